From an optimization exercise on the open Yosys and OpenROAD flow, aimed at small area, a short achievable clock period and few clock cycles; shortcuts taken in it are not production practice.
Where RTL was checked, it was by simulation tests only, not by an equivalence proof against the original.
The runs stand in the order in which they began. Some may have run side by side, so a run need not build on the results above it, and the first need not be the original design.
Some runs may be left out. An edit can pass the tests and still lose a function that they never use.
Function not checked in runs 2 to 12, 16 and 23: the RTL went through the layout flow alone.

## flow/config.mk

```make
export PLATFORM = sky130hd
export DESIGN_NAME = softmax_top
export DESIGN_NICKNAME = softmax_top
export VERILOG_FILES = /design/flow/design.v
export SDC_FILE = /design/flow/constraint.sdc
export NUM_CORES = 4
export LEC_CHECK = 0
export CAP_MARGIN = 20
export CORE_MARGIN = 2
export CORE_UTILIZATION = 40
export SLEW_MARGIN = 20
```

## flow/constraint.sdc

```tcl
create_clock -name core_clock -period 5.5 [get_ports {clk}]
set_input_delay 1.1000 -clock core_clock [delete_from_list [all_inputs] [get_ports {clk}]]
set_output_delay 1.1000 -clock core_clock [all_outputs]
set_load 0.01 [all_outputs]
```

## flow/design.v

```verilog
package softmax_pkg;
  localparam int LANE_WIDTH = 16;
  localparam int LANES = 4;
  localparam int ADDR_WIDTH = 3;
  localparam int DEPTH = 2 ** ADDR_WIDTH;
  localparam int DIFF_WIDTH = LANE_WIDTH + 1;
  localparam int SUM_WIDTH = DIFF_WIDTH + 5;
  typedef logic signed [LANE_WIDTH-1:0] lane_t;
  typedef logic [LANES*LANE_WIDTH-1:0] row_t;
  typedef logic signed [DIFF_WIDTH-1:0] diff_t;
  typedef logic [LANES*DIFF_WIDTH-1:0] diff_row_t;
  typedef logic [ADDR_WIDTH-1:0] addr_t;
  typedef logic signed [SUM_WIDTH-1:0] sum_t;
  localparam lane_t LANE_MIN = {1'b1, {(LANE_WIDTH-1){1'b0}}};
endpackage
`timescale 1ns/10ps
module row_buffer (
  input  logic               clk,
  input  logic               wr_en,
  input  softmax_pkg::addr_t wr_addr,
  input  softmax_pkg::row_t  wr_data,
  input  logic               rd_en,
  input  softmax_pkg::addr_t rd_addr,
  output softmax_pkg::row_t  rd_data
);
  softmax_pkg::row_t mem [0:softmax_pkg::DEPTH-1];
  always_ff @(posedge clk) begin
    if (wr_en) begin
      mem[wr_addr] <= wr_data;
    end
  end
  always_ff @(posedge clk) begin
    if (rd_en) begin
      rd_data <= mem[rd_addr];
    end
  end
endmodule
`timescale 1ns/10ps
module row_fetch (
  input  logic               clk,
  input  logic               reset,
  input  logic               fetch_go,
  input  softmax_pkg::addr_t first_addr,
  input  softmax_pkg::addr_t last_addr,
  input  softmax_pkg::row_t  wb_rdata,
  input  logic               wb_ack,
  output logic               wb_cyc,
  output logic               wb_stb,
  output softmax_pkg::addr_t wb_adr,
  output logic               row_valid,
  output softmax_pkg::addr_t row_addr,
  output softmax_pkg::row_t  row_data,
  output logic               fetch_last
);
  typedef enum logic [1:0] {
    f_idle,
    f_req,
    f_gap
  } fetch_state_t;
  fetch_state_t state;
  softmax_pkg::addr_t        next_adr;
  assign next_adr = wb_adr + 1'b1;
  assign wb_cyc   = (state != f_idle);
  assign wb_stb   = (state == f_req);
  always_ff @(posedge clk) begin
    if (reset) begin
      state      <= f_idle;
      wb_adr     <= '0;
      row_valid  <= 1'b0;
      fetch_last <= 1'b0;
    end else begin
      row_valid  <= 1'b0;
      fetch_last <= 1'b0;
      case (state)
        f_idle: begin
          if (fetch_go) begin
            wb_adr <= first_addr;
            state  <= f_req;
          end
        end
        f_req: begin
          if (wb_ack) begin
            row_valid  <= 1'b1;
            fetch_last <= (next_adr == last_addr);
            wb_adr     <= next_adr;
            state      <= (next_adr == last_addr) ? f_idle : f_gap;
          end
        end
        default: state <= f_req;
      endcase
    end
  end
  always_ff @(posedge clk) begin
    if (state == f_req && wb_ack) begin
      row_data <= wb_rdata;
      row_addr <= wb_adr;
    end
  end
endmodule
`timescale 1ns/10ps
module max_tree (
  input  logic               clk,
  input  logic               reset,
  input  logic               clear_max,
  input  logic               row_valid,
  input  softmax_pkg::row_t  row_data,
  output softmax_pkg::lane_t max_value
);
  softmax_pkg::lane_t lane [0:softmax_pkg::LANES-1];
  softmax_pkg::lane_t max01;
  softmax_pkg::lane_t max23;
  softmax_pkg::lane_t row_max;
  softmax_pkg::lane_t stage_max;
  logic  stage_valid;
  for (genvar i = 0; i < softmax_pkg::LANES; i++) begin : g_lane
    assign lane[i] = row_data[i*softmax_pkg::LANE_WIDTH +: softmax_pkg::LANE_WIDTH];
  end
  assign max01   = ($signed(lane[0]) > $signed(lane[1])) ? lane[0] : lane[1];
  assign max23   = ($signed(lane[2]) > $signed(lane[3])) ? lane[2] : lane[3];
  assign row_max = ($signed(max01) > $signed(max23)) ? max01 : max23;
  always_ff @(posedge clk) begin
    if (row_valid) begin
      stage_max <= row_max;
    end
  end
  always_ff @(posedge clk) begin
    if (reset) begin
      stage_valid <= 1'b0;
      max_value   <= softmax_pkg::LANE_MIN;
    end else begin
      stage_valid <= row_valid;
      if (clear_max) begin
        max_value <= softmax_pkg::LANE_MIN;
      end else if (stage_valid && $signed(stage_max) > $signed(max_value)) begin
        max_value <= stage_max;
      end
    end
  end
endmodule
`timescale 1ns/10ps
module max_subtract (
  input  logic                   clk,
  input  logic                   reset,
  input  logic                   sub_go,
  input  softmax_pkg::addr_t     first_addr,
  input  softmax_pkg::addr_t     last_addr,
  input  softmax_pkg::lane_t     max_value,
  input  softmax_pkg::row_t      rd_data,
  output logic                   rd_en,
  output softmax_pkg::addr_t     rd_addr,
  output logic                   out_valid,
  output softmax_pkg::diff_row_t out_row,
  output logic                   sub_last
);
  softmax_pkg::addr_t     next_addr;
  logic      rd_last;
  logic      data_valid;
  logic      data_last;
  softmax_pkg::diff_row_t diff_next;
  assign next_addr = rd_addr + 1'b1;
  assign rd_last   = rd_en && (next_addr == last_addr);
  for (genvar i = 0; i < softmax_pkg::LANES; i++) begin : g_lane
    assign diff_next[i*softmax_pkg::DIFF_WIDTH +: softmax_pkg::DIFF_WIDTH] =
      {rd_data[i*softmax_pkg::LANE_WIDTH + softmax_pkg::LANE_WIDTH-1],
       rd_data[i*softmax_pkg::LANE_WIDTH +: softmax_pkg::LANE_WIDTH]} -
      {max_value[softmax_pkg::LANE_WIDTH-1], max_value};
  end
  always_ff @(posedge clk) begin
    if (reset) begin
      rd_en      <= 1'b0;
      rd_addr    <= '0;
      data_valid <= 1'b0;
      data_last  <= 1'b0;
      out_valid  <= 1'b0;
      sub_last   <= 1'b0;
    end else begin
      if (sub_go) begin
        rd_en   <= 1'b1;
        rd_addr <= first_addr;
      end else if (rd_en) begin
        rd_addr <= next_addr;
        rd_en   <= !rd_last;
      end
      data_valid <= rd_en;
      data_last  <= rd_last;
      out_valid  <= data_valid;
      sub_last   <= data_last;
    end
  end
  always_ff @(posedge clk) begin
    if (data_valid) begin
      out_row <= diff_next;
    end
  end
endmodule
`timescale 1ns/10ps
module sum_tree (
  input  logic                   clk,
  input  logic                   reset,
  input  logic                   clear_max,
  input  logic                   out_valid,
  input  softmax_pkg::diff_row_t out_row,
  input  logic                   sub_last,
  output softmax_pkg::sum_t      sum,
  output logic                   sum_last_done
);
  softmax_pkg::diff_t lane [0:softmax_pkg::LANES-1];
  softmax_pkg::sum_t  pair_sum0;
  softmax_pkg::sum_t  pair_sum1;
  softmax_pkg::sum_t  row_total;
  logic  valid1;
  logic  valid2;
  logic  last1;
  logic  last2;
  for (genvar i = 0; i < softmax_pkg::LANES; i++) begin : g_lane
    assign lane[i] = out_row[i*softmax_pkg::DIFF_WIDTH +: softmax_pkg::DIFF_WIDTH];
  end
  always_ff @(posedge clk) begin
    if (out_valid) begin
      pair_sum0 <= {{(softmax_pkg::SUM_WIDTH-softmax_pkg::DIFF_WIDTH){lane[0][softmax_pkg::DIFF_WIDTH-1]}}, lane[0]} + {{(softmax_pkg::SUM_WIDTH-softmax_pkg::DIFF_WIDTH){lane[1][softmax_pkg::DIFF_WIDTH-1]}}, lane[1]};
      pair_sum1 <= {{(softmax_pkg::SUM_WIDTH-softmax_pkg::DIFF_WIDTH){lane[2][softmax_pkg::DIFF_WIDTH-1]}}, lane[2]} + {{(softmax_pkg::SUM_WIDTH-softmax_pkg::DIFF_WIDTH){lane[3][softmax_pkg::DIFF_WIDTH-1]}}, lane[3]};
    end
    if (valid1) begin
      row_total <= pair_sum0 + pair_sum1;
    end
  end
  always_ff @(posedge clk) begin
    if (reset) begin
      valid1 <= 1'b0;
      valid2 <= 1'b0;
      last1  <= 1'b0;
      last2  <= 1'b0;
      sum    <= '0;
    end else begin
      valid1 <= out_valid;
      last1  <= out_valid && sub_last;
      valid2 <= valid1;
      last2  <= last1;
      if (clear_max) begin
        sum <= '0;
      end else if (valid2) begin
        sum <= sum + row_total;
      end
    end
  end
  assign sum_last_done = last2;
endmodule
`timescale 1ns/10ps
module softmax_ctrl (
  input  logic               clk,
  input  logic               reset,
  input  logic               start,
  input  softmax_pkg::addr_t start_addr,
  input  softmax_pkg::addr_t end_addr,
  input  logic               fetch_last,
  input  logic               sub_last,
  input  logic               sum_last_done,
  output logic               fetch_go,
  output logic               sub_go,
  output softmax_pkg::addr_t first_addr,
  output softmax_pkg::addr_t last_addr,
  output logic               clear_max,
  output logic               busy,
  output logic               done
);
  typedef enum logic [2:0] {
    s_idle,
    s_fetch,
    s_max_drain,
    s_sub,
    s_sum_drain,
    s_finish
  } phase_t;
  phase_t state;
  always_ff @(posedge clk) begin
    if (reset) begin
      state     <= s_idle;
      fetch_go  <= 1'b0;
      sub_go    <= 1'b0;
      clear_max <= 1'b0;
      busy      <= 1'b0;
      done      <= 1'b0;
    end else begin
      fetch_go  <= 1'b0;
      sub_go    <= 1'b0;
      clear_max <= 1'b0;
      done      <= 1'b0;
      case (state)
        s_idle: begin
          if (start) begin
            busy      <= 1'b1;
            clear_max <= 1'b1;
            if (start_addr == end_addr) begin
              state <= s_finish;
            end else begin
              fetch_go <= 1'b1;
              state    <= s_fetch;
            end
          end
        end
        s_fetch: begin
          if (fetch_last) begin
            state <= s_max_drain;
          end
        end
        s_max_drain: begin
          sub_go <= 1'b1;
          state  <= s_sub;
        end
        s_sub: begin
          if (sub_last) begin
            state <= s_sum_drain;
          end
        end
        s_sum_drain: begin
          if (sum_last_done) begin
            done  <= 1'b1;
            busy  <= 1'b0;
            state <= s_idle;
          end
        end
        default: begin
          done  <= 1'b1;
          busy  <= 1'b0;
          state <= s_idle;
        end
      endcase
    end
  end
  always_ff @(posedge clk) begin
    if (state == s_idle && start) begin
      first_addr <= start_addr;
      last_addr  <= end_addr;
    end
  end
endmodule
`timescale 1ns/10ps
module softmax_top (
  input  logic                   clk,
  input  logic                   reset,
  input  logic                   start,
  input  softmax_pkg::addr_t     start_addr,
  input  softmax_pkg::addr_t     end_addr,
  output logic                   wb_cyc,
  output logic                   wb_stb,
  output softmax_pkg::addr_t     wb_adr,
  input  softmax_pkg::row_t      wb_rdata,
  input  logic                   wb_ack,
  output logic                   out_valid,
  output softmax_pkg::diff_row_t out_row,
  output softmax_pkg::sum_t      sum,
  output logic                   busy,
  output logic                   done
);
  logic  fetch_go;
  logic  sub_go;
  logic  clear_max;
  softmax_pkg::addr_t first_addr;
  softmax_pkg::addr_t last_addr;
  logic  row_valid;
  softmax_pkg::addr_t row_addr;
  softmax_pkg::row_t  row_data;
  logic  fetch_last;
  logic  rd_en;
  softmax_pkg::addr_t rd_addr;
  softmax_pkg::row_t  rd_data;
  softmax_pkg::lane_t max_value;
  logic  sub_last;
  logic  sum_last_done;
  softmax_ctrl u_ctrl (
    .clk           (clk),
    .reset         (reset),
    .start         (start),
    .start_addr    (start_addr),
    .end_addr      (end_addr),
    .fetch_last    (fetch_last),
    .sub_last      (sub_last),
    .sum_last_done (sum_last_done),
    .fetch_go      (fetch_go),
    .sub_go        (sub_go),
    .first_addr    (first_addr),
    .last_addr     (last_addr),
    .clear_max     (clear_max),
    .busy          (busy),
    .done          (done)
  );
  row_fetch u_fetch (
    .clk        (clk),
    .reset      (reset),
    .fetch_go   (fetch_go),
    .first_addr (first_addr),
    .last_addr  (last_addr),
    .wb_rdata   (wb_rdata),
    .wb_ack     (wb_ack),
    .wb_cyc     (wb_cyc),
    .wb_stb     (wb_stb),
    .wb_adr     (wb_adr),
    .row_valid  (row_valid),
    .row_addr   (row_addr),
    .row_data   (row_data),
    .fetch_last (fetch_last)
  );
  row_buffer u_buffer (
    .clk     (clk),
    .wr_en   (row_valid),
    .wr_addr (row_addr),
    .wr_data (row_data),
    .rd_en   (rd_en),
    .rd_addr (rd_addr),
    .rd_data (rd_data)
  );
  max_tree u_max (
    .clk       (clk),
    .reset     (reset),
    .clear_max (clear_max),
    .row_valid (row_valid),
    .row_data  (row_data),
    .max_value (max_value)
  );
  max_subtract u_sub (
    .clk        (clk),
    .reset      (reset),
    .sub_go     (sub_go),
    .first_addr (first_addr),
    .last_addr  (last_addr),
    .max_value  (max_value),
    .rd_data    (rd_data),
    .rd_en      (rd_en),
    .rd_addr    (rd_addr),
    .out_valid  (out_valid),
    .out_row    (out_row),
    .sub_last   (sub_last)
  );
  sum_tree u_sum (
    .clk           (clk),
    .reset         (reset),
    .clear_max     (clear_max),
    .out_valid     (out_valid),
    .out_row       (out_row),
    .sub_last      (sub_last),
    .sum           (sum),
    .sum_last_done (sum_last_done)
  );
endmodule
```

## flow/run.sh

```bash
#!/bin/bash
# synth_recipe.tcl (not shown) runs the flow's synth.tcl, then flattens the netlist and writes it again
# the make line also repeats each setting of config.mk as NAME=value (left out here)
make -C /OpenROAD-flow-scripts/flow DESIGN_CONFIG=/design/flow/config.mk WORK_HOME=/design/flow/orfs CLKGATE_MAP_FILE= SYNTH_SCRIPT=/design/flow/synth_recipe.tcl finish
```

==> run summary, run 1 <==
Outcome:
- The run finished with no timing, DRC or antenna violations.

Flow run:
- Across the run, the number of max-cap violations was 0.

Global route:
- The first-pass GRT wire length is 134000 µm.
- The number of antenna violations at the first check in global routing was 6.
- The number of global-route vias before repair is 21430.
- Entering global routing, the biggest net connects 91 pins.
- Global routing used 18.3% of the available tracks across all layers.
- The total congestion overflow after global routing is 0.

Clock network:
- The hold buffer count at cts is 0.
- The TritonCTS clock tree is built.
- The root cell of the clock tree is clkbuf_16.
- The clock passes through at most 3 buffers.
- The count of instances resized after the clock tree is built is 0.
- The clock latency of the later-clocked register in the worst-skew pair is 0.66 ns.
- Once the clock tree was built, the setup fixing pass inserted 0 buffers.
- The TritonCTS buffer count is 92.
- Clock-pin slew was measured on the worst setup and hold paths at 0.06 ns.
- The number of levels the H-tree was split into is 3.
- For this design, the sink count on the clock tree is 857.

STA:
- Setup repair after global routing left no endpoint under its margin.
- The minimum period implied by the final worst setup slack is 4.83 ns.
- The worst path uses 87.7% of the clock period.
- The worst clock skew on the final layout is 0.0161 ns.
- The slew at the pin with the worst max-slew slack is 1.09 ns.
- The maximum clock frequency is 207 MHz.
- The final sum of negative setup slack is 0 ns.
- The number of max-slew violations in the final report came to 0.
- Setup violations remaining at the end of the flow were counted as 0.
- The hold violation total from the final report was 0.
- The headroom to the max-slew limit is 27.1%.
- Once routing completed, OpenROAD measured the worst setup slack at 0.675 ns.

Worst setup path:
- The largest fanout on the critical path is 10.
- The endpoint type of the worst setup path is a flip-flop.
- The endpoint arrival time on the critical path is 5.32 ns.
- Data on the critical path is required at its endpoint by 5.99 ns.
- The worst-case reg-to-reg path depth is 18.
- The startpoint type of the worst setup path is a flip-flop.
- The critical path is of the reg2reg type.

Cells and area:
- In the final layout, flip-flops and latches occupy 25100 µm².
- In the final layout, the multi-input gates occupy 12500 µm².
- Leaving out fill and tap cells, the most frequent cells in the layout are edfxtp_1 (791), ha_1 (203), clkdlybuf4s50_1 (171).
- The share of cells above drive strength 1 is 14.8%.
- The area growth from synthesis to layout is 17.2%.
- The layout has 7952 filler cells.
- The library cell used most frequently in the layout, excluding fill and tap cells, is edfxtp_1.
- In the final design database the tool counted 2935 nets.
- Once layout is done, the placed cells without fillers occupy 44800 µm².
- The repair_antennas step left the layout with diodes totalling 0.

Placement:
- The congestion estimate from routability-driven global placement came to 0.854.
- The number of port buffers is 171.
- Once placement finished, the instance area stood at 41700 µm².
- The worst slack at placement is 0.667 ns.
- Once detailed placement completed, the half-perimeter wirelength came to 61100 µm.

Worst hold path:
- The min-delay analysis places its worst path in the category reg2reg.
- The worst hold path cell count is 1.

Floorplanning:
- The total core area is 94900 µm².
- In this run the count of I/O pins placed on the die edge is 172.
- The die is 313 µm tall.
- The initial utilization of the core area, before any placement, comes to 40.3%.
- Measured along the x axis, the die boundary spans 313 µm.
- The floorplan has 113 rows.
- The die covers 98100 µm².

Route:
- The count of nets left with antenna violations once routing finished came out at 0.
- For this run, design rule violations remaining after detail routing come to 0.
- The DRC marker count from the first detailed-route iteration is 1637.
- Using the TritonRoute via totals, the vias-per-cell ratio works out to 5.32.
- After detailed routing, no signal wire sits above met4.
- The number of iterations in the first detailed-routing pass is 5.
- The total length of routed wires is 90000 µm.
- After detailed routing, the wire length on met1 is 38700 µm.
- Dividing the detail-routed wire length by the instance count gives 22.6 µm.
- The wire length on met3 is 4750 µm.
- The total via count in the routed design is 21232.
- The met2 wirelength from detailed routing is 44600 µm.

Yosys:
- In this run the cell area of the synthesized design comes to 38200 µm².
- The synthesized area per cell is 15.9 µm².
- The number of distinct library cell variants in the gate-level netlist after synthesis is 75.
- In this run, synthesis produced a sequential element count of 857.
- The area share of xor/xnor cells in the synthesized design is 2.70%.
- In the synthesized netlist, the number of instances is 2410.
- The Yosys step of the flow raised 8 warnings.
- The number of enable-type register cells in the synthesized netlist is 791.
- The net count of the mapped netlist is 2695.
- After Yosys synthesis, full adders, half adders and majority gates account for 7.06% of the synthesized area.
- The synthesized netlist devotes 4.89% of its cell area to simple gates.
- The largest family of logic cells by synthesized area is multiplexers.
- The most instantiated flip-flop cell in the synthesis netlist is edfxtp_1.
- The portion of synthesized area spent on multiplexers is 10.9%.
- The part of the Yosys area used for sequential elements is 65.6%.
- The fraction of the mapped netlist area in compound gates is 6.87%.
- For this run, asynchronously set or reset flops after synthesis account for 0%.
kinds of logic after synthesis:
| family | after synthesis |
|---|---|
| compound gates | 407 |
| fa+ha+maj | 211 |
| mux | 250 |
| xor+xnor | 118 |
| simple gates | 378 |
| buf+inv | 189 |
| flops | 857 |
layout make-up:
cell class	instances	area share (%)
flip-flops and latches	857	56.0
multi-input cells	1364	27.9
clock buffers	114	5.46
repair buffers	202	4.59
well taps	1265	3.53
clock inverters	54	1.44
inverters	133	1.11
cell usage after synthesis (4+ instances only):
| cell | instances | area, µm² |
|---|---|---|
| a2111oi_0 | 5 | 43.8 |
| a211oi_1 | 11 | 82.6 |
| a21boi_0 | 9 | 67.6 |
| a21o_1 | 51 | 383 |
| a21oi_1 | 113 | 566 |
| a31o_2 | 6 | 52.6 |
| a31oi_1 | 5 | 31.3 |
| and2_1 | 7 | 43.8 |
| and3_1 | 6 | 37.5 |
| buf_1 | 9 | 33.8 |
| buf_2 | 10 | 50.1 |
| clkbuf_1 | 33 | 124 |
| dfxtp_1 | 66 | 1320 |
| edfxtp_1 | 791 | 23800 |
| fa_1 | 8 | 160 |
| ha_1 | 203 | 2540 |
| inv_1 | 133 | 499 |
| mux2_2 | 64 | 721 |
| mux2i_1 | 58 | 581 |
| mux4_2 | 128 | 2880 |
| nand2_1 | 77 | 289 |
| nand2b_1 | 22 | 138 |
| nand3_1 | 35 | 175 |
| nand4_1 | 19 | 119 |
| nor2_1 | 108 | 405 |
| nor2b_1 | 32 | 200 |
| nor3_1 | 32 | 160 |
| nor4_1 | 6 | 37.5 |
| o211ai_1 | 12 | 90.1 |
| o21a_1 | 35 | 263 |
| o21ai_0 | 85 | 425 |
| o21bai_1 | 10 | 75.1 |
| o22ai_1 | 7 | 43.8 |
| o31a_1 | 7 | 61.3 |
| o31ai_1 | 8 | 60.1 |
| or2_2 | 6 | 37.5 |
| or3_1 | 7 | 43.8 |
| or4_1 | 4 | 30.0 |
| xnor2_1 | 85 | 744 |
| xor2_1 | 33 | 289 |
state kept, by name, summed over array words and instances (netlist names), 16 cells and up:
| signal | flops |
|---|---|
| u_max.max_value | 16 |
| u_sum.row_total | 22 |
| u_sum.pair_sum1 | 18 |
| u_sum.pair_sum0 | 18 |
| u_buffer.mem | 512 |
| u_fetch.row_data | 64 |
| u_max.stage_max | 16 |
| u_sub.out_row | 68 |
| u_buffer.rd_data | 64 |
| u_sum.sum | 22 |
critical path, stage by stage (launching register included):
cell,delay (ns)
edfxtp_1,0.54
ha_1,0.41
nand4_1,0.17
a2111oi_0,0.34
o22ai_1,0.17
a21oi_2,0.38
buf_4,0.29
mux2i_1,0.32
inv_1,0.08
ha_1,0.30
nand3_1,0.09
nor3_1,0.29
nand4_1,0.17
a21oi_1,0.15
a211oi_1,0.08
and3_1,0.23
nor3_4,0.19
buf_4,0.22
mux2i_1,0.24
final timing paths:
kind         slack [ns]                           start                            to
max reg2reg        0.67  u_fetch.row_data[15]$_DFFE_PP_  u_max.stage_max[5]$_DFFE_PP_
max                0.67  u_fetch.row_data[15]$_DFFE_PP_  u_max.stage_max[5]$_DFFE_PP_
min                0.44      u_sub.data_last$_SDFF_PP0_     u_sub.sub_last$_SDFF_PP0_
min reg2reg        0.44      u_sub.data_last$_SDFF_PP0_     u_sub.sub_last$_SDFF_PP0_
through the flow:
step	hold WS, ns	utilization, %	std cells
2_1_floorplan	0.414	-	2410
6_report	0.438	47.2	3989
5_1_grt	0.455	47.2	3989
3_3_place_gp	0.430	44.0	3821
3_5_place_dp	0.426	44.0	3821
4_1_cts	0.441	47.2	3989
per-layer routing:
layer	vias to the layer above	track usage [%]
met5	-	0
met4	0	5.01
met3	116	2.77
met2	552	31.2
li1	9894	-
met1	10670	24.4
Testbench counts, summed over its fixed seeds: cycles 37,754.
Power of run 1 is not shown: the default activity estimate is doubtful for this run.
==> run 2: changes to the inputs <==
==> flow/design.v (replaced) <==
package softmax_pkg;
  localparam int LANE_WIDTH = 16;
  localparam int LANES = 4;
  localparam int ADDR_WIDTH = 3;
  localparam int DEPTH = 2 ** ADDR_WIDTH;
  localparam int MAX_ROWS = DEPTH - 1;
  localparam int DIFF_WIDTH = LANE_WIDTH + 1;
  localparam int SUM_WIDTH = DIFF_WIDTH + 5;
  typedef logic signed [LANE_WIDTH-1:0] lane_t;
  typedef logic [LANES*LANE_WIDTH-1:0] row_t;
  typedef logic signed [DIFF_WIDTH-1:0] diff_t;
  typedef logic [LANES*DIFF_WIDTH-1:0] diff_row_t;
  typedef logic [ADDR_WIDTH-1:0] addr_t;
  typedef logic signed [SUM_WIDTH-1:0] sum_t;
  localparam lane_t LANE_MIN = {1'b1, {(LANE_WIDTH-1){1'b0}}};
endpackage
`timescale 1ns/10ps
module row_buffer (
  input  logic               clk,
  input  logic [softmax_pkg::MAX_ROWS-2:0] wr_slot,
  input  softmax_pkg::row_t  last_row,
  input  logic [softmax_pkg::ADDR_WIDTH-1:0] rd_idx,
  output softmax_pkg::row_t  rd_data
);
  softmax_pkg::row_t mem [0:softmax_pkg::MAX_ROWS-2];
  always_ff @(posedge clk) begin
    for (int k = 0; k < softmax_pkg::MAX_ROWS-1; k++)
      if (wr_slot[k]) mem[k] <= last_row;
  end
  always_comb begin
    rd_data = last_row;
    for (int k = 0; k < softmax_pkg::MAX_ROWS-1; k++)
      if (rd_idx == k) rd_data = mem[k];
  end
endmodule
`timescale 1ns/10ps
module row_fetch (
  input  logic               clk,
  input  logic               reset,
  input  logic               accept,
  input  softmax_pkg::addr_t start_addr,
  input  softmax_pkg::addr_t end_addr,
  input  softmax_pkg::row_t  wb_rdata,
  input  logic               wb_ack,
  output logic               wb_cyc,
  output logic               wb_stb,
  output softmax_pkg::addr_t wb_adr,
  output logic               row_valid,
  output logic               row_last,
  output logic [softmax_pkg::MAX_ROWS-2:0] row_slot,
  output softmax_pkg::row_t  last_row
);
  softmax_pkg::addr_t end_r;
  softmax_pkg::addr_t next_adr;
  logic [softmax_pkg::ADDR_WIDTH-1:0] wcnt;
  logic take;
  logic is_last;
  assign next_adr = wb_adr + 1'b1;
  assign is_last  = (next_adr == end_r);
  assign take     = wb_stb && wb_ack;
  assign wb_cyc   = wb_stb;
  always_ff @(posedge clk) begin
    if (reset) begin
      wb_stb    <= 1'b0;
      row_valid <= 1'b0;
      row_last  <= 1'b0;
      row_slot  <= '0;
    end else begin
      row_valid <= take;
      row_last  <= take && is_last;
      for (int k = 0; k < softmax_pkg::MAX_ROWS-1; k++)
        row_slot[k] <= take && (wcnt == k);
      if (accept) begin
        wb_stb <= (start_addr != end_addr);
      end else if (take && is_last) begin
        wb_stb <= 1'b0;
      end
    end
  end
  always_ff @(posedge clk) begin
    if (accept) begin
      wb_adr <= start_addr;
      end_r  <= end_addr;
      wcnt   <= '0;
    end else if (take) begin
      wb_adr <= next_adr;
      wcnt   <= wcnt + 1'b1;
    end
  end
  always_ff @(posedge clk) begin
    if (take) begin
      last_row <= wb_rdata;
    end
  end
endmodule
`timescale 1ns/10ps
module max_tree (
  input  logic               clk,
  input  logic               reset,
  input  logic               clear_max,
  input  logic               row_valid,
  input  softmax_pkg::row_t  row_data,
  output softmax_pkg::lane_t max_value
);
  localparam int C = softmax_pkg::LANES + 1;
  softmax_pkg::lane_t cand [0:C-1];
  logic [C*C-1:0] ge;
  logic [C-1:0] win;
  softmax_pkg::lane_t best;
  assign cand[0] = max_value;
  for (genvar i = 0; i < softmax_pkg::LANES; i++) begin : g_lane
    assign cand[i+1] = row_data[i*softmax_pkg::LANE_WIDTH +: softmax_pkg::LANE_WIDTH];
  end
  for (genvar i = 0; i < C; i++) begin : g_i
    for (genvar j = 0; j < C; j++) begin : g_j
      if (j > i) begin : g_cmp
        assign ge[i*C+j] = $signed(cand[i]) >= $signed(cand[j]);
      end else begin : g_none
        assign ge[i*C+j] = 1'b0;
      end
    end
  end
  always_comb begin
    for (int i = 0; i < C; i++) begin
      win[i] = 1'b1;
      for (int j = 0; j < C; j++) begin
        if (j > i) win[i] = win[i] & ge[i*C+j];
        if (j < i) win[i] = win[i] & !ge[j*C+i];
      end
    end
    best = '0;
    for (int i = 0; i < C; i++)
      best = best | (cand[i] & {softmax_pkg::LANE_WIDTH{win[i]}});
  end
  always_ff @(posedge clk) begin
    if (reset || clear_max) begin
      max_value <= softmax_pkg::LANE_MIN;
    end else if (row_valid) begin
      max_value <= best;
    end
  end
endmodule
`timescale 1ns/10ps
module max_subtract (
  input  logic                   clk,
  input  softmax_pkg::lane_t     max_value,
  input  softmax_pkg::row_t      rd_data,
  output softmax_pkg::diff_row_t out_row
);
  softmax_pkg::diff_row_t diff_next;
  for (genvar i = 0; i < softmax_pkg::LANES; i++) begin : g_lane
    assign diff_next[i*softmax_pkg::DIFF_WIDTH +: softmax_pkg::DIFF_WIDTH] =
      {rd_data[i*softmax_pkg::LANE_WIDTH + softmax_pkg::LANE_WIDTH-1],
       rd_data[i*softmax_pkg::LANE_WIDTH +: softmax_pkg::LANE_WIDTH]} -
      {max_value[softmax_pkg::LANE_WIDTH-1], max_value};
  end
  always_ff @(posedge clk) begin
    out_row <= diff_next;
  end
endmodule
`timescale 1ns/10ps
module sum_tree (
  input  logic               clk,
  input  logic               reset,
  input  logic               clear_sum,
  input  logic               row_valid,
  input  softmax_pkg::row_t  row_data,
  input  logic               sub_max,
  input  softmax_pkg::lane_t max_value,
  output softmax_pkg::sum_t  sum
);
  localparam int W = softmax_pkg::SUM_WIDTH;
  localparam int LW = softmax_pkg::LANE_WIDTH;
  logic [LW:0] pair0;
  logic [LW:0] pair1;
  logic [W-1:0] pair0_x;
  logic [W-1:0] pair1_x;
  logic [W-1:0] max4_x;
  always_ff @(posedge clk) begin
    if (reset || !row_valid) begin
      pair0 <= '0;
      pair1 <= '0;
    end else begin
      pair0 <= {row_data[LW-1], row_data[0 +: LW]} + {row_data[2*LW-1], row_data[LW +: LW]};
      pair1 <= {row_data[3*LW-1], row_data[2*LW +: LW]} + {row_data[4*LW-1], row_data[3*LW +: LW]};
    end
  end
  assign pair0_x = {{(W-LW-1){pair0[LW]}}, pair0};
  assign pair1_x = {{(W-LW-1){pair1[LW]}}, pair1};
  assign max4_x  = sub_max ? {{(W-LW-2){max_value[LW-1]}}, max_value, 2'b00} : '0;
  always_ff @(posedge clk) begin
    if (reset || clear_sum) begin
      sum <= '0;
    end else begin
      sum <= sum + pair0_x + pair1_x - max4_x;
    end
  end
endmodule
`timescale 1ns/10ps
module softmax_ctrl (
  input  logic               clk,
  input  logic               reset,
  input  logic               start,
  input  softmax_pkg::addr_t start_addr,
  input  softmax_pkg::addr_t end_addr,
  input  logic               row_last,
  output logic               accept,
  output logic               out_pass,
  output logic [softmax_pkg::ADDR_WIDTH-1:0] rd_idx,
  output logic               out_valid,
  output logic               busy,
  output logic               done
);
  logic [softmax_pkg::ADDR_WIDTH-1:0] last_idx;
  assign accept = start && !busy;
  always_ff @(posedge clk) begin
    if (reset) begin
      busy      <= 1'b0;
      done      <= 1'b0;
      out_pass  <= 1'b0;
      out_valid <= 1'b0;
    end else begin
      done      <= 1'b0;
      out_valid <= out_pass;
      if (accept) begin
        if (start_addr == end_addr) begin
          done <= 1'b1;
        end else begin
          busy <= 1'b1;
        end
      end
      if (row_last) begin
        out_pass <= 1'b1;
      end else if (out_pass && rd_idx == last_idx) begin
        out_pass <= 1'b0;
        busy     <= 1'b0;
        done     <= 1'b1;
      end
    end
  end
  always_ff @(posedge clk) begin
    if (accept) begin
      last_idx <= end_addr - start_addr - 1'b1;
    end
    if (row_last) begin
      rd_idx <= '0;
    end else if (out_pass) begin
      rd_idx <= rd_idx + 1'b1;
    end
  end
endmodule
`timescale 1ns/10ps
module softmax_top (
  input  logic                   clk,
  input  logic                   reset,
  input  logic                   start,
  input  softmax_pkg::addr_t     start_addr,
  input  softmax_pkg::addr_t     end_addr,
  output logic                   wb_cyc,
  output logic                   wb_stb,
  output softmax_pkg::addr_t     wb_adr,
  input  softmax_pkg::row_t      wb_rdata,
  input  logic                   wb_ack,
  output logic                   out_valid,
  output softmax_pkg::diff_row_t out_row,
  output softmax_pkg::sum_t      sum,
  output logic                   busy,
  output logic                   done
);
  logic  accept;
  logic  row_valid;
  logic  row_last;
  logic [softmax_pkg::MAX_ROWS-2:0] row_slot;
  softmax_pkg::row_t  last_row;
  logic  out_pass;
  logic [softmax_pkg::ADDR_WIDTH-1:0] rd_idx;
  softmax_pkg::row_t  rd_data;
  softmax_pkg::lane_t max_value;
  softmax_ctrl u_ctrl (
    .clk        (clk),
    .reset      (reset),
    .start      (start),
    .start_addr (start_addr),
    .end_addr   (end_addr),
    .row_last   (row_last),
    .accept     (accept),
    .out_pass   (out_pass),
    .rd_idx     (rd_idx),
    .out_valid  (out_valid),
    .busy       (busy),
    .done       (done)
  );
  row_fetch u_fetch (
    .clk        (clk),
    .reset      (reset),
    .accept     (accept),
    .start_addr (start_addr),
    .end_addr   (end_addr),
    .wb_rdata   (wb_rdata),
    .wb_ack     (wb_ack),
    .wb_cyc     (wb_cyc),
    .wb_stb     (wb_stb),
    .wb_adr     (wb_adr),
    .row_valid  (row_valid),
    .row_last   (row_last),
    .row_slot   (row_slot),
    .last_row   (last_row)
  );
  row_buffer u_buffer (
    .clk      (clk),
    .wr_slot  (row_slot),
    .last_row (last_row),
    .rd_idx   (rd_idx),
    .rd_data  (rd_data)
  );
  max_tree u_max (
    .clk       (clk),
    .reset     (reset),
    .clear_max (done),
    .row_valid (row_valid),
    .row_data  (last_row),
    .max_value (max_value)
  );
  max_subtract u_sub (
    .clk       (clk),
    .max_value (max_value),
    .rd_data   (rd_data),
    .out_row   (out_row)
  );
  sum_tree u_sum (
    .clk       (clk),
    .reset     (reset),
    .clear_sum (accept),
    .row_valid (row_valid),
    .row_data  (last_row),
    .sub_max   (out_pass),
    .max_value (max_value),
    .sum       (sum)
  );
endmodule
==> run summary, run 2 <==
Route:
- The number of iterations in the first detailed-routing pass is 5 (unchanged).
- The count of nets left with antenna violations after detail routing was 0 (unchanged).
- The count of unresolved DRC violations after routing came to 0 (unchanged).
- The total via count in the routed design is 22767 (+7.2%).
- The DRC marker count from the first detailed-route iteration was 1847 (+13%).
- The average wire per standard cell is 22.6 µm (+0.27%).
- The detail-routed via count per cell is 5.47 (+2.7%).
- The total length of routed wires came to 94200 µm (+4.7%).

Worst setup path:
- The largest fanout on the critical path is 36 (+26).
- The endpoint type of the worst setup path is a flip-flop.
- The worst setup path is launched from a flip-flop.
- The data required time at the worst endpoint is 6.04 ns (+0.05 ns).
- The endpoint arrival time on the critical path came to 5.46 ns (+0.14 ns).
- The classification of the worst setup path is reg2reg.

Clock network:
- The root cell of the clock tree is clkbuf_16.
- The count of instances resized after the clock tree is built is 0 (unchanged).
- The clock sink count is 616 (-28%).
- The maximum buffer depth of the clock tree is 3 (unchanged).
- TritonCTS built the clock tree.
- The TritonCTS buffer count was 69 (-25%).
- The register clock-pin slew on the reported worst setup and hold paths is 0.06 ns (about the same).
- The number of post-CTS setup repair buffers is 0 (unchanged).
- The number of levels the H-tree was split into was 3 (unchanged).
- The clock latency of the later-clocked register in the worst-skew pair came to 0.62 ns (-0.04 ns).
- The hold buffer count at cts was 0 (unchanged).

Global route:
- The number of global-route vias before repair is 22564 (+5.3%).
- The number of antenna violations at the first check in global routing was 1 (-5).
- The total congestion overflow after global routing is 0 (unchanged).
- The first-pass GRT wire length is 140000 µm (+4.7%).
- The largest net degree at the start of global routing is 78 (-14%).
- The total routing usage reported by global routing is 22.8% (+4.6 points).

STA:
- The slew at the pin with the worst max-slew slack is 1.12 ns (+0.0249 ns).
- The worst clock skew on the final layout is 0.0293 ns (+0.0133 ns).
- The headroom to the max-slew limit was 25.4% (-1.7 points).
- The hold violation total from the final report came to 0 (unchanged).
- Setup repair after global routing left no endpoint under its margin.
- The maximum clock frequency came to 204 MHz (-1.8%).
- The share of the cycle needed by the critical path after routing is 89.3% (+1.6 points).
- The final sum of negative setup slack came to 0 ns (unchanged).
- The final setup violation count came to 0 (unchanged).
- The minimum period implied by the final worst setup slack came to 4.91 ns (+0.0871 ns).
- The number of max-slew violations in the final report is 0 (unchanged).

Cells and area:
- The post-layout net count is 3471 (+18%).
- In the final layout, the registers with the most flip-flops are u_buffer.mem: 384 flops, u_sub.out_row: 68 flops, u_fetch.last_row: 64 flops.
- Leaving out fill and tap cells, the most frequent cells in the layout are edfxtp_1 (457), nor2_1 (338), ha_1 (291).
- The register with the most flip-flops in the final layout is u_buffer.mem.
- The share of cells above drive strength 1 is 6.49% (-8.3 points).
- The most common cell after layout, fill and taps aside is edfxtp_1.
- The flip-flop count of the largest register, all copies and words added was 384 (-25%).
- The area growth from synthesis to layout is 17.0%.

Yosys:
- By area the synthesized netlist is led by edfxtp_1 (43%), ha_1 (11%), dfxtp_1 (10%).
- The number of distinct library cell variants in the gate-level netlist after synthesis was 77 (+2.7%).
- The most common cell in the synthesized netlist is edfxtp_1.
- The proportion of synthesized flip-flops having asynchronous set or reset is 0% (unchanged).
- The number of synthesized register bits is 616 (-28%).
- The number of enable-type register cells in the synthesized netlist is 457 (-42%).
- The post-synthesis instance area is 31800 µm² (-17%).
- The number of warnings printed during yosys synthesis is 8 (unchanged).
- The most instantiated flip-flop cell in the synthesis netlist is edfxtp_1.
- edfxtp_1 takes more of the synthesized area than any other cell.
- The share of the synthesized area in the top cell type is 43.2% (-19 points).
- The synthesized area per cell was 11.1 µm² (-30%).
- By count the netlist is led by edfxtp_1 (457), nor2_1 (338), ha_1 (292).
- The net count of the mapped netlist is 3264 (+21%).
- The synthesized instance count is 2854 (+18%).
- The part of the Yosys area used for sequential elements is 53.2% (-12 points).

Outcome:
- The run finished with no timing, DRC or antenna violations.

Flow run:
- The number of max-cap violations is 0 (unchanged).

Floorplanning:
- The I/O pin count is 172 (unchanged).
- The die footprint is 81800 µm² (-17%).
- The total core area is 78900 µm² (-17%).
- The height of the die is 286 µm (-8.7%).
- The placement row count is 103 (-8.8%).
- The starting density of the core was 40.3% (about the same).
- The die extent in x is 286 µm (-8.7%).

Placement:
- The number of port buffers was 171 (unchanged).
- The placer's final routability congestion estimate is 0.920 (+7.7%).
- The total half-perimeter wirelength after legalization and detailed placement was 67500 µm (+11%).

Worst hold path:
- In this run the worst hold path is classified as reg2reg.
## run 2: final cells by class
| cell class | count | area (µm²) |
|---|---|---|
| fill | 7265 | 41600 |
| clock inverter | 28 | 309 |
| timing repair buffer | 237 | 2230 |
| sequential | 616 | 16900 |
| inverter | 238 | 893 |
| antenna | 1 | 2.50 |
| tap | 1050 | 1310 |
| multi-input combinational | 1899 | 13600 |
| clock buffer | 95 | 1910 |
## run 2: layer usage
layer  wire length (µm)  vias up  GRT usage (%)
met1              41000    11096           30.3
li1                   -    10740              -
met5                 13        -              0
met3               5320      176           3.21
met2              43600      753           37.0
met4               4330        2           11.0
## run 2: through the flow
| step | std cells | hold slack (ns) | util, % | setup WS [ns] | cell area [µm²] |
|---|---|---|---|---|---|
| final | 4164 | 0.513 | 47.2 | 0.588 | 37200 |
| after global routing | 4163 | 0.541 | 47.2 | 0.167 | 37200 |
| after CTS | 4163 | 0.513 | 47.2 | 0.608 | 37200 |
| after detailed placement | 4040 | 0.505 | 44.4 | 0.624 | 35000 |
| after global placement | 4040 | 0.479 | 44.4 | 0.699 | 35000 |
| after floorplan | 2854 | 0.433 | - | 0.986 | 31800 |
## run 2: final timing paths
path                            startpoint                            to  slack, ns  depth (start not counted)
max          u_ctrl.rd_idx[0]$_SDFFE_PP0P_     u_sub.out_row[32]$_DFF_P_       0.59                         21
min           u_fetch.wcnt[1]$_SDFFE_PP0P_  u_fetch.wcnt[1]$_SDFFE_PP0P_       0.51                          2
max reg2reg  u_ctrl.rd_idx[0]$_SDFFE_PP0P_     u_sub.out_row[32]$_DFF_P_       0.59                         21
min reg2reg   u_fetch.wcnt[1]$_SDFFE_PP0P_  u_fetch.wcnt[1]$_SDFFE_PP0P_       0.51                          2
## run 2: cell families after synthesis
| logic type | after synthesis | synth area share [%] |
|---|---|---|
| and+or+nand+nor | 696 | 9.88 |
| AOI/OAI and AO/OA | 690 | 13.5 |
| DFF | 616 | 53.2 |
| buffers and inverters | 339 | 4.04 |
| adders and majority gates | 336 | 14.3 |
| xor gates and xnor gates | 101 | 2.78 |
| muxes | 76 | 2.42 |
## run 2: worst max-delay path, cell delays in order, from the launching register on
cell,delay [ns]
dfxtp_1,0.44
inv_1,0.10
ha_1,0.25
nand2b_4,0.16
buf_12,0.29
mux2i_1,0.22
a211oi_1,0.09
a21oi_1,0.14
nor2_1,0.05
a21oi_1,0.13
o21ai_0,0.08
mux2i_1,0.18
ha_1,0.18
inv_1,0.07
a21oi_1,0.20
o21ai_0,0.26
o41ai_1,0.60
o21ai_0,0.24
o41ai_1,0.58
o2111ai_1,0.23
a21oi_1,0.21
xnor2_1,0.13
Power of run 2 is not shown: the default activity estimate is doubtful for this run.
==> run 3: changes to the inputs <==
--- a/flow/design.v
+++ b/flow/design.v
@@ -21,5 +21,6 @@
   input  softmax_pkg::row_t  last_row,
-  input  logic [softmax_pkg::ADDR_WIDTH-1:0] rd_idx,
+  input  logic [softmax_pkg::MAX_ROWS-1:0] rd_sel,
   output softmax_pkg::row_t  rd_data
 );
+  localparam int RBITS = softmax_pkg::LANES * softmax_pkg::LANE_WIDTH;
   softmax_pkg::row_t mem [0:softmax_pkg::MAX_ROWS-2];
@@ -30,5 +31,5 @@
   always_comb begin
-    rd_data = last_row;
+    rd_data = last_row & {RBITS{rd_sel[softmax_pkg::MAX_ROWS-1]}};
     for (int k = 0; k < softmax_pkg::MAX_ROWS-1; k++)
-      if (rd_idx == k) rd_data = mem[k];
+      rd_data = rd_data | (mem[k] & {RBITS{rd_sel[k]}});
   end
@@ -96,2 +97,31 @@
 `timescale 1ns/10ps
+module lane_ge (
+  input  softmax_pkg::lane_t a,
+  input  softmax_pkg::lane_t b,
+  output logic               ge
+);
+  localparam int W = softmax_pkg::LANE_WIDTH;
+  localparam int L = $clog2(W + 1);
+  logic [W-1:0] ua;
+  logic [W-1:0] nb;
+  logic [W:0] g [0:L];
+  logic [W:0] p [0:L];
+  assign ua = {~a[W-1], a[W-2:0]};
+  assign nb = ~{~b[W-1], b[W-2:0]};
+  assign g[0] = {ua & nb, 1'b1};
+  assign p[0] = {ua ^ nb, 1'b0};
+  for (genvar l = 0; l < L; l++) begin : g_lvl
+    for (genvar i = 0; i <= W; i++) begin : g_bit
+      if (((i >> l) & 1) == 1) begin : g_merge
+        localparam int J = ((i >> l) << l) - 1;
+        assign g[l+1][i] = g[l][i] | (p[l][i] & g[l][J]);
+        assign p[l+1][i] = p[l][i] & p[l][J];
+      end else begin : g_pass
+        assign g[l+1][i] = g[l][i];
+        assign p[l+1][i] = p[l][i];
+      end
+    end
+  end
+  assign ge = g[L][W];
+endmodule
 module max_tree (
@@ -116,3 +146,3 @@
       if (j > i) begin : g_cmp
-        assign ge[i*C+j] = $signed(cand[i]) >= $signed(cand[j]);
+        lane_ge u_ge (.a(cand[i]), .b(cand[j]), .ge(ge[i*C+j]));
       end else begin : g_none
@@ -143,2 +173,31 @@
 `timescale 1ns/10ps
+module pfx_add #(
+  parameter int W = 16
+) (
+  input  logic [W-1:0] a,
+  input  logic [W-1:0] b,
+  input  logic         cin,
+  output logic [W-1:0] s
+);
+  localparam int L = $clog2(W + 1);
+  logic [W:0] g [0:L];
+  logic [W:0] p [0:L];
+  logic [W-1:0] h;
+  assign h = a ^ b;
+  assign g[0] = {a & b, cin};
+  assign p[0] = {h, 1'b0};
+  for (genvar l = 0; l < L; l++) begin : g_lvl
+    for (genvar i = 0; i <= W; i++) begin : g_bit
+      if (((i >> l) & 1) == 1) begin : g_merge
+        localparam int J = ((i >> l) << l) - 1;
+        assign g[l+1][i] = g[l][i] | (p[l][i] & g[l][J]);
+        assign p[l+1][i] = p[l][i] & p[l][J];
+      end else begin : g_pass
+        assign g[l+1][i] = g[l][i];
+        assign p[l+1][i] = p[l][i];
+      end
+    end
+  end
+  assign s = h ^ g[L][W-1:0];
+endmodule
 module max_subtract (
@@ -149,8 +208,12 @@
 );
+  localparam int LW = softmax_pkg::LANE_WIDTH;
+  localparam int DW = softmax_pkg::DIFF_WIDTH;
   softmax_pkg::diff_row_t diff_next;
   for (genvar i = 0; i < softmax_pkg::LANES; i++) begin : g_lane
-    assign diff_next[i*softmax_pkg::DIFF_WIDTH +: softmax_pkg::DIFF_WIDTH] =
-      {rd_data[i*softmax_pkg::LANE_WIDTH + softmax_pkg::LANE_WIDTH-1],
-       rd_data[i*softmax_pkg::LANE_WIDTH +: softmax_pkg::LANE_WIDTH]} -
-      {max_value[softmax_pkg::LANE_WIDTH-1], max_value};
+    pfx_add #(.W(DW)) u_sub (
+      .a   ({rd_data[i*LW + LW-1], rd_data[i*LW +: LW]}),
+      .b   (~{max_value[LW-1], max_value}),
+      .cin (1'b1),
+      .s   (diff_next[i*DW +: DW])
+    );
   end
@@ -173,19 +236,31 @@
   localparam int LW = softmax_pkg::LANE_WIDTH;
-  logic [LW:0] pair0;
-  logic [LW:0] pair1;
-  logic [W-1:0] pair0_x;
-  logic [W-1:0] pair1_x;
+  localparam int RW = LW + 2;
+  logic [RW-1:0] lane_x [0:3];
+  logic [RW-1:0] r1s, r1c, r2s, r2c;
+  logic [RW-1:0] row_next;
+  logic [RW-1:0] row_sum;
+  logic [W-1:0] row_x;
   logic [W-1:0] max4_x;
+  logic [W-1:0] t1s, t1c;
+  logic [W-1:0] sum_next;
+  for (genvar i = 0; i < 4; i++) begin : g_lane
+    assign lane_x[i] = {{2{row_data[i*LW + LW-1]}}, row_data[i*LW +: LW]};
+  end
+  assign r1s = lane_x[0] ^ lane_x[1] ^ lane_x[2];
+  assign r1c = {((lane_x[0] & lane_x[1]) | (lane_x[0] & lane_x[2]) | (lane_x[1] & lane_x[2])), 1'b0};
+  assign r2s = r1s ^ r1c ^ lane_x[3];
+  assign r2c = {((r1s & r1c) | (r1s & lane_x[3]) | (r1c & lane_x[3])), 1'b0};
+  pfx_add #(.W(RW)) u_row (.a(r2s), .b(r2c), .cin(1'b0), .s(row_next));
   always_ff @(posedge clk) begin
     if (reset || !row_valid) begin
-      pair0 <= '0;
-      pair1 <= '0;
+      row_sum <= '0;
     end else begin
-      pair0 <= {row_data[LW-1], row_data[0 +: LW]} + {row_data[2*LW-1], row_data[LW +: LW]};
-      pair1 <= {row_data[3*LW-1], row_data[2*LW +: LW]} + {row_data[4*LW-1], row_data[3*LW +: LW]};
+      row_sum <= row_next;
     end
   end
-  assign pair0_x = {{(W-LW-1){pair0[LW]}}, pair0};
-  assign pair1_x = {{(W-LW-1){pair1[LW]}}, pair1};
-  assign max4_x  = sub_max ? {{(W-LW-2){max_value[LW-1]}}, max_value, 2'b00} : '0;
+  assign row_x  = {{(W-RW){row_sum[RW-1]}}, row_sum};
+  assign max4_x = sub_max ? ~{{(W-LW-2){max_value[LW-1]}}, max_value, 2'b00} : '0;
+  assign t1s = sum ^ row_x ^ max4_x;
+  assign t1c = {((sum & row_x) | (sum & max4_x) | (row_x & max4_x)), 1'b0};
+  pfx_add #(.W(W)) u_acc (.a(t1s), .b(t1c), .cin(sub_max), .s(sum_next));
   always_ff @(posedge clk) begin
@@ -194,3 +269,3 @@
     end else begin
-      sum <= sum + pair0_x + pair1_x - max4_x;
+      sum <= sum_next;
     end
@@ -208,3 +283,3 @@
   output logic               out_pass,
-  output logic [softmax_pkg::ADDR_WIDTH-1:0] rd_idx,
+  output logic [softmax_pkg::MAX_ROWS-1:0] rd_sel,
   output logic               out_valid,
@@ -213,4 +288,7 @@
 );
-  logic [softmax_pkg::ADDR_WIDTH-1:0] last_idx;
+  localparam int R = softmax_pkg::MAX_ROWS;
+  softmax_pkg::addr_t len_m1;
+  logic [R-1:0] last_sel;
   assign accept = start && !busy;
+  assign len_m1 = end_addr - start_addr - 1'b1;
   always_ff @(posedge clk) begin
@@ -233,3 +311,3 @@
         out_pass <= 1'b1;
-      end else if (out_pass && rd_idx == last_idx) begin
+      end else if (out_pass && (rd_sel & last_sel) != '0) begin
         out_pass <= 1'b0;
@@ -242,8 +320,9 @@
     if (accept) begin
-      last_idx <= end_addr - start_addr - 1'b1;
+      for (int k = 0; k < R; k++)
+        last_sel[k] <= (len_m1 == k);
     end
     if (row_last) begin
-      rd_idx <= '0;
+      rd_sel <= {{(R-1){1'b0}}, 1'b1};
     end else if (out_pass) begin
-      rd_idx <= rd_idx + 1'b1;
+      rd_sel <= {rd_sel[R-2:0], 1'b0};
     end
@@ -275,3 +354,3 @@
   logic  out_pass;
-  logic [softmax_pkg::ADDR_WIDTH-1:0] rd_idx;
+  logic [softmax_pkg::MAX_ROWS-1:0] rd_sel;
   softmax_pkg::row_t  rd_data;
@@ -287,3 +366,3 @@
     .out_pass   (out_pass),
-    .rd_idx     (rd_idx),
+    .rd_sel     (rd_sel),
     .out_valid  (out_valid),
@@ -312,3 +391,3 @@
     .last_row (last_row),
-    .rd_idx   (rd_idx),
+    .rd_sel   (rd_sel),
     .rd_data  (rd_data)
==> run summary, run 3 <==
Global route:
- The most congested layer reported by global routing is met2.
- The total routing usage reported by global routing is 21.9% (-0.99 points).
- The global-route track usage on met2 was 38.1% (+1.2 points).
- The total congestion overflow after global routing is 0 (unchanged).
- The number of global-route vias before repair was 19117 (-15%).
- The met1 global-route usage is 27.7% (-2.6 points).
- The number of antenna violations at the first check in global routing is 1 (unchanged).
- The first-pass GRT wire length came to 121000 µm (-14%).
- The largest net degree at the start of global routing is 50 (-36%).
- The met3 global-route usage is 3.26% (+0.049 points).

Route:
- The average wire per standard cell is 24.4 µm (+7.7%).
- The DRC marker count from the first detailed-route iteration is 1758 (-4.8%).
- The total length of routed wires was 81300 µm (-14%).
- The count of unresolved DRC violations after routing is 0 (unchanged).
- The detail-routed via count per cell is 5.64 (+3.2%).
- The number of iterations in the first detailed-routing pass came to 9 (+4).
- The total via count in the routed design is 18826 (-17%).
- The count of nets left with antenna violations after detail routing is 0 (unchanged).

Clock network:
- The clock sink count came to 608 (-1.3%).
- The hold buffer count at cts was 0 (unchanged).
- The tree is rooted in a clkbuf_16.
- The clock latency of the later-clocked register in the worst-skew pair is 0.63 ns (about the same).
- The number of levels the H-tree was split into is 3 (unchanged).
- The TritonCTS buffer count was 69 (unchanged).
- The number of post-CTS setup repair buffers is 0 (unchanged).
- The count of instances resized after the clock tree is built is 0 (unchanged).
- The register clock-pin slew on the reported worst setup and hold paths is 0.06 ns (about the same).
- TritonCTS built the clock tree.
- The maximum buffer depth of the clock tree is 3 (unchanged).

Worst setup path:
- The maximum cell stage delay along the critical path is 0.88 ns (+0.28 ns).
- In this run the critical register-to-register path is launched from u_max.max_value[1]$_SDFFE_PP0P_.
- Tracing the worst setup path back leads to its startpoint at u_max.max_value[1]$_SDFFE_PP0P_.
- The worst-case reg-to-reg path depth is 12 (-43%).
- The buffer and inverter count on the worst path was 1 (-2).
- The startpoint type of the worst setup path is a flip-flop.
- The largest fanout on the critical path is 10 (-72%).
- The master of the slowest instance on the critical path is a211oi_1.
- The capturing point of the worst reg2reg path is u_sub.out_row[49]$_DFF_P_.
- The cell depth of the worst setup path is 12 (-43%).
- The endpoint arrival time on the critical path is 5.15 ns (-0.31 ns).
- The slack of the worst reg-to-reg path came to 0.85 ns (+0.27 ns).
- The critical path ends at u_sub.out_row[49]$_DFF_P_.
- On the critical path the largest part of the delay comes from compound AO/OA/AOI/OAI gates.
- The data required time at the worst endpoint was 6.00 ns (-0.04 ns).
- The classification of the worst setup path is reg2reg.
- The endpoint type of the worst setup path is a flip-flop.
- The critical path goes through inv_1 > ha_1 > nor2b_1 > o21a_1 > o21ai_0 > a21oi_1 > a211oi_1 > o21ai_0 > a21oi_1 > o21bai_1 > a21o_1 > fa_1.

Yosys:
- The number of distinct library cell variants in the gate-level netlist after synthesis was 60 (-22%).
- The simple logic cell fraction of the synthesized area is 6.48% (-3.4 points).
- The share of the synthesized area in the top cell type is 48.4% (+5.3 points).
- The part of the Yosys area used for sequential elements was 58.7% (+5.5 points).
- The synthesized area per cell was 13.6 µm² (+22%).
- The fraction of the mapped netlist area in compound gates was 12.2% (-1.3 points).
- The number of warnings printed during yosys synthesis is 22 (+14).
- The net count of the mapped netlist is 2517 (-23%).
- The cell with the most instances after synthesis is edfxtp_1.
- The area share of fa/ha/maj cells after synthesis is 16.7% (+2.4 points).
- The largest area contributor in the netlist is edfxtp_1.
- The proportion of synthesized flip-flops having asynchronous set or reset is 0% (unchanged).
- Ranked by total cell area, the synthesized netlist is headed by edfxtp_1 (48%), ha_1 (11%), dfxtp_1 (10%).
- The area share of xor/xnor cells in the synthesized design is 2.39% (-0.39 points).
- The synthesized instance count came to 2108 (-26%).
- The post-synthesis instance area is 28600 µm² (-10%).
- The largest family of logic cells by synthesized area is adder cells.
- The most instantiated flip-flop cell in the synthesis netlist is edfxtp_1.
- The commonest cells after synthesis are edfxtp_1 (461), ha_1 (257), inv_1 (174).
- The number of synthesized register bits is 608 (-1.3%).
- The number of enable-type register cells in the synthesized netlist is 461 (+0.88%).
- The mux share of post-synthesis cell area was 0.245% (-2.2 points).

Placement:
- The total half-perimeter wirelength after legalization and detailed placement is 56600 µm (-16%).
- The placer's final routability congestion estimate came to 0.901 (-2.1%).
- The number of port buffers came to 171 (unchanged).

STA:
- The hold violation total from the final report is 0 (unchanged).
- The final-layout worst hold slack is 0.489 ns (-0.0236 ns).
- The maximum clock frequency is 215 MHz (+5.7%).
- The share of the cycle needed by the critical path after routing is 84.5% (-4.8 points).
- The final sum of negative setup slack was 0 ns (unchanged).
- The worst clock skew on the final layout is 0.0266 ns (-0.00277 ns).
- The final setup violation count is 0 (unchanged).
- The number of max-slew violations in the final report is 0 (unchanged).
- The headroom to the max-slew limit is 22.0% (-3.4 points).
- The minimum period implied by the final worst setup slack is 4.65 ns (-0.266 ns).
- The slew at the pin with the worst max-slew slack is 1.17 ns (+0.0517 ns).
- Setup repair after global routing left no endpoint under its margin.

Cells and area:
- The area growth from synthesis to layout is 18.2%.
- The area of all sequential standard cells is 16800 µm² (-0.66%).
- u_buffer.mem holds more flip-flops than any other register.
- The post-layout net count is 2738 (-21%).
- The count of fill cells added during filler insertion is 6286 (-13%).
- The share of cells above drive strength 1 is 6.96% (+0.47 points).
- The footprint of the multi-input gates is 10900 µm² (-20%).
- In the final layout, the registers with the most flip-flops are u_buffer.mem: 384 flops, u_sub.out_row: 68 flops, u_fetch.last_row: 64 flops.
- The top cell types in the final layout, fill and taps aside, are edfxtp_1 (461), ha_1 (257), inv_1 (173).
- Leaving out fill and tap cells, the most frequent cell in the layout is edfxtp_1.
- The flip-flop count of the largest register, all copies and words added is 384 (unchanged).

Flow run:
- The number of max-cap violations is 0 (unchanged).

Worst hold path:
- The type of the worst min-delay path is reg2reg.

Outcome:
- The run finished with no timing, DRC or antenna violations.

Floorplanning:
- The starting density of the core is 40.2% (-0.11 points).
- The I/O pin count is 172 (unchanged).
- The total core area came to 71100 µm² (-9.8%).
- The height of the die is 271 µm (-5.1%).
- The placement row count is 98 (-4.9%).
- The die footprint is 73600 µm² (-9.9%).
- The die extent in x is 271 µm (-5.1%).
==> run 3: changes by cell type after synthesis, sizes merged, moves of 35 or more <==
cell and delta:
nor2 -263, nand2 -62, a211oi -75, a222oi +80, a22oi +144, a21oi -209, clkbuf -38, o21ai -82
mux2i -66, xnor2 -37, inv -64, ha -35, nand3 +37
==> run 3: worst min-delay path by stage <==
| stage | slack (ns) | cells after the start | start | endpoint |
|---|---|---|---|---|
| 5_1_grt | 0.52 | 2 | u_fetch.wcnt[1]$_SDFFE_PP0P_ | u_fetch.wcnt[1]$_SDFFE_PP0P_ |
| 3_5_place_dp | 0.48 | 2 | u_ctrl.out_pass$_SDFFE_PP0P_ | u_ctrl.out_pass$_SDFFE_PP0P_ |
| 6_report | 0.49 | 2 | u_ctrl.out_pass$_SDFFE_PP0P_ | u_ctrl.out_pass$_SDFFE_PP0P_ |
| 3_3_place_gp | 0.47 | 2 | u_ctrl.out_pass$_SDFFE_PP0P_ | u_ctrl.out_pass$_SDFFE_PP0P_ |
| 4_1_cts | 0.50 | 2 | u_ctrl.out_pass$_SDFFE_PP0P_ | u_ctrl.out_pass$_SDFFE_PP0P_ |
| 2_1_floorplan | 0.47 | 2 | u_fetch.wcnt[1]$_SDFFE_PP0P_ | u_fetch.wcnt[1]$_SDFFE_PP0P_ |
==> run 3: per-stage QoR <==
stage               std cells  setup WS (ns)  util [%]  area, µm²
floorplan                2108           1.66         -      28600
detailed placement       3207          0.966      44.4      31600
global route             3336          0.613      47.5      33800
CTS                      3335          0.928      47.5      33800
global placement         3207           1.03      44.4      31600
finish                   3337          0.854      47.5      33800
==> run 3: kinds of logic after synthesis <==
family          count (synthesis)
simple gates                  368
compound gates                471
xor+xnor                       78
buf+inv                       241
fa+ha+maj                     335
flops                         608
mux                             7
==> run 3: final cells by class <==
class | instances | share of cell area (%)
antenna | 1 | 0.00740
clock buffer | 98 | 5.80
clock inverter | 30 | 0.718
inverter | 175 | 1.95
multi-input combinational | 1259 | 32.2
sequential | 608 | 49.7
tap | 950 | 3.52
timing repair buffer | 216 | 6.14
==> run 3: tightest hold or removal path: cells and delay by family, from the launching register on <==
family             cells  cell delay (ns)
and+or+nand+nor        1             0.07
DFF                    1             0.32
AOI/OAI and AO/OA      1             0.06
==> run 3: per-layer routing <==
metal	share of wire, %	wire [µm]	vias up
met1	41	33400	9524
met3	5.4	4360	146
met5	0	0	-
met2	51	41200	686
li1	-	-	8470
met4	2.9	2380	0
Power of run 3 is not shown: the default activity estimate is doubtful for this run.
==> run 4: changes to the inputs <==
--- a/flow/config.mk
+++ b/flow/config.mk
@@ -10,2 +10,3 @@
 export CORE_UTILIZATION = 40
+export SETUP_SLACK_MARGIN = 3.0
 export SLEW_MARGIN = 20
==> run summary, run 4 <==
Worst setup path:
- The worst register-to-register path ends at u_sub.out_row[49]$_DFF_P_.
- The maximum cell stage delay along the critical path is 0.43 ns (-0.45 ns).
- Walking the worst path, the cells encountered are buf_4 > buf_6 > a222oi_1 > nand3_1 > ha_1 > nor2b_1 > o21a_1 > o21ai_2 > a21oi_4 > a211oi_4 > o21ai_2 > a21oi_2 > o21bai_2 > a21o_1 > fa_1.
- The critical path in this run is classified as reg2reg.
- The master of the slowest instance on the critical path is fa_1.
- The slack of the worst reg-to-reg path is 1.69 ns (+0.84 ns).
- The worst-case reg-to-reg path depth came to 15 (+3).
- The worst flop-to-flop path startpoint is u_fetch.last_row[33]$_DFFE_PP_.
- The most common cell type on the critical path is o21ai_2.
- The worst setup path is launched from a flip-flop.
- The buffer and inverter count on the worst path came to 2 (+1).
- The endpoint arrival time on the critical path is 4.33 ns (-0.82 ns).
- The largest fanout on the critical path was 7 (-3).
- The endpoint type of the worst setup path is a flip-flop.
- The data required time at the worst endpoint is 6.02 ns (+0.02 ns).
- The category of cells accounting for the largest share of critical-path delay is compound AO/OA/AOI/OAI gates.

Floorplanning:
- The die footprint came to 73600 µm² (unchanged).
- The total core area is 71100 µm² (unchanged).
- The height of the die is 271 µm (unchanged).
- The placement row count is 98 (unchanged).
- The die extent in x was 271 µm (unchanged).
- The starting density of the core is 40.2% (unchanged).
- The I/O pin count was 172 (unchanged).

Yosys:
- The number of synthesized register bits was 608 (unchanged).
- The number of warnings printed during yosys synthesis came to 22 (unchanged).
- The share of the synthesized area in the top cell type came to 48.4% (unchanged).
- The largest total area in the synthesized netlist belongs to edfxtp_1.
- The number of distinct library cell variants in the gate-level netlist after synthesis was 60 (unchanged).
- The part of the Yosys area used for sequential elements is 58.7% (unchanged).
- The most instantiated flip-flop cell in the synthesis netlist is edfxtp_1.
- Yosys attributes the largest share of cell area to edfxtp_1 (48%), ha_1 (11%), dfxtp_1 (10%).
- By count the netlist is led by edfxtp_1 (461), ha_1 (257), inv_1 (174).
- edfxtp_1 is the most common cell in the netlist.
- The number of enable-type register cells in the synthesized netlist is 461 (unchanged).
- The proportion of synthesized flip-flops having asynchronous set or reset is 0% (unchanged).
- The net count of the mapped netlist came to 2517 (unchanged).
- The synthesized area per cell is 13.6 µm² (unchanged).
- The post-synthesis instance area is 28600 µm² (unchanged).
- The synthesized instance count was 2108 (unchanged).

Route:
- The count of unresolved DRC violations after routing is 0 (unchanged).
- The detail-routed via count per cell is 5.61 (-0.53%).
- The number of iterations in the first detailed-routing pass is 8 (-1).
- The average wire per standard cell was 25.7 µm (+5.6%).
- The DRC marker count from the first detailed-route iteration is 2192 (+25%).
- The total length of routed wires is 92500 µm (+14%).
- The total via count in the routed design is 20174 (+7.2%).
- The count of nets left with antenna violations after detail routing is 0 (unchanged).

STA:
- Setup repair after global routing could not meet its margin everywhere.
- The worst clock skew on the final layout came to 0.0335 ns (+0.00691 ns).
- The minimum period implied by the final worst setup slack came to 3.81 ns (-0.840 ns).
- The share of the cycle needed by the critical path after routing is 69.2% (-15 points).
- The final setup violation count is 0 (unchanged).
- The number of max-slew violations in the final report was 0 (unchanged).
- The hold violation total from the final report was 0 (unchanged).
- The maximum clock frequency is 263 MHz (+22%).
- The headroom to the max-slew limit came to 25.0% (+3.0 points).
- The final sum of negative setup slack is 0 ns (unchanged).
- The slew at the pin with the worst max-slew slack is 1.12 ns (-0.0456 ns).

Clock network:
- The clock latency of the later-clocked register in the worst-skew pair is 0.65 ns (+0.02 ns).
- In this run the clock root is driven by a clkbuf_16.
- The maximum buffer depth of the clock tree is 3 (unchanged).
- The register clock-pin slew on the reported worst setup and hold paths is 0.06 ns (about the same).
- The number of levels the H-tree was split into is 3 (unchanged).
- The TritonCTS buffer count was 70 (+1.4%).
- The TritonCTS clock tree is built.
- The clock sink count is 608 (unchanged).

Global route:
- The first-pass GRT wire length is 135000 µm (+11%).
- The total congestion overflow after global routing came to 0 (unchanged).
- The number of antenna violations at the first check in global routing was 0 (-1).
- The number of global-route vias before repair is 20762 (+8.6%).
- The total routing usage reported by global routing is 24.7% (+2.8 points).
- The largest net degree at the start of global routing is 40 (-20%).

Cells and area:
- The largest registers in the layout are u_buffer.mem: 384 flops, u_sub.out_row: 68 flops, u_fetch.last_row: 64 flops.
- The footprint of the multi-input gates came to 12400 µm² (+14%).
- The area of all sequential standard cells came to 16900 µm² (+0.36%).
- The share of cells above drive strength 1 is 25.9% (+19 points).
- The flip-flop count of the largest register, all copies and words added is 384 (unchanged).
- Leaving out fill and tap cells, the most frequent cell in the layout is edfxtp_1.
- The count of fill cells added during filler insertion was 5931 (-5.6%).
- The register with the most flip-flops is u_buffer.mem.
- Leaving out fill and tap cells, the most frequent cells in the layout are edfxtp_1 (461), ha_1 (228), buf_4 (178).
- The post-layout net count came to 2996 (+9.4%).
- The antenna diode count is 0 (-1).
- Compared with the post-synthesis result, the final layout area differs by 32.7%.

Placement:
- The number of port buffers is 171 (unchanged).
- The total half-perimeter wirelength after legalization and detailed placement came to 55400 µm (-2.2%).
- The placer's final routability congestion estimate is 0.888 (-1.5%).

Worst hold path:
- The worst hold path cell count is 2 (unchanged).
- The worst hold path terminates at u_fetch.wcnt[1]$_SDFFE_PP0P_.
- The hold path startpoint is u_fetch.wcnt[1]$_SDFFE_PP0P_.
- The type of the worst min-delay path is reg2reg.

Outcome:
- The flow ran to the end and the layout has no timing, DRC or antenna violations.

Flow run:
- The number of max-cap violations was 0 (unchanged).
run 4: cell counts after synthesis:
No cell type changed its count.
run 4: area by class of cell:
type / instances / area share, %
well taps: 950 / 3.13
multi-input cells: 1259 / 32.7
repair buffers: 472 / 11.9
repair inverters: 1 / 0.0198
flip-flops and latches: 608 / 44.4
clock buffers: 95 / 4.97
clock inverters: 35 / 0.973
inverters: 175 / 1.89
run 4: how the worst max path moves through the flow:
stage / startpoint / to / slack [ns] / depth (start not counted)
final: u_fetch.last_row[33]$_DFFE_PP_ / u_sub.out_row[49]$_DFF_P_ / 1.69 / 15
after global routing: u_fetch.last_row[33]$_DFFE_PP_ / u_sub.out_row[49]$_DFF_P_ / 1.53 / 15
after CTS: u_fetch.last_row[1]$_DFFE_PP_ / u_sum.row_sum[15]$_SDFF_PP0_ / 1.76 / 14
after detailed placement: u_ctrl.rd_sel[2]$_SDFFE_PP0P_ / u_sub.out_row[32]$_DFF_P_ / 1.33 / 12
after global placement: u_ctrl.rd_sel[2]$_SDFFE_PP0P_ / u_sub.out_row[49]$_DFF_P_ / 1.41 / 12
after floorplan: u_fetch.last_row[33]$_DFFE_PP_ / u_sum.row_sum[15]$_SDFF_PP0_ / 1.87 / 14
run 4: worst min-delay path, stage by stage, from the launching register on:
cell	delay, ns
dfxtp_1	0.34
nand2_1	0.07
a21oi_1	0.05
run 4: cell families after synthesis:
logic type,count (synthesis),synth area share (%)
and+or+nand+nor,368,6.48
DFF,608,58.7
adders and majority gates,335,16.7
xor gates and xnor gates,78,2.39
muxes,7,0.245
buffers and inverters,241,3.28
AOI/OAI and AO/OA,471,12.2
run 4: repair_timing:
item                       CTS  global route
gates resized for setup    316           143
setup buffers              239            27
gates cloned                 5             0
hold buffers                 0             0
setup endpoints to repair  275           114
pin swaps                  104            92
run 4: layer usage:
metal,GRT usage (%),wire (µm),vias to the layer above
li1,-,-,8977
met2,42.1,45400,854
met4,11.7,5130,0
met3,3.95,5880,226
met1,30.7,36100,10117
met5,0,0,-
run 4: stage by stage:
step	util [%]	instances	area [µm²]	hold WS (ns)	setup WS (ns)
floorplan	-	2108	29200	0.469	1.87
global placement	44.9	3194	31900	0.485	1.41
detailed placement	44.9	3194	31900	0.500	1.33
CTS	52.2	3568	37200	0.508	1.76
global route	53.4	3595	38000	0.548	1.53
finish	53.4	3595	38000	0.508	1.69
Power of run 4 is not shown: the default activity estimate is doubtful for this run.
==> run 5: changes to the inputs <==
--- a/flow/design.v
+++ b/flow/design.v
@@ -21,3 +21,4 @@
   input  softmax_pkg::row_t  last_row,
-  input  logic [softmax_pkg::MAX_ROWS-1:0] rd_sel,
+  input  logic [softmax_pkg::MAX_ROWS-2:0] rd_slot,
+  input  logic               rd_last,
   output softmax_pkg::row_t  rd_data
@@ -31,5 +32,5 @@
   always_comb begin
-    rd_data = last_row & {RBITS{rd_sel[softmax_pkg::MAX_ROWS-1]}};
+    rd_data = last_row & {RBITS{rd_last}};
     for (int k = 0; k < softmax_pkg::MAX_ROWS-1; k++)
-      rd_data = rd_data | (mem[k] & {RBITS{rd_sel[k]}});
+      rd_data = rd_data | (mem[k] & {RBITS{rd_slot[k]}});
   end
@@ -48,4 +49,4 @@
   output softmax_pkg::addr_t wb_adr,
-  output logic               row_valid,
-  output logic               row_last,
+  output logic               take,
+  output logic               take_last,
   output logic [softmax_pkg::MAX_ROWS-2:0] row_slot,
@@ -56,17 +57,11 @@
   logic [softmax_pkg::ADDR_WIDTH-1:0] wcnt;
-  logic take;
-  logic is_last;
-  assign next_adr = wb_adr + 1'b1;
-  assign is_last  = (next_adr == end_r);
-  assign take     = wb_stb && wb_ack;
-  assign wb_cyc   = wb_stb;
+  assign next_adr  = wb_adr + 1'b1;
+  assign take      = wb_stb && wb_ack;
+  assign take_last = take && (next_adr == end_r);
+  assign wb_cyc    = wb_stb;
   always_ff @(posedge clk) begin
     if (reset) begin
-      wb_stb    <= 1'b0;
-      row_valid <= 1'b0;
-      row_last  <= 1'b0;
-      row_slot  <= '0;
+      wb_stb   <= 1'b0;
+      row_slot <= '0;
     end else begin
-      row_valid <= take;
-      row_last  <= take && is_last;
       for (int k = 0; k < softmax_pkg::MAX_ROWS-1; k++)
@@ -75,3 +70,3 @@
         wb_stb <= (start_addr != end_addr);
-      end else if (take && is_last) begin
+      end else if (take_last) begin
         wb_stb <= 1'b0;
@@ -230,3 +225,5 @@
   input  softmax_pkg::row_t  row_data,
-  input  logic               sub_max,
+  input  logic               load_m0,
+  input  logic               load_m1,
+  input  logic               direct_m,
   input  softmax_pkg::lane_t max_value,
@@ -234,33 +231,41 @@
 );
-  localparam int W = softmax_pkg::SUM_WIDTH;
+  localparam int W  = softmax_pkg::SUM_WIDTH;
   localparam int LW = softmax_pkg::LANE_WIDTH;
-  localparam int RW = LW + 2;
-  logic [RW-1:0] lane_x [0:3];
-  logic [RW-1:0] r1s, r1c, r2s, r2c;
-  logic [RW-1:0] row_next;
-  logic [RW-1:0] row_sum;
-  logic [W-1:0] row_x;
-  logic [W-1:0] max4_x;
-  logic [W-1:0] t1s, t1c;
-  logic [W-1:0] sum_next;
-  for (genvar i = 0; i < 4; i++) begin : g_lane
-    assign lane_x[i] = {{2{row_data[i*LW + LW-1]}}, row_data[i*LW +: LW]};
-  end
-  assign r1s = lane_x[0] ^ lane_x[1] ^ lane_x[2];
-  assign r1c = {((lane_x[0] & lane_x[1]) | (lane_x[0] & lane_x[2]) | (lane_x[1] & lane_x[2])), 1'b0};
-  assign r2s = r1s ^ r1c ^ lane_x[3];
-  assign r2c = {((r1s & r1c) | (r1s & lane_x[3]) | (r1c & lane_x[3])), 1'b0};
-  pfx_add #(.W(RW)) u_row (.a(r2s), .b(r2c), .cin(1'b0), .s(row_next));
+  localparam int PW = LW + 3;
+  logic [PW-1:0] pair0, pair1;
+  logic [PW-1:0] pair0_next, pair1_next;
+  logic [PW-1:0] nmax4;
+  logic          pc0, pc1;
+  logic [W-1:0]  op_a, op_b, op_c;
+  logic [W-1:0]  t_s, t_c;
+  logic [W-1:0]  sum_next;
+  assign nmax4 = ~{max_value[LW-1], max_value[LW-1], max_value[LW-1:0], 2'b00};
+  assign pair0_next = {{3{row_data[LW-1]}}, row_data[0 +: LW]} +
+                      {{3{row_data[2*LW-1]}}, row_data[LW +: LW]};
+  assign pair1_next = {{3{row_data[3*LW-1]}}, row_data[2*LW +: LW]} +
+                      {{3{row_data[4*LW-1]}}, row_data[3*LW +: LW]};
   always_ff @(posedge clk) begin
-    if (reset || !row_valid) begin
-      row_sum <= '0;
+    if (reset) begin
+      pair0 <= '0;
+      pair1 <= '0;
+      pc0   <= 1'b0;
+      pc1   <= 1'b0;
     end else begin
-      row_sum <= row_next;
+      pc0 <= !row_valid && load_m0;
+      pc1 <= !row_valid && load_m1;
+      if (row_valid) begin
+        pair0 <= pair0_next;
+        pair1 <= pair1_next;
+      end else begin
+        pair0 <= load_m0 ? nmax4 : '0;
+        pair1 <= load_m1 ? nmax4 : '0;
+      end
     end
   end
-  assign row_x  = {{(W-RW){row_sum[RW-1]}}, row_sum};
-  assign max4_x = sub_max ? ~{{(W-LW-2){max_value[LW-1]}}, max_value, 2'b00} : '0;
-  assign t1s = sum ^ row_x ^ max4_x;
-  assign t1c = {((sum & row_x) | (sum & max4_x) | (row_x & max4_x)), 1'b0};
-  pfx_add #(.W(W)) u_acc (.a(t1s), .b(t1c), .cin(sub_max), .s(sum_next));
+  assign op_a = direct_m ? {{(W-PW){nmax4[PW-1]}}, nmax4} : sum;
+  assign op_b = {{(W-PW){pair0[PW-1]}}, pair0};
+  assign op_c = {{(W-PW){pair1[PW-1]}}, pair1};
+  assign t_s  = op_a ^ op_b ^ op_c;
+  assign t_c  = {((op_a & op_b) | (op_a & op_c) | (op_b & op_c)), pc0 | direct_m};
+  pfx_add #(.W(W)) u_acc (.a(t_s), .b(t_c), .cin(pc1), .s(sum_next));
   always_ff @(posedge clk) begin
@@ -280,6 +285,9 @@
   input  softmax_pkg::addr_t end_addr,
-  input  logic               row_last,
+  input  logic               take_last,
   output logic               accept,
-  output logic               out_pass,
-  output logic [softmax_pkg::MAX_ROWS-1:0] rd_sel,
+  output logic [softmax_pkg::MAX_ROWS-2:0] rd_slot,
+  output logic               rd_last,
+  output logic               load_m0,
+  output logic               load_m1,
+  output logic               direct_m,
   output logic               out_valid,
@@ -289,6 +297,14 @@
   localparam int R = softmax_pkg::MAX_ROWS;
-  softmax_pkg::addr_t len_m1;
+  softmax_pkg::addr_t len;
+  softmax_pkg::addr_t len_r;
   logic [R-1:0] last_sel;
+  logic [R-1:0] rd_sel;
+  logic [R-1:0] rd_sel_next;
+  logic         out_pass;
+  softmax_pkg::addr_t m_left;
   assign accept = start && !busy;
-  assign len_m1 = end_addr - start_addr - 1'b1;
+  assign len    = end_addr - start_addr;
+  assign rd_sel_next = take_last ? {{(R-1){1'b0}}, 1'b1} : {rd_sel[R-2:0], 1'b0};
+  assign load_m0 = (m_left != '0);
+  assign load_m1 = (m_left[softmax_pkg::ADDR_WIDTH-1:1] != '0);
   always_ff @(posedge clk) begin
@@ -299,4 +315,9 @@
       out_valid <= 1'b0;
+      rd_slot   <= '0;
+      rd_last   <= 1'b0;
+      direct_m  <= 1'b0;
+      m_left    <= '0;
     end else begin
       done      <= 1'b0;
+      direct_m  <= 1'b0;
       out_valid <= out_pass;
@@ -309,8 +330,17 @@
       end
-      if (row_last) begin
+      if (take_last) begin
         out_pass <= 1'b1;
-      end else if (out_pass && (rd_sel & last_sel) != '0) begin
-        out_pass <= 1'b0;
-        busy     <= 1'b0;
-        done     <= 1'b1;
+        direct_m <= (len_r == 3'd1);
+        m_left   <= (len_r == 3'd1) ? '0 : len_r;
+      end else begin
+        if (out_pass && rd_last) begin
+          out_pass <= 1'b0;
+          busy     <= 1'b0;
+          done     <= 1'b1;
+        end
+        m_left <= load_m1 ? m_left - 2'd2 : '0;
+      end
+      if (take_last || out_pass) begin
+        rd_slot <= rd_sel_next[R-2:0] & ~last_sel[R-2:0];
+        rd_last <= (rd_sel_next & last_sel) != '0;
       end
@@ -320,9 +350,8 @@
     if (accept) begin
+      len_r <= len;
       for (int k = 0; k < R; k++)
-        last_sel[k] <= (len_m1 == k);
+        last_sel[k] <= (len == k + 1);
     end
-    if (row_last) begin
-      rd_sel <= {{(R-1){1'b0}}, 1'b1};
-    end else if (out_pass) begin
-      rd_sel <= {rd_sel[R-2:0], 1'b0};
+    if (take_last || out_pass) begin
+      rd_sel <= rd_sel_next;
     end
@@ -349,8 +378,11 @@
   logic  accept;
-  logic  row_valid;
-  logic  row_last;
+  logic  take;
+  logic  take_last;
   logic [softmax_pkg::MAX_ROWS-2:0] row_slot;
   softmax_pkg::row_t  last_row;
-  logic  out_pass;
-  logic [softmax_pkg::MAX_ROWS-1:0] rd_sel;
+  logic [softmax_pkg::MAX_ROWS-2:0] rd_slot;
+  logic  rd_last;
+  logic  load_m0;
+  logic  load_m1;
+  logic  direct_m;
   softmax_pkg::row_t  rd_data;
@@ -363,6 +395,9 @@
     .end_addr   (end_addr),
-    .row_last   (row_last),
+    .take_last  (take_last),
     .accept     (accept),
-    .out_pass   (out_pass),
-    .rd_sel     (rd_sel),
+    .rd_slot    (rd_slot),
+    .rd_last    (rd_last),
+    .load_m0    (load_m0),
+    .load_m1    (load_m1),
+    .direct_m   (direct_m),
     .out_valid  (out_valid),
@@ -382,4 +417,4 @@
     .wb_adr     (wb_adr),
-    .row_valid  (row_valid),
-    .row_last   (row_last),
+    .take       (take),
+    .take_last  (take_last),
     .row_slot   (row_slot),
@@ -391,3 +426,4 @@
     .last_row (last_row),
-    .rd_sel   (rd_sel),
+    .rd_slot  (rd_slot),
+    .rd_last  (rd_last),
     .rd_data  (rd_data)
@@ -398,4 +434,4 @@
     .clear_max (done),
-    .row_valid (row_valid),
-    .row_data  (last_row),
+    .row_valid (take),
+    .row_data  (wb_rdata),
     .max_value (max_value)
@@ -412,5 +448,7 @@
     .clear_sum (accept),
-    .row_valid (row_valid),
-    .row_data  (last_row),
-    .sub_max   (out_pass),
+    .row_valid (take),
+    .row_data  (wb_rdata),
+    .load_m0   (load_m0),
+    .load_m1   (load_m1),
+    .direct_m  (direct_m),
     .max_value (max_value),
--- a/flow/config.mk
+++ b/flow/config.mk
@@ -10,3 +10,2 @@
 export CORE_UTILIZATION = 40
-export SETUP_SLACK_MARGIN = 3.0
 export SLEW_MARGIN = 20
==> run summary, run 5 <==
Yosys:
- The net count of the mapped netlist was 2767 (+9.9%).
- The post-synthesis instance area came to 30400 µm² (+6.2%).
- The most instantiated flip-flop cell in the synthesis netlist is edfxtp_1.
- The largest area contributor in the netlist is edfxtp_1.
- The synthesized instance count is 2376 (+13%).
- The number of distinct library cell variants in the gate-level netlist after synthesis is 79 (+32%).
- The number of enable-type register cells in the synthesized netlist was 470 (+2.0%).
- The proportion of synthesized flip-flops having asynchronous set or reset is 0% (unchanged).
- The part of the Yosys area used for sequential elements is 57.6% (-1.1 points).
- By area the synthesized netlist is led by edfxtp_1 (46%), ha_1 (11%), dfxtp_1 (11%).
- After synthesis, the most frequently instantiated cells are edfxtp_1 (470), ha_1 (272), inv_1 (220).
- The number of warnings printed during yosys synthesis is 18 (-18%).
- The synthesized area per cell is 12.8 µm² (-5.8%).
- By instance count, the leading cell after synthesis is edfxtp_1.
- The share of the synthesized area in the top cell type was 46.5% (-1.9 points).
- The number of synthesized register bits is 639 (+5.1%).

STA:
- The number of max-slew violations in the final report is 0 (unchanged).
- The final sum of negative setup slack is 0 ns (unchanged).
- The share of the cycle needed by the critical path after routing is 85.0% (+16 points).
- The maximum clock frequency is 214 MHz (-19%).
- The final setup violation count is 0 (unchanged).
- The hold violation total from the final report is 0 (unchanged).
- The minimum period implied by the final worst setup slack is 4.67 ns (+0.868 ns).
- Setup repair after global routing left no endpoint under its margin.
- The slew at the pin with the worst max-slew slack is 1.06 ns (-0.0695 ns).
- The headroom to the max-slew limit is 29.6% (+4.6 points).
- The worst clock skew on the final layout came to 0.0235 ns (-0.0100 ns).

Floorplanning:
- The total core area is 75600 µm² (+6.3%).
- The die extent in x is 279 µm (+3.0%).
- The I/O pin count is 172 (unchanged).
- The starting density of the core was 40.2% (-0.041 points).
- The height of the die is 279 µm (+3.0%).
- The placement row count came to 101 (+3.1%).
- The die footprint came to 78100 µm² (+6.1%).

Worst setup path:
- The data required time at the worst endpoint is 6.06 ns (+0.04 ns).
- The largest fanout on the critical path is 22 (+15).
- In this run the critical register-to-register path is captured at u_sum.sum[15]$_SDFF_PP0_.
- The startpoint type of the worst setup path is a flip-flop.
- The endpoint arrival time on the critical path came to 5.23 ns (+0.90 ns).
- The worst-case reg-to-reg path depth is 12 (-3).
- The slack of the worst reg-to-reg path is 0.83 ns (-0.87 ns).
- The endpoint type of the worst setup path is a flip-flop.
- The classification of the worst setup path is reg2reg.
- In this run the critical register-to-register path is launched from u_ctrl.direct_m$_SDFF_PP0_.

Clock network:
- The maximum buffer depth of the clock tree came to 3 (unchanged).
- The TritonCTS clock tree is built.
- The count of instances resized after the clock tree is built is 0 (-100%).
- The clock sink count was 639 (+5.1%).
- The register clock-pin slew on the reported worst setup and hold paths came to 0.06 ns (about the same).
- The number of post-CTS setup repair buffers is 0 (-100%).
- The number of levels the H-tree was split into was 3 (unchanged).
- The TritonCTS buffer count is 70 (unchanged).
- The hold buffer count at cts is 0 (unchanged).
- The root cell of the clock tree is clkbuf_16.
- The clock latency of the later-clocked register in the worst-skew pair is 0.62 ns (-0.03 ns).

Worst hold path:
- The hold path startpoint is u_ctrl.len_r[2]$_DFFE_PP_.
- The tightest min-delay check is of the reg2reg type.
- The worst hold path terminates at u_ctrl.direct_m$_SDFF_PP0_.
- The worst hold path cell count is 1 (-1).

Route:
- The detail-routed via count per cell came to 5.77 (+2.8%).
- The number of iterations in the first detailed-routing pass is 6 (-2).
- The total length of routed wires is 92600 µm (+0.13%).
- The total via count in the routed design is 20959 (+3.9%).
- The count of unresolved DRC violations after routing was 0 (unchanged).
- The average wire per standard cell is 25.5 µm (-0.89%).
- The count of nets left with antenna violations after detail routing came to 0 (unchanged).
- The DRC marker count from the first detailed-route iteration is 2012 (-8.2%).

Placement:
- The placer's final routability congestion estimate is 0.962 (+8.4%).
- The total half-perimeter wirelength after legalization and detailed placement was 66100 µm (+19%).
- The number of port buffers came to 171 (unchanged).

Global route:
- The number of antenna violations at the first check in global routing is 4 (+4).
- The number of global-route vias before repair is 21276 (+2.5%).
- The first-pass GRT wire length was 137000 µm (+1.7%).
- The total congestion overflow after global routing is 0 (unchanged).
- The largest net degree at the start of global routing is 54 (+35%).
- The total routing usage reported by global routing came to 23.5% (-1.2 points).

Cells and area:
- The register with the most flip-flops is u_buffer.mem.
- The most common cell after layout, fill and taps aside is edfxtp_1.
- The largest registers in the layout are u_buffer.mem: 384 flops, u_sub.out_row: 68 flops, u_fetch.last_row: 64 flops.
- The flip-flop count of the largest register, all copies and words added is 384 (unchanged).
- The top cell types in the final layout, fill and taps aside, are edfxtp_1 (470), ha_1 (272), inv_1 (219).
- The post-layout net count is 2986 (-0.33%).
- The share of cells above drive strength 1 is 7.96% (-18 points).
- The area growth from synthesis to layout is 18.0%.

Flow run:
- The number of max-cap violations was 0 (unchanged).

Outcome:
- The flow ran to the end and the layout has no timing, DRC or antenna violations.
[run 5: cell families after synthesis]
kind of cell / share of synthesized area, %
compound gates: 14.0
xor+xnor: 2.22
fa+ha+maj: 14.2
buf+inv: 3.85
flops: 57.6
mux: 0.606
simple gates: 7.47
[run 5: cell type report]
type / count / area, µm²
flip-flops and latches: 639 / 17500
multi-input cells: 1434 / 11700
fillers: 6649 / 39800
clock buffers: 93 / 1910
repair buffers: 230 / 2190
inverters: 220 / 826
well taps: 978 / 1220
diodes: 2 / 5.00
clock inverters: 36 / 444
[run 5: worst max-delay path by stage]
stage	end	cells after the start	slack [ns]	start
floorplan	u_ctrl.rd_last$_SDFFE_PP0P_	8	0.67	wb_ack
CTS	u_sum.sum[16]$_SDFF_PP0_	14	0.86	u_ctrl.direct_m$_SDFF_PP0_
global route	u_sum.sum[15]$_SDFF_PP0_	12	0.57	u_ctrl.direct_m$_SDFF_PP0_
global placement	u_max.max_value[11]$_SDFFE_PP0P_	11	0.89	wb_rdata[28]
finish	u_sum.sum[15]$_SDFF_PP0_	12	0.83	u_ctrl.direct_m$_SDFF_PP0_
detailed placement	u_max.max_value[11]$_SDFFE_PP0P_	11	0.77	wb_rdata[28]
[run 5: metal layers]
| layer | global-route usage [%] | share of wire (%) | up-vias | routed length (µm) |
|---|---|---|---|---|
| met5 | 0 | 0 | - | 0 |
| met4 | 7.46 | 2.7 | 0 | 2510 |
| met3 | 3.69 | 6.9 | 144 | 6370 |
| met2 | 39.0 | 48 | 852 | 44100 |
| met1 | 31.7 | 43 | 10441 | 39600 |
| li1 | - | - | 9522 | - |
[run 5: through the flow]
| step | setup WS [ns] | hold slack [ns] | utilization [%] | instance area, µm² | cells |
|---|---|---|---|---|---|
| 6_report | 0.826 | 0.484 | 47.4 | 35800 | 3632 |
| 4_1_cts | 0.858 | 0.480 | 47.4 | 35800 | 3630 |
| 3_3_place_gp | 0.889 | 0.473 | 44.3 | 33400 | 3501 |
| 3_5_place_dp | 0.773 | 0.464 | 44.3 | 33400 | 3501 |
| 2_1_floorplan | 0.672 | 0.440 | - | 30400 | 2376 |
| 5_1_grt | 0.570 | 0.510 | 47.4 | 35800 | 3632 |
[run 5: worst max-delay path, stage by stage (launching register included)]
cell     delay, ns
dfxtp_1       0.34
inv_1         0.77
mux2_2        0.44
fa_1          0.52
ha_1          0.33
a21o_1        0.18
a21oi_1       0.23
a21oi_1       0.19
o31ai_1       0.46
o21ai_0       0.33
a21oi_1       0.27
fa_1          0.44
nor2_1        0.10
Power of run 5 is not shown: the default activity estimate is doubtful for this run.
==> run 6: changes to the inputs <==
--- a/flow/config.mk
+++ b/flow/config.mk
@@ -10,2 +10,3 @@
 export CORE_UTILIZATION = 40
+export SETUP_SLACK_MARGIN = 3.0
 export SLEW_MARGIN = 20
==> run summary, run 6 <==
Outcome:
- The flow ran to the end and the layout has no timing, DRC or antenna violations.

Floorplanning:
- The die footprint came to 78100 µm² (unchanged).
- The starting density of the core is 40.2% (unchanged).
- The die extent in x is 279 µm (unchanged).
- The height of the die is 279 µm (unchanged).
- The placement row count is 101 (unchanged).
- The I/O pin count is 172 (unchanged).
- The total core area came to 75600 µm² (unchanged).

STA:
- Setup repair after global routing could not meet its margin everywhere.
- The worst clock skew on the final layout is 0.0186 ns (-0.00490 ns).
- The final-layout worst hold slack is 0.501 ns (+0.0171 ns).
- The number of max-slew violations in the final report was 0 (unchanged).
- The share of the cycle needed by the critical path after routing came to 69.3% (-16 points).
- The final setup violation count was 0 (unchanged).
- The maximum clock frequency came to 262 MHz (+23%).
- The final sum of negative setup slack came to 0 ns (unchanged).
- The minimum period implied by the final worst setup slack is 3.81 ns (-0.860 ns).
- The slew at the pin with the worst max-slew slack is 1.12 ns (+0.0691 ns).
- The headroom to the max-slew limit is 25.0% (-4.5 points).
- The hold violation total from the final report is 0 (unchanged).

Yosys:
- The part of the Yosys area used for sequential elements is 57.6% (unchanged).
- The share of the synthesized area in the top cell type is 46.5% (unchanged).
- The proportion of synthesized flip-flops having asynchronous set or reset was 0% (unchanged).
- Of all cell types, the one taking the most synthesized area is edfxtp_1.
- In the post-synthesis netlist, the biggest area contributors are edfxtp_1 (46%), ha_1 (11%), dfxtp_1 (11%).
- The most instantiated flip-flop cell in the synthesis netlist is edfxtp_1.
- The number of synthesized register bits is 639 (unchanged).
- The synthesized instance count is 2376 (unchanged).
- The cell with the most instances after synthesis is edfxtp_1.
- The number of enable-type register cells in the synthesized netlist is 470 (unchanged).
- The synthesized area per cell is 12.8 µm² (unchanged).
- The number of distinct library cell variants in the gate-level netlist after synthesis was 79 (unchanged).
- The net count of the mapped netlist is 2767 (unchanged).
- The commonest cells after synthesis are edfxtp_1 (470), ha_1 (272), inv_1 (220).
- The post-synthesis instance area is 30400 µm² (unchanged).
- The number of warnings printed during yosys synthesis is 18 (unchanged).

Clock network:
- TritonCTS built the clock tree.
- The clock sink count is 639 (unchanged).
- The hold buffer count at cts was 0 (unchanged).
- The maximum buffer depth of the clock tree is 3 (unchanged).
- The TritonCTS buffer count is 70 (unchanged).
- The register clock-pin slew on the reported worst setup and hold paths is 0.06 ns (about the same).
- The root cell of the clock tree is clkbuf_16.
- The clock latency of the later-clocked register in the worst-skew pair is 0.63 ns (about the same).
- The number of levels the H-tree was split into came to 3 (unchanged).

Global route:
- The number of global-route vias before repair is 22568 (+6.1%).
- The total routing usage reported by global routing came to 25.5% (+2.0 points).
- The total congestion overflow after global routing was 0 (unchanged).
- The number of antenna violations at the first check in global routing is 2 (-2).
- The largest net degree at the start of global routing is 52 (-3.7%).
- The first-pass GRT wire length is 148000 µm (+7.8%).

Worst setup path:
- The category of cells accounting for the largest share of critical-path delay is compound AO/OA/AOI/OAI gates.
- The data required time at the worst endpoint is 6.06 ns (about the same).
- The slack of the worst reg-to-reg path is 1.69 ns (+0.86 ns).
- The master of the slowest instance on the critical path is fa_2.
- The worst register-to-register path begins at u_ctrl.rd_last$_SDFFE_PP0P_.
- The classification of the worst setup path is reg2reg.
- The worst-case reg-to-reg path depth is 14 (+2).
- STA classifies the critical path endpoint as a flip-flop.
- The buffer and inverter count on the worst path came to 3 (+2).
- The endpoint arrival time on the critical path is 4.38 ns (-0.85 ns).
- STA classifies the critical path startpoint as a flip-flop.
- The largest fanout on the critical path is 6 (-73%).
- The endpoint identified for the worst register-to-register timing path is u_sub.out_row[49]$_DFF_P_.
- Walking the worst path, the cells encountered are buf_12 > buf_4 > buf_8 > a222oi_1 > nand3_1 > ha_4 > o21a_1 > o21ai_2 > a21oi_4 > a221o_1 > o211a_1 > o31a_1 > or2_4 > fa_2.
- The maximum cell stage delay along the critical path is 0.52 ns (-0.25 ns).

Route:
- The number of iterations in the first detailed-routing pass is 8 (+2).
- The DRC marker count from the first detailed-route iteration was 2353 (+17%).
- The count of nets left with antenna violations after detail routing is 0 (unchanged).
- The total length of routed wires is 102000 µm (+10%).
- The count of unresolved DRC violations after routing is 0 (unchanged).
- The detail-routed via count per cell was 5.80 (+0.53%).
- The total via count in the routed design is 22486 (+7.3%).
- The average wire per standard cell is 26.3 µm (+3.2%).

Worst hold path:
- The worst hold path belongs to the class reg2reg.
- The worst hold path cell count is 1 (unchanged).
- For hold timing, the worst endpoint is u_fetch.row_slot[5]$_SDFF_PP0_.
- In this run the most critical hold path is launched from u_fetch.wcnt[2]$_SDFFE_PP0P_.

Placement:
- The total half-perimeter wirelength after legalization and detailed placement came to 67400 µm (+1.9%).
- The number of port buffers is 171 (unchanged).
- The placer's final routability congestion estimate came to 0.927 (-3.7%).
- The total instance count after detailed placement is 3502 (+0.029%).

Cells and area:
- The largest registers in the layout are u_buffer.mem: 384 flops, u_sub.out_row: 68 flops, u_fetch.last_row: 64 flops.
- In the layout the commonest cells are edfxtp_1 (470), ha_1 (193), buf_4 (188).
- u_buffer.mem holds more flip-flops than any other register.
- The share of cells above drive strength 1 is 32.7% (+25 points).
- The area growth from synthesis to layout is 35.4%.
- The flip-flop count of the largest register, all copies and words added is 384 (unchanged).
- The post-layout net count is 3229 (+8.1%).
- The filler-free cell count of the finished design was 3876 (+6.7%).
- The most common cell after layout, fill and taps aside is edfxtp_1.

Flow run:
- The number of max-cap violations is 0 (unchanged).
## run 6: cell counts after synthesis
No cell type changed its count.
## run 6: cells by family after synthesis
family / share of synthesized area [%]
DFF: 57.6
AOI/OAI and AO/OA: 14.0
and+or+nand+nor: 7.47
adders and majority gates: 14.2
buffers and inverters: 3.85
xor gates and xnor gates: 2.22
muxes: 0.606
## run 6: what timing repair did
action / CTS / global route
hold endpoints to repair: 0 / 0
pin swaps: 180 / 151
cloned: 6 / 0
resized for setup: 819 / 230
setup buffers: 171 / 65
endpoints found under the setup margin: 218 / 135
## run 6: routing by layer
metal / vias to the layer above / wire length (µm) / global-route usage, %
met1: 11292 / 41500 / 33.5
met2: 965 / 49800 / 43.0
met5: - / 0 / 0
met3: 204 / 6770 / 3.57
met4: 0 / 3860 / 9.82
li1: 10025 / - / -
## run 6: metrics by stage
stage	cell area (µm²)	util, %	setup WS (ns)
final	41100	54.4	1.69
after global routing	41100	54.4	1.57
after CTS	39600	52.5	1.75
after detailed placement	34100	45.1	0.774
after global placement	34100	45.1	0.785
after floorplan	31100	-	2.15
## run 6: final cells by class
class	instances	area, µm²
diodes	2	5.00
clock buffers	94	2030
clock inverters	36	480
fillers	6126	34500
inverters	220	988
multi-input cells	1437	14400
flip-flops and latches	639	17600
well taps	978	1220
repair buffers	468	4380
repair inverters	2	17.5
## run 6: worst max-delay path by stage
| stage | from | to | cells past startpoint |
|---|---|---|---|
| 6_report | u_ctrl.rd_last$_SDFFE_PP0P_ | u_sub.out_row[49]$_DFF_P_ | 14 |
| 5_1_grt | u_ctrl.rd_last$_SDFFE_PP0P_ | u_sub.out_row[15]$_DFF_P_ | 13 |
| 4_1_cts | u_ctrl.rd_last$_SDFFE_PP0P_ | u_sub.out_row[49]$_DFF_P_ | 13 |
| 3_5_place_dp | wb_rdata[14] | u_max.max_value[11]$_SDFFE_PP0P_ | 11 |
| 3_3_place_gp | wb_rdata[49] | u_max.max_value[12]$_SDFFE_PP0P_ | 12 |
| 2_1_floorplan | u_ctrl.rd_last$_SDFFE_PP0P_ | u_sub.out_row[49]$_DFF_P_ | 13 |
Power of run 6 is not shown: the default activity estimate is doubtful for this run.
==> run 7: changes to the inputs <==
--- a/flow/design.v
+++ b/flow/design.v
@@ -19,7 +19,8 @@
   input  logic               clk,
-  input  logic [softmax_pkg::MAX_ROWS-2:0] wr_slot,
-  input  softmax_pkg::row_t  last_row,
+  input  logic               take,
+  input  logic [softmax_pkg::MAX_ROWS-1:0] row_idx,
+  input  softmax_pkg::row_t  wb_rdata,
+  input  logic               advance,
   input  logic [softmax_pkg::MAX_ROWS-2:0] rd_slot,
-  input  logic               rd_last,
-  output softmax_pkg::row_t  rd_data
+  output softmax_pkg::row_t  head
 );
@@ -27,8 +28,9 @@
   softmax_pkg::row_t mem [0:softmax_pkg::MAX_ROWS-2];
+  softmax_pkg::row_t rd_data;
   always_ff @(posedge clk) begin
     for (int k = 0; k < softmax_pkg::MAX_ROWS-1; k++)
-      if (wr_slot[k]) mem[k] <= last_row;
+      if (take && row_idx[k+1]) mem[k] <= wb_rdata;
   end
   always_comb begin
-    rd_data = last_row & {RBITS{rd_last}};
+    rd_data = '0;
     for (int k = 0; k < softmax_pkg::MAX_ROWS-1; k++)
@@ -36,2 +38,9 @@
   end
+  always_ff @(posedge clk) begin
+    if (advance) begin
+      head <= rd_data;
+    end else if (take && row_idx[0]) begin
+      head <= wb_rdata;
+    end
+  end
 endmodule
@@ -44,3 +53,2 @@
   input  softmax_pkg::addr_t end_addr,
-  input  softmax_pkg::row_t  wb_rdata,
   input  logic               wb_ack,
@@ -51,4 +59,3 @@
   output logic               take_last,
-  output logic [softmax_pkg::MAX_ROWS-2:0] row_slot,
-  output softmax_pkg::row_t  last_row
+  output logic [softmax_pkg::MAX_ROWS-1:0] row_idx
 );
@@ -56,3 +63,2 @@
   softmax_pkg::addr_t next_adr;
-  logic [softmax_pkg::ADDR_WIDTH-1:0] wcnt;
   assign next_adr  = wb_adr + 1'b1;
@@ -63,12 +69,7 @@
     if (reset) begin
-      wb_stb   <= 1'b0;
-      row_slot <= '0;
-    end else begin
-      for (int k = 0; k < softmax_pkg::MAX_ROWS-1; k++)
-        row_slot[k] <= take && (wcnt == k);
-      if (accept) begin
-        wb_stb <= (start_addr != end_addr);
-      end else if (take_last) begin
-        wb_stb <= 1'b0;
-      end
+      wb_stb <= 1'b0;
+    end else if (accept) begin
+      wb_stb <= (start_addr != end_addr);
+    end else if (take_last) begin
+      wb_stb <= 1'b0;
     end
@@ -77,13 +78,8 @@
     if (accept) begin
-      wb_adr <= start_addr;
-      end_r  <= end_addr;
-      wcnt   <= '0;
+      wb_adr  <= start_addr;
+      end_r   <= end_addr;
+      row_idx <= {{(softmax_pkg::MAX_ROWS-1){1'b0}}, 1'b1};
     end else if (take) begin
-      wb_adr <= next_adr;
-      wcnt   <= wcnt + 1'b1;
-    end
-  end
-  always_ff @(posedge clk) begin
-    if (take) begin
-      last_row <= wb_rdata;
+      wb_adr  <= next_adr;
+      row_idx <= {row_idx[softmax_pkg::MAX_ROWS-2:0], 1'b0};
     end
@@ -287,4 +283,4 @@
   output logic               accept,
+  output logic               advance,
   output logic [softmax_pkg::MAX_ROWS-2:0] rd_slot,
-  output logic               rd_last,
   output logic               load_m0,
@@ -299,10 +295,6 @@
   softmax_pkg::addr_t len_r;
-  logic [R-1:0] last_sel;
-  logic [R-1:0] rd_sel;
-  logic [R-1:0] rd_sel_next;
-  logic         out_pass;
+  softmax_pkg::addr_t rows_left;
   softmax_pkg::addr_t m_left;
-  assign accept = start && !busy;
-  assign len    = end_addr - start_addr;
-  assign rd_sel_next = take_last ? {{(R-1){1'b0}}, 1'b1} : {rd_sel[R-2:0], 1'b0};
+  assign accept  = start && !busy;
+  assign len     = end_addr - start_addr;
   assign load_m0 = (m_left != '0);
@@ -313,6 +305,4 @@
       done      <= 1'b0;
-      out_pass  <= 1'b0;
+      advance   <= 1'b0;
       out_valid <= 1'b0;
-      rd_slot   <= '0;
-      rd_last   <= 1'b0;
       direct_m  <= 1'b0;
@@ -322,3 +312,3 @@
       direct_m  <= 1'b0;
-      out_valid <= out_pass;
+      out_valid <= advance;
       if (accept) begin
@@ -331,3 +321,3 @@
       if (take_last) begin
-        out_pass <= 1'b1;
+        advance  <= 1'b1;
         direct_m <= (len_r == 3'd1);
@@ -335,6 +325,6 @@
       end else begin
-        if (out_pass && rd_last) begin
-          out_pass <= 1'b0;
-          busy     <= 1'b0;
-          done     <= 1'b1;
+        if (advance && rows_left == '0) begin
+          advance <= 1'b0;
+          busy    <= 1'b0;
+          done    <= 1'b1;
         end
@@ -342,6 +332,2 @@
       end
-      if (take_last || out_pass) begin
-        rd_slot <= rd_sel_next[R-2:0] & ~last_sel[R-2:0];
-        rd_last <= (rd_sel_next & last_sel) != '0;
-      end
     end
@@ -351,7 +337,9 @@
       len_r <= len;
-      for (int k = 0; k < R; k++)
-        last_sel[k] <= (len == k + 1);
     end
-    if (take_last || out_pass) begin
-      rd_sel <= rd_sel_next;
+    if (take_last) begin
+      rows_left <= len_r - 1'b1;
+      rd_slot   <= {{(R-2){1'b0}}, 1'b1};
+    end else if (advance) begin
+      rows_left <= rows_left - 1'b1;
+      rd_slot   <= {rd_slot[R-3:0], 1'b0};
     end
@@ -380,6 +368,5 @@
   logic  take_last;
-  logic [softmax_pkg::MAX_ROWS-2:0] row_slot;
-  softmax_pkg::row_t  last_row;
+  logic [softmax_pkg::MAX_ROWS-1:0] row_idx;
+  logic  advance;
   logic [softmax_pkg::MAX_ROWS-2:0] rd_slot;
-  logic  rd_last;
   logic  load_m0;
@@ -387,3 +374,3 @@
   logic  direct_m;
-  softmax_pkg::row_t  rd_data;
+  softmax_pkg::row_t  head;
   softmax_pkg::lane_t max_value;
@@ -397,4 +384,4 @@
     .accept     (accept),
+    .advance    (advance),
     .rd_slot    (rd_slot),
-    .rd_last    (rd_last),
     .load_m0    (load_m0),
@@ -412,3 +399,2 @@
     .end_addr   (end_addr),
-    .wb_rdata   (wb_rdata),
     .wb_ack     (wb_ack),
@@ -419,4 +405,3 @@
     .take_last  (take_last),
-    .row_slot   (row_slot),
-    .last_row   (last_row)
+    .row_idx    (row_idx)
   );
@@ -424,7 +409,8 @@
     .clk      (clk),
-    .wr_slot  (row_slot),
-    .last_row (last_row),
+    .take     (take),
+    .row_idx  (row_idx),
+    .wb_rdata (wb_rdata),
+    .advance  (advance),
     .rd_slot  (rd_slot),
-    .rd_last  (rd_last),
-    .rd_data  (rd_data)
+    .head     (head)
   );
@@ -441,3 +427,3 @@
     .max_value (max_value),
-    .rd_data   (rd_data),
+    .rd_data   (head),
     .out_row   (out_row)
==> run summary, run 7 <==
Outcome:
- The flow ran to the end and the layout has no timing, DRC or antenna violations.

Floorplanning:
- The I/O pin count came to 172 (unchanged).
- The die extent in x was 280 µm (+0.30%).
- The total core area is 75800 µm² (+0.33%).
- The die footprint is 78600 µm² (+0.61%).
- The starting density of the core is 40.3% (+0.11 points).
- The placement row count was 101 (unchanged).
- The height of the die is 280 µm (+0.30%).

Clock network:
- The number of levels the H-tree was split into is 3 (unchanged).
- The TritonCTS clock tree is built.
- The maximum buffer depth of the clock tree is 3 (unchanged).
- The clock sink count came to 626 (-2.0%).
- The register clock-pin slew on the reported worst setup and hold paths is 0.06 ns (about the same).
- The TritonCTS buffer count is 70 (unchanged).
- The tree is rooted in a clkbuf_16.
- The hold buffer count at cts was 0 (unchanged).
- The clock latency of the later-clocked register in the worst-skew pair is 0.63 ns (about the same).

Worst setup path:
- The data required time at the worst endpoint is 6.06 ns (about the same).
- The startpoint of the worst setup timing path is wb_rdata[9].
- The largest fanout on the critical path is 13 (+7).
- The classification of the worst setup path is in2reg.
- The master of the slowest instance on the critical path is nor4_4.
- The maximum cell stage delay along the critical path was 0.48 ns (-0.04 ns).
- The endpoint arrival time on the critical path came to 3.77 ns (-0.61 ns).
- STA classifies the critical path endpoint as a flip-flop.
- STA classifies the critical path startpoint as an input port.
- The worst register-to-register path begins at u_max.max_value[8]$_SDFFE_PP0P_.
- The signal on the critical path passes through buf_2 > ha_4 > inv_2 > o31ai_1 > a211o_1 > a211oi_2 > o211ai_1 > nor4_4 > buf_6 > a32oi_1 > nand3_1.

Cells and area:
- The count of fill cells added during filler insertion is 6377 (+4.1%).
- The post-layout net count is 3339 (+3.4%).
- The largest registers in the layout are u_buffer.mem: 384 flops, u_sub.out_row: 68 flops, u_buffer.head: 64 flops.
- Leaving out fill and tap cells, the most frequent cell in the layout is edfxtp_1.
- The flip-flop count of the largest register, all copies and words added came to 384 (unchanged).
- u_buffer.mem holds more flip-flops than any other register.
- The share of cells above drive strength 1 is 27.2% (-5.5 points).
- The top cell types in the final layout, fill and taps aside, are edfxtp_1 (460), buf_4 (204), ha_1 (200).
- The area growth from synthesis to layout is 31.4%.

Route:
- The average wire per standard cell is 27.8 µm (+5.6%).
- The count of unresolved DRC violations after routing was 0 (unchanged).
- The total length of routed wires is 111000 µm (+8.6%).
- The total via count in the routed design is 23583 (+4.9%).
- The DRC marker count from the first detailed-route iteration is 2631 (+12%).
- The number of iterations in the first detailed-routing pass was 6 (-2).
- The detail-routed via count per cell was 5.92 (+2.0%).
- The count of nets left with antenna violations after detail routing is 0 (unchanged).

Worst hold path:
- In this run the worst hold path is classified as reg2reg.
- The startpoint identified for the worst hold timing path is u_fetch.row_idx[0]$_SDFFE_PP1P_.

Yosys:
- The synthesized instance count is 2495 (+5.0%).
- Ranked by instance count, the synthesized netlist is headed by edfxtp_1 (460), ha_1 (271), inv_1 (237).
- Among all cell types in the netlist, the one instantiated most often is edfxtp_1.
- The number of synthesized register bits is 626 (-2.0%).
- The number of enable-type register cells in the synthesized netlist is 460 (-2.1%).
- By area the synthesized netlist is led by edfxtp_1 (45%), ha_1 (11%), dfxtp_1 (11%).
- The synthesized area per cell is 12.2 µm² (-4.2%).
- The number of warnings printed during yosys synthesis is 18 (unchanged).
- The net count of the mapped netlist was 2885 (+4.3%).
- The number of distinct library cell variants in the gate-level netlist after synthesis came to 73 (-7.6%).
- The part of the Yosys area used for sequential elements is 56.1% (-1.5 points).
- The share of the synthesized area in the top cell type is 45.2% (-1.3 points).
- The proportion of synthesized flip-flops having asynchronous set or reset was 0% (unchanged).
- The post-synthesis instance area is 30500 µm² (+0.62%).
- The most instantiated flip-flop cell in the synthesis netlist is edfxtp_1.
- The largest area contributor in the netlist is edfxtp_1.

STA:
- Setup repair after global routing could not meet its margin everywhere.
- The final sum of negative setup slack came to 0 ns (unchanged).
- The final-layout worst hold slack is 0.474 ns (-0.0267 ns).
- The slew at the pin with the worst max-slew slack is 0.852 ns (-0.272 ns).
- The hold violation total from the final report is 0 (unchanged).
- The final setup violation count was 0 (unchanged).
- The headroom to the max-slew limit came to 43.2% (+18 points).
- The share of the cycle needed by the critical path after routing came to 58.4% (-11 points).
- The worst clock skew on the final layout is 0.0333 ns (+0.0147 ns).
- The minimum period implied by the final worst setup slack is 3.21 ns (-0.604 ns).
- The maximum clock frequency came to 312 MHz (+19%).
- The number of max-slew violations in the final report came to 0 (unchanged).

Global route:
- The number of antenna violations at the first check in global routing is 3 (+1).
- The largest net degree at the start of global routing is 68 (+31%).
- The first-pass GRT wire length came to 157000 µm (+6.3%).
- The number of global-route vias before repair is 23305 (+3.3%).
- The total routing usage reported by global routing is 27.5% (+2.0 points).
- The total congestion overflow after global routing is 0 (unchanged).

Placement:
- The number of port buffers is 171 (unchanged).
- The total half-perimeter wirelength after legalization and detailed placement was 69100 µm (+2.6%).
- The placer's final routability congestion estimate is 0.943 (+1.8%).

Flow run:
- The number of max-cap violations was 0 (unchanged).
## run 7: cell types whose count changed after synthesis, moves of 14 or more
| cell | change |
|---|---|
| o21ai_0 | -14 |
| nand3_1 | -49 |
| a222oi_1 | -64 |
| inv_1 | +17 |
| a41oi_1 | +62 |
| a221o_1 | -15 |
| nor2_1 | +65 |
| a22oi_1 | +64 |
| nand2_1 | +36 |
| a32oi_1 | +25 |
| o21ai_1 | +21 |
| a21oi_1 | +18 |
## run 7: critical path: cells and delay by family
kind	cells	cell delay [ns]
buffers and inverters	3	0.70
adder cells (fa/ha/maj)	1	0.31
AO/OA/AOI/OAI	5	1.03
AND/OR/NAND/NOR	2	0.61
## run 7: cells by family after synthesis
| family | count (synthesis) | synth area share [%] |
|---|---|---|
| AND/OR/NAND/NOR | 457 | 7.26 |
| XOR/XNOR | 72 | 2.06 |
| flip-flops | 626 | 56.1 |
| multiplexers | 30 | 0.996 |
| buffers and inverters | 327 | 4.08 |
| AO/OA/AOI/OAI | 667 | 15.4 |
| adder cells (fa/ha/maj) | 316 | 14.1 |
## run 7: path summary, 6_finish.rpt
path / end / slack [ns] / cells after the start
setup / recovery: u_max.max_value[0]$_SDFFE_PP0P_ / 2.29 / 11
hold / removal: u_fetch.row_idx[0]$_SDFFE_PP1P_ / 0.47 / 1
setup reg to reg: u_sum.sum[21]$_SDFF_PP0_ / 2.34 / 12
hold reg to reg: u_fetch.row_idx[0]$_SDFFE_PP1P_ / 0.47 / 1
## run 7: repair_timing
action / 4_1_cts / 5_1_grt
endpoints found under the setup margin: 573 / 144
pin swaps: 146 / 113
setup buffers: 148 / 48
gates cloned: 10 / 2
resized for setup: 658 / 160
## run 7: area by class of cell
cell class / count / area [µm²] / share of cell area, %
Clock buffer: 94 / 1950 / 4.85
Tap cell: 978 / 1220 / 3.05
Inverter: 239 / 1040 / 2.58
Sequential cell: 626 / 17200 / 42.8
Timing Repair inverter: 5 / 38.8 / 0.0966
Clock inverter: 36 / 385 / 0.960
Timing Repair Buffer: 461 / 4130 / 10.3
Antenna cell: 1 / 2.50 / 0.00624
Multi-Input combinational cell: 1546 / 14200 / 35.4
## run 7: metal layers
metal | global-route usage (%) | share of wire [%]
met2 | 43.2 | 45
met1 | 36.9 | 41
met5 | 0 | 0.024
met4 | 13.9 | 5.4
met3 | 4.45 | 8.1
## run 7: stage by stage
step | instances | instance area (µm²) | worst slack [ns] | util (%)
finish | 3986 | 40100 | 2.29 | 52.9
floorplan | 2495 | 31100 | 2.13 | -
CTS | 3935 | 39200 | 2.32 | 51.7
global route | 3985 | 40100 | 2.25 | 52.9
global placement | 3646 | 34400 | 0.838 | 45.3
detailed placement | 3647 | 34400 | 0.901 | 45.4
Power of run 7 is not shown: the default activity estimate is doubtful for this run.
==> run 8: changes to the inputs <==
--- a/flow/design.v
+++ b/flow/design.v
@@ -125,65 +125,36 @@
 );
-  localparam int C = softmax_pkg::LANES + 1;
-  softmax_pkg::lane_t cand [0:C-1];
-  logic [C*C-1:0] ge;
-  logic [C-1:0] win;
+  localparam int LW = softmax_pkg::LANE_WIDTH;
+  softmax_pkg::lane_t lane [0:3];
+  softmax_pkg::lane_t pmax0, pmax1;
+  logic ge01, ge23;
+  logic pvalid;
+  logic ge_a, ge_b, ge_c;
+  logic [2:0] win;
   softmax_pkg::lane_t best;
-  assign cand[0] = max_value;
-  for (genvar i = 0; i < softmax_pkg::LANES; i++) begin : g_lane
-    assign cand[i+1] = row_data[i*softmax_pkg::LANE_WIDTH +: softmax_pkg::LANE_WIDTH];
-  end
-  for (genvar i = 0; i < C; i++) begin : g_i
-    for (genvar j = 0; j < C; j++) begin : g_j
-      if (j > i) begin : g_cmp
-        lane_ge u_ge (.a(cand[i]), .b(cand[j]), .ge(ge[i*C+j]));
-      end else begin : g_none
-        assign ge[i*C+j] = 1'b0;
-      end
-    end
+  for (genvar i = 0; i < 4; i++) begin : g_lane
+    assign lane[i] = row_data[i*LW +: LW];
   end
-  always_comb begin
-    for (int i = 0; i < C; i++) begin
-      win[i] = 1'b1;
-      for (int j = 0; j < C; j++) begin
-        if (j > i) win[i] = win[i] & ge[i*C+j];
-        if (j < i) win[i] = win[i] & !ge[j*C+i];
-      end
-    end
-    best = '0;
-    for (int i = 0; i < C; i++)
-      best = best | (cand[i] & {softmax_pkg::LANE_WIDTH{win[i]}});
+  lane_ge u_ge01 (.a(lane[0]), .b(lane[1]), .ge(ge01));
+  lane_ge u_ge23 (.a(lane[2]), .b(lane[3]), .ge(ge23));
+  always_ff @(posedge clk) begin
+    pmax0 <= ge01 ? lane[0] : lane[1];
+    pmax1 <= ge23 ? lane[2] : lane[3];
   end
+  lane_ge u_ge_a (.a(max_value), .b(pmax0), .ge(ge_a));
+  lane_ge u_ge_b (.a(max_value), .b(pmax1), .ge(ge_b));
+  lane_ge u_ge_c (.a(pmax0),     .b(pmax1), .ge(ge_c));
+  assign win[0] = ge_a & ge_b;
+  assign win[1] = !ge_a & ge_c;
+  assign win[2] = !ge_b & !ge_c;
+  assign best = (max_value & {LW{win[0]}}) | (pmax0 & {LW{win[1]}}) | (pmax1 & {LW{win[2]}});
   always_ff @(posedge clk) begin
-    if (reset || clear_max) begin
+    if (reset) begin
+      pvalid    <= 1'b0;
       max_value <= softmax_pkg::LANE_MIN;
-    end else if (row_valid) begin
-      max_value <= best;
-    end
-  end
-endmodule
-`timescale 1ns/10ps
-module pfx_add #(
-  parameter int W = 16
-) (
-  input  logic [W-1:0] a,
-  input  logic [W-1:0] b,
-  input  logic         cin,
-  output logic [W-1:0] s
-);
-  localparam int L = $clog2(W + 1);
-  logic [W:0] g [0:L];
-  logic [W:0] p [0:L];
-  logic [W-1:0] h;
-  assign h = a ^ b;
-  assign g[0] = {a & b, cin};
-  assign p[0] = {h, 1'b0};
-  for (genvar l = 0; l < L; l++) begin : g_lvl
-    for (genvar i = 0; i <= W; i++) begin : g_bit
-      if (((i >> l) & 1) == 1) begin : g_merge
-        localparam int J = ((i >> l) << l) - 1;
-        assign g[l+1][i] = g[l][i] | (p[l][i] & g[l][J]);
-        assign p[l+1][i] = p[l][i] & p[l][J];
-      end else begin : g_pass
-        assign g[l+1][i] = g[l][i];
-        assign p[l+1][i] = p[l][i];
+    end else begin
+      pvalid <= row_valid;
+      if (clear_max) begin
+        max_value <= softmax_pkg::LANE_MIN;
+      end else if (pvalid) begin
+        max_value <= best;
       end
@@ -191,4 +162,4 @@
   end
-  assign s = h ^ g[L][W-1:0];
 endmodule
+`timescale 1ns/10ps
 module max_subtract (
@@ -203,8 +174,4 @@
   for (genvar i = 0; i < softmax_pkg::LANES; i++) begin : g_lane
-    pfx_add #(.W(DW)) u_sub (
-      .a   ({rd_data[i*LW + LW-1], rd_data[i*LW +: LW]}),
-      .b   (~{max_value[LW-1], max_value}),
-      .cin (1'b1),
-      .s   (diff_next[i*DW +: DW])
-    );
+    assign diff_next[i*DW +: DW] =
+      {rd_data[i*LW + LW-1], rd_data[i*LW +: LW]} - {max_value[LW-1], max_value};
   end
@@ -221,5 +188,5 @@
   input  softmax_pkg::row_t  row_data,
-  input  logic               load_m0,
-  input  logic               load_m1,
-  input  logic               direct_m,
+  input  softmax_pkg::addr_t len,
+  input  logic               load_len,
+  input  logic               max_term,
   input  softmax_pkg::lane_t max_value,
@@ -229,39 +196,44 @@
   localparam int LW = softmax_pkg::LANE_WIDTH;
-  localparam int PW = LW + 3;
+  localparam int PW = LW + 1;
   logic [PW-1:0] pair0, pair1;
-  logic [PW-1:0] pair0_next, pair1_next;
-  logic [PW-1:0] nmax4;
-  logic          pc0, pc1;
-  logic [W-1:0]  op_a, op_b, op_c;
-  logic [W-1:0]  t_s, t_c;
-  logic [W-1:0]  sum_next;
-  assign nmax4 = ~{max_value[LW-1], max_value[LW-1], max_value[LW-1:0], 2'b00};
-  assign pair0_next = {{3{row_data[LW-1]}}, row_data[0 +: LW]} +
-                      {{3{row_data[2*LW-1]}}, row_data[LW +: LW]};
-  assign pair1_next = {{3{row_data[3*LW-1]}}, row_data[2*LW +: LW]} +
-                      {{3{row_data[4*LW-1]}}, row_data[3*LW +: LW]};
+  logic [W-1:0]  m_x;
+  logic [W-1:0]  x1, x2;
+  logic [W-1:0]  op0, op1;
+  logic [W-1:0]  row_sum;
+  logic          row_cin;
+  logic [3:0]    x1_sel;
+  logic [2:0]    x2_sel;
+  logic          x_cin;
   always_ff @(posedge clk) begin
-    if (reset) begin
+    if (reset || !row_valid) begin
       pair0 <= '0;
       pair1 <= '0;
-      pc0   <= 1'b0;
-      pc1   <= 1'b0;
     end else begin
-      pc0 <= !row_valid && load_m0;
-      pc1 <= !row_valid && load_m1;
-      if (row_valid) begin
-        pair0 <= pair0_next;
-        pair1 <= pair1_next;
-      end else begin
-        pair0 <= load_m0 ? nmax4 : '0;
-        pair1 <= load_m1 ? nmax4 : '0;
-      end
+      pair0 <= {row_data[LW-1], row_data[0 +: LW]} + {row_data[2*LW-1], row_data[LW +: LW]};
+      pair1 <= {row_data[3*LW-1], row_data[2*LW +: LW]} + {row_data[4*LW-1], row_data[3*LW +: LW]};
+    end
+  end
+  always_ff @(posedge clk) begin
+    if (load_len) begin
+      x1_sel <= {len == 3'd7, len[2] && len != 3'd7, len == 3'd2 || len == 3'd3, len == 3'd1};
+      x2_sel <= {len == 3'd7, len == 3'd6, len == 3'd3 || len == 3'd5};
+      x_cin  <= (len == 3'd3) || (len == 3'd5) || (len == 3'd6);
+    end
+  end
+  assign m_x = {{(W-LW){max_value[LW-1]}}, max_value};
+  assign x1 = ~(((m_x << 2) & {W{x1_sel[0]}}) | ((m_x << 3) & {W{x1_sel[1]}}) |
+                ((m_x << 4) & {W{x1_sel[2]}}) | ((m_x << 5) & {W{x1_sel[3]}}));
+  assign x2 = (~(m_x << 2) & {W{x2_sel[0]}}) | (~(m_x << 3) & {W{x2_sel[1]}}) |
+              ((m_x << 2) & {W{x2_sel[2]}});
+  assign op0 = max_term ? x1 : {{(W-PW){pair0[PW-1]}}, pair0};
+  assign op1 = max_term ? x2 : {{(W-PW){pair1[PW-1]}}, pair1};
+  always_ff @(posedge clk) begin
+    if (reset) begin
+      row_sum <= '0;
+      row_cin <= 1'b0;
+    end else begin
+      row_sum <= op0 + op1 + (max_term & x_cin);
+      row_cin <= max_term;
     end
   end
-  assign op_a = direct_m ? {{(W-PW){nmax4[PW-1]}}, nmax4} : sum;
-  assign op_b = {{(W-PW){pair0[PW-1]}}, pair0};
-  assign op_c = {{(W-PW){pair1[PW-1]}}, pair1};
-  assign t_s  = op_a ^ op_b ^ op_c;
-  assign t_c  = {((op_a & op_b) | (op_a & op_c) | (op_b & op_c)), pc0 | direct_m};
-  pfx_add #(.W(W)) u_acc (.a(t_s), .b(t_c), .cin(pc1), .s(sum_next));
   always_ff @(posedge clk) begin
@@ -270,3 +242,3 @@
     end else begin
-      sum <= sum_next;
+      sum <= sum + row_sum + row_cin;
     end
@@ -283,7 +255,6 @@
   output logic               accept,
+  output softmax_pkg::addr_t len,
   output logic               advance,
   output logic [softmax_pkg::MAX_ROWS-2:0] rd_slot,
-  output logic               load_m0,
-  output logic               load_m1,
-  output logic               direct_m,
+  output logic               max_term,
   output logic               out_valid,
@@ -293,10 +264,9 @@
   localparam int R = softmax_pkg::MAX_ROWS;
-  softmax_pkg::addr_t len;
   softmax_pkg::addr_t len_r;
+  logic last_q;
+  logic one_row;
+  logic late_done;
   softmax_pkg::addr_t rows_left;
-  softmax_pkg::addr_t m_left;
-  assign accept  = start && !busy;
-  assign len     = end_addr - start_addr;
-  assign load_m0 = (m_left != '0);
-  assign load_m1 = (m_left[softmax_pkg::ADDR_WIDTH-1:1] != '0);
+  assign accept = start && !busy;
+  assign len    = end_addr - start_addr;
   always_ff @(posedge clk) begin
@@ -305,9 +275,12 @@
       done      <= 1'b0;
+      last_q    <= 1'b0;
       advance   <= 1'b0;
       out_valid <= 1'b0;
-      direct_m  <= 1'b0;
-      m_left    <= '0;
+      max_term  <= 1'b0;
+      late_done <= 1'b0;
     end else begin
       done      <= 1'b0;
-      direct_m  <= 1'b0;
+      late_done <= 1'b0;
+      last_q    <= take_last;
+      max_term  <= last_q;
       out_valid <= advance;
@@ -320,13 +293,16 @@
       end
-      if (take_last) begin
-        advance  <= 1'b1;
-        direct_m <= (len_r == 3'd1);
-        m_left   <= (len_r == 3'd1) ? '0 : len_r;
-      end else begin
-        if (advance && rows_left == '0) begin
-          advance <= 1'b0;
-          busy    <= 1'b0;
-          done    <= 1'b1;
+      if (last_q) begin
+        advance <= 1'b1;
+      end else if (advance && rows_left == '0) begin
+        advance <= 1'b0;
+        if (one_row) begin
+          late_done <= 1'b1;
+        end else begin
+          busy <= 1'b0;
+          done <= 1'b1;
         end
-        m_left <= load_m1 ? m_left - 2'd2 : '0;
+      end
+      if (late_done) begin
+        busy <= 1'b0;
+        done <= 1'b1;
       end
@@ -336,5 +312,6 @@
     if (accept) begin
-      len_r <= len;
+      len_r   <= len;
+      one_row <= (len == 3'd1);
     end
-    if (take_last) begin
+    if (last_q) begin
       rows_left <= len_r - 1'b1;
@@ -371,5 +348,4 @@
   logic [softmax_pkg::MAX_ROWS-2:0] rd_slot;
-  logic  load_m0;
-  logic  load_m1;
-  logic  direct_m;
+  softmax_pkg::addr_t len;
+  logic  max_term;
   softmax_pkg::row_t  head;
@@ -384,7 +360,6 @@
     .accept     (accept),
+    .len        (len),
     .advance    (advance),
     .rd_slot    (rd_slot),
-    .load_m0    (load_m0),
-    .load_m1    (load_m1),
-    .direct_m   (direct_m),
+    .max_term   (max_term),
     .out_valid  (out_valid),
@@ -436,5 +411,5 @@
     .row_data  (wb_rdata),
-    .load_m0   (load_m0),
-    .load_m1   (load_m1),
-    .direct_m  (direct_m),
+    .len       (len),
+    .load_len  (accept),
+    .max_term  (max_term),
     .max_value (max_value),
==> run summary, run 8 <==
Worst setup path:
- The worst flop-to-flop path startpoint is u_sum.x2_sel[0]$_DFFE_PP_.
- The most common cell type on the critical path is a21o_1.
- The master of the slowest instance on the critical path is or4_1.
- The kind of cell with the highest combined delay along the critical path is compound AO/OA/AOI/OAI gates.
- The data required time at the worst endpoint was 6.02 ns (-0.04 ns).
- The endpoint arrival time on the critical path is 3.82 ns (+0.05 ns).
- By startpoint and endpoint, the worst setup path is classified as reg2reg.
- The buffer and inverter count on the worst path is 2 (-1).
- The endpoint type of the worst setup path is a flip-flop.
- The capturing point of the worst reg2reg path is u_sum.row_sum[19]$_SDFF_PP0_.
- STA classifies the critical path startpoint as a flip-flop.
- Walking the worst path, the cells encountered are buf_6 > buf_12 > a221oi_1 > a21oi_1 > ha_2 > a21o_1 > a21o_1 > a21oi_2 > o21bai_1 > a211oi_1 > nor2_1 > or4_1 > and3b_1.
- The largest fanout on the critical path came to 6 (-7).
- The maximum cell stage delay along the critical path was 0.45 ns (-0.03 ns).
- The slack of the worst reg-to-reg path came to 2.20 ns (-0.14 ns).
- The worst-case reg-to-reg path depth is 13 (+1).

Yosys:
- The cell with the most instances after synthesis is edfxtp_1.
- The biggest area contributor in the post-synthesis netlist is edfxtp_1.
- The commonest cells after synthesis are edfxtp_1 (467), nor2_1 (246), ha_1 (219).
- The synthesized area per cell came to 12.0 µm² (-2.2%).
- The synthesized instance count is 2644 (+6.0%).
- The number of warnings printed during yosys synthesis is 12 (-6).
- The number of synthesized register bits is 684 (+9.3%).
- The post-synthesis instance area is 31700 µm² (+3.6%).
- The share of the synthesized area in the top cell type is 44.3% (-0.92 points).
- The part of the Yosys area used for sequential elements is 58.0% (+1.9 points).
- The most instantiated flip-flop cell in the synthesis netlist is edfxtp_1.
- The proportion of synthesized flip-flops having asynchronous set or reset was 0% (unchanged).
- The number of distinct library cell variants in the gate-level netlist after synthesis is 74 (+1.4%).
- By area the synthesized netlist is led by edfxtp_1 (44%), dfxtp_1 (14%), ha_1 (8.7%).
- The net count of the mapped netlist is 2948 (+2.2%).
- The number of enable-type register cells in the synthesized netlist is 467 (+1.5%).

Clock network:
- The maximum buffer depth of the clock tree is 3 (unchanged).
- The register clock-pin slew on the reported worst setup and hold paths came to 0.06 ns (about the same).
- The clock latency of the later-clocked register in the worst-skew pair was 0.64 ns (about the same).
- The TritonCTS buffer count is 75 (+7.1%).
- TritonCTS built the clock tree.
- The hold buffer count at cts came to 0 (unchanged).
- The root buffer cell chosen for the clock tree is clkbuf_16.
- The number of levels the H-tree was split into is 3 (unchanged).
- The clock sink count is 684 (+9.3%).

Route:
- The total via count in the routed design was 24053 (+2.0%).
- The count of nets left with antenna violations after detail routing is 0 (unchanged).
- The number of iterations in the first detailed-routing pass is 6 (unchanged).
- The count of unresolved DRC violations after routing is 0 (unchanged).
- The total length of routed wires was 106000 µm (-3.8%).
- The detail-routed via count per cell was 5.83 (-1.5%).
- The average wire per standard cell is 25.8 µm (-7.1%).
- The DRC marker count from the first detailed-route iteration is 2227 (-15%).

Placement:
- The total half-perimeter wirelength after legalization and detailed placement came to 67400 µm (-2.5%).
- The number of port buffers is 171 (unchanged).
- The placer's final routability congestion estimate is 0.933 (-1.1%).

STA:
- The share of the cycle needed by the critical path after routing is 60.0% (+1.6 points).
- The worst clock skew on the final layout is 0.0234 ns (-0.00993 ns).
- The slew at the pin with the worst max-slew slack is 1.01 ns (+0.153 ns).
- Setup repair after global routing could not meet its margin everywhere.
- The final setup violation count is 0 (unchanged).
- The final-layout worst hold slack is 0.471 ns (-0.00309 ns).
- The hold violation total from the final report was 0 (unchanged).
- The number of max-slew violations in the final report is 0 (unchanged).
- The minimum period implied by the final worst setup slack is 3.30 ns (+0.0877 ns).
- The final sum of negative setup slack is 0 ns (unchanged).
- The maximum clock frequency came to 303 MHz (-2.7%).
- The headroom to the max-slew limit is 32.1% (-11 points).

Cells and area:
- The post-layout net count came to 3321 (-0.54%).
- In the layout the commonest cells are edfxtp_1 (467), nor2_1 (240), a22oi_1 (214).
- The most common cell after layout, fill and taps aside is edfxtp_1.
- In the final layout, the registers with the most flip-flops are u_buffer.mem: 384 flops, u_sub.out_row: 68 flops, u_buffer.head: 64 flops.
- The antenna diode count is 0 (-1).
- The utilization after layout is 51.9% (-1.0 points).
- The area growth from synthesis to layout is 28.9%.
- The flip-flop count of the largest register, all copies and words added is 384 (unchanged).
- The register with the most flip-flops is u_buffer.mem.
- The share of cells above drive strength 1 was 25.3% (-1.9 points).

Floorplanning:
- The total core area is 78600 µm² (+3.7%).
- The starting density of the core is 40.3% (about the same).
- The placement row count is 103 (+2.0%).
- The height of the die was 285 µm (+1.8%).
- The die footprint came to 81400 µm² (+3.6%).
- The I/O pin count is 172 (unchanged).
- The die extent in x was 285 µm (+1.8%).

Global route:
- The first-pass GRT wire length is 154000 µm (-1.8%).
- The total congestion overflow after global routing came to 0 (unchanged).
- The number of global-route vias before repair is 23164 (-0.61%).
- The largest net degree at the start of global routing is 66 (-2.9%).
- The number of antenna violations at the first check in global routing is 5 (+2).
- The total routing usage reported by global routing is 25.5% (-2.0 points).

Outcome:
- The run finished with no timing, DRC or antenna violations.

Worst hold path:
- The worst hold path terminates at u_ctrl.done$_SDFF_PP0_.
- In this run the most critical hold path is launched from u_ctrl.late_done$_SDFF_PP0_.
- The worst hold path cell count is 2 (+1).
- The worst hold path belongs to the class reg2reg.

Flow run:
- The number of max-cap violations was 0 (unchanged).
[run 8: changes by cell type in the layout (fill, tap and decap cells not counted), moves of 25 or more]
cell | before | now
buf_6 | 75 | 50
buf_4 | 204 | 172
dfxtp_1 | 143 | 175
nor3_1 | 25 | 66
mux2_4 | 1 | 28
inv_1 | 184 | 122
ha_1 | 200 | 162
fa_1 | 32 | 0
nor2_1 | 158 | 240
[run 8: metrics by stage]
stage / area (µm²) / instances / worst slack, ns
2_1_floorplan: 32300 / 2644 / 2.36
4_1_cts: 39800 / 4077 / 2.34
5_1_grt: 40800 / 4126 / 2.08
6_report: 40800 / 4126 / 2.20
3_5_place_dp: 35200 / 3798 / 1.11
3_3_place_gp: 35200 / 3798 / 1.26
[run 8: what timing repair did]
action | 4_1_cts | 5_1_grt
gates resized for setup | 651 | 181
setup buffers | 134 | 48
cloned | 9 | 1
setup endpoints to repair | 352 | 174
pin swaps | 141 | 118
[run 8: final cells by class]
type | instances | area (µm²)
timing repair inverter | 2 | 12.5
clock buffer | 106 | 2100
tap | 1050 | 1310
multi-input combinational | 1685 | 14200
clock inverter | 30 | 256
fill | 6777 | 37800
sequential | 684 | 18500
timing repair buffer | 401 | 3730
inverter | 168 | 754
[run 8: worst register-to-register path: stages, from the launching register on]
cell and delay, ns:
edfxtp_1 0.39, buf_6 0.16, buf_12 0.14, a221oi_1 0.35, a21oi_1 0.16, ha_2 0.31, a21o_1 0.19, a21o_1 0.23
a21oi_2 0.20, o21bai_1 0.11, a211oi_1 0.22, nor2_1 0.09, or4_1 0.45, and3b_1 0.17
[run 8: worst max-delay path by stage]
stage	from	to	slack (ns)	cells after the start
detailed placement	wb_rdata[17]	u_max.pmax0[6]$_DFF_P_	1.11	12
global route	u_sum.x2_sel[0]$_DFFE_PP_	u_sum.row_sum[19]$_SDFF_PP0_	2.08	13
floorplan	wb_rdata[49]	u_max.pmax1[10]$_DFF_P_	2.36	11
finish	u_sum.x2_sel[0]$_DFFE_PP_	u_sum.row_sum[19]$_SDFF_PP0_	2.20	13
CTS	u_sum.x2_sel[0]$_DFFE_PP_	u_sum.row_sum[19]$_SDFF_PP0_	2.34	13
global placement	wb_rdata[17]	u_max.pmax0[5]$_DFF_P_	1.26	12
[run 8: logic make-up after synthesis]
kind of cell / share of synthesized area (%)
DFF: 58.0
AOI/OAI and AO/OA: 15.1
and+or+nand+nor: 9.73
buffers and inverters: 3.32
adders and majority gates: 9.35
xor gates and xnor gates: 2.74
muxes: 1.75
[run 8: metal layers]
metal	part of all wire, %	vias up	global-route usage [%]	wire, µm
li1	-	10763	-	-
met1	42	11930	34.6	45200
met2	45	1102	40.3	48300
met3	7.8	252	4.99	8290
met4	4.3	6	9.63	4630
met5	0.038	-	0	40
Power of run 8 is not shown: the default activity estimate is doubtful for this run.
==> run 9: changes to the inputs <==
--- a/flow/design.v
+++ b/flow/design.v
@@ -125,37 +125,37 @@
 );
-  localparam int LW = softmax_pkg::LANE_WIDTH;
-  softmax_pkg::lane_t lane [0:3];
-  softmax_pkg::lane_t pmax0, pmax1;
-  logic ge01, ge23;
-  logic pvalid;
-  logic ge_a, ge_b, ge_c;
-  logic [2:0] win;
+  localparam int C = softmax_pkg::LANES + 1;
+  softmax_pkg::lane_t cand [0:C-1];
+  logic [C*C-1:0] ge;
+  logic [C-1:0] win;
   softmax_pkg::lane_t best;
-  for (genvar i = 0; i < 4; i++) begin : g_lane
-    assign lane[i] = row_data[i*LW +: LW];
+  assign cand[0] = max_value;
+  for (genvar i = 0; i < softmax_pkg::LANES; i++) begin : g_lane
+    assign cand[i+1] = row_data[i*softmax_pkg::LANE_WIDTH +: softmax_pkg::LANE_WIDTH];
   end
-  lane_ge u_ge01 (.a(lane[0]), .b(lane[1]), .ge(ge01));
-  lane_ge u_ge23 (.a(lane[2]), .b(lane[3]), .ge(ge23));
-  always_ff @(posedge clk) begin
-    pmax0 <= ge01 ? lane[0] : lane[1];
-    pmax1 <= ge23 ? lane[2] : lane[3];
+  for (genvar i = 0; i < C; i++) begin : g_i
+    for (genvar j = 0; j < C; j++) begin : g_j
+      if (j > i) begin : g_cmp
+        lane_ge u_ge (.a(cand[i]), .b(cand[j]), .ge(ge[i*C+j]));
+      end else begin : g_none
+        assign ge[i*C+j] = 1'b0;
+      end
+    end
+  end
+  always_comb begin
+    for (int i = 0; i < C; i++) begin
+      win[i] = 1'b1;
+      for (int j = 0; j < C; j++) begin
+        if (j > i) win[i] = win[i] & ge[i*C+j];
+        if (j < i) win[i] = win[i] & !ge[j*C+i];
+      end
+    end
+    best = '0;
+    for (int i = 0; i < C; i++)
+      best = best | (cand[i] & {softmax_pkg::LANE_WIDTH{win[i]}});
   end
-  lane_ge u_ge_a (.a(max_value), .b(pmax0), .ge(ge_a));
-  lane_ge u_ge_b (.a(max_value), .b(pmax1), .ge(ge_b));
-  lane_ge u_ge_c (.a(pmax0),     .b(pmax1), .ge(ge_c));
-  assign win[0] = ge_a & ge_b;
-  assign win[1] = !ge_a & ge_c;
-  assign win[2] = !ge_b & !ge_c;
-  assign best = (max_value & {LW{win[0]}}) | (pmax0 & {LW{win[1]}}) | (pmax1 & {LW{win[2]}});
   always_ff @(posedge clk) begin
-    if (reset) begin
-      pvalid    <= 1'b0;
+    if (reset || clear_max) begin
       max_value <= softmax_pkg::LANE_MIN;
-    end else begin
-      pvalid <= row_valid;
-      if (clear_max) begin
-        max_value <= softmax_pkg::LANE_MIN;
-      end else if (pvalid) begin
-        max_value <= best;
-      end
+    end else if (row_valid) begin
+      max_value <= best;
     end
@@ -188,5 +188,5 @@
   input  softmax_pkg::row_t  row_data,
-  input  softmax_pkg::addr_t len,
-  input  logic               load_len,
-  input  logic               max_term,
+  input  logic               load_m0,
+  input  logic               load_m1,
+  input  logic               direct_m,
   input  softmax_pkg::lane_t max_value,
@@ -196,44 +196,39 @@
   localparam int LW = softmax_pkg::LANE_WIDTH;
-  localparam int PW = LW + 1;
+  localparam int PW = LW + 3;
   logic [PW-1:0] pair0, pair1;
-  logic [W-1:0]  m_x;
-  logic [W-1:0]  x1, x2;
-  logic [W-1:0]  op0, op1;
-  logic [W-1:0]  row_sum;
-  logic          row_cin;
-  logic [3:0]    x1_sel;
-  logic [2:0]    x2_sel;
-  logic          x_cin;
+  logic [PW-1:0] pair0_next, pair1_next;
+  logic [PW-1:0] nmax4;
+  logic          pc0, pc1;
+  logic [W-1:0]  op_a, op_b, op_c;
+  logic [W-1:0]  t_s, t_c;
+  logic [W-1:0]  sum_next;
+  assign nmax4 = ~{max_value[LW-1], max_value[LW-1], max_value[LW-1:0], 2'b00};
+  assign pair0_next = {{3{row_data[LW-1]}}, row_data[0 +: LW]} +
+                      {{3{row_data[2*LW-1]}}, row_data[LW +: LW]};
+  assign pair1_next = {{3{row_data[3*LW-1]}}, row_data[2*LW +: LW]} +
+                      {{3{row_data[4*LW-1]}}, row_data[3*LW +: LW]};
   always_ff @(posedge clk) begin
-    if (reset || !row_valid) begin
+    if (reset) begin
       pair0 <= '0;
       pair1 <= '0;
+      pc0   <= 1'b0;
+      pc1   <= 1'b0;
     end else begin
-      pair0 <= {row_data[LW-1], row_data[0 +: LW]} + {row_data[2*LW-1], row_data[LW +: LW]};
-      pair1 <= {row_data[3*LW-1], row_data[2*LW +: LW]} + {row_data[4*LW-1], row_data[3*LW +: LW]};
-    end
-  end
-  always_ff @(posedge clk) begin
-    if (load_len) begin
-      x1_sel <= {len == 3'd7, len[2] && len != 3'd7, len == 3'd2 || len == 3'd3, len == 3'd1};
-      x2_sel <= {len == 3'd7, len == 3'd6, len == 3'd3 || len == 3'd5};
-      x_cin  <= (len == 3'd3) || (len == 3'd5) || (len == 3'd6);
-    end
-  end
-  assign m_x = {{(W-LW){max_value[LW-1]}}, max_value};
-  assign x1 = ~(((m_x << 2) & {W{x1_sel[0]}}) | ((m_x << 3) & {W{x1_sel[1]}}) |
-                ((m_x << 4) & {W{x1_sel[2]}}) | ((m_x << 5) & {W{x1_sel[3]}}));
-  assign x2 = (~(m_x << 2) & {W{x2_sel[0]}}) | (~(m_x << 3) & {W{x2_sel[1]}}) |
-              ((m_x << 2) & {W{x2_sel[2]}});
-  assign op0 = max_term ? x1 : {{(W-PW){pair0[PW-1]}}, pair0};
-  assign op1 = max_term ? x2 : {{(W-PW){pair1[PW-1]}}, pair1};
-  always_ff @(posedge clk) begin
-    if (reset) begin
-      row_sum <= '0;
-      row_cin <= 1'b0;
-    end else begin
-      row_sum <= op0 + op1 + (max_term & x_cin);
-      row_cin <= max_term;
+      pc0 <= !row_valid && load_m0;
+      pc1 <= !row_valid && load_m1;
+      if (row_valid) begin
+        pair0 <= pair0_next;
+        pair1 <= pair1_next;
+      end else begin
+        pair0 <= load_m0 ? nmax4 : '0;
+        pair1 <= load_m1 ? nmax4 : '0;
+      end
     end
   end
+  assign op_a = direct_m ? {{(W-PW){nmax4[PW-1]}}, nmax4} : sum;
+  assign op_b = {{(W-PW){pair0[PW-1]}}, pair0};
+  assign op_c = {{(W-PW){pair1[PW-1]}}, pair1};
+  assign t_s  = op_a ^ op_b ^ op_c;
+  assign t_c  = {((op_a & op_b) | (op_a & op_c) | (op_b & op_c)), pc0 | direct_m};
+  pfx_add #(.W(W)) u_acc (.a(t_s), .b(t_c), .cin(pc1), .s(sum_next));
   always_ff @(posedge clk) begin
@@ -242,3 +237,3 @@
     end else begin
-      sum <= sum + row_sum + row_cin;
+      sum <= sum_next;
     end
@@ -255,6 +250,7 @@
   output logic               accept,
-  output softmax_pkg::addr_t len,
   output logic               advance,
   output logic [softmax_pkg::MAX_ROWS-2:0] rd_slot,
-  output logic               max_term,
+  output logic               load_m0,
+  output logic               load_m1,
+  output logic               direct_m,
   output logic               out_valid,
@@ -264,9 +260,10 @@
   localparam int R = softmax_pkg::MAX_ROWS;
+  softmax_pkg::addr_t len;
   softmax_pkg::addr_t len_r;
-  logic last_q;
-  logic one_row;
-  logic late_done;
   softmax_pkg::addr_t rows_left;
-  assign accept = start && !busy;
-  assign len    = end_addr - start_addr;
+  softmax_pkg::addr_t m_left;
+  assign accept  = start && !busy;
+  assign len     = end_addr - start_addr;
+  assign load_m0 = (m_left != '0);
+  assign load_m1 = (m_left[softmax_pkg::ADDR_WIDTH-1:1] != '0);
   always_ff @(posedge clk) begin
@@ -275,12 +272,9 @@
       done      <= 1'b0;
-      last_q    <= 1'b0;
       advance   <= 1'b0;
       out_valid <= 1'b0;
-      max_term  <= 1'b0;
-      late_done <= 1'b0;
+      direct_m  <= 1'b0;
+      m_left    <= '0;
     end else begin
       done      <= 1'b0;
-      late_done <= 1'b0;
-      last_q    <= take_last;
-      max_term  <= last_q;
+      direct_m  <= 1'b0;
       out_valid <= advance;
@@ -293,16 +287,13 @@
       end
-      if (last_q) begin
-        advance <= 1'b1;
-      end else if (advance && rows_left == '0) begin
-        advance <= 1'b0;
-        if (one_row) begin
-          late_done <= 1'b1;
-        end else begin
-          busy <= 1'b0;
-          done <= 1'b1;
+      if (take_last) begin
+        advance  <= 1'b1;
+        direct_m <= (len_r == 3'd1);
+        m_left   <= (len_r == 3'd1) ? '0 : len_r;
+      end else begin
+        if (advance && rows_left == '0) begin
+          advance <= 1'b0;
+          busy    <= 1'b0;
+          done    <= 1'b1;
         end
-      end
-      if (late_done) begin
-        busy <= 1'b0;
-        done <= 1'b1;
+        m_left <= load_m1 ? m_left - 2'd2 : '0;
       end
@@ -312,6 +303,5 @@
     if (accept) begin
-      len_r   <= len;
-      one_row <= (len == 3'd1);
+      len_r <= len;
     end
-    if (last_q) begin
+    if (take_last) begin
       rows_left <= len_r - 1'b1;
@@ -348,4 +338,5 @@
   logic [softmax_pkg::MAX_ROWS-2:0] rd_slot;
-  softmax_pkg::addr_t len;
-  logic  max_term;
+  logic  load_m0;
+  logic  load_m1;
+  logic  direct_m;
   softmax_pkg::row_t  head;
@@ -360,6 +351,7 @@
     .accept     (accept),
-    .len        (len),
     .advance    (advance),
     .rd_slot    (rd_slot),
-    .max_term   (max_term),
+    .load_m0    (load_m0),
+    .load_m1    (load_m1),
+    .direct_m   (direct_m),
     .out_valid  (out_valid),
@@ -411,5 +403,5 @@
     .row_data  (wb_rdata),
-    .len       (len),
-    .load_len  (accept),
-    .max_term  (max_term),
+    .load_m0   (load_m0),
+    .load_m1   (load_m1),
+    .direct_m  (direct_m),
     .max_value (max_value),
==> run summary, run 9 <==
Outcome:
- The run stopped with a tool error.
- The first error in the log reads "ERROR: Module `\pfx_add' referenced in module `\sum_tree' in cell `\u_acc' is not part of the design".
- The run ended at 1_1_yosys_canonicalize.

Yosys:
- The number of warnings printed during yosys synthesis is 0 (-12).
==> run 10: changes to the inputs <==
--- a/flow/config.mk
+++ b/flow/config.mk
@@ -7,2 +7,3 @@
 export LEC_CHECK = 0
+export ABC_AREA = 1
 export CAP_MARGIN = 20
==> run summary, run 10 <==
Outcome:
- The flow did not finish.
- The first error in the log reads "ERROR: Module `\pfx_add' referenced in module `\sum_tree' in cell `\u_acc' is not part of the design".
- The flow halted during 1_1_yosys_canonicalize.

Yosys:
- The number of warnings printed during yosys synthesis is 0 (unchanged).
==> run 11: changes to the inputs <==
--- a/flow/design.v
+++ b/flow/design.v
@@ -202,3 +202,2 @@
   logic [W-1:0]  op_a, op_b, op_c;
-  logic [W-1:0]  t_s, t_c;
   logic [W-1:0]  sum_next;
@@ -230,5 +229,3 @@
   assign op_c = {{(W-PW){pair1[PW-1]}}, pair1};
-  assign t_s  = op_a ^ op_b ^ op_c;
-  assign t_c  = {((op_a & op_b) | (op_a & op_c) | (op_b & op_c)), pc0 | direct_m};
-  pfx_add #(.W(W)) u_acc (.a(t_s), .b(t_c), .cin(pc1), .s(sum_next));
+  assign sum_next = op_a + op_b + op_c + (pc0 | direct_m) + pc1;
   always_ff @(posedge clk) begin
--- a/flow/config.mk
+++ b/flow/config.mk
@@ -7,3 +7,2 @@
 export LEC_CHECK = 0
-export ABC_AREA = 1
 export CAP_MARGIN = 20
==> run summary, run 11 <==
Floorplanning:
- The floorplan step defined a core boundary enclosing 75900 µm².
- From bottom edge to top edge, the die measures 281 µm.
- The die extent in x is 281 µm.
- The die covers 78900 µm².
- For this configuration, the core starts out at a cell density of 40.4%.
- The I/O pin count is 172.
- The placement row count is 101.

Clock network:
- The clock sink count is 626.
- The root cell of the clock tree is clkbuf_16.
- For the worst-skew pair, the clock arrives at the later sink with an insertion delay of 0.63 ns.
- The maximum buffer depth of the clock tree is 3.
- The TritonCTS clock tree is built.
- After clock tree synthesis, the clock-pin slew on the worst setup and hold paths is 0.06 ns.
- The TritonCTS buffer count is 71.
- The hold buffer count at cts is 0.
- The H-tree was split into 3 levels.

Yosys:
- By area the synthesized netlist is led by edfxtp_1 (45%), ha_1 (11%), dfxtp_1 (11%).
- Sequential cells were found to cover 55.9% of the synthesized design area.
- The share of the synthesized area in the top cell type is 45.0%.
- The average instance in the mapped netlist occupies 12.1 µm².
- The number of distinct library cell variants in the gate-level netlist after synthesis is 76.
- For this run, asynchronously set or reset flops after synthesis account for 0%.
- The post-synthesis instance area is 30700 µm².
- The number of warnings printed during yosys synthesis is 12 (+12).
- The net count of the mapped netlist is 2918.
- Synthesis handed over a netlist of 2539 instances.
- Sorting the synthesized cells by how often they occur yields edfxtp_1 (460), ha_1 (275), inv_1 (217).
- The number of synthesized register bits is 626.
- The largest area contributor in the netlist is edfxtp_1.
- Among all flip-flop cells after synthesis, the most frequent one is edfxtp_1.
- The number of enable-type register cells in the synthesized netlist is 460.
- The cell with the most instances after synthesis is edfxtp_1.

Cells and area:
- The flip-flop count of the largest register, all copies and words added is 384.
- Of the cells placed in the final design, the portion with a size suffix greater than 1 is 25.3%.
- In the final layout, the registers with the most flip-flops are u_buffer.mem: 384 flops, u_sub.out_row: 68 flops, u_buffer.head: 64 flops.
- The post-layout net count is 3318.
- The filler cells instantiated in the layout total 6467.
- The most common cell after layout, fill and taps aside is edfxtp_1.
- Summing all non-filler instances in the final layout gives an area of 40100 µm².
- For this run, the share of the core covered by cells in the final layout is 52.8%.
- The top cell types in the final layout, fill and taps aside, are edfxtp_1 (460), ha_1 (207), a22oi_1 (192).
- The register with the most flip-flops is u_buffer.mem.
- The area growth from synthesis to layout is 30.7%.
- The filler-free cell count of the finished design is 4026.

Placement:
- The number of port buffers is 171.
- Routability-driven placement finished with a final weighted congestion of 0.915.
- The total instance count after detailed placement is 3719.
- The total half-perimeter wirelength after legalization and detailed placement is 64500 µm.
- The instance area after placement is 34400 µm².

Worst setup path:
- The slack of the worst reg-to-reg path is 1.94 ns.
- The startpoint type of the worst setup path is a flip-flop.
- The maximum cell stage delay along the critical path is 0.53 ns.
- The endpoint type of the worst setup path is a flip-flop.
- In this design, the largest share of critical-path delay is due to adder cells.
- The classification of the worst setup path is reg2reg.
- STA puts the critical path data arrival time at 4.07 ns.
- For this design, the slowest cell found on the critical path is fa_1.
- The largest fanout on the critical path is 6.
- The data required time at the worst endpoint is 6.01 ns.
- The number of buffers and inverters on the critical path is 2.
- The critical path goes through nor2_4 > fa_1 > inv_2 > fa_2 > buf_6 > fa_2 > a21oi_4 > o211a_1 > o211ai_1 > nand3_1 > nand3_2 > o211ai_1 > a31oi_2 > xnor2_1 > nor2_1.

Outcome:
- The run finished with no timing, DRC or antenna violations.

Route:
- After detailed routing, the number of vias per cell comes to 5.77.
- The routed layout has 23241 vias.
- The count of unresolved DRC violations after routing is 0.
- The average wire per standard cell is 25.8 µm.
- The number of iterations in the first detailed-routing pass is 5.
- For this block, the routed nets add up to 104000 µm of wire.
- The count of nets left with antenna violations after detail routing is 0.
- The first routing iteration left 2059 violations.

STA:
- The final setup violation count is 0.
- Summed over all failing endpoints, the final setup total negative slack is 0 ns.
- The hold violation total from the final report was 0.
- The routed design could run at a clock period as short as 3.56 ns.
- The worst clock skew on the final layout is 0.0222 ns.
- The headroom to the max-slew limit is 26.3%.
- Setup repair after global routing could not meet its margin everywhere.
- Based on the critical path, the design can be clocked at up to 281 MHz.
- At the pin with the least slew margin, the transition time is 1.11 ns.
- The number of max-slew violations in the final report is 0.
- Of the available clock period, the critical path in the final layout requires 64.7%.

Global route:
- The number of global-route vias before repair came to 22818.
- The number of antenna violations at the first check in global routing is 9.
- The total congestion overflow after global routing is 0.
- The first-pass GRT wire length is 149000 µm.
- For this run, the total global-route usage over all layers was measured as 25.8%.
- The largest net degree at the start of global routing is 73.

Worst hold path:
- The type of the worst min-delay path is reg2reg.

Flow run:
- The number of max-cap violations is 0.
==> run 11: per-layer routing <==
| metal | vias up | track usage (%) | share of wire [%] |
|---|---|---|---|
| met5 | - | 0 | 0.099 |
| met4 | 16 | 10.1 | 3.7 |
| met3 | 179 | 3.83 | 6.6 |
| met2 | 881 | 42.3 | 47 |
| met1 | 11715 | 34.3 | 42 |
| li1 | 10450 | - | - |
==> run 11: final cells by class <==
type / count / area, µm² / area share (%)
timing repair buffer: 404 / 3650 / 9.11
timing repair inverter: 4 / 30.0 / 0.0749
inverter: 219 / 978 / 2.44
clock buffer: 85 / 1990 / 4.95
tap: 1030 / 1290 / 3.21
clock inverter: 44 / 473 / 1.18
multi-input combinational: 1613 / 14500 / 36.1
sequential: 626 / 17200 / 42.9
antenna: 1 / 2.50 / 0.00624
==> run 11: logic make-up (layout without fill, tap and decap cells) <==
kind of cell,count (synthesis),after routing,synth area share (%)
AND/OR/NAND/NOR,509,513,8.02
XOR/XNOR,90,90,2.57
flip-flops,626,626,55.9
multiplexers,23,23,0.759
other,0,1,0
AO/OA/AOI/OAI,682,682,15.8
adder cells (fa/ha/maj),305,305,13.2
buffers and inverters,304,756,3.77
==> run 11: path summary, 6_finish.rpt <==
kind	startpoint	to	cells past startpoint
setup / recovery	u_ctrl.direct_m$_SDFF_PP0_	u_sum.sum[20]$_SDFF_PP0_	15
hold reg to reg	u_fetch.row_idx[0]$_SDFFE_PP1P_	u_fetch.row_idx[0]$_SDFFE_PP1P_	1
setup reg to reg	u_ctrl.direct_m$_SDFF_PP0_	u_sum.sum[20]$_SDFF_PP0_	15
hold / removal	u_fetch.row_idx[0]$_SDFFE_PP1P_	u_fetch.row_idx[0]$_SDFFE_PP1P_	1
==> run 11: per-stage QoR <==
stage / worst slack (ns) / hold slack, ns
2_1_floorplan: 2.13 / 0.426
3_3_place_gp: 0.640 / 0.435
3_5_place_dp: 0.698 / 0.456
4_1_cts: 2.04 / 0.490
5_1_grt: 1.77 / 0.502
6_report: 1.94 / 0.483
==> run 11: what timing repair did <==
item | 4_1_cts | 5_1_grt
setup buffers | 108 | 58
endpoints found under the setup margin | 388 | 113
pin swaps | 153 | 132
cloned | 7 | 4
gates resized for setup | 617 | 231
Power of run 11 is not shown: the default activity estimate is doubtful for this run.
==> run 12: changes to the inputs <==
--- a/flow/config.mk
+++ b/flow/config.mk
@@ -7,2 +7,3 @@
 export LEC_CHECK = 0
+export ABC_AREA = 1
 export CAP_MARGIN = 20
==> run summary, run 12 <==
Route:
- The DRC marker count from the first detailed-route iteration was 2283 (+11%).
- The count of nets left with antenna violations after detail routing is 0 (unchanged).
- The number of iterations in the first detailed-routing pass is 7 (+2).
- The total via count in the routed design is 25138 (+8.2%).
- The average wire per standard cell came to 23.4 µm (-9.5%).
- The detail-routed via count per cell was 5.48 (-5.1%).
- The total length of routed wires is 107000 µm (+3.1%).
- The count of unresolved DRC violations after routing came to 0 (unchanged).

Yosys:
- The cell with the most instances after synthesis is nand2_1.
- By count the netlist is led by nand2_1 (624), edfxtp_1 (460), inv_1 (371).
- Of all cell types, the one taking the most synthesized area is edfxtp_1.
- The most instantiated flip-flop cell in the synthesis netlist is edfxtp_1.
- The number of synthesized register bits came to 626 (unchanged).
- The post-synthesis instance area is 31600 µm² (+3.0%).
- The number of distinct library cell variants in the gate-level netlist after synthesis was 51 (-33%).
- The synthesized area per cell is 10.3 µm² (-15%).
- The number of enable-type register cells in the synthesized netlist was 460 (unchanged).
- The number of warnings printed during yosys synthesis came to 12 (unchanged).
- The part of the Yosys area used for sequential elements is 54.3% (-1.6 points).
- Ranked by total cell area, the synthesized netlist is headed by edfxtp_1 (44%), ha_1 (11%), dfxtp_1 (11%).
- The share of the synthesized area in the top cell type came to 43.7% (-1.3 points).
- The synthesized instance count is 3061 (+21%).
- The proportion of synthesized flip-flops having asynchronous set or reset is 0% (unchanged).
- The net count of the mapped netlist came to 3440 (+18%).

Floorplanning:
- The I/O pin count is 172 (unchanged).
- The die extent in x is 285 µm (+1.5%).
- The total core area is 78600 µm² (+3.5%).
- The placement row count is 103 (+2.0%).
- The starting density of the core came to 40.2% (-0.20 points).
- The height of the die is 285 µm (+1.5%).
- The die footprint is 81200 µm² (+2.9%).

Cells and area:
- The library cells used most frequently in the layout, excluding fill and tap cells, are nand2_1 (551), edfxtp_1 (460), inv_1 (312).
- The largest registers in the layout are u_buffer.mem: 384 flops, u_sub.out_row: 68 flops, u_buffer.head: 64 flops.
- From synthesis to final layout, the design area changed by 30.3%.
- The share of cells above drive strength 1 was 24.5% (-0.79 points).
- The library cell used most frequently in the layout, excluding fill and tap cells, is nand2_1.
- The footprint of the multi-input gates came to 14700 µm² (+1.4%).
- The flip-flop count of the largest register, all copies and words added is 384 (unchanged).
- The count of fill cells added during filler insertion is 6909 (+6.8%).
- More flip-flops sit in one register than any other, and that register is u_buffer.mem.
- The area of all sequential standard cells is 17200 µm² (about the same).
- The post-layout net count is 3860 (+16%).

Global route:
- The total routing usage reported by global routing is 25.5% (-0.26 points).
- The number of antenna violations at the first check in global routing is 7 (-2).
- The total congestion overflow after global routing was 0 (unchanged).
- The first-pass GRT wire length was 154000 µm (+3.0%).
- The largest net degree at the start of global routing is 74 (+1.4%).
- The number of global-route vias before repair is 23971 (+5.1%).

Clock network:
- Clock tree synthesis selected as its root buffer the cell clkbuf_16.
- The clock latency of the later-clocked register in the worst-skew pair was 0.64 ns (about the same).
- The register clock-pin slew on the reported worst setup and hold paths is 0.05 ns (about the same).
- The maximum buffer depth of the clock tree is 3 (unchanged).
- The TritonCTS buffer count came to 69 (-2.8%).
- The TritonCTS clock tree is built.
- The number of levels the H-tree was split into came to 3 (unchanged).
- The clock sink count came to 626 (unchanged).

Placement:
- The number of port buffers is 171 (unchanged).
- The total half-perimeter wirelength after legalization and detailed placement is 70100 µm (+8.6%).
- The placer's final routability congestion estimate came to 0.979 (+7.0%).
- The worst slack at placement was 1.12 ns (+0.426 ns).

STA:
- The minimum period implied by the final worst setup slack is 2.98 ns (-0.572 ns).
- The final sum of negative setup slack came to 0 ns (unchanged).
- The worst clock skew on the final layout is 0.0364 ns (+0.0141 ns).
- Setup repair after global routing could not meet its margin everywhere.
- The setup slack after layout is 2.52 ns (+0.572 ns).
- The maximum clock frequency is 335 MHz (+19%).
- The number of max-slew violations in the final report is 0 (unchanged).
- The final setup violation count is 0 (unchanged).
- The slew at the pin with the worst max-slew slack is 0.962 ns (-0.143 ns).
- The share of the cycle needed by the critical path after routing came to 54.3% (-10 points).
- The hold violation total from the final report came to 0 (unchanged).
- The headroom to the max-slew limit is 35.9% (+9.5 points).

Worst setup path:
- The buffer and inverter count on the worst path is 4 (+2).
- The critical path goes through buf_12 > nor2_4 > fa_1 > inv_2 > fa_2 > fa_2 > nand3_2 > nand2_2 > inv_2 > nor2_4 > nor2_4 > o21ai_2 > nand2_1 > nand2_2 > a21o_1 > xor2_1 > inv_1 > nor2_1.
- The cell depth of the worst setup path is 18 (+3).
- The data required time at the worst endpoint is 5.97 ns (-0.04 ns).
- The worst-case reg-to-reg path depth came to 18 (+3).
- The cell that appears most often on the critical path is nor2_4.
- The cell family contributing the most delay on the critical path is adder cells.
- In this run the critical register-to-register path is launched from u_ctrl.direct_m$_SDFF_PP0_.
- The largest fanout on the critical path is 4 (-2).
- The capturing point of the worst reg2reg path is u_sum.sum[14]$_SDFF_PP0_.
- The endpoint of the worst setup timing path is u_sum.sum[14]$_SDFF_PP0_.
- The slack of the worst reg-to-reg path is 2.52 ns (+0.57 ns).
- The startpoint type of the worst setup path is a flip-flop.
- The endpoint type of the worst setup path is a flip-flop.
- The maximum cell stage delay along the critical path is 0.51 ns (-0.02 ns).
- The critical path is of the reg2reg type.
- The startpoint of the worst setup timing path is u_ctrl.direct_m$_SDFF_PP0_.
- On the critical path, the stage with the largest delay is an instance of fa_1.
- The endpoint arrival time on the critical path is 3.45 ns (-0.62 ns).

Worst hold path:
- The type of the worst min-delay path is reg2reg.

Outcome:
- The run finished with no timing, DRC or antenna violations.

Flow run:
- The number of max-cap violations came to 0 (unchanged).
==> run 12: routing by layer <==
layer,GRT usage [%],routed length [µm],up-vias
met4,11.5,5390,6
met5,0,39,-
met2,40.0,47400,1200
li1,-,-,11562
met1,34.3,44700,12068
met3,4.92,9660,302
==> run 12: worst min-delay path by stage <==
stage,startpoint,end,slack (ns),cells past startpoint
after CTS,u_fetch.row_idx[0]$_SDFFE_PP1P_,u_fetch.row_idx[0]$_SDFFE_PP1P_,0.45,2
after global routing,u_ctrl.m_left[0]$_SDFFE_PP0P_,u_ctrl.m_left[0]$_SDFFE_PP0P_,0.47,2
after detailed placement,u_fetch.row_idx[0]$_SDFFE_PP1P_,u_fetch.row_idx[0]$_SDFFE_PP1P_,0.44,2
after global placement,u_fetch.row_idx[0]$_SDFFE_PP1P_,u_fetch.row_idx[0]$_SDFFE_PP1P_,0.44,2
after floorplan,u_fetch.row_idx[0]$_SDFFE_PP1P_,u_fetch.row_idx[0]$_SDFFE_PP1P_,0.43,2
final,u_fetch.row_idx[0]$_SDFFE_PP1P_,u_fetch.row_idx[0]$_SDFFE_PP1P_,0.45,2
==> run 12: logic make-up after synthesis <==
family          Yosys count  synth area share [%]
buf+inv                 462                  5.89
flops                   626                  54.3
compound gates          588                  11.3
xor+xnor                 76                  2.11
simple gates           1003                  13.6
fa+ha+maj               305                  12.8
mux                       1                0.0317
==> run 12: cell type report <==
class                           instances  area share [%]
Timing Repair inverter                  1          0.0213
Multi-Input combinational cell       1974            35.7
Tap cell                             1050            3.19
Sequential cell                       626            41.7
Inverter                              377            3.74
Timing Repair Buffer                  432            10.0
Clock inverter                         45            1.18
Clock buffer                           81            4.43
Antenna cell                            2          0.0122
==> run 12: repair_timing <==
action,CTS,global route
hold buffers,0,0
endpoints found under the setup margin,442,120
setup buffers,142,51
cloned,2,7
resized for setup,560,389
pin swaps,81,175
==> run 12: through the flow <==
| step | area (µm²) | instances | hold WS, ns | utilization, % |
|---|---|---|---|---|
| after floorplan | 32100 | 3061 | 0.427 | - |
| after global placement | 35100 | 4258 | 0.439 | 44.7 |
| after detailed placement | 35100 | 4258 | 0.442 | 44.7 |
| after CTS | 39500 | 4528 | 0.451 | 50.2 |
| after global routing | 41200 | 4587 | 0.475 | 52.4 |
| final | 41200 | 4588 | 0.452 | 52.4 |
==> run 12: worst min-delay path, cell delays in order, from the launching register on <==
cell and delay [ns]:
dfxtp_1 0.31, nand2_1 0.06, nand2_1 0.04
Power of run 12 is not shown: the default activity estimate is doubtful for this run.
==> run 13: changes to the inputs <==
--- a/flow/design.v
+++ b/flow/design.v
@@ -94,3 +94,3 @@
   localparam int W = softmax_pkg::LANE_WIDTH;
-  localparam int L = $clog2(W + 1);
+  localparam int L = ((W + 1 <= 16) ? 4 : (W + 1 <= 32) ? 5 : 6);
   logic [W-1:0] ua;
==> run summary, run 13 <==
Outcome:
- The flow ran to the end and the layout has no timing, DRC or antenna violations.

Route:
- The average wire per standard cell came to 23.4 µm (unchanged).
- The number of iterations in the first detailed-routing pass came to 7 (unchanged).
- The count of nets left with antenna violations after detail routing was 0 (unchanged).
- The DRC marker count from the first detailed-route iteration was 2283 (unchanged).
- The total via count in the routed design came to 25138 (unchanged).
- The total length of routed wires is 107000 µm (unchanged).
- The detail-routed via count per cell is 5.48 (unchanged).
- The count of unresolved DRC violations after routing came to 0 (unchanged).

Clock network:
- The clock latency of the later-clocked register in the worst-skew pair is 0.64 ns (about the same).
- TritonCTS built the clock tree.
- The maximum buffer depth of the clock tree is 3 (unchanged).
- The clock sink count was 626 (unchanged).
- The root cell of the clock tree is clkbuf_16.
- The hold buffer count at cts is 0 (unchanged).
- The register clock-pin slew on the reported worst setup and hold paths is 0.05 ns (about the same).
- The number of levels the H-tree was split into is 3 (unchanged).
- The TritonCTS buffer count is 69 (unchanged).

Worst setup path:
- The worst flop-to-flop path startpoint is u_ctrl.direct_m$_SDFF_PP0_.
- The setup path with the least slack is of type reg2reg.
- The data required time at the worst endpoint is 5.97 ns (about the same).
- STA classifies the critical path startpoint as a flip-flop.
- The largest fanout on the critical path is 4 (unchanged).
- The capturing point of the worst reg2reg path is u_sum.sum[14]$_SDFF_PP0_.
- The slack of the worst reg-to-reg path is 2.52 ns (about the same).
- The endpoint arrival time on the critical path was 3.45 ns (about the same).
- STA classifies the critical path endpoint as a flip-flop.
- The worst-case reg-to-reg path depth is 18 (unchanged).

Yosys:
- The number of distinct library cell variants in the gate-level netlist after synthesis was 51 (unchanged).
- The share of the synthesized area in the top cell type is 43.7% (unchanged).
- Of all cell types, the one taking the most synthesized area is edfxtp_1.
- The number of enable-type register cells in the synthesized netlist is 460 (unchanged).
- Ranked by instance count, the synthesized netlist is headed by nand2_1 (624), edfxtp_1 (460), inv_1 (371).
- The synthesized instance count is 3061 (unchanged).
- The post-synthesis instance area was 31600 µm² (unchanged).
- The proportion of synthesized flip-flops having asynchronous set or reset is 0% (unchanged).
- The most instantiated flip-flop cell in the synthesis netlist is edfxtp_1.
- The part of the Yosys area used for sequential elements is 54.3% (unchanged).
- The synthesized area per cell was 10.3 µm² (unchanged).
- The most common cell in the synthesized netlist is nand2_1.
- The number of synthesized register bits is 626 (unchanged).
- Yosys attributes the largest share of cell area to edfxtp_1 (44%), ha_1 (11%), dfxtp_1 (11%).
- The number of warnings printed during yosys synthesis is 12 (unchanged).
- The net count of the mapped netlist is 3440 (unchanged).

Global route:
- The total congestion overflow after global routing came to 0 (unchanged).
- The number of global-route vias before repair is 23971 (unchanged).
- The total routing usage reported by global routing came to 25.5% (unchanged).
- The number of antenna violations at the first check in global routing is 7 (unchanged).
- The first-pass GRT wire length is 154000 µm (unchanged).
- The largest net degree at the start of global routing came to 74 (unchanged).

Floorplanning:
- The placement row count is 103 (unchanged).
- The I/O pin count came to 172 (unchanged).
- The starting density of the core came to 40.2% (unchanged).
- The height of the die is 285 µm (unchanged).
- The total core area is 78600 µm² (unchanged).
- The die footprint is 81200 µm² (unchanged).
- The die extent in x is 285 µm (unchanged).

Cells and area:
- The library cell used most frequently in the layout, excluding fill and tap cells, is nand2_1.
- The footprint of the multi-input gates is 14700 µm² (unchanged).
- The area growth from synthesis to layout is 30.3% (unchanged).
- The library cells used most frequently in the layout, excluding fill and tap cells, are nand2_1 (551), edfxtp_1 (460), inv_1 (312).
- The flip-flop count of the largest register, all copies and words added came to 384 (unchanged).
- The share of cells above drive strength 1 was 24.5% (unchanged).
- Ranked by flip-flop count, first place goes to u_buffer.mem.
- The post-layout net count is 3860 (unchanged).
- In the final layout, the registers with the most flip-flops are u_buffer.mem: 384 flops, u_sub.out_row: 68 flops, u_buffer.head: 64 flops.
- The area of all sequential standard cells is 17200 µm² (unchanged).
- The count of fill cells added during filler insertion is 6909 (unchanged).

STA:
- The headroom to the max-slew limit is 35.9% (unchanged).
- The final sum of negative setup slack is 0 ns (unchanged).
- The maximum clock frequency is 335 MHz (unchanged).
- The final-layout worst hold slack is 0.452 ns (unchanged).
- The hold violation total from the final report is 0 (unchanged).
- The minimum period implied by the final worst setup slack was 2.98 ns (unchanged).
- Setup repair after global routing could not meet its margin everywhere.
- The worst clock skew on the final layout is 0.0364 ns (unchanged).
- The number of max-slew violations in the final report is 0 (unchanged).
- The final setup violation count was 0 (unchanged).
- The share of the cycle needed by the critical path after routing is 54.3% (unchanged).
- The slew at the pin with the worst max-slew slack came to 0.962 ns (unchanged).

Worst hold path:
- The worst hold path begins at u_fetch.row_idx[0]$_SDFFE_PP1P_.
- The endpoint of the worst hold path is u_fetch.row_idx[0]$_SDFFE_PP1P_.
- The worst hold path cell count is 2 (unchanged).
- The min-delay analysis places its worst path in the category reg2reg.

Placement:
- The total half-perimeter wirelength after legalization and detailed placement is 70100 µm (unchanged).
- The number of port buffers is 171 (unchanged).
- The placer's final routability congestion estimate is 0.979 (unchanged).

Flow run:
- The number of max-cap violations is 0 (unchanged).
run 13: cell counts after synthesis:
Identical to the previous run, type by type.
run 13: worst max-delay path by stage:
stage                                           from                                to  depth (start not counted)
final                     u_ctrl.direct_m$_SDFF_PP0_          u_sum.sum[14]$_SDFF_PP0_                         18
after global routing      u_ctrl.direct_m$_SDFF_PP0_          u_sum.sum[21]$_SDFF_PP0_                         14
after CTS                 u_ctrl.direct_m$_SDFF_PP0_          u_sum.sum[21]$_SDFF_PP0_                         14
after detailed placement                wb_rdata[38]  u_max.max_value[13]$_SDFFE_PP0P_                         15
after global placement                  wb_rdata[38]  u_max.max_value[15]$_SDFFE_PP1P_                         17
after floorplan           u_ctrl.direct_m$_SDFF_PP0_          u_sum.sum[16]$_SDFF_PP0_                         20
run 13: cells by family (layout without fill, tap and decap cells):
family / Yosys count / in the layout / synth area share, %
simple gates: 1003 / 1004 / 13.6
flops: 626 / 626 / 54.3
compound gates: 588 / 588 / 11.3
buf+inv: 462 / 936 / 5.89
fa+ha+maj: 305 / 305 / 12.8
xor+xnor: 76 / 76 / 2.11
mux: 1 / 1 / 0.0317
other cells: 0 / 2 / 0
run 13: cell type report:
type / instances / share of cell area, %
Clock buffer: 81 / 4.43
Sequential cell: 626 / 41.7
Multi-Input combinational cell: 1974 / 35.7
Clock inverter: 45 / 1.18
Timing Repair Buffer: 432 / 10.0
Tap cell: 1050 / 3.19
Antenna cell: 2 / 0.0122
Inverter: 377 / 3.74
Timing Repair inverter: 1 / 0.0213
run 13: critical path, cell delays in order, from the launching register on:
cell and delay (ns):
dfxtp_4 0.36, buf_12 0.13, nor2_4 0.04, fa_1 0.51, inv_2 0.04, fa_2 0.39
fa_2 0.36, nand3_2 0.07, nand2_2 0.06, inv_2 0.09, nor2_4 0.04, nor2_4 0.10
o21ai_2 0.07, nand2_1 0.08, nand2_2 0.06, a21o_1 0.19, xor2_1 0.16, inv_1 0.05
nor2_1 0.03
run 13: layer usage:
metal / track usage, % / share of wire (%) / vias up
met5: 0 / 0.036 / -
met4: 11.5 / 5.0 / 6
met3: 4.92 / 9.0 / 302
met2: 40.0 / 44 / 1200
met1: 34.3 / 42 / 12068
li1: - / - / 11562
run 13: what timing repair did:
action	in CTS	in global routing
hold endpoints to repair	0	0
resized for setup	560	389
gates cloned	2	7
setup buffers	142	51
pin swaps	81	175
endpoints found under the setup margin	442	120
run 13: metrics by stage:
step / cell area [µm²] / utilization, % / worst slack (ns) / cells
after global placement: 35100 / 44.7 / 1.16 / 4258
after detailed placement: 35100 / 44.7 / 1.12 / 4258
after global routing: 41200 / 52.4 / 2.35 / 4587
after CTS: 39500 / 50.2 / 2.53 / 4528
after floorplan: 32100 / - / 2.44 / 3061
final: 41200 / 52.4 / 2.52 / 4588
Testbench counts for the RTL of run 13, summed over its fixed seeds: cycles 20,100.
Power of run 13 is not shown: the default activity estimate is doubtful for this run.
==> run 14: changes to the inputs <==
--- a/flow/config.mk
+++ b/flow/config.mk
@@ -10,3 +10,4 @@
 export CORE_MARGIN = 2
-export CORE_UTILIZATION = 40
+export CORE_UTILIZATION = 55
+export CTS_BUF_LIST = sky130_fd_sc_hd__clkbuf_8
 export SETUP_SLACK_MARGIN = 3.0
==> run summary, run 14 <==
Worst setup path:
- The signal on the critical path passes through nor2_4 > fa_1 > inv_2 > fa_2 > fa_2 > nand3_2 > nand2_2 > inv_2 > nor2_4 > nor2_4 > o21ai_2 > nand2_1 > nand2_2 > a21o_1 > xor2_1 > inv_1 > nor2_1.
- The worst-case reg-to-reg path depth is 17 (-1).
- The slack of the worst reg-to-reg path came to 2.48 ns (-0.04 ns).
- The capturing point of the worst reg2reg path is u_sum.sum[14]$_SDFF_PP0_.
- The buffer and inverter count on the worst path is 3 (-1).
- The classification of the worst setup path is reg2reg.
- STA classifies the critical path endpoint as a flip-flop.
- The data required time at the worst endpoint is 6.06 ns (+0.09 ns).
- The most common cell type on the critical path is nor2_4.
- The master of the slowest instance on the critical path is fa_1.
- The largest fanout on the critical path is 5 (+1).
- The endpoint arrival time on the critical path is 3.58 ns (+0.13 ns).
- In this run the critical register-to-register path is launched from u_ctrl.direct_m$_SDFF_PP0_.
- The category of cells accounting for the largest share of critical-path delay is adder cells.
- The maximum cell stage delay along the critical path is 0.51 ns (about the same).
- The startpoint type of the worst setup path is a flip-flop.

STA:
- The number of max-slew violations in the final report came to 0 (unchanged).
- The worst clock skew on the final layout is 0.0428 ns (+0.00646 ns).
- The minimum period implied by the final worst setup slack is 3.02 ns (+0.0365 ns).
- The final sum of negative setup slack is 0 ns (unchanged).
- The headroom to the max-slew limit is 38.8% (+3.0 points).
- Setup repair after global routing could not meet its margin everywhere.
- The share of the cycle needed by the critical path after routing came to 54.9% (+0.66 points).
- The hold violation total from the final report is 0 (unchanged).
- The slew at the pin with the worst max-slew slack came to 0.916 ns (-0.0455 ns).
- The maximum clock frequency is 331 MHz (-1.2%).
- The final setup violation count came to 0 (unchanged).

Yosys:
- The number of synthesized register bits was 626 (unchanged).
- The share of the synthesized area in the top cell type came to 43.7% (unchanged).
- The number of warnings printed during yosys synthesis came to 12 (unchanged).
- For this run, the leading register cell type out of synthesis is edfxtp_1.
- The part of the Yosys area used for sequential elements is 54.3% (unchanged).
- The number of distinct library cell variants in the gate-level netlist after synthesis is 51 (unchanged).
- The net count of the mapped netlist was 3440 (unchanged).
- The number of enable-type register cells in the synthesized netlist is 460 (unchanged).
- The biggest area contributor in the post-synthesis netlist is edfxtp_1.
- The synthesized instance count is 3061 (unchanged).
- The synthesized area per cell came to 10.3 µm² (unchanged).
- In the synthesized netlist, the cells that appear most often are nand2_1 (624), edfxtp_1 (460), inv_1 (371).
- The proportion of synthesized flip-flops having asynchronous set or reset is 0% (unchanged).
- The post-synthesis instance area is 31600 µm² (unchanged).
- By area the synthesized netlist is led by edfxtp_1 (44%), ha_1 (11%), dfxtp_1 (11%).
- The cell with the most instances after synthesis is nand2_1.

Route:
- The count of unresolved DRC violations after routing is 0 (unchanged).
- The count of nets left with antenna violations after detail routing was 0 (unchanged).
- The highest layer touched by signal routing is met5.
- The wire length on met3 is 12900 µm (+34%).
- The met1 wire length is 43800 µm (-1.9%).
- The number of iterations in the first detailed-routing pass is 8 (+1).
- The average wire per standard cell is 26.6 µm (+14%).
- The total length of routed wires came to 114000 µm (+6.3%).
- The total via count in the routed design was 26023 (+3.5%).
- The detail-routed via count per cell is 6.07 (+11%).
- The DRC marker count from the first detailed-route iteration came to 2862 (+25%).
- The met2 wirelength from detailed routing was 50900 µm (+7.3%).

Floorplanning:
- The starting density of the core is 55.8% (+16 points).
- The die footprint is 59400 µm² (-27%).
- The total core area is 56600 µm² (-28%).
- The placement row count came to 87 (-16%).
- The die extent in x is 244 µm (-15%).
- The height of the die was 244 µm (-15%).
- The I/O pin count is 172 (unchanged).

Clock network:
- TritonCTS built the clock tree.
- The clock sink count came to 626 (unchanged).
- The register clock-pin slew on the reported worst setup and hold paths came to 0.06 ns (about the same).
- The number of levels the H-tree was split into is 3 (unchanged).
- The maximum buffer depth of the clock tree was 3 (unchanged).
- The hold buffer count at cts came to 0 (unchanged).
- The TritonCTS buffer count is 100 (+45%).
- The clock latency of the later-clocked register in the worst-skew pair came to 0.74 ns (+0.10 ns).
- The root cell of the clock tree is clkbuf_8.

Global route:
- The total routing usage reported by global routing is 37.2% (+12 points).
- The number of antenna violations at the first check in global routing is 10 (+3).
- The total congestion overflow after global routing is 0 (unchanged).
- The largest net degree at the start of global routing is 97 (+31%).
- The first-pass GRT wire length is 161000 µm (+4.5%).
- The number of global-route vias before repair is 24916 (+3.9%).

Outcome:
- The flow ran to the end and the layout has no timing, DRC or antenna violations.

Cells and area:
- The library cells used most frequently in the layout, excluding fill and tap cells, are nand2_1 (562), edfxtp_1 (460), inv_1 (346).
- In the final layout, the registers with the most flip-flops are u_buffer.mem: 384 flops, u_sub.out_row: 68 flops, u_buffer.head: 64 flops.
- The flip-flop count of the largest register, all copies and words added is 384 (unchanged).
- More flip-flops sit in one register than any other, and that register is u_buffer.mem.
- The library cell used most frequently in the layout, excluding fill and tap cells, is nand2_1.
- The summed area of non-filler cells in the final layout is 39800 µm² (-3.4%).
- The post-layout net count is 3830 (-0.78%).
- The area growth from synthesis to layout is 26.0%.
- The share of cells above drive strength 1 is 23.4% (-1.1 points).

Placement:
- The number of port buffers is 171 (unchanged).
- The total half-perimeter wirelength after legalization and detailed placement came to 73900 µm (+5.4%).
- The instance area after placement is 34600 µm² (-1.4%).
- The placer's final routability congestion estimate is 0.966 (-1.3%).

Worst hold path:
- The worst hold path cell count is 2 (unchanged).
- The hold path startpoint is u_fetch.row_idx[0]$_SDFFE_PP1P_.
- The min-delay analysis places its worst path in the category reg2reg.
- The worst hold path terminates at u_fetch.row_idx[0]$_SDFFE_PP1P_.

Flow run:
- The number of max-cap violations is 0 (unchanged).
run 14: worst max-delay path by stage:
stage / slack (ns) / to / start / cells after the start
floorplan: 2.44 / u_sum.sum[16]$_SDFF_PP0_ / u_ctrl.direct_m$_SDFF_PP0_ / 20
global placement: 1.05 / u_max.max_value[0]$_SDFFE_PP0P_ / wb_rdata[34] / 16
detailed placement: 1.06 / u_max.max_value[0]$_SDFFE_PP0P_ / wb_rdata[46] / 14
CTS: 2.53 / u_sum.sum[14]$_SDFF_PP0_ / u_ctrl.direct_m$_SDFF_PP0_ / 17
global route: 2.40 / u_sum.sum[12]$_SDFF_PP0_ / u_ctrl.direct_m$_SDFF_PP0_ / 19
finish: 2.48 / u_sum.sum[14]$_SDFF_PP0_ / u_ctrl.direct_m$_SDFF_PP0_ / 17
run 14: kinds of logic (layout without fill, tap and decap cells):
| logic type | after synthesis | in the layout | synth area share [%] |
|---|---|---|---|
| multiplexers | 1 | 1 | 0.0317 |
| other | 0 | 3 | 0 |
| AND/OR/NAND/NOR | 1003 | 1004 | 13.6 |
| adder cells (fa/ha/maj) | 305 | 305 | 12.8 |
| buffers and inverters | 462 | 930 | 5.89 |
| XOR/XNOR | 76 | 76 | 2.11 |
| flip-flops | 626 | 626 | 54.3 |
| AO/OA/AOI/OAI | 588 | 588 | 11.3 |
run 14: cell type report:
| cell class | count | area (µm²) |
|---|---|---|
| timing repair inverter | 1 | 8.76 |
| inverter | 377 | 1530 |
| tap | 756 | 946 |
| clock inverter | 70 | 425 |
| timing repair buffer | 371 | 3570 |
| clock buffer | 111 | 1530 |
| fill | 4175 | 16800 |
| sequential | 626 | 17200 |
| multi-input combinational | 1974 | 14600 |
| antenna | 3 | 7.51 |
run 14: metrics by stage:
stage / worst slack, ns / hold slack (ns) / instances / util, %
6_report: 2.48 / 0.456 / 4289 / 70.3
5_1_grt: 2.40 / 0.471 / 4287 / 70.3
4_1_cts: 2.53 / 0.454 / 4240 / 67.6
3_5_place_dp: 1.06 / 0.442 / 3952 / 61.2
3_3_place_gp: 1.05 / 0.439 / 3952 / 61.2
2_1_floorplan: 2.44 / 0.427 / 3061 / -
run 14: worst reg2reg max path: stages, from the launching register on:
cell	delay, ns
dfxtp_4	0.41
nor2_4	0.05
fa_1	0.51
inv_2	0.04
fa_2	0.40
fa_2	0.39
nand3_2	0.07
nand2_2	0.06
inv_2	0.08
nor2_4	0.04
nor2_4	0.11
o21ai_2	0.07
nand2_1	0.10
nand2_2	0.07
a21o_1	0.20
xor2_1	0.16
inv_1	0.07
nor2_1	0.04
run 14: repair_timing:
| action | CTS | global route |
|---|---|---|
| gates resized for setup | 668 | 286 |
| endpoints found under the setup margin | 365 | 125 |
| setup buffers | 101 | 43 |
| pin swaps | 84 | 127 |
| gates cloned | 6 | 3 |
run 14: layer usage:
metal  up-vias  global-route usage, %
met5         -                      0
met4         8                   18.0
met3       356                   9.25
met2      1681                   57.5
met1     12487                   49.4
li1      11491                      -
Power of run 14 is not shown: the default activity estimate is doubtful for this run.
==> run 15: changes to the inputs <==
--- a/flow/config.mk
+++ b/flow/config.mk
@@ -10,5 +10,4 @@
 export CORE_MARGIN = 2
-export CORE_UTILIZATION = 55
-export CTS_BUF_LIST = sky130_fd_sc_hd__clkbuf_8
-export SETUP_SLACK_MARGIN = 3.0
+export CORE_UTILIZATION = 40
+export SETUP_SLACK_MARGIN = 2.5
 export SLEW_MARGIN = 20
==> run summary, run 15 <==
STA:
- The maximum clock frequency is 328 MHz (-0.86%).
- The number of max-slew violations in the final report is 0 (unchanged).
- The hold violation total from the final report came to 0 (unchanged).
- The slew at the pin with the worst max-slew slack was 1.11 ns (+0.196 ns).
- The final sum of negative setup slack came to 0 ns (unchanged).
- Setup repair after global routing could not meet its margin everywhere.
- The headroom to the max-slew limit is 25.8% (-13 points).
- The share of the cycle needed by the critical path after routing is 55.4% (+0.47 points).
- The worst clock skew on the final layout is 0.0255 ns (-0.0173 ns).
- The minimum period implied by the final worst setup slack came to 3.05 ns (+0.0261 ns).
- The final setup violation count is 0 (unchanged).

Clock network:
- The clock latency of the later-clocked register in the worst-skew pair is 0.63 ns (-0.11 ns).
- The clock sink count is 626 (unchanged).
- The root cell of the clock tree is clkbuf_16.
- The register clock-pin slew on the reported worst setup and hold paths is 0.05 ns (about the same).
- The maximum buffer depth of the clock tree was 3 (unchanged).
- The TritonCTS clock tree is built.
- The TritonCTS buffer count is 70 (-30%).
- The number of levels the H-tree was split into was 3 (unchanged).

Yosys:
- Ranked by instance count, the synthesized netlist is headed by nand2_1 (624), edfxtp_1 (460), inv_1 (371).
- The post-synthesis instance area came to 31600 µm² (unchanged).
- The area share of fa/ha/maj cells after synthesis was 12.8% (unchanged).
- The synthesized instance count is 3061 (unchanged).
- The synthesized area per cell is 10.3 µm² (unchanged).
- The part of the Yosys area used for sequential elements is 54.3% (unchanged).
- The proportion of synthesized flip-flops having asynchronous set or reset is 0% (unchanged).
- The number of distinct library cell variants in the gate-level netlist after synthesis was 51 (unchanged).
- The net count of the mapped netlist is 3440 (unchanged).
- Among all flip-flop cells after synthesis, the most frequent one is edfxtp_1.
- The number of synthesized register bits was 626 (unchanged).
- The simple logic cell fraction of the synthesized area is 13.6% (unchanged).
- The number of enable-type register cells in the synthesized netlist is 460 (unchanged).
- The share of the synthesized area in the top cell type was 43.7% (unchanged).
- Summed over all instances, the cell type with the most area after synthesis is edfxtp_1.
- The most common cell in the synthesized netlist is nand2_1.
- Yosys attributes the largest share of cell area to edfxtp_1 (44%), ha_1 (11%), dfxtp_1 (11%).
- The number of warnings printed during yosys synthesis came to 12 (unchanged).
- After synthesis, the largest family of logic cells by area is simple AND/OR/NAND/NOR gates.
- The mux share of post-synthesis cell area is 0.0317% (unchanged).
- The fraction of the mapped netlist area in compound gates is 11.3% (unchanged).
- The area share of xor/xnor cells in the synthesized design came to 2.11% (unchanged).

Cells and area:
- The post-layout net count is 3763 (-1.7%).
- The filler-free cell count of the finished design was 4493 (+4.8%).
- The utilization after layout came to 49.6% (-21 points).
- The register with the most flip-flops in the final layout is u_buffer.mem.
- In the layout the commonest cells are nand2_1 (591), edfxtp_1 (460), inv_1 (348).
- Leaving out fill and tap cells, the most frequent cell in the layout is nand2_1.
- The area growth from synthesis to layout is 23.4%.
- The largest registers in the layout are u_buffer.mem: 384 flops, u_sub.out_row: 68 flops, u_buffer.head: 64 flops.
- The share of cells above drive strength 1 was 15.9% (-7.5 points).
- The flip-flop count of the largest register, all copies and words added is 384 (unchanged).

Floorplanning:
- The I/O pin count came to 172 (unchanged).
- The starting density of the core was 40.2% (-16 points).
- The total core area was 78600 µm² (+39%).
- The height of the die is 285 µm (+17%).
- The placement row count came to 103 (+18%).
- The die footprint is 81200 µm² (+37%).
- The die extent in x is 285 µm (+17%).

Global route:
- The total routing usage reported by global routing is 25.2% (-12 points).
- The number of antenna violations at the first check in global routing came to 10 (unchanged).
- The total congestion overflow after global routing is 0 (unchanged).
- The number of global-route vias before repair is 22902 (-8.1%).
- The first-pass GRT wire length came to 151000 µm (-5.8%).
- The largest net degree at the start of global routing is 77 (-21%).

Worst hold path:
- The type of the worst min-delay path is reg2reg.
- The hold path startpoint is u_fetch.row_idx[0]$_SDFFE_PP1P_.

Placement:
- The total half-perimeter wirelength after legalization and detailed placement is 73000 µm (-1.2%).
- The placer's final routability congestion estimate is 0.964 (-0.16%).
- The total instance count after detailed placement is 4261 (+7.8%).
- The number of port buffers is 171 (unchanged).

Worst setup path:
- The largest fanout on the critical path is 5 (unchanged).
- The startpoint identified for the worst register-to-register timing path is u_ctrl.direct_m$_SDFF_PP0_.
- The worst setup path is captured at a flip-flop.
- The data required time at the worst endpoint is 5.96 ns (-0.10 ns).
- The worst setup path is launched from a flip-flop.
- The critical path in this run is classified as reg2reg.
- The endpoint arrival time on the critical path came to 3.51 ns (-0.07 ns).
- Tracing the worst setup path back leads to its startpoint at u_ctrl.direct_m$_SDFF_PP0_.

Route:
- The total length of routed wires is 106000 µm (-7.3%).
- The average wire per standard cell came to 23.5 µm (-12%).
- The total via count in the routed design is 24309 (-6.6%).
- The DRC marker count from the first detailed-route iteration is 2433 (-15%).
- The detail-routed via count per cell is 5.41 (-11%).
- The number of iterations in the first detailed-routing pass was 5 (-3).
- The count of unresolved DRC violations after routing is 0 (unchanged).
- The count of nets left with antenna violations after detail routing came to 0 (unchanged).

Outcome:
- The run finished with no timing, DRC or antenna violations.

Flow run:
- The number of max-cap violations is 0 (unchanged).
run 15: changes by cell type in the layout (fill, tap and decap cells not counted), sizes merged, moves of 2 or more:
cell           previous run  this run
buf                     245       172
clkbuf                  129       118
clkdlybuf4s15            10         6
clkdlybuf4s18             0         3
clkdlybuf4s50             9       110
clkinv                   32        18
clkinvlp                 20        13
diode                     3         5
dlygate4sd2              88         3
dlymetal6s2s              1        16
inv                     393       374
run 15: metrics by stage:
| step | instance area (µm²) | setup WS, ns | hold slack [ns] |
|---|---|---|---|
| after global placement | 34800 | 1.13 | 0.438 |
| final | 39000 | 2.45 | 0.463 |
| after floorplan | 31700 | 1.93 | 0.427 |
| after global routing | 39000 | 2.31 | 0.490 |
| after detailed placement | 34800 | 1.16 | 0.452 |
| after CTS | 38200 | 2.42 | 0.461 |
run 15: metal layers:
metal	GRT usage [%]	up-vias	part of all wire [%]
met1	34.3	11758	42
met4	11.1	2	4.8
li1	-	11343	-
met5	0	-	0.0095
met3	3.96	226	7.7
met2	40.0	980	45
run 15: critical path: stages, from the launching register on:
cell and delay, ns:
dfxtp_4 0.40, nor2_4 0.04, fa_1 0.52, inv_2 0.04
fa_2 0.37, fa_2 0.40, nand3_2 0.08, nand2_2 0.06
inv_2 0.08, nor2_4 0.05, nor2_4 0.11, o21ai_2 0.07
nand2_1 0.09, nand2_2 0.07, a21o_1 0.22, nand2_1 0.09
nand2_1 0.06, nand2_2 0.07, a21oi_2 0.06
run 15: layout make-up:
class / instances / area, µm²
Timing Repair Buffer: 334 / 3180
Sequential cell: 626 / 17200
Tap cell: 1050 / 1310
Inverter: 377 / 1450
Fill cell: 7127 / 39600
Clock inverter: 31 / 285
Multi-Input combinational cell: 1975 / 13600
Clock buffer: 95 / 1960
Antenna cell: 5 / 12.5
run 15: cell families (layout without fill, tap and decap cells):
logic type | Yosys count | after routing
XOR/XNOR | 76 | 76
buffers and inverters | 462 | 837
adder cells (fa/ha/maj) | 305 | 305
AND/OR/NAND/NOR | 1003 | 1005
multiplexers | 1 | 1
flip-flops | 626 | 626
other | 0 | 5
AO/OA/AOI/OAI | 588 | 588
run 15: worst paths after layout:
kind                                endpoint  slack [ns]  cells past startpoint
max                 u_sum.sum[16]$_SDFF_PP0_        2.45                     18
min reg2reg  u_fetch.row_idx[0]$_SDFFE_PP1P_        0.46                      2
max reg2reg         u_sum.sum[16]$_SDFF_PP0_        2.45                     18
min          u_fetch.row_idx[0]$_SDFFE_PP1P_        0.46                      2
run 15: timing repair:
action / 4_1_cts / 5_1_grt
resized for setup: 214 / 222
setup buffers: 57 / 38
gates cloned: 3 / 3
pin swaps: 39 / 76
setup endpoints to repair: 225 / 90
hold buffers: 0 / 0
Power of run 15 is not shown: the default activity estimate is doubtful for this run.
==> run 16: changes to the inputs <==
--- a/flow/design.v
+++ b/flow/design.v
@@ -22,7 +22,8 @@
   input  softmax_pkg::row_t  wb_rdata,
-  input  logic               advance,
-  input  logic [softmax_pkg::MAX_ROWS-2:0] rd_slot,
+  input  logic [softmax_pkg::LANES-1:0] advance,
+  input  logic [softmax_pkg::LANES*(softmax_pkg::MAX_ROWS-1)-1:0] rd_slot,
   output softmax_pkg::row_t  head
 );
-  localparam int RBITS = softmax_pkg::LANES * softmax_pkg::LANE_WIDTH;
+  localparam int LW = softmax_pkg::LANE_WIDTH;
+  localparam int S = softmax_pkg::MAX_ROWS - 1;
   softmax_pkg::row_t mem [0:softmax_pkg::MAX_ROWS-2];
@@ -35,10 +36,13 @@
     rd_data = '0;
-    for (int k = 0; k < softmax_pkg::MAX_ROWS-1; k++)
-      rd_data = rd_data | (mem[k] & {RBITS{rd_slot[k]}});
+    for (int i = 0; i < softmax_pkg::LANES; i++)
+      for (int k = 0; k < S; k++)
+        rd_data[i*LW +: LW] = rd_data[i*LW +: LW] | (mem[k][i*LW +: LW] & {LW{rd_slot[i*S+k]}});
   end
   always_ff @(posedge clk) begin
-    if (advance) begin
-      head <= rd_data;
-    end else if (take && row_idx[0]) begin
-      head <= wb_rdata;
+    for (int i = 0; i < softmax_pkg::LANES; i++) begin
+      if (advance[i]) begin
+        head[i*LW +: LW] <= rd_data[i*LW +: LW];
+      end else if (take && row_idx[0]) begin
+        head[i*LW +: LW] <= wb_rdata[i*LW +: LW];
+      end
     end
@@ -190,3 +194,3 @@
   input  logic               load_m1,
-  input  logic               direct_m,
+  input  logic [1:0]         direct_m,
   input  softmax_pkg::lane_t max_value,
@@ -202,2 +206,3 @@
   logic [W-1:0]  op_a, op_b, op_c;
+  logic [W-1:0]  nmax4_x;
   logic [W-1:0]  sum_next;
@@ -226,6 +231,8 @@
   end
-  assign op_a = direct_m ? {{(W-PW){nmax4[PW-1]}}, nmax4} : sum;
+  assign nmax4_x = {{(W-PW){nmax4[PW-1]}}, nmax4};
+  assign op_a[W/2-1:0] = direct_m[0] ? nmax4_x[W/2-1:0] : sum[W/2-1:0];
+  assign op_a[W-1:W/2] = direct_m[1] ? nmax4_x[W-1:W/2] : sum[W-1:W/2];
   assign op_b = {{(W-PW){pair0[PW-1]}}, pair0};
   assign op_c = {{(W-PW){pair1[PW-1]}}, pair1};
-  assign sum_next = op_a + op_b + op_c + (pc0 | direct_m) + pc1;
+  assign sum_next = op_a + op_b + op_c + (pc0 | direct_m[0]) + pc1;
   always_ff @(posedge clk) begin
@@ -248,6 +255,7 @@
   output logic               advance,
-  output logic [softmax_pkg::MAX_ROWS-2:0] rd_slot,
+  output logic [softmax_pkg::LANES-1:0] advance_c,
+  output logic [softmax_pkg::LANES*(softmax_pkg::MAX_ROWS-1)-1:0] rd_slot,
   output logic               load_m0,
   output logic               load_m1,
-  output logic               direct_m,
+  output logic [1:0]         direct_m,
   output logic               out_valid,
@@ -270,4 +278,5 @@
       advance   <= 1'b0;
+      advance_c <= '0;
       out_valid <= 1'b0;
-      direct_m  <= 1'b0;
+      direct_m  <= '0;
       m_left    <= '0;
@@ -275,3 +284,3 @@
       done      <= 1'b0;
-      direct_m  <= 1'b0;
+      direct_m  <= '0;
       out_valid <= advance;
@@ -285,4 +294,5 @@
       if (take_last) begin
-        advance  <= 1'b1;
-        direct_m <= (len_r == 3'd1);
+        advance   <= 1'b1;
+        advance_c <= '1;
+        direct_m  <= {2{len_r == 3'd1}};
         m_left   <= (len_r == 3'd1) ? '0 : len_r;
@@ -290,4 +300,5 @@
         if (advance && rows_left == '0) begin
-          advance <= 1'b0;
-          busy    <= 1'b0;
+          advance   <= 1'b0;
+          advance_c <= '0;
+          busy      <= 1'b0;
           done    <= 1'b1;
@@ -304,6 +315,7 @@
       rows_left <= len_r - 1'b1;
-      rd_slot   <= {{(R-2){1'b0}}, 1'b1};
+      rd_slot   <= {softmax_pkg::LANES{{(R-2){1'b0}}, 1'b1}};
     end else if (advance) begin
       rows_left <= rows_left - 1'b1;
-      rd_slot   <= {rd_slot[R-3:0], 1'b0};
+      for (int i = 0; i < softmax_pkg::LANES; i++)
+        rd_slot[i*(R-1) +: R-1] <= {rd_slot[i*(R-1) +: R-2], 1'b0};
     end
@@ -334,6 +346,7 @@
   logic  advance;
-  logic [softmax_pkg::MAX_ROWS-2:0] rd_slot;
+  logic [softmax_pkg::LANES-1:0] advance_c;
+  logic [softmax_pkg::LANES*(softmax_pkg::MAX_ROWS-1)-1:0] rd_slot;
   logic  load_m0;
   logic  load_m1;
-  logic  direct_m;
+  logic [1:0] direct_m;
   softmax_pkg::row_t  head;
@@ -349,2 +362,3 @@
     .advance    (advance),
+    .advance_c  (advance_c),
     .rd_slot    (rd_slot),
@@ -376,3 +390,3 @@
     .wb_rdata (wb_rdata),
-    .advance  (advance),
+    .advance  (advance_c),
     .rd_slot  (rd_slot),
--- a/flow/config.mk
+++ b/flow/config.mk
@@ -10,4 +10,5 @@
 export CORE_MARGIN = 2
-export CORE_UTILIZATION = 40
-export SETUP_SLACK_MARGIN = 2.5
+export CORE_UTILIZATION = 55
+export CTS_BUF_LIST = sky130_fd_sc_hd__clkbuf_8
+export SETUP_SLACK_MARGIN = 3.0
 export SLEW_MARGIN = 20
==> run summary, run 16 <==
Outcome:
- The flow ran to the end and the layout has no timing, DRC or antenna violations.

Cells and area:
- Leaving out fill and tap cells, the most frequent cell in the layout is nand2_1.
- In the final layout, the registers with the most flip-flops are u_buffer.mem: 384 flops, u_sub.out_row: 68 flops, u_buffer.head: 64 flops.
- The share of cells above drive strength 1 is 27.6% (+12 points).
- From synthesis to final layout, the design area changed by 30.5%.
- The count of fill cells added during filler insertion came to 3978 (-44%).
- In the layout the commonest cells are nand2_1 (534), edfxtp_1 (460), inv_1 (327).
- The register with the most flip-flops in the final layout is u_buffer.mem.
- The post-layout net count is 3902 (+3.7%).
- The flip-flop count of the largest register, all copies and words added is 384 (unchanged).

STA:
- The number of max-slew violations in the final report came to 0 (unchanged).
- The final setup violation count is 0 (unchanged).
- The maximum clock frequency is 336 MHz (+2.5%).
- The slew at the pin with the worst max-slew slack is 1.06 ns (-0.0564 ns).
- The hold violation total from the final report came to 0 (unchanged).
- The worst clock skew on the final layout came to 0.0404 ns (+0.0149 ns).
- The minimum period implied by the final worst setup slack was 2.97 ns (-0.0735 ns).
- The share of the cycle needed by the critical path after routing is 54.1% (-1.3 points).
- Setup repair after global routing could not meet its margin everywhere.
- The final sum of negative setup slack came to 0 ns (unchanged).
- The headroom to the max-slew limit is 29.5% (+3.7 points).

Clock network:
- The clock sink count is 626 (unchanged).
- The maximum buffer depth of the clock tree is 3 (unchanged).
- The register clock-pin slew on the reported worst setup and hold paths is 0.06 ns (about the same).
- The TritonCTS buffer count came to 101 (+44%).
- TritonCTS built the clock tree.
- The number of levels the H-tree was split into is 3 (unchanged).
- The clock latency of the later-clocked register in the worst-skew pair is 0.75 ns (+0.12 ns).
- The root cell of the clock tree is clkbuf_8.
- The hold buffer count at cts is 0 (unchanged).

Yosys:
- The number of distinct library cell variants in the gate-level netlist after synthesis came to 53 (+3.9%).
- The synthesized instance count was 3060 (-0.033%).
- The part of the Yosys area used for sequential elements came to 54.5% (+0.22 points).
- The share of the synthesized area in the top cell type is 43.9% (+0.18 points).
- The post-synthesis instance area is 31500 µm² (-0.41%).
- The net count of the mapped netlist is 3439 (-0.029%).
- The synthesized area per cell is 10.3 µm² (-0.38%).
- The number of enable-type register cells in the synthesized netlist is 460 (unchanged).
- Sorting the synthesized cells by how often they occur yields nand2_1 (618), edfxtp_1 (460), inv_1 (361).
- By area the synthesized netlist is led by edfxtp_1 (44%), ha_1 (11%), dfxtp_1 (11%).
- The number of synthesized register bits is 626 (unchanged).
- The number of warnings printed during yosys synthesis is 12 (unchanged).
- The largest area contributor in the netlist is edfxtp_1.
- The most instantiated flip-flop cell in the synthesis netlist is edfxtp_1.
- The proportion of synthesized flip-flops having asynchronous set or reset is 0% (unchanged).
- The cell with the most instances after synthesis is nand2_1.

Floorplanning:
- The die footprint is 59100 µm² (-27%).
- The I/O pin count is 172 (unchanged).
- The placement row count is 87 (-16%).
- The die extent in x came to 243 µm (-15%).
- The height of the die is 243 µm (-15%).
- The total core area is 56500 µm² (-28%).
- The starting density of the core is 55.7% (+16 points).

Route:
- The number of iterations in the first detailed-routing pass was 8 (+3).
- The total via count in the routed design is 26133 (+7.5%).
- The wire length on met3 is 11600 µm (+42%).
- The uppermost metal layer occupied by signal nets is met5.
- The average wire per standard cell is 25.8 µm (+9.7%).
- The DRC marker count from the first detailed-route iteration was 2676 (+10%).
- The count of unresolved DRC violations after routing is 0 (unchanged).
- The met2 wirelength from detailed routing is 51200 µm (+7.5%).
- The count of nets left with antenna violations after detail routing is 0 (unchanged).
- The total length of routed wires is 113000 µm (+6.6%).
- The detail-routed via count per cell is 5.99 (+11%).
- The met1 wire length is 44400 µm (-0.82%).

Worst setup path:
- The critical path in this run is classified as reg2reg.
- The startpoint type of the worst setup path is a flip-flop.
- The data required time at the worst endpoint came to 6.14 ns (+0.18 ns).
- The worst setup path is captured at a flip-flop.
- The largest fanout on the critical path is 10 (+5).
- The endpoint arrival time on the critical path is 3.61 ns (+0.10 ns).

Global route:
- The first-pass GRT wire length was 161000 µm (+6.3%).
- The total routing usage reported by global routing was 37.1% (+12 points).
- The number of global-route vias before repair is 24948 (+8.9%).
- The number of antenna violations at the first check in global routing is 7 (-3).
- The largest net degree at the start of global routing came to 71 (-7.8%).
- The total congestion overflow after global routing came to 0 (unchanged).

Worst hold path:
- The type of the worst min-delay path is reg2reg.

Flow run:
- The number of max-cap violations is 0 (unchanged).

Placement:
- The placer's final routability congestion estimate is 0.971 (+0.71%).
- The number of port buffers was 171 (unchanged).
- The total half-perimeter wirelength after legalization and detailed placement is 72200 µm (-1.1%).
run 16: final timing paths:
path                                               startpoint                             to  slack [ns]  cells past startpoint
worst max register to register  u_ctrl.direct_m[0]$_SDFF_PP0_       u_sum.sum[21]$_SDFF_PP0_        2.53                     15
worst max-delay path            u_ctrl.direct_m[0]$_SDFF_PP0_       u_sum.sum[21]$_SDFF_PP0_        2.53                     15
worst min register to register  u_ctrl.m_left[0]$_SDFFE_PP0P_  u_ctrl.m_left[0]$_SDFFE_PP0P_        0.47                      2
worst min-delay path            u_ctrl.m_left[0]$_SDFFE_PP0P_  u_ctrl.m_left[0]$_SDFFE_PP0P_        0.47                      2
run 16: layout make-up:
class | instances | area (µm²) | area share [%]
Sequential cell | 626 | 17200 | 41.9
Multi-Input combinational cell | 1986 | 15200 | 37.1
Timing Repair Buffer | 439 | 4160 | 10.1
Inverter | 369 | 1520 | 3.71
Clock buffer | 110 | 1510 | 3.69
Tap cell | 756 | 946 | 2.30
Clock inverter | 76 | 489 | 1.19
Antenna cell | 3 | 7.51 | 0.0183
run 16: cell families (layout without fill, tap and decap cells):
family          after synthesis  count (layout)  share of synthesized area, %
simple gates               1005            1009                          13.4
fa+ha+maj                   305             305                          12.8
mux                           1               1                        0.0318
compound gates              594             594                          11.5
flops                       626             626                          54.5
xor+xnor                     77              77                          2.14
other cells                   0               3                             0
buf+inv                     452             994                          5.56
run 16: routing by layer:
| layer | track usage, % | vias to the layer above |
|---|---|---|
| li1 | - | 11664 |
| met1 | 49.8 | 12622 |
| met2 | 58.7 | 1533 |
| met3 | 7.60 | 312 |
| met4 | 15.7 | 2 |
| met5 | 0 | - |
run 16: through the flow:
step	cells	utilization [%]	area (µm²)	setup slack [ns]	hold WS, ns
CTS	4292	69.7	39400	2.50	0.464
floorplan	3060	-	32200	2.44	0.427
global placement	3960	61.8	34900	1.24	0.442
finish	4365	72.7	41100	2.53	0.465
detailed placement	3960	61.8	34900	1.16	0.453
global route	4363	72.7	41100	2.38	0.512
run 16: critical path, stage by stage (launching register included):
cell      delay (ns)
dfxtp_4         0.37
buf_4           0.19
nand2_1         0.07
o21ai_1         0.08
fa_1            0.53
inv_1           0.06
ha_4            0.27
a21oi_2         0.21
o21ai_4         0.10
nand2_1         0.07
o211ai_1        0.17
buf_4           0.19
nand2_1         0.08
nand3_2         0.09
or2_2           0.29
a21oi_1         0.12
run 16: what timing repair did:
item | 4_1_cts | 5_1_grt
pin swaps | 118 | 167
setup endpoints to repair | 354 | 296
hold endpoints to repair | 0 | 0
setup buffers | 138 | 67
resized for setup | 727 | 266
cloned | 8 | 3
Power of run 16 is not shown: the default activity estimate is doubtful for this run.
==> run 17: changes to the inputs <==
--- a/flow/design.v
+++ b/flow/design.v
@@ -106,3 +106,3 @@
   assign g[0] = {ua & nb, 1'b1};
-  assign p[0] = {ua ^ nb, 1'b0};
+  assign p[0] = {ua | nb, 1'b0};
   for (genvar l = 0; l < L; l++) begin : g_lvl
@@ -168,2 +168,31 @@
 `timescale 1ns/10ps
+module pfx_add #(
+  parameter int W = 16
+) (
+  input  logic [W-1:0] a,
+  input  logic [W-1:0] b,
+  input  logic         cin,
+  output logic [W-1:0] s
+);
+  localparam int L = ((W + 1 <= 16) ? 4 : (W + 1 <= 32) ? 5 : 6);
+  logic [W:0] g [0:L];
+  logic [W:0] p [0:L];
+  logic [W-1:0] h;
+  assign h = a ^ b;
+  assign g[0] = {a & b, cin};
+  assign p[0] = {h, 1'b0};
+  for (genvar l = 0; l < L; l++) begin : g_lvl
+    for (genvar i = 0; i <= W; i++) begin : g_bit
+      if (((i >> l) & 1) == 1) begin : g_merge
+        localparam int J = ((i >> l) << l) - 1;
+        assign g[l+1][i] = g[l][i] | (p[l][i] & g[l][J]);
+        assign p[l+1][i] = p[l][i] & p[l][J];
+      end else begin : g_pass
+        assign g[l+1][i] = g[l][i];
+        assign p[l+1][i] = p[l][i];
+      end
+    end
+  end
+  assign s = h ^ g[L][W-1:0];
+endmodule
 module max_subtract (
@@ -178,4 +207,8 @@
   for (genvar i = 0; i < softmax_pkg::LANES; i++) begin : g_lane
-    assign diff_next[i*DW +: DW] =
-      {rd_data[i*LW + LW-1], rd_data[i*LW +: LW]} - {max_value[LW-1], max_value};
+    pfx_add #(.W(DW)) u_sub (
+      .a   ({rd_data[i*LW + LW-1], rd_data[i*LW +: LW]}),
+      .b   (~{max_value[LW-1], max_value}),
+      .cin (1'b1),
+      .s   (diff_next[i*DW +: DW])
+    );
   end
@@ -194,3 +227,2 @@
   input  logic               load_m1,
-  input  logic [1:0]         direct_m,
   input  softmax_pkg::lane_t max_value,
@@ -206,3 +238,2 @@
   logic [W-1:0]  op_a, op_b, op_c;
-  logic [W-1:0]  nmax4_x;
   logic [W-1:0]  sum_next;
@@ -231,8 +262,6 @@
   end
-  assign nmax4_x = {{(W-PW){nmax4[PW-1]}}, nmax4};
-  assign op_a[W/2-1:0] = direct_m[0] ? nmax4_x[W/2-1:0] : sum[W/2-1:0];
-  assign op_a[W-1:W/2] = direct_m[1] ? nmax4_x[W-1:W/2] : sum[W-1:W/2];
+  assign op_a = sum;
   assign op_b = {{(W-PW){pair0[PW-1]}}, pair0};
   assign op_c = {{(W-PW){pair1[PW-1]}}, pair1};
-  assign sum_next = op_a + op_b + op_c + (pc0 | direct_m[0]) + pc1;
+  assign sum_next = op_a + op_b + op_c + pc0 + pc1;
   always_ff @(posedge clk) begin
@@ -259,3 +288,2 @@
   output logic               load_m1,
-  output logic [1:0]         direct_m,
   output logic               out_valid,
@@ -269,2 +297,4 @@
   softmax_pkg::addr_t m_left;
+  logic one_row;
+  logic late_done;
   assign accept  = start && !busy;
@@ -280,8 +310,12 @@
       out_valid <= 1'b0;
-      direct_m  <= '0;
       m_left    <= '0;
+      late_done <= 1'b0;
     end else begin
       done      <= 1'b0;
-      direct_m  <= '0;
+      late_done <= 1'b0;
       out_valid <= advance;
+      if (late_done) begin
+        busy <= 1'b0;
+        done <= 1'b1;
+      end
       if (accept) begin
@@ -296,4 +330,3 @@
         advance_c <= '1;
-        direct_m  <= {2{len_r == 3'd1}};
-        m_left   <= (len_r == 3'd1) ? '0 : len_r;
+        m_left    <= len_r;
       end else begin
@@ -302,4 +335,8 @@
           advance_c <= '0;
-          busy      <= 1'b0;
-          done    <= 1'b1;
+          if (one_row) begin
+            late_done <= 1'b1;
+          end else begin
+            busy <= 1'b0;
+            done <= 1'b1;
+          end
         end
@@ -311,3 +348,4 @@
     if (accept) begin
-      len_r <= len;
+      len_r   <= len;
+      one_row <= (len == 3'd1);
     end
@@ -350,3 +388,2 @@
   logic  load_m1;
-  logic [1:0] direct_m;
   softmax_pkg::row_t  head;
@@ -366,3 +403,2 @@
     .load_m1    (load_m1),
-    .direct_m   (direct_m),
     .out_valid  (out_valid),
@@ -416,3 +452,2 @@
     .load_m1   (load_m1),
-    .direct_m  (direct_m),
     .max_value (max_value),
==> run summary, run 17 <==
Outcome:
- The flow ran to the end and the layout has no timing, DRC or antenna violations.

Global route:
- The number of antenna violations at the first check in global routing came to 1 (-6).
- The first-pass GRT wire length came to 152000 µm (-5.2%).
- The total congestion overflow after global routing was 0 (unchanged).
- The total routing usage reported by global routing is 36.5% (-0.56 points).
- The number of global-route vias before repair is 24480 (-1.9%).
- The largest net degree at the start of global routing was 74 (+4.2%).

Cells and area:
- The count of fill cells added during filler insertion is 3922 (-1.4%).
- The top cell types in the final layout, fill and taps aside, are nand2_1 (552), edfxtp_1 (461), inv_1 (247).
- The flip-flop count of the largest register, all copies and words added was 384 (unchanged).
- The footprint of the multi-input gates came to 13600 µm² (-10%).
- The library cell used most frequently in the layout, excluding fill and tap cells, is nand2_1.
- In the final layout, the registers with the most flip-flops are u_buffer.mem: 384 flops, u_sub.out_row: 68 flops, u_buffer.head: 64 flops.
- The post-layout net count came to 3734 (-4.3%).
- The area of all sequential standard cells is 17300 µm² (+0.33%).
- Compared with the post-synthesis result, the final layout area differs by 31.1%.
- The register with the most flip-flops is u_buffer.mem.
- The share of cells above drive strength 1 was 29.7% (+2.2 points).

Yosys:
- The synthesized instance count came to 2916 (-4.7%).
- The cell with the most instances after synthesis is nand2_1.
- The synthesized area per cell is 10.4 µm² (+0.75%).
- By area the synthesized netlist is led by edfxtp_1 (46%), dfxtp_1 (11%), nand2_1 (7.8%).
- The most instantiated flip-flop cell in the synthesis netlist is edfxtp_1.
- By count the netlist is led by nand2_1 (630), edfxtp_1 (461), inv_1 (241).
- Summed over all instances, the cell type with the most area after synthesis is edfxtp_1.
- The number of distinct library cell variants in the gate-level netlist after synthesis is 49 (-7.5%).
- The number of enable-type register cells in the synthesized netlist is 461 (+0.22%).
- The part of the Yosys area used for sequential elements is 56.8% (+2.4 points).
- The proportion of synthesized flip-flops having asynchronous set or reset is 0% (unchanged).
- The number of synthesized register bits was 627 (+0.16%).
- The post-synthesis instance area is 30200 µm² (-4.0%).
- The share of the synthesized area in the top cell type is 45.8% (+1.9 points).
- The net count of the mapped netlist is 3215 (-6.5%).
- The number of warnings printed during yosys synthesis was 15 (+3).

Clock network:
- The clock sink count is 627 (+0.16%).
- The root cell of the clock tree is clkbuf_8.
- The TritonCTS buffer count is 99 (-2.0%).
- The number of levels the H-tree was split into was 3 (unchanged).
- The TritonCTS clock tree is built.
- The clock latency of the later-clocked register in the worst-skew pair is 0.76 ns (about the same).
- The maximum buffer depth of the clock tree was 3 (unchanged).
- The register clock-pin slew on the reported worst setup and hold paths is 0.06 ns (about the same).

Placement:
- The number of port buffers is 171 (unchanged).
- The total half-perimeter wirelength after legalization and detailed placement is 65800 µm (-8.9%).
- The placer's final routability congestion estimate is 0.973 (+0.16%).

Route:
- The count of unresolved DRC violations after routing came to 0 (unchanged).
- The detail-routed via count per cell is 6.07 (+1.4%).
- The number of iterations in the first detailed-routing pass came to 7 (-1).
- The DRC marker count from the first detailed-route iteration is 2717 (+1.5%).
- The total via count in the routed design is 25622 (-2.0%).
- The average wire per standard cell is 25.1 µm (-2.7%).
- The total length of routed wires is 106000 µm (-6.0%).
- The count of nets left with antenna violations after detail routing came to 0 (unchanged).

Worst hold path:
- The hold path startpoint is u_fetch.row_idx[0]$_SDFFE_PP1P_.
- The endpoint of the worst hold path is u_fetch.row_idx[0]$_SDFFE_PP1P_.
- The type of the worst min-delay path is reg2reg.
- The worst hold path cell count came to 2 (unchanged).

Worst setup path:
- The maximum cell stage delay along the critical path is 0.53 ns (about the same).
- Walking the worst path, the cells encountered are fa_1 > fa_2 > fa_2 > nand3_2 > nand2_2 > a21oi_4 > o21ai_2 > a21oi_2 > buf_4 > o21ai_2 > xor2_1 > inv_1 > nor2_1.
- The endpoint type of the worst setup path is a flip-flop.
- The data required time at the worst endpoint came to 6.14 ns (about the same).
- The buffer and inverter count on the worst path is 2 (-1).
- The worst-case reg-to-reg path depth is 13 (-2).
- The master of the slowest instance on the critical path is fa_1.
- The worst flop-to-flop path startpoint is u_sum.pair0[0]$_SDFF_PP0_.
- Among cell families on the critical path, the largest total delay comes from adder cells.
- The worst setup path is launched from a flip-flop.
- The worst register-to-register path ends at u_sum.sum[14]$_SDFF_PP0_.
- The largest fanout on the critical path is 3 (-7).
- The endpoint arrival time on the critical path is 3.52 ns (-0.09 ns).
- The classification of the worst setup path is reg2reg.
- The slack of the worst reg-to-reg path came to 2.62 ns (+0.09 ns).

STA:
- The slew at the pin with the worst max-slew slack came to 0.923 ns (-0.133 ns).
- The share of the cycle needed by the critical path after routing is 52.4% (-1.7 points).
- The final setup violation count is 0 (unchanged).
- The final sum of negative setup slack is 0 ns (unchanged).
- The number of max-slew violations in the final report came to 0 (unchanged).
- The hold violation total from the final report was 0 (unchanged).
- The headroom to the max-slew limit is 38.5% (+8.9 points).
- Setup repair after global routing could not meet its margin everywhere.
- The minimum period implied by the final worst setup slack came to 2.88 ns (-0.0910 ns).
- The maximum clock frequency is 347 MHz (+3.2%).
- The worst clock skew on the final layout is 0.0426 ns (+0.00218 ns).

Floorplanning:
- The placement row count is 85 (-2.3%).
- The die footprint was 56800 µm² (-3.9%).
- The starting density of the core is 55.9% (+0.22 points).
- The height of the die came to 238 µm (-2.0%).
- The total core area is 54000 µm² (-4.4%).
- The die extent in x was 238 µm (-2.0%).
- The I/O pin count is 172 (unchanged).

Flow run:
- The number of max-cap violations was 0 (unchanged).
## run 17: cell count changes after synthesis, sizes merged, moves of 7 or more
cell,previous run,this run
ha,275,179
inv,367,272
nor2,144,204
a21oi,262,211
nand3,150,187
fa,30,46
xor2,50,34
buf,14,28
a21o,13,4
a21boi,13,5
nand2,628,636
a211oi,1,8
nand4,45,38
## run 17: layer usage
layer	track usage [%]	up-vias	part of all wire (%)
li1	-	11264	-
met1	50.7	12477	40
met2	56.9	1544	45
met3	7.06	337	10
met4	14.5	0	4.4
met5	0	-	0
## run 17: worst min-delay path: stages (launching register included)
cell and delay [ns]:
dfxtp_1 0.33, nand2_1 0.07, nand2_1 0.04
## run 17: final cells by class
class | count | area share, %
inverter | 276 | 3.06
timing repair inverter | 3 | 0.0569
clock inverter | 77 | 1.03
multi-input combinational | 1922 | 34.4
clock buffer | 110 | 3.82
sequential | 627 | 43.6
tap | 696 | 2.20
antenna | 2 | 0.0126
timing repair buffer | 506 | 11.8
## run 17: worst max path at each step
stage,from,endpoint,slack [ns],cells past startpoint
finish,u_sum.pair0[0]$_SDFF_PP0_,u_sum.sum[14]$_SDFF_PP0_,2.62,13
detailed placement,wb_rdata[50],u_max.max_value[14]$_SDFFE_PP0P_,1.16,13
CTS,u_max.max_value[2]$_SDFFE_PP0P_,u_sub.out_row[49]$_DFF_P_,2.68,17
global placement,wb_rdata[2],u_sum.pair0[13]$_SDFF_PP0_,1.14,13
floorplan,wb_rdata[33],u_sum.pair1[14]$_SDFF_PP0_,2.64,14
global route,u_sum.pair0[0]$_SDFF_PP0_,u_sum.sum[14]$_SDFF_PP0_,2.53,13
## run 17: kinds of logic after synthesis
group                      after synthesis  synth area share [%]
DFF                                    627                  56.8
buffers and inverters                  368                  4.78
adders and majority gates              225                  10.5
xor gates and xnor gates                61                  1.77
AOI/OAI and AO/OA                      531                  10.9
and+or+nand+nor                       1104                  15.3
## run 17: through the flow
step / cell area [µm²] / worst slack, ns / utilization (%) / instances / hold slack [ns]
after global routing: 39600 / 2.53 / 73.3 / 4218 / 0.518
after floorplan: 30600 / 2.64 / - / 2916 / 0.419
final: 39600 / 2.62 / 73.3 / 4219 / 0.478
after detailed placement: 33200 / 1.16 / 61.4 / 3747 / 0.451
after global placement: 33200 / 1.14 / 61.4 / 3747 / 0.438
after CTS: 38000 / 2.68 / 70.4 / 4146 / 0.472
## run 17: repair_timing
action | CTS | global route
hold buffers | 0 | 0
endpoints found under the setup margin | 387 | 101
cloned | 9 | 3
pin swaps | 139 | 202
setup buffers | 203 | 68
hold endpoints to repair | 0 | 0
gates resized for setup | 697 | 376
Testbench counts for the RTL of run 17, summed over its fixed seeds: cycles 20,322.
Power of run 17 is not shown: the default activity estimate is doubtful for this run.
==> run 18: changes to the inputs <==
--- a/flow/config.mk
+++ b/flow/config.mk
@@ -12,3 +12,3 @@
 export CTS_BUF_LIST = sky130_fd_sc_hd__clkbuf_8
-export SETUP_SLACK_MARGIN = 3.0
+export SETUP_SLACK_MARGIN = 3.5
 export SLEW_MARGIN = 20
==> run summary, run 18 <==
Clock network:
- The root cell of the clock tree is clkbuf_8.
- The register clock-pin slew on the reported worst setup and hold paths is 0.08 ns (+0.02 ns).
- The TritonCTS buffer count is 101 (+2.0%).
- TritonCTS built the clock tree.
- The maximum buffer depth of the clock tree is 3 (unchanged).
- The clock sink count is 627 (unchanged).
- The clock latency of the later-clocked register in the worst-skew pair came to 0.72 ns (-0.04 ns).
- The number of levels the H-tree was split into was 3 (unchanged).

Global route:
- The number of antenna violations at the first check in global routing is 5 (+4).
- The total routing usage reported by global routing came to 37.4% (+0.90 points).
- The total congestion overflow after global routing is 0 (unchanged).
- The number of global-route vias before repair is 25136 (+2.7%).
- The first-pass GRT wire length is 156000 µm (+2.5%).
- The largest net degree at the start of global routing came to 77 (+4.1%).

Floorplanning:
- The height of the die is 238 µm (unchanged).
- The die extent in x is 238 µm (unchanged).
- The starting density of the core is 55.9% (unchanged).
- The I/O pin count is 172 (unchanged).
- The total core area is 54000 µm² (unchanged).
- The die footprint came to 56800 µm² (unchanged).
- The placement row count was 85 (unchanged).

Route:
- The DRC marker count from the first detailed-route iteration is 3109 (+14%).
- The count of unresolved DRC violations after routing is 0 (unchanged).
- The detail-routed via count per cell is 6.16 (+1.4%).
- The count of nets left with antenna violations after detail routing is 0 (unchanged).
- The number of iterations in the first detailed-routing pass is 10 (+3).
- The total length of routed wires was 109000 µm (+3.2%).
- The average wire per standard cell was 25.7 µm (+2.7%).
- The total via count in the routed design is 26105 (+1.9%).

Yosys:
- The proportion of synthesized flip-flops having asynchronous set or reset is 0% (unchanged).
- After synthesis, the cell types taking the most area are edfxtp_1 (46%), dfxtp_1 (11%), nand2_1 (7.8%).
- The part of the Yosys area used for sequential elements is 56.8% (unchanged).
- The number of warnings printed during yosys synthesis was 15 (unchanged).
- The number of synthesized register bits came to 627 (unchanged).
- The cell with the most instances after synthesis is nand2_1.
- The share of the synthesized area in the top cell type came to 45.8% (unchanged).
- In the synthesized netlist the dominant register cell turns out to be edfxtp_1.
- The synthesized instance count is 2916 (unchanged).
- The number of enable-type register cells in the synthesized netlist is 461 (unchanged).
- The number of distinct library cell variants in the gate-level netlist after synthesis is 49 (unchanged).
- The net count of the mapped netlist is 3215 (unchanged).
- The synthesized area per cell is 10.4 µm² (unchanged).
- By count the netlist is led by nand2_1 (630), edfxtp_1 (461), inv_1 (241).
- The post-synthesis instance area came to 30200 µm² (unchanged).
- Summed over all instances, the cell type with the most area after synthesis is edfxtp_1.

Worst setup path:
- The slack of the worst reg-to-reg path is 2.68 ns (+0.07 ns).
- The classification of the worst setup path is reg2reg.
- The most critical setup path has its startpoint at u_max.max_value[2]$_SDFFE_PP0P_.
- STA classifies the critical path endpoint as a flip-flop.
- The data required time at the worst endpoint is 6.11 ns (-0.03 ns).
- Among the stages of the critical path, the cell type that occurs most often is nand2_2.
- In this design, the largest share of critical-path delay is due to adder cells.
- Walking the worst path, the cells encountered are inv_8 > buf_12 > ha_4 > nand2_2 > nor2_2 > a211oi_2 > o21ai_2 > nand2_1 > nand2_2 > a21oi_4 > o21ai_4 > nand2_2 > nand3_2 > and2_4 > nor2_4 > fa_1 > inv_1.
- The master of the slowest instance on the critical path is fa_1.
- In this run the critical register-to-register path is captured at u_sub.out_row[15]$_DFF_P_.
- The startpoint identified for the worst register-to-register timing path is u_max.max_value[2]$_SDFFE_PP0P_.
- The buffer and inverter count on the worst path is 3 (+1).
- The worst-case reg-to-reg path depth was 17 (+4).
- The largest fanout on the critical path is 6 (+3).
- The maximum cell stage delay along the critical path came to 0.55 ns (+0.02 ns).
- The worst setup path is launched from a flip-flop.
- The endpoint arrival time on the critical path is 3.43 ns (-0.09 ns).

Placement:
- The instance area after placement came to 33600 µm² (+1.3%).
- The total half-perimeter wirelength after legalization and detailed placement came to 65000 µm (-1.1%).
- The number of port buffers came to 171 (unchanged).
- The placer's final routability congestion estimate was 0.961 (-1.2%).
- The total instance count after detailed placement was 3739 (-0.21%).

STA:
- The hold violation total from the final report is 0 (unchanged).
- The worst clock skew on the final layout is 0.0292 ns (-0.0134 ns).
- The final sum of negative setup slack came to 0 ns (unchanged).
- Setup repair after global routing could not meet its margin everywhere.
- The maximum clock frequency is 355 MHz (+2.4%).
- The headroom to the max-slew limit is 28.4% (-10 points).
- The number of max-slew violations in the final report is 0 (unchanged).
- The slew at the pin with the worst max-slew slack came to 1.07 ns (+0.150 ns).
- The minimum period implied by the final worst setup slack was 2.82 ns (-0.0677 ns).
- The share of the cycle needed by the critical path after routing is 51.2% (-1.2 points).
- The final setup violation count is 0 (unchanged).

Cells and area:
- The flip-flop count of the largest register, all copies and words added is 384 (unchanged).
- The most common cell after layout, fill and taps aside is nand2_1.
- The post-layout net count is 3753 (+0.51%).
- In the layout the commonest cells are nand2_1 (535), edfxtp_1 (461), inv_1 (226), buf_4 (226), nor2_1 (162).
- The register with the most flip-flops is u_buffer.mem.
- The area growth from synthesis to layout is 35.3%.
- The filler-free cell count of the finished design is 4239 (+0.47%).
- The largest registers in the layout are u_buffer.mem: 384 flops, u_sub.out_row: 68 flops, u_buffer.head: 64 flops.
- The summed area of non-filler cells in the final layout came to 40900 µm² (+3.2%).
- The share of cells above drive strength 1 is 36.1% (+6.4 points).

Flow run:
- The number of max-cap violations is 0 (unchanged).

Worst hold path:
- The worst hold path cell count is 2 (unchanged).
- For hold timing, the worst endpoint is u_ctrl.m_left[2]$_SDFF_PP0_.
- The worst hold path begins at u_ctrl.m_left[1]$_SDFF_PP0_.
- In this run the worst hold path is classified as reg2reg.

Outcome:
- The flow ran to the end and the layout has no timing, DRC or antenna violations.
[run 18: timing repair]
action	4_1_cts	5_1_grt
gates cloned	14	4
setup buffers	216	74
hold buffers	0	0
resized for setup	1105	390
pin swaps	150	157
setup endpoints to repair	742	433
[run 18: tightest hold or removal path, cell delays in order, from the launching register on]
cell     delay [ns]
dfxtp_1        0.32
nand3_1        0.08
a21oi_1        0.05
[run 18: logic make-up (layout without fill, tap and decap cells)]
group                    after synthesis  count (layout)  synth area share, %
AND/OR/NAND/NOR                     1104            1106                 15.3
buffers and inverters                368             990                 4.78
AO/OA/AOI/OAI                        531             531                 10.9
other                                  0               3                    0
adder cells (fa/ha/maj)              225             225                 10.5
XOR/XNOR                              61              61                 1.77
flip-flops                           627             627                 56.8
[run 18: worst max-delay path by stage]
stage | slack, ns | endpoint | cells after the start
6_report | 2.68 | u_sub.out_row[15]$_DFF_P_ | 17
5_1_grt | 2.56 | u_sum.sum[14]$_SDFF_PP0_ | 13
4_1_cts | 2.72 | u_sub.out_row[32]$_DFF_P_ | 16
3_5_place_dp | 1.10 | u_sum.pair1[13]$_SDFF_PP0_ | 12
3_3_place_gp | 1.12 | u_sum.pair1[13]$_SDFF_PP0_ | 12
2_1_floorplan | 2.64 | u_sum.pair1[14]$_SDFF_PP0_ | 14
[run 18: area by class of cell]
class | count | area, µm²
Clock buffer | 117 | 1610
Tap cell | 696 | 871
Timing Repair Buffer | 522 | 5020
Inverter | 276 | 1240
Sequential cell | 627 | 17300
Timing Repair inverter | 3 | 22.5
Antenna cell | 3 | 7.51
Fill cell | 3577 | 13100
Clock inverter | 72 | 467
Multi-Input combinational cell | 1923 | 14300
[run 18: layer usage]
| metal | global-route usage, % | routed length, µm | share of wire [%] |
|---|---|---|---|
| met1 | 51.2 | 42200 | 39 |
| met2 | 57.8 | 49100 | 45 |
| met3 | 7.51 | 12300 | 11 |
| met4 | 17.3 | 5590 | 5.1 |
| met5 | 0 | 13 | 0.012 |
[run 18: per-stage QoR]
| step | setup WS (ns) | hold WS [ns] | util, % |
|---|---|---|---|
| finish | 2.68 | 0.499 | 75.7 |
| global route | 2.56 | 0.528 | 75.7 |
| CTS | 2.72 | 0.493 | 72.4 |
| detailed placement | 1.10 | 0.487 | 62.2 |
| global placement | 1.12 | 0.470 | 62.2 |
| floorplan | 2.64 | 0.460 | - |
Power of run 18 is not shown: the default activity estimate is doubtful for this run.
==> run 19: changes to the inputs <==
--- a/flow/config.mk
+++ b/flow/config.mk
@@ -12,3 +12,3 @@
 export CTS_BUF_LIST = sky130_fd_sc_hd__clkbuf_8
-export SETUP_SLACK_MARGIN = 3.5
+export SETUP_SLACK_MARGIN = 2.5
 export SLEW_MARGIN = 20
==> run summary, run 19 <==
Cells and area:
- The footprint of the multi-input gates is 12200 µm² (-14%).
- The largest registers in the layout are u_buffer.mem: 384 flops, u_sub.out_row: 68 flops, u_buffer.head: 64 flops.
- Leaving out fill and tap cells, the most frequent cell in the layout is nand2_1.
- The count of fill cells added during filler insertion is 4092 (+14%).
- In the layout the commonest cells are nand2_1 (613), edfxtp_1 (461), inv_1 (254).
- The flip-flop count of the largest register, all copies and words added is 384 (unchanged).
- The area growth from synthesis to layout is 23.2%.
- The register with the most flip-flops is u_buffer.mem.
- The area of all sequential standard cells is 17200 µm² (-0.85%).
- The share of cells above drive strength 1 is 17.5% (-19 points).
- The post-layout net count is 3610 (-3.8%).
- The utilization after layout is 68.9% (-6.8 points).

Yosys:
- The synthesized instance count is 2916 (unchanged).
- The number of synthesized register bits is 627 (unchanged).
- The number of enable-type register cells in the synthesized netlist is 461 (unchanged).
- The simple logic cell fraction of the synthesized area is 15.3% (unchanged).
- The number of warnings printed during yosys synthesis is 15 (unchanged).
- The area share of fa/ha/maj cells after synthesis was 10.5% (unchanged).
- The fraction of the mapped netlist area in compound gates is 10.9% (unchanged).
- The post-synthesis instance area came to 30200 µm² (unchanged).
- The share of the synthesized area in the top cell type is 45.8% (unchanged).
- The net count of the mapped netlist is 3215 (unchanged).
- The part of the Yosys area used for sequential elements is 56.8% (unchanged).
- The cell with the most instances after synthesis is nand2_1.
- The largest area contributor in the netlist is edfxtp_1.
- The area share of xor/xnor cells in the synthesized design is 1.77% (unchanged).
- For this run, the leading register cell type out of synthesis is edfxtp_1.
- The synthesized area per cell was 10.4 µm² (unchanged).
- The proportion of synthesized flip-flops having asynchronous set or reset came to 0% (unchanged).
- Yosys attributes the largest share of cell area to edfxtp_1 (46%), dfxtp_1 (11%), nand2_1 (7.8%).
- The mux share of post-synthesis cell area was 0% (unchanged).
- After synthesis, the largest family of logic cells by area is simple AND/OR/NAND/NOR gates.
- The number of distinct library cell variants in the gate-level netlist after synthesis is 49 (unchanged).
- Sorting the synthesized cells by how often they occur yields nand2_1 (630), edfxtp_1 (461), inv_1 (241).

Clock network:
- The TritonCTS buffer count is 99 (-2.0%).
- The clock latency of the later-clocked register in the worst-skew pair is 0.72 ns (about the same).
- The clock sink count was 627 (unchanged).
- The register clock-pin slew on the reported worst setup and hold paths is 0.07 ns (about the same).
- The TritonCTS clock tree is built.
- The tree is rooted in a clkbuf_8.
- The maximum buffer depth of the clock tree is 3 (unchanged).
- The number of levels the H-tree was split into was 3 (unchanged).
- The hold buffer count at cts was 0 (unchanged).

STA:
- The maximum clock frequency is 338 MHz (-4.9%).
- The worst clock skew on the final layout was 0.0276 ns (-0.00152 ns).
- The hold violation total from the final report is 0 (unchanged).
- The final sum of negative setup slack was 0 ns (unchanged).
- The number of max-slew violations in the final report is 0 (unchanged).
- The headroom to the max-slew limit was 29.9% (+1.5 points).
- Setup repair after global routing could not meet its margin everywhere.
- The final setup violation count came to 0 (unchanged).
- The share of the cycle needed by the critical path after routing came to 53.8% (+2.6 points).
- The minimum period implied by the final worst setup slack is 2.96 ns (+0.145 ns).
- The slew at the pin with the worst max-slew slack was 1.05 ns (-0.0212 ns).
- The setup slack after layout is 2.54 ns (-0.145 ns).

Route:
- The total via count in the routed design is 24317 (-6.8%).
- The average wire per standard cell was 24.3 µm (-5.7%).
- The detail-routed via count per cell was 5.94 (-3.5%).
- The number of iterations in the first detailed-routing pass is 6 (-4).
- The count of nets left with antenna violations after detail routing is 0 (unchanged).
- The total length of routed wires is 99400 µm (-9.0%).
- The count of unresolved DRC violations after routing is 0 (unchanged).
- The DRC marker count from the first detailed-route iteration is 2314 (-26%).

Worst setup path:
- The data required time at the worst endpoint came to 6.15 ns (+0.04 ns).
- The endpoint identified for the worst register-to-register timing path is u_sum.sum[18]$_SDFF_PP0_.
- Traced cell by cell, the critical path runs through fa_1 > fa_2 > fa_2 > nand3_2 > nand2_4 > a21oi_4 > o21ai_2 > a21oi_2 > o21bai_1 > a21boi_1 > o21ai_0 > a21oi_1.
- The worst-case reg-to-reg path depth came to 12 (-5).
- The classification of the worst setup path is reg2reg.
- The largest individual stage delay along the critical path comes from the cell fa_1.
- The maximum cell stage delay along the critical path is 0.50 ns (-0.05 ns).
- STA classifies the critical path startpoint as a flip-flop.
- The worst setup path is captured at a flip-flop.
- The slack of the worst reg-to-reg path was 2.54 ns (-0.14 ns).
- The largest fanout on the critical path was 3 (-3).
- The worst flop-to-flop path startpoint is u_sum.pair0[0]$_SDFF_PP0_.
- The endpoint arrival time on the critical path was 3.61 ns (+0.18 ns).
- Among the stages of the critical path, the cell type that occurs most often is fa_2.

Global route:
- The total congestion overflow after global routing is 0 (unchanged).
- The number of antenna violations at the first check in global routing is 2 (-3).
- The first-pass GRT wire length is 144000 µm (-7.7%).
- The number of global-route vias before repair is 23530 (-6.4%).
- The total routing usage reported by global routing is 34.3% (-3.2 points).
- The largest net degree at the start of global routing is 83 (+7.8%).

Placement:
- The placer's final routability congestion estimate is 0.994 (+3.4%).
- The total half-perimeter wirelength after legalization and detailed placement is 67300 µm (+3.5%).
- The number of port buffers came to 171 (unchanged).
- The worst slack at placement came to 1.12 ns (+0.0241 ns).

Outcome:
- The flow ran to the end and the layout has no timing, DRC or antenna violations.

Floorplanning:
- The die footprint is 56800 µm² (unchanged).
- The height of the die was 238 µm (unchanged).
- The starting density of the core is 55.9% (unchanged).
- The die extent in x was 238 µm (unchanged).
- The placement row count is 85 (unchanged).
- The I/O pin count is 172 (unchanged).
- The total core area is 54000 µm² (unchanged).

Worst hold path:
- The worst hold path belongs to the class reg2reg.
- The worst hold path terminates at u_fetch.row_idx[0]$_SDFFE_PP1P_.
- In this run the most critical hold path is launched from u_fetch.row_idx[0]$_SDFFE_PP1P_.
- The worst hold path cell count is 2 (unchanged).

Flow run:
- The number of max-cap violations was 0 (unchanged).
run 19: cell counts after synthesis:
Identical to the previous run, type by type.
run 19: stage by stage:
stage	instance area, µm²	cells	hold slack (ns)
floorplan	30200	2916	0.419
global placement	33100	3770	0.433
detailed placement	33100	3770	0.437
CTS	35900	3997	0.451
global route	37200	4093	0.477
finish	37200	4093	0.453
run 19: metal layers:
layer  share of wire [%]  wire [µm]  global-route usage (%)  up-vias
li1                    -          -                       -    10969
met1                  42      41300                    47.8    11812
met2                  46      45600                    53.5     1329
met3                 8.9       8830                    5.93      205
met4                 3.7       3650                    13.8        2
met5               0.013         13                       0        -
run 19: kinds of logic (layout without fill, tap and decap cells):
logic type                 Yosys count  in the layout
buffers and inverters              368            848
adders and majority gates          225            225
other                                0              1
AOI/OAI and AO/OA                  531            531
and+or+nand+nor                   1104           1104
DFF                                627            627
xor gates and xnor gates            61             61
run 19: worst max path at each step:
stage,start,slack [ns],depth (start not counted),to
finish,u_sum.pair0[0]$_SDFF_PP0_,2.54,12,u_sum.sum[18]$_SDFF_PP0_
global route,u_sum.pair0[0]$_SDFF_PP0_,2.40,12,u_sum.sum[18]$_SDFF_PP0_
CTS,u_buffer.head[18]$_DFFE_PP_,2.47,15,u_sub.out_row[32]$_DFF_P_
detailed placement,wb_rdata[33],1.12,17,u_max.max_value[13]$_SDFFE_PP0P_
global placement,wb_rdata[33],1.18,17,u_max.max_value[8]$_SDFFE_PP0P_
floorplan,wb_ack,1.93,3,u_buffer.mem[0][0]$_DFFE_PP_
run 19: layout make-up:
type / instances / area share [%]
Antenna cell: 1 / 0.00672
Inverter: 276 / 3.07
Tap cell: 696 / 2.34
Timing Repair Buffer: 386 / 9.86
Clock inverter: 77 / 1.57
Multi-Input combinational cell: 1921 / 32.9
Sequential cell: 627 / 46.2
Clock buffer: 109 / 4.03
run 19: critical path: cells and delay by family, from the launching register on:
kind | cells | cell delay (ns)
and+or+nand+nor | 2 | 0.19
adders and majority gates | 3 | 1.32
AOI/OAI and AO/OA | 7 | 1.04
DFF | 1 | 0.37
run 19: what timing repair did:
action / 4_1_cts / 5_1_grt
gates resized for setup: 118 / 181
pin swaps: 20 / 55
setup buffers: 41 / 91
setup endpoints to repair: 89 / 59
cloned: 0 / 3
Power of run 19 is not shown: the default activity estimate is doubtful for this run.
==> run 20: changes to the inputs <==
==> flow/flow/run.sh (new file) <==
#!/bin/bash
# The standard layout, with two changes to how it is made:
#  - ports are buffered with plain buffers (sky130_fd_sc_hd__buf_4) instead of
#    the delay cells buffer_ports picks by default;
#  - the resizer may change a cell's footprint when it sizes it.
# Synthesis is the standard one (standard.sh runs it unchanged).
set -euo pipefail
cd "$(dirname "$0")/.."
bash standard.sh \
  MATCH_CELL_FOOTPRINT=0 \
  "BUFFER_PORTS_ARGS=-buffer_cell sky130_fd_sc_hd__buf_4" \
  finish > flow_make.log 2>&1
==> flow/standard.sh (new file) <==
#!/bin/bash
# synth_recipe.tcl (not shown) runs the flow's synth.tcl, then flattens the netlist and writes it again
# the make line also repeats each setting of config.mk as NAME=value (left out here)
make -C /OpenROAD-flow-scripts/flow DESIGN_CONFIG=/design/flow/config.mk WORK_HOME=/design/flow/orfs CLKGATE_MAP_FILE= SYNTH_SCRIPT=/design/flow/synth_recipe.tcl "${@:-finish}"
--- a/flow/config.mk
+++ b/flow/config.mk
@@ -12,3 +12,3 @@
 export CTS_BUF_LIST = sky130_fd_sc_hd__clkbuf_8
-export SETUP_SLACK_MARGIN = 2.5
+export SETUP_SLACK_MARGIN = 3.0
 export SLEW_MARGIN = 20
removed: flow/run.sh
==> run summary, run 20 <==
Outcome:
- The run finished with no timing, DRC or antenna violations.

Yosys:
- The number of synthesized register bits was 627 (unchanged).
- The proportion of synthesized flip-flops having asynchronous set or reset is 0% (unchanged).
- Summed over all instances, the cell type with the most area after synthesis is edfxtp_1.
- The part of the Yosys area used for sequential elements is 56.8% (unchanged).
- The number of enable-type register cells in the synthesized netlist is 461 (unchanged).
- Among all flip-flop cells after synthesis, the most frequent one is edfxtp_1.
- By area the synthesized netlist is led by edfxtp_1 (46%), dfxtp_1 (11%), nand2_1 (7.8%).
- The synthesized area per cell is 10.4 µm² (unchanged).
- The cell with the most instances after synthesis is nand2_1.
- The synthesized instance count is 2916 (unchanged).
- The share of the synthesized area in the top cell type was 45.8% (unchanged).
- The number of warnings printed during yosys synthesis is 15 (unchanged).
- Sorting the synthesized cells by how often they occur yields nand2_1 (630), edfxtp_1 (461), inv_1 (241).
- The post-synthesis instance area is 30200 µm² (unchanged).
- The number of distinct library cell variants in the gate-level netlist after synthesis came to 49 (unchanged).
- The net count of the mapped netlist is 3215 (unchanged).

Worst setup path:
- The capturing point of the worst reg2reg path is u_sum.sum[18]$_SDFF_PP0_.
- The maximum cell stage delay along the critical path came to 0.50 ns (about the same).
- The largest fanout on the critical path is 2 (-1).
- The classification of the worst setup path is reg2reg.
- Traced cell by cell, the critical path runs through fa_1 > fa_2 > fa_2 > nand3_2 > nand2_2 > a21oi_2 > o21ai_2 > a21oi_2 > o21bai_1 > a21boi_1 > o21ai_1 > a21oi_1.
- The worst flop-to-flop path startpoint is u_sum.pair0[0]$_SDFF_PP0_.
- The endpoint arrival time on the critical path is 3.53 ns (-0.08 ns).
- The worst-case reg-to-reg path depth is 12 (unchanged).
- The slack of the worst reg-to-reg path is 2.62 ns (+0.08 ns).
- The startpoint type of the worst setup path is a flip-flop.
- The largest individual stage delay along the critical path comes from the cell fa_1.
- STA classifies the critical path endpoint as a flip-flop.
- The data required time at the worst endpoint is 6.15 ns (about the same).

Placement:
- The total half-perimeter wirelength after legalization and detailed placement was 65200 µm (-3.1%).
- The worst slack at placement came to 1.74 ns (+0.611 ns).
- The placer's final routability congestion estimate is 0.974 (-2.0%).
- The number of port buffers came to 171 (unchanged).

Clock network:
- The maximum buffer depth of the clock tree is 3 (unchanged).
- The hold buffer count at cts is 0 (unchanged).
- The register clock-pin slew on the reported worst setup and hold paths is 0.06 ns (about the same).
- The clock sink count came to 627 (unchanged).
- The number of levels the H-tree was split into came to 3 (unchanged).
- The TritonCTS buffer count came to 101 (+2.0%).
- The TritonCTS clock tree is built.
- The clock latency of the later-clocked register in the worst-skew pair is 0.75 ns (+0.03 ns).
- The root cell of the clock tree is clkbuf_8.

STA:
- Setup repair after global routing could not meet its margin everywhere.
- The share of the cycle needed by the critical path after routing was 52.4% (-1.5 points).
- The headroom to the max-slew limit was 24.4% (-5.5 points).
- The number of max-slew violations in the final report is 0 (unchanged).
- The slew at the pin with the worst max-slew slack came to 1.13 ns (+0.0826 ns).
- The setup slack after layout is 2.62 ns (+0.0805 ns).
- The final sum of negative setup slack is 0 ns (unchanged).
- The worst clock skew on the final layout is 0.0638 ns (+0.0362 ns).
- The minimum period implied by the final worst setup slack was 2.88 ns (-0.0805 ns).
- The hold violation total from the final report is 0 (unchanged).
- The maximum clock frequency is 347 MHz (+2.8%).
- The final setup violation count was 0 (unchanged).

Route:
- The count of nets left with antenna violations after detail routing was 0 (unchanged).
- The number of iterations in the first detailed-routing pass is 6 (unchanged).
- The count of unresolved DRC violations after routing was 0 (unchanged).
- The detail-routed via count per cell is 6.01 (+1.2%).
- The total length of routed wires is 101000 µm (+1.5%).
- The total via count in the routed design is 24568 (+1.0%).
- The average wire per standard cell is 24.7 µm (+1.6%).
- The DRC marker count from the first detailed-route iteration is 2426 (+4.8%).

Cells and area:
- The flip-flop count of the largest register, all copies and words added came to 384 (unchanged).
- Ranked by flip-flop count, first place goes to u_buffer.mem.
- Leaving out fill and tap cells, the most frequent cells in the layout are nand2_1 (590), edfxtp_1 (461), buf_4 (292).
- The area of all sequential standard cells is 17200 µm² (+0.28%).
- In the final layout, the registers with the most flip-flops are u_buffer.mem: 384 flops, u_sub.out_row: 68 flops, u_buffer.head: 64 flops.
- The area growth from synthesis to layout is 25.1%.
- The count of fill cells added during filler insertion is 4008 (-2.1%).
- The post-layout net count was 3606 (-0.11%).
- The footprint of the multi-input gates is 13000 µm² (+6.2%).
- The most common cell after layout, fill and taps aside is nand2_1.
- The share of cells above drive strength 1 is 26.0% (+8.5 points).

Flow run:
- The number of max-cap violations is 0 (unchanged).

Global route:
- The number of global-route vias before repair is 23497 (-0.14%).
- The first-pass GRT wire length was 145000 µm (+0.77%).
- The largest net degree at the start of global routing is 82 (-1.2%).
- The number of antenna violations at the first check in global routing was 2 (unchanged).
- The total routing usage reported by global routing is 34.7% (+0.41 points).
- The total congestion overflow after global routing is 0 (unchanged).

Worst hold path:
- The worst hold path cell count is 2 (unchanged).
- The hold path startpoint is u_fetch.row_idx[0]$_SDFFE_PP1P_.
- The worst hold path belongs to the class reg2reg.
- The endpoint of the worst hold path is u_fetch.row_idx[0]$_SDFFE_PP1P_.

Floorplanning:
- The I/O pin count is 172 (unchanged).
- The starting density of the core is 55.9% (unchanged).
- The die footprint came to 56800 µm² (unchanged).
- The height of the die is 238 µm (unchanged).
- The die extent in x is 238 µm (unchanged).
- The total core area is 54000 µm² (unchanged).
- The placement row count is 85 (unchanged).
## run 20: cell types whose count changed in the layout (fill, tap and decap cells not counted), moves of 21 or more
cell	before	now
buf_4	162	292
dfxtp_1	150	129
ha_1	166	130
ha_4	10	36
clkdlybuf4s50_1	139	0
nand2_1	613	590
## run 20: logic make-up (layout without fill, tap and decap cells)
family | after synthesis | after routing | share of synthesized area [%]
buffers and inverters | 368 | 841 | 4.78
and+or+nand+nor | 1104 | 1104 | 15.3
xor gates and xnor gates | 61 | 61 | 1.77
AOI/OAI and AO/OA | 531 | 531 | 10.9
other | 0 | 3 | 0
DFF | 627 | 627 | 56.8
adders and majority gates | 225 | 225 | 10.5
## run 20: area by class of cell
| type | instances | share of cell area, % |
|---|---|---|
| flip-flops and latches | 627 | 45.6 |
| multi-input cells | 1921 | 34.4 |
| repair buffers | 378 | 9.14 |
| clock buffers | 109 | 3.97 |
| inverters | 276 | 3.23 |
| well taps | 696 | 2.30 |
| clock inverters | 76 | 1.25 |
| repair inverters | 2 | 0.0265 |
| diodes | 3 | 0.0199 |
## run 20: repair_timing
| action | 4_1_cts | 5_1_grt |
|---|---|---|
| pin swaps | 67 | 108 |
| setup buffers | 94 | 85 |
| resized for setup | 165 | 271 |
| endpoints found under the setup margin | 113 | 92 |
| gates cloned | 0 | 6 |
## run 20: worst max-delay path, delay by kind of cell, from the launching register on
family                     cells  cell delay [ns]
DFF                            1             0.34
AOI/OAI and AO/OA              7             1.01
and+or+nand+nor                2             0.18
adders and majority gates      3             1.25
## run 20: routing by layer
metal / track usage, % / vias up / part of all wire, %
met5: 0 / - / 0
met4: 11.8 / 0 / 3.4
met3: 6.58 / 242 / 9.1
met2: 54.8 / 1277 / 46
met1: 48.4 / 12050 / 41
li1: - / 10999 / -
## run 20: through the flow
stage / area, µm² / instances / hold WS, ns / utilization (%)
3_3_place_gp: 32500 / 3713 / 0.459 / 60.1
4_1_cts: 36000 / 3993 / 0.470 / 66.6
3_5_place_dp: 32500 / 3714 / 0.461 / 60.2
2_1_floorplan: 30600 / 2916 / 0.419 / -
5_1_grt: 37800 / 4088 / 0.518 / 70.0
6_report: 37800 / 4088 / 0.470 / 70.0
## run 20: worst max-delay path by stage
stage	start	cells past startpoint	slack, ns	to
2_1_floorplan	wb_rdata[33]	14	2.64	u_sum.pair1[14]$_SDFF_PP0_
3_3_place_gp	wb_rdata[33]	16	1.83	u_max.max_value[5]$_SDFFE_PP0P_
3_5_place_dp	u_max.max_value[3]$_SDFFE_PP0P_	14	1.74	u_sub.out_row[32]$_DFF_P_
4_1_cts	u_max.max_value[1]$_SDFFE_PP0P_	16	2.71	u_sub.out_row[32]$_DFF_P_
5_1_grt	u_sum.pc0$_SDFF_PP0_	12	2.55	u_sum.sum[18]$_SDFF_PP0_
6_report	u_sum.pair0[0]$_SDFF_PP0_	12	2.62	u_sum.sum[18]$_SDFF_PP0_
Power of run 20 is not shown: the default activity estimate is doubtful for this run.
==> run 21: changes to the inputs <==
--- a/flow/design.v
+++ b/flow/design.v
@@ -127,3 +127,4 @@
   input  softmax_pkg::row_t  row_data,
-  output softmax_pkg::lane_t max_value
+  output softmax_pkg::lane_t max_value,
+  output softmax_pkg::lane_t max_inv
 );
@@ -162,4 +163,6 @@
       max_value <= softmax_pkg::LANE_MIN;
+      max_inv   <= ~softmax_pkg::LANE_MIN;
     end else if (row_valid) begin
       max_value <= best;
+      max_inv   <= ~best;
     end
@@ -169,3 +172,4 @@
 module pfx_add #(
-  parameter int W = 16
+  parameter int W = 16,
+  parameter int KS = 0
 ) (
@@ -185,3 +189,3 @@
     for (genvar i = 0; i <= W; i++) begin : g_bit
-      if (((i >> l) & 1) == 1) begin : g_merge
+      if (KS == 0 && ((i >> l) & 1) == 1) begin : g_merge
         localparam int J = ((i >> l) << l) - 1;
@@ -189,2 +193,6 @@
         assign p[l+1][i] = p[l][i] & p[l][J];
+      end else if (KS == 1 && i >= (1 << l)) begin : g_ks
+        localparam int J = i - (1 << l);
+        assign g[l+1][i] = g[l][i] | (p[l][i] & g[l][J]);
+        assign p[l+1][i] = p[l][i] & p[l][J];
       end else begin : g_pass
@@ -199,3 +207,3 @@
   input  logic                   clk,
-  input  softmax_pkg::lane_t     max_value,
+  input  softmax_pkg::lane_t     max_inv,
   input  softmax_pkg::row_t      rd_data,
@@ -207,5 +215,5 @@
   for (genvar i = 0; i < softmax_pkg::LANES; i++) begin : g_lane
-    pfx_add #(.W(DW)) u_sub (
+    pfx_add #(.W(DW), .KS(1)) u_sub (
       .a   ({rd_data[i*LW + LW-1], rd_data[i*LW +: LW]}),
-      .b   (~{max_value[LW-1], max_value}),
+      .b   ({max_inv[LW-1], max_inv}),
       .cin (1'b1),
@@ -227,3 +235,3 @@
   input  logic               load_m1,
-  input  softmax_pkg::lane_t max_value,
+  input  softmax_pkg::lane_t max_inv,
   output softmax_pkg::sum_t  sum
@@ -239,3 +247,5 @@
   logic [W-1:0]  sum_next;
-  assign nmax4 = ~{max_value[LW-1], max_value[LW-1], max_value[LW-1:0], 2'b00};
+  logic [W-1:0]  t_s;
+  logic [W:0]    t_c;
+  assign nmax4 = {max_inv[LW-1], max_inv[LW-1], max_inv[LW-1:0], 2'b11};
   assign pair0_next = {{3{row_data[LW-1]}}, row_data[0 +: LW]} +
@@ -265,3 +275,5 @@
   assign op_c = {{(W-PW){pair1[PW-1]}}, pair1};
-  assign sum_next = op_a + op_b + op_c + pc0 + pc1;
+  assign t_s = op_a ^ op_b ^ op_c;
+  assign t_c = {((op_a & op_b) | (op_a & op_c) | (op_b & op_c)), pc0};
+  pfx_add #(.W(W), .KS(1)) u_acc (.a(t_s), .b(t_c[W-1:0]), .cin(pc1), .s(sum_next));
   always_ff @(posedge clk) begin
@@ -390,2 +402,3 @@
   softmax_pkg::lane_t max_value;
+  softmax_pkg::lane_t max_inv;
   softmax_ctrl u_ctrl (
@@ -436,3 +449,4 @@
     .row_data  (wb_rdata),
-    .max_value (max_value)
+    .max_value (max_value),
+    .max_inv  (max_inv)
   );
@@ -440,3 +454,3 @@
     .clk       (clk),
-    .max_value (max_value),
+    .max_inv   (max_inv),
     .rd_data   (head),
@@ -452,3 +466,3 @@
     .load_m1   (load_m1),
-    .max_value (max_value),
+    .max_inv   (max_inv),
     .sum       (sum)
==> run summary, run 21 <==
Yosys:
- The number of synthesized register bits is 643 (+2.6%).
- In the synthesized netlist the dominant register cell turns out to be edfxtp_1.
- The part of the Yosys area used for sequential elements was 55.5% (-1.3 points).
- The synthesized instance count is 3186 (+9.3%).
- The share of the synthesized area in the top cell type is 44.0% (-1.9 points).
- Among all cell types in the netlist, the one instantiated most often is nand2_1.
- The number of distinct library cell variants in the gate-level netlist after synthesis is 56 (+14%).
- The largest area contributor in the netlist is edfxtp_1.
- The net count of the mapped netlist is 3472 (+8.0%).
- The synthesized area per cell is 9.88 µm² (-4.6%).
- By area the synthesized netlist is led by edfxtp_1 (44%), dfxtp_1 (12%), nand2_1 (9.1%).
- The post-synthesis instance area came to 31500 µm² (+4.3%).
- After synthesis, the most frequently instantiated cells are nand2_1 (765), edfxtp_1 (461), a21oi_1 (263).
- The proportion of synthesized flip-flops having asynchronous set or reset is 0% (unchanged).
- The number of warnings printed during yosys synthesis is 18 (+3).
- The number of enable-type register cells in the synthesized netlist is 461 (unchanged).

Worst setup path:
- The endpoint type of the worst setup path is a flip-flop.
- The maximum cell stage delay along the critical path is 0.40 ns (-0.10 ns).
- The largest fanout on the critical path is 7 (+5).
- The endpoint arrival time on the critical path is 3.21 ns (-0.32 ns).
- The slowest stage of the critical path is the fa_2 cell.
- The buffer and inverter count on the worst path is 2 (+2).
- The classification of the worst setup path is in2reg.
- The category of cells accounting for the largest share of critical-path delay is simple AND/OR/NAND/NOR gates.
- Walking the worst path, the cells encountered are buf_12 > ha_4 > inv_2 > fa_2 > nor2_2 > nand2_1 > nand2_1 > nand2_2 > a21oi_2 > nand2_1 > nand2_2 > nand2_2 > nand2_2 > nand2_1 > nand2_2 > nand2_1 > nand2_1 > a21oi_1 > o21ai_1 > nand2_1.
- The startpoint type of the worst setup path is an input port.
- The most common cell type on the critical path is nand2_1.
- The data required time at the worst endpoint was 6.07 ns (-0.08 ns).

STA:
- The slew at the pin with the worst max-slew slack is 1.10 ns (-0.0315 ns).
- The minimum period implied by the final worst setup slack is 2.64 ns (-0.239 ns).
- The share of the cycle needed by the critical path after routing is 48.0% (-4.3 points).
- The setup slack after layout is 2.86 ns (+0.239 ns).
- The final setup violation count is 0 (unchanged).
- The number of max-slew violations in the final report is 0 (unchanged).
- The maximum clock frequency came to 379 MHz (+9.1%).
- Setup repair after global routing could not meet its margin everywhere.
- The hold violation total from the final report is 0 (unchanged).
- The final sum of negative setup slack is 0 ns (unchanged).
- The final-layout worst hold slack is 0.481 ns (+0.0111 ns).
- The worst clock skew on the final layout is 0.0500 ns (-0.0138 ns).
- The headroom to the max-slew limit is 26.5% (+2.1 points).

Cells and area:
- Leaving out fill and tap cells, the most frequent cell in the layout is nand2_1.
- The summed area of non-filler cells in the final layout is 38900 µm² (+2.9%).
- The flip-flop count of the largest register, all copies and words added was 384 (unchanged).
- The largest registers in the layout are u_buffer.mem: 384 flops, u_sub.out_row: 68 flops, u_buffer.head: 64 flops.
- The post-layout net count is 3800 (+5.4%).
- The share of cells above drive strength 1 is 24.0% (-2.0 points).
- The register with the most flip-flops is u_buffer.mem.
- In the layout the commonest cells are nand2_1 (708), edfxtp_1 (461), buf_4 (247).
- Compared with the post-synthesis result, the final layout area differs by 23.5%.

Floorplanning:
- The die extent in x was 243 µm (+2.1%).
- The total core area was 56500 µm² (+4.6%).
- The I/O pin count is 172 (unchanged).
- The placement row count was 87 (+2.4%).
- The starting density of the core was 55.7% (-0.17 points).
- The height of the die came to 243 µm (+2.1%).
- The die footprint came to 59200 µm² (+4.2%).

Route:
- The count of nets left with antenna violations after detail routing is 0 (unchanged).
- The uppermost metal layer occupied by signal nets is met5.
- The detail-routed via count per cell is 6.06 (+0.80%).
- The average wire per standard cell was 25.5 µm (+3.5%).
- The DRC marker count from the first detailed-route iteration is 3244 (+34%).
- The number of iterations in the first detailed-routing pass came to 5 (-1).
- The met1 wire length is 44200 µm (+6.9%).
- The count of unresolved DRC violations after routing is 0 (unchanged).
- The wire length on met3 came to 12300 µm (+34%).
- The met2 wirelength from detailed routing is 49600 µm (+5.8%).
- The total via count in the routed design is 26371 (+7.3%).
- The total length of routed wires is 111000 µm (+10%).

Clock network:
- The number of levels the H-tree was split into is 3 (unchanged).
- The TritonCTS buffer count came to 102 (+0.99%).
- The register clock-pin slew on the reported worst setup and hold paths is 0.06 ns (about the same).
- The hold buffer count at cts is 0 (unchanged).
- The maximum buffer depth of the clock tree is 3 (unchanged).
- The clock sink count is 643 (+2.6%).
- CTS placed an instance of clkbuf_8 at the clock tree root.
- The clock latency of the later-clocked register in the worst-skew pair was 0.72 ns (-0.03 ns).
- The TritonCTS clock tree is built.

Placement:
- The number of port buffers is 171 (unchanged).
- The total half-perimeter wirelength after legalization and detailed placement is 76500 µm (+17%).
- The placer's final routability congestion estimate is 1.03 (+5.5%).
- The worst slack at placement is 1.84 ns (+0.0999 ns).
- The instance area after placement is 33700 µm² (+3.8%).

Global route:
- The first-pass GRT wire length is 159000 µm (+9.5%).
- The total congestion overflow after global routing is 0 (unchanged).
- The number of antenna violations at the first check in global routing was 15 (+13).
- The number of global-route vias before repair is 24464 (+4.1%).
- The largest net degree at the start of global routing is 65 (-21%).
- The total routing usage reported by global routing is 36.4% (+1.7 points).

Flow run:
- The number of max-cap violations is 0 (unchanged).

Outcome:
- The flow ran to the end and the layout has no timing, DRC or antenna violations.

Worst hold path:
- The type of the worst min-delay path is reg2reg.
[run 21: metal layers]
layer,up-vias,GRT usage [%]
li1,11776,-
met1,12673,50.9
met2,1605,55.3
met3,311,7.34
met4,6,15.7
met5,-,0
[run 21: repair_timing]
| action | CTS | global route |
|---|---|---|
| setup buffers | 54 | 70 |
| gates cloned | 2 | 5 |
| pin swaps | 53 | 119 |
| resized for setup | 155 | 299 |
| setup endpoints to repair | 226 | 165 |
[run 21: cell type report]
| class | instances | area (µm²) |
|---|---|---|
| Fill cell | 4231 | 17600 |
| Antenna cell | 4 | 10.0 |
| Tap cell | 756 | 946 |
| Multi-Input combinational cell | 2183 | 14100 |
| Clock buffer | 119 | 1640 |
| Sequential cell | 643 | 17500 |
| Timing Repair Buffer | 319 | 3040 |
| Timing Repair inverter | 1 | 6.26 |
| Clock inverter | 64 | 485 |
| Inverter | 264 | 1100 |
[run 21: worst paths after layout]
| path | startpoint | to | slack (ns) | cells past startpoint |
|---|---|---|---|---|
| min | u_ctrl.m_left[0]$_SDFFE_PP0P_ | u_ctrl.m_left[0]$_SDFFE_PP0P_ | 0.48 | 2 |
| max reg2reg | u_sum.pair1[5]$_SDFF_PP0_ | u_sum.sum[15]$_SDFF_PP0_ | 2.92 | 11 |
| max | wb_rdata[16] | u_sum.pair0[14]$_SDFF_PP0_ | 2.86 | 20 |
| min reg2reg | u_ctrl.m_left[0]$_SDFFE_PP0P_ | u_ctrl.m_left[0]$_SDFFE_PP0P_ | 0.48 | 2 |
[run 21: logic make-up after synthesis]
| logic type | Yosys count | share of synthesized area (%) |
|---|---|---|
| xor gates and xnor gates | 75 | 2.09 |
| buffers and inverters | 363 | 4.61 |
| AOI/OAI and AO/OA | 594 | 11.4 |
| DFF | 643 | 55.5 |
| and+or+nand+nor | 1299 | 17.4 |
| adders and majority gates | 212 | 9.02 |
[run 21: stage by stage]
stage	util [%]	std cells
floorplan	-	3186
global placement	59.7	4035
detailed placement	59.7	4035
CTS	65.5	4274
global route	68.8	4351
finish	68.8	4353
[run 21: worst reg2reg max path: cells and delay by family, from the launching register on]
kind	cells	cell delay, ns
compound gates	5	0.75
fa+ha+maj	2	0.84
flops	1	0.34
simple gates	4	0.53
Testbench counts for the RTL of run 21, summed over its fixed seeds: cycles 20,322.
Power of run 21 is not shown: the default activity estimate is doubtful for this run.
==> run 22: changes to the inputs <==
--- a/flow/design.v
+++ b/flow/design.v
@@ -250,6 +250,14 @@
   assign nmax4 = {max_inv[LW-1], max_inv[LW-1], max_inv[LW-1:0], 2'b11};
-  assign pair0_next = {{3{row_data[LW-1]}}, row_data[0 +: LW]} +
-                      {{3{row_data[2*LW-1]}}, row_data[LW +: LW]};
-  assign pair1_next = {{3{row_data[3*LW-1]}}, row_data[2*LW +: LW]} +
-                      {{3{row_data[4*LW-1]}}, row_data[3*LW +: LW]};
+  pfx_add #(.W(PW), .KS(1)) u_pair0 (
+    .a   ({{3{row_data[LW-1]}}, row_data[0 +: LW]}),
+    .b   ({{3{row_data[2*LW-1]}}, row_data[LW +: LW]}),
+    .cin (1'b0),
+    .s   (pair0_next)
+  );
+  pfx_add #(.W(PW), .KS(1)) u_pair1 (
+    .a   ({{3{row_data[3*LW-1]}}, row_data[2*LW +: LW]}),
+    .b   ({{3{row_data[4*LW-1]}}, row_data[3*LW +: LW]}),
+    .cin (1'b0),
+    .s   (pair1_next)
+  );
   always_ff @(posedge clk) begin
==> run summary, run 22 <==
Global route:
- The number of antenna violations at the first check in global routing is 10 (-5).
- The total congestion overflow after global routing is 0 (unchanged).
- The total routing usage reported by global routing is 35.1% (-1.3 points).
- The number of global-route vias before repair is 24497 (+0.13%).
- The largest net degree at the start of global routing is 65 (unchanged).
- The first-pass GRT wire length is 154000 µm (-2.8%).

STA:
- The final-layout worst hold slack is 0.474 ns (-0.00644 ns).
- The final sum of negative setup slack is 0 ns (unchanged).
- The worst clock skew on the final layout is 0.0406 ns (-0.00941 ns).
- The final setup violation count is 0 (unchanged).
- The maximum clock frequency is 380 MHz (+0.30%).
- Setup repair after global routing could not meet its margin everywhere.
- The number of max-slew violations in the final report is 0 (unchanged).
- The hold violation total from the final report is 0 (unchanged).
- The minimum period implied by the final worst setup slack is 2.63 ns (-0.00777 ns).
- The headroom to the max-slew limit is 29.4% (+2.9 points).
- The share of the cycle needed by the critical path after routing is 47.9% (-0.14 points).
- The slew at the pin with the worst max-slew slack is 1.06 ns (-0.0437 ns).

Route:
- The average wire per standard cell is 24.4 µm (-4.6%).
- The number of iterations in the first detailed-routing pass is 5 (unchanged).
- The total via count in the routed design is 26197 (-0.66%).
- The total length of routed wires is 107000 µm (-3.5%).
- The count of unresolved DRC violations after routing is 0 (unchanged).
- The count of nets left with antenna violations after detail routing is 0 (unchanged).
- The DRC marker count from the first detailed-route iteration is 2728 (-16%).
- The detail-routed via count per cell came to 5.95 (-1.8%).

Yosys:
- The part of the Yosys area used for sequential elements is 55.4% (-0.16 points).
- Ranked by instance count, the synthesized netlist is headed by nand2_1 (799), edfxtp_1 (461), a21oi_1 (270).
- The synthesized instance count is 3238 (+1.6%).
- Yosys instantiated no cell more often than nand2_1.
- The number of enable-type register cells in the synthesized netlist is 461 (unchanged).
- The proportion of synthesized flip-flops having asynchronous set or reset is 0% (unchanged).
- The number of warnings printed during yosys synthesis came to 21 (+3).
- The net count of the mapped netlist is 3524 (+1.5%).
- The number of distinct library cell variants in the gate-level netlist after synthesis is 47 (-16%).
- Of all cell types, the one taking the most synthesized area is edfxtp_1.
- The synthesized area per cell is 9.78 µm² (-1.1%).
- The share of the synthesized area in the top cell type was 43.7% (-0.23 points).
- Sorting the synthesized cells by area gives the leading types as edfxtp_1 (44%), dfxtp_1 (12%), nand2_1 (9.5%).
- The number of synthesized register bits is 645 (+0.31%).
- The most instantiated flip-flop cell in the synthesis netlist is edfxtp_1.
- The post-synthesis instance area came to 31700 µm² (+0.52%).

Outcome:
- The run finished with no timing, DRC or antenna violations.

Cells and area:
- From synthesis to final layout, the design area changed by 22.0%.
- More flip-flops sit in one register than any other, and that register is u_buffer.mem.
- The post-layout net count is 3845 (+1.2%).
- The most common cell after layout, fill and taps aside is nand2_1.
- The flip-flop count of the largest register, all copies and words added is 384 (unchanged).
- The summed area of non-filler cells in the final layout is 38600 µm² (-0.68%).
- The largest registers in the layout are u_buffer.mem: 384 flops, u_sub.out_row: 68 flops, u_buffer.head: 64 flops.
- The share of cells above drive strength 1 was 23.1% (-0.85 points).
- The top cell types in the final layout, fill and taps aside, are nand2_1 (742), edfxtp_1 (461), inv_1 (250).

Worst setup path:
- The worst setup path is of the reg2reg kind.
- The maximum cell stage delay along the critical path is 0.74 ns (+0.34 ns).
- The largest fanout on the critical path was 31 (+24).
- The signal on the critical path passes through buf_4 > nand2_1 > nand3_1 > a221oi_1 > a22oi_1.
- The data required time at the worst endpoint is 5.89 ns (-0.18 ns).
- The worst flop-to-flop path startpoint is u_ctrl.rd_slot[19]$_SDFFE_PP0P_.
- The startpoint type of the worst setup path is a flip-flop.
- The critical path starts at u_ctrl.rd_slot[19]$_SDFFE_PP0P_.
- On the critical path, the stage with the largest delay is an instance of dfxtp_2.
- The worst setup path is captured at a flip-flop.
- The endpoint arrival time on the critical path is 3.02 ns (-0.19 ns).

Placement:
- The placer's final routability congestion estimate is 1.00 (-2.5%).
- The number of port buffers came to 171 (unchanged).
- The total half-perimeter wirelength after legalization and detailed placement is 74100 µm (-3.1%).
- The instance area after placement is 34000 µm² (+0.92%).

Clock network:
- The root cell of the clock tree is clkbuf_8.
- The register clock-pin slew on the reported worst setup and hold paths is 0.07 ns (about the same).
- The TritonCTS buffer count is 102 (unchanged).
- The number of levels the H-tree was split into is 3 (unchanged).
- The clock latency of the later-clocked register in the worst-skew pair is 0.73 ns (about the same).
- The TritonCTS clock tree is built.
- The clock sink count is 645 (+0.31%).
- The maximum buffer depth of the clock tree is 3 (unchanged).

Worst hold path:
- The startpoint identified for the worst hold timing path is u_fetch.row_idx[0]$_SDFFE_PP1P_.
- The type of the worst min-delay path is reg2reg.

Floorplanning:
- The die extent in x came to 244 µm (+0.25%).
- The I/O pin count came to 172 (unchanged).
- The die footprint is 59500 µm² (+0.51%).
- The total core area is 56600 µm² (+0.19%).
- The starting density of the core is 55.9% (+0.18 points).
- The height of the die is 244 µm (+0.25%).
- The placement row count is 87 (unchanged).

Flow run:
- The number of max-cap violations came to 0 (unchanged).
-- run 22: cell types whose count changed after synthesis, sizes merged, moves of 4 or more --
cell	delta
a21o	+4
inv	+22
or2	-4
nand2	+31
o22ai	-6
nand4	+7
nand3	-14
o21ai	+6
a21boi	-4
nor2	+12
a221oi	+4
a21oi	+5
-- run 22: cell families after synthesis --
kind of cell             after synthesis  share of synthesized area, %
buffers and inverters                382                          4.74
adder cells (fa/ha/maj)              212                          8.97
AO/OA/AOI/OAI                        591                          11.2
flip-flops                           645                          55.4
AND/OR/NAND/NOR                     1330                          17.6
XOR/XNOR                              78                          2.16
-- run 22: repair_timing --
action	CTS	global route
hold buffers	0	0
resized for setup	122	291
gates cloned	1	5
setup buffers	43	65
pin swaps	56	103
endpoints found under the setup margin	293	85
-- run 22: area by class of cell --
type	instances	area [µm²]
multi-input cells	2212	14000
well taps	756	946
flip-flops and latches	645	17600
repair buffers	311	2900
fillers	4336	18000
repair inverters	1	11.3
clock buffers	111	1530
inverters	286	1190
clock inverters	77	467
diodes	3	7.51
-- run 22: metrics by stage --
stage	util [%]	instances	worst slack [ns]
after floorplan	-	3238	2.69
after global placement	60.2	4094	1.81
after detailed placement	60.2	4094	1.66
after CTS	65.3	4326	2.85
after global routing	68.2	4400	2.77
final	68.2	4402	2.87
-- run 22: worst paths after layout --
| kind | to | slack (ns) | cells past startpoint |
|---|---|---|---|
| max reg2reg | u_buffer.head[27]$_DFFE_PP_ | 2.87 | 5 |
| max | u_buffer.head[27]$_DFFE_PP_ | 2.87 | 5 |
| min reg2reg | u_fetch.row_idx[0]$_SDFFE_PP1P_ | 0.47 | 2 |
| min | u_fetch.row_idx[0]$_SDFFE_PP1P_ | 0.47 | 2 |
-- run 22: worst max-delay path: cells and delay by family, from the launching register on --
kind | cells | cell delay [ns]
compound gates | 2 | 0.79
buf+inv | 1 | 0.51
simple gates | 2 | 0.21
flops | 1 | 0.74
-- run 22: layer usage --
metal	up-vias	wire length, µm	track usage, %
met4	10	5410	15.3
met5	-	74	0
li1	11905	-	-
met3	338	10800	8.90
met2	1435	48700	55.2
met1	12509	42300	46.0
Testbench counts for the RTL of run 22, summed over its fixed seeds: cycles 20,322.
Power of run 22 is not shown: the default activity estimate is doubtful for this run.
==> run 23: changes to the inputs <==
--- a/flow/design.v
+++ b/flow/design.v
@@ -319,2 +319,3 @@
   logic late_done;
+  logic [R-2:0] slot_a, slot_b, slot_an, slot_bn;
   assign accept  = start && !busy;
@@ -373,9 +374,22 @@
       rows_left <= len_r - 1'b1;
-      rd_slot   <= {softmax_pkg::LANES{{(R-2){1'b0}}, 1'b1}};
     end else if (advance) begin
       rows_left <= rows_left - 1'b1;
-      for (int i = 0; i < softmax_pkg::LANES; i++)
-        rd_slot[i*(R-1) +: R-1] <= {rd_slot[i*(R-1) +: R-2], 1'b0};
     end
   end
+  always_ff @(posedge clk) begin
+    if (take_last) begin
+      slot_a  <= {{(R-2){1'b0}}, 1'b1};
+      slot_b  <= {{(R-2){1'b0}}, 1'b1};
+      slot_an <= ~{{(R-2){1'b0}}, 1'b1};
+      slot_bn <= ~{{(R-2){1'b0}}, 1'b1};
+    end else begin
+      slot_b  <= {slot_b[R-3:0], 1'b0};
+      slot_bn <= {slot_bn[R-3:0], 1'b1};
+      if (advance) begin
+        slot_a  <= {slot_a[R-3:0], 1'b0};
+        slot_an <= {slot_an[R-3:0], 1'b1};
+      end
+    end
+  end
+  assign rd_slot = {~slot_bn, ~slot_an, slot_b, slot_a};
 endmodule
==> run summary, run 23 <==
Cells and area:
- The library cell used most frequently in the layout, excluding fill and tap cells, is nand2_1.
- The count of fill cells added during filler insertion came to 4264 (-1.7%).
- Compared with the post-synthesis result, the final layout area differs by 24.4%.
- The post-layout net count came to 3871 (+0.68%).
- The utilization after layout is 69.2% (+0.96 points).
- The share of cells above drive strength 1 is 25.0% (+1.8 points).
- Leaving out fill and tap cells, the most frequent cells in the layout are nand2_1 (653), edfxtp_1 (461), buf_4 (265).
- The largest registers in the layout are u_buffer.mem: 384 flops, u_sub.out_row: 68 flops, u_buffer.head: 64 flops.
- The flip-flop count of the largest register, all copies and words added is 384 (unchanged).
- The register with the most flip-flops is u_buffer.mem.

STA:
- The final sum of negative setup slack is 0 ns (unchanged).
- The maximum clock frequency is 365 MHz (-3.9%).
- The final setup violation count is 0 (unchanged).
- The share of the cycle needed by the critical path after routing came to 49.8% (+1.9 points).
- The hold violation total from the final report came to 0 (unchanged).
- The number of max-slew violations in the final report came to 0 (unchanged).
- The headroom to the max-slew limit came to 34.5% (+5.2 points).
- The slew at the pin with the worst max-slew slack is 0.982 ns (-0.0775 ns).
- The worst clock skew on the final layout came to 0.0305 ns (-0.0102 ns).
- Setup repair after global routing could not meet its margin everywhere.
- The minimum period implied by the final worst setup slack is 2.74 ns (+0.107 ns).

Clock network:
- The register clock-pin slew on the reported worst setup and hold paths is 0.06 ns (about the same).
- The TritonCTS buffer count is 106 (+3.9%).
- The maximum buffer depth of the clock tree is 3 (unchanged).
- The number of levels the H-tree was split into is 3 (unchanged).
- The root cell of the clock tree is clkbuf_8.
- The hold buffer count at cts is 0 (unchanged).
- The clock sink count is 663 (+2.8%).
- The clock latency of the later-clocked register in the worst-skew pair is 0.75 ns (+0.02 ns).
- The TritonCTS clock tree is built.

Route:
- The total via count in the routed design is 26945 (+2.9%).
- The count of unresolved DRC violations after routing is 0 (unchanged).
- The count of nets left with antenna violations after detail routing came to 0 (unchanged).
- The average wire per standard cell is 25.7 µm (+5.3%).
- The detail-routed via count per cell is 6.07 (+2.0%).
- The total length of routed wires was 114000 µm (+6.3%).
- The DRC marker count from the first detailed-route iteration came to 3208 (+18%).
- The number of iterations in the first detailed-routing pass is 7 (+2).

Floorplanning:
- The starting density of the core is 55.6% (-0.30 points).
- The height of the die is 245 µm (+0.58%).
- The total core area came to 57600 µm² (+1.7%).
- The I/O pin count came to 172 (unchanged).
- The placement row count is 88 (+1.1%).
- The die extent in x is 245 µm (+0.58%).
- The die footprint came to 60200 µm² (+1.2%).

Placement:
- The placer's final routability congestion estimate came to 1.04 (+3.9%).
- The number of port buffers is 171 (unchanged).
- The total half-perimeter wirelength after legalization and detailed placement is 78200 µm (+5.5%).

Yosys:
- The most instantiated flip-flop cell in the synthesis netlist is edfxtp_1.
- By count the netlist is led by nand2_1 (727), edfxtp_1 (461), inv_1 (268).
- Yosys attributes the largest share of cell area to edfxtp_1 (43%), dfxtp_1 (13%), nand2_1 (8.5%).
- The synthesized instance count was 3221 (-0.53%).
- The number of enable-type register cells in the synthesized netlist is 461 (unchanged).
- Of all cell types, the one taking the most synthesized area is edfxtp_1.
- The synthesized area per cell is 9.94 µm² (+1.7%).
- The post-synthesis instance area is 32000 µm² (+1.2%).
- The cell with the most instances after synthesis is nand2_1.
- The number of synthesized register bits is 663 (+2.8%).
- The part of the Yosys area used for sequential elements came to 55.9% (+0.48 points).
- The share of the synthesized area in the top cell type is 43.2% (-0.51 points).
- The number of distinct library cell variants in the gate-level netlist after synthesis is 51 (+8.5%).
- The number of warnings printed during yosys synthesis is 21 (unchanged).
- The net count of the mapped netlist came to 3507 (-0.48%).
- The proportion of synthesized flip-flops having asynchronous set or reset is 0% (unchanged).

Worst setup path:
- The critical path is of the reg2reg type.
- The data required time at the worst endpoint is 6.15 ns (+0.26 ns).
- The endpoint arrival time on the critical path is 3.39 ns (+0.37 ns).
- The startpoint type of the worst setup path is a flip-flop.
- The endpoint type of the worst setup path is a flip-flop.
- The largest fanout on the critical path is 3 (-90%).

Global route:
- The total routing usage reported by global routing is 36.8% (+1.7 points).
- The number of global-route vias before repair is 24920 (+1.7%).
- The total congestion overflow after global routing came to 0 (unchanged).
- The largest net degree at the start of global routing came to 79 (+22%).
- The first-pass GRT wire length came to 161000 µm (+4.0%).
- The number of antenna violations at the first check in global routing is 12 (+2).

Worst hold path:
- The type of the worst min-delay path is reg2reg.

Outcome:
- The flow ran to the end and the layout has no timing, DRC or antenna violations.

Flow run:
- The number of max-cap violations came to 0 (unchanged).
==> run 23: path summary, 6_finish.rpt <==
| kind | start | end | slack [ns] | cells after the start |
|---|---|---|---|---|
| max | u_sum.pair1[0]$_SDFF_PP0_ | u_sum.sum[17]$_SDFF_PP0_ | 2.76 | 12 |
| min | u_fetch.row_idx[0]$_SDFFE_PP1P_ | u_fetch.row_idx[0]$_SDFFE_PP1P_ | 0.45 | 2 |
| max reg2reg | u_sum.pair1[0]$_SDFF_PP0_ | u_sum.sum[17]$_SDFF_PP0_ | 2.76 | 12 |
| min reg2reg | u_fetch.row_idx[0]$_SDFFE_PP1P_ | u_fetch.row_idx[0]$_SDFFE_PP1P_ | 0.45 | 2 |
==> run 23: critical path: stages, from the launching register on <==
cell and delay, ns:
dfxtp_2 0.33, fa_2 0.61, fa_2 0.24, nand3_2 0.08, nand2_2 0.10, a21boi_2 0.08
o21ai_1 0.24, inv_1 0.11, o21a_1 0.24, o21bai_2 0.21, a21oi_2 0.09, or2_4 0.24
a21oi_2 0.10
==> run 23: what timing repair did <==
action                     4_1_cts  5_1_grt
cloned                           4        0
setup endpoints to repair      190      132
pin swaps                       57      129
gates resized for setup        169      357
hold endpoints to repair         0        0
setup buffers                   80       75
==> run 23: cells by family after synthesis <==
family / Yosys count / share of synthesized area (%)
AND/OR/NAND/NOR: 1243 / 16.4
flip-flops: 663 / 55.9
adder cells (fa/ha/maj): 212 / 8.87
XOR/XNOR: 80 / 2.19
buffers and inverters: 387 / 4.70
AO/OA/AOI/OAI: 636 / 12.0
==> run 23: layer usage <==
layer / routed length [µm] / track usage [%] / vias to the layer above
met5: 40 / 0 / -
met4: 4900 / 13.4 / 6
met3: 12700 / 8.51 / 301
met2: 50400 / 56.3 / 1691
met1: 46000 / 51.3 / 12939
li1: - / - / 12008
==> run 23: cell type report <==
class	instances	area (µm²)	area share, %
antenna	2	5.00	0.0126
clock buffer	117	1610	4.04
clock inverter	80	532	1.33
inverter	296	1320	3.31
multi-input combinational	2173	14200	35.7
sequential	663	17900	45.0
tap	765	957	2.40
timing repair buffer	344	3250	8.16
timing repair inverter	1	5.00	0.0126
==> run 23: stage by stage <==
step | worst slack [ns] | instance area [µm²] | hold slack (ns) | std cells
3_5_place_dp | 1.69 | 34400 | 0.432 | 4083
6_report | 2.76 | 39800 | 0.452 | 4441
4_1_cts | 2.89 | 37900 | 0.449 | 4364
2_1_floorplan | 2.68 | 32400 | 0.419 | 3221
5_1_grt | 2.72 | 39800 | 0.495 | 4440
3_3_place_gp | 1.76 | 34400 | 0.428 | 4083
Power of run 23 is not shown: the default activity estimate is doubtful for this run.
==> run 24: changes to the inputs <==
--- a/flow/design.v
+++ b/flow/design.v
@@ -319,3 +319,2 @@
   logic late_done;
-  logic [R-2:0] slot_a, slot_b, slot_an, slot_bn;
   assign accept  = start && !busy;
@@ -374,22 +373,9 @@
       rows_left <= len_r - 1'b1;
+      rd_slot   <= {softmax_pkg::LANES{{(R-2){1'b0}}, 1'b1}};
     end else if (advance) begin
       rows_left <= rows_left - 1'b1;
+      for (int i = 0; i < softmax_pkg::LANES; i++)
+        rd_slot[i*(R-1) +: R-1] <= {rd_slot[i*(R-1) +: R-2], 1'b0};
     end
   end
-  always_ff @(posedge clk) begin
-    if (take_last) begin
-      slot_a  <= {{(R-2){1'b0}}, 1'b1};
-      slot_b  <= {{(R-2){1'b0}}, 1'b1};
-      slot_an <= ~{{(R-2){1'b0}}, 1'b1};
-      slot_bn <= ~{{(R-2){1'b0}}, 1'b1};
-    end else begin
-      slot_b  <= {slot_b[R-3:0], 1'b0};
-      slot_bn <= {slot_bn[R-3:0], 1'b1};
-      if (advance) begin
-        slot_a  <= {slot_a[R-3:0], 1'b0};
-        slot_an <= {slot_an[R-3:0], 1'b1};
-      end
-    end
-  end
-  assign rd_slot = {~slot_bn, ~slot_an, slot_b, slot_a};
 endmodule
--- a/flow/config.mk
+++ b/flow/config.mk
@@ -12,3 +12,3 @@
 export CTS_BUF_LIST = sky130_fd_sc_hd__clkbuf_8
-export SETUP_SLACK_MARGIN = 3.0
+export SETUP_SLACK_MARGIN = 2.8
 export SLEW_MARGIN = 20
==> run summary, run 24 <==
Cells and area:
- The summed area of non-filler cells in the final layout came to 36900 µm² (-7.5%).
- The library cell used most frequently in the layout, excluding fill and tap cells, is nand2_1.
- The area of all sequential standard cells came to 17600 µm² (-2.1%).
- The area growth from synthesis to layout is 16.5%.
- u_buffer.mem holds more flip-flops than any other register.
- The count of fill cells added during filler insertion is 4542 (+6.5%).
- The flip-flop count of the largest register, all copies and words added is 384 (unchanged).
- The footprint of the multi-input gates was 13100 µm² (-7.8%).
- In the layout the commonest cells are nand2_1 (787), edfxtp_1 (461), inv_1 (291).
- The post-layout net count is 3773 (-2.5%).
- The share of cells above drive strength 1 was 15.6% (-9.4 points).
- In the final layout, the registers with the most flip-flops are u_buffer.mem: 384 flops, u_sub.out_row: 68 flops, u_buffer.head: 64 flops.

Floorplanning:
- The starting density of the core came to 55.9% (+0.30 points).
- The total core area was 56600 µm² (-1.7%).
- The die footprint is 59500 µm² (-1.2%).
- The I/O pin count is 172 (unchanged).
- The height of the die is 244 µm (-0.58%).
- The die extent in x is 244 µm (-0.58%).
- The placement row count is 87 (-1.1%).

STA:
- The share of the cycle needed by the critical path after routing is 48.0% (-1.8 points).
- The final setup violation count is 0 (unchanged).
- The hold violation total from the final report came to 0 (unchanged).
- The maximum clock frequency is 379 MHz (+3.8%).
- The slew at the pin with the worst max-slew slack is 1.09 ns (+0.109 ns).
- The headroom to the max-slew limit is 27.3% (-7.2 points).
- Setup repair after global routing could not meet its margin everywhere.
- The final sum of negative setup slack is 0 ns (unchanged).
- The setup slack after layout was 2.86 ns (+0.101 ns).
- The worst clock skew on the final layout came to 0.0357 ns (+0.00528 ns).
- The number of max-slew violations in the final report is 0 (unchanged).
- The minimum period implied by the final worst setup slack was 2.64 ns (-0.101 ns).

Worst setup path:
- STA classifies the critical path endpoint as a flip-flop.
- The critical path is of the reg2reg type.
- The endpoint arrival time on the critical path is 3.27 ns (-0.12 ns).
- The worst flop-to-flop path startpoint is u_sum.pair0[4]$_SDFF_PP0_.
- The most critical setup path has its startpoint at u_sum.pair0[4]$_SDFF_PP0_.
- The data required time at the worst endpoint was 6.13 ns (-0.02 ns).
- The largest fanout on the critical path came to 5 (+2).
- STA classifies the critical path startpoint as a flip-flop.

Clock network:
- The TritonCTS buffer count came to 102 (-3.8%).
- The clock latency of the later-clocked register in the worst-skew pair came to 0.73 ns (-0.02 ns).
- The register clock-pin slew on the reported worst setup and hold paths is 0.07 ns (about the same).
- The clock sink count is 645 (-2.7%).
- The maximum buffer depth of the clock tree is 3 (unchanged).
- The number of levels the H-tree was split into is 3 (unchanged).
- The TritonCTS clock tree is built.
- The root cell of the clock tree is clkbuf_8.

Yosys:
- The net count of the mapped netlist is 3524 (+0.48%).
- Yosys instantiated no cell more often than nand2_1.
- The share of the synthesized area in the top cell type is 43.7% (+0.51 points).
- The part of the Yosys area used for sequential elements is 55.4% (-0.48 points).
- The number of distinct library cell variants in the gate-level netlist after synthesis is 47 (-7.8%).
- The proportion of synthesized flip-flops having asynchronous set or reset is 0% (unchanged).
- Yosys attributes the largest share of cell area to edfxtp_1 (44%), dfxtp_1 (12%), nand2_1 (9.5%).
- The commonest cells after synthesis are nand2_1 (799), edfxtp_1 (461), a21oi_1 (270).
- The most instantiated flip-flop cell in the synthesis netlist is edfxtp_1.
- The synthesized area per cell is 9.78 µm² (-1.7%).
- The number of warnings printed during yosys synthesis was 21 (unchanged).
- The synthesized instance count is 3238 (+0.53%).
- The number of enable-type register cells in the synthesized netlist is 461 (unchanged).
- edfxtp_1 takes more of the synthesized area than any other cell.
- The post-synthesis instance area is 31700 µm² (-1.2%).
- The number of synthesized register bits is 645 (-2.7%).

Route:
- The count of nets left with antenna violations after detail routing was 0 (unchanged).
- The total via count in the routed design is 25597 (-5.0%).
- The count of unresolved DRC violations after routing is 0 (unchanged).
- The DRC marker count from the first detailed-route iteration is 2552 (-20%).
- The number of iterations in the first detailed-routing pass is 6 (-1).
- The total length of routed wires came to 105000 µm (-7.9%).
- The detail-routed via count per cell came to 5.90 (-2.7%).
- The average wire per standard cell is 24.2 µm (-5.6%).

Global route:
- The largest net degree at the start of global routing is 90 (+14%).
- The number of global-route vias before repair is 24693 (-0.91%).
- The first-pass GRT wire length was 155000 µm (-3.7%).
- The total congestion overflow after global routing was 0 (unchanged).
- The total routing usage reported by global routing is 35.0% (-1.8 points).
- The number of antenna violations at the first check in global routing is 9 (-3).

Placement:
- The number of port buffers is 171 (unchanged).
- The worst slack at placement is 1.92 ns (+0.233 ns).
- The placer's final routability congestion estimate came to 1.02 (-1.7%).
- The instance area after placement came to 33800 µm² (-1.6%).
- The total half-perimeter wirelength after legalization and detailed placement is 73900 µm (-5.4%).

Flow run:
- The number of max-cap violations is 0 (unchanged).

Outcome:
- The flow ran to the end and the layout has no timing, DRC or antenna violations.

Worst hold path:
- The hold path startpoint is u_fetch.row_idx[0]$_SDFFE_PP1P_.
- The type of the worst min-delay path is reg2reg.
-- run 24: cell count changes after synthesis, moves of 11 or more --
cell | previous run | this run
a21boi_0 | 12 | 1
a21oi_1 | 248 | 270
buf_1 | 2 | 14
dfxtp_1 | 202 | 184
nand2_1 | 727 | 799
nand3_1 | 161 | 205
nand3_2 | 0 | 11
nand4_1 | 66 | 32
nor2_1 | 211 | 223
nor2_2 | 23 | 9
o211ai_1 | 20 | 4
o21ai_0 | 129 | 116
o22ai_1 | 31 | 6
-- run 24: metal layers --
metal  vias up  global-route usage [%]  share of wire, %
li1      11722                       -                 -
met1     12258                    49.3                41
met2      1403                    53.8                45
met3       212                    6.83                10
met4         2                    13.4               3.5
met5         -                       0            0.0076
-- run 24: kinds of logic (layout without fill, tap and decap cells) --
| family | after synthesis | in the layout | synth area share (%) |
|---|---|---|---|
| flip-flops | 645 | 645 | 55.4 |
| XOR/XNOR | 78 | 78 | 2.16 |
| AO/OA/AOI/OAI | 591 | 591 | 11.2 |
| other | 0 | 5 | 0 |
| buffers and inverters | 382 | 718 | 4.74 |
| adder cells (fa/ha/maj) | 212 | 212 | 8.97 |
| AND/OR/NAND/NOR | 1330 | 1331 | 17.6 |
-- run 24: final timing paths --
kind | to | slack (ns) | cells past startpoint
worst max register to register | u_sum.sum[16]$_SDFF_PP0_ | 2.86 | 11
worst max-delay path | u_sum.sum[16]$_SDFF_PP0_ | 2.86 | 11
worst min-delay path | u_fetch.row_idx[0]$_SDFFE_PP1P_ | 0.45 | 2
worst min register to register | u_fetch.row_idx[0]$_SDFFE_PP1P_ | 0.45 | 2
-- run 24: worst max-delay path: stages (launching register included) --
cell and delay, ns:
dfxtp_1 0.41, fa_1 0.48, ha_4 0.31, nand2_1 0.09, nor2_2 0.16, a21oi_2 0.08, o21ai_2 0.14, nand3b_1 0.10
o211ai_1 0.19, a21oi_1 0.15, or2_2 0.29, a21oi_1 0.12
-- run 24: per-stage QoR --
step	utilization [%]	hold slack [ns]	instances
floorplan	-	0.419	3238
global placement	59.7	0.433	4088
detailed placement	59.7	0.433	4088
CTS	63.6	0.448	4285
global route	65.1	0.491	4333
finish	65.1	0.448	4336
-- run 24: repair_timing --
item	in CTS	in global routing
gates cloned	1	1
resized for setup	21	110
setup endpoints to repair	75	78
setup buffers	4	45
hold buffers	0	0
pin swaps	4	30
-- run 24: cell type report --
cell class	instances	area share [%]
Clock inverter	83	1.64
Sequential cell	645	47.6
Tap cell	756	2.57
Timing Repair Buffer	240	5.42
Multi-Input combinational cell	2212	35.6
Clock buffer	109	4.07
Antenna cell	5	0.0339
Inverter	286	3.07
Testbench counts for the RTL of run 24, summed over its fixed seeds: cycles 20,322.
Power of run 24 is not shown: the default activity estimate is doubtful for this run.
==> run 25: changes to the inputs <==
--- a/flow/config.mk
+++ b/flow/config.mk
@@ -12,3 +12,3 @@
 export CTS_BUF_LIST = sky130_fd_sc_hd__clkbuf_8
-export SETUP_SLACK_MARGIN = 2.8
+export SETUP_SLACK_MARGIN = 2.6
 export SLEW_MARGIN = 20
==> run summary, run 25 <==
Route:
- The average wire per standard cell came to 24.0 µm (-0.92%).
- The detail-routed via count per cell is 5.92 (+0.25%).
- The met2 wirelength from detailed routing came to 45800 µm (-3.1%).
- The count of unresolved DRC violations after routing is 0 (unchanged).
- The met1 wire length is 43300 µm (-0.61%).
- The total length of routed wires is 103000 µm (-1.6%).
- The number of iterations in the first detailed-routing pass is 6 (unchanged).
- The count of nets left with antenna violations after detail routing was 0 (unchanged).
- The total via count in the routed design was 25484 (-0.44%).
- The DRC marker count from the first detailed-route iteration is 2988 (+17%).
- The highest metal layer carrying signal wires in the routed design is met4.
- The wire length on met3 is 10900 µm (+3.9%).

Worst setup path:
- The signal on the critical path passes through fa_1 > ha_1 > a21oi_1 > o21ai_2 > a21oi_1 > o21ai_1 > nand3b_1 > o211ai_1 > a21oi_2 > or2_2 > a21oi_1.
- The largest individual stage delay along the critical path comes from the cell fa_1.
- The buffer and inverter count on the worst path is 0 (unchanged).
- The maximum cell stage delay along the critical path came to 0.46 ns (-0.02 ns).
- The category of cells accounting for the largest share of critical-path delay is compound AO/OA/AOI/OAI gates.
- The data required time at the worst endpoint is 6.08 ns (-0.05 ns).
- The endpoint arrival time on the critical path is 3.37 ns (+0.10 ns).
- The most common cell type on the critical path is a21oi_1.
- The startpoint type of the worst setup path is a flip-flop.
- The largest fanout on the critical path came to 5 (unchanged).
- The endpoint type of the worst setup path is a flip-flop.
- The classification of the worst setup path is reg2reg.

Yosys:
- The most instantiated flip-flop cell in the synthesis netlist is edfxtp_1.
- The part of the Yosys area used for sequential elements was 55.4% (unchanged).
- The post-synthesis instance area came to 31700 µm² (unchanged).
- The net count of the mapped netlist is 3524 (unchanged).
- The proportion of synthesized flip-flops having asynchronous set or reset is 0% (unchanged).
- The share of the synthesized area in the top cell type was 43.7% (unchanged).
- The synthesized instance count is 3238 (unchanged).
- The number of distinct library cell variants in the gate-level netlist after synthesis is 47 (unchanged).
- The synthesized area per cell is 9.78 µm² (unchanged).
- Among all cell types in the netlist, the one instantiated most often is nand2_1.
- The number of enable-type register cells in the synthesized netlist was 461 (unchanged).
- Of all cell types, the one taking the most synthesized area is edfxtp_1.
- By area the synthesized netlist is led by edfxtp_1 (44%), dfxtp_1 (12%), nand2_1 (9.5%).
- The number of synthesized register bits is 645 (unchanged).
- Sorting the synthesized cells by how often they occur yields nand2_1 (799), edfxtp_1 (461), a21oi_1 (270).
- The number of warnings printed during yosys synthesis came to 21 (unchanged).

Cells and area:
- Compared with the post-synthesis result, the final layout area differs by 14.9%.
- Leaving out fill and tap cells, the most frequent cells in the layout are nand2_1 (795), edfxtp_1 (461), inv_1 (295).
- The utilization after layout is 64.2% (-0.90 points).
- The summed area of non-filler cells in the final layout is 36400 µm² (-1.4%).
- The flip-flop count of the largest register, all copies and words added is 384 (unchanged).
- The largest registers in the layout are u_buffer.mem: 384 flops, u_sub.out_row: 68 flops, u_buffer.head: 64 flops.
- The post-layout net count is 3746 (-0.72%).
- The library cell used most frequently in the layout, excluding fill and tap cells, is nand2_1.
- The register with the most flip-flops is u_buffer.mem.
- The share of cells above drive strength 1 is 13.2% (-2.4 points).

Floorplanning:
- The total core area is 56600 µm² (unchanged).
- The height of the die is 244 µm (unchanged).
- The starting density of the core is 55.9% (unchanged).
- The placement row count is 87 (unchanged).
- The die extent in x came to 244 µm (unchanged).
- The die footprint is 59500 µm² (unchanged).
- The I/O pin count is 172 (unchanged).

STA:
- The maximum clock frequency came to 357 MHz (-5.7%).
- The headroom to the max-slew limit was 34.1% (+6.8 points).
- The number of max-slew violations in the final report is 0 (unchanged).
- The slew at the pin with the worst max-slew slack is 0.989 ns (-0.102 ns).
- The share of the cycle needed by the critical path after routing is 50.9% (+2.9 points).
- The hold violation total from the final report was 0 (unchanged).
- The setup slack after layout is 2.70 ns (-0.159 ns).
- The worst clock skew on the final layout is 0.0531 ns (+0.0173 ns).
- The final sum of negative setup slack is 0 ns (unchanged).
- Setup repair after global routing left no endpoint under its margin.
- The minimum period implied by the final worst setup slack came to 2.80 ns (+0.159 ns).
- The final setup violation count is 0 (unchanged).

Global route:
- The first-pass GRT wire length was 152000 µm (-1.4%).
- The total routing usage reported by global routing was 34.5% (-0.49 points).
- The total congestion overflow after global routing came to 0 (unchanged).
- The number of antenna violations at the first check in global routing came to 9 (unchanged).
- The largest net degree at the start of global routing came to 76 (-16%).
- The number of global-route vias before repair is 24202 (-2.0%).

Placement:
- The instance area after placement is 33700 µm² (-0.13%).
- The number of port buffers is 171 (unchanged).
- The placer's final routability congestion estimate is 0.991 (-3.3%).
- The worst slack at placement is 1.52 ns (-0.403 ns).
- The total half-perimeter wirelength after legalization and detailed placement is 74700 µm (+0.98%).

Clock network:
- The TritonCTS buffer count is 103 (+0.98%).
- The register clock-pin slew on the reported worst setup and hold paths is 0.06 ns (about the same).
- The TritonCTS clock tree is built.
- The clock sink count is 645 (unchanged).
- The clock latency of the later-clocked register in the worst-skew pair came to 0.74 ns (about the same).
- The hold buffer count at cts was 0 (unchanged).
- The number of levels the H-tree was split into came to 3 (unchanged).
- The root cell of the clock tree is clkbuf_8.
- The maximum buffer depth of the clock tree came to 3 (unchanged).

Flow run:
- The number of max-cap violations is 0 (unchanged).

Outcome:
- The flow ran to the end and the layout has no timing, DRC or antenna violations.

Worst hold path:
- The type of the worst min-delay path is reg2reg.
-- run 25: cell counts after synthesis --
No cell type changed its count.
-- run 25: final cells by class --
class                      instances  area (µm²)
clock inverter                    71         597
timing repair buffer             213        1700
clock buffer                     122        1680
tap                              756         946
antenna                            2        5.00
multi-input combinational       2211       12800
inverter                         286        1100
sequential                       645       17500
fill                            4630       20200
-- run 25: cells by family after synthesis --
family          Yosys count  synth area share (%)
simple gates           1330                  17.6
flops                   645                  55.4
compound gates          591                  11.2
buf+inv                 382                  4.74
fa+ha+maj               212                  8.97
xor+xnor                 78                  2.16
-- run 25: tightest hold or removal path, cell delays in order, from the launching register on --
cell and delay (ns):
dfxtp_1 0.32, nand2_1 0.06, nand2_1 0.05
-- run 25: worst paths after layout --
kind	start	to	slack [ns]	cells past startpoint
setup / recovery	u_sum.pair0[3]$_SDFF_PP0_	u_sum.sum[16]$_SDFF_PP0_	2.70	11
hold / removal	u_fetch.row_idx[0]$_SDFFE_PP1P_	u_fetch.row_idx[0]$_SDFFE_PP1P_	0.45	2
setup reg to reg	u_sum.pair0[3]$_SDFF_PP0_	u_sum.sum[16]$_SDFF_PP0_	2.70	11
hold reg to reg	u_fetch.row_idx[0]$_SDFFE_PP1P_	u_fetch.row_idx[0]$_SDFFE_PP1P_	0.45	2
-- run 25: repair_timing --
action | CTS | global route
gates resized for setup | 8 | 31
setup buffers | 2 | 18
pin swaps | 1 | 5
endpoints found under the setup margin | 35 | 60
-- run 25: stage by stage --
step	instances	hold slack, ns
floorplan	3238	0.419
global placement	4091	0.430
detailed placement	4091	0.439
CTS	4286	0.452
global route	4305	0.479
finish	4306	0.455
-- run 25: layer usage --
| layer | up-vias | global-route usage (%) |
|---|---|---|
| li1 | 11664 | - |
| met1 | 12296 | 49.5 |
| met2 | 1338 | 51.9 |
| met3 | 186 | 7.98 |
| met4 | 0 | 11.3 |
| met5 | - | 0 |
Power of run 25 is not shown: the default activity estimate is doubtful for this run.
==> run 26: changes to the inputs <==
--- a/flow/config.mk
+++ b/flow/config.mk
@@ -10,5 +10,6 @@
 export CORE_MARGIN = 2
-export CORE_UTILIZATION = 55
+export CORE_UTILIZATION = 65
 export CTS_BUF_LIST = sky130_fd_sc_hd__clkbuf_8
-export SETUP_SLACK_MARGIN = 2.6
+export PLACE_DENSITY = 0.75
+export SETUP_SLACK_MARGIN = 2.8
 export SLEW_MARGIN = 20
==> run summary, run 26 <==
Worst setup path:
- The maximum cell stage delay along the critical path came to 0.66 ns (+0.20 ns).
- The category of cells accounting for the largest share of critical-path delay is compound AO/OA/AOI/OAI gates.
- The slowest stage of the critical path is the dfxtp_1 cell.
- The endpoint arrival time on the critical path was 3.27 ns (-0.10 ns).
- STA classifies the critical path endpoint as a flip-flop.
- The worst register-to-register path begins at u_max.max_inv[4]$_SDFFE_PP1P_.
- The startpoint type of the worst setup path is a flip-flop.
- The buffer and inverter count on the worst path is 1 (+1).
- Walking the worst path, the cells encountered are ha_1 > a21oi_1 > inv_1 > a31oi_1 > o21ai_1 > a31oi_1 > o21ai_1 > nand2_1 > nand2_1 > xor2_1.
- The slack of the worst reg-to-reg path is 2.83 ns (+0.13 ns).
- The startpoint of the worst setup timing path is u_max.max_inv[4]$_SDFFE_PP1P_.
- By startpoint and endpoint, the worst setup path is classified as reg2reg.
- The largest fanout on the critical path is 5 (unchanged).
- The data required time at the worst endpoint was 6.10 ns (+0.02 ns).

STA:
- Setup repair after global routing could not meet its margin everywhere.
- The slew at the pin with the worst max-slew slack came to 1.16 ns (+0.169 ns).
- The minimum period implied by the final worst setup slack came to 2.67 ns (-0.128 ns).
- The share of the cycle needed by the critical path after routing came to 48.5% (-2.3 points).
- The worst clock skew on the final layout came to 0.0488 ns (-0.00430 ns).
- The number of max-slew violations in the final report is 0 (unchanged).
- The final sum of negative setup slack is 0 ns (unchanged).
- The maximum clock frequency is 375 MHz (+4.8%).
- The headroom to the max-slew limit was 22.8% (-11 points).
- The final setup violation count is 0 (unchanged).
- The final-layout worst hold slack was 0.452 ns (-0.00316 ns).
- The hold violation total from the final report is 0 (unchanged).

Route:
- The average wire per standard cell is 25.6 µm (+6.8%).
- The count of unresolved DRC violations after routing is 0 (unchanged).
- The DRC marker count from the first detailed-route iteration is 3933 (+32%).
- The count of nets left with antenna violations after detail routing is 0 (unchanged).
- The total length of routed wires came to 107000 µm (+3.9%).
- The detail-routed via count per cell is 6.44 (+8.8%).
- The number of iterations in the first detailed-routing pass came to 9 (+3).
- The total via count in the routed design was 26970 (+5.8%).

Floorplanning:
- The starting density of the core is 66.0% (+10 points).
- The total core area came to 47900 µm² (-15%).
- The placement row count came to 80 (-8.0%).
- The die extent in x was 225 µm (-7.9%).
- The I/O pin count is 172 (unchanged).
- The height of the die is 225 µm (-7.9%).
- The die footprint is 50500 µm² (-15%).

Clock network:
- The clock latency of the later-clocked register in the worst-skew pair is 0.72 ns (-0.02 ns).
- The TritonCTS buffer count is 99 (-3.9%).
- The clock sink count is 645 (unchanged).
- TritonCTS built the clock tree.
- The hold buffer count at cts is 0 (unchanged).
- The maximum buffer depth of the clock tree is 3 (unchanged).
- The root cell of the clock tree is clkbuf_8.
- The number of levels the H-tree was split into is 3 (unchanged).
- The register clock-pin slew on the reported worst setup and hold paths is 0.07 ns (about the same).

Cells and area:
- The post-layout net count is 3772 (+0.69%).
- The most common cell after layout, fill and taps aside is nand2_1.
- In the final layout, the registers with the most flip-flops are u_buffer.mem: 384 flops, u_sub.out_row: 68 flops, u_buffer.head: 64 flops.
- The share of cells above drive strength 1 is 16.2% (+3.0 points).
- In the layout the commonest cells are nand2_1 (783), edfxtp_1 (461), inv_1 (275).
- The area growth from synthesis to layout is 16.3%.
- The register with the most flip-flops is u_buffer.mem.
- The utilization after layout is 76.8% (+13 points).
- The flip-flop count of the largest register, all copies and words added is 384 (unchanged).
- The filler-free cell count of the finished design is 4187 (-2.8%).

Yosys:
- Sorting the synthesized cells by area gives the leading types as edfxtp_1 (44%), dfxtp_1 (12%), nand2_1 (9.5%).
- The share of the synthesized area in the top cell type is 43.7% (unchanged).
- The synthesized area per cell came to 9.78 µm² (unchanged).
- The number of synthesized register bits was 645 (unchanged).
- The number of enable-type register cells in the synthesized netlist is 461 (unchanged).
- The synthesized instance count is 3238 (unchanged).
- For this run, the leading register cell type out of synthesis is edfxtp_1.
- The proportion of synthesized flip-flops having asynchronous set or reset is 0% (unchanged).
- The post-synthesis instance area is 31700 µm² (unchanged).
- The part of the Yosys area used for sequential elements is 55.4% (unchanged).
- The number of distinct library cell variants in the gate-level netlist after synthesis is 47 (unchanged).
- The number of warnings printed during yosys synthesis came to 21 (unchanged).
- The cell with the most instances after synthesis is nand2_1.
- The largest area contributor in the netlist is edfxtp_1.
- The net count of the mapped netlist is 3524 (unchanged).
- By count the netlist is led by nand2_1 (799), edfxtp_1 (461), a21oi_1 (270).

Outcome:
- The run finished with no timing, DRC or antenna violations.

Global route:
- The first-pass GRT wire length is 156000 µm (+2.2%).
- The total congestion overflow after global routing is 0 (unchanged).
- The number of global-route vias before repair is 25510 (+5.4%).
- The total routing usage reported by global routing was 42.0% (+7.5 points).
- The number of antenna violations at the first check in global routing was 10 (+1).
- The largest net degree at the start of global routing is 77 (+1.3%).

Placement:
- The placer's final routability congestion estimate is 1.06 (+6.7%).
- The total instance count after detailed placement is 3945 (-3.6%).
- The number of port buffers is 171 (unchanged).
- The total half-perimeter wirelength after legalization and detailed placement was 73400 µm (-1.7%).

Flow run:
- The number of max-cap violations is 0 (unchanged).

Worst hold path:
- The hold path startpoint is u_fetch.row_idx[0]$_SDFFE_PP1P_.
- The worst hold path belongs to the class reg2reg.
run 26: cell counts after synthesis:
Identical to the previous run, type by type.
run 26: worst paths after layout:
| check | to | depth (start not counted) |
|---|---|---|
| worst min-delay path | u_fetch.row_idx[0]$_SDFFE_PP1P_ | 2 |
| worst max-delay path | u_sub.out_row[30]$_DFF_P_ | 10 |
| worst min register to register | u_fetch.row_idx[0]$_SDFFE_PP1P_ | 2 |
| worst max register to register | u_sub.out_row[30]$_DFF_P_ | 10 |
run 26: tightest hold or removal path: stages, from the launching register on:
cell     delay [ns]
dfxtp_1        0.31
nand2_1        0.06
nand2_1        0.04
run 26: what timing repair did:
action                     4_1_cts  5_1_grt
setup endpoints to repair       51      130
gates resized for setup         22      140
setup buffers                    6       47
pin swaps                        2       44
cloned                           1        1
run 26: per-layer routing:
| metal | up-vias | part of all wire (%) | track usage (%) |
|---|---|---|---|
| met2 | 2051 | 44 | 63.8 |
| met1 | 12770 | 37 | 56.6 |
| li1 | 11718 | - | - |
| met3 | 425 | 14 | 11.6 |
| met4 | 6 | 5.5 | 19.1 |
| met5 | - | 0.038 | 0 |
run 26: through the flow:
stage	cell area (µm²)	setup WS (ns)
final	36800	2.83
after floorplan	31900	2.69
after global placement	33600	1.93
after global routing	36800	2.72
after detailed placement	33600	1.95
after CTS	35800	2.80
run 26: final cells by class:
cell class | count | area (µm²)
diodes | 2 | 5.00
clock buffers | 113 | 1560
clock inverters | 72 | 464
fillers | 3085 | 11100
inverters | 286 | 1160
multi-input cells | 2212 | 13100
flip-flops and latches | 645 | 17600
well taps | 615 | 769
repair buffers | 242 | 2160
run 26: logic make-up (layout without fill, tap and decap cells):
group	after synthesis	in the layout	share of synthesized area, %
and+or+nand+nor	1330	1331	17.6
DFF	645	645	55.4
AOI/OAI and AO/OA	591	591	11.2
buffers and inverters	382	713	4.74
adders and majority gates	212	212	8.97
xor gates and xnor gates	78	78	2.16
other	0	2	0
Power of run 26 is not shown: the default activity estimate is doubtful for this run.
==> run 27: changes to the inputs <==
--- a/flow/config.mk
+++ b/flow/config.mk
@@ -10,3 +10,3 @@
 export CORE_MARGIN = 2
-export CORE_UTILIZATION = 65
+export CORE_UTILIZATION = 55
 export CTS_BUF_LIST = sky130_fd_sc_hd__clkbuf_8
==> run summary, run 27 <==
Clock network:
- The clock sink count is 645 (unchanged).
- The number of levels the H-tree was split into is 3 (unchanged).
- The TritonCTS clock tree is built.
- The cell sitting at the root of the clock tree is a clkbuf_8.
- The register clock-pin slew on the reported worst setup and hold paths is 0.06 ns (about the same).
- The maximum buffer depth of the clock tree was 3 (unchanged).
- The TritonCTS buffer count is 104 (+5.1%).
- The hold buffer count at cts was 0 (unchanged).
- The clock latency of the later-clocked register in the worst-skew pair is 0.74 ns (+0.02 ns).

Yosys:
- The most instantiated flip-flop cell in the synthesis netlist is edfxtp_1.
- The share of the synthesized area in the top cell type is 43.7% (unchanged).
- The synthesized area per cell is 9.78 µm² (unchanged).
- The post-synthesis instance area is 31700 µm² (unchanged).
- The synthesized instance count came to 3238 (unchanged).
- The proportion of synthesized flip-flops having asynchronous set or reset was 0% (unchanged).
- The net count of the mapped netlist is 3524 (unchanged).
- The number of enable-type register cells in the synthesized netlist is 461 (unchanged).
- The largest area contributor in the netlist is edfxtp_1.
- After synthesis, the most frequently instantiated cells are nand2_1 (799), edfxtp_1 (461), a21oi_1 (270).
- The number of warnings printed during yosys synthesis came to 21 (unchanged).
- The number of synthesized register bits came to 645 (unchanged).
- The part of the Yosys area used for sequential elements is 55.4% (unchanged).
- The number of distinct library cell variants in the gate-level netlist after synthesis is 47 (unchanged).
- The cell with the most instances after synthesis is nand2_1.
- Yosys attributes the largest share of cell area to edfxtp_1 (44%), dfxtp_1 (12%), nand2_1 (9.5%).

Global route:
- The number of global-route vias before repair is 25108 (-1.6%).
- The first-pass GRT wire length is 158000 µm (+1.7%).
- The largest net degree at the start of global routing came to 66 (-14%).
- The total congestion overflow after global routing is 0 (unchanged).
- The total routing usage reported by global routing came to 36.2% (-5.7 points).
- The number of antenna violations at the first check in global routing is 19 (+9).

STA:
- The slew at the pin with the worst max-slew slack is 1.05 ns (-0.111 ns).
- Setup repair after global routing could not meet its margin everywhere.
- The worst clock skew on the final layout came to 0.0228 ns (-0.0260 ns).
- The number of max-slew violations in the final report is 0 (unchanged).
- The share of the cycle needed by the critical path after routing came to 49.7% (+1.2 points).
- The maximum clock frequency came to 366 MHz (-2.3%).
- The hold violation total from the final report is 0 (unchanged).
- The final setup violation count is 0 (unchanged).
- The headroom to the max-slew limit is 30.2% (+7.4 points).
- The final sum of negative setup slack was 0 ns (unchanged).
- The minimum period implied by the final worst setup slack is 2.73 ns (+0.0640 ns).

Cells and area:
- The register with the most flip-flops in the final layout is u_buffer.mem.
- The post-layout net count is 3788 (+0.42%).
- Compared with the post-synthesis result, the final layout area differs by 17.3%.
- The flip-flop count of the largest register, all copies and words added is 384 (unchanged).
- In the final layout, the registers with the most flip-flops are u_buffer.mem: 384 flops, u_sub.out_row: 68 flops, u_buffer.head: 64 flops.
- Leaving out fill and tap cells, the most frequent cell in the layout is nand2_1.
- The top cell types in the final layout, fill and taps aside, are nand2_1 (787), edfxtp_1 (461), inv_1 (284).
- The share of cells above drive strength 1 is 16.1% (-0.090 points).

Placement:
- The placer's final routability congestion estimate was 1.01 (-4.6%).
- The total half-perimeter wirelength after legalization and detailed placement is 76800 µm (+4.6%).
- The number of port buffers came to 171 (unchanged).

Floorplanning:
- The total core area is 56600 µm² (+18%).
- The height of the die is 244 µm (+8.6%).
- The die extent in x was 244 µm (+8.6%).
- The die footprint was 59500 µm² (+18%).
- The placement row count was 87 (+8.8%).
- The starting density of the core was 55.9% (-10 points).
- The I/O pin count is 172 (unchanged).

Route:
- The total length of routed wires is 109000 µm (+1.9%).
- The total via count in the routed design came to 26234 (-2.7%).
- The count of unresolved DRC violations after routing was 0 (unchanged).
- The DRC marker count from the first detailed-route iteration is 3113 (-21%).
- The number of iterations in the first detailed-routing pass is 6 (-3).
- The detail-routed via count per cell is 6.03 (-6.4%).
- The count of nets left with antenna violations after detail routing is 0 (unchanged).
- The average wire per standard cell was 25.2 µm (-1.8%).

Worst setup path:
- STA classifies the critical path startpoint as a flip-flop.
- The endpoint type of the worst setup path is a flip-flop.
- The data required time at the worst endpoint is 5.85 ns (-0.25 ns).
- The endpoint arrival time on the critical path was 3.08 ns (-0.19 ns).
- The worst register-to-register path ends at u_buffer.head[41]$_DFFE_PP_.
- The worst-case reg-to-reg path depth came to 5 (-5).
- The worst flop-to-flop path startpoint is u_ctrl.rd_slot[20]$_SDFFE_PP0P_.
- The worst setup path is of the reg2reg kind.
- The slack of the worst reg-to-reg path came to 2.77 ns (-0.06 ns).
- The largest fanout on the critical path came to 24 (+19).

Flow run:
- The number of max-cap violations is 0 (unchanged).

Worst hold path:
- The hold path startpoint is u_fetch.row_idx[0]$_SDFFE_PP1P_.
- For hold timing, the worst endpoint is u_fetch.row_idx[0]$_SDFFE_PP1P_.
- The worst hold path cell count is 2 (unchanged).
- The worst hold path belongs to the class reg2reg.

Outcome:
- The flow ran to the end and the layout has no timing, DRC or antenna violations.
run 27: cell counts after synthesis:
Identical to the previous run, type by type.
run 27: final cells by class:
type                            count  area, µm²
Fill cell                        4404      19500
Tap cell                          756        946
Multi-Input combinational cell   2212      13200
Sequential cell                   645      17600
Timing Repair inverter              1       6.26
Inverter                          286       1150
Clock inverter                     82        509
Antenna cell                        3       7.51
Clock buffer                      112       1540
Timing Repair Buffer              252       2190
run 27: cell families (layout without fill, tap and decap cells):
kind of cell / count (synthesis) / in the layout / synth area share, %
and+or+nand+nor: 1330 / 1331 / 17.6
xor gates and xnor gates: 78 / 78 / 2.16
buffers and inverters: 382 / 733 / 4.74
AOI/OAI and AO/OA: 591 / 591 / 11.2
DFF: 645 / 645 / 55.4
other: 0 / 3 / 0
adders and majority gates: 212 / 212 / 8.97
run 27: metrics by stage:
step	utilization, %	instance area (µm²)	hold WS (ns)	worst slack (ns)	std cells
6_report	65.6	37100	0.456	2.77	4349
5_1_grt	65.6	37100	0.472	2.70	4347
4_1_cts	63.9	36100	0.456	2.77	4304
3_5_place_dp	59.8	33900	0.443	1.72	4096
3_3_place_gp	59.8	33900	0.433	1.67	4096
2_1_floorplan	-	31900	0.419	2.69	3238
run 27: per-layer routing:
metal	up-vias	share of wire (%)	wire [µm]	track usage (%)
li1	11746	-	-	-
met1	12599	40	43700	49.8
met2	1600	45	49100	55.7
met3	283	11	11900	7.76
met4	6	4.2	4640	15.7
met5	-	0.034	37	0
run 27: how the worst max path moves through the flow:
stage                                               start                            end
final                     u_ctrl.rd_slot[20]$_SDFFE_PP0P_    u_buffer.head[41]$_DFFE_PP_
after floorplan                                    wb_ack   u_buffer.mem[0][0]$_DFFE_PP_
after global routing              u_sum.sum[4]$_SDFF_PP0_       u_sum.sum[21]$_SDFF_PP0_
after global placement                       wb_rdata[10]     u_sum.pair0[15]$_SDFF_PP0_
after CTS                     u_fetch.wb_stb$_SDFFE_PP0P_  u_ctrl.rows_left[2]$_DFFE_PP_
after detailed placement                           wb_ack  u_ctrl.rows_left[2]$_DFFE_PP_
run 27: timing repair:
| item | 4_1_cts | 5_1_grt |
|---|---|---|
| setup buffers | 13 | 37 |
| pin swaps | 7 | 38 |
| setup endpoints to repair | 63 | 82 |
| gates cloned | 1 | 2 |
| gates resized for setup | 26 | 129 |
run 27: critical path, stage by stage, from the launching register on:
cell,delay (ns)
dfxtp_2,0.50
buf_4,0.36
nand2_1,0.12
nand3_1,0.11
a221oi_1,0.82
a22oi_1,0.42
Power of run 27 is not shown: the default activity estimate is doubtful for this run.
==> run 28: changes to the inputs <==
--- a/flow/config.mk
+++ b/flow/config.mk
@@ -11,4 +11,3 @@
 export CORE_UTILIZATION = 55
-export CTS_BUF_LIST = sky130_fd_sc_hd__clkbuf_8
-export PLACE_DENSITY = 0.75
+export CTS_BUF_LIST = sky130_fd_sc_hd__clkbuf_4
 export SETUP_SLACK_MARGIN = 2.8
==> run summary, run 28 <==
STA:
- The headroom to the max-slew limit is 26.5% (-3.8 points).
- The hold violation total from the final report came to 0 (unchanged).
- The maximum clock frequency was 369 MHz (+0.85%).
- The final setup violation count is 0 (unchanged).
- The share of the cycle needed by the critical path after routing is 49.3% (-0.42 points).
- The minimum period implied by the final worst setup slack is 2.71 ns (-0.0231 ns).
- The number of max-slew violations in the final report is 0 (unchanged).
- The final sum of negative setup slack is 0 ns (unchanged).
- The slew at the pin with the worst max-slew slack is 1.10 ns (+0.0564 ns).
- The worst clock skew on the final layout is 0.0548 ns (+0.0320 ns).
- Setup repair after global routing could not meet its margin everywhere.
- The setup slack after layout is 2.79 ns (+0.0231 ns).

Worst setup path:
- Walking the worst path, the cells encountered are buf_6.
- The largest fanout on the critical path came to 2 (-92%).
- The worst-case reg-to-reg path depth is 13 (+8).
- The cell depth of the worst setup path came to 1 (-4).
- The buffer and inverter count on the worst path was 1 (unchanged).
- The critical path ends at wb_adr[0].
- The capturing point of the worst reg2reg path is u_sub.out_row[67]$_DFF_P_.
- The worst register-to-register path begins at u_max.max_inv[0]$_SDFFE_PP1P_.
- The startpoint of the worst setup timing path is u_fetch.wb_adr[0]$_DFFE_PP_.
- The data required time at the worst endpoint is 4.40 ns (-1.45 ns).
- The classification of the worst setup path is reg2out.
- The slack of the worst reg-to-reg path is 2.85 ns (+0.08 ns).
- On the critical path the largest part of the delay comes from flip-flops.
- Among all stages on the critical path, the largest delay is contributed by edfxtp_1.
- STA classifies the critical path endpoint as an output port.
- STA classifies the critical path startpoint as a flip-flop.
- The endpoint arrival time on the critical path came to 1.61 ns (-1.47 ns).
- The maximum cell stage delay along the critical path is 0.42 ns (-0.40 ns).

Global route:
- The number of antenna violations at the first check in global routing is 11 (-8).
- The number of global-route vias before repair is 25251 (+0.57%).
- The total routing usage reported by global routing is 35.4% (-0.86 points).
- The largest net degree at the start of global routing is 90 (+36%).
- The total congestion overflow after global routing is 0 (unchanged).
- The first-pass GRT wire length came to 155000 µm (-2.0%).

Yosys:
- The cell with the most instances after synthesis is nand2_1.
- The synthesized area per cell was 9.78 µm² (unchanged).
- The number of enable-type register cells in the synthesized netlist is 461 (unchanged).
- The synthesized instance count is 3238 (unchanged).
- The part of the Yosys area used for sequential elements was 55.4% (unchanged).
- The number of warnings printed during yosys synthesis came to 21 (unchanged).
- After synthesis, the cell types taking the most area are edfxtp_1 (44%), dfxtp_1 (12%), nand2_1 (9.5%).
- Ranked by instance count, the synthesized netlist is headed by nand2_1 (799), edfxtp_1 (461), a21oi_1 (270).
- The net count of the mapped netlist is 3524 (unchanged).
- The post-synthesis instance area is 31700 µm² (unchanged).
- edfxtp_1 takes more of the synthesized area than any other cell.
- The proportion of synthesized flip-flops having asynchronous set or reset came to 0% (unchanged).
- Among all flip-flop cells after synthesis, the most frequent one is edfxtp_1.
- The share of the synthesized area in the top cell type is 43.7% (unchanged).
- The number of distinct library cell variants in the gate-level netlist after synthesis is 47 (unchanged).
- The number of synthesized register bits is 645 (unchanged).

Route:
- The total via count in the routed design is 25921 (-1.2%).
- The average wire per standard cell is 23.8 µm (-5.6%).
- The total length of routed wires came to 105000 µm (-4.0%).
- The count of nets left with antenna violations after detail routing is 0 (unchanged).
- The count of unresolved DRC violations after routing was 0 (unchanged).
- The detail-routed via count per cell is 5.86 (-2.8%).
- The number of iterations in the first detailed-routing pass is 6 (unchanged).
- The DRC marker count from the first detailed-route iteration is 2491 (-20%).

Cells and area:
- The post-layout net count is 3806 (+0.48%).
- The largest registers in the layout are u_buffer.mem: 384 flops, u_sub.out_row: 68 flops, u_buffer.head: 64 flops.
- In the layout the commonest cells are nand2_1 (793), edfxtp_1 (461), inv_1 (263).
- The register with the most flip-flops is u_buffer.mem.
- The utilization after layout is 64.5% (-1.0 points).
- The library cell used most frequently in the layout, excluding fill and tap cells, is nand2_1.
- Compared with the post-synthesis result, the final layout area differs by 15.4%.
- The flip-flop count of the largest register, all copies and words added was 384 (unchanged).
- The share of cells above drive strength 1 is 17.3% (+1.2 points).
- The count of fill cells added during filler insertion is 4586 (+4.1%).

Placement:
- The placer's final routability congestion estimate is 1.02 (+1.6%).
- The total half-perimeter wirelength after legalization and detailed placement is 73900 µm (-3.7%).
- The worst slack at placement is 1.92 ns (+0.203 ns).
- The number of port buffers is 171 (unchanged).

Worst hold path:
- The worst hold path cell count was 1 (-1).
- The type of the worst min-delay path is in2reg.
- The worst hold path begins at end_addr[0].

Clock network:
- The TritonCTS buffer count came to 162 (+56%).
- The clock sink count is 645 (unchanged).
- The root cell of the clock tree is clkbuf_4.
- The maximum buffer depth of the clock tree is 3 (unchanged).
- The number of levels the H-tree was split into is 4 (+1).
- The clock latency of the later-clocked register in the worst-skew pair is 1.06 ns (+0.32 ns).
- The TritonCTS clock tree is built.
- The register clock-pin slew on the reported worst setup and hold paths came to 0.07 ns (about the same).

Floorplanning:
- The placement row count is 87 (unchanged).
- The height of the die is 244 µm (unchanged).
- The starting density of the core is 55.9% (unchanged).
- The die footprint is 59500 µm² (unchanged).
- The die extent in x is 244 µm (unchanged).
- The total core area is 56600 µm² (unchanged).
- The I/O pin count is 172 (unchanged).

Flow run:
- The number of max-cap violations is 0 (unchanged).

Outcome:
- The flow ran to the end and the layout has no timing, DRC or antenna violations.
## run 28: kinds of logic (layout without fill, tap and decap cells)
| logic type | count (synthesis) | count (layout) | share of synthesized area [%] |
|---|---|---|---|
| adders and majority gates | 212 | 212 | 8.97 |
| DFF | 645 | 645 | 55.4 |
| buffers and inverters | 382 | 799 | 4.74 |
| AOI/OAI and AO/OA | 591 | 591 | 11.2 |
| xor gates and xnor gates | 78 | 78 | 2.16 |
| and+or+nand+nor | 1330 | 1330 | 17.6 |
| other | 0 | 12 | 0 |
## run 28: final cells by class
cell class                      instances  area [µm²]  area share [%]
Antenna cell                           12        30.0          0.0822
Clock buffer                          239        1790            4.91
Clock inverter                         60         382            1.04
Inverter                              286        1100            3.01
Multi-Input combinational cell       2211       13000            35.5
Sequential cell                       645       17600            48.2
Tap cell                              756         946            2.59
Timing Repair Buffer                  214        1700            4.66
## run 28: worst min-delay path by stage
stage                                      end  slack, ns
2_1_floorplan  u_fetch.row_idx[0]$_SDFFE_PP1P_       0.42
3_3_place_gp   u_fetch.row_idx[0]$_SDFFE_PP1P_       0.43
3_5_place_dp   u_fetch.row_idx[0]$_SDFFE_PP1P_       0.43
4_1_cts             u_fetch.end_r[0]$_DFFE_PP_       0.18
5_1_grt             u_fetch.end_r[0]$_DFFE_PP_       0.16
6_report            u_fetch.end_r[0]$_DFFE_PP_       0.24
## run 28: what timing repair did
item                                    CTS  global route
gates resized for setup                  44            48
setup buffers                             9            14
hold endpoints to repair                  0             0
hold buffers                              0             0
pin swaps                                 2            14
endpoints found under the setup margin   63            66
## run 28: layer usage
| metal | GRT usage [%] | wire [µm] | share of wire (%) |
|---|---|---|---|
| met1 | 48.7 | 43500 | 41 |
| met2 | 54.2 | 47000 | 45 |
| met3 | 8.82 | 11000 | 10 |
| met4 | 13.6 | 3610 | 3.4 |
| met5 | 0 | 12 | 0.011 |
## run 28: per-stage QoR
step	instances	cell area, µm²	hold slack (ns)
4_1_cts	4396	36200	0.177
3_5_place_dp	4088	33800	0.433
3_3_place_gp	4088	33800	0.433
6_report	4423	36500	0.243
5_1_grt	4421	36500	0.164
2_1_floorplan	3238	31900	0.419
Power of run 28 is not shown: the default activity estimate is doubtful for this run.
==> run 29: changes to the inputs <==
--- a/flow/config.mk
+++ b/flow/config.mk
@@ -11,3 +11,3 @@
 export CORE_UTILIZATION = 55
-export CTS_BUF_LIST = sky130_fd_sc_hd__clkbuf_4
+export CTS_BUF_LIST = sky130_fd_sc_hd__clkbuf_4 sky130_fd_sc_hd__clkbuf_8
 export SETUP_SLACK_MARGIN = 2.8
==> run summary, run 29 <==
Global route:
- The total congestion overflow after global routing is 0 (unchanged).
- The number of global-route vias before repair was 24703 (-2.2%).
- The largest net degree at the start of global routing was 90 (unchanged).
- The number of antenna violations at the first check in global routing is 10 (-1).
- The first-pass GRT wire length is 155000 µm (-0.45%).
- The total routing usage reported by global routing was 35.0% (-0.38 points).

STA:
- The worst clock skew on the final layout is 0.0420 ns (-0.0128 ns).
- The maximum clock frequency is 378 MHz (+2.5%).
- The number of max-slew violations in the final report is 0 (unchanged).
- Setup repair after global routing could not meet its margin everywhere.
- The headroom to the max-slew limit was 27.6% (+1.1 points).
- The minimum period implied by the final worst setup slack is 2.64 ns (-0.0672 ns).
- The hold violation total from the final report came to 0 (unchanged).
- The slew at the pin with the worst max-slew slack is 1.09 ns (-0.0164 ns).
- The final setup violation count is 0 (unchanged).
- The share of the cycle needed by the critical path after routing was 48.1% (-1.2 points).
- The final sum of negative setup slack is 0 ns (unchanged).

Cells and area:
- In the final layout, the registers with the most flip-flops are u_buffer.mem: 384 flops, u_sub.out_row: 68 flops, u_buffer.head: 64 flops.
- Compared with the post-synthesis result, the final layout area differs by 17.1%.
- The share of cells above drive strength 1 came to 16.9% (-0.43 points).
- The post-layout net count was 3775 (-0.81%).
- The count of fill cells added during filler insertion is 4499 (-1.9%).
- The register with the most flip-flops is u_buffer.mem.
- Leaving out fill and tap cells, the most frequent cell in the layout is nand2_1.
- The top cell types in the final layout, fill and taps aside, are nand2_1 (786), edfxtp_1 (461), inv_1 (250).
- The flip-flop count of the largest register, all copies and words added came to 384 (unchanged).

Yosys:
- The proportion of synthesized flip-flops having asynchronous set or reset is 0% (unchanged).
- The number of synthesized register bits was 645 (unchanged).
- Among all cell types in the netlist, the one instantiated most often is nand2_1.
- The number of distinct library cell variants in the gate-level netlist after synthesis is 47 (unchanged).
- The number of enable-type register cells in the synthesized netlist was 461 (unchanged).
- The net count of the mapped netlist is 3524 (unchanged).
- Sorting the synthesized cells by area gives the leading types as edfxtp_1 (44%), dfxtp_1 (12%), nand2_1 (9.5%).
- After synthesis, the most frequently instantiated cells are nand2_1 (799), edfxtp_1 (461), a21oi_1 (270).
- The post-synthesis instance area is 31700 µm² (unchanged).
- The synthesized instance count is 3238 (unchanged).
- The most instantiated flip-flop cell in the synthesis netlist is edfxtp_1.
- The share of the synthesized area in the top cell type is 43.7% (unchanged).
- The part of the Yosys area used for sequential elements is 55.4% (unchanged).
- The biggest area contributor in the post-synthesis netlist is edfxtp_1.
- The number of warnings printed during yosys synthesis was 21 (unchanged).
- The synthesized area per cell is 9.78 µm² (unchanged).

Route:
- The count of nets left with antenna violations after detail routing is 0 (unchanged).
- The count of unresolved DRC violations after routing is 0 (unchanged).
- The uppermost metal layer occupied by signal nets is met5.
- The detail-routed via count per cell is 5.93 (+1.2%).
- The wire length on met3 came to 10500 µm (-4.3%).
- The total length of routed wires was 105000 µm (about the same).
- The average wire per standard cell is 24.2 µm (+2.0%).
- The met1 wire length was 43600 µm (+0.29%).
- The number of iterations in the first detailed-routing pass is 6 (unchanged).
- The total via count in the routed design is 25724 (-0.76%).
- The met2 wirelength from detailed routing came to 47300 µm (+0.61%).
- The DRC marker count from the first detailed-route iteration is 2674 (+7.3%).

Worst setup path:
- The endpoint type of the worst setup path is a flip-flop.
- Counting stages on the worst path, the most repeated cell is nand3_1.
- The most critical setup path has its endpoint at u_max.max_value[4]$_SDFFE_PP0P_.
- The master of the slowest instance on the critical path is ha_1.
- The cell depth of the worst setup path is 16 (+15).
- The critical path is of the in2reg type.
- The worst flop-to-flop path startpoint is u_ctrl.rd_slot[18]$_SDFFE_PP1P_.
- The slack of the worst reg-to-reg path is 2.87 ns (+0.02 ns).
- The data required time at the worst endpoint is 6.15 ns (+1.75 ns).
- Walking the worst path, the cells encountered are buf_4 > inv_1 > ha_1 > nor4_1 > o21ai_0 > nand3_1 > nand3_1 > nand2_2 > a21oi_4 > buf_12 > nor2_4 > buf_4 > nand2_1 > nand3_1 > nand2_1 > nor2_1.
- The maximum cell stage delay along the critical path is 0.24 ns (-0.18 ns).
- The endpoint identified for the worst register-to-register timing path is u_buffer.head[12]$_DFFE_PP_.
- In this run the worst setup path begins at wb_rdata[36].
- The buffer and inverter count on the worst path is 4 (+3).
- The category of cells accounting for the largest share of critical-path delay is simple AND/OR/NAND/NOR gates.
- The endpoint arrival time on the critical path was 3.30 ns (+1.69 ns).
- The worst-case reg-to-reg path depth came to 3 (-10).
- STA classifies the critical path startpoint as an input port.
- The largest fanout on the critical path is 14 (+12).

Clock network:
- The TritonCTS buffer count is 102 (-37%).
- The maximum buffer depth of the clock tree is 3 (unchanged).
- The TritonCTS clock tree is built.
- The register clock-pin slew on the reported worst setup and hold paths is 0.07 ns (about the same).
- The root cell of the clock tree is clkbuf_8.
- The clock latency of the later-clocked register in the worst-skew pair is 0.73 ns (-0.33 ns).
- The clock sink count is 645 (unchanged).
- The number of levels the H-tree was split into came to 3 (-1).
- The hold buffer count at cts is 0 (unchanged).

Placement:
- The total half-perimeter wirelength after legalization and detailed placement is 73900 µm (unchanged).
- The number of port buffers is 171 (unchanged).
- The placer's final routability congestion estimate was 1.02 (unchanged).

Floorplanning:
- The die footprint is 59500 µm² (unchanged).
- The height of the die is 244 µm (unchanged).
- The die extent in x is 244 µm (unchanged).
- The placement row count was 87 (unchanged).
- The total core area is 56600 µm² (unchanged).
- The I/O pin count came to 172 (unchanged).
- The starting density of the core came to 55.9% (unchanged).

Worst hold path:
- The startpoint identified for the worst hold timing path is u_fetch.row_idx[0]$_SDFFE_PP1P_.
- The type of the worst min-delay path is reg2reg.
- The worst hold path cell count is 2 (+1).

Flow run:
- The number of max-cap violations is 0 (unchanged).

Outcome:
- The flow ran to the end and the layout has no timing, DRC or antenna violations.
[run 29: cell count changes in the layout (fill, tap and decap cells not counted), sizes merged, moves of 7 or more]
cell | previous run | this run
inv | 287 | 275
clkinv | 47 | 28
diode | 12 | 5
buf | 214 | 241
clkbuf | 239 | 152
clkinvlp | 8 | 16
[run 29: logic make-up (layout without fill, tap and decap cells)]
family                     Yosys count  count (layout)  share of synthesized area [%]
other                                0               5                              0
AOI/OAI and AO/OA                  591             591                           11.2
and+or+nand+nor                   1330            1331                           17.6
DFF                                645             645                           55.4
xor gates and xnor gates            78              78                           2.16
buffers and inverters              382             720                           4.74
adders and majority gates          212             212                           8.97
[run 29: tightest hold or removal path, cell delays in order (launching register included)]
cell     delay, ns
dfxtp_1       0.31
nand2_1       0.06
nand2_1       0.04
[run 29: area by class of cell]
cell class                      count  area [µm²]  share of cell area (%)
Clock buffer                      151        1820                    4.90
Clock inverter                     41         445                    1.20
Tap cell                          756         946                    2.55
Antenna cell                        5        12.5                  0.0338
Timing Repair Buffer              242        2010                    5.42
Inverter                          286        1130                    3.06
Multi-Input combinational cell   2212       13100                    35.5
Sequential cell                   645       17600                    47.4
[run 29: how the worst min path moves through the flow]
stage / to / slack (ns)
after floorplan: u_fetch.row_idx[0]$_SDFFE_PP1P_ / 0.42
after global placement: u_fetch.row_idx[0]$_SDFFE_PP1P_ / 0.43
after detailed placement: u_fetch.row_idx[0]$_SDFFE_PP1P_ / 0.43
after CTS: u_fetch.row_idx[0]$_SDFFE_PP1P_ / 0.45
after global routing: u_fetch.row_idx[0]$_SDFFE_PP1P_ / 0.49
final: u_fetch.row_idx[0]$_SDFFE_PP1P_ / 0.45
[run 29: per-layer routing]
metal | track usage (%) | up-vias
li1 | - | 11745
met1 | 49.2 | 12355
met2 | 53.7 | 1408
met3 | 7.02 | 212
met4 | 13.5 | 4
met5 | 0 | -
[run 29: metrics by stage]
stage	cells	hold WS [ns]	utilization (%)	worst slack (ns)	area, µm²
CTS	4286	0.448	63.9	2.80	36200
global route	4335	0.491	65.5	2.72	37100
finish	4338	0.451	65.5	2.86	37100
floorplan	3238	0.419	-	2.69	31900
detailed placement	4088	0.433	59.7	1.92	33800
global placement	4088	0.433	59.7	1.90	33800
[run 29: what timing repair did]
item | in CTS | in global routing
resized for setup | 22 | 113
setup endpoints to repair | 74 | 79
pin swaps | 5 | 31
setup buffers | 5 | 46
cloned | 1 | 1
Power of run 29 is not shown: the default activity estimate is doubtful for this run.

static timing again, ports no longer ideal:
The flow's constraints put no driver on any port. The routed layouts listed below were extracted and timed again, unchanged, in two steps.
Step 1 sets driving cells, clkbuf_16 on the clock port and buf_2 on the other inputs (assumed; they add their load-dependent delay and slew).
Step 2 times the ports against the registers' clock, not the clock port: input delays grow and output delays shrink by t, the midpoint of the rising clock arrivals with the driver on.
Three values: ideal ports, drivers, drivers and shift; two values: the first two.
run | t, ns | slack for setup (ns) | latest minus earliest clock arrival (ns) | pins driven straight from the clock port
run 1 | 0.720 | 0.675 / 0.675 / 0.675 | 0.019 / 0.019 | 1
run 2 | 0.671 | 0.588 / 0.588 / 0.588 | 0.030 / 0.030 | 1
run 3 | 0.680 | 0.854 / 0.854 / 0.854 | 0.027 / 0.027 | 1
run 4 | 0.700 | 1.694 / 1.694 / 1.694 | 0.034 / 0.034 | 1
run 5 | 0.670 | 0.826 / 0.826 / 0.667 | 0.033 / 0.032 | 1
run 6 | 0.680 | 1.686 / 1.686 / 1.686 | 0.020 / 0.020 | 1
run 7 | 0.684 | 2.290 / 2.308 / 1.623 | 0.035 / 0.035 | 1
run 8 | 0.688 | 2.202 / 2.202 / 2.179 | 0.027 / 0.027 | 1
run 11 | 0.686 | 1.943 / 1.943 / 1.507 | 0.024 / 0.024 | 1
run 12 | 0.694 | 2.515 / 2.515 / 2.051 | 0.039 / 0.039 | 1
run 13 | 0.694 | 2.515 / 2.515 / 2.051 | 0.039 / 0.039 | 1
run 14 | 0.784 | 2.479 / 2.479 / 2.097 | 0.044 / 0.044 | 1
run 15 | 0.683 | 2.453 / 2.453 / 1.860 | 0.027 / 0.027 | 1
run 16 | 0.791 | 2.526 / 2.526 / 2.052 | 0.040 / 0.040 | 1
run 17 | 0.796 | 2.617 / 2.617 / 2.181 | 0.047 / 0.047 | 1
run 18 | 0.767 | 2.685 / 2.685 / 2.149 | 0.032 / 0.032 | 1
run 19 | 0.764 | 2.540 / 2.540 / 1.815 | 0.029 / 0.029 | 1
run 20 | 0.776 | 2.620 / 2.620 / 2.186 | 0.068 / 0.067 | 1
run 21 | 0.765 | 2.859 / 2.854 / 2.089 | 0.056 / 0.056 | 1
run 22 | 0.769 | 2.867 / 2.867 / 2.152 | 0.042 / 0.042 | 1
run 23 | 0.796 | 2.760 / 2.760 / 2.094 | 0.036 / 0.036 | 1
run 24 | 0.776 | 2.861 / 2.861 / 2.101 | 0.037 / 0.038 | 1
run 25 | 0.774 | 2.703 / 2.703 / 1.932 | 0.059 / 0.059 | 1
run 26 | 0.749 | 2.831 / 2.831 / 2.090 | 0.052 / 0.052 | 1
run 27 | 0.786 | 2.767 / 2.767 / 2.047 | 0.029 / 0.030 | 1
run 28 | 1.093 | 2.790 / 2.728 / 1.839 | 0.060 / 0.060 | 1
run 29 | 0.775 | 2.857 / 2.871 / 2.096 | 0.046 / 0.046 | 1
After both steps setup and hold are still met in every run listed. For run 28, which loses most, drivers alone change the setup slack by -0.062 ns; drivers and shift together by -0.951 ns.
